This design comes from an exercise in tuning for small area, a short achievable clock period and few clock cycles per item on the open sky130 flow, not from production work.
The RTL was checked by simulation tests, not by an equivalence proof against the original design.
Runs are listed by start time; runs that overlapped did not see each other's results, and the first one shown may already differ from the original design.
Not every run is shown, and edits may drop behaviour that the tests do not exercise.

### design/flow/design.v
package rmdr_pkg;
  localparam int FRAC_BITS = 16;
  localparam logic [15:0] COUNT_LIMIT = 16'hFFFF;
  localparam logic [22:0] HUNDRED_FX = 23'(100 << FRAC_BITS);
  localparam int DIV_W = 56;
  localparam int CNT_W = $clog2(DIV_W);
  localparam int SUM_W = 48;
  localparam int RSUM_W = 40;
  localparam logic [2:0] OP_OLD   = 3'd0;
  localparam logic [2:0] OP_MEAN  = 3'd1;
  localparam logic [2:0] OP_MLD   = 3'd2;
  localparam logic [2:0] OP_RATIO = 3'd3;
  localparam logic [2:0] OP_REL   = 3'd4;
endpackage
module running_mean_deviation_reliability (
  input  logic               clk,
  input  logic               rst,
  input  logic               in_valid,
  output logic               in_ready,
  input  logic signed [31:0] sample,
  output logic               out_valid,
  input  logic               out_ready,
  output logic signed [31:0] mean,
  output logic        [31:0] abs_deviation,
  output logic        [22:0] reliability,
  output logic        [15:0] count,
  output logic               overflow
);
  localparam logic [3:0] S_IDLE  = 4'd0;
  localparam logic [3:0] S_DIV   = 4'd1;
  localparam logic [3:0] S_POST  = 4'd2;
  localparam logic [3:0] S_AD    = 4'd3;
  localparam logic [3:0] S_DSUM  = 4'd4;
  localparam logic [3:0] S_SHIFT = 4'd5;
  localparam logic [3:0] S_MUL   = 4'd6;
  localparam logic [3:0] S_RSUM  = 4'd7;
  localparam logic [3:0] S_DONE  = 4'd8;
  localparam int DIV_WL = rmdr_pkg::DIV_W;
  localparam int CNT_WL = rmdr_pkg::CNT_W;
  localparam int PAD_SUM  = rmdr_pkg::DIV_W - rmdr_pkg::SUM_W;
  localparam int PAD_RSUM = rmdr_pkg::DIV_W - rmdr_pkg::RSUM_W;
  logic [3:0]                 state;
  logic [2:0]                 op;
  logic [rmdr_pkg::CNT_W-1:0] cnt;
  logic                       ovf_r;
  logic [47:0] value_sum;
  logic [47:0] deviation_sum;
  logic [39:0] reliability_sum;
  logic [15:0] sample_total;
  logic [31:0] mean_reg;
  logic [31:0] deviation_reg;
  logic [22:0] reliability_reg;
  logic [31:0] sample_r;
  logic [48:0] sum2;
  logic        old_neg;
  logic [31:0] old_mean;
  logic [31:0] mean_v;
  logic [32:0] ad;
  logic [32:0] shift;
  logic [31:0] mld;
  logic [22:0] add_r;
  logic [rmdr_pkg::DIV_W-1:0] q;
  logic [31:0]                rem;
  logic [31:0]                den;
  logic [32:0] rem_sh;
  logic        rem_ge;
  logic [32:0] rem_sub;
  logic [48:0] sum2_c;
  logic [47:0] vs_mag;
  logic [48:0] sum2_neg;
  logic [32:0] dev_diff;
  logic [32:0] shift_diff;
  logic [48:0] dsum_ext;
  logic [47:0] dsum_new;
  logic [40:0] rsum_ext;
  logic [39:0] rsum_new;
  logic [47:0] vs_sat;
  logic [15:0] n_inc;
  function automatic logic [31:0] clamp_q(input logic [DIV_WL-1:0] mag,
                                          input logic neg);
    logic [31:0] r;
    if (neg) begin
      if (mag > DIV_WL'(33'h0_8000_0000)) r = 32'h8000_0000;
      else r = ~mag[31:0] + 32'd1;
    end else begin
      if (mag > DIV_WL'(33'h0_7FFF_FFFF)) r = 32'h7FFF_FFFF;
      else r = mag[31:0];
    end
    clamp_q = r;
  endfunction
  assign rem_sh  = {rem, q[rmdr_pkg::DIV_W-1]};
  assign rem_ge  = rem_sh >= {1'b0, den};
  assign rem_sub = rem_sh - {1'b0, den};
  assign sum2_c   = {value_sum[47], value_sum} + {{17{sample[31]}}, sample};
  assign vs_mag   = value_sum[47] ? (~value_sum + 48'd1) : value_sum;
  assign sum2_neg = ~sum2 + 49'd1;
  assign dev_diff   = {mean_v[31], mean_v} - {sample_r[31], sample_r};
  assign shift_diff = {old_mean[31], old_mean} - {mean_v[31], mean_v};
  assign dsum_ext = {1'b0, deviation_sum} + {16'd0, ad};
  assign dsum_new = dsum_ext[48] ? 48'hFFFF_FFFF_FFFF : dsum_ext[47:0];
  assign rsum_ext = {1'b0, reliability_sum} + {18'd0, add_r};
  assign rsum_new = rsum_ext[40] ? 40'hFF_FFFF_FFFF : rsum_ext[39:0];
  assign vs_sat   = (sum2[48] != sum2[47])
                  ? (sum2[48] ? 48'h8000_0000_0000 : 48'h7FFF_FFFF_FFFF)
                  : sum2[47:0];
  assign n_inc    = sample_total + 16'd1;
  assign in_ready = (state == S_IDLE);
  always_ff @(posedge clk) begin
    if (rst) begin
      state           <= S_IDLE;
      op              <= rmdr_pkg::OP_OLD;
      cnt             <= '0;
      ovf_r           <= 1'b0;
      value_sum       <= '0;
      deviation_sum   <= '0;
      reliability_sum <= '0;
      sample_total    <= '0;
      mean_reg        <= '0;
      deviation_reg   <= '0;
      reliability_reg <= '0;
    end else begin
      unique case (state)
        S_IDLE: begin
          if (in_valid) begin
            sample_r <= sample;
            sum2     <= sum2_c;
            old_neg  <= value_sum[47];
            if (sample_total == 16'd0) begin
              mean_reg        <= '0;
              deviation_reg   <= '0;
              reliability_reg <= '0;
              value_sum       <= {{16{sample[31]}}, sample};
              deviation_sum   <= '0;
              reliability_sum <= '0;
              sample_total    <= 16'd1;
              ovf_r           <= 1'b0;
              state           <= S_DONE;
            end else if (sample_total >= rmdr_pkg::COUNT_LIMIT) begin
              ovf_r <= 1'b1;
              state <= S_DONE;
            end else begin
              ovf_r <= 1'b0;
              q     <= {vs_mag, PAD_SUM'(0)};
              rem   <= '0;
              den   <= {16'd0, sample_total};
              cnt   <= CNT_WL'(rmdr_pkg::SUM_W - 1);
              op    <= rmdr_pkg::OP_OLD;
              state <= S_DIV;
            end
          end
        end
        S_DIV: begin
          rem <= rem_ge ? rem_sub[31:0] : rem_sh[31:0];
          q   <= {q[rmdr_pkg::DIV_W-2:0], rem_ge};
          cnt <= cnt - CNT_WL'(1);
          if (cnt == '0) state <= S_POST;
        end
        S_POST: begin
          unique case (op)
            rmdr_pkg::OP_OLD: begin
              old_mean <= clamp_q(q, old_neg);
              q        <= {(sum2[48] ? sum2_neg[47:0] : sum2[47:0]), PAD_SUM'(0)};
              rem      <= '0;
              den      <= {16'd0, n_inc};
              cnt      <= CNT_WL'(rmdr_pkg::SUM_W - 1);
              op       <= rmdr_pkg::OP_MEAN;
              state    <= S_DIV;
            end
            rmdr_pkg::OP_MEAN: begin
              mean_v <= clamp_q(q, sum2[48]);
              state  <= S_AD;
            end
            rmdr_pkg::OP_MLD: begin
              mld   <= (q > DIV_WL'(32'hFFFF_FFFF)) ? 32'hFFFF_FFFF : q[31:0];
              state <= S_SHIFT;
            end
            rmdr_pkg::OP_RATIO: begin
              add_r <= rmdr_pkg::HUNDRED_FX - q[22:0];
              state <= S_RSUM;
            end
            rmdr_pkg::OP_REL: begin
              reliability_reg <= (q > DIV_WL'(23'h7F_FFFF)) ? 23'h7F_FFFF
                                                                     : q[22:0];
              mean_reg        <= mean_v;
              deviation_reg   <= mld;
              state           <= S_DONE;
            end
            default: state <= S_DONE;
          endcase
        end
        S_AD: begin
          ad    <= dev_diff[32] ? (~dev_diff + 33'd1) : dev_diff;
          state <= S_DSUM;
        end
        S_DSUM: begin
          deviation_sum <= dsum_new;
          q             <= {dsum_new, PAD_SUM'(0)};
          rem           <= '0;
          den           <= {16'd0, sample_total};
          cnt           <= CNT_WL'(rmdr_pkg::SUM_W - 1);
          op            <= rmdr_pkg::OP_MLD;
          state         <= S_DIV;
        end
        S_SHIFT: begin
          if (mld == 32'd0) begin
            add_r <= rmdr_pkg::HUNDRED_FX;
            state <= S_RSUM;
          end else begin
            shift <= shift_diff[32] ? (~shift_diff + 33'd1) : shift_diff;
            state <= S_MUL;
          end
        end
        S_MUL: begin
          if (shift < {1'b0, mld}) begin
            q     <= DIV_WL'(shift[31:0] * rmdr_pkg::HUNDRED_FX);
            rem   <= '0;
            den   <= mld;
            cnt   <= CNT_WL'(rmdr_pkg::DIV_W - 1);
            op    <= rmdr_pkg::OP_RATIO;
            state <= S_DIV;
          end else begin
            add_r <= '0;
            state <= S_RSUM;
          end
        end
        S_RSUM: begin
          reliability_sum <= rsum_new;
          value_sum       <= vs_sat;
          sample_total    <= n_inc;
          q               <= {rsum_new, PAD_RSUM'(0)};
          rem             <= '0;
          den             <= {16'd0, n_inc};
          cnt             <= CNT_WL'(rmdr_pkg::RSUM_W - 1);
          op              <= rmdr_pkg::OP_REL;
          state           <= S_DIV;
        end
        S_DONE: begin
          if (!out_valid || out_ready) state <= S_IDLE;
        end
        default: state <= S_IDLE;
      endcase
    end
  end
  always_ff @(posedge clk) begin
    if (rst) begin
      out_valid <= 1'b0;
    end else if (state == S_DONE && (!out_valid || out_ready)) begin
      out_valid <= 1'b1;
    end else if (out_ready) begin
      out_valid <= 1'b0;
    end
  end
  always_ff @(posedge clk) begin
    if (state == S_DONE && (!out_valid || out_ready)) begin
      mean          <= mean_reg;
      abs_deviation <= deviation_reg;
      reliability   <= reliability_reg;
      count         <= sample_total;
      overflow      <= ovf_r;
    end
  end
endmodule
### design/flow/run.sh
#!/bin/bash
# synth_recipe.tcl (not shown) runs the flow's synth.tcl, then flattens the netlist and writes it again
# the make line also repeats each setting of config.mk as NAME=value (left out here)
make -C /OpenROAD-flow-scripts/flow DESIGN_CONFIG=/design/flow/config.mk WORK_HOME=/design/flow/orfs CLKGATE_MAP_FILE= SYNTH_SCRIPT=/design/flow/synth_recipe.tcl finish
### design/flow/config.mk
export PLATFORM = sky130hd
export DESIGN_NAME = running_mean_deviation_reliability
export DESIGN_NICKNAME = running_mean_deviation_reliability
export VERILOG_FILES = /design/flow/design.v
export SDC_FILE = /design/flow/constraint.sdc
export NUM_CORES = 4
export LEC_CHECK = 0
export CAP_MARGIN = 20
export CORE_MARGIN = 2
export CORE_UTILIZATION = 40
export SLEW_MARGIN = 20
### design/flow/constraint.sdc
create_clock -name core_clock -period 8.0 [get_ports {clk}]
set_input_delay 1.6000 -clock core_clock [delete_from_list [all_inputs] [get_ports {clk}]]
set_output_delay 1.6000 -clock core_clock [all_outputs]
set_load 0.01 [all_outputs]
==> impl_metrics.json, run 1 <==
{
  "area_delta_synth_final_pct": 12.0,
  "clk_pin_slew_ns": 0.06,
  "synth_ff_type": "edfxtp_1",
  "crit_family": "compound AO/OA/AOI/OAI gates",
  "synth-edff-count": 491,
  "die_x_um": 356,
  "hold_viol": 0,
  "via_per_inst": 5.92,
  "r2r_slack_ns": 2.71,
  "drive_above_1_share": 0.0531,
  "critPathMostFrequentCell": "o21ai_0",
  "postRouteAntennaNets": 0,
  "synth_area_leader_cell": "edfxtp_1",
  "post_cts_buffers": 0,
  "design_area_um2": 55400,
  "cp_data_required_time_ns": 8.51,
  "synthTopCellsByArea": "edfxtp_1, dfxtp_1, ha_1",
  "setup_viol": 0,
  "drt_iter0_drc": 4369,
  "port_buffers": 141,
  "clock_skew_ns": 0.0346,
  "antenna_found_initial": 2,
  "grt_max_degree": 90,
  "dp_hpwl_um": 125000,
  "start_kind": "flop",
  "postCtsResizedCells": 0,
  "path_class": "reg2reg",
  "fin_setup_tns_ns": 0,
  "nNetsFinal": 5951,
  "cts_made_buffers": 88,
  "drt_pass1_iterations": 5,
  "end_kind": "flop",
  "routed_wl_um": 166000,
  "fin_crit_ns": 5.29,
  "die_h_um": 356,
  "layout_common_cells": "a21oi_1, nand2_1, edfxtp_1, inv_1, ha_1",
  "synth_seq_cells": 745,
  "route.detailed.wl_per_inst_um": 22.9,
  "ys_seq_area_frac": 0.401,
  "crit_path_top_delay_cell": "and2_2",
  "clock-sinks": 745,
  "drv_cap": 0,
  "rsz0062_at_grt": "no",
  "clockBufferDepth": 3,
  "seq_area_um2": 19800,
  "status": "timing/DRC/antenna clean",
  "fill_cells": 11900,
  "async_reset_ff_frac": 0,
  "grt_pass1_wl_um": 247000,
  "worstHoldPathType": "reg2reg",
  "num_vias": 42900,
  "multi_input_area_um2": 27300,
  "tightest_slew_ns": 1.17,
  "largest_register_ffs": 64,
  "yosysWarnings": 1,
  "fp.coreArea_um2": 123000,
  "syn_avg_cell_area_um2": 8.91,
  "fin_crit_sh": 0.661,
  "diodes": 0,
  "slew_headroom": 0.218,
  "hold_buffers": 0,
  "ioPinCount": 142,
  "final_common_cell": "a21oi_1",
  "num_rows": 129,
  "syn_area_um2": 49500,
  "finalMaxSlewViolations": 0,
  "path_max_fanout": 44,
  "grt.overflow.total": 0,
  "h-tree-depth": 3,
  "floorplan.die_area_um2": 126000,
  "synth_cell_types": 97,
  "max_stage_delay_ns": 0.91,
  "cp.arrival_ns": 5.80,
  "syn_nets": 5962,
  "clock-root-buffer": "clkbuf_16",
  "drc": 0,
  "clock_latency_ns": 0.69,
  "synth_top_area_share": 0.298,
  "critPathBufInv": 0,
  "cts_tree": "done",
  "grt_usage": 0.254,
  "grt_pass1_vias": 39400,
  "crit_chain": "ha_1, o211ai_1, a2111oi_0, o21ai_0, a211oi_1, o21ai_1, a31oi_1, and2_2, o21ai_0, a32oi_1",
  "place_congestion": 0.944,
  "placedInstanceArea_um2": 52300,
  "fin_util": 0.450,
  "max_freq_mhz": 189,
  "start_util": 0.402,
  "synth_cells": 5550
}
[final timing paths]
path,from,endpoint,depth (start not counted)
setup / recovery,ad[7],q[16],10
hold / removal,mean_reg[17],mean[17],0
setup reg to reg,ad[7],q[16],10
hold reg to reg,mean_reg[17],mean[17],0
[synth_stat cells, types with 158 or more instances]
master / instances
nand3_1: 170
inv_1: 365
o21ai_0: 343
dfxtp_1: 254
xnor2_1: 210
a21o_1: 158
nor2_1: 329
clkbuf_1: 270
edfxtp_1: 491
nand2_1: 596
ha_1: 343
a21oi_1: 619
[routing by layer]
layer	vias up	track usage	wire [um]
met3	215	0.0310	12400
met1	20700	0.370	75400
met4	4	0.0770	4860
met5	-	0	27
li1	20300	-	-
met2	1716	0.392	73300
[area by class of cell]
type / count / area share
Multi-Input combinational cell: 4148 / 0.493
Sequential cell: 745 / 0.358
Clock buffer: 113 / 0.0437
Tap cell: 1637 / 0.0370
Timing Repair Buffer: 190 / 0.0322
Inverter: 366 / 0.0248
Clock inverter: 51 / 0.0112
[cell families after synthesis]
family / count (synthesis) / synth area share
DFF: 745 / 0.401
adders and majority gates: 376 / 0.100
xor gates and xnor gates: 361 / 0.0639
and+or+nand+nor: 1696 / 0.166
buffers and inverters: 657 / 0.0501
muxes: 18 / 0.00379
AOI/OAI and AO/OA: 1697 / 0.216
[through the flow]
step | worst slack (ns) | cells | hold slack (ns)
2_1_floorplan | 1.09 | 5550 | 0.406
3_3_place_gp | 2.68 | 7086 | 0.414
3_5_place_dp | 2.73 | 7086 | 0.412
4_1_cts | 2.92 | 7250 | 0.428
5_1_grt | 2.56 | 7250 | 0.436
6_report | 2.71 | 7250 | 0.426
Testbench counts, summed over its fixed seeds: cycles 602,350, items 2,400.
Power of run 1 is not shown: the default activity estimate is doubtful for this run.
==> run 2, diff against run 1 <==
==> design/flow/design.v (replaced) <==
package rmdr_pkg;
  localparam int FRAC_BITS = 16;
  localparam logic [15:0] COUNT_LIMIT = 16'hFFFF;
  localparam logic [22:0] HUNDRED_FX = 23'(100 << FRAC_BITS);
  localparam int DIV_W = 56;
  localparam int CNT_W = $clog2(DIV_W);
  localparam int SUM_W = 48;
  localparam int RSUM_W = 40;
  localparam logic [2:0] OP_OLD   = 3'd0;
  localparam logic [2:0] OP_MEAN  = 3'd1;
  localparam logic [2:0] OP_MLD   = 3'd2;
  localparam logic [2:0] OP_RATIO = 3'd3;
  localparam logic [2:0] OP_REL   = 3'd4;
endpackage
module running_mean_deviation_reliability (
  input  logic               clk,
  input  logic               rst,
  input  logic               in_valid,
  output logic               in_ready,
  input  logic signed [31:0] sample,
  output logic               out_valid,
  input  logic               out_ready,
  output logic signed [31:0] mean,
  output logic        [31:0] abs_deviation,
  output logic        [22:0] reliability,
  output logic        [15:0] count,
  output logic               overflow
);
  localparam logic [22:0] HUNDRED = 23'd6553600;
  logic k_valid;
  logic adv;
  assign adv      = ~k_valid;
  assign in_ready = adv;
  logic        a_v;
  logic [31:0] a_s;
  logic        a_ovf;
  logic        a_first;
  logic        b_v;
  logic [47:0] b_sum;
  logic [15:0] b_cnt;
  logic [31:0] b_s;
  logic        b_ovf;
  logic        b_first;
  logic [47:0] b_mag;
  logic        m0_v;
  logic [15:0] m0_rem;
  logic [31:0] m0_dq;
  logic [15:0] m0_den;
  logic        m0_neg;
  logic [31:0] m0_s;
  logic        m0_ovf;
  logic        m0_first;
  logic [16:0] m1c_rs0;
  logic [16:0] m1c_df0;
  logic        m1c_ge0;
  logic [15:0] m1c_r0;
  logic [31:0] m1c_q0;
  logic [16:0] m1c_rs1;
  logic [16:0] m1c_df1;
  logic        m1c_ge1;
  logic [15:0] m1c_r1;
  logic [31:0] m1c_q1;
  logic [16:0] m1c_rs2;
  logic [16:0] m1c_df2;
  logic        m1c_ge2;
  logic [15:0] m1c_r2;
  logic [31:0] m1c_q2;
  logic        m1_v;
  logic [15:0] m1_rem;
  logic [31:0] m1_dq;
  logic [15:0] m1_den;
  logic        m1_neg;
  logic [31:0] m1_s;
  logic        m1_ovf;
  logic        m1_first;
  logic [16:0] m2c_rs0;
  logic [16:0] m2c_df0;
  logic        m2c_ge0;
  logic [15:0] m2c_r0;
  logic [31:0] m2c_q0;
  logic [16:0] m2c_rs1;
  logic [16:0] m2c_df1;
  logic        m2c_ge1;
  logic [15:0] m2c_r1;
  logic [31:0] m2c_q1;
  logic [16:0] m2c_rs2;
  logic [16:0] m2c_df2;
  logic        m2c_ge2;
  logic [15:0] m2c_r2;
  logic [31:0] m2c_q2;
  logic        m2_v;
  logic [15:0] m2_rem;
  logic [31:0] m2_dq;
  logic [15:0] m2_den;
  logic        m2_neg;
  logic [31:0] m2_s;
  logic        m2_ovf;
  logic        m2_first;
  logic [16:0] m3c_rs0;
  logic [16:0] m3c_df0;
  logic        m3c_ge0;
  logic [15:0] m3c_r0;
  logic [31:0] m3c_q0;
  logic [16:0] m3c_rs1;
  logic [16:0] m3c_df1;
  logic        m3c_ge1;
  logic [15:0] m3c_r1;
  logic [31:0] m3c_q1;
  logic [16:0] m3c_rs2;
  logic [16:0] m3c_df2;
  logic        m3c_ge2;
  logic [15:0] m3c_r2;
  logic [31:0] m3c_q2;
  logic        m3_v;
  logic [15:0] m3_rem;
  logic [31:0] m3_dq;
  logic [15:0] m3_den;
  logic        m3_neg;
  logic [31:0] m3_s;
  logic        m3_ovf;
  logic        m3_first;
  logic [16:0] m4c_rs0;
  logic [16:0] m4c_df0;
  logic        m4c_ge0;
  logic [15:0] m4c_r0;
  logic [31:0] m4c_q0;
  logic [16:0] m4c_rs1;
  logic [16:0] m4c_df1;
  logic        m4c_ge1;
  logic [15:0] m4c_r1;
  logic [31:0] m4c_q1;
  logic [16:0] m4c_rs2;
  logic [16:0] m4c_df2;
  logic        m4c_ge2;
  logic [15:0] m4c_r2;
  logic [31:0] m4c_q2;
  logic        m4_v;
  logic [15:0] m4_rem;
  logic [31:0] m4_dq;
  logic [15:0] m4_den;
  logic        m4_neg;
  logic [31:0] m4_s;
  logic        m4_ovf;
  logic        m4_first;
  logic [16:0] m5c_rs0;
  logic [16:0] m5c_df0;
  logic        m5c_ge0;
  logic [15:0] m5c_r0;
  logic [31:0] m5c_q0;
  logic [16:0] m5c_rs1;
  logic [16:0] m5c_df1;
  logic        m5c_ge1;
  logic [15:0] m5c_r1;
  logic [31:0] m5c_q1;
  logic [16:0] m5c_rs2;
  logic [16:0] m5c_df2;
  logic        m5c_ge2;
  logic [15:0] m5c_r2;
  logic [31:0] m5c_q2;
  logic        m5_v;
  logic [15:0] m5_rem;
  logic [31:0] m5_dq;
  logic [15:0] m5_den;
  logic        m5_neg;
  logic [31:0] m5_s;
  logic        m5_ovf;
  logic        m5_first;
  logic [16:0] m6c_rs0;
  logic [16:0] m6c_df0;
  logic        m6c_ge0;
  logic [15:0] m6c_r0;
  logic [31:0] m6c_q0;
  logic [16:0] m6c_rs1;
  logic [16:0] m6c_df1;
  logic        m6c_ge1;
  logic [15:0] m6c_r1;
  logic [31:0] m6c_q1;
  logic [16:0] m6c_rs2;
  logic [16:0] m6c_df2;
  logic        m6c_ge2;
  logic [15:0] m6c_r2;
  logic [31:0] m6c_q2;
  logic        m6_v;
  logic [15:0] m6_rem;
  logic [31:0] m6_dq;
  logic [15:0] m6_den;
  logic        m6_neg;
  logic [31:0] m6_s;
  logic        m6_ovf;
  logic        m6_first;
  logic [16:0] m7c_rs0;
  logic [16:0] m7c_df0;
  logic        m7c_ge0;
  logic [15:0] m7c_r0;
  logic [31:0] m7c_q0;
  logic [16:0] m7c_rs1;
  logic [16:0] m7c_df1;
  logic        m7c_ge1;
  logic [15:0] m7c_r1;
  logic [31:0] m7c_q1;
  logic [16:0] m7c_rs2;
  logic [16:0] m7c_df2;
  logic        m7c_ge2;
  logic [15:0] m7c_r2;
  logic [31:0] m7c_q2;
  logic        m7_v;
  logic [15:0] m7_rem;
  logic [31:0] m7_dq;
  logic [15:0] m7_den;
  logic        m7_neg;
  logic [31:0] m7_s;
  logic        m7_ovf;
  logic        m7_first;
  logic [16:0] m8c_rs0;
  logic [16:0] m8c_df0;
  logic        m8c_ge0;
  logic [15:0] m8c_r0;
  logic [31:0] m8c_q0;
  logic [16:0] m8c_rs1;
  logic [16:0] m8c_df1;
  logic        m8c_ge1;
  logic [15:0] m8c_r1;
  logic [31:0] m8c_q1;
  logic [16:0] m8c_rs2;
  logic [16:0] m8c_df2;
  logic        m8c_ge2;
  logic [15:0] m8c_r2;
  logic [31:0] m8c_q2;
  logic        m8_v;
  logic [15:0] m8_rem;
  logic [31:0] m8_dq;
  logic [15:0] m8_den;
  logic        m8_neg;
  logic [31:0] m8_s;
  logic        m8_ovf;
  logic        m8_first;
  logic [16:0] m9c_rs0;
  logic [16:0] m9c_df0;
  logic        m9c_ge0;
  logic [15:0] m9c_r0;
  logic [31:0] m9c_q0;
  logic [16:0] m9c_rs1;
  logic [16:0] m9c_df1;
  logic        m9c_ge1;
  logic [15:0] m9c_r1;
  logic [31:0] m9c_q1;
  logic [16:0] m9c_rs2;
  logic [16:0] m9c_df2;
  logic        m9c_ge2;
  logic [15:0] m9c_r2;
  logic [31:0] m9c_q2;
  logic        m9_v;
  logic [15:0] m9_rem;
  logic [31:0] m9_dq;
  logic [15:0] m9_den;
  logic        m9_neg;
  logic [31:0] m9_s;
  logic        m9_ovf;
  logic        m9_first;
  logic [16:0] m10c_rs0;
  logic [16:0] m10c_df0;
  logic        m10c_ge0;
  logic [15:0] m10c_r0;
  logic [31:0] m10c_q0;
  logic [16:0] m10c_rs1;
  logic [16:0] m10c_df1;
  logic        m10c_ge1;
  logic [15:0] m10c_r1;
  logic [31:0] m10c_q1;
  logic [16:0] m10c_rs2;
  logic [16:0] m10c_df2;
  logic        m10c_ge2;
  logic [15:0] m10c_r2;
  logic [31:0] m10c_q2;
  logic        m10_v;
  logic [15:0] m10_rem;
  logic [31:0] m10_dq;
  logic [15:0] m10_den;
  logic        m10_neg;
  logic [31:0] m10_s;
  logic        m10_ovf;
  logic        m10_first;
  logic [16:0] m11c_rs0;
  logic [16:0] m11c_df0;
  logic        m11c_ge0;
  logic [15:0] m11c_r0;
  logic [31:0] m11c_q0;
  logic [16:0] m11c_rs1;
  logic [16:0] m11c_df1;
  logic        m11c_ge1;
  logic [15:0] m11c_r1;
  logic [31:0] m11c_q1;
  logic        m11_v;
  logic [15:0] m11_rem;
  logic [31:0] m11_dq;
  logic [15:0] m11_den;
  logic        m11_neg;
  logic [31:0] m11_s;
  logic        m11_ovf;
  logic        m11_first;
  logic        e1_v;
  logic [31:0] e1_new;
  logic [31:0] e1_s;
  logic [15:0] e1_cnt;
  logic        e1_ovf;
  logic        e1_first;
  logic [31:0] old_mean;
  logic [32:0] e1_dd;
  logic [32:0] e1_sd;
  logic        e2_v;
  logic [31:0] e2_ad;
  logic [31:0] e2_shift;
  logic [31:0] e2_new;
  logic [15:0] e2_dvs;
  logic        e2_ovf;
  logic        e2_first;
  logic        e3_v;
  logic [47:0] e3_dsum;
  logic [31:0] e3_shift;
  logic [31:0] e3_new;
  logic [15:0] e3_dvs;
  logic        e3_ovf;
  logic        e3_first;
  logic [15:0] e3_rem;
  logic [31:0] e3_dq;
  logic [16:0] d1c_rs0;
  logic [16:0] d1c_df0;
  logic        d1c_ge0;
  logic [15:0] d1c_r0;
  logic [31:0] d1c_q0;
  logic [16:0] d1c_rs1;
  logic [16:0] d1c_df1;
  logic        d1c_ge1;
  logic [15:0] d1c_r1;
  logic [31:0] d1c_q1;
  logic [16:0] d1c_rs2;
  logic [16:0] d1c_df2;
  logic        d1c_ge2;
  logic [15:0] d1c_r2;
  logic [31:0] d1c_q2;
  logic        d1_v;
  logic [15:0] d1_rem;
  logic [31:0] d1_dq;
  logic [15:0] d1_dvs;
  logic [31:0] d1_shift;
  logic [31:0] d1_new;
  logic        d1_ovf;
  logic        d1_first;
  logic [16:0] d2c_rs0;
  logic [16:0] d2c_df0;
  logic        d2c_ge0;
  logic [15:0] d2c_r0;
  logic [31:0] d2c_q0;
  logic [16:0] d2c_rs1;
  logic [16:0] d2c_df1;
  logic        d2c_ge1;
  logic [15:0] d2c_r1;
  logic [31:0] d2c_q1;
  logic [16:0] d2c_rs2;
  logic [16:0] d2c_df2;
  logic        d2c_ge2;
  logic [15:0] d2c_r2;
  logic [31:0] d2c_q2;
  logic        d2_v;
  logic [15:0] d2_rem;
  logic [31:0] d2_dq;
  logic [15:0] d2_dvs;
  logic [31:0] d2_shift;
  logic [31:0] d2_new;
  logic        d2_ovf;
  logic        d2_first;
  logic [16:0] d3c_rs0;
  logic [16:0] d3c_df0;
  logic        d3c_ge0;
  logic [15:0] d3c_r0;
  logic [31:0] d3c_q0;
  logic [16:0] d3c_rs1;
  logic [16:0] d3c_df1;
  logic        d3c_ge1;
  logic [15:0] d3c_r1;
  logic [31:0] d3c_q1;
  logic [16:0] d3c_rs2;
  logic [16:0] d3c_df2;
  logic        d3c_ge2;
  logic [15:0] d3c_r2;
  logic [31:0] d3c_q2;
  logic        d3_v;
  logic [15:0] d3_rem;
  logic [31:0] d3_dq;
  logic [15:0] d3_dvs;
  logic [31:0] d3_shift;
  logic [31:0] d3_new;
  logic        d3_ovf;
  logic        d3_first;
  logic [16:0] d4c_rs0;
  logic [16:0] d4c_df0;
  logic        d4c_ge0;
  logic [15:0] d4c_r0;
  logic [31:0] d4c_q0;
  logic [16:0] d4c_rs1;
  logic [16:0] d4c_df1;
  logic        d4c_ge1;
  logic [15:0] d4c_r1;
  logic [31:0] d4c_q1;
  logic [16:0] d4c_rs2;
  logic [16:0] d4c_df2;
  logic        d4c_ge2;
  logic [15:0] d4c_r2;
  logic [31:0] d4c_q2;
  logic        d4_v;
  logic [15:0] d4_rem;
  logic [31:0] d4_dq;
  logic [15:0] d4_dvs;
  logic [31:0] d4_shift;
  logic [31:0] d4_new;
  logic        d4_ovf;
  logic        d4_first;
  logic [16:0] d5c_rs0;
  logic [16:0] d5c_df0;
  logic        d5c_ge0;
  logic [15:0] d5c_r0;
  logic [31:0] d5c_q0;
  logic [16:0] d5c_rs1;
  logic [16:0] d5c_df1;
  logic        d5c_ge1;
  logic [15:0] d5c_r1;
  logic [31:0] d5c_q1;
  logic [16:0] d5c_rs2;
  logic [16:0] d5c_df2;
  logic        d5c_ge2;
  logic [15:0] d5c_r2;
  logic [31:0] d5c_q2;
  logic        d5_v;
  logic [15:0] d5_rem;
  logic [31:0] d5_dq;
  logic [15:0] d5_dvs;
  logic [31:0] d5_shift;
  logic [31:0] d5_new;
  logic        d5_ovf;
  logic        d5_first;
  logic [16:0] d6c_rs0;
  logic [16:0] d6c_df0;
  logic        d6c_ge0;
  logic [15:0] d6c_r0;
  logic [31:0] d6c_q0;
  logic [16:0] d6c_rs1;
  logic [16:0] d6c_df1;
  logic        d6c_ge1;
  logic [15:0] d6c_r1;
  logic [31:0] d6c_q1;
  logic [16:0] d6c_rs2;
  logic [16:0] d6c_df2;
  logic        d6c_ge2;
  logic [15:0] d6c_r2;
  logic [31:0] d6c_q2;
  logic        d6_v;
  logic [15:0] d6_rem;
  logic [31:0] d6_dq;
  logic [15:0] d6_dvs;
  logic [31:0] d6_shift;
  logic [31:0] d6_new;
  logic        d6_ovf;
  logic        d6_first;
  logic [16:0] d7c_rs0;
  logic [16:0] d7c_df0;
  logic        d7c_ge0;
  logic [15:0] d7c_r0;
  logic [31:0] d7c_q0;
  logic [16:0] d7c_rs1;
  logic [16:0] d7c_df1;
  logic        d7c_ge1;
  logic [15:0] d7c_r1;
  logic [31:0] d7c_q1;
  logic [16:0] d7c_rs2;
  logic [16:0] d7c_df2;
  logic        d7c_ge2;
  logic [15:0] d7c_r2;
  logic [31:0] d7c_q2;
  logic        d7_v;
  logic [15:0] d7_rem;
  logic [31:0] d7_dq;
  logic [15:0] d7_dvs;
  logic [31:0] d7_shift;
  logic [31:0] d7_new;
  logic        d7_ovf;
  logic        d7_first;
  logic [16:0] d8c_rs0;
  logic [16:0] d8c_df0;
  logic        d8c_ge0;
  logic [15:0] d8c_r0;
  logic [31:0] d8c_q0;
  logic [16:0] d8c_rs1;
  logic [16:0] d8c_df1;
  logic        d8c_ge1;
  logic [15:0] d8c_r1;
  logic [31:0] d8c_q1;
  logic [16:0] d8c_rs2;
  logic [16:0] d8c_df2;
  logic        d8c_ge2;
  logic [15:0] d8c_r2;
  logic [31:0] d8c_q2;
  logic        d8_v;
  logic [15:0] d8_rem;
  logic [31:0] d8_dq;
  logic [15:0] d8_dvs;
  logic [31:0] d8_shift;
  logic [31:0] d8_new;
  logic        d8_ovf;
  logic        d8_first;
  logic [16:0] d9c_rs0;
  logic [16:0] d9c_df0;
  logic        d9c_ge0;
  logic [15:0] d9c_r0;
  logic [31:0] d9c_q0;
  logic [16:0] d9c_rs1;
  logic [16:0] d9c_df1;
  logic        d9c_ge1;
  logic [15:0] d9c_r1;
  logic [31:0] d9c_q1;
  logic [16:0] d9c_rs2;
  logic [16:0] d9c_df2;
  logic        d9c_ge2;
  logic [15:0] d9c_r2;
  logic [31:0] d9c_q2;
  logic        d9_v;
  logic [15:0] d9_rem;
  logic [31:0] d9_dq;
  logic [15:0] d9_dvs;
  logic [31:0] d9_shift;
  logic [31:0] d9_new;
  logic        d9_ovf;
  logic        d9_first;
  logic [16:0] d10c_rs0;
  logic [16:0] d10c_df0;
  logic        d10c_ge0;
  logic [15:0] d10c_r0;
  logic [31:0] d10c_q0;
  logic [16:0] d10c_rs1;
  logic [16:0] d10c_df1;
  logic        d10c_ge1;
  logic [15:0] d10c_r1;
  logic [31:0] d10c_q1;
  logic [16:0] d10c_rs2;
  logic [16:0] d10c_df2;
  logic        d10c_ge2;
  logic [15:0] d10c_r2;
  logic [31:0] d10c_q2;
  logic        d10_v;
  logic [15:0] d10_rem;
  logic [31:0] d10_dq;
  logic [15:0] d10_dvs;
  logic [31:0] d10_shift;
  logic [31:0] d10_new;
  logic        d10_ovf;
  logic        d10_first;
  logic [16:0] d11c_rs0;
  logic [16:0] d11c_df0;
  logic        d11c_ge0;
  logic [15:0] d11c_r0;
  logic [31:0] d11c_q0;
  logic [16:0] d11c_rs1;
  logic [16:0] d11c_df1;
  logic        d11c_ge1;
  logic [15:0] d11c_r1;
  logic [31:0] d11c_q1;
  logic        d11_v;
  logic [15:0] d11_rem;
  logic [31:0] d11_dq;
  logic [15:0] d11_dvs;
  logic [31:0] d11_shift;
  logic [31:0] d11_new;
  logic        d11_ovf;
  logic        d11_first;
  logic [36:0] f_x;
  logic        q0_v;
  logic [31:0] q0_rem;
  logic [22:0] q0_dq;
  logic [31:0] q0_den;
  logic        q0_zero;
  logic        q0_lt;
  logic [31:0] q0_new;
  logic [15:0] q0_dvs;
  logic        q0_ovf;
  logic        q0_first;
  logic [32:0] q1c_rs0;
  logic [32:0] q1c_df0;
  logic        q1c_ge0;
  logic [31:0] q1c_r0;
  logic [22:0] q1c_q0;
  logic [32:0] q1c_rs1;
  logic [32:0] q1c_df1;
  logic        q1c_ge1;
  logic [31:0] q1c_r1;
  logic [22:0] q1c_q1;
  logic        q1_v;
  logic [31:0] q1_rem;
  logic [22:0] q1_dq;
  logic [31:0] q1_den;
  logic        q1_zero;
  logic        q1_lt;
  logic [31:0] q1_new;
  logic [15:0] q1_dvs;
  logic        q1_ovf;
  logic        q1_first;
  logic [32:0] q2c_rs0;
  logic [32:0] q2c_df0;
  logic        q2c_ge0;
  logic [31:0] q2c_r0;
  logic [22:0] q2c_q0;
  logic [32:0] q2c_rs1;
  logic [32:0] q2c_df1;
  logic        q2c_ge1;
  logic [31:0] q2c_r1;
  logic [22:0] q2c_q1;
  logic        q2_v;
  logic [31:0] q2_rem;
  logic [22:0] q2_dq;
  logic [31:0] q2_den;
  logic        q2_zero;
  logic        q2_lt;
  logic [31:0] q2_new;
  logic [15:0] q2_dvs;
  logic        q2_ovf;
  logic        q2_first;
  logic [32:0] q3c_rs0;
  logic [32:0] q3c_df0;
  logic        q3c_ge0;
  logic [31:0] q3c_r0;
  logic [22:0] q3c_q0;
  logic [32:0] q3c_rs1;
  logic [32:0] q3c_df1;
  logic        q3c_ge1;
  logic [31:0] q3c_r1;
  logic [22:0] q3c_q1;
  logic        q3_v;
  logic [31:0] q3_rem;
  logic [22:0] q3_dq;
  logic [31:0] q3_den;
  logic        q3_zero;
  logic        q3_lt;
  logic [31:0] q3_new;
  logic [15:0] q3_dvs;
  logic        q3_ovf;
  logic        q3_first;
  logic [32:0] q4c_rs0;
  logic [32:0] q4c_df0;
  logic        q4c_ge0;
  logic [31:0] q4c_r0;
  logic [22:0] q4c_q0;
  logic [32:0] q4c_rs1;
  logic [32:0] q4c_df1;
  logic        q4c_ge1;
  logic [31:0] q4c_r1;
  logic [22:0] q4c_q1;
  logic        q4_v;
  logic [31:0] q4_rem;
  logic [22:0] q4_dq;
  logic [31:0] q4_den;
  logic        q4_zero;
  logic        q4_lt;
  logic [31:0] q4_new;
  logic [15:0] q4_dvs;
  logic        q4_ovf;
  logic        q4_first;
  logic [32:0] q5c_rs0;
  logic [32:0] q5c_df0;
  logic        q5c_ge0;
  logic [31:0] q5c_r0;
  logic [22:0] q5c_q0;
  logic [32:0] q5c_rs1;
  logic [32:0] q5c_df1;
  logic        q5c_ge1;
  logic [31:0] q5c_r1;
  logic [22:0] q5c_q1;
  logic        q5_v;
  logic [31:0] q5_rem;
  logic [22:0] q5_dq;
  logic [31:0] q5_den;
  logic        q5_zero;
  logic        q5_lt;
  logic [31:0] q5_new;
  logic [15:0] q5_dvs;
  logic        q5_ovf;
  logic        q5_first;
  logic [32:0] q6c_rs0;
  logic [32:0] q6c_df0;
  logic        q6c_ge0;
  logic [31:0] q6c_r0;
  logic [22:0] q6c_q0;
  logic [32:0] q6c_rs1;
  logic [32:0] q6c_df1;
  logic        q6c_ge1;
  logic [31:0] q6c_r1;
  logic [22:0] q6c_q1;
  logic        q6_v;
  logic [31:0] q6_rem;
  logic [22:0] q6_dq;
  logic [31:0] q6_den;
  logic        q6_zero;
  logic        q6_lt;
  logic [31:0] q6_new;
  logic [15:0] q6_dvs;
  logic        q6_ovf;
  logic        q6_first;
  logic [32:0] q7c_rs0;
  logic [32:0] q7c_df0;
  logic        q7c_ge0;
  logic [31:0] q7c_r0;
  logic [22:0] q7c_q0;
  logic [32:0] q7c_rs1;
  logic [32:0] q7c_df1;
  logic        q7c_ge1;
  logic [31:0] q7c_r1;
  logic [22:0] q7c_q1;
  logic        q7_v;
  logic [31:0] q7_rem;
  logic [22:0] q7_dq;
  logic [31:0] q7_den;
  logic        q7_zero;
  logic        q7_lt;
  logic [31:0] q7_new;
  logic [15:0] q7_dvs;
  logic        q7_ovf;
  logic        q7_first;
  logic [32:0] q8c_rs0;
  logic [32:0] q8c_df0;
  logic        q8c_ge0;
  logic [31:0] q8c_r0;
  logic [22:0] q8c_q0;
  logic [32:0] q8c_rs1;
  logic [32:0] q8c_df1;
  logic        q8c_ge1;
  logic [31:0] q8c_r1;
  logic [22:0] q8c_q1;
  logic        q8_v;
  logic [31:0] q8_rem;
  logic [22:0] q8_dq;
  logic [31:0] q8_den;
  logic        q8_zero;
  logic        q8_lt;
  logic [31:0] q8_new;
  logic [15:0] q8_dvs;
  logic        q8_ovf;
  logic        q8_first;
  logic [32:0] q9c_rs0;
  logic [32:0] q9c_df0;
  logic        q9c_ge0;
  logic [31:0] q9c_r0;
  logic [22:0] q9c_q0;
  logic [32:0] q9c_rs1;
  logic [32:0] q9c_df1;
  logic        q9c_ge1;
  logic [31:0] q9c_r1;
  logic [22:0] q9c_q1;
  logic        q9_v;
  logic [31:0] q9_rem;
  logic [22:0] q9_dq;
  logic [31:0] q9_den;
  logic        q9_zero;
  logic        q9_lt;
  logic [31:0] q9_new;
  logic [15:0] q9_dvs;
  logic        q9_ovf;
  logic        q9_first;
  logic [32:0] q10c_rs0;
  logic [32:0] q10c_df0;
  logic        q10c_ge0;
  logic [31:0] q10c_r0;
  logic [22:0] q10c_q0;
  logic [32:0] q10c_rs1;
  logic [32:0] q10c_df1;
  logic        q10c_ge1;
  logic [31:0] q10c_r1;
  logic [22:0] q10c_q1;
  logic        q10_v;
  logic [31:0] q10_rem;
  logic [22:0] q10_dq;
  logic [31:0] q10_den;
  logic        q10_zero;
  logic        q10_lt;
  logic [31:0] q10_new;
  logic [15:0] q10_dvs;
  logic        q10_ovf;
  logic        q10_first;
  logic [32:0] q11c_rs0;
  logic [32:0] q11c_df0;
  logic        q11c_ge0;
  logic [31:0] q11c_r0;
  logic [22:0] q11c_q0;
  logic [32:0] q11c_rs1;
  logic [32:0] q11c_df1;
  logic        q11c_ge1;
  logic [31:0] q11c_r1;
  logic [22:0] q11c_q1;
  logic        q11_v;
  logic [31:0] q11_rem;
  logic [22:0] q11_dq;
  logic [31:0] q11_den;
  logic        q11_zero;
  logic        q11_lt;
  logic [31:0] q11_new;
  logic [15:0] q11_dvs;
  logic        q11_ovf;
  logic        q11_first;
  logic [32:0] q12c_rs0;
  logic [32:0] q12c_df0;
  logic        q12c_ge0;
  logic [31:0] q12c_r0;
  logic [22:0] q12c_q0;
  logic        q12_v;
  logic [31:0] q12_rem;
  logic [22:0] q12_dq;
  logic [31:0] q12_den;
  logic        q12_zero;
  logic        q12_lt;
  logic [31:0] q12_new;
  logic [15:0] q12_dvs;
  logic        q12_ovf;
  logic        q12_first;
  logic [22:0] g_add;
  logic        g_v;
  logic [39:0] g_rsum;
  logic [31:0] g_mld;
  logic [31:0] g_new;
  logic [15:0] g_cnt;
  logic        g_ovf;
  logic [15:0] g_rem;
  logic [22:0] g_dq;
  logic [16:0] r1c_rs0;
  logic [16:0] r1c_df0;
  logic        r1c_ge0;
  logic [15:0] r1c_r0;
  logic [22:0] r1c_q0;
  logic [16:0] r1c_rs1;
  logic [16:0] r1c_df1;
  logic        r1c_ge1;
  logic [15:0] r1c_r1;
  logic [22:0] r1c_q1;
  logic [16:0] r1c_rs2;
  logic [16:0] r1c_df2;
  logic        r1c_ge2;
  logic [15:0] r1c_r2;
  logic [22:0] r1c_q2;
  logic        r1_v;
  logic [15:0] r1_rem;
  logic [22:0] r1_dq;
  logic [15:0] r1_cnt;
  logic [31:0] r1_mld;
  logic [31:0] r1_new;
  logic        r1_ovf;
  logic [16:0] r2c_rs0;
  logic [16:0] r2c_df0;
  logic        r2c_ge0;
  logic [15:0] r2c_r0;
  logic [22:0] r2c_q0;
  logic [16:0] r2c_rs1;
  logic [16:0] r2c_df1;
  logic        r2c_ge1;
  logic [15:0] r2c_r1;
  logic [22:0] r2c_q1;
  logic [16:0] r2c_rs2;
  logic [16:0] r2c_df2;
  logic        r2c_ge2;
  logic [15:0] r2c_r2;
  logic [22:0] r2c_q2;
  logic        r2_v;
  logic [15:0] r2_rem;
  logic [22:0] r2_dq;
  logic [15:0] r2_cnt;
  logic [31:0] r2_mld;
  logic [31:0] r2_new;
  logic        r2_ovf;
  logic [16:0] r3c_rs0;
  logic [16:0] r3c_df0;
  logic        r3c_ge0;
  logic [15:0] r3c_r0;
  logic [22:0] r3c_q0;
  logic [16:0] r3c_rs1;
  logic [16:0] r3c_df1;
  logic        r3c_ge1;
  logic [15:0] r3c_r1;
  logic [22:0] r3c_q1;
  logic [16:0] r3c_rs2;
  logic [16:0] r3c_df2;
  logic        r3c_ge2;
  logic [15:0] r3c_r2;
  logic [22:0] r3c_q2;
  logic        r3_v;
  logic [15:0] r3_rem;
  logic [22:0] r3_dq;
  logic [15:0] r3_cnt;
  logic [31:0] r3_mld;
  logic [31:0] r3_new;
  logic        r3_ovf;
  logic [16:0] r4c_rs0;
  logic [16:0] r4c_df0;
  logic        r4c_ge0;
  logic [15:0] r4c_r0;
  logic [22:0] r4c_q0;
  logic [16:0] r4c_rs1;
  logic [16:0] r4c_df1;
  logic        r4c_ge1;
  logic [15:0] r4c_r1;
  logic [22:0] r4c_q1;
  logic [16:0] r4c_rs2;
  logic [16:0] r4c_df2;
  logic        r4c_ge2;
  logic [15:0] r4c_r2;
  logic [22:0] r4c_q2;
  logic        r4_v;
  logic [15:0] r4_rem;
  logic [22:0] r4_dq;
  logic [15:0] r4_cnt;
  logic [31:0] r4_mld;
  logic [31:0] r4_new;
  logic        r4_ovf;
  logic [16:0] r5c_rs0;
  logic [16:0] r5c_df0;
  logic        r5c_ge0;
  logic [15:0] r5c_r0;
  logic [22:0] r5c_q0;
  logic [16:0] r5c_rs1;
  logic [16:0] r5c_df1;
  logic        r5c_ge1;
  logic [15:0] r5c_r1;
  logic [22:0] r5c_q1;
  logic [16:0] r5c_rs2;
  logic [16:0] r5c_df2;
  logic        r5c_ge2;
  logic [15:0] r5c_r2;
  logic [22:0] r5c_q2;
  logic        r5_v;
  logic [15:0] r5_rem;
  logic [22:0] r5_dq;
  logic [15:0] r5_cnt;
  logic [31:0] r5_mld;
  logic [31:0] r5_new;
  logic        r5_ovf;
  logic [16:0] r6c_rs0;
  logic [16:0] r6c_df0;
  logic        r6c_ge0;
  logic [15:0] r6c_r0;
  logic [22:0] r6c_q0;
  logic [16:0] r6c_rs1;
  logic [16:0] r6c_df1;
  logic        r6c_ge1;
  logic [15:0] r6c_r1;
  logic [22:0] r6c_q1;
  logic [16:0] r6c_rs2;
  logic [16:0] r6c_df2;
  logic        r6c_ge2;
  logic [15:0] r6c_r2;
  logic [22:0] r6c_q2;
  logic        r6_v;
  logic [15:0] r6_rem;
  logic [22:0] r6_dq;
  logic [15:0] r6_cnt;
  logic [31:0] r6_mld;
  logic [31:0] r6_new;
  logic        r6_ovf;
  logic [16:0] r7c_rs0;
  logic [16:0] r7c_df0;
  logic        r7c_ge0;
  logic [15:0] r7c_r0;
  logic [22:0] r7c_q0;
  logic [16:0] r7c_rs1;
  logic [16:0] r7c_df1;
  logic        r7c_ge1;
  logic [15:0] r7c_r1;
  logic [22:0] r7c_q1;
  logic [16:0] r7c_rs2;
  logic [16:0] r7c_df2;
  logic        r7c_ge2;
  logic [15:0] r7c_r2;
  logic [22:0] r7c_q2;
  logic        r7_v;
  logic [15:0] r7_rem;
  logic [22:0] r7_dq;
  logic [15:0] r7_cnt;
  logic [31:0] r7_mld;
  logic [31:0] r7_new;
  logic        r7_ovf;
  logic [16:0] r8c_rs0;
  logic [16:0] r8c_df0;
  logic        r8c_ge0;
  logic [15:0] r8c_r0;
  logic [22:0] r8c_q0;
  logic [16:0] r8c_rs1;
  logic [16:0] r8c_df1;
  logic        r8c_ge1;
  logic [15:0] r8c_r1;
  logic [22:0] r8c_q1;
  logic [31:0] k_mean;
  logic [31:0] k_dev;
  logic [22:0] k_rel;
  logic [15:0] k_cnt;
  logic        k_ovf;
  logic        res_v;
  logic        o_free;
  always_ff @(posedge clk) begin
    if (rst)      a_v <= 1'b0;
    else if (adv) a_v <= in_valid;
    if (adv) a_s <= sample;
  end
  assign a_ovf = b_cnt == 16'hFFFF;
  assign a_first = b_cnt == 16'd0;
  always_ff @(posedge clk) begin
    if (rst) begin
      b_v <= 1'b0;
      b_sum <= '0;
      b_cnt <= '0;
    end else if (adv) begin
      b_v <= a_v;
      if (a_v && !a_ovf) b_sum <= b_sum + {{16{a_s[31]}}, a_s};
      if (a_v && !a_ovf) b_cnt <= b_cnt + 16'd1;
    end
    if (adv && a_v) begin
      b_s <= a_s;
      b_ovf <= a_ovf;
      b_first <= a_first;
    end
  end
  assign b_mag = b_sum[47] ? (48'd0 - b_sum) : b_sum;
  always_ff @(posedge clk) begin
    if (rst) begin
      m0_v <= 1'b0;
    end else if (adv) begin
      m0_v <= b_v;
    end
    if (adv && b_v) begin
      m0_rem <= b_mag[47:32];
      m0_dq <= b_mag[31:0];
      m0_den <= b_cnt;
      m0_neg <= b_sum[47];
      m0_s <= b_s;
      m0_ovf <= b_ovf;
      m0_first <= b_first;
    end
  end
  assign m1c_rs0 = {m0_rem, m0_dq[31]};
  rmdr_psub #(.W(17)) u_m1c_s0 (.a(m1c_rs0), .b({1'b0, m0_den}), .d(m1c_df0), .ge(m1c_ge0));
  assign m1c_r0 = m1c_ge0 ? m1c_df0[15:0] : m1c_rs0[15:0];
  assign m1c_q0 = {m0_dq[30:0], m1c_ge0};
  assign m1c_rs1 = {m1c_r0, m1c_q0[31]};
  rmdr_psub #(.W(17)) u_m1c_s1 (.a(m1c_rs1), .b({1'b0, m0_den}), .d(m1c_df1), .ge(m1c_ge1));
  assign m1c_r1 = m1c_ge1 ? m1c_df1[15:0] : m1c_rs1[15:0];
  assign m1c_q1 = {m1c_q0[30:0], m1c_ge1};
  assign m1c_rs2 = {m1c_r1, m1c_q1[31]};
  rmdr_psub #(.W(17)) u_m1c_s2 (.a(m1c_rs2), .b({1'b0, m0_den}), .d(m1c_df2), .ge(m1c_ge2));
  assign m1c_r2 = m1c_ge2 ? m1c_df2[15:0] : m1c_rs2[15:0];
  assign m1c_q2 = {m1c_q1[30:0], m1c_ge2};
  always_ff @(posedge clk) begin
    if (rst) begin
      m1_v <= 1'b0;
    end else if (adv) begin
      m1_v <= m0_v;
    end
    if (adv && m0_v) begin
      m1_rem <= m1c_r2;
      m1_dq <= m1c_q2;
      m1_den <= m0_den;
      m1_neg <= m0_neg;
      m1_s <= m0_s;
      m1_ovf <= m0_ovf;
      m1_first <= m0_first;
    end
  end
  assign m2c_rs0 = {m1_rem, m1_dq[31]};
  rmdr_psub #(.W(17)) u_m2c_s0 (.a(m2c_rs0), .b({1'b0, m1_den}), .d(m2c_df0), .ge(m2c_ge0));
  assign m2c_r0 = m2c_ge0 ? m2c_df0[15:0] : m2c_rs0[15:0];
  assign m2c_q0 = {m1_dq[30:0], m2c_ge0};
  assign m2c_rs1 = {m2c_r0, m2c_q0[31]};
  rmdr_psub #(.W(17)) u_m2c_s1 (.a(m2c_rs1), .b({1'b0, m1_den}), .d(m2c_df1), .ge(m2c_ge1));
  assign m2c_r1 = m2c_ge1 ? m2c_df1[15:0] : m2c_rs1[15:0];
  assign m2c_q1 = {m2c_q0[30:0], m2c_ge1};
  assign m2c_rs2 = {m2c_r1, m2c_q1[31]};
  rmdr_psub #(.W(17)) u_m2c_s2 (.a(m2c_rs2), .b({1'b0, m1_den}), .d(m2c_df2), .ge(m2c_ge2));
  assign m2c_r2 = m2c_ge2 ? m2c_df2[15:0] : m2c_rs2[15:0];
  assign m2c_q2 = {m2c_q1[30:0], m2c_ge2};
  always_ff @(posedge clk) begin
    if (rst) begin
      m2_v <= 1'b0;
    end else if (adv) begin
      m2_v <= m1_v;
    end
    if (adv && m1_v) begin
      m2_rem <= m2c_r2;
      m2_dq <= m2c_q2;
      m2_den <= m1_den;
      m2_neg <= m1_neg;
      m2_s <= m1_s;
      m2_ovf <= m1_ovf;
      m2_first <= m1_first;
    end
  end
  assign m3c_rs0 = {m2_rem, m2_dq[31]};
  rmdr_psub #(.W(17)) u_m3c_s0 (.a(m3c_rs0), .b({1'b0, m2_den}), .d(m3c_df0), .ge(m3c_ge0));
  assign m3c_r0 = m3c_ge0 ? m3c_df0[15:0] : m3c_rs0[15:0];
  assign m3c_q0 = {m2_dq[30:0], m3c_ge0};
  assign m3c_rs1 = {m3c_r0, m3c_q0[31]};
  rmdr_psub #(.W(17)) u_m3c_s1 (.a(m3c_rs1), .b({1'b0, m2_den}), .d(m3c_df1), .ge(m3c_ge1));
  assign m3c_r1 = m3c_ge1 ? m3c_df1[15:0] : m3c_rs1[15:0];
  assign m3c_q1 = {m3c_q0[30:0], m3c_ge1};
  assign m3c_rs2 = {m3c_r1, m3c_q1[31]};
  rmdr_psub #(.W(17)) u_m3c_s2 (.a(m3c_rs2), .b({1'b0, m2_den}), .d(m3c_df2), .ge(m3c_ge2));
  assign m3c_r2 = m3c_ge2 ? m3c_df2[15:0] : m3c_rs2[15:0];
  assign m3c_q2 = {m3c_q1[30:0], m3c_ge2};
  always_ff @(posedge clk) begin
    if (rst) begin
      m3_v <= 1'b0;
    end else if (adv) begin
      m3_v <= m2_v;
    end
    if (adv && m2_v) begin
      m3_rem <= m3c_r2;
      m3_dq <= m3c_q2;
      m3_den <= m2_den;
      m3_neg <= m2_neg;
      m3_s <= m2_s;
      m3_ovf <= m2_ovf;
      m3_first <= m2_first;
    end
  end
  assign m4c_rs0 = {m3_rem, m3_dq[31]};
  rmdr_psub #(.W(17)) u_m4c_s0 (.a(m4c_rs0), .b({1'b0, m3_den}), .d(m4c_df0), .ge(m4c_ge0));
  assign m4c_r0 = m4c_ge0 ? m4c_df0[15:0] : m4c_rs0[15:0];
  assign m4c_q0 = {m3_dq[30:0], m4c_ge0};
  assign m4c_rs1 = {m4c_r0, m4c_q0[31]};
  rmdr_psub #(.W(17)) u_m4c_s1 (.a(m4c_rs1), .b({1'b0, m3_den}), .d(m4c_df1), .ge(m4c_ge1));
  assign m4c_r1 = m4c_ge1 ? m4c_df1[15:0] : m4c_rs1[15:0];
  assign m4c_q1 = {m4c_q0[30:0], m4c_ge1};
  assign m4c_rs2 = {m4c_r1, m4c_q1[31]};
  rmdr_psub #(.W(17)) u_m4c_s2 (.a(m4c_rs2), .b({1'b0, m3_den}), .d(m4c_df2), .ge(m4c_ge2));
  assign m4c_r2 = m4c_ge2 ? m4c_df2[15:0] : m4c_rs2[15:0];
  assign m4c_q2 = {m4c_q1[30:0], m4c_ge2};
  always_ff @(posedge clk) begin
    if (rst) begin
      m4_v <= 1'b0;
    end else if (adv) begin
      m4_v <= m3_v;
    end
    if (adv && m3_v) begin
      m4_rem <= m4c_r2;
      m4_dq <= m4c_q2;
      m4_den <= m3_den;
      m4_neg <= m3_neg;
      m4_s <= m3_s;
      m4_ovf <= m3_ovf;
      m4_first <= m3_first;
    end
  end
  assign m5c_rs0 = {m4_rem, m4_dq[31]};
  rmdr_psub #(.W(17)) u_m5c_s0 (.a(m5c_rs0), .b({1'b0, m4_den}), .d(m5c_df0), .ge(m5c_ge0));
  assign m5c_r0 = m5c_ge0 ? m5c_df0[15:0] : m5c_rs0[15:0];
  assign m5c_q0 = {m4_dq[30:0], m5c_ge0};
  assign m5c_rs1 = {m5c_r0, m5c_q0[31]};
  rmdr_psub #(.W(17)) u_m5c_s1 (.a(m5c_rs1), .b({1'b0, m4_den}), .d(m5c_df1), .ge(m5c_ge1));
  assign m5c_r1 = m5c_ge1 ? m5c_df1[15:0] : m5c_rs1[15:0];
  assign m5c_q1 = {m5c_q0[30:0], m5c_ge1};
  assign m5c_rs2 = {m5c_r1, m5c_q1[31]};
  rmdr_psub #(.W(17)) u_m5c_s2 (.a(m5c_rs2), .b({1'b0, m4_den}), .d(m5c_df2), .ge(m5c_ge2));
  assign m5c_r2 = m5c_ge2 ? m5c_df2[15:0] : m5c_rs2[15:0];
  assign m5c_q2 = {m5c_q1[30:0], m5c_ge2};
  always_ff @(posedge clk) begin
    if (rst) begin
      m5_v <= 1'b0;
    end else if (adv) begin
      m5_v <= m4_v;
    end
    if (adv && m4_v) begin
      m5_rem <= m5c_r2;
      m5_dq <= m5c_q2;
      m5_den <= m4_den;
      m5_neg <= m4_neg;
      m5_s <= m4_s;
      m5_ovf <= m4_ovf;
      m5_first <= m4_first;
    end
  end
  assign m6c_rs0 = {m5_rem, m5_dq[31]};
  rmdr_psub #(.W(17)) u_m6c_s0 (.a(m6c_rs0), .b({1'b0, m5_den}), .d(m6c_df0), .ge(m6c_ge0));
  assign m6c_r0 = m6c_ge0 ? m6c_df0[15:0] : m6c_rs0[15:0];
  assign m6c_q0 = {m5_dq[30:0], m6c_ge0};
  assign m6c_rs1 = {m6c_r0, m6c_q0[31]};
  rmdr_psub #(.W(17)) u_m6c_s1 (.a(m6c_rs1), .b({1'b0, m5_den}), .d(m6c_df1), .ge(m6c_ge1));
  assign m6c_r1 = m6c_ge1 ? m6c_df1[15:0] : m6c_rs1[15:0];
  assign m6c_q1 = {m6c_q0[30:0], m6c_ge1};
  assign m6c_rs2 = {m6c_r1, m6c_q1[31]};
  rmdr_psub #(.W(17)) u_m6c_s2 (.a(m6c_rs2), .b({1'b0, m5_den}), .d(m6c_df2), .ge(m6c_ge2));
  assign m6c_r2 = m6c_ge2 ? m6c_df2[15:0] : m6c_rs2[15:0];
  assign m6c_q2 = {m6c_q1[30:0], m6c_ge2};
  always_ff @(posedge clk) begin
    if (rst) begin
      m6_v <= 1'b0;
    end else if (adv) begin
      m6_v <= m5_v;
    end
    if (adv && m5_v) begin
      m6_rem <= m6c_r2;
      m6_dq <= m6c_q2;
      m6_den <= m5_den;
      m6_neg <= m5_neg;
      m6_s <= m5_s;
      m6_ovf <= m5_ovf;
      m6_first <= m5_first;
    end
  end
  assign m7c_rs0 = {m6_rem, m6_dq[31]};
  rmdr_psub #(.W(17)) u_m7c_s0 (.a(m7c_rs0), .b({1'b0, m6_den}), .d(m7c_df0), .ge(m7c_ge0));
  assign m7c_r0 = m7c_ge0 ? m7c_df0[15:0] : m7c_rs0[15:0];
  assign m7c_q0 = {m6_dq[30:0], m7c_ge0};
  assign m7c_rs1 = {m7c_r0, m7c_q0[31]};
  rmdr_psub #(.W(17)) u_m7c_s1 (.a(m7c_rs1), .b({1'b0, m6_den}), .d(m7c_df1), .ge(m7c_ge1));
  assign m7c_r1 = m7c_ge1 ? m7c_df1[15:0] : m7c_rs1[15:0];
  assign m7c_q1 = {m7c_q0[30:0], m7c_ge1};
  assign m7c_rs2 = {m7c_r1, m7c_q1[31]};
  rmdr_psub #(.W(17)) u_m7c_s2 (.a(m7c_rs2), .b({1'b0, m6_den}), .d(m7c_df2), .ge(m7c_ge2));
  assign m7c_r2 = m7c_ge2 ? m7c_df2[15:0] : m7c_rs2[15:0];
  assign m7c_q2 = {m7c_q1[30:0], m7c_ge2};
  always_ff @(posedge clk) begin
    if (rst) begin
      m7_v <= 1'b0;
    end else if (adv) begin
      m7_v <= m6_v;
    end
    if (adv && m6_v) begin
      m7_rem <= m7c_r2;
      m7_dq <= m7c_q2;
      m7_den <= m6_den;
      m7_neg <= m6_neg;
      m7_s <= m6_s;
      m7_ovf <= m6_ovf;
      m7_first <= m6_first;
    end
  end
  assign m8c_rs0 = {m7_rem, m7_dq[31]};
  rmdr_psub #(.W(17)) u_m8c_s0 (.a(m8c_rs0), .b({1'b0, m7_den}), .d(m8c_df0), .ge(m8c_ge0));
  assign m8c_r0 = m8c_ge0 ? m8c_df0[15:0] : m8c_rs0[15:0];
  assign m8c_q0 = {m7_dq[30:0], m8c_ge0};
  assign m8c_rs1 = {m8c_r0, m8c_q0[31]};
  rmdr_psub #(.W(17)) u_m8c_s1 (.a(m8c_rs1), .b({1'b0, m7_den}), .d(m8c_df1), .ge(m8c_ge1));
  assign m8c_r1 = m8c_ge1 ? m8c_df1[15:0] : m8c_rs1[15:0];
  assign m8c_q1 = {m8c_q0[30:0], m8c_ge1};
  assign m8c_rs2 = {m8c_r1, m8c_q1[31]};
  rmdr_psub #(.W(17)) u_m8c_s2 (.a(m8c_rs2), .b({1'b0, m7_den}), .d(m8c_df2), .ge(m8c_ge2));
  assign m8c_r2 = m8c_ge2 ? m8c_df2[15:0] : m8c_rs2[15:0];
  assign m8c_q2 = {m8c_q1[30:0], m8c_ge2};
  always_ff @(posedge clk) begin
    if (rst) begin
      m8_v <= 1'b0;
    end else if (adv) begin
      m8_v <= m7_v;
    end
    if (adv && m7_v) begin
      m8_rem <= m8c_r2;
      m8_dq <= m8c_q2;
      m8_den <= m7_den;
      m8_neg <= m7_neg;
      m8_s <= m7_s;
      m8_ovf <= m7_ovf;
      m8_first <= m7_first;
    end
  end
  assign m9c_rs0 = {m8_rem, m8_dq[31]};
  rmdr_psub #(.W(17)) u_m9c_s0 (.a(m9c_rs0), .b({1'b0, m8_den}), .d(m9c_df0), .ge(m9c_ge0));
  assign m9c_r0 = m9c_ge0 ? m9c_df0[15:0] : m9c_rs0[15:0];
  assign m9c_q0 = {m8_dq[30:0], m9c_ge0};
  assign m9c_rs1 = {m9c_r0, m9c_q0[31]};
  rmdr_psub #(.W(17)) u_m9c_s1 (.a(m9c_rs1), .b({1'b0, m8_den}), .d(m9c_df1), .ge(m9c_ge1));
  assign m9c_r1 = m9c_ge1 ? m9c_df1[15:0] : m9c_rs1[15:0];
  assign m9c_q1 = {m9c_q0[30:0], m9c_ge1};
  assign m9c_rs2 = {m9c_r1, m9c_q1[31]};
  rmdr_psub #(.W(17)) u_m9c_s2 (.a(m9c_rs2), .b({1'b0, m8_den}), .d(m9c_df2), .ge(m9c_ge2));
  assign m9c_r2 = m9c_ge2 ? m9c_df2[15:0] : m9c_rs2[15:0];
  assign m9c_q2 = {m9c_q1[30:0], m9c_ge2};
  always_ff @(posedge clk) begin
    if (rst) begin
      m9_v <= 1'b0;
    end else if (adv) begin
      m9_v <= m8_v;
    end
    if (adv && m8_v) begin
      m9_rem <= m9c_r2;
      m9_dq <= m9c_q2;
      m9_den <= m8_den;
      m9_neg <= m8_neg;
      m9_s <= m8_s;
      m9_ovf <= m8_ovf;
      m9_first <= m8_first;
    end
  end
  assign m10c_rs0 = {m9_rem, m9_dq[31]};
  rmdr_psub #(.W(17)) u_m10c_s0 (.a(m10c_rs0), .b({1'b0, m9_den}), .d(m10c_df0), .ge(m10c_ge0));
  assign m10c_r0 = m10c_ge0 ? m10c_df0[15:0] : m10c_rs0[15:0];
  assign m10c_q0 = {m9_dq[30:0], m10c_ge0};
  assign m10c_rs1 = {m10c_r0, m10c_q0[31]};
  rmdr_psub #(.W(17)) u_m10c_s1 (.a(m10c_rs1), .b({1'b0, m9_den}), .d(m10c_df1), .ge(m10c_ge1));
  assign m10c_r1 = m10c_ge1 ? m10c_df1[15:0] : m10c_rs1[15:0];
  assign m10c_q1 = {m10c_q0[30:0], m10c_ge1};
  assign m10c_rs2 = {m10c_r1, m10c_q1[31]};
  rmdr_psub #(.W(17)) u_m10c_s2 (.a(m10c_rs2), .b({1'b0, m9_den}), .d(m10c_df2), .ge(m10c_ge2));
  assign m10c_r2 = m10c_ge2 ? m10c_df2[15:0] : m10c_rs2[15:0];
  assign m10c_q2 = {m10c_q1[30:0], m10c_ge2};
  always_ff @(posedge clk) begin
    if (rst) begin
      m10_v <= 1'b0;
    end else if (adv) begin
      m10_v <= m9_v;
    end
    if (adv && m9_v) begin
      m10_rem <= m10c_r2;
      m10_dq <= m10c_q2;
      m10_den <= m9_den;
      m10_neg <= m9_neg;
      m10_s <= m9_s;
      m10_ovf <= m9_ovf;
      m10_first <= m9_first;
    end
  end
  assign m11c_rs0 = {m10_rem, m10_dq[31]};
  rmdr_psub #(.W(17)) u_m11c_s0 (.a(m11c_rs0), .b({1'b0, m10_den}), .d(m11c_df0), .ge(m11c_ge0));
  assign m11c_r0 = m11c_ge0 ? m11c_df0[15:0] : m11c_rs0[15:0];
  assign m11c_q0 = {m10_dq[30:0], m11c_ge0};
  assign m11c_rs1 = {m11c_r0, m11c_q0[31]};
  rmdr_psub #(.W(17)) u_m11c_s1 (.a(m11c_rs1), .b({1'b0, m10_den}), .d(m11c_df1), .ge(m11c_ge1));
  assign m11c_r1 = m11c_ge1 ? m11c_df1[15:0] : m11c_rs1[15:0];
  assign m11c_q1 = {m11c_q0[30:0], m11c_ge1};
  always_ff @(posedge clk) begin
    if (rst) begin
      m11_v <= 1'b0;
    end else if (adv) begin
      m11_v <= m10_v;
    end
    if (adv && m10_v) begin
      m11_rem <= m11c_r1;
      m11_dq <= m11c_q1;
      m11_den <= m10_den;
      m11_neg <= m10_neg;
      m11_s <= m10_s;
      m11_ovf <= m10_ovf;
      m11_first <= m10_first;
    end
  end
  always_ff @(posedge clk) begin
    if (rst) begin
      e1_v <= 1'b0;
    end else if (adv) begin
      e1_v <= m11_v;
    end
    if (adv && m11_v) begin
      e1_new <= m11_neg ? (32'd0 - m11_dq) : m11_dq;
      e1_s <= m11_s;
      e1_cnt <= m11_den;
      e1_ovf <= m11_ovf;
      e1_first <= m11_first;
    end
  end
  assign e1_dd = {e1_new[31], e1_new} - {e1_s[31], e1_s};
  assign e1_sd = {old_mean[31], old_mean} - {e1_new[31], e1_new};
  always_ff @(posedge clk) begin
    if (rst) begin
      e2_v <= 1'b0;
    end else if (adv) begin
      e2_v <= e1_v;
    end
    if (adv && e1_v) begin
      e2_ad <= e1_dd[32] ? 32'(33'd0 - e1_dd) : e1_dd[31:0];
      e2_shift <= e1_sd[32] ? 32'(33'd0 - e1_sd) : e1_sd[31:0];
      e2_new <= e1_first ? 32'd0 : e1_new;
      e2_dvs <= e1_first ? 16'd1 : (e1_cnt - 16'd1);
      e2_ovf <= e1_ovf;
      e2_first <= e1_first;
    end
    if (adv && e1_v) old_mean <= e1_new;
  end
  always_ff @(posedge clk) begin
    if (rst) begin
      e3_v <= 1'b0;
      e3_dsum <= '0;
    end else if (adv) begin
      e3_v <= e2_v;
      if (e2_v && !e2_ovf) e3_dsum <= e3_dsum + {16'd0, e2_ad};
    end
    if (adv && e2_v) begin
      e3_shift <= e2_shift;
      e3_new <= e2_new;
      e3_dvs <= e2_dvs;
      e3_ovf <= e2_ovf;
      e3_first <= e2_first;
    end
  end
  assign e3_rem = e3_dsum[47:32];
  assign e3_dq = e3_dsum[31:0];
  assign d1c_rs0 = {e3_rem, e3_dq[31]};
  rmdr_psub #(.W(17)) u_d1c_s0 (.a(d1c_rs0), .b({1'b0, e3_dvs}), .d(d1c_df0), .ge(d1c_ge0));
  assign d1c_r0 = d1c_ge0 ? d1c_df0[15:0] : d1c_rs0[15:0];
  assign d1c_q0 = {e3_dq[30:0], d1c_ge0};
  assign d1c_rs1 = {d1c_r0, d1c_q0[31]};
  rmdr_psub #(.W(17)) u_d1c_s1 (.a(d1c_rs1), .b({1'b0, e3_dvs}), .d(d1c_df1), .ge(d1c_ge1));
  assign d1c_r1 = d1c_ge1 ? d1c_df1[15:0] : d1c_rs1[15:0];
  assign d1c_q1 = {d1c_q0[30:0], d1c_ge1};
  assign d1c_rs2 = {d1c_r1, d1c_q1[31]};
  rmdr_psub #(.W(17)) u_d1c_s2 (.a(d1c_rs2), .b({1'b0, e3_dvs}), .d(d1c_df2), .ge(d1c_ge2));
  assign d1c_r2 = d1c_ge2 ? d1c_df2[15:0] : d1c_rs2[15:0];
  assign d1c_q2 = {d1c_q1[30:0], d1c_ge2};
  always_ff @(posedge clk) begin
    if (rst) begin
      d1_v <= 1'b0;
    end else if (adv) begin
      d1_v <= e3_v;
    end
    if (adv && e3_v) begin
      d1_rem <= d1c_r2;
      d1_dq <= d1c_q2;
      d1_dvs <= e3_dvs;
      d1_shift <= e3_shift;
      d1_new <= e3_new;
      d1_ovf <= e3_ovf;
      d1_first <= e3_first;
    end
  end
  assign d2c_rs0 = {d1_rem, d1_dq[31]};
  rmdr_psub #(.W(17)) u_d2c_s0 (.a(d2c_rs0), .b({1'b0, d1_dvs}), .d(d2c_df0), .ge(d2c_ge0));
  assign d2c_r0 = d2c_ge0 ? d2c_df0[15:0] : d2c_rs0[15:0];
  assign d2c_q0 = {d1_dq[30:0], d2c_ge0};
  assign d2c_rs1 = {d2c_r0, d2c_q0[31]};
  rmdr_psub #(.W(17)) u_d2c_s1 (.a(d2c_rs1), .b({1'b0, d1_dvs}), .d(d2c_df1), .ge(d2c_ge1));
  assign d2c_r1 = d2c_ge1 ? d2c_df1[15:0] : d2c_rs1[15:0];
  assign d2c_q1 = {d2c_q0[30:0], d2c_ge1};
  assign d2c_rs2 = {d2c_r1, d2c_q1[31]};
  rmdr_psub #(.W(17)) u_d2c_s2 (.a(d2c_rs2), .b({1'b0, d1_dvs}), .d(d2c_df2), .ge(d2c_ge2));
  assign d2c_r2 = d2c_ge2 ? d2c_df2[15:0] : d2c_rs2[15:0];
  assign d2c_q2 = {d2c_q1[30:0], d2c_ge2};
  always_ff @(posedge clk) begin
    if (rst) begin
      d2_v <= 1'b0;
    end else if (adv) begin
      d2_v <= d1_v;
    end
    if (adv && d1_v) begin
      d2_rem <= d2c_r2;
      d2_dq <= d2c_q2;
      d2_dvs <= d1_dvs;
      d2_shift <= d1_shift;
      d2_new <= d1_new;
      d2_ovf <= d1_ovf;
      d2_first <= d1_first;
    end
  end
  assign d3c_rs0 = {d2_rem, d2_dq[31]};
  rmdr_psub #(.W(17)) u_d3c_s0 (.a(d3c_rs0), .b({1'b0, d2_dvs}), .d(d3c_df0), .ge(d3c_ge0));
  assign d3c_r0 = d3c_ge0 ? d3c_df0[15:0] : d3c_rs0[15:0];
  assign d3c_q0 = {d2_dq[30:0], d3c_ge0};
  assign d3c_rs1 = {d3c_r0, d3c_q0[31]};
  rmdr_psub #(.W(17)) u_d3c_s1 (.a(d3c_rs1), .b({1'b0, d2_dvs}), .d(d3c_df1), .ge(d3c_ge1));
  assign d3c_r1 = d3c_ge1 ? d3c_df1[15:0] : d3c_rs1[15:0];
  assign d3c_q1 = {d3c_q0[30:0], d3c_ge1};
  assign d3c_rs2 = {d3c_r1, d3c_q1[31]};
  rmdr_psub #(.W(17)) u_d3c_s2 (.a(d3c_rs2), .b({1'b0, d2_dvs}), .d(d3c_df2), .ge(d3c_ge2));
  assign d3c_r2 = d3c_ge2 ? d3c_df2[15:0] : d3c_rs2[15:0];
  assign d3c_q2 = {d3c_q1[30:0], d3c_ge2};
  always_ff @(posedge clk) begin
    if (rst) begin
      d3_v <= 1'b0;
    end else if (adv) begin
      d3_v <= d2_v;
    end
    if (adv && d2_v) begin
      d3_rem <= d3c_r2;
      d3_dq <= d3c_q2;
      d3_dvs <= d2_dvs;
      d3_shift <= d2_shift;
      d3_new <= d2_new;
      d3_ovf <= d2_ovf;
      d3_first <= d2_first;
    end
  end
  assign d4c_rs0 = {d3_rem, d3_dq[31]};
  rmdr_psub #(.W(17)) u_d4c_s0 (.a(d4c_rs0), .b({1'b0, d3_dvs}), .d(d4c_df0), .ge(d4c_ge0));
  assign d4c_r0 = d4c_ge0 ? d4c_df0[15:0] : d4c_rs0[15:0];
  assign d4c_q0 = {d3_dq[30:0], d4c_ge0};
  assign d4c_rs1 = {d4c_r0, d4c_q0[31]};
  rmdr_psub #(.W(17)) u_d4c_s1 (.a(d4c_rs1), .b({1'b0, d3_dvs}), .d(d4c_df1), .ge(d4c_ge1));
  assign d4c_r1 = d4c_ge1 ? d4c_df1[15:0] : d4c_rs1[15:0];
  assign d4c_q1 = {d4c_q0[30:0], d4c_ge1};
  assign d4c_rs2 = {d4c_r1, d4c_q1[31]};
  rmdr_psub #(.W(17)) u_d4c_s2 (.a(d4c_rs2), .b({1'b0, d3_dvs}), .d(d4c_df2), .ge(d4c_ge2));
  assign d4c_r2 = d4c_ge2 ? d4c_df2[15:0] : d4c_rs2[15:0];
  assign d4c_q2 = {d4c_q1[30:0], d4c_ge2};
  always_ff @(posedge clk) begin
    if (rst) begin
      d4_v <= 1'b0;
    end else if (adv) begin
      d4_v <= d3_v;
    end
    if (adv && d3_v) begin
      d4_rem <= d4c_r2;
      d4_dq <= d4c_q2;
      d4_dvs <= d3_dvs;
      d4_shift <= d3_shift;
      d4_new <= d3_new;
      d4_ovf <= d3_ovf;
      d4_first <= d3_first;
    end
  end
  assign d5c_rs0 = {d4_rem, d4_dq[31]};
  rmdr_psub #(.W(17)) u_d5c_s0 (.a(d5c_rs0), .b({1'b0, d4_dvs}), .d(d5c_df0), .ge(d5c_ge0));
  assign d5c_r0 = d5c_ge0 ? d5c_df0[15:0] : d5c_rs0[15:0];
  assign d5c_q0 = {d4_dq[30:0], d5c_ge0};
  assign d5c_rs1 = {d5c_r0, d5c_q0[31]};
  rmdr_psub #(.W(17)) u_d5c_s1 (.a(d5c_rs1), .b({1'b0, d4_dvs}), .d(d5c_df1), .ge(d5c_ge1));
  assign d5c_r1 = d5c_ge1 ? d5c_df1[15:0] : d5c_rs1[15:0];
  assign d5c_q1 = {d5c_q0[30:0], d5c_ge1};
  assign d5c_rs2 = {d5c_r1, d5c_q1[31]};
  rmdr_psub #(.W(17)) u_d5c_s2 (.a(d5c_rs2), .b({1'b0, d4_dvs}), .d(d5c_df2), .ge(d5c_ge2));
  assign d5c_r2 = d5c_ge2 ? d5c_df2[15:0] : d5c_rs2[15:0];
  assign d5c_q2 = {d5c_q1[30:0], d5c_ge2};
  always_ff @(posedge clk) begin
    if (rst) begin
      d5_v <= 1'b0;
    end else if (adv) begin
      d5_v <= d4_v;
    end
    if (adv && d4_v) begin
      d5_rem <= d5c_r2;
      d5_dq <= d5c_q2;
      d5_dvs <= d4_dvs;
      d5_shift <= d4_shift;
      d5_new <= d4_new;
      d5_ovf <= d4_ovf;
      d5_first <= d4_first;
    end
  end
  assign d6c_rs0 = {d5_rem, d5_dq[31]};
  rmdr_psub #(.W(17)) u_d6c_s0 (.a(d6c_rs0), .b({1'b0, d5_dvs}), .d(d6c_df0), .ge(d6c_ge0));
  assign d6c_r0 = d6c_ge0 ? d6c_df0[15:0] : d6c_rs0[15:0];
  assign d6c_q0 = {d5_dq[30:0], d6c_ge0};
  assign d6c_rs1 = {d6c_r0, d6c_q0[31]};
  rmdr_psub #(.W(17)) u_d6c_s1 (.a(d6c_rs1), .b({1'b0, d5_dvs}), .d(d6c_df1), .ge(d6c_ge1));
  assign d6c_r1 = d6c_ge1 ? d6c_df1[15:0] : d6c_rs1[15:0];
  assign d6c_q1 = {d6c_q0[30:0], d6c_ge1};
  assign d6c_rs2 = {d6c_r1, d6c_q1[31]};
  rmdr_psub #(.W(17)) u_d6c_s2 (.a(d6c_rs2), .b({1'b0, d5_dvs}), .d(d6c_df2), .ge(d6c_ge2));
  assign d6c_r2 = d6c_ge2 ? d6c_df2[15:0] : d6c_rs2[15:0];
  assign d6c_q2 = {d6c_q1[30:0], d6c_ge2};
  always_ff @(posedge clk) begin
    if (rst) begin
      d6_v <= 1'b0;
    end else if (adv) begin
      d6_v <= d5_v;
    end
    if (adv && d5_v) begin
      d6_rem <= d6c_r2;
      d6_dq <= d6c_q2;
      d6_dvs <= d5_dvs;
      d6_shift <= d5_shift;
      d6_new <= d5_new;
      d6_ovf <= d5_ovf;
      d6_first <= d5_first;
    end
  end
  assign d7c_rs0 = {d6_rem, d6_dq[31]};
  rmdr_psub #(.W(17)) u_d7c_s0 (.a(d7c_rs0), .b({1'b0, d6_dvs}), .d(d7c_df0), .ge(d7c_ge0));
  assign d7c_r0 = d7c_ge0 ? d7c_df0[15:0] : d7c_rs0[15:0];
  assign d7c_q0 = {d6_dq[30:0], d7c_ge0};
  assign d7c_rs1 = {d7c_r0, d7c_q0[31]};
  rmdr_psub #(.W(17)) u_d7c_s1 (.a(d7c_rs1), .b({1'b0, d6_dvs}), .d(d7c_df1), .ge(d7c_ge1));
  assign d7c_r1 = d7c_ge1 ? d7c_df1[15:0] : d7c_rs1[15:0];
  assign d7c_q1 = {d7c_q0[30:0], d7c_ge1};
  assign d7c_rs2 = {d7c_r1, d7c_q1[31]};
  rmdr_psub #(.W(17)) u_d7c_s2 (.a(d7c_rs2), .b({1'b0, d6_dvs}), .d(d7c_df2), .ge(d7c_ge2));
  assign d7c_r2 = d7c_ge2 ? d7c_df2[15:0] : d7c_rs2[15:0];
  assign d7c_q2 = {d7c_q1[30:0], d7c_ge2};
  always_ff @(posedge clk) begin
    if (rst) begin
      d7_v <= 1'b0;
    end else if (adv) begin
      d7_v <= d6_v;
    end
    if (adv && d6_v) begin
      d7_rem <= d7c_r2;
      d7_dq <= d7c_q2;
      d7_dvs <= d6_dvs;
      d7_shift <= d6_shift;
      d7_new <= d6_new;
      d7_ovf <= d6_ovf;
      d7_first <= d6_first;
    end
  end
  assign d8c_rs0 = {d7_rem, d7_dq[31]};
  rmdr_psub #(.W(17)) u_d8c_s0 (.a(d8c_rs0), .b({1'b0, d7_dvs}), .d(d8c_df0), .ge(d8c_ge0));
  assign d8c_r0 = d8c_ge0 ? d8c_df0[15:0] : d8c_rs0[15:0];
  assign d8c_q0 = {d7_dq[30:0], d8c_ge0};
  assign d8c_rs1 = {d8c_r0, d8c_q0[31]};
  rmdr_psub #(.W(17)) u_d8c_s1 (.a(d8c_rs1), .b({1'b0, d7_dvs}), .d(d8c_df1), .ge(d8c_ge1));
  assign d8c_r1 = d8c_ge1 ? d8c_df1[15:0] : d8c_rs1[15:0];
  assign d8c_q1 = {d8c_q0[30:0], d8c_ge1};
  assign d8c_rs2 = {d8c_r1, d8c_q1[31]};
  rmdr_psub #(.W(17)) u_d8c_s2 (.a(d8c_rs2), .b({1'b0, d7_dvs}), .d(d8c_df2), .ge(d8c_ge2));
  assign d8c_r2 = d8c_ge2 ? d8c_df2[15:0] : d8c_rs2[15:0];
  assign d8c_q2 = {d8c_q1[30:0], d8c_ge2};
  always_ff @(posedge clk) begin
    if (rst) begin
      d8_v <= 1'b0;
    end else if (adv) begin
      d8_v <= d7_v;
    end
    if (adv && d7_v) begin
      d8_rem <= d8c_r2;
      d8_dq <= d8c_q2;
      d8_dvs <= d7_dvs;
      d8_shift <= d7_shift;
      d8_new <= d7_new;
      d8_ovf <= d7_ovf;
      d8_first <= d7_first;
    end
  end
  assign d9c_rs0 = {d8_rem, d8_dq[31]};
  rmdr_psub #(.W(17)) u_d9c_s0 (.a(d9c_rs0), .b({1'b0, d8_dvs}), .d(d9c_df0), .ge(d9c_ge0));
  assign d9c_r0 = d9c_ge0 ? d9c_df0[15:0] : d9c_rs0[15:0];
  assign d9c_q0 = {d8_dq[30:0], d9c_ge0};
  assign d9c_rs1 = {d9c_r0, d9c_q0[31]};
  rmdr_psub #(.W(17)) u_d9c_s1 (.a(d9c_rs1), .b({1'b0, d8_dvs}), .d(d9c_df1), .ge(d9c_ge1));
  assign d9c_r1 = d9c_ge1 ? d9c_df1[15:0] : d9c_rs1[15:0];
  assign d9c_q1 = {d9c_q0[30:0], d9c_ge1};
  assign d9c_rs2 = {d9c_r1, d9c_q1[31]};
  rmdr_psub #(.W(17)) u_d9c_s2 (.a(d9c_rs2), .b({1'b0, d8_dvs}), .d(d9c_df2), .ge(d9c_ge2));
  assign d9c_r2 = d9c_ge2 ? d9c_df2[15:0] : d9c_rs2[15:0];
  assign d9c_q2 = {d9c_q1[30:0], d9c_ge2};
  always_ff @(posedge clk) begin
    if (rst) begin
      d9_v <= 1'b0;
    end else if (adv) begin
      d9_v <= d8_v;
    end
    if (adv && d8_v) begin
      d9_rem <= d9c_r2;
      d9_dq <= d9c_q2;
      d9_dvs <= d8_dvs;
      d9_shift <= d8_shift;
      d9_new <= d8_new;
      d9_ovf <= d8_ovf;
      d9_first <= d8_first;
    end
  end
  assign d10c_rs0 = {d9_rem, d9_dq[31]};
  rmdr_psub #(.W(17)) u_d10c_s0 (.a(d10c_rs0), .b({1'b0, d9_dvs}), .d(d10c_df0), .ge(d10c_ge0));
  assign d10c_r0 = d10c_ge0 ? d10c_df0[15:0] : d10c_rs0[15:0];
  assign d10c_q0 = {d9_dq[30:0], d10c_ge0};
  assign d10c_rs1 = {d10c_r0, d10c_q0[31]};
  rmdr_psub #(.W(17)) u_d10c_s1 (.a(d10c_rs1), .b({1'b0, d9_dvs}), .d(d10c_df1), .ge(d10c_ge1));
  assign d10c_r1 = d10c_ge1 ? d10c_df1[15:0] : d10c_rs1[15:0];
  assign d10c_q1 = {d10c_q0[30:0], d10c_ge1};
  assign d10c_rs2 = {d10c_r1, d10c_q1[31]};
  rmdr_psub #(.W(17)) u_d10c_s2 (.a(d10c_rs2), .b({1'b0, d9_dvs}), .d(d10c_df2), .ge(d10c_ge2));
  assign d10c_r2 = d10c_ge2 ? d10c_df2[15:0] : d10c_rs2[15:0];
  assign d10c_q2 = {d10c_q1[30:0], d10c_ge2};
  always_ff @(posedge clk) begin
    if (rst) begin
      d10_v <= 1'b0;
    end else if (adv) begin
      d10_v <= d9_v;
    end
    if (adv && d9_v) begin
      d10_rem <= d10c_r2;
      d10_dq <= d10c_q2;
      d10_dvs <= d9_dvs;
      d10_shift <= d9_shift;
      d10_new <= d9_new;
      d10_ovf <= d9_ovf;
      d10_first <= d9_first;
    end
  end
  assign d11c_rs0 = {d10_rem, d10_dq[31]};
  rmdr_psub #(.W(17)) u_d11c_s0 (.a(d11c_rs0), .b({1'b0, d10_dvs}), .d(d11c_df0), .ge(d11c_ge0));
  assign d11c_r0 = d11c_ge0 ? d11c_df0[15:0] : d11c_rs0[15:0];
  assign d11c_q0 = {d10_dq[30:0], d11c_ge0};
  assign d11c_rs1 = {d11c_r0, d11c_q0[31]};
  rmdr_psub #(.W(17)) u_d11c_s1 (.a(d11c_rs1), .b({1'b0, d10_dvs}), .d(d11c_df1), .ge(d11c_ge1));
  assign d11c_r1 = d11c_ge1 ? d11c_df1[15:0] : d11c_rs1[15:0];
  assign d11c_q1 = {d11c_q0[30:0], d11c_ge1};
  always_ff @(posedge clk) begin
    if (rst) begin
      d11_v <= 1'b0;
    end else if (adv) begin
      d11_v <= d10_v;
    end
    if (adv && d10_v) begin
      d11_rem <= d11c_r1;
      d11_dq <= d11c_q1;
      d11_dvs <= d10_dvs;
      d11_shift <= d10_shift;
      d11_new <= d10_new;
      d11_ovf <= d10_ovf;
      d11_first <= d10_first;
    end
  end
  assign f_x = {1'b0, d11_shift, 4'd0} + {2'd0, d11_shift, 3'd0} + {5'd0, d11_shift};
  always_ff @(posedge clk) begin
    if (rst) begin
      q0_v <= 1'b0;
    end else if (adv) begin
      q0_v <= d11_v;
    end
    if (adv && d11_v) begin
      q0_rem <= f_x[36:5];
      q0_dq <= {f_x[4:0], 18'd0};
      q0_den <= d11_dq;
      q0_zero <= d11_dq == 32'd0;
      q0_lt <= d11_shift < d11_dq;
      q0_new <= d11_new;
      q0_dvs <= d11_dvs;
      q0_ovf <= d11_ovf;
      q0_first <= d11_first;
    end
  end
  assign q1c_rs0 = {q0_rem, q0_dq[22]};
  rmdr_psub #(.W(33)) u_q1c_s0 (.a(q1c_rs0), .b({1'b0, q0_den}), .d(q1c_df0), .ge(q1c_ge0));
  assign q1c_r0 = q1c_ge0 ? q1c_df0[31:0] : q1c_rs0[31:0];
  assign q1c_q0 = {q0_dq[21:0], q1c_ge0};
  assign q1c_rs1 = {q1c_r0, q1c_q0[22]};
  rmdr_psub #(.W(33)) u_q1c_s1 (.a(q1c_rs1), .b({1'b0, q0_den}), .d(q1c_df1), .ge(q1c_ge1));
  assign q1c_r1 = q1c_ge1 ? q1c_df1[31:0] : q1c_rs1[31:0];
  assign q1c_q1 = {q1c_q0[21:0], q1c_ge1};
  always_ff @(posedge clk) begin
    if (rst) begin
      q1_v <= 1'b0;
    end else if (adv) begin
      q1_v <= q0_v;
    end
    if (adv && q0_v) begin
      q1_rem <= q1c_r1;
      q1_dq <= q1c_q1;
      q1_den <= q0_den;
      q1_zero <= q0_zero;
      q1_lt <= q0_lt;
      q1_new <= q0_new;
      q1_dvs <= q0_dvs;
      q1_ovf <= q0_ovf;
      q1_first <= q0_first;
    end
  end
  assign q2c_rs0 = {q1_rem, q1_dq[22]};
  rmdr_psub #(.W(33)) u_q2c_s0 (.a(q2c_rs0), .b({1'b0, q1_den}), .d(q2c_df0), .ge(q2c_ge0));
  assign q2c_r0 = q2c_ge0 ? q2c_df0[31:0] : q2c_rs0[31:0];
  assign q2c_q0 = {q1_dq[21:0], q2c_ge0};
  assign q2c_rs1 = {q2c_r0, q2c_q0[22]};
  rmdr_psub #(.W(33)) u_q2c_s1 (.a(q2c_rs1), .b({1'b0, q1_den}), .d(q2c_df1), .ge(q2c_ge1));
  assign q2c_r1 = q2c_ge1 ? q2c_df1[31:0] : q2c_rs1[31:0];
  assign q2c_q1 = {q2c_q0[21:0], q2c_ge1};
  always_ff @(posedge clk) begin
    if (rst) begin
      q2_v <= 1'b0;
    end else if (adv) begin
      q2_v <= q1_v;
    end
    if (adv && q1_v) begin
      q2_rem <= q2c_r1;
      q2_dq <= q2c_q1;
      q2_den <= q1_den;
      q2_zero <= q1_zero;
      q2_lt <= q1_lt;
      q2_new <= q1_new;
      q2_dvs <= q1_dvs;
      q2_ovf <= q1_ovf;
      q2_first <= q1_first;
    end
  end
  assign q3c_rs0 = {q2_rem, q2_dq[22]};
  rmdr_psub #(.W(33)) u_q3c_s0 (.a(q3c_rs0), .b({1'b0, q2_den}), .d(q3c_df0), .ge(q3c_ge0));
  assign q3c_r0 = q3c_ge0 ? q3c_df0[31:0] : q3c_rs0[31:0];
  assign q3c_q0 = {q2_dq[21:0], q3c_ge0};
  assign q3c_rs1 = {q3c_r0, q3c_q0[22]};
  rmdr_psub #(.W(33)) u_q3c_s1 (.a(q3c_rs1), .b({1'b0, q2_den}), .d(q3c_df1), .ge(q3c_ge1));
  assign q3c_r1 = q3c_ge1 ? q3c_df1[31:0] : q3c_rs1[31:0];
  assign q3c_q1 = {q3c_q0[21:0], q3c_ge1};
  always_ff @(posedge clk) begin
    if (rst) begin
      q3_v <= 1'b0;
    end else if (adv) begin
      q3_v <= q2_v;
    end
    if (adv && q2_v) begin
      q3_rem <= q3c_r1;
      q3_dq <= q3c_q1;
      q3_den <= q2_den;
      q3_zero <= q2_zero;
      q3_lt <= q2_lt;
      q3_new <= q2_new;
      q3_dvs <= q2_dvs;
      q3_ovf <= q2_ovf;
      q3_first <= q2_first;
    end
  end
  assign q4c_rs0 = {q3_rem, q3_dq[22]};
  rmdr_psub #(.W(33)) u_q4c_s0 (.a(q4c_rs0), .b({1'b0, q3_den}), .d(q4c_df0), .ge(q4c_ge0));
  assign q4c_r0 = q4c_ge0 ? q4c_df0[31:0] : q4c_rs0[31:0];
  assign q4c_q0 = {q3_dq[21:0], q4c_ge0};
  assign q4c_rs1 = {q4c_r0, q4c_q0[22]};
  rmdr_psub #(.W(33)) u_q4c_s1 (.a(q4c_rs1), .b({1'b0, q3_den}), .d(q4c_df1), .ge(q4c_ge1));
  assign q4c_r1 = q4c_ge1 ? q4c_df1[31:0] : q4c_rs1[31:0];
  assign q4c_q1 = {q4c_q0[21:0], q4c_ge1};
  always_ff @(posedge clk) begin
    if (rst) begin
      q4_v <= 1'b0;
    end else if (adv) begin
      q4_v <= q3_v;
    end
    if (adv && q3_v) begin
      q4_rem <= q4c_r1;
      q4_dq <= q4c_q1;
      q4_den <= q3_den;
      q4_zero <= q3_zero;
      q4_lt <= q3_lt;
      q4_new <= q3_new;
      q4_dvs <= q3_dvs;
      q4_ovf <= q3_ovf;
      q4_first <= q3_first;
    end
  end
  assign q5c_rs0 = {q4_rem, q4_dq[22]};
  rmdr_psub #(.W(33)) u_q5c_s0 (.a(q5c_rs0), .b({1'b0, q4_den}), .d(q5c_df0), .ge(q5c_ge0));
  assign q5c_r0 = q5c_ge0 ? q5c_df0[31:0] : q5c_rs0[31:0];
  assign q5c_q0 = {q4_dq[21:0], q5c_ge0};
  assign q5c_rs1 = {q5c_r0, q5c_q0[22]};
  rmdr_psub #(.W(33)) u_q5c_s1 (.a(q5c_rs1), .b({1'b0, q4_den}), .d(q5c_df1), .ge(q5c_ge1));
  assign q5c_r1 = q5c_ge1 ? q5c_df1[31:0] : q5c_rs1[31:0];
  assign q5c_q1 = {q5c_q0[21:0], q5c_ge1};
  always_ff @(posedge clk) begin
    if (rst) begin
      q5_v <= 1'b0;
    end else if (adv) begin
      q5_v <= q4_v;
    end
    if (adv && q4_v) begin
      q5_rem <= q5c_r1;
      q5_dq <= q5c_q1;
      q5_den <= q4_den;
      q5_zero <= q4_zero;
      q5_lt <= q4_lt;
      q5_new <= q4_new;
      q5_dvs <= q4_dvs;
      q5_ovf <= q4_ovf;
      q5_first <= q4_first;
    end
  end
  assign q6c_rs0 = {q5_rem, q5_dq[22]};
  rmdr_psub #(.W(33)) u_q6c_s0 (.a(q6c_rs0), .b({1'b0, q5_den}), .d(q6c_df0), .ge(q6c_ge0));
  assign q6c_r0 = q6c_ge0 ? q6c_df0[31:0] : q6c_rs0[31:0];
  assign q6c_q0 = {q5_dq[21:0], q6c_ge0};
  assign q6c_rs1 = {q6c_r0, q6c_q0[22]};
  rmdr_psub #(.W(33)) u_q6c_s1 (.a(q6c_rs1), .b({1'b0, q5_den}), .d(q6c_df1), .ge(q6c_ge1));
  assign q6c_r1 = q6c_ge1 ? q6c_df1[31:0] : q6c_rs1[31:0];
  assign q6c_q1 = {q6c_q0[21:0], q6c_ge1};
  always_ff @(posedge clk) begin
    if (rst) begin
      q6_v <= 1'b0;
    end else if (adv) begin
      q6_v <= q5_v;
    end
    if (adv && q5_v) begin
      q6_rem <= q6c_r1;
      q6_dq <= q6c_q1;
      q6_den <= q5_den;
      q6_zero <= q5_zero;
      q6_lt <= q5_lt;
      q6_new <= q5_new;
      q6_dvs <= q5_dvs;
      q6_ovf <= q5_ovf;
      q6_first <= q5_first;
    end
  end
  assign q7c_rs0 = {q6_rem, q6_dq[22]};
  rmdr_psub #(.W(33)) u_q7c_s0 (.a(q7c_rs0), .b({1'b0, q6_den}), .d(q7c_df0), .ge(q7c_ge0));
  assign q7c_r0 = q7c_ge0 ? q7c_df0[31:0] : q7c_rs0[31:0];
  assign q7c_q0 = {q6_dq[21:0], q7c_ge0};
  assign q7c_rs1 = {q7c_r0, q7c_q0[22]};
  rmdr_psub #(.W(33)) u_q7c_s1 (.a(q7c_rs1), .b({1'b0, q6_den}), .d(q7c_df1), .ge(q7c_ge1));
  assign q7c_r1 = q7c_ge1 ? q7c_df1[31:0] : q7c_rs1[31:0];
  assign q7c_q1 = {q7c_q0[21:0], q7c_ge1};
  always_ff @(posedge clk) begin
    if (rst) begin
      q7_v <= 1'b0;
    end else if (adv) begin
      q7_v <= q6_v;
    end
    if (adv && q6_v) begin
      q7_rem <= q7c_r1;
      q7_dq <= q7c_q1;
      q7_den <= q6_den;
      q7_zero <= q6_zero;
      q7_lt <= q6_lt;
      q7_new <= q6_new;
      q7_dvs <= q6_dvs;
      q7_ovf <= q6_ovf;
      q7_first <= q6_first;
    end
  end
  assign q8c_rs0 = {q7_rem, q7_dq[22]};
  rmdr_psub #(.W(33)) u_q8c_s0 (.a(q8c_rs0), .b({1'b0, q7_den}), .d(q8c_df0), .ge(q8c_ge0));
  assign q8c_r0 = q8c_ge0 ? q8c_df0[31:0] : q8c_rs0[31:0];
  assign q8c_q0 = {q7_dq[21:0], q8c_ge0};
  assign q8c_rs1 = {q8c_r0, q8c_q0[22]};
  rmdr_psub #(.W(33)) u_q8c_s1 (.a(q8c_rs1), .b({1'b0, q7_den}), .d(q8c_df1), .ge(q8c_ge1));
  assign q8c_r1 = q8c_ge1 ? q8c_df1[31:0] : q8c_rs1[31:0];
  assign q8c_q1 = {q8c_q0[21:0], q8c_ge1};
  always_ff @(posedge clk) begin
    if (rst) begin
      q8_v <= 1'b0;
    end else if (adv) begin
      q8_v <= q7_v;
    end
    if (adv && q7_v) begin
      q8_rem <= q8c_r1;
      q8_dq <= q8c_q1;
      q8_den <= q7_den;
      q8_zero <= q7_zero;
      q8_lt <= q7_lt;
      q8_new <= q7_new;
      q8_dvs <= q7_dvs;
      q8_ovf <= q7_ovf;
      q8_first <= q7_first;
    end
  end
  assign q9c_rs0 = {q8_rem, q8_dq[22]};
  rmdr_psub #(.W(33)) u_q9c_s0 (.a(q9c_rs0), .b({1'b0, q8_den}), .d(q9c_df0), .ge(q9c_ge0));
  assign q9c_r0 = q9c_ge0 ? q9c_df0[31:0] : q9c_rs0[31:0];
  assign q9c_q0 = {q8_dq[21:0], q9c_ge0};
  assign q9c_rs1 = {q9c_r0, q9c_q0[22]};
  rmdr_psub #(.W(33)) u_q9c_s1 (.a(q9c_rs1), .b({1'b0, q8_den}), .d(q9c_df1), .ge(q9c_ge1));
  assign q9c_r1 = q9c_ge1 ? q9c_df1[31:0] : q9c_rs1[31:0];
  assign q9c_q1 = {q9c_q0[21:0], q9c_ge1};
  always_ff @(posedge clk) begin
    if (rst) begin
      q9_v <= 1'b0;
    end else if (adv) begin
      q9_v <= q8_v;
    end
    if (adv && q8_v) begin
      q9_rem <= q9c_r1;
      q9_dq <= q9c_q1;
      q9_den <= q8_den;
      q9_zero <= q8_zero;
      q9_lt <= q8_lt;
      q9_new <= q8_new;
      q9_dvs <= q8_dvs;
      q9_ovf <= q8_ovf;
      q9_first <= q8_first;
    end
  end
  assign q10c_rs0 = {q9_rem, q9_dq[22]};
  rmdr_psub #(.W(33)) u_q10c_s0 (.a(q10c_rs0), .b({1'b0, q9_den}), .d(q10c_df0), .ge(q10c_ge0));
  assign q10c_r0 = q10c_ge0 ? q10c_df0[31:0] : q10c_rs0[31:0];
  assign q10c_q0 = {q9_dq[21:0], q10c_ge0};
  assign q10c_rs1 = {q10c_r0, q10c_q0[22]};
  rmdr_psub #(.W(33)) u_q10c_s1 (.a(q10c_rs1), .b({1'b0, q9_den}), .d(q10c_df1), .ge(q10c_ge1));
  assign q10c_r1 = q10c_ge1 ? q10c_df1[31:0] : q10c_rs1[31:0];
  assign q10c_q1 = {q10c_q0[21:0], q10c_ge1};
  always_ff @(posedge clk) begin
    if (rst) begin
      q10_v <= 1'b0;
    end else if (adv) begin
      q10_v <= q9_v;
    end
    if (adv && q9_v) begin
      q10_rem <= q10c_r1;
      q10_dq <= q10c_q1;
      q10_den <= q9_den;
      q10_zero <= q9_zero;
      q10_lt <= q9_lt;
      q10_new <= q9_new;
      q10_dvs <= q9_dvs;
      q10_ovf <= q9_ovf;
      q10_first <= q9_first;
    end
  end
  assign q11c_rs0 = {q10_rem, q10_dq[22]};
  rmdr_psub #(.W(33)) u_q11c_s0 (.a(q11c_rs0), .b({1'b0, q10_den}), .d(q11c_df0), .ge(q11c_ge0));
  assign q11c_r0 = q11c_ge0 ? q11c_df0[31:0] : q11c_rs0[31:0];
  assign q11c_q0 = {q10_dq[21:0], q11c_ge0};
  assign q11c_rs1 = {q11c_r0, q11c_q0[22]};
  rmdr_psub #(.W(33)) u_q11c_s1 (.a(q11c_rs1), .b({1'b0, q10_den}), .d(q11c_df1), .ge(q11c_ge1));
  assign q11c_r1 = q11c_ge1 ? q11c_df1[31:0] : q11c_rs1[31:0];
  assign q11c_q1 = {q11c_q0[21:0], q11c_ge1};
  always_ff @(posedge clk) begin
    if (rst) begin
      q11_v <= 1'b0;
    end else if (adv) begin
      q11_v <= q10_v;
    end
    if (adv && q10_v) begin
      q11_rem <= q11c_r1;
      q11_dq <= q11c_q1;
      q11_den <= q10_den;
      q11_zero <= q10_zero;
      q11_lt <= q10_lt;
      q11_new <= q10_new;
      q11_dvs <= q10_dvs;
      q11_ovf <= q10_ovf;
      q11_first <= q10_first;
    end
  end
  assign q12c_rs0 = {q11_rem, q11_dq[22]};
  rmdr_psub #(.W(33)) u_q12c_s0 (.a(q12c_rs0), .b({1'b0, q11_den}), .d(q12c_df0), .ge(q12c_ge0));
  assign q12c_r0 = q12c_ge0 ? q12c_df0[31:0] : q12c_rs0[31:0];
  assign q12c_q0 = {q11_dq[21:0], q12c_ge0};
  always_ff @(posedge clk) begin
    if (rst) begin
      q12_v <= 1'b0;
    end else if (adv) begin
      q12_v <= q11_v;
    end
    if (adv && q11_v) begin
      q12_rem <= q12c_r0;
      q12_dq <= q12c_q0;
      q12_den <= q11_den;
      q12_zero <= q11_zero;
      q12_lt <= q11_lt;
      q12_new <= q11_new;
      q12_dvs <= q11_dvs;
      q12_ovf <= q11_ovf;
      q12_first <= q11_first;
    end
  end
  assign g_add = q12_zero ? HUNDRED : (q12_lt ? (HUNDRED - q12_dq) : 23'd0);
  always_ff @(posedge clk) begin
    if (rst) begin
      g_v <= 1'b0;
      g_rsum <= '0;
    end else if (adv) begin
      g_v <= q12_v;
      if (q12_v && !q12_ovf && !q12_first) g_rsum <= g_rsum + {17'd0, g_add};
    end
    if (adv && q12_v) begin
      g_mld <= q12_den;
      g_new <= q12_new;
      g_cnt <= q12_dvs + {15'd0, ~q12_first};
      g_ovf <= q12_ovf;
    end
  end
  assign g_rem = g_rsum[38:23];
  assign g_dq = g_rsum[22:0];
  assign r1c_rs0 = {g_rem, g_dq[22]};
  rmdr_psub #(.W(17)) u_r1c_s0 (.a(r1c_rs0), .b({1'b0, g_cnt}), .d(r1c_df0), .ge(r1c_ge0));
  assign r1c_r0 = r1c_ge0 ? r1c_df0[15:0] : r1c_rs0[15:0];
  assign r1c_q0 = {g_dq[21:0], r1c_ge0};
  assign r1c_rs1 = {r1c_r0, r1c_q0[22]};
  rmdr_psub #(.W(17)) u_r1c_s1 (.a(r1c_rs1), .b({1'b0, g_cnt}), .d(r1c_df1), .ge(r1c_ge1));
  assign r1c_r1 = r1c_ge1 ? r1c_df1[15:0] : r1c_rs1[15:0];
  assign r1c_q1 = {r1c_q0[21:0], r1c_ge1};
  assign r1c_rs2 = {r1c_r1, r1c_q1[22]};
  rmdr_psub #(.W(17)) u_r1c_s2 (.a(r1c_rs2), .b({1'b0, g_cnt}), .d(r1c_df2), .ge(r1c_ge2));
  assign r1c_r2 = r1c_ge2 ? r1c_df2[15:0] : r1c_rs2[15:0];
  assign r1c_q2 = {r1c_q1[21:0], r1c_ge2};
  always_ff @(posedge clk) begin
    if (rst) begin
      r1_v <= 1'b0;
    end else if (adv) begin
      r1_v <= g_v;
    end
    if (adv && g_v) begin
      r1_rem <= r1c_r2;
      r1_dq <= r1c_q2;
      r1_cnt <= g_cnt;
      r1_mld <= g_mld;
      r1_new <= g_new;
      r1_ovf <= g_ovf;
    end
  end
  assign r2c_rs0 = {r1_rem, r1_dq[22]};
  rmdr_psub #(.W(17)) u_r2c_s0 (.a(r2c_rs0), .b({1'b0, r1_cnt}), .d(r2c_df0), .ge(r2c_ge0));
  assign r2c_r0 = r2c_ge0 ? r2c_df0[15:0] : r2c_rs0[15:0];
  assign r2c_q0 = {r1_dq[21:0], r2c_ge0};
  assign r2c_rs1 = {r2c_r0, r2c_q0[22]};
  rmdr_psub #(.W(17)) u_r2c_s1 (.a(r2c_rs1), .b({1'b0, r1_cnt}), .d(r2c_df1), .ge(r2c_ge1));
  assign r2c_r1 = r2c_ge1 ? r2c_df1[15:0] : r2c_rs1[15:0];
  assign r2c_q1 = {r2c_q0[21:0], r2c_ge1};
  assign r2c_rs2 = {r2c_r1, r2c_q1[22]};
  rmdr_psub #(.W(17)) u_r2c_s2 (.a(r2c_rs2), .b({1'b0, r1_cnt}), .d(r2c_df2), .ge(r2c_ge2));
  assign r2c_r2 = r2c_ge2 ? r2c_df2[15:0] : r2c_rs2[15:0];
  assign r2c_q2 = {r2c_q1[21:0], r2c_ge2};
  always_ff @(posedge clk) begin
    if (rst) begin
      r2_v <= 1'b0;
    end else if (adv) begin
      r2_v <= r1_v;
    end
    if (adv && r1_v) begin
      r2_rem <= r2c_r2;
      r2_dq <= r2c_q2;
      r2_cnt <= r1_cnt;
      r2_mld <= r1_mld;
      r2_new <= r1_new;
      r2_ovf <= r1_ovf;
    end
  end
  assign r3c_rs0 = {r2_rem, r2_dq[22]};
  rmdr_psub #(.W(17)) u_r3c_s0 (.a(r3c_rs0), .b({1'b0, r2_cnt}), .d(r3c_df0), .ge(r3c_ge0));
  assign r3c_r0 = r3c_ge0 ? r3c_df0[15:0] : r3c_rs0[15:0];
  assign r3c_q0 = {r2_dq[21:0], r3c_ge0};
  assign r3c_rs1 = {r3c_r0, r3c_q0[22]};
  rmdr_psub #(.W(17)) u_r3c_s1 (.a(r3c_rs1), .b({1'b0, r2_cnt}), .d(r3c_df1), .ge(r3c_ge1));
  assign r3c_r1 = r3c_ge1 ? r3c_df1[15:0] : r3c_rs1[15:0];
  assign r3c_q1 = {r3c_q0[21:0], r3c_ge1};
  assign r3c_rs2 = {r3c_r1, r3c_q1[22]};
  rmdr_psub #(.W(17)) u_r3c_s2 (.a(r3c_rs2), .b({1'b0, r2_cnt}), .d(r3c_df2), .ge(r3c_ge2));
  assign r3c_r2 = r3c_ge2 ? r3c_df2[15:0] : r3c_rs2[15:0];
  assign r3c_q2 = {r3c_q1[21:0], r3c_ge2};
  always_ff @(posedge clk) begin
    if (rst) begin
      r3_v <= 1'b0;
    end else if (adv) begin
      r3_v <= r2_v;
    end
    if (adv && r2_v) begin
      r3_rem <= r3c_r2;
      r3_dq <= r3c_q2;
      r3_cnt <= r2_cnt;
      r3_mld <= r2_mld;
      r3_new <= r2_new;
      r3_ovf <= r2_ovf;
    end
  end
  assign r4c_rs0 = {r3_rem, r3_dq[22]};
  rmdr_psub #(.W(17)) u_r4c_s0 (.a(r4c_rs0), .b({1'b0, r3_cnt}), .d(r4c_df0), .ge(r4c_ge0));
  assign r4c_r0 = r4c_ge0 ? r4c_df0[15:0] : r4c_rs0[15:0];
  assign r4c_q0 = {r3_dq[21:0], r4c_ge0};
  assign r4c_rs1 = {r4c_r0, r4c_q0[22]};
  rmdr_psub #(.W(17)) u_r4c_s1 (.a(r4c_rs1), .b({1'b0, r3_cnt}), .d(r4c_df1), .ge(r4c_ge1));
  assign r4c_r1 = r4c_ge1 ? r4c_df1[15:0] : r4c_rs1[15:0];
  assign r4c_q1 = {r4c_q0[21:0], r4c_ge1};
  assign r4c_rs2 = {r4c_r1, r4c_q1[22]};
  rmdr_psub #(.W(17)) u_r4c_s2 (.a(r4c_rs2), .b({1'b0, r3_cnt}), .d(r4c_df2), .ge(r4c_ge2));
  assign r4c_r2 = r4c_ge2 ? r4c_df2[15:0] : r4c_rs2[15:0];
  assign r4c_q2 = {r4c_q1[21:0], r4c_ge2};
  always_ff @(posedge clk) begin
    if (rst) begin
      r4_v <= 1'b0;
    end else if (adv) begin
      r4_v <= r3_v;
    end
    if (adv && r3_v) begin
      r4_rem <= r4c_r2;
      r4_dq <= r4c_q2;
      r4_cnt <= r3_cnt;
      r4_mld <= r3_mld;
      r4_new <= r3_new;
      r4_ovf <= r3_ovf;
    end
  end
  assign r5c_rs0 = {r4_rem, r4_dq[22]};
  rmdr_psub #(.W(17)) u_r5c_s0 (.a(r5c_rs0), .b({1'b0, r4_cnt}), .d(r5c_df0), .ge(r5c_ge0));
  assign r5c_r0 = r5c_ge0 ? r5c_df0[15:0] : r5c_rs0[15:0];
  assign r5c_q0 = {r4_dq[21:0], r5c_ge0};
  assign r5c_rs1 = {r5c_r0, r5c_q0[22]};
  rmdr_psub #(.W(17)) u_r5c_s1 (.a(r5c_rs1), .b({1'b0, r4_cnt}), .d(r5c_df1), .ge(r5c_ge1));
  assign r5c_r1 = r5c_ge1 ? r5c_df1[15:0] : r5c_rs1[15:0];
  assign r5c_q1 = {r5c_q0[21:0], r5c_ge1};
  assign r5c_rs2 = {r5c_r1, r5c_q1[22]};
  rmdr_psub #(.W(17)) u_r5c_s2 (.a(r5c_rs2), .b({1'b0, r4_cnt}), .d(r5c_df2), .ge(r5c_ge2));
  assign r5c_r2 = r5c_ge2 ? r5c_df2[15:0] : r5c_rs2[15:0];
  assign r5c_q2 = {r5c_q1[21:0], r5c_ge2};
  always_ff @(posedge clk) begin
    if (rst) begin
      r5_v <= 1'b0;
    end else if (adv) begin
      r5_v <= r4_v;
    end
    if (adv && r4_v) begin
      r5_rem <= r5c_r2;
      r5_dq <= r5c_q2;
      r5_cnt <= r4_cnt;
      r5_mld <= r4_mld;
      r5_new <= r4_new;
      r5_ovf <= r4_ovf;
    end
  end
  assign r6c_rs0 = {r5_rem, r5_dq[22]};
  rmdr_psub #(.W(17)) u_r6c_s0 (.a(r6c_rs0), .b({1'b0, r5_cnt}), .d(r6c_df0), .ge(r6c_ge0));
  assign r6c_r0 = r6c_ge0 ? r6c_df0[15:0] : r6c_rs0[15:0];
  assign r6c_q0 = {r5_dq[21:0], r6c_ge0};
  assign r6c_rs1 = {r6c_r0, r6c_q0[22]};
  rmdr_psub #(.W(17)) u_r6c_s1 (.a(r6c_rs1), .b({1'b0, r5_cnt}), .d(r6c_df1), .ge(r6c_ge1));
  assign r6c_r1 = r6c_ge1 ? r6c_df1[15:0] : r6c_rs1[15:0];
  assign r6c_q1 = {r6c_q0[21:0], r6c_ge1};
  assign r6c_rs2 = {r6c_r1, r6c_q1[22]};
  rmdr_psub #(.W(17)) u_r6c_s2 (.a(r6c_rs2), .b({1'b0, r5_cnt}), .d(r6c_df2), .ge(r6c_ge2));
  assign r6c_r2 = r6c_ge2 ? r6c_df2[15:0] : r6c_rs2[15:0];
  assign r6c_q2 = {r6c_q1[21:0], r6c_ge2};
  always_ff @(posedge clk) begin
    if (rst) begin
      r6_v <= 1'b0;
    end else if (adv) begin
      r6_v <= r5_v;
    end
    if (adv && r5_v) begin
      r6_rem <= r6c_r2;
      r6_dq <= r6c_q2;
      r6_cnt <= r5_cnt;
      r6_mld <= r5_mld;
      r6_new <= r5_new;
      r6_ovf <= r5_ovf;
    end
  end
  assign r7c_rs0 = {r6_rem, r6_dq[22]};
  rmdr_psub #(.W(17)) u_r7c_s0 (.a(r7c_rs0), .b({1'b0, r6_cnt}), .d(r7c_df0), .ge(r7c_ge0));
  assign r7c_r0 = r7c_ge0 ? r7c_df0[15:0] : r7c_rs0[15:0];
  assign r7c_q0 = {r6_dq[21:0], r7c_ge0};
  assign r7c_rs1 = {r7c_r0, r7c_q0[22]};
  rmdr_psub #(.W(17)) u_r7c_s1 (.a(r7c_rs1), .b({1'b0, r6_cnt}), .d(r7c_df1), .ge(r7c_ge1));
  assign r7c_r1 = r7c_ge1 ? r7c_df1[15:0] : r7c_rs1[15:0];
  assign r7c_q1 = {r7c_q0[21:0], r7c_ge1};
  assign r7c_rs2 = {r7c_r1, r7c_q1[22]};
  rmdr_psub #(.W(17)) u_r7c_s2 (.a(r7c_rs2), .b({1'b0, r6_cnt}), .d(r7c_df2), .ge(r7c_ge2));
  assign r7c_r2 = r7c_ge2 ? r7c_df2[15:0] : r7c_rs2[15:0];
  assign r7c_q2 = {r7c_q1[21:0], r7c_ge2};
  always_ff @(posedge clk) begin
    if (rst) begin
      r7_v <= 1'b0;
    end else if (adv) begin
      r7_v <= r6_v;
    end
    if (adv && r6_v) begin
      r7_rem <= r7c_r2;
      r7_dq <= r7c_q2;
      r7_cnt <= r6_cnt;
      r7_mld <= r6_mld;
      r7_new <= r6_new;
      r7_ovf <= r6_ovf;
    end
  end
  assign r8c_rs0 = {r7_rem, r7_dq[22]};
  rmdr_psub #(.W(17)) u_r8c_s0 (.a(r8c_rs0), .b({1'b0, r7_cnt}), .d(r8c_df0), .ge(r8c_ge0));
  assign r8c_r0 = r8c_ge0 ? r8c_df0[15:0] : r8c_rs0[15:0];
  assign r8c_q0 = {r7_dq[21:0], r8c_ge0};
  assign r8c_rs1 = {r8c_r0, r8c_q0[22]};
  rmdr_psub #(.W(17)) u_r8c_s1 (.a(r8c_rs1), .b({1'b0, r7_cnt}), .d(r8c_df1), .ge(r8c_ge1));
  assign r8c_r1 = r8c_ge1 ? r8c_df1[15:0] : r8c_rs1[15:0];
  assign r8c_q1 = {r8c_q0[21:0], r8c_ge1};
  assign res_v = r7_v & adv;
  assign o_free = ~out_valid | out_ready;
  always_ff @(posedge clk) begin
    if (rst) begin
      out_valid <= 1'b0;
      k_valid   <= 1'b0;
    end else begin
      if (o_free) out_valid <= k_valid | res_v;
      if (k_valid) begin
        if (o_free) k_valid <= 1'b0;
      end else begin
        k_valid <= res_v & ~o_free;
      end
    end
    if (!k_valid && r7_v) begin
      k_mean <= r7_new;
      k_dev  <= r7_mld;
      k_rel  <= r8c_q1;
      k_cnt  <= r7_cnt;
      k_ovf  <= r7_ovf;
    end
    if (o_free && (k_valid || res_v)) begin
      mean          <= k_valid ? k_mean : r7_new;
      abs_deviation <= k_valid ? k_dev  : r7_mld;
      reliability   <= k_valid ? k_rel  : r8c_q1;
      count         <= k_valid ? k_cnt  : r7_cnt;
      overflow      <= k_valid ? k_ovf  : r7_ovf;
    end
  end
endmodule
module rmdr_psub #(parameter int W = 17) (
  input  logic [W-1:0] a,
  input  logic [W-1:0] b,
  output logic [W-1:0] d,
  output logic         ge
);
  logic [W-1:0] g, p, gn, pn;
  always_comb begin
    g = a & ~b;
    p = ~(a ^ b);
    g[0] = g[0] | p[0];           
    for (int s = 1; s < W; s = s * 2) begin
      gn = g;
      pn = p;
      for (int i = 0; i < W; i++) begin
        if ((i / s) % 2 == 1) begin
          gn[i] = g[i] | (p[i] & g[(i / s) * s - 1]);
          pn[i] = p[i] & p[(i / s) * s - 1];
        end
      end
      g = gn;
      p = pn;
    end
    d  = ~(a ^ b) ^ {g[W-2:0], 1'b1};
    ge = g[W-1];
  end
endmodule
--- a/design/flow/config.mk
+++ b/design/flow/config.mk
@@ -7,5 +7,6 @@
 export LEC_CHECK = 0
 export CAP_MARGIN = 20
 export CORE_MARGIN = 2
-export CORE_UTILIZATION = 40
+export CORE_UTILIZATION = 50
+export SETUP_SLACK_MARGIN = 3
 export SLEW_MARGIN = 20
==> impl_metrics.json, run 2 <==
{
  "status": "failed layout checks",
  "check.faults": "setup timing",
  "multi_input_area_um2": 121000,
  "die_x_um": 774,
  "critPathBufInv": 6,
  "synth-edff-count": 5731,
  "start_kind": "flop",
  "grt_pass1_vias": 182000,
  "synth_compound_area_frac": 0.0912,
  "cp_data_required_time_ns": 8.79,
  "fp.coreArea_um2": 591000,
  "setup_viol": 292,
  "crit_path_top_delay_cell": "a2111o_1",
  "place_congestion": 0.869,
  "final_common_cell": "edfxtp_1",
  "route.detailed.wl_per_inst_um": 18.8,
  "grt.overflow.total": 0,
  "syn_nets": 24900,
  "max_freq_mhz": 116,
  "routed_wl_um": 639000,
  "clock_skew_ns": 0.0794,
  "fin_crit_ns": 8.61,
  "drt_iter0_drc": 8295,
  "port_buffers": 141,
  "clock_latency_ns": 1.11,
  "antenna_found_initial": 11,
  "clk_pin_slew_ns": 0.07,
  "cp.arrival_ns": 9.40,
  "synthTopCellsByArea": "edfxtp_1, ha_1, mux2_2",
  "synth_ff_type": "edfxtp_1",
  "grt_pass1_wl_um": 989000,
  "ioPinCount": 142,
  "grt_usage": 0.205,
  "finalMaxSlewViolations": 0,
  "yosys.area_share.simple": 0.0673,
  "synth_seq_cells": 5933,
  "fin_setup_tns_ns": -65.66,
  "yosysWarnings": 3,
  "hold_buffers": 0,
  "path_max_fanout": 6,
  "grt_max_degree": 132,
  "path_class": "reg2reg",
  "drv_cap": 0,
  "async_reset_ff_frac": 0,
  "rsz0062_at_grt": "yes",
  "synth_cell_types": 107,
  "via_per_inst": 5.29,
  "top_regs": "b_sum (48), e3_dsum (48), g_rsum (39)",
  "clockBufferDepth": 4,
  "drt_pass1_iterations": 6,
  "yosysMostFrequentCell": "edfxtp_1",
  "syn_avg_cell_area_um2": 13.4,
  "postRouteAntennaNets": 0,
  "synth_top_area_share": 0.580,
  "clock-sinks": 5933,
  "end_kind": "flop",
  "drive_above_1_share": 0.244,
  "num_vias": 180000,
  "yosys-top-cells-count": "edfxtp_1, ha_1, inv_1",
  "fin_crit_sh": 1.08,
  "yosys.area_share.xor_xnor": 0.0465,
  "fill_cells": 45600,
  "max_stage_delay_ns": 0.44,
  "worstHoldPathType": "reg2reg",
  "dp_slack_ns": -0.890,
  "fin_ws_ns": -0.610,
  "die_h_um": 774,
  "layout_common_cells": "edfxtp_1, buf_4, ha_1, inv_1, nor2_1",
  "seq_area_um2": 176000,
  "cts_made_buffers": 623,
  "hold_slack_ns": 0.351,
  "crit_family": "compound AO/OA/AOI/OAI gates",
  "hold_viol": 0,
  "muxShareOfSynthArea": 0.0474,
  "synth_cells": 22100,
  "synth_comb_area_leader": "adder cells",
  "nNetsFinal": 28400,
  "tightest_slew_ns": 1.06,
  "synth_area_leader_cell": "edfxtp_1",
  "floorplan.die_area_um2": 600000,
  "cts_tree": "done",
  "slew_headroom": 0.294,
  "drc": 0,
  "area_delta_synth_final_pct": 22.0,
  "syn_area_um2": 297000,
  "h-tree-depth": 6,
  "fin_util": 0.613,
  "synthAdderAreaFrac": 0.127,
  "clock-root-buffer": "clkbuf_16",
  "num_rows": 282,
  "start_util": 0.502,
  "dp_hpwl_um": 466000,
  "ys_seq_area_frac": 0.594
}
==> run 2: what timing repair did <==
action                     in CTS  in global routing
gates resized for setup       644               1321
pin swaps                     325                579
gates cloned                   14                 47
setup buffers                 485                412
setup endpoints to repair     873                902
==> run 2: area by class of cell <==
type	count	share of cell area
antenna	5	0.0000346
multi-input combinational	14100	0.333
clock inverter	360	0.0115
timing repair buffer	3319	0.0776
clock buffer	787	0.0455
sequential	5933	0.487
inverter	1734	0.0182
tap	7810	0.0270
timing repair inverter	2	0.000114
==> run 2: path summary, 6_finish.rpt <==
check                           cells past startpoint        end  slack (ns)       from
worst max-delay path                               41  d7_rem[1]       -0.61  d6_dq[31]
worst min-delay path                                0   q8_dq[3]        0.35   q7_dq[1]
worst max register to register                     41  d7_rem[1]       -0.61  d6_dq[31]
worst min register to register                      0   q8_dq[3]        0.35   q7_dq[1]
==> run 2: routing by layer <==
metal / vias to the layer above / GRT usage / wire, um
met2: 2510 / 0.385 / 338000
met5: - / 0 / 0
met1: 87200 / 0.243 / 259000
met3: 1119 / 0.0213 / 17900
li1: 88900 / - / -
met4: 0 / 0.0699 / 23500
==> run 2: kinds of logic after synthesis <==
logic type / count (synthesis)
fa+ha+maj: 2724
compound gates: 4211
flops: 5933
buf+inv: 2113
mux: 1274
simple gates: 4266
xor+xnor: 1575
==> run 2: through the flow <==
stage               cell area (um2)  cells
floorplan                    298000  22100
CTS                          352000  33500
global placement             325000  31900
detailed placement           325000  31900
global route                 362000  34000
finish                       362000  34000
Testbench counts for the RTL of run 2, summed over its fixed seeds: cycles 2,800, items 2,400.
Power of run 2 is not shown: the default activity estimate is doubtful for this run.
--- run 3: outline of the changes from run 2 ---
design/flow/design.v: 2296 -> 3706 lines; modules unchanged: 0
  running_mean_deviation_reliability: edited, 2255 -> 3692 lines, shown in part
  removed: rmdr_psub
==> module running_mean_deviation_reliability, changes in run 3, first 75 of 5219 lines <==
@@ -20,962 +20,1621 @@
   logic        a_v;
   logic [31:0] a_s;
   logic        a_ovf;
-  logic        a_first;
   logic        b_v;
   logic [47:0] b_sum;
   logic [15:0] b_cnt;
   logic [31:0] b_s;
   logic        b_ovf;
-  logic        b_first;
   logic [47:0] b_mag;
+  logic        mn_z0;
+  logic [15:0] mn_n0;
+  logic        mn_z1;
+  logic [15:0] mn_n1;
+  logic        mn_z2;
+  logic [15:0] mn_n2;
+  logic        mn_z3;
+  logic [15:0] mn_n3;
+  logic [3:0] mn_sh;
+  logic [47:0] mx_l3;
+  logic [47:0] mx_l2;
+  logic [47:0] mx_l1;
+  logic [47:0] mx_l0;
+  logic [17:0] mi_ws;
+  logic [31:0] mi_dq;
+  logic [17:0] mi_wc;
   logic        m0_v;
-  logic [15:0] m0_rem;
+  logic [17:0] m0_ws;
+  logic [17:0] m0_wc;
   logic [31:0] m0_dq;
-  logic [15:0] m0_den;
+  logic [15:0] m0_d;
+  logic [3:0] m0_sh;
   logic        m0_neg;
   logic [31:0] m0_s;
   logic        m0_ovf;
-  logic        m0_first;
-  logic [16:0] m1c_rs0;
-  logic [16:0] m1c_df0;
-  logic        m1c_ge0;
-  logic [15:0] m1c_r0;
-  logic [31:0] m1c_q0;
-  logic [16:0] m1c_rs1;
-  logic [16:0] m1c_df1;
-  logic        m1c_ge1;
-  logic [15:0] m1c_r1;
-  logic [31:0] m1c_q1;
-  logic [16:0] m1c_rs2;
-  logic [16:0] m1c_df2;
-  logic        m1c_ge2;
-  logic [15:0] m1c_r2;
-  logic [31:0] m1c_q2;
+  logic [3:0] m1c_0_e;
+  logic        m1c_0_qp;
+  logic        m1c_0_qm;
+  logic [18:0] m1c_0_ys;
+  logic [18:0] m1c_0_yc;
+  logic [18:0] m1c_0_op;
+  logic [17:0] m1c_0_s;
+  logic [17:0] m1c_0_c;
+  logic [31:0] m1c_0_dq;
+  logic        m1c_0_qn;
+  logic [3:0] m1c_1_e;
+  logic        m1c_1_qp;
+  logic        m1c_1_qm;
+  logic [18:0] m1c_1_ys;
+  logic [18:0] m1c_1_yc;
+  logic [18:0] m1c_1_op;
+  logic [17:0] m1c_1_s;
+  logic [17:0] m1c_1_c;
+  logic [31:0] m1c_1_dq;
+  logic [1:0] m1c_1_qn;
--- a/design/flow/config.mk
+++ b/design/flow/config.mk
@@ -8,5 +8,5 @@
 export CAP_MARGIN = 20
 export CORE_MARGIN = 2
 export CORE_UTILIZATION = 50
-export SETUP_SLACK_MARGIN = 3
+export SETUP_SLACK_MARGIN = 1.0
 export SLEW_MARGIN = 20
==> impl_metrics.json, run 3 <==
{
  "fin_crit_ns": 6.85,
  "yosysMostFrequentCell": "edfxtp_1",
  "fp.coreArea_um2": 671000,
  "cts_tree": "done",
  "clock_skew_ns": 0.0923,
  "grtUsageMet1": 0.259,
  "use_met3": 0.0215,
  "h-tree-depth": 6,
  "cp.arrival_ns": 7.71,
  "port_buffers": 141,
  "yosysWarnings": 1,
  "syn_nets": 27800,
  "grt_pass1_vias": 190000,
  "synth_area_leader_cell": "edfxtp_1",
  "critPathMostFrequentCell": "fa_1",
  "ioPinCount": 142,
  "async_reset_ff_frac": 0,
  "yosys-top-cells-count": "edfxtp_1, inv_1, fa_1",
  "via_per_inst": 5.31,
  "grt_pass1_wl_um": 1120000,
  "reg2reg_from": "q6_wc[30]",
  "start_kind": "flop",
  "drc": 0,
  "clockBufferDepth": 4,
  "synth-edff-count": 6706,
  "syn_area_um2": 336000,
  "reg2reg_depth": 28,
  "worstHoldPathType": "reg2reg",
  "drv_cap": 0,
  "fin_cells": 35000,
  "grt.overflow.total": 0,
  "top_usage_layer": "met2",
  "syn_avg_cell_area_um2": 13.7,
  "min_path_cells": 0,
  "place_congestion": 0.895,
  "rsz0062_at_grt": "yes",
  "synth_seq_cells": 6925,
  "path_class": "reg2reg",
  "synth_ff_type": "edfxtp_1",
  "antenna_found_initial": 10,
  "grt_max_degree": 168,
  "layout_common_cells": "edfxtp_1, inv_1, fa_1, nor2_1, a21oi_1",
  "hold_viol": 0,
  "finalMaxSlewViolations": 0,
  "synth_cell_types": 95,
  "floorplan.die_area_um2": 679000,
  "postRouteAntennaNets": 0,
  "clock-sinks": 6925,
  "routed_wl_um": 738000,
  "crit_path_top_delay_cell": "fa_1",
  "max_stage_delay_ns": 0.54,
  "drive_above_1_share": 0.109,
  "die_x_um": 824,
  "synth_cells": 24500,
  "grt_util_met2": 0.388,
  "end_kind": "flop",
  "area_delta_synth_final_pct": 13.8,
  "min_from": "q0_new[22]",
  "setup_viol": 0,
  "route.detailed.wl_per_inst_um": 21.1,
  "drt_iter0_drc": 13100,
  "cp_data_required_time_ns": 8.86,
  "max_freq_mhz": 146,
  "start_util": 0.501,
  "r2r_slack_ns": 1.15,
  "dp_hpwl_um": 525000,
  "dp.cells": 33200,
  "cts_made_buffers": 721,
  "grt_usage": 0.211,
  "fin_util": 0.570,
  "final_common_cell": "edfxtp_1",
  "worst_r2r_endpoint": "q7_ws[26]",
  "synthTopCellsByArea": "edfxtp_1, fa_1, ha_1",
  "clock-root-buffer": "clkbuf_16",
  "top_regs": "b_sum (48), dd_dsum (48), g_rsum (39)",
  "path_max_fanout": 15,
  "nNetsFinal": 28700,
  "slew_headroom": 0.253,
  "drt_pass1_iterations": 8,
  "fin_crit_sh": 0.857,
  "die_h_um": 824,
  "clock_latency_ns": 1.13,
  "synth_top_area_share": 0.599,
  "min_to": "q1_new[22]",
  "tightest_slew_ns": 1.11,
  "num_rows": 301,
  "ys_seq_area_frac": 0.612,
  "num_vias": 186000,
  "status": "timing/DRC/antenna clean",
  "clk_pin_slew_ns": 0.06
}
==> run 3: cell type report <==
class                      instances  area, um2
sequential                      6925     206000
timing repair buffer             879       8640
antenna                           20       50.0
inverter                        3464      13000
multi-input combinational      13500     120000
tap                             8938      11200
fill                           53500     289000
clock inverter                   439       5140
clock buffer                     876      18800
==> run 3: worst max-delay path, delay by kind of cell, from the launching register on <==
| kind | cells | cell delay [ns] |
|---|---|---|
| compound gates | 3 | 0.48 |
| xor+xnor | 2 | 0.34 |
| fa+ha+maj | 9 | 3.34 |
| flops | 1 | 0.44 |
| simple gates | 8 | 1.33 |
| buf+inv | 6 | 0.65 |
==> run 3: per-stage QoR <==
stage	instance area, um2	setup WS [ns]	TNS, ns	hold WS (ns)
2_1_floorplan	336000	-0.557	-568.45	0.400
3_3_place_gp	350000	0.0464	0	0.400
3_5_place_dp	350000	0.0148	0	0.405
4_1_cts	376000	0.835	0	0.328
5_1_grt	383000	0.846	0	0.343
6_report	383000	1.15	0	0.341
==> run 3: worst max path at each step <==
stage	end	slack, ns	startpoint	depth (start not counted)
after global placement	mc_q[30]	0.05	m11_ws[2]	27
after CTS	d1_ws[9]	0.84	d0_wc[15]	31
after floorplan	r7_d[0]	-0.56	k_valid	3
after global routing	q7_ws[26]	0.85	q6_wc[30]	30
final	q7_ws[26]	1.15	q6_wc[30]	28
after detailed placement	mc_q[30]	0.01	m11_ws[2]	27
==> run 3: what timing repair did <==
action | in CTS | in global routing
resized for setup | 192 | 726
hold buffers | 0 | 0
setup buffers | 69 | 289
gates cloned | 27 | 43
hold endpoints to repair | 0 | 0
endpoints found under the setup margin | 1252 | 1250
pin swaps | 48 | 183
==> run 3: cell families (layout without fill, tap and decap cells) <==
family / after synthesis / after routing / synth area share
XOR/XNOR: 948 / 969 / 0.0247
buffers and inverters: 4165 / 5658 / 0.0466
multiplexers: 555 / 555 / 0.0199
AND/OR/NAND/NOR: 4351 / 4351 / 0.0561
AO/OA/AOI/OAI: 4375 / 4395 / 0.0750
flip-flops: 6925 / 6925 / 0.612
other: 0 / 20 / 0
adder cells (fa/ha/maj): 3203 / 3203 / 0.166
==> run 3: metal layers <==
layer | part of all wire | wire length (um)
met1 | 0.39 | 291000
met2 | 0.53 | 391000
met3 | 0.037 | 27400
met4 | 0.039 | 28500
met5 | 0 | 0
Testbench counts for the RTL of run 3, summed over its fixed seeds: cycles 2,808, items 2,400.
Power of run 3 is not shown: the default activity estimate is doubtful for this run.
==> run 4, diff against run 3 <==
==> design/flow/design.v (replaced) <==
package rmdr_pkg;
  localparam int FRAC_BITS = 16;
  localparam logic [15:0] COUNT_LIMIT = 16'hFFFF;
  localparam logic [22:0] HUNDRED_FX = 23'(100 << FRAC_BITS);
  localparam int DIV_W = 56;
  localparam int CNT_W = $clog2(DIV_W);
  localparam int SUM_W = 48;
  localparam int RSUM_W = 40;
  localparam logic [2:0] OP_OLD   = 3'd0;
  localparam logic [2:0] OP_MEAN  = 3'd1;
  localparam logic [2:0] OP_MLD   = 3'd2;
  localparam logic [2:0] OP_RATIO = 3'd3;
  localparam logic [2:0] OP_REL   = 3'd4;
endpackage
module running_mean_deviation_reliability (
  input  logic               clk,
  input  logic               rst,
  input  logic               in_valid,
  output logic               in_ready,
  input  logic signed [31:0] sample,
  output logic               out_valid,
  input  logic               out_ready,
  output logic signed [31:0] mean,
  output logic        [31:0] abs_deviation,
  output logic        [22:0] reliability,
  output logic        [15:0] count,
  output logic               overflow
);
  localparam logic [22:0] HUNDRED = 23'd6553600;
  logic k_valid;
  logic adv;
  assign adv      = ~k_valid;
  assign in_ready = adv;
  logic        a_v;
  logic [31:0] a_s;
  logic        a_ovf;
  logic        b_v;
  logic [47:0] b_sum;
  logic [15:0] b_cnt;
  logic [31:0] b_s;
  logic        b_ovf;
  logic [47:0] b_mag;
  logic        m0_v;
  logic [15:0] m0_rem;
  logic [31:0] m0_dq;
  logic [15:0] m0_den;
  logic        m0_neg;
  logic [31:0] m0_s;
  logic        m0_ovf;
  logic [16:0] m1c_rs0;
  logic [16:0] m1c_df0;
  logic        m1c_ge0;
  logic [15:0] m1c_r0;
  logic [31:0] m1c_q0;
  logic [16:0] m1c_rs1;
  logic [16:0] m1c_df1;
  logic        m1c_ge1;
  logic [15:0] m1c_r1;
  logic [31:0] m1c_q1;
  logic        m1_v;
  logic [15:0] m1_rem;
  logic [31:0] m1_dq;
  logic [15:0] m1_den;
  logic        m1_neg;
  logic [31:0] m1_s;
  logic        m1_ovf;
  logic [16:0] m2c_rs0;
  logic [16:0] m2c_df0;
  logic        m2c_ge0;
  logic [15:0] m2c_r0;
  logic [31:0] m2c_q0;
  logic [16:0] m2c_rs1;
  logic [16:0] m2c_df1;
  logic        m2c_ge1;
  logic [15:0] m2c_r1;
  logic [31:0] m2c_q1;
  logic        m2_v;
  logic [15:0] m2_rem;
  logic [31:0] m2_dq;
  logic [15:0] m2_den;
  logic        m2_neg;
  logic [31:0] m2_s;
  logic        m2_ovf;
  logic [16:0] m3c_rs0;
  logic [16:0] m3c_df0;
  logic        m3c_ge0;
  logic [15:0] m3c_r0;
  logic [31:0] m3c_q0;
  logic [16:0] m3c_rs1;
  logic [16:0] m3c_df1;
  logic        m3c_ge1;
  logic [15:0] m3c_r1;
  logic [31:0] m3c_q1;
  logic        m3_v;
  logic [15:0] m3_rem;
  logic [31:0] m3_dq;
  logic [15:0] m3_den;
  logic        m3_neg;
  logic [31:0] m3_s;
  logic        m3_ovf;
  logic [16:0] m4c_rs0;
  logic [16:0] m4c_df0;
  logic        m4c_ge0;
  logic [15:0] m4c_r0;
  logic [31:0] m4c_q0;
  logic [16:0] m4c_rs1;
  logic [16:0] m4c_df1;
  logic        m4c_ge1;
  logic [15:0] m4c_r1;
  logic [31:0] m4c_q1;
  logic        m4_v;
  logic [15:0] m4_rem;
  logic [31:0] m4_dq;
  logic [15:0] m4_den;
  logic        m4_neg;
  logic [31:0] m4_s;
  logic        m4_ovf;
  logic [16:0] m5c_rs0;
  logic [16:0] m5c_df0;
  logic        m5c_ge0;
  logic [15:0] m5c_r0;
  logic [31:0] m5c_q0;
  logic [16:0] m5c_rs1;
  logic [16:0] m5c_df1;
  logic        m5c_ge1;
  logic [15:0] m5c_r1;
  logic [31:0] m5c_q1;
  logic        m5_v;
  logic [15:0] m5_rem;
  logic [31:0] m5_dq;
  logic [15:0] m5_den;
  logic        m5_neg;
  logic [31:0] m5_s;
  logic        m5_ovf;
  logic [16:0] m6c_rs0;
  logic [16:0] m6c_df0;
  logic        m6c_ge0;
  logic [15:0] m6c_r0;
  logic [31:0] m6c_q0;
  logic [16:0] m6c_rs1;
  logic [16:0] m6c_df1;
  logic        m6c_ge1;
  logic [15:0] m6c_r1;
  logic [31:0] m6c_q1;
  logic        m6_v;
  logic [15:0] m6_rem;
  logic [31:0] m6_dq;
  logic [15:0] m6_den;
  logic        m6_neg;
  logic [31:0] m6_s;
  logic        m6_ovf;
  logic [16:0] m7c_rs0;
  logic [16:0] m7c_df0;
  logic        m7c_ge0;
  logic [15:0] m7c_r0;
  logic [31:0] m7c_q0;
  logic [16:0] m7c_rs1;
  logic [16:0] m7c_df1;
  logic        m7c_ge1;
  logic [15:0] m7c_r1;
  logic [31:0] m7c_q1;
  logic        m7_v;
  logic [15:0] m7_rem;
  logic [31:0] m7_dq;
  logic [15:0] m7_den;
  logic        m7_neg;
  logic [31:0] m7_s;
  logic        m7_ovf;
  logic [16:0] m8c_rs0;
  logic [16:0] m8c_df0;
  logic        m8c_ge0;
  logic [15:0] m8c_r0;
  logic [31:0] m8c_q0;
  logic [16:0] m8c_rs1;
  logic [16:0] m8c_df1;
  logic        m8c_ge1;
  logic [15:0] m8c_r1;
  logic [31:0] m8c_q1;
  logic        m8_v;
  logic [15:0] m8_rem;
  logic [31:0] m8_dq;
  logic [15:0] m8_den;
  logic        m8_neg;
  logic [31:0] m8_s;
  logic        m8_ovf;
  logic [16:0] m9c_rs0;
  logic [16:0] m9c_df0;
  logic        m9c_ge0;
  logic [15:0] m9c_r0;
  logic [31:0] m9c_q0;
  logic [16:0] m9c_rs1;
  logic [16:0] m9c_df1;
  logic        m9c_ge1;
  logic [15:0] m9c_r1;
  logic [31:0] m9c_q1;
  logic        m9_v;
  logic [15:0] m9_rem;
  logic [31:0] m9_dq;
  logic [15:0] m9_den;
  logic        m9_neg;
  logic [31:0] m9_s;
  logic        m9_ovf;
  logic [16:0] m10c_rs0;
  logic [16:0] m10c_df0;
  logic        m10c_ge0;
  logic [15:0] m10c_r0;
  logic [31:0] m10c_q0;
  logic [16:0] m10c_rs1;
  logic [16:0] m10c_df1;
  logic        m10c_ge1;
  logic [15:0] m10c_r1;
  logic [31:0] m10c_q1;
  logic        m10_v;
  logic [15:0] m10_rem;
  logic [31:0] m10_dq;
  logic [15:0] m10_den;
  logic        m10_neg;
  logic [31:0] m10_s;
  logic        m10_ovf;
  logic [16:0] m11c_rs0;
  logic [16:0] m11c_df0;
  logic        m11c_ge0;
  logic [15:0] m11c_r0;
  logic [31:0] m11c_q0;
  logic [16:0] m11c_rs1;
  logic [16:0] m11c_df1;
  logic        m11c_ge1;
  logic [15:0] m11c_r1;
  logic [31:0] m11c_q1;
  logic        m11_v;
  logic [15:0] m11_rem;
  logic [31:0] m11_dq;
  logic [15:0] m11_den;
  logic        m11_neg;
  logic [31:0] m11_s;
  logic        m11_ovf;
  logic [16:0] m12c_rs0;
  logic [16:0] m12c_df0;
  logic        m12c_ge0;
  logic [15:0] m12c_r0;
  logic [31:0] m12c_q0;
  logic [16:0] m12c_rs1;
  logic [16:0] m12c_df1;
  logic        m12c_ge1;
  logic [15:0] m12c_r1;
  logic [31:0] m12c_q1;
  logic        m12_v;
  logic [15:0] m12_rem;
  logic [31:0] m12_dq;
  logic [15:0] m12_den;
  logic        m12_neg;
  logic [31:0] m12_s;
  logic        m12_ovf;
  logic [16:0] m13c_rs0;
  logic [16:0] m13c_df0;
  logic        m13c_ge0;
  logic [15:0] m13c_r0;
  logic [31:0] m13c_q0;
  logic [16:0] m13c_rs1;
  logic [16:0] m13c_df1;
  logic        m13c_ge1;
  logic [15:0] m13c_r1;
  logic [31:0] m13c_q1;
  logic        m13_v;
  logic [15:0] m13_rem;
  logic [31:0] m13_dq;
  logic [15:0] m13_den;
  logic        m13_neg;
  logic [31:0] m13_s;
  logic        m13_ovf;
  logic [16:0] m14c_rs0;
  logic [16:0] m14c_df0;
  logic        m14c_ge0;
  logic [15:0] m14c_r0;
  logic [31:0] m14c_q0;
  logic [16:0] m14c_rs1;
  logic [16:0] m14c_df1;
  logic        m14c_ge1;
  logic [15:0] m14c_r1;
  logic [31:0] m14c_q1;
  logic        m14_v;
  logic [15:0] m14_rem;
  logic [31:0] m14_dq;
  logic [15:0] m14_den;
  logic        m14_neg;
  logic [31:0] m14_s;
  logic        m14_ovf;
  logic [16:0] m15c_rs0;
  logic [16:0] m15c_df0;
  logic        m15c_ge0;
  logic [15:0] m15c_r0;
  logic [31:0] m15c_q0;
  logic [16:0] m15c_rs1;
  logic [16:0] m15c_df1;
  logic        m15c_ge1;
  logic [15:0] m15c_r1;
  logic [31:0] m15c_q1;
  logic        m15_v;
  logic [15:0] m15_rem;
  logic [31:0] m15_dq;
  logic [15:0] m15_den;
  logic        m15_neg;
  logic [31:0] m15_s;
  logic        m15_ovf;
  logic [16:0] m16c_rs0;
  logic [16:0] m16c_df0;
  logic        m16c_ge0;
  logic [15:0] m16c_r0;
  logic [31:0] m16c_q0;
  logic [16:0] m16c_rs1;
  logic [16:0] m16c_df1;
  logic        m16c_ge1;
  logic [15:0] m16c_r1;
  logic [31:0] m16c_q1;
  logic        m16_v;
  logic [31:0] m16_dq;
  logic [15:0] m16_den;
  logic        m16_neg;
  logic [31:0] m16_s;
  logic        m16_ovf;
  logic [33:0] e_x;
  logic        e_v;
  logic [31:0] e_new;
  logic [31:0] e_ad;
  logic [15:0] e_dvs;
  logic        e_ovf;
  logic        dd_v;
  logic [47:0] dd_dsum;
  logic [31:0] dd_new;
  logic [15:0] dd_dvs;
  logic [15:0] dd_rem;
  logic [31:0] dd_dq;
  logic [16:0] d1c_rs0;
  logic [16:0] d1c_df0;
  logic        d1c_ge0;
  logic [15:0] d1c_r0;
  logic [31:0] d1c_q0;
  logic [16:0] d1c_rs1;
  logic [16:0] d1c_df1;
  logic        d1c_ge1;
  logic [15:0] d1c_r1;
  logic [31:0] d1c_q1;
  logic        d1_v;
  logic [15:0] d1_rem;
  logic [15:0] d1_dvs;
  logic [31:0] d1_dq;
  logic [31:0] d1_new;
  logic [16:0] d2c_rs0;
  logic [16:0] d2c_df0;
  logic        d2c_ge0;
  logic [15:0] d2c_r0;
  logic [31:0] d2c_q0;
  logic [16:0] d2c_rs1;
  logic [16:0] d2c_df1;
  logic        d2c_ge1;
  logic [15:0] d2c_r1;
  logic [31:0] d2c_q1;
  logic        d2_v;
  logic [15:0] d2_rem;
  logic [15:0] d2_dvs;
  logic [31:0] d2_dq;
  logic [31:0] d2_new;
  logic [16:0] d3c_rs0;
  logic [16:0] d3c_df0;
  logic        d3c_ge0;
  logic [15:0] d3c_r0;
  logic [31:0] d3c_q0;
  logic [16:0] d3c_rs1;
  logic [16:0] d3c_df1;
  logic        d3c_ge1;
  logic [15:0] d3c_r1;
  logic [31:0] d3c_q1;
  logic        d3_v;
  logic [15:0] d3_rem;
  logic [15:0] d3_dvs;
  logic [31:0] d3_dq;
  logic [31:0] d3_new;
  logic [16:0] d4c_rs0;
  logic [16:0] d4c_df0;
  logic        d4c_ge0;
  logic [15:0] d4c_r0;
  logic [31:0] d4c_q0;
  logic [16:0] d4c_rs1;
  logic [16:0] d4c_df1;
  logic        d4c_ge1;
  logic [15:0] d4c_r1;
  logic [31:0] d4c_q1;
  logic        d4_v;
  logic [15:0] d4_rem;
  logic [15:0] d4_dvs;
  logic [31:0] d4_dq;
  logic [31:0] d4_new;
  logic [16:0] d5c_rs0;
  logic [16:0] d5c_df0;
  logic        d5c_ge0;
  logic [15:0] d5c_r0;
  logic [31:0] d5c_q0;
  logic [16:0] d5c_rs1;
  logic [16:0] d5c_df1;
  logic        d5c_ge1;
  logic [15:0] d5c_r1;
  logic [31:0] d5c_q1;
  logic        d5_v;
  logic [15:0] d5_rem;
  logic [15:0] d5_dvs;
  logic [31:0] d5_dq;
  logic [31:0] d5_new;
  logic [16:0] d6c_rs0;
  logic [16:0] d6c_df0;
  logic        d6c_ge0;
  logic [15:0] d6c_r0;
  logic [31:0] d6c_q0;
  logic [16:0] d6c_rs1;
  logic [16:0] d6c_df1;
  logic        d6c_ge1;
  logic [15:0] d6c_r1;
  logic [31:0] d6c_q1;
  logic        d6_v;
  logic [15:0] d6_rem;
  logic [15:0] d6_dvs;
  logic [31:0] d6_dq;
  logic [31:0] d6_new;
  logic [16:0] d7c_rs0;
  logic [16:0] d7c_df0;
  logic        d7c_ge0;
  logic [15:0] d7c_r0;
  logic [31:0] d7c_q0;
  logic [16:0] d7c_rs1;
  logic [16:0] d7c_df1;
  logic        d7c_ge1;
  logic [15:0] d7c_r1;
  logic [31:0] d7c_q1;
  logic        d7_v;
  logic [15:0] d7_rem;
  logic [15:0] d7_dvs;
  logic [31:0] d7_dq;
  logic [31:0] d7_new;
  logic [16:0] d8c_rs0;
  logic [16:0] d8c_df0;
  logic        d8c_ge0;
  logic [15:0] d8c_r0;
  logic [31:0] d8c_q0;
  logic [16:0] d8c_rs1;
  logic [16:0] d8c_df1;
  logic        d8c_ge1;
  logic [15:0] d8c_r1;
  logic [31:0] d8c_q1;
  logic        d8_v;
  logic [15:0] d8_rem;
  logic [15:0] d8_dvs;
  logic [31:0] d8_dq;
  logic [31:0] d8_new;
  logic [16:0] d9c_rs0;
  logic [16:0] d9c_df0;
  logic        d9c_ge0;
  logic [15:0] d9c_r0;
  logic [31:0] d9c_q0;
  logic [16:0] d9c_rs1;
  logic [16:0] d9c_df1;
  logic        d9c_ge1;
  logic [15:0] d9c_r1;
  logic [31:0] d9c_q1;
  logic        d9_v;
  logic [15:0] d9_rem;
  logic [15:0] d9_dvs;
  logic [31:0] d9_dq;
  logic [31:0] d9_new;
  logic [16:0] d10c_rs0;
  logic [16:0] d10c_df0;
  logic        d10c_ge0;
  logic [15:0] d10c_r0;
  logic [31:0] d10c_q0;
  logic [16:0] d10c_rs1;
  logic [16:0] d10c_df1;
  logic        d10c_ge1;
  logic [15:0] d10c_r1;
  logic [31:0] d10c_q1;
  logic        d10_v;
  logic [15:0] d10_rem;
  logic [15:0] d10_dvs;
  logic [31:0] d10_dq;
  logic [31:0] d10_new;
  logic [16:0] d11c_rs0;
  logic [16:0] d11c_df0;
  logic        d11c_ge0;
  logic [15:0] d11c_r0;
  logic [31:0] d11c_q0;
  logic [16:0] d11c_rs1;
  logic [16:0] d11c_df1;
  logic        d11c_ge1;
  logic [15:0] d11c_r1;
  logic [31:0] d11c_q1;
  logic        d11_v;
  logic [15:0] d11_rem;
  logic [15:0] d11_dvs;
  logic [31:0] d11_dq;
  logic [31:0] d11_new;
  logic [16:0] d12c_rs0;
  logic [16:0] d12c_df0;
  logic        d12c_ge0;
  logic [15:0] d12c_r0;
  logic [31:0] d12c_q0;
  logic [16:0] d12c_rs1;
  logic [16:0] d12c_df1;
  logic        d12c_ge1;
  logic [15:0] d12c_r1;
  logic [31:0] d12c_q1;
  logic        d12_v;
  logic [15:0] d12_rem;
  logic [15:0] d12_dvs;
  logic [31:0] d12_dq;
  logic [31:0] d12_new;
  logic [16:0] d13c_rs0;
  logic [16:0] d13c_df0;
  logic        d13c_ge0;
  logic [15:0] d13c_r0;
  logic [31:0] d13c_q0;
  logic [16:0] d13c_rs1;
  logic [16:0] d13c_df1;
  logic        d13c_ge1;
  logic [15:0] d13c_r1;
  logic [31:0] d13c_q1;
  logic        d13_v;
  logic [15:0] d13_rem;
  logic [15:0] d13_dvs;
  logic [31:0] d13_dq;
  logic [31:0] d13_new;
  logic [16:0] d14c_rs0;
  logic [16:0] d14c_df0;
  logic        d14c_ge0;
  logic [15:0] d14c_r0;
  logic [31:0] d14c_q0;
  logic [16:0] d14c_rs1;
  logic [16:0] d14c_df1;
  logic        d14c_ge1;
  logic [15:0] d14c_r1;
  logic [31:0] d14c_q1;
  logic        d14_v;
  logic [15:0] d14_rem;
  logic [15:0] d14_dvs;
  logic [31:0] d14_dq;
  logic [31:0] d14_new;
  logic [16:0] d15c_rs0;
  logic [16:0] d15c_df0;
  logic        d15c_ge0;
  logic [15:0] d15c_r0;
  logic [31:0] d15c_q0;
  logic [16:0] d15c_rs1;
  logic [16:0] d15c_df1;
  logic        d15c_ge1;
  logic [15:0] d15c_r1;
  logic [31:0] d15c_q1;
  logic        d15_v;
  logic [15:0] d15_rem;
  logic [15:0] d15_dvs;
  logic [31:0] d15_dq;
  logic [31:0] d15_new;
  logic [16:0] d16c_rs0;
  logic [16:0] d16c_df0;
  logic        d16c_ge0;
  logic [15:0] d16c_r0;
  logic [31:0] d16c_q0;
  logic [16:0] d16c_rs1;
  logic [16:0] d16c_df1;
  logic        d16c_ge1;
  logic [15:0] d16c_r1;
  logic [31:0] d16c_q1;
  logic        d16_v;
  logic [31:0] d16_dq;
  logic [31:0] d16_new;
  logic [31:0] old_mean;
  logic [32:0] f_sd;
  logic        f1_v;
  logic [31:0] f1_shift;
  logic [31:0] f1_mld;
  logic [31:0] f1_new;
  logic [36:0] f_x;
  logic        q0_v;
  logic [31:0] q0_rem;
  logic [22:0] q0_dq;
  logic [31:0] q0_den;
  logic        q0_zero;
  logic        q0_lt;
  logic [31:0] q0_new;
  logic [32:0] q1c_rs0;
  logic [32:0] q1c_df0;
  logic        q1c_ge0;
  logic [31:0] q1c_r0;
  logic [22:0] q1c_q0;
  logic [32:0] q1c_rs1;
  logic [32:0] q1c_df1;
  logic        q1c_ge1;
  logic [31:0] q1c_r1;
  logic [22:0] q1c_q1;
  logic        q1_v;
  logic [31:0] q1_rem;
  logic [22:0] q1_dq;
  logic [31:0] q1_den;
  logic        q1_zero;
  logic        q1_lt;
  logic [31:0] q1_new;
  logic [32:0] q2c_rs0;
  logic [32:0] q2c_df0;
  logic        q2c_ge0;
  logic [31:0] q2c_r0;
  logic [22:0] q2c_q0;
  logic [32:0] q2c_rs1;
  logic [32:0] q2c_df1;
  logic        q2c_ge1;
  logic [31:0] q2c_r1;
  logic [22:0] q2c_q1;
  logic        q2_v;
  logic [31:0] q2_rem;
  logic [22:0] q2_dq;
  logic [31:0] q2_den;
  logic        q2_zero;
  logic        q2_lt;
  logic [31:0] q2_new;
  logic [32:0] q3c_rs0;
  logic [32:0] q3c_df0;
  logic        q3c_ge0;
  logic [31:0] q3c_r0;
  logic [22:0] q3c_q0;
  logic [32:0] q3c_rs1;
  logic [32:0] q3c_df1;
  logic        q3c_ge1;
  logic [31:0] q3c_r1;
  logic [22:0] q3c_q1;
  logic        q3_v;
  logic [31:0] q3_rem;
  logic [22:0] q3_dq;
  logic [31:0] q3_den;
  logic        q3_zero;
  logic        q3_lt;
  logic [31:0] q3_new;
  logic [32:0] q4c_rs0;
  logic [32:0] q4c_df0;
  logic        q4c_ge0;
  logic [31:0] q4c_r0;
  logic [22:0] q4c_q0;
  logic [32:0] q4c_rs1;
  logic [32:0] q4c_df1;
  logic        q4c_ge1;
  logic [31:0] q4c_r1;
  logic [22:0] q4c_q1;
  logic        q4_v;
  logic [31:0] q4_rem;
  logic [22:0] q4_dq;
  logic [31:0] q4_den;
  logic        q4_zero;
  logic        q4_lt;
  logic [31:0] q4_new;
  logic [32:0] q5c_rs0;
  logic [32:0] q5c_df0;
  logic        q5c_ge0;
  logic [31:0] q5c_r0;
  logic [22:0] q5c_q0;
  logic [32:0] q5c_rs1;
  logic [32:0] q5c_df1;
  logic        q5c_ge1;
  logic [31:0] q5c_r1;
  logic [22:0] q5c_q1;
  logic        q5_v;
  logic [31:0] q5_rem;
  logic [22:0] q5_dq;
  logic [31:0] q5_den;
  logic        q5_zero;
  logic        q5_lt;
  logic [31:0] q5_new;
  logic [32:0] q6c_rs0;
  logic [32:0] q6c_df0;
  logic        q6c_ge0;
  logic [31:0] q6c_r0;
  logic [22:0] q6c_q0;
  logic [32:0] q6c_rs1;
  logic [32:0] q6c_df1;
  logic        q6c_ge1;
  logic [31:0] q6c_r1;
  logic [22:0] q6c_q1;
  logic        q6_v;
  logic [31:0] q6_rem;
  logic [22:0] q6_dq;
  logic [31:0] q6_den;
  logic        q6_zero;
  logic        q6_lt;
  logic [31:0] q6_new;
  logic [32:0] q7c_rs0;
  logic [32:0] q7c_df0;
  logic        q7c_ge0;
  logic [31:0] q7c_r0;
  logic [22:0] q7c_q0;
  logic [32:0] q7c_rs1;
  logic [32:0] q7c_df1;
  logic        q7c_ge1;
  logic [31:0] q7c_r1;
  logic [22:0] q7c_q1;
  logic        q7_v;
  logic [31:0] q7_rem;
  logic [22:0] q7_dq;
  logic [31:0] q7_den;
  logic        q7_zero;
  logic        q7_lt;
  logic [31:0] q7_new;
  logic [32:0] q8c_rs0;
  logic [32:0] q8c_df0;
  logic        q8c_ge0;
  logic [31:0] q8c_r0;
  logic [22:0] q8c_q0;
  logic [32:0] q8c_rs1;
  logic [32:0] q8c_df1;
  logic        q8c_ge1;
  logic [31:0] q8c_r1;
  logic [22:0] q8c_q1;
  logic        q8_v;
  logic [31:0] q8_rem;
  logic [22:0] q8_dq;
  logic [31:0] q8_den;
  logic        q8_zero;
  logic        q8_lt;
  logic [31:0] q8_new;
  logic [32:0] q9c_rs0;
  logic [32:0] q9c_df0;
  logic        q9c_ge0;
  logic [31:0] q9c_r0;
  logic [22:0] q9c_q0;
  logic [32:0] q9c_rs1;
  logic [32:0] q9c_df1;
  logic        q9c_ge1;
  logic [31:0] q9c_r1;
  logic [22:0] q9c_q1;
  logic        q9_v;
  logic [31:0] q9_rem;
  logic [22:0] q9_dq;
  logic [31:0] q9_den;
  logic        q9_zero;
  logic        q9_lt;
  logic [31:0] q9_new;
  logic [32:0] q10c_rs0;
  logic [32:0] q10c_df0;
  logic        q10c_ge0;
  logic [31:0] q10c_r0;
  logic [22:0] q10c_q0;
  logic [32:0] q10c_rs1;
  logic [32:0] q10c_df1;
  logic        q10c_ge1;
  logic [31:0] q10c_r1;
  logic [22:0] q10c_q1;
  logic        q10_v;
  logic [31:0] q10_rem;
  logic [22:0] q10_dq;
  logic [31:0] q10_den;
  logic        q10_zero;
  logic        q10_lt;
  logic [31:0] q10_new;
  logic [32:0] q11c_rs0;
  logic [32:0] q11c_df0;
  logic        q11c_ge0;
  logic [31:0] q11c_r0;
  logic [22:0] q11c_q0;
  logic [32:0] q11c_rs1;
  logic [32:0] q11c_df1;
  logic        q11c_ge1;
  logic [31:0] q11c_r1;
  logic [22:0] q11c_q1;
  logic        q11_v;
  logic [31:0] q11_rem;
  logic [22:0] q11_dq;
  logic [31:0] q11_den;
  logic        q11_zero;
  logic        q11_lt;
  logic [31:0] q11_new;
  logic [32:0] q12c_rs0;
  logic [32:0] q12c_df0;
  logic        q12c_ge0;
  logic [31:0] q12c_r0;
  logic [22:0] q12c_q0;
  logic        q12_v;
  logic [22:0] q12_dq;
  logic [31:0] q12_den;
  logic        q12_zero;
  logic        q12_lt;
  logic [31:0] q12_new;
  logic [15:0] g_n;
  logic        g_isfirst;
  logic        g_isovf;
  logic [22:0] g_add;
  logic        g_v;
  logic [39:0] g_rsum;
  logic [15:0] g_cnt;
  logic [31:0] g_mld;
  logic [31:0] g_new;
  logic        g_ovf;
  logic [15:0] g_rem;
  logic [22:0] g_dq;
  logic [16:0] r1c_rs0;
  logic [16:0] r1c_df0;
  logic        r1c_ge0;
  logic [15:0] r1c_r0;
  logic [22:0] r1c_q0;
  logic [16:0] r1c_rs1;
  logic [16:0] r1c_df1;
  logic        r1c_ge1;
  logic [15:0] r1c_r1;
  logic [22:0] r1c_q1;
  logic        r1_v;
  logic [15:0] r1_rem;
  logic [22:0] r1_dq;
  logic [15:0] r1_cnt;
  logic [31:0] r1_mld;
  logic [31:0] r1_new;
  logic        r1_ovf;
  logic [16:0] r2c_rs0;
  logic [16:0] r2c_df0;
  logic        r2c_ge0;
  logic [15:0] r2c_r0;
  logic [22:0] r2c_q0;
  logic [16:0] r2c_rs1;
  logic [16:0] r2c_df1;
  logic        r2c_ge1;
  logic [15:0] r2c_r1;
  logic [22:0] r2c_q1;
  logic        r2_v;
  logic [15:0] r2_rem;
  logic [22:0] r2_dq;
  logic [15:0] r2_cnt;
  logic [31:0] r2_mld;
  logic [31:0] r2_new;
  logic        r2_ovf;
  logic [16:0] r3c_rs0;
  logic [16:0] r3c_df0;
  logic        r3c_ge0;
  logic [15:0] r3c_r0;
  logic [22:0] r3c_q0;
  logic [16:0] r3c_rs1;
  logic [16:0] r3c_df1;
  logic        r3c_ge1;
  logic [15:0] r3c_r1;
  logic [22:0] r3c_q1;
  logic        r3_v;
  logic [15:0] r3_rem;
  logic [22:0] r3_dq;
  logic [15:0] r3_cnt;
  logic [31:0] r3_mld;
  logic [31:0] r3_new;
  logic        r3_ovf;
  logic [16:0] r4c_rs0;
  logic [16:0] r4c_df0;
  logic        r4c_ge0;
  logic [15:0] r4c_r0;
  logic [22:0] r4c_q0;
  logic [16:0] r4c_rs1;
  logic [16:0] r4c_df1;
  logic        r4c_ge1;
  logic [15:0] r4c_r1;
  logic [22:0] r4c_q1;
  logic        r4_v;
  logic [15:0] r4_rem;
  logic [22:0] r4_dq;
  logic [15:0] r4_cnt;
  logic [31:0] r4_mld;
  logic [31:0] r4_new;
  logic        r4_ovf;
  logic [16:0] r5c_rs0;
  logic [16:0] r5c_df0;
  logic        r5c_ge0;
  logic [15:0] r5c_r0;
  logic [22:0] r5c_q0;
  logic [16:0] r5c_rs1;
  logic [16:0] r5c_df1;
  logic        r5c_ge1;
  logic [15:0] r5c_r1;
  logic [22:0] r5c_q1;
  logic        r5_v;
  logic [15:0] r5_rem;
  logic [22:0] r5_dq;
  logic [15:0] r5_cnt;
  logic [31:0] r5_mld;
  logic [31:0] r5_new;
  logic        r5_ovf;
  logic [16:0] r6c_rs0;
  logic [16:0] r6c_df0;
  logic        r6c_ge0;
  logic [15:0] r6c_r0;
  logic [22:0] r6c_q0;
  logic [16:0] r6c_rs1;
  logic [16:0] r6c_df1;
  logic        r6c_ge1;
  logic [15:0] r6c_r1;
  logic [22:0] r6c_q1;
  logic        r6_v;
  logic [15:0] r6_rem;
  logic [22:0] r6_dq;
  logic [15:0] r6_cnt;
  logic [31:0] r6_mld;
  logic [31:0] r6_new;
  logic        r6_ovf;
  logic [16:0] r7c_rs0;
  logic [16:0] r7c_df0;
  logic        r7c_ge0;
  logic [15:0] r7c_r0;
  logic [22:0] r7c_q0;
  logic [16:0] r7c_rs1;
  logic [16:0] r7c_df1;
  logic        r7c_ge1;
  logic [15:0] r7c_r1;
  logic [22:0] r7c_q1;
  logic        r7_v;
  logic [15:0] r7_rem;
  logic [22:0] r7_dq;
  logic [15:0] r7_cnt;
  logic [31:0] r7_mld;
  logic [31:0] r7_new;
  logic        r7_ovf;
  logic [16:0] r8c_rs0;
  logic [16:0] r8c_df0;
  logic        r8c_ge0;
  logic [15:0] r8c_r0;
  logic [22:0] r8c_q0;
  logic [16:0] r8c_rs1;
  logic [16:0] r8c_df1;
  logic        r8c_ge1;
  logic [15:0] r8c_r1;
  logic [22:0] r8c_q1;
  logic        r8_v;
  logic [15:0] r8_rem;
  logic [22:0] r8_dq;
  logic [15:0] r8_cnt;
  logic [31:0] r8_mld;
  logic [31:0] r8_new;
  logic        r8_ovf;
  logic [16:0] r9c_rs0;
  logic [16:0] r9c_df0;
  logic        r9c_ge0;
  logic [15:0] r9c_r0;
  logic [22:0] r9c_q0;
  logic [16:0] r9c_rs1;
  logic [16:0] r9c_df1;
  logic        r9c_ge1;
  logic [15:0] r9c_r1;
  logic [22:0] r9c_q1;
  logic        r9_v;
  logic [15:0] r9_rem;
  logic [22:0] r9_dq;
  logic [15:0] r9_cnt;
  logic [31:0] r9_mld;
  logic [31:0] r9_new;
  logic        r9_ovf;
  logic [16:0] r10c_rs0;
  logic [16:0] r10c_df0;
  logic        r10c_ge0;
  logic [15:0] r10c_r0;
  logic [22:0] r10c_q0;
  logic [16:0] r10c_rs1;
  logic [16:0] r10c_df1;
  logic        r10c_ge1;
  logic [15:0] r10c_r1;
  logic [22:0] r10c_q1;
  logic        r10_v;
  logic [15:0] r10_rem;
  logic [22:0] r10_dq;
  logic [15:0] r10_cnt;
  logic [31:0] r10_mld;
  logic [31:0] r10_new;
  logic        r10_ovf;
  logic [16:0] r11c_rs0;
  logic [16:0] r11c_df0;
  logic        r11c_ge0;
  logic [15:0] r11c_r0;
  logic [22:0] r11c_q0;
  logic [16:0] r11c_rs1;
  logic [16:0] r11c_df1;
  logic        r11c_ge1;
  logic [15:0] r11c_r1;
  logic [22:0] r11c_q1;
  logic        r11_v;
  logic [15:0] r11_rem;
  logic [22:0] r11_dq;
  logic [15:0] r11_cnt;
  logic [31:0] r11_mld;
  logic [31:0] r11_new;
  logic        r11_ovf;
  logic [16:0] r12c_rs0;
  logic [16:0] r12c_df0;
  logic        r12c_ge0;
  logic [15:0] r12c_r0;
  logic [22:0] r12c_q0;
  logic [31:0] k_mean;
  logic [31:0] k_dev;
  logic [22:0] k_rel;
  logic [15:0] k_cnt;
  logic        k_ovf;
  logic        res_v;
  logic        o_free;
  always_ff @(posedge clk) begin
    if (rst)      a_v <= 1'b0;
    else if (adv) a_v <= in_valid;
    if (adv && in_valid) a_s <= sample;
  end
  assign a_ovf = b_cnt == 16'hFFFF;
  always_ff @(posedge clk) begin
    if (rst) begin
      b_v <= 1'b0;
      b_sum <= '0;
      b_cnt <= '0;
    end else if (adv) begin
      b_v <= a_v;
      if (a_v && !a_ovf) b_sum <= b_sum + {{16{a_s[31]}}, a_s};
      if (a_v && !a_ovf) b_cnt <= b_cnt + 16'd1;
    end
    if (adv && a_v) begin
      b_s <= a_s;
      b_ovf <= a_ovf;
    end
  end
  assign b_mag = b_sum[47] ? (48'd0 - b_sum) : b_sum;
  always_ff @(posedge clk) begin
    if (rst) begin
      m0_v <= 1'b0;
    end else if (adv) begin
      m0_v <= b_v;
    end
    if (adv && b_v) begin
      m0_rem <= b_mag[47:32];
      m0_dq <= b_mag[31:0];
      m0_den <= b_cnt;
      m0_neg <= b_sum[47];
      m0_s <= b_s;
      m0_ovf <= b_ovf;
    end
  end
  assign m1c_rs0 = {m0_rem, m0_dq[31]};
  rmdr_psub #(.W(17)) u_m1c_s0 (.a(m1c_rs0), .b({1'b0, m0_den}), .d(m1c_df0), .ge(m1c_ge0));
  assign m1c_r0 = m1c_ge0 ? m1c_df0[15:0] : m1c_rs0[15:0];
  assign m1c_q0 = {m0_dq[30:0], m1c_ge0};
  assign m1c_rs1 = {m1c_r0, m1c_q0[31]};
  rmdr_psub #(.W(17)) u_m1c_s1 (.a(m1c_rs1), .b({1'b0, m0_den}), .d(m1c_df1), .ge(m1c_ge1));
  assign m1c_r1 = m1c_ge1 ? m1c_df1[15:0] : m1c_rs1[15:0];
  assign m1c_q1 = {m1c_q0[30:0], m1c_ge1};
  always_ff @(posedge clk) begin
    if (rst) begin
      m1_v <= 1'b0;
    end else if (adv) begin
      m1_v <= m0_v;
    end
    if (adv && m0_v) begin
      m1_rem <= m1c_r1;
      m1_dq <= m1c_q1;
      m1_den <= m0_den;
      m1_neg <= m0_neg;
      m1_s <= m0_s;
      m1_ovf <= m0_ovf;
    end
  end
  assign m2c_rs0 = {m1_rem, m1_dq[31]};
  rmdr_psub #(.W(17)) u_m2c_s0 (.a(m2c_rs0), .b({1'b0, m1_den}), .d(m2c_df0), .ge(m2c_ge0));
  assign m2c_r0 = m2c_ge0 ? m2c_df0[15:0] : m2c_rs0[15:0];
  assign m2c_q0 = {m1_dq[30:0], m2c_ge0};
  assign m2c_rs1 = {m2c_r0, m2c_q0[31]};
  rmdr_psub #(.W(17)) u_m2c_s1 (.a(m2c_rs1), .b({1'b0, m1_den}), .d(m2c_df1), .ge(m2c_ge1));
  assign m2c_r1 = m2c_ge1 ? m2c_df1[15:0] : m2c_rs1[15:0];
  assign m2c_q1 = {m2c_q0[30:0], m2c_ge1};
  always_ff @(posedge clk) begin
    if (rst) begin
      m2_v <= 1'b0;
    end else if (adv) begin
      m2_v <= m1_v;
    end
    if (adv && m1_v) begin
      m2_rem <= m2c_r1;
      m2_dq <= m2c_q1;
      m2_den <= m1_den;
      m2_neg <= m1_neg;
      m2_s <= m1_s;
      m2_ovf <= m1_ovf;
    end
  end
  assign m3c_rs0 = {m2_rem, m2_dq[31]};
  rmdr_psub #(.W(17)) u_m3c_s0 (.a(m3c_rs0), .b({1'b0, m2_den}), .d(m3c_df0), .ge(m3c_ge0));
  assign m3c_r0 = m3c_ge0 ? m3c_df0[15:0] : m3c_rs0[15:0];
  assign m3c_q0 = {m2_dq[30:0], m3c_ge0};
  assign m3c_rs1 = {m3c_r0, m3c_q0[31]};
  rmdr_psub #(.W(17)) u_m3c_s1 (.a(m3c_rs1), .b({1'b0, m2_den}), .d(m3c_df1), .ge(m3c_ge1));
  assign m3c_r1 = m3c_ge1 ? m3c_df1[15:0] : m3c_rs1[15:0];
  assign m3c_q1 = {m3c_q0[30:0], m3c_ge1};
  always_ff @(posedge clk) begin
    if (rst) begin
      m3_v <= 1'b0;
    end else if (adv) begin
      m3_v <= m2_v;
    end
    if (adv && m2_v) begin
      m3_rem <= m3c_r1;
      m3_dq <= m3c_q1;
      m3_den <= m2_den;
      m3_neg <= m2_neg;
      m3_s <= m2_s;
      m3_ovf <= m2_ovf;
    end
  end
  assign m4c_rs0 = {m3_rem, m3_dq[31]};
  rmdr_psub #(.W(17)) u_m4c_s0 (.a(m4c_rs0), .b({1'b0, m3_den}), .d(m4c_df0), .ge(m4c_ge0));
  assign m4c_r0 = m4c_ge0 ? m4c_df0[15:0] : m4c_rs0[15:0];
  assign m4c_q0 = {m3_dq[30:0], m4c_ge0};
  assign m4c_rs1 = {m4c_r0, m4c_q0[31]};
  rmdr_psub #(.W(17)) u_m4c_s1 (.a(m4c_rs1), .b({1'b0, m3_den}), .d(m4c_df1), .ge(m4c_ge1));
  assign m4c_r1 = m4c_ge1 ? m4c_df1[15:0] : m4c_rs1[15:0];
  assign m4c_q1 = {m4c_q0[30:0], m4c_ge1};
  always_ff @(posedge clk) begin
    if (rst) begin
      m4_v <= 1'b0;
    end else if (adv) begin
      m4_v <= m3_v;
    end
    if (adv && m3_v) begin
      m4_rem <= m4c_r1;
      m4_dq <= m4c_q1;
      m4_den <= m3_den;
      m4_neg <= m3_neg;
      m4_s <= m3_s;
      m4_ovf <= m3_ovf;
    end
  end
  assign m5c_rs0 = {m4_rem, m4_dq[31]};
  rmdr_psub #(.W(17)) u_m5c_s0 (.a(m5c_rs0), .b({1'b0, m4_den}), .d(m5c_df0), .ge(m5c_ge0));
  assign m5c_r0 = m5c_ge0 ? m5c_df0[15:0] : m5c_rs0[15:0];
  assign m5c_q0 = {m4_dq[30:0], m5c_ge0};
  assign m5c_rs1 = {m5c_r0, m5c_q0[31]};
  rmdr_psub #(.W(17)) u_m5c_s1 (.a(m5c_rs1), .b({1'b0, m4_den}), .d(m5c_df1), .ge(m5c_ge1));
  assign m5c_r1 = m5c_ge1 ? m5c_df1[15:0] : m5c_rs1[15:0];
  assign m5c_q1 = {m5c_q0[30:0], m5c_ge1};
  always_ff @(posedge clk) begin
    if (rst) begin
      m5_v <= 1'b0;
    end else if (adv) begin
      m5_v <= m4_v;
    end
    if (adv && m4_v) begin
      m5_rem <= m5c_r1;
      m5_dq <= m5c_q1;
      m5_den <= m4_den;
      m5_neg <= m4_neg;
      m5_s <= m4_s;
      m5_ovf <= m4_ovf;
    end
  end
  assign m6c_rs0 = {m5_rem, m5_dq[31]};
  rmdr_psub #(.W(17)) u_m6c_s0 (.a(m6c_rs0), .b({1'b0, m5_den}), .d(m6c_df0), .ge(m6c_ge0));
  assign m6c_r0 = m6c_ge0 ? m6c_df0[15:0] : m6c_rs0[15:0];
  assign m6c_q0 = {m5_dq[30:0], m6c_ge0};
  assign m6c_rs1 = {m6c_r0, m6c_q0[31]};
  rmdr_psub #(.W(17)) u_m6c_s1 (.a(m6c_rs1), .b({1'b0, m5_den}), .d(m6c_df1), .ge(m6c_ge1));
  assign m6c_r1 = m6c_ge1 ? m6c_df1[15:0] : m6c_rs1[15:0];
  assign m6c_q1 = {m6c_q0[30:0], m6c_ge1};
  always_ff @(posedge clk) begin
    if (rst) begin
      m6_v <= 1'b0;
    end else if (adv) begin
      m6_v <= m5_v;
    end
    if (adv && m5_v) begin
      m6_rem <= m6c_r1;
      m6_dq <= m6c_q1;
      m6_den <= m5_den;
      m6_neg <= m5_neg;
      m6_s <= m5_s;
      m6_ovf <= m5_ovf;
    end
  end
  assign m7c_rs0 = {m6_rem, m6_dq[31]};
  rmdr_psub #(.W(17)) u_m7c_s0 (.a(m7c_rs0), .b({1'b0, m6_den}), .d(m7c_df0), .ge(m7c_ge0));
  assign m7c_r0 = m7c_ge0 ? m7c_df0[15:0] : m7c_rs0[15:0];
  assign m7c_q0 = {m6_dq[30:0], m7c_ge0};
  assign m7c_rs1 = {m7c_r0, m7c_q0[31]};
  rmdr_psub #(.W(17)) u_m7c_s1 (.a(m7c_rs1), .b({1'b0, m6_den}), .d(m7c_df1), .ge(m7c_ge1));
  assign m7c_r1 = m7c_ge1 ? m7c_df1[15:0] : m7c_rs1[15:0];
  assign m7c_q1 = {m7c_q0[30:0], m7c_ge1};
  always_ff @(posedge clk) begin
    if (rst) begin
      m7_v <= 1'b0;
    end else if (adv) begin
      m7_v <= m6_v;
    end
    if (adv && m6_v) begin
      m7_rem <= m7c_r1;
      m7_dq <= m7c_q1;
      m7_den <= m6_den;
      m7_neg <= m6_neg;
      m7_s <= m6_s;
      m7_ovf <= m6_ovf;
    end
  end
  assign m8c_rs0 = {m7_rem, m7_dq[31]};
  rmdr_psub #(.W(17)) u_m8c_s0 (.a(m8c_rs0), .b({1'b0, m7_den}), .d(m8c_df0), .ge(m8c_ge0));
  assign m8c_r0 = m8c_ge0 ? m8c_df0[15:0] : m8c_rs0[15:0];
  assign m8c_q0 = {m7_dq[30:0], m8c_ge0};
  assign m8c_rs1 = {m8c_r0, m8c_q0[31]};
  rmdr_psub #(.W(17)) u_m8c_s1 (.a(m8c_rs1), .b({1'b0, m7_den}), .d(m8c_df1), .ge(m8c_ge1));
  assign m8c_r1 = m8c_ge1 ? m8c_df1[15:0] : m8c_rs1[15:0];
  assign m8c_q1 = {m8c_q0[30:0], m8c_ge1};
  always_ff @(posedge clk) begin
    if (rst) begin
      m8_v <= 1'b0;
    end else if (adv) begin
      m8_v <= m7_v;
    end
    if (adv && m7_v) begin
      m8_rem <= m8c_r1;
      m8_dq <= m8c_q1;
      m8_den <= m7_den;
      m8_neg <= m7_neg;
      m8_s <= m7_s;
      m8_ovf <= m7_ovf;
    end
  end
  assign m9c_rs0 = {m8_rem, m8_dq[31]};
  rmdr_psub #(.W(17)) u_m9c_s0 (.a(m9c_rs0), .b({1'b0, m8_den}), .d(m9c_df0), .ge(m9c_ge0));
  assign m9c_r0 = m9c_ge0 ? m9c_df0[15:0] : m9c_rs0[15:0];
  assign m9c_q0 = {m8_dq[30:0], m9c_ge0};
  assign m9c_rs1 = {m9c_r0, m9c_q0[31]};
  rmdr_psub #(.W(17)) u_m9c_s1 (.a(m9c_rs1), .b({1'b0, m8_den}), .d(m9c_df1), .ge(m9c_ge1));
  assign m9c_r1 = m9c_ge1 ? m9c_df1[15:0] : m9c_rs1[15:0];
  assign m9c_q1 = {m9c_q0[30:0], m9c_ge1};
  always_ff @(posedge clk) begin
    if (rst) begin
      m9_v <= 1'b0;
    end else if (adv) begin
      m9_v <= m8_v;
    end
    if (adv && m8_v) begin
      m9_rem <= m9c_r1;
      m9_dq <= m9c_q1;
      m9_den <= m8_den;
      m9_neg <= m8_neg;
      m9_s <= m8_s;
      m9_ovf <= m8_ovf;
    end
  end
  assign m10c_rs0 = {m9_rem, m9_dq[31]};
  rmdr_psub #(.W(17)) u_m10c_s0 (.a(m10c_rs0), .b({1'b0, m9_den}), .d(m10c_df0), .ge(m10c_ge0));
  assign m10c_r0 = m10c_ge0 ? m10c_df0[15:0] : m10c_rs0[15:0];
  assign m10c_q0 = {m9_dq[30:0], m10c_ge0};
  assign m10c_rs1 = {m10c_r0, m10c_q0[31]};
  rmdr_psub #(.W(17)) u_m10c_s1 (.a(m10c_rs1), .b({1'b0, m9_den}), .d(m10c_df1), .ge(m10c_ge1));
  assign m10c_r1 = m10c_ge1 ? m10c_df1[15:0] : m10c_rs1[15:0];
  assign m10c_q1 = {m10c_q0[30:0], m10c_ge1};
  always_ff @(posedge clk) begin
    if (rst) begin
      m10_v <= 1'b0;
    end else if (adv) begin
      m10_v <= m9_v;
    end
    if (adv && m9_v) begin
      m10_rem <= m10c_r1;
      m10_dq <= m10c_q1;
      m10_den <= m9_den;
      m10_neg <= m9_neg;
      m10_s <= m9_s;
      m10_ovf <= m9_ovf;
    end
  end
  assign m11c_rs0 = {m10_rem, m10_dq[31]};
  rmdr_psub #(.W(17)) u_m11c_s0 (.a(m11c_rs0), .b({1'b0, m10_den}), .d(m11c_df0), .ge(m11c_ge0));
  assign m11c_r0 = m11c_ge0 ? m11c_df0[15:0] : m11c_rs0[15:0];
  assign m11c_q0 = {m10_dq[30:0], m11c_ge0};
  assign m11c_rs1 = {m11c_r0, m11c_q0[31]};
  rmdr_psub #(.W(17)) u_m11c_s1 (.a(m11c_rs1), .b({1'b0, m10_den}), .d(m11c_df1), .ge(m11c_ge1));
  assign m11c_r1 = m11c_ge1 ? m11c_df1[15:0] : m11c_rs1[15:0];
  assign m11c_q1 = {m11c_q0[30:0], m11c_ge1};
  always_ff @(posedge clk) begin
    if (rst) begin
      m11_v <= 1'b0;
    end else if (adv) begin
      m11_v <= m10_v;
    end
    if (adv && m10_v) begin
      m11_rem <= m11c_r1;
      m11_dq <= m11c_q1;
      m11_den <= m10_den;
      m11_neg <= m10_neg;
      m11_s <= m10_s;
      m11_ovf <= m10_ovf;
    end
  end
  assign m12c_rs0 = {m11_rem, m11_dq[31]};
  rmdr_psub #(.W(17)) u_m12c_s0 (.a(m12c_rs0), .b({1'b0, m11_den}), .d(m12c_df0), .ge(m12c_ge0));
  assign m12c_r0 = m12c_ge0 ? m12c_df0[15:0] : m12c_rs0[15:0];
  assign m12c_q0 = {m11_dq[30:0], m12c_ge0};
  assign m12c_rs1 = {m12c_r0, m12c_q0[31]};
  rmdr_psub #(.W(17)) u_m12c_s1 (.a(m12c_rs1), .b({1'b0, m11_den}), .d(m12c_df1), .ge(m12c_ge1));
  assign m12c_r1 = m12c_ge1 ? m12c_df1[15:0] : m12c_rs1[15:0];
  assign m12c_q1 = {m12c_q0[30:0], m12c_ge1};
  always_ff @(posedge clk) begin
    if (rst) begin
      m12_v <= 1'b0;
    end else if (adv) begin
      m12_v <= m11_v;
    end
    if (adv && m11_v) begin
      m12_rem <= m12c_r1;
      m12_dq <= m12c_q1;
      m12_den <= m11_den;
      m12_neg <= m11_neg;
      m12_s <= m11_s;
      m12_ovf <= m11_ovf;
    end
  end
  assign m13c_rs0 = {m12_rem, m12_dq[31]};
  rmdr_psub #(.W(17)) u_m13c_s0 (.a(m13c_rs0), .b({1'b0, m12_den}), .d(m13c_df0), .ge(m13c_ge0));
  assign m13c_r0 = m13c_ge0 ? m13c_df0[15:0] : m13c_rs0[15:0];
  assign m13c_q0 = {m12_dq[30:0], m13c_ge0};
  assign m13c_rs1 = {m13c_r0, m13c_q0[31]};
  rmdr_psub #(.W(17)) u_m13c_s1 (.a(m13c_rs1), .b({1'b0, m12_den}), .d(m13c_df1), .ge(m13c_ge1));
  assign m13c_r1 = m13c_ge1 ? m13c_df1[15:0] : m13c_rs1[15:0];
  assign m13c_q1 = {m13c_q0[30:0], m13c_ge1};
  always_ff @(posedge clk) begin
    if (rst) begin
      m13_v <= 1'b0;
    end else if (adv) begin
      m13_v <= m12_v;
    end
    if (adv && m12_v) begin
      m13_rem <= m13c_r1;
      m13_dq <= m13c_q1;
      m13_den <= m12_den;
      m13_neg <= m12_neg;
      m13_s <= m12_s;
      m13_ovf <= m12_ovf;
    end
  end
  assign m14c_rs0 = {m13_rem, m13_dq[31]};
  rmdr_psub #(.W(17)) u_m14c_s0 (.a(m14c_rs0), .b({1'b0, m13_den}), .d(m14c_df0), .ge(m14c_ge0));
  assign m14c_r0 = m14c_ge0 ? m14c_df0[15:0] : m14c_rs0[15:0];
  assign m14c_q0 = {m13_dq[30:0], m14c_ge0};
  assign m14c_rs1 = {m14c_r0, m14c_q0[31]};
  rmdr_psub #(.W(17)) u_m14c_s1 (.a(m14c_rs1), .b({1'b0, m13_den}), .d(m14c_df1), .ge(m14c_ge1));
  assign m14c_r1 = m14c_ge1 ? m14c_df1[15:0] : m14c_rs1[15:0];
  assign m14c_q1 = {m14c_q0[30:0], m14c_ge1};
  always_ff @(posedge clk) begin
    if (rst) begin
      m14_v <= 1'b0;
    end else if (adv) begin
      m14_v <= m13_v;
    end
    if (adv && m13_v) begin
      m14_rem <= m14c_r1;
      m14_dq <= m14c_q1;
      m14_den <= m13_den;
      m14_neg <= m13_neg;
      m14_s <= m13_s;
      m14_ovf <= m13_ovf;
    end
  end
  assign m15c_rs0 = {m14_rem, m14_dq[31]};
  rmdr_psub #(.W(17)) u_m15c_s0 (.a(m15c_rs0), .b({1'b0, m14_den}), .d(m15c_df0), .ge(m15c_ge0));
  assign m15c_r0 = m15c_ge0 ? m15c_df0[15:0] : m15c_rs0[15:0];
  assign m15c_q0 = {m14_dq[30:0], m15c_ge0};
  assign m15c_rs1 = {m15c_r0, m15c_q0[31]};
  rmdr_psub #(.W(17)) u_m15c_s1 (.a(m15c_rs1), .b({1'b0, m14_den}), .d(m15c_df1), .ge(m15c_ge1));
  assign m15c_r1 = m15c_ge1 ? m15c_df1[15:0] : m15c_rs1[15:0];
  assign m15c_q1 = {m15c_q0[30:0], m15c_ge1};
  always_ff @(posedge clk) begin
    if (rst) begin
      m15_v <= 1'b0;
    end else if (adv) begin
      m15_v <= m14_v;
    end
    if (adv && m14_v) begin
      m15_rem <= m15c_r1;
      m15_dq <= m15c_q1;
      m15_den <= m14_den;
      m15_neg <= m14_neg;
      m15_s <= m14_s;
      m15_ovf <= m14_ovf;
    end
  end
  assign m16c_rs0 = {m15_rem, m15_dq[31]};
  rmdr_psub #(.W(17)) u_m16c_s0 (.a(m16c_rs0), .b({1'b0, m15_den}), .d(m16c_df0), .ge(m16c_ge0));
  assign m16c_r0 = m16c_ge0 ? m16c_df0[15:0] : m16c_rs0[15:0];
  assign m16c_q0 = {m15_dq[30:0], m16c_ge0};
  assign m16c_rs1 = {m16c_r0, m16c_q0[31]};
  rmdr_psub #(.W(17)) u_m16c_s1 (.a(m16c_rs1), .b({1'b0, m15_den}), .d(m16c_df1), .ge(m16c_ge1));
  assign m16c_r1 = m16c_ge1 ? m16c_df1[15:0] : m16c_rs1[15:0];
  assign m16c_q1 = {m16c_q0[30:0], m16c_ge1};
  always_ff @(posedge clk) begin
    if (rst) begin
      m16_v <= 1'b0;
    end else if (adv) begin
      m16_v <= m15_v;
    end
    if (adv && m15_v) begin
      m16_dq <= m16c_q1;
      m16_den <= m15_den;
      m16_neg <= m15_neg;
      m16_s <= m15_s;
      m16_ovf <= m15_ovf;
    end
  end
  assign e_x = m16_neg ? ({2'b0, m16_dq} + {{2{m16_s[31]}}, m16_s}) : ({2'b0, m16_dq} - {{2{m16_s[31]}}, m16_s});
  always_ff @(posedge clk) begin
    if (rst) begin
      e_v <= 1'b0;
    end else if (adv) begin
      e_v <= m16_v;
    end
    if (adv && m16_v) begin
      e_new <= m16_neg ? (32'd0 - m16_dq) : m16_dq;
      e_ad <= e_x[33] ? 32'(34'd0 - e_x) : e_x[31:0];
      e_dvs <= (m16_den == 16'd1) ? 16'd1 : (m16_den - 16'd1);
      e_ovf <= m16_ovf;
    end
  end
  always_ff @(posedge clk) begin
    if (rst) begin
      dd_v <= 1'b0;
      dd_dsum <= '0;
    end else if (adv) begin
      dd_v <= e_v;
      if (e_v && !e_ovf) dd_dsum <= dd_dsum + {16'd0, e_ad};
    end
    if (adv && e_v) begin
      dd_new <= e_new;
      dd_dvs <= e_dvs;
    end
  end
  assign dd_rem = dd_dsum[47:32];
  assign dd_dq = dd_dsum[31:0];
  assign d1c_rs0 = {dd_rem, dd_dq[31]};
  rmdr_psub #(.W(17)) u_d1c_s0 (.a(d1c_rs0), .b({1'b0, dd_dvs}), .d(d1c_df0), .ge(d1c_ge0));
  assign d1c_r0 = d1c_ge0 ? d1c_df0[15:0] : d1c_rs0[15:0];
  assign d1c_q0 = {dd_dq[30:0], d1c_ge0};
  assign d1c_rs1 = {d1c_r0, d1c_q0[31]};
  rmdr_psub #(.W(17)) u_d1c_s1 (.a(d1c_rs1), .b({1'b0, dd_dvs}), .d(d1c_df1), .ge(d1c_ge1));
  assign d1c_r1 = d1c_ge1 ? d1c_df1[15:0] : d1c_rs1[15:0];
  assign d1c_q1 = {d1c_q0[30:0], d1c_ge1};
  always_ff @(posedge clk) begin
    if (rst) begin
      d1_v <= 1'b0;
    end else if (adv) begin
      d1_v <= dd_v;
    end
    if (adv && dd_v) begin
      d1_rem <= d1c_r1;
      d1_dvs <= dd_dvs;
      d1_dq <= d1c_q1;
      d1_new <= dd_new;
    end
  end
  assign d2c_rs0 = {d1_rem, d1_dq[31]};
  rmdr_psub #(.W(17)) u_d2c_s0 (.a(d2c_rs0), .b({1'b0, d1_dvs}), .d(d2c_df0), .ge(d2c_ge0));
  assign d2c_r0 = d2c_ge0 ? d2c_df0[15:0] : d2c_rs0[15:0];
  assign d2c_q0 = {d1_dq[30:0], d2c_ge0};
  assign d2c_rs1 = {d2c_r0, d2c_q0[31]};
  rmdr_psub #(.W(17)) u_d2c_s1 (.a(d2c_rs1), .b({1'b0, d1_dvs}), .d(d2c_df1), .ge(d2c_ge1));
  assign d2c_r1 = d2c_ge1 ? d2c_df1[15:0] : d2c_rs1[15:0];
  assign d2c_q1 = {d2c_q0[30:0], d2c_ge1};
  always_ff @(posedge clk) begin
    if (rst) begin
      d2_v <= 1'b0;
    end else if (adv) begin
      d2_v <= d1_v;
    end
    if (adv && d1_v) begin
      d2_rem <= d2c_r1;
      d2_dvs <= d1_dvs;
      d2_dq <= d2c_q1;
      d2_new <= d1_new;
    end
  end
  assign d3c_rs0 = {d2_rem, d2_dq[31]};
  rmdr_psub #(.W(17)) u_d3c_s0 (.a(d3c_rs0), .b({1'b0, d2_dvs}), .d(d3c_df0), .ge(d3c_ge0));
  assign d3c_r0 = d3c_ge0 ? d3c_df0[15:0] : d3c_rs0[15:0];
  assign d3c_q0 = {d2_dq[30:0], d3c_ge0};
  assign d3c_rs1 = {d3c_r0, d3c_q0[31]};
  rmdr_psub #(.W(17)) u_d3c_s1 (.a(d3c_rs1), .b({1'b0, d2_dvs}), .d(d3c_df1), .ge(d3c_ge1));
  assign d3c_r1 = d3c_ge1 ? d3c_df1[15:0] : d3c_rs1[15:0];
  assign d3c_q1 = {d3c_q0[30:0], d3c_ge1};
  always_ff @(posedge clk) begin
    if (rst) begin
      d3_v <= 1'b0;
    end else if (adv) begin
      d3_v <= d2_v;
    end
    if (adv && d2_v) begin
      d3_rem <= d3c_r1;
      d3_dvs <= d2_dvs;
      d3_dq <= d3c_q1;
      d3_new <= d2_new;
    end
  end
  assign d4c_rs0 = {d3_rem, d3_dq[31]};
  rmdr_psub #(.W(17)) u_d4c_s0 (.a(d4c_rs0), .b({1'b0, d3_dvs}), .d(d4c_df0), .ge(d4c_ge0));
  assign d4c_r0 = d4c_ge0 ? d4c_df0[15:0] : d4c_rs0[15:0];
  assign d4c_q0 = {d3_dq[30:0], d4c_ge0};
  assign d4c_rs1 = {d4c_r0, d4c_q0[31]};
  rmdr_psub #(.W(17)) u_d4c_s1 (.a(d4c_rs1), .b({1'b0, d3_dvs}), .d(d4c_df1), .ge(d4c_ge1));
  assign d4c_r1 = d4c_ge1 ? d4c_df1[15:0] : d4c_rs1[15:0];
  assign d4c_q1 = {d4c_q0[30:0], d4c_ge1};
  always_ff @(posedge clk) begin
    if (rst) begin
      d4_v <= 1'b0;
    end else if (adv) begin
      d4_v <= d3_v;
    end
    if (adv && d3_v) begin
      d4_rem <= d4c_r1;
      d4_dvs <= d3_dvs;
      d4_dq <= d4c_q1;
      d4_new <= d3_new;
    end
  end
  assign d5c_rs0 = {d4_rem, d4_dq[31]};
  rmdr_psub #(.W(17)) u_d5c_s0 (.a(d5c_rs0), .b({1'b0, d4_dvs}), .d(d5c_df0), .ge(d5c_ge0));
  assign d5c_r0 = d5c_ge0 ? d5c_df0[15:0] : d5c_rs0[15:0];
  assign d5c_q0 = {d4_dq[30:0], d5c_ge0};
  assign d5c_rs1 = {d5c_r0, d5c_q0[31]};
  rmdr_psub #(.W(17)) u_d5c_s1 (.a(d5c_rs1), .b({1'b0, d4_dvs}), .d(d5c_df1), .ge(d5c_ge1));
  assign d5c_r1 = d5c_ge1 ? d5c_df1[15:0] : d5c_rs1[15:0];
  assign d5c_q1 = {d5c_q0[30:0], d5c_ge1};
  always_ff @(posedge clk) begin
    if (rst) begin
      d5_v <= 1'b0;
    end else if (adv) begin
      d5_v <= d4_v;
    end
    if (adv && d4_v) begin
      d5_rem <= d5c_r1;
      d5_dvs <= d4_dvs;
      d5_dq <= d5c_q1;
      d5_new <= d4_new;
    end
  end
  assign d6c_rs0 = {d5_rem, d5_dq[31]};
  rmdr_psub #(.W(17)) u_d6c_s0 (.a(d6c_rs0), .b({1'b0, d5_dvs}), .d(d6c_df0), .ge(d6c_ge0));
  assign d6c_r0 = d6c_ge0 ? d6c_df0[15:0] : d6c_rs0[15:0];
  assign d6c_q0 = {d5_dq[30:0], d6c_ge0};
  assign d6c_rs1 = {d6c_r0, d6c_q0[31]};
  rmdr_psub #(.W(17)) u_d6c_s1 (.a(d6c_rs1), .b({1'b0, d5_dvs}), .d(d6c_df1), .ge(d6c_ge1));
  assign d6c_r1 = d6c_ge1 ? d6c_df1[15:0] : d6c_rs1[15:0];
  assign d6c_q1 = {d6c_q0[30:0], d6c_ge1};
  always_ff @(posedge clk) begin
    if (rst) begin
      d6_v <= 1'b0;
    end else if (adv) begin
      d6_v <= d5_v;
    end
    if (adv && d5_v) begin
      d6_rem <= d6c_r1;
      d6_dvs <= d5_dvs;
      d6_dq <= d6c_q1;
      d6_new <= d5_new;
    end
  end
  assign d7c_rs0 = {d6_rem, d6_dq[31]};
  rmdr_psub #(.W(17)) u_d7c_s0 (.a(d7c_rs0), .b({1'b0, d6_dvs}), .d(d7c_df0), .ge(d7c_ge0));
  assign d7c_r0 = d7c_ge0 ? d7c_df0[15:0] : d7c_rs0[15:0];
  assign d7c_q0 = {d6_dq[30:0], d7c_ge0};
  assign d7c_rs1 = {d7c_r0, d7c_q0[31]};
  rmdr_psub #(.W(17)) u_d7c_s1 (.a(d7c_rs1), .b({1'b0, d6_dvs}), .d(d7c_df1), .ge(d7c_ge1));
  assign d7c_r1 = d7c_ge1 ? d7c_df1[15:0] : d7c_rs1[15:0];
  assign d7c_q1 = {d7c_q0[30:0], d7c_ge1};
  always_ff @(posedge clk) begin
    if (rst) begin
      d7_v <= 1'b0;
    end else if (adv) begin
      d7_v <= d6_v;
    end
    if (adv && d6_v) begin
      d7_rem <= d7c_r1;
      d7_dvs <= d6_dvs;
      d7_dq <= d7c_q1;
      d7_new <= d6_new;
    end
  end
  assign d8c_rs0 = {d7_rem, d7_dq[31]};
  rmdr_psub #(.W(17)) u_d8c_s0 (.a(d8c_rs0), .b({1'b0, d7_dvs}), .d(d8c_df0), .ge(d8c_ge0));
  assign d8c_r0 = d8c_ge0 ? d8c_df0[15:0] : d8c_rs0[15:0];
  assign d8c_q0 = {d7_dq[30:0], d8c_ge0};
  assign d8c_rs1 = {d8c_r0, d8c_q0[31]};
  rmdr_psub #(.W(17)) u_d8c_s1 (.a(d8c_rs1), .b({1'b0, d7_dvs}), .d(d8c_df1), .ge(d8c_ge1));
  assign d8c_r1 = d8c_ge1 ? d8c_df1[15:0] : d8c_rs1[15:0];
  assign d8c_q1 = {d8c_q0[30:0], d8c_ge1};
  always_ff @(posedge clk) begin
    if (rst) begin
      d8_v <= 1'b0;
    end else if (adv) begin
      d8_v <= d7_v;
    end
    if (adv && d7_v) begin
      d8_rem <= d8c_r1;
      d8_dvs <= d7_dvs;
      d8_dq <= d8c_q1;
      d8_new <= d7_new;
    end
  end
  assign d9c_rs0 = {d8_rem, d8_dq[31]};
  rmdr_psub #(.W(17)) u_d9c_s0 (.a(d9c_rs0), .b({1'b0, d8_dvs}), .d(d9c_df0), .ge(d9c_ge0));
  assign d9c_r0 = d9c_ge0 ? d9c_df0[15:0] : d9c_rs0[15:0];
  assign d9c_q0 = {d8_dq[30:0], d9c_ge0};
  assign d9c_rs1 = {d9c_r0, d9c_q0[31]};
  rmdr_psub #(.W(17)) u_d9c_s1 (.a(d9c_rs1), .b({1'b0, d8_dvs}), .d(d9c_df1), .ge(d9c_ge1));
  assign d9c_r1 = d9c_ge1 ? d9c_df1[15:0] : d9c_rs1[15:0];
  assign d9c_q1 = {d9c_q0[30:0], d9c_ge1};
  always_ff @(posedge clk) begin
    if (rst) begin
      d9_v <= 1'b0;
    end else if (adv) begin
      d9_v <= d8_v;
    end
    if (adv && d8_v) begin
      d9_rem <= d9c_r1;
      d9_dvs <= d8_dvs;
      d9_dq <= d9c_q1;
      d9_new <= d8_new;
    end
  end
  assign d10c_rs0 = {d9_rem, d9_dq[31]};
  rmdr_psub #(.W(17)) u_d10c_s0 (.a(d10c_rs0), .b({1'b0, d9_dvs}), .d(d10c_df0), .ge(d10c_ge0));
  assign d10c_r0 = d10c_ge0 ? d10c_df0[15:0] : d10c_rs0[15:0];
  assign d10c_q0 = {d9_dq[30:0], d10c_ge0};
  assign d10c_rs1 = {d10c_r0, d10c_q0[31]};
  rmdr_psub #(.W(17)) u_d10c_s1 (.a(d10c_rs1), .b({1'b0, d9_dvs}), .d(d10c_df1), .ge(d10c_ge1));
  assign d10c_r1 = d10c_ge1 ? d10c_df1[15:0] : d10c_rs1[15:0];
  assign d10c_q1 = {d10c_q0[30:0], d10c_ge1};
  always_ff @(posedge clk) begin
    if (rst) begin
      d10_v <= 1'b0;
    end else if (adv) begin
      d10_v <= d9_v;
    end
    if (adv && d9_v) begin
      d10_rem <= d10c_r1;
      d10_dvs <= d9_dvs;
      d10_dq <= d10c_q1;
      d10_new <= d9_new;
    end
  end
  assign d11c_rs0 = {d10_rem, d10_dq[31]};
  rmdr_psub #(.W(17)) u_d11c_s0 (.a(d11c_rs0), .b({1'b0, d10_dvs}), .d(d11c_df0), .ge(d11c_ge0));
  assign d11c_r0 = d11c_ge0 ? d11c_df0[15:0] : d11c_rs0[15:0];
  assign d11c_q0 = {d10_dq[30:0], d11c_ge0};
  assign d11c_rs1 = {d11c_r0, d11c_q0[31]};
  rmdr_psub #(.W(17)) u_d11c_s1 (.a(d11c_rs1), .b({1'b0, d10_dvs}), .d(d11c_df1), .ge(d11c_ge1));
  assign d11c_r1 = d11c_ge1 ? d11c_df1[15:0] : d11c_rs1[15:0];
  assign d11c_q1 = {d11c_q0[30:0], d11c_ge1};
  always_ff @(posedge clk) begin
    if (rst) begin
      d11_v <= 1'b0;
    end else if (adv) begin
      d11_v <= d10_v;
    end
    if (adv && d10_v) begin
      d11_rem <= d11c_r1;
      d11_dvs <= d10_dvs;
      d11_dq <= d11c_q1;
      d11_new <= d10_new;
    end
  end
  assign d12c_rs0 = {d11_rem, d11_dq[31]};
  rmdr_psub #(.W(17)) u_d12c_s0 (.a(d12c_rs0), .b({1'b0, d11_dvs}), .d(d12c_df0), .ge(d12c_ge0));
  assign d12c_r0 = d12c_ge0 ? d12c_df0[15:0] : d12c_rs0[15:0];
  assign d12c_q0 = {d11_dq[30:0], d12c_ge0};
  assign d12c_rs1 = {d12c_r0, d12c_q0[31]};
  rmdr_psub #(.W(17)) u_d12c_s1 (.a(d12c_rs1), .b({1'b0, d11_dvs}), .d(d12c_df1), .ge(d12c_ge1));
  assign d12c_r1 = d12c_ge1 ? d12c_df1[15:0] : d12c_rs1[15:0];
  assign d12c_q1 = {d12c_q0[30:0], d12c_ge1};
  always_ff @(posedge clk) begin
    if (rst) begin
      d12_v <= 1'b0;
    end else if (adv) begin
      d12_v <= d11_v;
    end
    if (adv && d11_v) begin
      d12_rem <= d12c_r1;
      d12_dvs <= d11_dvs;
      d12_dq <= d12c_q1;
      d12_new <= d11_new;
    end
  end
  assign d13c_rs0 = {d12_rem, d12_dq[31]};
  rmdr_psub #(.W(17)) u_d13c_s0 (.a(d13c_rs0), .b({1'b0, d12_dvs}), .d(d13c_df0), .ge(d13c_ge0));
  assign d13c_r0 = d13c_ge0 ? d13c_df0[15:0] : d13c_rs0[15:0];
  assign d13c_q0 = {d12_dq[30:0], d13c_ge0};
  assign d13c_rs1 = {d13c_r0, d13c_q0[31]};
  rmdr_psub #(.W(17)) u_d13c_s1 (.a(d13c_rs1), .b({1'b0, d12_dvs}), .d(d13c_df1), .ge(d13c_ge1));
  assign d13c_r1 = d13c_ge1 ? d13c_df1[15:0] : d13c_rs1[15:0];
  assign d13c_q1 = {d13c_q0[30:0], d13c_ge1};
  always_ff @(posedge clk) begin
    if (rst) begin
      d13_v <= 1'b0;
    end else if (adv) begin
      d13_v <= d12_v;
    end
    if (adv && d12_v) begin
      d13_rem <= d13c_r1;
      d13_dvs <= d12_dvs;
      d13_dq <= d13c_q1;
      d13_new <= d12_new;
    end
  end
  assign d14c_rs0 = {d13_rem, d13_dq[31]};
  rmdr_psub #(.W(17)) u_d14c_s0 (.a(d14c_rs0), .b({1'b0, d13_dvs}), .d(d14c_df0), .ge(d14c_ge0));
  assign d14c_r0 = d14c_ge0 ? d14c_df0[15:0] : d14c_rs0[15:0];
  assign d14c_q0 = {d13_dq[30:0], d14c_ge0};
  assign d14c_rs1 = {d14c_r0, d14c_q0[31]};
  rmdr_psub #(.W(17)) u_d14c_s1 (.a(d14c_rs1), .b({1'b0, d13_dvs}), .d(d14c_df1), .ge(d14c_ge1));
  assign d14c_r1 = d14c_ge1 ? d14c_df1[15:0] : d14c_rs1[15:0];
  assign d14c_q1 = {d14c_q0[30:0], d14c_ge1};
  always_ff @(posedge clk) begin
    if (rst) begin
      d14_v <= 1'b0;
    end else if (adv) begin
      d14_v <= d13_v;
    end
    if (adv && d13_v) begin
      d14_rem <= d14c_r1;
      d14_dvs <= d13_dvs;
      d14_dq <= d14c_q1;
      d14_new <= d13_new;
    end
  end
  assign d15c_rs0 = {d14_rem, d14_dq[31]};
  rmdr_psub #(.W(17)) u_d15c_s0 (.a(d15c_rs0), .b({1'b0, d14_dvs}), .d(d15c_df0), .ge(d15c_ge0));
  assign d15c_r0 = d15c_ge0 ? d15c_df0[15:0] : d15c_rs0[15:0];
  assign d15c_q0 = {d14_dq[30:0], d15c_ge0};
  assign d15c_rs1 = {d15c_r0, d15c_q0[31]};
  rmdr_psub #(.W(17)) u_d15c_s1 (.a(d15c_rs1), .b({1'b0, d14_dvs}), .d(d15c_df1), .ge(d15c_ge1));
  assign d15c_r1 = d15c_ge1 ? d15c_df1[15:0] : d15c_rs1[15:0];
  assign d15c_q1 = {d15c_q0[30:0], d15c_ge1};
  always_ff @(posedge clk) begin
    if (rst) begin
      d15_v <= 1'b0;
    end else if (adv) begin
      d15_v <= d14_v;
    end
    if (adv && d14_v) begin
      d15_rem <= d15c_r1;
      d15_dvs <= d14_dvs;
      d15_dq <= d15c_q1;
      d15_new <= d14_new;
    end
  end
  assign d16c_rs0 = {d15_rem, d15_dq[31]};
  rmdr_psub #(.W(17)) u_d16c_s0 (.a(d16c_rs0), .b({1'b0, d15_dvs}), .d(d16c_df0), .ge(d16c_ge0));
  assign d16c_r0 = d16c_ge0 ? d16c_df0[15:0] : d16c_rs0[15:0];
  assign d16c_q0 = {d15_dq[30:0], d16c_ge0};
  assign d16c_rs1 = {d16c_r0, d16c_q0[31]};
  rmdr_psub #(.W(17)) u_d16c_s1 (.a(d16c_rs1), .b({1'b0, d15_dvs}), .d(d16c_df1), .ge(d16c_ge1));
  assign d16c_r1 = d16c_ge1 ? d16c_df1[15:0] : d16c_rs1[15:0];
  assign d16c_q1 = {d16c_q0[30:0], d16c_ge1};
  always_ff @(posedge clk) begin
    if (rst) begin
      d16_v <= 1'b0;
    end else if (adv) begin
      d16_v <= d15_v;
    end
    if (adv && d15_v) begin
      d16_dq <= d16c_q1;
      d16_new <= d15_new;
    end
  end
  assign f_sd = {old_mean[31], old_mean} - {d16_new[31], d16_new};
  always_ff @(posedge clk) begin
    if (rst) begin
      f1_v <= 1'b0;
    end else if (adv) begin
      f1_v <= d16_v;
    end
    if (adv && d16_v) begin
      f1_shift <= f_sd[32] ? 32'(33'd0 - f_sd) : f_sd[31:0];
      f1_mld <= d16_dq;
      f1_new <= d16_new;
    end
    if (adv && d16_v) old_mean <= d16_new;
  end
  assign f_x = {1'b0, f1_shift, 4'd0} + {2'd0, f1_shift, 3'd0} + {5'd0, f1_shift};
  always_ff @(posedge clk) begin
    if (rst) begin
      q0_v <= 1'b0;
    end else if (adv) begin
      q0_v <= f1_v;
    end
    if (adv && f1_v) begin
      q0_rem <= f_x[36:5];
      q0_dq <= {f_x[4:0], 18'd0};
      q0_den <= f1_mld;
      q0_zero <= f1_mld == 32'd0;
      q0_lt <= f1_shift < f1_mld;
      q0_new <= f1_new;
    end
  end
  assign q1c_rs0 = {q0_rem, q0_dq[22]};
  rmdr_psub #(.W(33)) u_q1c_s0 (.a(q1c_rs0), .b({1'b0, q0_den}), .d(q1c_df0), .ge(q1c_ge0));
  assign q1c_r0 = q1c_ge0 ? q1c_df0[31:0] : q1c_rs0[31:0];
  assign q1c_q0 = {q0_dq[21:0], q1c_ge0};
  assign q1c_rs1 = {q1c_r0, q1c_q0[22]};
  rmdr_psub #(.W(33)) u_q1c_s1 (.a(q1c_rs1), .b({1'b0, q0_den}), .d(q1c_df1), .ge(q1c_ge1));
  assign q1c_r1 = q1c_ge1 ? q1c_df1[31:0] : q1c_rs1[31:0];
  assign q1c_q1 = {q1c_q0[21:0], q1c_ge1};
  always_ff @(posedge clk) begin
    if (rst) begin
      q1_v <= 1'b0;
    end else if (adv) begin
      q1_v <= q0_v;
    end
    if (adv && q0_v) begin
      q1_rem <= q1c_r1;
      q1_dq <= q1c_q1;
      q1_den <= q0_den;
      q1_zero <= q0_zero;
      q1_lt <= q0_lt;
      q1_new <= q0_new;
    end
  end
  assign q2c_rs0 = {q1_rem, q1_dq[22]};
  rmdr_psub #(.W(33)) u_q2c_s0 (.a(q2c_rs0), .b({1'b0, q1_den}), .d(q2c_df0), .ge(q2c_ge0));
  assign q2c_r0 = q2c_ge0 ? q2c_df0[31:0] : q2c_rs0[31:0];
  assign q2c_q0 = {q1_dq[21:0], q2c_ge0};
  assign q2c_rs1 = {q2c_r0, q2c_q0[22]};
  rmdr_psub #(.W(33)) u_q2c_s1 (.a(q2c_rs1), .b({1'b0, q1_den}), .d(q2c_df1), .ge(q2c_ge1));
  assign q2c_r1 = q2c_ge1 ? q2c_df1[31:0] : q2c_rs1[31:0];
  assign q2c_q1 = {q2c_q0[21:0], q2c_ge1};
  always_ff @(posedge clk) begin
    if (rst) begin
      q2_v <= 1'b0;
    end else if (adv) begin
      q2_v <= q1_v;
    end
    if (adv && q1_v) begin
      q2_rem <= q2c_r1;
      q2_dq <= q2c_q1;
      q2_den <= q1_den;
      q2_zero <= q1_zero;
      q2_lt <= q1_lt;
      q2_new <= q1_new;
    end
  end
  assign q3c_rs0 = {q2_rem, q2_dq[22]};
  rmdr_psub #(.W(33)) u_q3c_s0 (.a(q3c_rs0), .b({1'b0, q2_den}), .d(q3c_df0), .ge(q3c_ge0));
  assign q3c_r0 = q3c_ge0 ? q3c_df0[31:0] : q3c_rs0[31:0];
  assign q3c_q0 = {q2_dq[21:0], q3c_ge0};
  assign q3c_rs1 = {q3c_r0, q3c_q0[22]};
  rmdr_psub #(.W(33)) u_q3c_s1 (.a(q3c_rs1), .b({1'b0, q2_den}), .d(q3c_df1), .ge(q3c_ge1));
  assign q3c_r1 = q3c_ge1 ? q3c_df1[31:0] : q3c_rs1[31:0];
  assign q3c_q1 = {q3c_q0[21:0], q3c_ge1};
  always_ff @(posedge clk) begin
    if (rst) begin
      q3_v <= 1'b0;
    end else if (adv) begin
      q3_v <= q2_v;
    end
    if (adv && q2_v) begin
      q3_rem <= q3c_r1;
      q3_dq <= q3c_q1;
      q3_den <= q2_den;
      q3_zero <= q2_zero;
      q3_lt <= q2_lt;
      q3_new <= q2_new;
    end
  end
  assign q4c_rs0 = {q3_rem, q3_dq[22]};
  rmdr_psub #(.W(33)) u_q4c_s0 (.a(q4c_rs0), .b({1'b0, q3_den}), .d(q4c_df0), .ge(q4c_ge0));
  assign q4c_r0 = q4c_ge0 ? q4c_df0[31:0] : q4c_rs0[31:0];
  assign q4c_q0 = {q3_dq[21:0], q4c_ge0};
  assign q4c_rs1 = {q4c_r0, q4c_q0[22]};
  rmdr_psub #(.W(33)) u_q4c_s1 (.a(q4c_rs1), .b({1'b0, q3_den}), .d(q4c_df1), .ge(q4c_ge1));
  assign q4c_r1 = q4c_ge1 ? q4c_df1[31:0] : q4c_rs1[31:0];
  assign q4c_q1 = {q4c_q0[21:0], q4c_ge1};
  always_ff @(posedge clk) begin
    if (rst) begin
      q4_v <= 1'b0;
    end else if (adv) begin
      q4_v <= q3_v;
    end
    if (adv && q3_v) begin
      q4_rem <= q4c_r1;
      q4_dq <= q4c_q1;
      q4_den <= q3_den;
      q4_zero <= q3_zero;
      q4_lt <= q3_lt;
      q4_new <= q3_new;
    end
  end
  assign q5c_rs0 = {q4_rem, q4_dq[22]};
  rmdr_psub #(.W(33)) u_q5c_s0 (.a(q5c_rs0), .b({1'b0, q4_den}), .d(q5c_df0), .ge(q5c_ge0));
  assign q5c_r0 = q5c_ge0 ? q5c_df0[31:0] : q5c_rs0[31:0];
  assign q5c_q0 = {q4_dq[21:0], q5c_ge0};
  assign q5c_rs1 = {q5c_r0, q5c_q0[22]};
  rmdr_psub #(.W(33)) u_q5c_s1 (.a(q5c_rs1), .b({1'b0, q4_den}), .d(q5c_df1), .ge(q5c_ge1));
  assign q5c_r1 = q5c_ge1 ? q5c_df1[31:0] : q5c_rs1[31:0];
  assign q5c_q1 = {q5c_q0[21:0], q5c_ge1};
  always_ff @(posedge clk) begin
    if (rst) begin
      q5_v <= 1'b0;
    end else if (adv) begin
      q5_v <= q4_v;
    end
    if (adv && q4_v) begin
      q5_rem <= q5c_r1;
      q5_dq <= q5c_q1;
      q5_den <= q4_den;
      q5_zero <= q4_zero;
      q5_lt <= q4_lt;
      q5_new <= q4_new;
    end
  end
  assign q6c_rs0 = {q5_rem, q5_dq[22]};
  rmdr_psub #(.W(33)) u_q6c_s0 (.a(q6c_rs0), .b({1'b0, q5_den}), .d(q6c_df0), .ge(q6c_ge0));
  assign q6c_r0 = q6c_ge0 ? q6c_df0[31:0] : q6c_rs0[31:0];
  assign q6c_q0 = {q5_dq[21:0], q6c_ge0};
  assign q6c_rs1 = {q6c_r0, q6c_q0[22]};
  rmdr_psub #(.W(33)) u_q6c_s1 (.a(q6c_rs1), .b({1'b0, q5_den}), .d(q6c_df1), .ge(q6c_ge1));
  assign q6c_r1 = q6c_ge1 ? q6c_df1[31:0] : q6c_rs1[31:0];
  assign q6c_q1 = {q6c_q0[21:0], q6c_ge1};
  always_ff @(posedge clk) begin
    if (rst) begin
      q6_v <= 1'b0;
    end else if (adv) begin
      q6_v <= q5_v;
    end
    if (adv && q5_v) begin
      q6_rem <= q6c_r1;
      q6_dq <= q6c_q1;
      q6_den <= q5_den;
      q6_zero <= q5_zero;
      q6_lt <= q5_lt;
      q6_new <= q5_new;
    end
  end
  assign q7c_rs0 = {q6_rem, q6_dq[22]};
  rmdr_psub #(.W(33)) u_q7c_s0 (.a(q7c_rs0), .b({1'b0, q6_den}), .d(q7c_df0), .ge(q7c_ge0));
  assign q7c_r0 = q7c_ge0 ? q7c_df0[31:0] : q7c_rs0[31:0];
  assign q7c_q0 = {q6_dq[21:0], q7c_ge0};
  assign q7c_rs1 = {q7c_r0, q7c_q0[22]};
  rmdr_psub #(.W(33)) u_q7c_s1 (.a(q7c_rs1), .b({1'b0, q6_den}), .d(q7c_df1), .ge(q7c_ge1));
  assign q7c_r1 = q7c_ge1 ? q7c_df1[31:0] : q7c_rs1[31:0];
  assign q7c_q1 = {q7c_q0[21:0], q7c_ge1};
  always_ff @(posedge clk) begin
    if (rst) begin
      q7_v <= 1'b0;
    end else if (adv) begin
      q7_v <= q6_v;
    end
    if (adv && q6_v) begin
      q7_rem <= q7c_r1;
      q7_dq <= q7c_q1;
      q7_den <= q6_den;
      q7_zero <= q6_zero;
      q7_lt <= q6_lt;
      q7_new <= q6_new;
    end
  end
  assign q8c_rs0 = {q7_rem, q7_dq[22]};
  rmdr_psub #(.W(33)) u_q8c_s0 (.a(q8c_rs0), .b({1'b0, q7_den}), .d(q8c_df0), .ge(q8c_ge0));
  assign q8c_r0 = q8c_ge0 ? q8c_df0[31:0] : q8c_rs0[31:0];
  assign q8c_q0 = {q7_dq[21:0], q8c_ge0};
  assign q8c_rs1 = {q8c_r0, q8c_q0[22]};
  rmdr_psub #(.W(33)) u_q8c_s1 (.a(q8c_rs1), .b({1'b0, q7_den}), .d(q8c_df1), .ge(q8c_ge1));
  assign q8c_r1 = q8c_ge1 ? q8c_df1[31:0] : q8c_rs1[31:0];
  assign q8c_q1 = {q8c_q0[21:0], q8c_ge1};
  always_ff @(posedge clk) begin
    if (rst) begin
      q8_v <= 1'b0;
    end else if (adv) begin
      q8_v <= q7_v;
    end
    if (adv && q7_v) begin
      q8_rem <= q8c_r1;
      q8_dq <= q8c_q1;
      q8_den <= q7_den;
      q8_zero <= q7_zero;
      q8_lt <= q7_lt;
      q8_new <= q7_new;
    end
  end
  assign q9c_rs0 = {q8_rem, q8_dq[22]};
  rmdr_psub #(.W(33)) u_q9c_s0 (.a(q9c_rs0), .b({1'b0, q8_den}), .d(q9c_df0), .ge(q9c_ge0));
  assign q9c_r0 = q9c_ge0 ? q9c_df0[31:0] : q9c_rs0[31:0];
  assign q9c_q0 = {q8_dq[21:0], q9c_ge0};
  assign q9c_rs1 = {q9c_r0, q9c_q0[22]};
  rmdr_psub #(.W(33)) u_q9c_s1 (.a(q9c_rs1), .b({1'b0, q8_den}), .d(q9c_df1), .ge(q9c_ge1));
  assign q9c_r1 = q9c_ge1 ? q9c_df1[31:0] : q9c_rs1[31:0];
  assign q9c_q1 = {q9c_q0[21:0], q9c_ge1};
  always_ff @(posedge clk) begin
    if (rst) begin
      q9_v <= 1'b0;
    end else if (adv) begin
      q9_v <= q8_v;
    end
    if (adv && q8_v) begin
      q9_rem <= q9c_r1;
      q9_dq <= q9c_q1;
      q9_den <= q8_den;
      q9_zero <= q8_zero;
      q9_lt <= q8_lt;
      q9_new <= q8_new;
    end
  end
  assign q10c_rs0 = {q9_rem, q9_dq[22]};
  rmdr_psub #(.W(33)) u_q10c_s0 (.a(q10c_rs0), .b({1'b0, q9_den}), .d(q10c_df0), .ge(q10c_ge0));
  assign q10c_r0 = q10c_ge0 ? q10c_df0[31:0] : q10c_rs0[31:0];
  assign q10c_q0 = {q9_dq[21:0], q10c_ge0};
  assign q10c_rs1 = {q10c_r0, q10c_q0[22]};
  rmdr_psub #(.W(33)) u_q10c_s1 (.a(q10c_rs1), .b({1'b0, q9_den}), .d(q10c_df1), .ge(q10c_ge1));
  assign q10c_r1 = q10c_ge1 ? q10c_df1[31:0] : q10c_rs1[31:0];
  assign q10c_q1 = {q10c_q0[21:0], q10c_ge1};
  always_ff @(posedge clk) begin
    if (rst) begin
      q10_v <= 1'b0;
    end else if (adv) begin
      q10_v <= q9_v;
    end
    if (adv && q9_v) begin
      q10_rem <= q10c_r1;
      q10_dq <= q10c_q1;
      q10_den <= q9_den;
      q10_zero <= q9_zero;
      q10_lt <= q9_lt;
      q10_new <= q9_new;
    end
  end
  assign q11c_rs0 = {q10_rem, q10_dq[22]};
  rmdr_psub #(.W(33)) u_q11c_s0 (.a(q11c_rs0), .b({1'b0, q10_den}), .d(q11c_df0), .ge(q11c_ge0));
  assign q11c_r0 = q11c_ge0 ? q11c_df0[31:0] : q11c_rs0[31:0];
  assign q11c_q0 = {q10_dq[21:0], q11c_ge0};
  assign q11c_rs1 = {q11c_r0, q11c_q0[22]};
  rmdr_psub #(.W(33)) u_q11c_s1 (.a(q11c_rs1), .b({1'b0, q10_den}), .d(q11c_df1), .ge(q11c_ge1));
  assign q11c_r1 = q11c_ge1 ? q11c_df1[31:0] : q11c_rs1[31:0];
  assign q11c_q1 = {q11c_q0[21:0], q11c_ge1};
  always_ff @(posedge clk) begin
    if (rst) begin
      q11_v <= 1'b0;
    end else if (adv) begin
      q11_v <= q10_v;
    end
    if (adv && q10_v) begin
      q11_rem <= q11c_r1;
      q11_dq <= q11c_q1;
      q11_den <= q10_den;
      q11_zero <= q10_zero;
      q11_lt <= q10_lt;
      q11_new <= q10_new;
    end
  end
  assign q12c_rs0 = {q11_rem, q11_dq[22]};
  rmdr_psub #(.W(33)) u_q12c_s0 (.a(q12c_rs0), .b({1'b0, q11_den}), .d(q12c_df0), .ge(q12c_ge0));
  assign q12c_r0 = q12c_ge0 ? q12c_df0[31:0] : q12c_rs0[31:0];
  assign q12c_q0 = {q11_dq[21:0], q12c_ge0};
  always_ff @(posedge clk) begin
    if (rst) begin
      q12_v <= 1'b0;
    end else if (adv) begin
      q12_v <= q11_v;
    end
    if (adv && q11_v) begin
      q12_dq <= q12c_q0;
      q12_den <= q11_den;
      q12_zero <= q11_zero;
      q12_lt <= q11_lt;
      q12_new <= q11_new;
    end
  end
  assign g_isfirst = g_n == 16'd0;
  assign g_isovf = g_n == 16'hFFFF;
  assign g_add = q12_zero ? HUNDRED : (q12_lt ? (HUNDRED - q12_dq) : 23'd0);
  always_ff @(posedge clk) begin
    if (rst) begin
      g_v <= 1'b0;
      g_rsum <= '0;
    end else if (adv) begin
      g_v <= q12_v;
      if (q12_v && !g_isovf && !g_isfirst) g_rsum <= g_rsum + {17'd0, g_add};
    end
    if (adv && q12_v) begin
      g_cnt <= g_isovf ? g_n : (g_n + 16'd1);
      g_mld <= q12_den;
      g_new <= g_isfirst ? 32'd0 : q12_new;
      g_ovf <= g_isovf;
    end
    if (rst) g_n <= '0;
    else if (adv && q12_v && !g_isovf) g_n <= g_n + 16'd1;
  end
  assign g_rem = g_rsum[38:23];
  assign g_dq = g_rsum[22:0];
  assign r1c_rs0 = {g_rem, g_dq[22]};
  rmdr_psub #(.W(17)) u_r1c_s0 (.a(r1c_rs0), .b({1'b0, g_cnt}), .d(r1c_df0), .ge(r1c_ge0));
  assign r1c_r0 = r1c_ge0 ? r1c_df0[15:0] : r1c_rs0[15:0];
  assign r1c_q0 = {g_dq[21:0], r1c_ge0};
  assign r1c_rs1 = {r1c_r0, r1c_q0[22]};
  rmdr_psub #(.W(17)) u_r1c_s1 (.a(r1c_rs1), .b({1'b0, g_cnt}), .d(r1c_df1), .ge(r1c_ge1));
  assign r1c_r1 = r1c_ge1 ? r1c_df1[15:0] : r1c_rs1[15:0];
  assign r1c_q1 = {r1c_q0[21:0], r1c_ge1};
  always_ff @(posedge clk) begin
    if (rst) begin
      r1_v <= 1'b0;
    end else if (adv) begin
      r1_v <= g_v;
    end
    if (adv && g_v) begin
      r1_rem <= r1c_r1;
      r1_dq <= r1c_q1;
      r1_cnt <= g_cnt;
      r1_mld <= g_mld;
      r1_new <= g_new;
      r1_ovf <= g_ovf;
    end
  end
  assign r2c_rs0 = {r1_rem, r1_dq[22]};
  rmdr_psub #(.W(17)) u_r2c_s0 (.a(r2c_rs0), .b({1'b0, r1_cnt}), .d(r2c_df0), .ge(r2c_ge0));
  assign r2c_r0 = r2c_ge0 ? r2c_df0[15:0] : r2c_rs0[15:0];
  assign r2c_q0 = {r1_dq[21:0], r2c_ge0};
  assign r2c_rs1 = {r2c_r0, r2c_q0[22]};
  rmdr_psub #(.W(17)) u_r2c_s1 (.a(r2c_rs1), .b({1'b0, r1_cnt}), .d(r2c_df1), .ge(r2c_ge1));
  assign r2c_r1 = r2c_ge1 ? r2c_df1[15:0] : r2c_rs1[15:0];
  assign r2c_q1 = {r2c_q0[21:0], r2c_ge1};
  always_ff @(posedge clk) begin
    if (rst) begin
      r2_v <= 1'b0;
    end else if (adv) begin
      r2_v <= r1_v;
    end
    if (adv && r1_v) begin
      r2_rem <= r2c_r1;
      r2_dq <= r2c_q1;
      r2_cnt <= r1_cnt;
      r2_mld <= r1_mld;
      r2_new <= r1_new;
      r2_ovf <= r1_ovf;
    end
  end
  assign r3c_rs0 = {r2_rem, r2_dq[22]};
  rmdr_psub #(.W(17)) u_r3c_s0 (.a(r3c_rs0), .b({1'b0, r2_cnt}), .d(r3c_df0), .ge(r3c_ge0));
  assign r3c_r0 = r3c_ge0 ? r3c_df0[15:0] : r3c_rs0[15:0];
  assign r3c_q0 = {r2_dq[21:0], r3c_ge0};
  assign r3c_rs1 = {r3c_r0, r3c_q0[22]};
  rmdr_psub #(.W(17)) u_r3c_s1 (.a(r3c_rs1), .b({1'b0, r2_cnt}), .d(r3c_df1), .ge(r3c_ge1));
  assign r3c_r1 = r3c_ge1 ? r3c_df1[15:0] : r3c_rs1[15:0];
  assign r3c_q1 = {r3c_q0[21:0], r3c_ge1};
  always_ff @(posedge clk) begin
    if (rst) begin
      r3_v <= 1'b0;
    end else if (adv) begin
      r3_v <= r2_v;
    end
    if (adv && r2_v) begin
      r3_rem <= r3c_r1;
      r3_dq <= r3c_q1;
      r3_cnt <= r2_cnt;
      r3_mld <= r2_mld;
      r3_new <= r2_new;
      r3_ovf <= r2_ovf;
    end
  end
  assign r4c_rs0 = {r3_rem, r3_dq[22]};
  rmdr_psub #(.W(17)) u_r4c_s0 (.a(r4c_rs0), .b({1'b0, r3_cnt}), .d(r4c_df0), .ge(r4c_ge0));
  assign r4c_r0 = r4c_ge0 ? r4c_df0[15:0] : r4c_rs0[15:0];
  assign r4c_q0 = {r3_dq[21:0], r4c_ge0};
  assign r4c_rs1 = {r4c_r0, r4c_q0[22]};
  rmdr_psub #(.W(17)) u_r4c_s1 (.a(r4c_rs1), .b({1'b0, r3_cnt}), .d(r4c_df1), .ge(r4c_ge1));
  assign r4c_r1 = r4c_ge1 ? r4c_df1[15:0] : r4c_rs1[15:0];
  assign r4c_q1 = {r4c_q0[21:0], r4c_ge1};
  always_ff @(posedge clk) begin
    if (rst) begin
      r4_v <= 1'b0;
    end else if (adv) begin
      r4_v <= r3_v;
    end
    if (adv && r3_v) begin
      r4_rem <= r4c_r1;
      r4_dq <= r4c_q1;
      r4_cnt <= r3_cnt;
      r4_mld <= r3_mld;
      r4_new <= r3_new;
      r4_ovf <= r3_ovf;
    end
  end
  assign r5c_rs0 = {r4_rem, r4_dq[22]};
  rmdr_psub #(.W(17)) u_r5c_s0 (.a(r5c_rs0), .b({1'b0, r4_cnt}), .d(r5c_df0), .ge(r5c_ge0));
  assign r5c_r0 = r5c_ge0 ? r5c_df0[15:0] : r5c_rs0[15:0];
  assign r5c_q0 = {r4_dq[21:0], r5c_ge0};
  assign r5c_rs1 = {r5c_r0, r5c_q0[22]};
  rmdr_psub #(.W(17)) u_r5c_s1 (.a(r5c_rs1), .b({1'b0, r4_cnt}), .d(r5c_df1), .ge(r5c_ge1));
  assign r5c_r1 = r5c_ge1 ? r5c_df1[15:0] : r5c_rs1[15:0];
  assign r5c_q1 = {r5c_q0[21:0], r5c_ge1};
  always_ff @(posedge clk) begin
    if (rst) begin
      r5_v <= 1'b0;
    end else if (adv) begin
      r5_v <= r4_v;
    end
    if (adv && r4_v) begin
      r5_rem <= r5c_r1;
      r5_dq <= r5c_q1;
      r5_cnt <= r4_cnt;
      r5_mld <= r4_mld;
      r5_new <= r4_new;
      r5_ovf <= r4_ovf;
    end
  end
  assign r6c_rs0 = {r5_rem, r5_dq[22]};
  rmdr_psub #(.W(17)) u_r6c_s0 (.a(r6c_rs0), .b({1'b0, r5_cnt}), .d(r6c_df0), .ge(r6c_ge0));
  assign r6c_r0 = r6c_ge0 ? r6c_df0[15:0] : r6c_rs0[15:0];
  assign r6c_q0 = {r5_dq[21:0], r6c_ge0};
  assign r6c_rs1 = {r6c_r0, r6c_q0[22]};
  rmdr_psub #(.W(17)) u_r6c_s1 (.a(r6c_rs1), .b({1'b0, r5_cnt}), .d(r6c_df1), .ge(r6c_ge1));
  assign r6c_r1 = r6c_ge1 ? r6c_df1[15:0] : r6c_rs1[15:0];
  assign r6c_q1 = {r6c_q0[21:0], r6c_ge1};
  always_ff @(posedge clk) begin
    if (rst) begin
      r6_v <= 1'b0;
    end else if (adv) begin
      r6_v <= r5_v;
    end
    if (adv && r5_v) begin
      r6_rem <= r6c_r1;
      r6_dq <= r6c_q1;
      r6_cnt <= r5_cnt;
      r6_mld <= r5_mld;
      r6_new <= r5_new;
      r6_ovf <= r5_ovf;
    end
  end
  assign r7c_rs0 = {r6_rem, r6_dq[22]};
  rmdr_psub #(.W(17)) u_r7c_s0 (.a(r7c_rs0), .b({1'b0, r6_cnt}), .d(r7c_df0), .ge(r7c_ge0));
  assign r7c_r0 = r7c_ge0 ? r7c_df0[15:0] : r7c_rs0[15:0];
  assign r7c_q0 = {r6_dq[21:0], r7c_ge0};
  assign r7c_rs1 = {r7c_r0, r7c_q0[22]};
  rmdr_psub #(.W(17)) u_r7c_s1 (.a(r7c_rs1), .b({1'b0, r6_cnt}), .d(r7c_df1), .ge(r7c_ge1));
  assign r7c_r1 = r7c_ge1 ? r7c_df1[15:0] : r7c_rs1[15:0];
  assign r7c_q1 = {r7c_q0[21:0], r7c_ge1};
  always_ff @(posedge clk) begin
    if (rst) begin
      r7_v <= 1'b0;
    end else if (adv) begin
      r7_v <= r6_v;
    end
    if (adv && r6_v) begin
      r7_rem <= r7c_r1;
      r7_dq <= r7c_q1;
      r7_cnt <= r6_cnt;
      r7_mld <= r6_mld;
      r7_new <= r6_new;
      r7_ovf <= r6_ovf;
    end
  end
  assign r8c_rs0 = {r7_rem, r7_dq[22]};
  rmdr_psub #(.W(17)) u_r8c_s0 (.a(r8c_rs0), .b({1'b0, r7_cnt}), .d(r8c_df0), .ge(r8c_ge0));
  assign r8c_r0 = r8c_ge0 ? r8c_df0[15:0] : r8c_rs0[15:0];
  assign r8c_q0 = {r7_dq[21:0], r8c_ge0};
  assign r8c_rs1 = {r8c_r0, r8c_q0[22]};
  rmdr_psub #(.W(17)) u_r8c_s1 (.a(r8c_rs1), .b({1'b0, r7_cnt}), .d(r8c_df1), .ge(r8c_ge1));
  assign r8c_r1 = r8c_ge1 ? r8c_df1[15:0] : r8c_rs1[15:0];
  assign r8c_q1 = {r8c_q0[21:0], r8c_ge1};
  always_ff @(posedge clk) begin
    if (rst) begin
      r8_v <= 1'b0;
    end else if (adv) begin
      r8_v <= r7_v;
    end
    if (adv && r7_v) begin
      r8_rem <= r8c_r1;
      r8_dq <= r8c_q1;
      r8_cnt <= r7_cnt;
      r8_mld <= r7_mld;
      r8_new <= r7_new;
      r8_ovf <= r7_ovf;
    end
  end
  assign r9c_rs0 = {r8_rem, r8_dq[22]};
  rmdr_psub #(.W(17)) u_r9c_s0 (.a(r9c_rs0), .b({1'b0, r8_cnt}), .d(r9c_df0), .ge(r9c_ge0));
  assign r9c_r0 = r9c_ge0 ? r9c_df0[15:0] : r9c_rs0[15:0];
  assign r9c_q0 = {r8_dq[21:0], r9c_ge0};
  assign r9c_rs1 = {r9c_r0, r9c_q0[22]};
  rmdr_psub #(.W(17)) u_r9c_s1 (.a(r9c_rs1), .b({1'b0, r8_cnt}), .d(r9c_df1), .ge(r9c_ge1));
  assign r9c_r1 = r9c_ge1 ? r9c_df1[15:0] : r9c_rs1[15:0];
  assign r9c_q1 = {r9c_q0[21:0], r9c_ge1};
  always_ff @(posedge clk) begin
    if (rst) begin
      r9_v <= 1'b0;
    end else if (adv) begin
      r9_v <= r8_v;
    end
    if (adv && r8_v) begin
      r9_rem <= r9c_r1;
      r9_dq <= r9c_q1;
      r9_cnt <= r8_cnt;
      r9_mld <= r8_mld;
      r9_new <= r8_new;
      r9_ovf <= r8_ovf;
    end
  end
  assign r10c_rs0 = {r9_rem, r9_dq[22]};
  rmdr_psub #(.W(17)) u_r10c_s0 (.a(r10c_rs0), .b({1'b0, r9_cnt}), .d(r10c_df0), .ge(r10c_ge0));
  assign r10c_r0 = r10c_ge0 ? r10c_df0[15:0] : r10c_rs0[15:0];
  assign r10c_q0 = {r9_dq[21:0], r10c_ge0};
  assign r10c_rs1 = {r10c_r0, r10c_q0[22]};
  rmdr_psub #(.W(17)) u_r10c_s1 (.a(r10c_rs1), .b({1'b0, r9_cnt}), .d(r10c_df1), .ge(r10c_ge1));
  assign r10c_r1 = r10c_ge1 ? r10c_df1[15:0] : r10c_rs1[15:0];
  assign r10c_q1 = {r10c_q0[21:0], r10c_ge1};
  always_ff @(posedge clk) begin
    if (rst) begin
      r10_v <= 1'b0;
    end else if (adv) begin
      r10_v <= r9_v;
    end
    if (adv && r9_v) begin
      r10_rem <= r10c_r1;
      r10_dq <= r10c_q1;
      r10_cnt <= r9_cnt;
      r10_mld <= r9_mld;
      r10_new <= r9_new;
      r10_ovf <= r9_ovf;
    end
  end
  assign r11c_rs0 = {r10_rem, r10_dq[22]};
  rmdr_psub #(.W(17)) u_r11c_s0 (.a(r11c_rs0), .b({1'b0, r10_cnt}), .d(r11c_df0), .ge(r11c_ge0));
  assign r11c_r0 = r11c_ge0 ? r11c_df0[15:0] : r11c_rs0[15:0];
  assign r11c_q0 = {r10_dq[21:0], r11c_ge0};
  assign r11c_rs1 = {r11c_r0, r11c_q0[22]};
  rmdr_psub #(.W(17)) u_r11c_s1 (.a(r11c_rs1), .b({1'b0, r10_cnt}), .d(r11c_df1), .ge(r11c_ge1));
  assign r11c_r1 = r11c_ge1 ? r11c_df1[15:0] : r11c_rs1[15:0];
  assign r11c_q1 = {r11c_q0[21:0], r11c_ge1};
  always_ff @(posedge clk) begin
    if (rst) begin
      r11_v <= 1'b0;
    end else if (adv) begin
      r11_v <= r10_v;
    end
    if (adv && r10_v) begin
      r11_rem <= r11c_r1;
      r11_dq <= r11c_q1;
      r11_cnt <= r10_cnt;
      r11_mld <= r10_mld;
      r11_new <= r10_new;
      r11_ovf <= r10_ovf;
    end
  end
  assign r12c_rs0 = {r11_rem, r11_dq[22]};
  rmdr_psub #(.W(17)) u_r12c_s0 (.a(r12c_rs0), .b({1'b0, r11_cnt}), .d(r12c_df0), .ge(r12c_ge0));
  assign r12c_r0 = r12c_ge0 ? r12c_df0[15:0] : r12c_rs0[15:0];
  assign r12c_q0 = {r11_dq[21:0], r12c_ge0};
  assign res_v = r11_v & adv;
  assign o_free = ~out_valid | out_ready;
  always_ff @(posedge clk) begin
    if (rst) begin
      out_valid <= 1'b0;
      k_valid   <= 1'b0;
    end else begin
      if (o_free) out_valid <= k_valid | res_v;
      if (k_valid) begin
        if (o_free) k_valid <= 1'b0;
      end else begin
        k_valid <= res_v & ~o_free;
      end
    end
    if (!k_valid && r11_v) begin
      k_mean <= r11_new;
      k_dev  <= r11_mld;
      k_rel  <= r12c_q0;
      k_cnt  <= r11_cnt;
      k_ovf  <= r11_ovf;
    end
    if (o_free && (k_valid || res_v)) begin
      mean          <= k_valid ? k_mean : r11_new;
      abs_deviation <= k_valid ? k_dev  : r11_mld;
      reliability   <= k_valid ? k_rel  : r12c_q0;
      count         <= k_valid ? k_cnt  : r11_cnt;
      overflow      <= k_valid ? k_ovf  : r11_ovf;
    end
  end
endmodule
module rmdr_psub #(parameter int W = 17) (
  input  logic [W-1:0] a,
  input  logic [W-1:0] b,
  output logic [W-1:0] d,
  output logic         ge
);
  logic [W-1:0] g, p, gn, pn;
  always_comb begin
    g = a & ~b;
    p = ~(a ^ b);
    g[0] = g[0] | p[0];           
    for (int s = 1; s < W; s = s * 2) begin
      gn = g;
      pn = p;
      for (int i = 0; i < W; i++) begin
        if ((i / s) % 2 == 1) begin
          gn[i] = g[i] | (p[i] & g[(i / s) * s - 1]);
          pn[i] = p[i] & p[(i / s) * s - 1];
        end
      end
      g = gn;
      p = pn;
    end
    d  = ~(a ^ b) ^ {g[W-2:0], 1'b1};
    ge = g[W-1];
  end
endmodule
==> impl_metrics.json, run 4 <==
{
  "via_per_inst": 5.30,
  "syn_nets": 25500,
  "rsz0062_at_grt": "yes",
  "floorplan.die_area_um2": 642000,
  "synth_seq_cells": 6691,
  "start_util": 0.502,
  "num_vias": 175000,
  "max_stage_delay_ns": 0.45,
  "status": "timing/DRC/antenna clean",
  "synth_top_area_share": 0.610,
  "path_max_fanout": 8,
  "grt_usage": 0.192,
  "ys_seq_area_frac": 0.625,
  "top_regs": "b_sum (48), dd_dsum (48), g_rsum (39)",
  "worstHoldPathType": "reg2reg",
  "route.detailed.wl_per_inst_um": 19.2,
  "place_congestion": 0.859,
  "grt_max_degree": 110,
  "synthTopCellsByArea": "edfxtp_1, ha_1, mux2_2",
  "drt_iter0_drc": 8875,
  "cp_data_required_time_ns": 8.90,
  "hold_viol": 0,
  "dp_hpwl_um": 464000,
  "drt_pass1_iterations": 6,
  "start_kind": "flop",
  "cp.arrival_ns": 7.98,
  "drv_cap": 0,
  "crit_path_top_delay_cell": "a2111oi_4",
  "grt_pass1_vias": 178000,
  "grt_pass1_wl_um": 989000,
  "synth_cells": 22700,
  "ioPinCount": 142,
  "clk_pin_slew_ns": 0.06,
  "end_kind": "flop",
  "synth-edff-count": 6459,
  "cts_made_buffers": 691,
  "synth_ff_type": "edfxtp_1",
  "die_x_um": 801,
  "grt.overflow.total": 0,
  "tightest_slew_ns": 1.04,
  "yosysWarnings": 3,
  "syn_area_um2": 318000,
  "drive_above_1_share": 0.157,
  "drc": 0,
  "setup_viol": 0,
  "layout_common_cells": "edfxtp_1, ha_1, inv_1, nor2_1, a21oi_1",
  "placedInstanceArea_um2": 334000,
  "clock_skew_ns": 0.0755,
  "nNetsFinal": 26900,
  "port_buffers": 141,
  "syn_avg_cell_area_um2": 14.0,
  "clockBufferDepth": 4,
  "slew_headroom": 0.304,
  "fin_crit_ns": 7.08,
  "yosysMostFrequentCell": "edfxtp_1",
  "clock_latency_ns": 1.12,
  "async_reset_ff_frac": 0,
  "yosys-top-cells-count": "edfxtp_1, ha_1, inv_1",
  "design_area_um2": 365000,
  "path_class": "reg2reg",
  "fp.coreArea_um2": 633000,
  "cts_tree": "done",
  "routed_wl_um": 636000,
  "die_h_um": 801,
  "num_rows": 292,
  "clock-sinks": 6691,
  "critPathMostFrequentCell": "o21ai_2",
  "area_delta_synth_final_pct": 14.7,
  "fin_crit_sh": 0.885,
  "h-tree-depth": 6,
  "synth_cell_types": 87,
  "final_common_cell": "edfxtp_1",
  "antenna_found_initial": 18,
  "finalMaxSlewViolations": 0,
  "postRouteAntennaNets": 0,
  "max_freq_mhz": 141,
  "synth_area_leader_cell": "edfxtp_1",
  "clock-root-buffer": "clkbuf_16"
}
==> run 4: worst paths after layout <==
path / slack, ns / startpoint / depth (start not counted) / endpoint
worst min-delay path: 0.37 / q9_dq[6] / 0 / q10_dq[8]
worst max register to register: 0.92 / q0_dq[22] / 36 / q1_rem[6]
worst max-delay path: 0.92 / q0_dq[22] / 36 / q1_rem[6]
worst min register to register: 0.37 / q9_dq[6] / 0 / q10_dq[8]
==> run 4: cell type report <==
type,count,area (um2)
clock inverters,416,4300
clock buffers,859,18400
well taps,8379,10500
multi-input cells,13600,115000
repair buffers,1080,9980
inverters,1988,7490
flip-flops and latches,6691,199000
diodes,28,70.1
fillers,50100,268000
==> run 4: what timing repair did <==
action	in CTS	in global routing
pin swaps	92	389
hold buffers	0	0
gates resized for setup	451	664
setup buffers	87	306
endpoints found under the hold margin	0	0
cloned	15	26
endpoints found under the setup margin	1028	1045
==> run 4: kinds of logic after synthesis <==
family	share of synthesized area
mux	0.0474
xor+xnor	0.0416
buf+inv	0.0280
fa+ha+maj	0.118
compound gates	0.0775
simple gates	0.0622
flops	0.625
==> run 4: worst max-delay path: cells and delay by family (launching register included) <==
kind            cells  cell delay [ns]
compound gates     21             4.03
buf+inv             8             0.90
flops               1             0.38
mux                 2             0.53
fa+ha+maj           3             0.83
simple gates        2             0.21
==> run 4: routing by layer <==
layer	up-vias	part of all wire	track usage
met1	85500	0.40	0.227
met5	-	0	0
met3	1067	0.028	0.0208
met2	2270	0.53	0.360
met4	0	0.040	0.0726
li1	86400	-	-
==> run 4: through the flow <==
step	hold WS [ns]	instances	setup TNS, ns	setup slack [ns]	utilization
floorplan	0.400	22700	0	1.00	-
global route	0.365	33100	0	0.537	0.576
CTS	0.359	32700	0	0.909	0.567
detailed placement	0.405	31300	-2.83	-0.193	0.527
global placement	0.400	31300	-1.02	-0.186	0.527
finish	0.371	33100	0	0.922	0.576
Testbench counts for the RTL of run 4, summed over its fixed seeds: cycles 2,912, items 2,400.
Power of run 4 is not shown: the default activity estimate is doubtful for this run.
--- run 5: outline of the changes from run 4 ---
design/flow/design.v: 2397 -> 7790 lines; modules unchanged: 0
  running_mean_deviation_reliability: edited, 2356 -> 7776 lines, shown in part
  removed: rmdr_psub
==> module running_mean_deviation_reliability, changes in run 5, first 73 of 9473 lines <==
@@ -26,950 +26,3697 @@
   logic [31:0] b_s;
   logic        b_ovf;
   logic [47:0] b_mag;
+  logic        mn_z0;
+  logic [15:0] mn_n0;
+  logic        mn_z1;
+  logic [15:0] mn_n1;
+  logic        mn_z2;
+  logic [15:0] mn_n2;
+  logic        mn_z3;
+  logic [15:0] mn_n3;
+  logic [3:0] mn_sh;
+  logic [47:0] mx_in;
+  logic [47:0] mx_l3;
+  logic [47:0] mx_l2;
+  logic [47:0] mx_l1;
+  logic [47:0] mx_l0;
+  logic [17:0] mi_ws;
+  logic [31:0] mi_dq;
+  logic [17:0] mi_wc;
+  logic [3:0] mi_q_e;
+  logic        mi_q_p;
+  logic        mi_q_m;
   logic        m0_v;
-  logic [15:0] m0_rem;
+  logic [17:0] m0_ws;
+  logic [17:0] m0_wc;
   logic [31:0] m0_dq;
-  logic [15:0] m0_den;
+  logic        m0_qp;
+  logic        m0_qm;
+  logic [14:0] m0_d;
+  logic [3:0] m0_sh;
   logic        m0_neg;
   logic [31:0] m0_s;
   logic        m0_ovf;
-  logic [16:0] m1c_rs0;
-  logic [16:0] m1c_df0;
-  logic        m1c_ge0;
-  logic [15:0] m1c_r0;
-  logic [31:0] m1c_q0;
-  logic [16:0] m1c_rs1;
-  logic [16:0] m1c_df1;
-  logic        m1c_ge1;
-  logic [15:0] m1c_r1;
-  logic [31:0] m1c_q1;
+  logic [4:0] m1c_0x_ys;
+  logic [4:0] m1c_0x_yc;
+  logic [4:0] m1c_0x_oP;
+  logic [3:0] m1c_0x_sP;
+  logic [3:0] m1c_0x_cP;
+  logic [3:0] m1c_0x_P_e;
+  logic        m1c_0x_P_p;
+  logic        m1c_0x_P_m;
+  logic [4:0] m1c_0x_oZ;
+  logic [3:0] m1c_0x_sZ;
+  logic [3:0] m1c_0x_cZ;
+  logic [3:0] m1c_0x_Z_e;
+  logic        m1c_0x_Z_p;
+  logic        m1c_0x_Z_m;
+  logic [4:0] m1c_0x_oM;
+  logic [3:0] m1c_0x_sM;
+  logic [3:0] m1c_0x_cM;
+  logic [3:0] m1c_0x_M_e;
+  logic        m1c_0x_M_p;
+  logic        m1c_0x_M_m;
+  logic        m1c_0x_np;
+  logic        m1c_0x_nm;
+  logic [18:0] m1c_0_ys;
+  logic [18:0] m1c_0_yc;
+  logic [18:0] m1c_0_op;
+  logic [17:0] m1c_0_s;
--- a/design/flow/config.mk
+++ b/design/flow/config.mk
@@ -8,5 +8,5 @@
 export CAP_MARGIN = 20
 export CORE_MARGIN = 2
 export CORE_UTILIZATION = 50
-export SETUP_SLACK_MARGIN = 1.0
+export SETUP_SLACK_MARGIN = 2.0
 export SLEW_MARGIN = 20
==> impl_metrics.json, run 5 <==
{
  "max_stage_delay_ns": 0.55,
  "die_h_um": 821,
  "synth_area_leader_cell": "edfxtp_1",
  "startpoint": "d5_d[14]",
  "reg2reg_from": "d5_d[14]",
  "drt_iter0_drc": 12500,
  "syn_nets": 31700,
  "synth_ff_type": "edfxtp_1",
  "yosysWarnings": 1,
  "cp.arrival_ns": 7.22,
  "synthTopCellsByArea": "edfxtp_1, fa_1, ha_1",
  "num_rows": 300,
  "port_buffers": 141,
  "worstHoldPathType": "reg2reg",
  "hold_buffers": 0,
  "start_kind": "flop",
  "syn_area_um2": 334000,
  "syn_avg_cell_area_um2": 12.4,
  "min_path_cells": 0,
  "synth-edff-count": 5238,
  "place_congestion": 0.897,
  "top_regs": "b_sum (48), dd_dsum (48), g_rsum (39)",
  "h-tree-depth": 6,
  "rsz0062_at_grt": "yes",
  "fin_ws_ns": 1.60,
  "worst_r2r_endpoint": "d6_ws[14]",
  "min_from": "q5_dq[3]",
  "dp_slack_ns": 0.547,
  "clock-root-buffer": "clkbuf_16",
  "grt_max_degree": 135,
  "path_class": "reg2reg",
  "final_common_cell": "edfxtp_1",
  "cts_tree": "done",
  "cts_made_buffers": 595,
  "cp_data_required_time_ns": 8.82,
  "drc": 0,
  "finalMaxSlewViolations": 0,
  "synthAdderAreaFrac": 0.233,
  "drive_above_1_share": 0.205,
  "clock_latency_ns": 1.10,
  "die_x_um": 821,
  "num_vias": 201000,
  "setup_viol": 0,
  "grt_pass1_wl_um": 1220000,
  "synth_cells": 27000,
  "reg2reg_depth": 28,
  "postRouteAntennaNets": 0,
  "status": "timing/DRC/antenna clean",
  "yosysMostFrequentCell": "edfxtp_1",
  "path_max_fanout": 5,
  "clock_skew_ns": 0.0907,
  "start_util": 0.501,
  "antenna_found_initial": 16,
  "clock-sinks": 5447,
  "synth_seq_cells": 5447,
  "clk_pin_slew_ns": 0.06,
  "synth_cell_types": 122,
  "drv_cap": 0,
  "grt_pass1_vias": 210000,
  "floorplan.die_area_um2": 675000,
  "drt_pass1_iterations": 6,
  "hold_slack_ns": 0.383,
  "hold_viol": 0,
  "nNetsFinal": 33200,
  "ys_seq_area_frac": 0.483,
  "area_delta_synth_final_pct": 18.3,
  "crit_path_top_delay_cell": "fa_1",
  "clockBufferDepth": 4,
  "synth_top_area_share": 0.471,
  "r2r_slack_ns": 1.60,
  "grt.overflow.total": 0,
  "via_per_inst": 5.31,
  "end_kind": "flop",
  "synth_compound_area_frac": 0.0794,
  "route.detailed.wl_per_inst_um": 20.8,
  "max_freq_mhz": 156,
  "min_to": "q6_dq[6]",
  "muxShareOfSynthArea": 0.0469,
  "yosys.area_share.simple": 0.0564,
  "tightest_slew_ns": 1.18,
  "dp_hpwl_um": 562000,
  "fin_crit_ns": 6.40,
  "slew_headroom": 0.210,
  "yosys-top-cells-count": "edfxtp_1, inv_1, fa_1",
  "async_reset_ff_frac": 0,
  "yosys.area_share.xor_xnor": 0.0411,
  "fin_setup_tns_ns": 0,
  "synth_comb_area_leader": "adder cells",
  "layout_common_cells": "edfxtp_1, inv_1, ha_1, fa_1, nand2_1",
  "fp.coreArea_um2": 667000,
  "critPathMostFrequentCell": "fa_2",
  "fin_crit_sh": 0.800,
  "grt_usage": 0.229,
  "routed_wl_um": 788000,
  "ioPinCount": 142
}
## run 5: layout make-up
type | instances | area (um2)
sequential | 5447 | 161000
tap | 8909 | 11100
fill | 53000 | 272000
antenna | 9 | 22.5
clock buffer | 698 | 15400
clock inverter | 380 | 4740
timing repair buffer | 1760 | 18000
timing repair inverter | 1 | 8.76
multi-input combinational | 16300 | 168000
inverter | 4300 | 16400
## run 5: critical path, delay by kind of cell (launching register included)
family,cells,cell delay [ns]
buffers and inverters,8,0.82
adder cells (fa/ha/maj),8,2.85
XOR/XNOR,2,0.31
AO/OA/AOI/OAI,7,1.19
flip-flops,1,0.43
AND/OR/NAND/NOR,3,0.50
## run 5: cells by family after synthesis
group / Yosys count
DFF: 5447
buffers and inverters: 5261
adders and majority gates: 4740
AOI/OAI and AO/OA: 4363
and+or+nand+nor: 4200
xor gates and xnor gates: 1511
muxes: 1448
## run 5: worst max-delay path by stage
stage / end / slack (ns) / cells past startpoint
2_1_floorplan: r2_d[0] / 0.02 / 3
3_3_place_gp: m6_qm / 0.58 / 23
3_5_place_dp: m6_qm / 0.55 / 23
4_1_cts: r3_ws[4] / 1.54 / 27
5_1_grt: m6_ws[12] / 1.32 / 27
6_report: d6_ws[14] / 1.60 / 28
## run 5: repair_timing
item,CTS,global route
gates cloned,87,17
setup buffers,813,353
pin swaps,1150,1115
endpoints found under the setup margin,1162,1107
gates resized for setup,2715,1774
## run 5: stage by stage
| stage | utilization | instance area [um2] | instances |
|---|---|---|---|
| 2_1_floorplan | - | 334000 | 27000 |
| 3_3_place_gp | 0.520 | 347000 | 35400 |
| 3_5_place_dp | 0.520 | 347000 | 35400 |
| 4_1_cts | 0.577 | 385000 | 37400 |
| 5_1_grt | 0.593 | 395000 | 37800 |
| 6_report | 0.593 | 395000 | 37800 |
## run 5: per-layer routing
layer  global-route usage  vias up  part of all wire
met5                    0        -          0.000043
met4               0.0818        4             0.042
met3               0.0213     1308             0.032
met2                0.421     3496              0.52
met1                0.282   101000              0.40
li1                     -    95000                 -
Testbench counts for the RTL of run 5, summed over its fixed seeds: cycles 2,728, items 2,400.
Power of run 5 is not shown: the default activity estimate is doubtful for this run.
--- run 6: outline of the changes from run 5 ---
design/flow/design.v: 7790 -> 8272 lines; modules unchanged: 0
  running_mean_deviation_reliability: edited, 7776 -> 8230 lines, shown in part
  rmdr_add: new, 28 lines
==> module running_mean_deviation_reliability, changes in run 6, first 73 of 5182 lines <==
@@ -20,11 +20,19 @@
   logic        a_v;
   logic [31:0] a_s;
   logic        a_ovf;
+  logic [47:0] bs_a;
+  logic [47:0] bs_b;
+  logic [47:0] bs_sum;
+  logic        bs_co;
   logic        b_v;
   logic [47:0] b_sum;
   logic [15:0] b_cnt;
   logic [31:0] b_s;
   logic        b_ovf;
+  logic [47:0] bm_a;
+  logic [47:0] bm_b;
+  logic [47:0] bm_sum;
+  logic        bm_co;
   logic [47:0] b_mag;
   logic        mn_z0;
   logic [15:0] mn_n0;
@@ -144,40 +152,11 @@
   logic [17:0] m1c_2_c;
   logic [31:0] m1c_2_dq;
   logic [2:0] m1c_2_qn;
-  logic [4:0] m1c_3x_ys;
-  logic [4:0] m1c_3x_yc;
-  logic [4:0] m1c_3x_oP;
-  logic [3:0] m1c_3x_sP;
-  logic [3:0] m1c_3x_cP;
-  logic [3:0] m1c_3x_P_e;
-  logic        m1c_3x_P_p;
-  logic        m1c_3x_P_m;
-  logic [4:0] m1c_3x_oZ;
-  logic [3:0] m1c_3x_sZ;
-  logic [3:0] m1c_3x_cZ;
-  logic [3:0] m1c_3x_Z_e;
-  logic        m1c_3x_Z_p;
-  logic        m1c_3x_Z_m;
-  logic [4:0] m1c_3x_oM;
-  logic [3:0] m1c_3x_sM;
-  logic [3:0] m1c_3x_cM;
-  logic [3:0] m1c_3x_M_e;
-  logic        m1c_3x_M_p;
-  logic        m1c_3x_M_m;
-  logic        m1c_3x_np;
-  logic        m1c_3x_nm;
-  logic [18:0] m1c_3_ys;
-  logic [18:0] m1c_3_yc;
-  logic [18:0] m1c_3_op;
-  logic [17:0] m1c_3_s;
-  logic [17:0] m1c_3_c;
-  logic [31:0] m1c_3_dq;
-  logic [3:0] m1c_3_qn;
   logic        m1_v;
   logic [17:0] m1_ws;
   logic [17:0] m1_wc;
   logic [31:0] m1_dq;
-  logic [3:0] m1_qn;
+  logic [2:0] m1_qn;
   logic        m1_qp;
   logic        m1_qm;
   logic [14:0] m1_d;
@@ -213,7 +192,7 @@
   logic [17:0] m2c_0_s;
   logic [17:0] m2c_0_c;
   logic [31:0] m2c_0_dq;
-  logic [4:0] m2c_0_qn;
+  logic [3:0] m2c_0_qn;
   logic [4:0] m2c_1x_ys;
   logic [4:0] m2c_1x_yc;
   logic [4:0] m2c_1x_oP;
@@ -242,7 +221,7 @@
   logic [17:0] m2c_1_s;
==> module rmdr_add as of run 6 <==
module rmdr_add #(parameter int W = 32) (
  input  logic [W-1:0] a,
  input  logic [W-1:0] b,
  input  logic         ci,
  output logic [W-1:0] s,
  output logic         co
);
  logic [W-1:0] g, p, gn, pn, c;
  always_comb begin
    g = a & b;
    p = a ^ b;
    for (int k = 1; k < W; k = k * 2) begin
      gn = g;
      pn = p;
      for (int i = 0; i < W; i++) begin
        if ((i / k) % 2 == 1) begin
          gn[i] = g[i] | (p[i] & g[(i / k) * k - 1]);
          pn[i] = p[i] & p[(i / k) * k - 1];
        end
      end
      g = gn;
      p = pn;
    end
    c  = {g[W-2:0] | (p[W-2:0] & {(W-1){ci}}), ci};
    s  = a ^ b ^ c;
    co = g[W-1] | (p[W-1] & ci);
  end
endmodule
--- a/design/flow/config.mk
+++ b/design/flow/config.mk
@@ -7,6 +7,6 @@
 export LEC_CHECK = 0
 export CAP_MARGIN = 20
 export CORE_MARGIN = 2
-export CORE_UTILIZATION = 50
-export SETUP_SLACK_MARGIN = 2.0
+export CORE_UTILIZATION = 55
+export SETUP_SLACK_MARGIN = 3.3
 export SLEW_MARGIN = 20
==> impl_metrics.json, run 6 <==
{
  "cts_tree": "done",
  "ioPinCount": 142,
  "syn_area_um2": 375000,
  "num_vias": 212000,
  "finalMaxSlewViolations": 0,
  "layout_common_cells": "edfxtp_1, inv_1, fa_1, ha_1, nand2_1",
  "antenna_found_initial": 34,
  "status": "timing/DRC/antenna clean",
  "grt_pass1_wl_um": 1350000,
  "final_common_cell": "edfxtp_1",
  "synth-edff-count": 6743,
  "synth_cell_types": 107,
  "grt_pass1_vias": 222000,
  "floorplan.die_area_um2": 689000,
  "clock-sinks": 6963,
  "cp.arrival_ns": 6.03,
  "end_kind": "flop",
  "fin_setup_tns_ns": 0,
  "path_class": "reg2reg",
  "clk_pin_slew_ns": 0.06,
  "fin_util": 0.642,
  "synth_ff_type": "edfxtp_1",
  "fill_cells": 51000,
  "h-tree-depth": 6,
  "nNetsFinal": 34300,
  "cp_data_required_time_ns": 8.95,
  "hold_viol": 0,
  "async_reset_ff_frac": 0,
  "die_h_um": 830,
  "synth_area_leader_cell": "edfxtp_1",
  "dp_hpwl_um": 625000,
  "multi_input_area_um2": 160000,
  "top_regs": "b_sum (48), dd_dsum (48), g_rsum (39)",
  "clockBufferDepth": 4,
  "grt.overflow.total": 0,
  "fin_crit_ns": 5.08,
  "yosysMostFrequentCell": "edfxtp_1",
  "postRouteAntennaNets": 0,
  "fp.coreArea_um2": 680000,
  "die_x_um": 830,
  "rsz0062_at_grt": "yes",
  "max_freq_mhz": 197,
  "start_kind": "flop",
  "grt_usage": 0.257,
  "clock-root-buffer": "clkbuf_16",
  "ys_seq_area_frac": 0.551,
  "routed_wl_um": 897000,
  "synth_top_area_share": 0.540,
  "slew_headroom": 0.185,
  "tightest_slew_ns": 1.19,
  "clock_skew_ns": 0.0876,
  "worstHoldPathType": "reg2reg",
  "drv_cap": 0,
  "route.detailed.wl_per_inst_um": 22.9,
  "place_congestion": 0.896,
  "path_max_fanout": 5,
  "synthTopCellsByArea": "edfxtp_1, fa_1, ha_1",
  "synth_cells": 27800,
  "seq_area_um2": 207000,
  "setup_viol": 0,
  "clock_latency_ns": 1.22,
  "fin_crit_sh": 0.635,
  "drt_pass1_iterations": 6,
  "syn_avg_cell_area_um2": 13.5,
  "cts_made_buffers": 722,
  "drt_iter0_drc": 13200,
  "via_per_inst": 5.40,
  "drc": 0,
  "num_rows": 303,
  "synth_seq_cells": 6963,
  "start_util": 0.552,
  "port_buffers": 141,
  "area_delta_synth_final_pct": 16.4,
  "yosys-top-cells-count": "edfxtp_1, inv_1, fa_1",
  "syn_nets": 32600,
  "yosysWarnings": 9,
  "hold_buffers": 0,
  "drive_above_1_share": 0.188,
  "grt_max_degree": 161
}
-- run 6: cell types whose count changed after synthesis, sizes merged, moves of 94 or more --
cell    before   now
inv       4291  4554
edfxtp    5238  6743
a21oi     1540  1312
buf        212   118
nor2      1442  1176
mux2       275   407
-- run 6: layout make-up --
type / count / share of cell area
flip-flops and latches: 6963 / 0.474
multi-input cells: 15500 / 0.366
clock buffers: 873 / 0.0431
repair buffers: 1814 / 0.0409
inverters: 4561 / 0.0396
well taps: 8997 / 0.0258
clock inverters: 445 / 0.0110
diodes: 16 / 0.0000917
-- run 6: kinds of logic after synthesis --
| family | count (synthesis) | synth area share |
|---|---|---|
| DFF | 6963 | 0.551 |
| buffers and inverters | 5390 | 0.0542 |
| muxes | 1567 | 0.0448 |
| and+or+nand+nor | 3803 | 0.0454 |
| adders and majority gates | 4734 | 0.208 |
| AOI/OAI and AO/OA | 3870 | 0.0615 |
| xor gates and xnor gates | 1493 | 0.0349 |
-- run 6: path summary, 6_finish.rpt --
path              startpoint         end  slack (ns)  cells past startpoint
hold / removal    r7_new[24]  r8_new[24]        0.35                      0
setup reg to reg   d5_ws[13]       d6_qm        2.92                     18
setup / recovery   d5_ws[13]       d6_qm        2.92                     18
hold reg to reg   r7_new[24]  r8_new[24]        0.35                      0
-- run 6: through the flow --
step | worst slack (ns) | cells | hold slack [ns] | cell area, um2
floorplan | 0.835 | 27800 | 0.400 | 375000
global placement | 1.76 | 36500 | 0.400 | 388000
detailed placement | 1.73 | 36500 | 0.405 | 388000
CTS | 2.89 | 38700 | 0.347 | 426000
global route | 2.73 | 39200 | 0.361 | 437000
finish | 2.92 | 39200 | 0.351 | 437000
-- run 6: what timing repair did --
action,in CTS,in global routing
endpoints found under the setup margin,1457,1255
setup buffers,857,388
endpoints found under the hold margin,0,0
gates resized for setup,1760,1715
gates cloned,109,35
pin swaps,917,1132
-- run 6: per-layer routing --
metal | vias to the layer above | part of all wire | global-route usage
met4 | 6 | 0.050 | 0.102
li1 | 99000 | - | -
met1 | 107000 | 0.37 | 0.300
met5 | - | 0.000046 | 0
met2 | 4074 | 0.54 | 0.484
met3 | 1561 | 0.034 | 0.0251
-- run 6: critical path: stages (launching register included) --
cell and delay, ns:
edfxtp_1 0.53, inv_2 0.09, fa_1 0.60, inv_2 0.06, ha_4 0.16, fa_2 0.53
a311oi_2 0.10, o31ai_2 0.37, buf_6 0.19, nand2_2 0.06, o21ai_2 0.07, fa_2 0.48
fa_1 0.57, ha_2 0.21, inv_2 0.05, fa_2 0.42, nand3b_1 0.18, a21oi_2 0.12
a31oi_1 0.04
Testbench counts for the RTL of run 6, summed over its fixed seeds: cycles 2,816, items 2,400.
Power of run 6 is not shown: the default activity estimate is doubtful for this run.
--- run 7: outline of the changes from run 6 ---
design/flow/design.v: 8272 -> 8786 lines; modules unchanged: 1
  running_mean_deviation_reliability: edited, 8230 -> 8744 lines, shown in part
==> module running_mean_deviation_reliability as of run 7, first 71 of 8744 lines <==
module running_mean_deviation_reliability (
  input  logic               clk,
  input  logic               rst,
  input  logic               in_valid,
  output logic               in_ready,
  input  logic signed [31:0] sample,
  output logic               out_valid,
  input  logic               out_ready,
  output logic signed [31:0] mean,
  output logic        [31:0] abs_deviation,
  output logic        [22:0] reliability,
  output logic        [15:0] count,
  output logic               overflow
);
  localparam logic [22:0] HUNDRED = 23'd6553600;
  logic k_valid;
  logic adv;
  assign adv      = ~k_valid;
  assign in_ready = adv;
  logic        a_v;
  logic [31:0] a_s;
  logic        a_ovf;
  logic [47:0] bs_a;
  logic [47:0] bs_b;
  logic [47:0] bs_sum;
  logic        bs_co;
  logic        b_v;
  logic [47:0] b_sum;
  logic [15:0] b_cnt;
  logic [31:0] b_s;
  logic        b_ovf;
  logic [47:0] bm_a;
  logic [47:0] bm_b;
  logic [47:0] bm_sum;
  logic        bm_co;
  logic [47:0] b_mag;
  logic        mn_z0;
  logic [15:0] mn_n0;
  logic        mn_z1;
  logic [15:0] mn_n1;
  logic        mn_z2;
  logic [15:0] mn_n2;
  logic        mn_z3;
  logic [15:0] mn_n3;
  logic [3:0] mn_sh;
  logic [47:0] mx_in;
  logic [47:0] mx_l3;
  logic [47:0] mx_l2;
  logic [47:0] mx_l1;
  logic [47:0] mx_l0;
  logic [17:0] mi_ws;
  logic [31:0] mi_dq;
  logic [17:0] mi_wc;
  logic [3:0] mi_q_e;
  logic        mi_q_p;
  logic        mi_q_m;
  logic        m0_v;
  logic [17:0] m0_ws;
  logic [17:0] m0_wc;
  logic [31:0] m0_dq;
  logic        m0_qp;
  logic        m0_qm;
  logic [14:0] m0_d;
  logic [3:0] m0_sh;
  logic        m0_neg;
  logic [31:0] m0_s;
  logic        m0_ovf;
  logic [4:0] m1c_0x_ys;
  logic [4:0] m1c_0x_yc;
  logic [4:0] m1c_0x_oP;
  logic [3:0] m1c_0x_sP;
--- a/design/flow/config.mk
+++ b/design/flow/config.mk
@@ -8,5 +8,5 @@
 export CAP_MARGIN = 20
 export CORE_MARGIN = 2
 export CORE_UTILIZATION = 55
-export SETUP_SLACK_MARGIN = 3.3
+export SETUP_SLACK_MARGIN = 4.3
 export SLEW_MARGIN = 20
==> impl_metrics.json, run 7 <==
{
  "status": "timing/DRC/antenna clean",
  "routed_wl_um": 961000,
  "path_class": "reg2reg",
  "path_max_fanout": 8,
  "place_congestion": 0.856,
  "worstHoldPathType": "reg2reg",
  "num_rows": 331,
  "clock_latency_ns": 1.17,
  "max_freq_mhz": 228,
  "synth_area_leader_cell": "edfxtp_1",
  "yosysMostFrequentCell": "edfxtp_1",
  "h-tree-depth": 6,
  "start_util": 0.552,
  "drv_cap": 0,
  "hold_viol": 0,
  "grt_pass1_vias": 244000,
  "clock-sinks": 9372,
  "fin_setup_tns_ns": 0,
  "synthTopCellsByArea": "edfxtp_1, fa_1, ha_1",
  "fp.coreArea_um2": 813000,
  "port_buffers": 141,
  "syn_avg_cell_area_um2": 14.7,
  "drc": 0,
  "slew_headroom": 0.255,
  "floorplan.die_area_um2": 823000,
  "fin_crit_ns": 4.38,
  "grt.overflow.total": 0,
  "placedInstanceArea_um2": 465000,
  "clock-root-buffer": "clkbuf_16",
  "design_area_um2": 520000,
  "finalMaxSlewViolations": 0,
  "clock_skew_ns": 0.0740,
  "cts_tree": "done",
  "syn_nets": 35400,
  "cp.arrival_ns": 5.23,
  "start_kind": "flop",
  "cts_made_buffers": 941,
  "drive_above_1_share": 0.168,
  "route.detailed.wl_per_inst_um": 21.7,
  "synth_cells": 30600,
  "synth-edff-count": 9135,
  "die_x_um": 907,
  "drt_pass1_iterations": 6,
  "drt_iter0_drc": 14300,
  "rsz0062_at_grt": "yes",
  "final_common_cell": "edfxtp_1",
  "nNetsFinal": 37400,
  "end_kind": "flop",
  "hold_buffers": 0,
  "ys_seq_area_frac": 0.622,
  "tightest_slew_ns": 1.12,
  "grt_max_degree": 164,
  "synth_ff_type": "edfxtp_1",
  "synth_cell_types": 96,
  "synth_top_area_share": 0.611,
  "clk_pin_slew_ns": 0.06,
  "grt_usage": 0.229,
  "fin_util": 0.640,
  "yosysWarnings": 9,
  "synth_seq_cells": 9372,
  "syn_area_um2": 449000,
  "async_reset_ff_frac": 0,
  "antenna_found_initial": 11,
  "yosys-top-cells-count": "edfxtp_1, inv_1, fa_1",
  "top_regs": "b_sum (48), dd_dsum (48), g_rsum (39)",
  "dp_hpwl_um": 650000,
  "grt_pass1_wl_um": 1460000,
  "ioPinCount": 142,
  "postRouteAntennaNets": 0,
  "clockBufferDepth": 4,
  "setup_viol": 0,
  "die_h_um": 907,
  "cp_data_required_time_ns": 8.86,
  "via_per_inst": 5.29,
  "fin_crit_sh": 0.547,
  "area_delta_synth_final_pct": 15.8,
  "layout_common_cells": "edfxtp_1, inv_1, fa_1, ha_1, nor2_1",
  "num_vias": 234000
}
-- run 7: cell types whose count changed in the layout (fill, tap and decap cells not counted), moves of 181 or more --
cell	change
nand2_4	+181
o21ai_0	-408
inv_1	+724
nor2_1	+203
fa_1	+218
ha_1	+211
a21oi_1	+223
clkbuf_16	+234
fa_2	-218
edfxtp_1	+2392
nand2_1	-376
-- run 7: what timing repair did --
| action | in CTS | in global routing |
|---|---|---|
| setup buffers | 666 | 513 |
| endpoints found under the setup margin | 1943 | 1651 |
| resized for setup | 1569 | 1943 |
| pin swaps | 392 | 811 |
| gates cloned | 96 | 50 |
-- run 7: metal layers --
layer / GRT usage / part of all wire / vias to the layer above / wire, um
met5: 0 / 0.000014 / - / 13
met4: 0.0732 / 0.037 / 2 / 35300
met1: 0.281 / 0.40 / 119000 / 380000
met3: 0.0219 / 0.029 / 1454 / 27800
li1: - / - / 110000 / -
met2: 0.427 / 0.54 / 3677 / 518000
-- run 7: cells by family (layout without fill, tap and decap cells) --
| kind of cell | Yosys count | after routing | synth area share |
|---|---|---|---|
| xor gates and xnor gates | 1441 | 1442 | 0.0281 |
| buffers and inverters | 5890 | 8616 | 0.0494 |
| DFF | 9372 | 9372 | 0.622 |
| and+or+nand+nor | 3751 | 3752 | 0.0372 |
| AOI/OAI and AO/OA | 3848 | 3860 | 0.0508 |
| muxes | 1606 | 1606 | 0.0392 |
| other | 0 | 21 | 0 |
| adders and majority gates | 4734 | 4734 | 0.174 |
-- run 7: path summary, 6_finish.rpt --
path	endpoint	slack (ns)	startpoint	cells past startpoint
max reg2reg	q0_ws[12]	3.62	f_shift[0]	22
max	q0_ws[12]	3.62	f_shift[0]	22
min reg2reg	r2_mld[21]	0.37	r1_mld[21]	0
min	r2_mld[21]	0.37	r1_mld[21]	0
-- run 7: layout make-up --
cell class | instances | area (um2)
flip-flops and latches | 9372 | 279000
repair inverters | 2 | 25.0
inverters | 5089 | 19300
clock inverters | 603 | 6570
fillers | 59300 | 293000
well taps | 10800 | 13500
diodes | 21 | 52.6
repair buffers | 1781 | 18700
clock buffers | 1141 | 24600
multi-input cells | 15400 | 158000
-- run 7: critical path: stages, from the launching register on --
cell and delay [ns]:
edfxtp_1 0.43, buf_4 0.16, buf_4 0.17, ha_2 0.19, ha_2 0.18, inv_2 0.05
fa_2 0.22, nor2b_4 0.04, o21a_1 0.20, o2111a_2 0.29, buf_6 0.12, buf_6 0.11
buf_6 0.11, o21ai_4 0.17, nand2_2 0.09, fa_2 0.44, xor2_4 0.20, a21oi_2 0.17
o21ai_2 0.09, a22o_1 0.25, nor2_1 0.12, a21oi_2 0.05, mux2_2 0.27
-- run 7: through the flow --
| step | setup WS [ns] | instances | hold slack (ns) |
|---|---|---|---|
| floorplan | 2.52 | 30600 | 0.400 |
| global placement | 1.71 | 41100 | 0.400 |
| detailed placement | 1.76 | 41100 | 0.405 |
| CTS | 3.69 | 43600 | 0.368 |
| global route | 3.48 | 44200 | 0.357 |
| finish | 3.62 | 44200 | 0.366 |
Testbench counts for the RTL of run 7, summed over its fixed seeds: cycles 2,952, items 2,400.
Power of run 7 is not shown: the default activity estimate is doubtful for this run.
==> run 8, diff against run 7 <==
==> design/flow/design.v: back to that of run 6 <==
--- a/design/flow/config.mk
+++ b/design/flow/config.mk
@@ -7,6 +7,7 @@
 export LEC_CHECK = 0
 export CAP_MARGIN = 20
 export CORE_MARGIN = 2
-export CORE_UTILIZATION = 55
-export SETUP_SLACK_MARGIN = 4.3
+export CORE_UTILIZATION = 62
+export SETUP_SLACK_MARGIN = 3.0
 export SLEW_MARGIN = 20
+export TNS_END_PERCENT = 10
==> impl_metrics.json, run 8 <==
{
  "path_class": "reg2reg",
  "clock_skew_ns": 0.0976,
  "max_stage_delay_ns": 0.57,
  "drive_above_1_share": 0.128,
  "fin_crit_sh": 0.635,
  "synthTopCellsByArea": "edfxtp_1, fa_1, ha_1",
  "drc": 0,
  "clockBufferDepth": 4,
  "nNetsFinal": 33700,
  "start_util": 0.623,
  "muxShareOfSynthArea": 0.0448,
  "cp.arrival_ns": 5.97,
  "routed_wl_um": 816000,
  "clock-root-buffer": "clkbuf_16",
  "hold_viol": 0,
  "cts_made_buffers": 707,
  "status": "timing/DRC/antenna clean",
  "slew_headroom": 0.218,
  "path_max_fanout": 5,
  "clock_latency_ns": 1.15,
  "ioPinCount": 142,
  "syn_nets": 32600,
  "port_buffers": 141,
  "synth_top_area_share": 0.540,
  "crit_path_top_delay_cell": "fa_1",
  "fin_setup_tns_ns": 0,
  "yosysMostFrequentCell": "edfxtp_1",
  "drt_pass1_iterations": 6,
  "num_vias": 208000,
  "layout_common_cells": "edfxtp_1, inv_1, fa_1, ha_1, nand2_1",
  "ys_seq_area_frac": 0.551,
  "end_kind": "flop",
  "drt_iter0_drc": 13700,
  "critPathMostFrequentCell": "fa_1",
  "synth_cells": 27800,
  "async_reset_ff_frac": 0,
  "die_h_um": 782,
  "place_congestion": 0.895,
  "cts_tree": "done",
  "max_freq_mhz": 197,
  "yosys-top-cells-count": "edfxtp_1, inv_1, fa_1",
  "h-tree-depth": 6,
  "rsz0062_at_grt": "yes",
  "grt_pass1_wl_um": 1270000,
  "grt_usage": 0.266,
  "worstHoldPathType": "reg2reg",
  "synth_area_leader_cell": "edfxtp_1",
  "die_x_um": 782,
  "grt.overflow.total": 0,
  "synth_comb_area_leader": "adder cells",
  "synth-edff-count": 6743,
  "top_regs": "b_sum (48), dd_dsum (48), g_rsum (39)",
  "area_delta_synth_final_pct": 12.4,
  "route.detailed.wl_per_inst_um": 21.7,
  "final_common_cell": "edfxtp_1",
  "yosys.area_share.xor_xnor": 0.0349,
  "postRouteAntennaNets": 0,
  "critPathBufInv": 5,
  "yosys.area_share.simple": 0.0454,
  "grt_pass1_vias": 218000,
  "synthAdderAreaFrac": 0.208,
  "yosysWarnings": 9,
  "crit_family": "adder cells",
  "synth_compound_area_frac": 0.0615,
  "syn_avg_cell_area_um2": 13.5,
  "via_per_inst": 5.55,
  "grt_max_degree": 157,
  "synth_seq_cells": 6963,
  "cp_data_required_time_ns": 8.88,
  "num_rows": 285,
  "syn_area_um2": 375000,
  "fin_crit_ns": 5.08,
  "antenna_found_initial": 15,
  "dp_hpwl_um": 587000,
  "synth_ff_type": "edfxtp_1",
  "drv_cap": 0,
  "floorplan.die_area_um2": 611000,
  "finalMaxSlewViolations": 0,
  "setup_viol": 0,
  "fill_cells": 41400,
  "crit_chain": "inv_2, fa_1, inv_1, ha_2, fa_2, xor2_2, a311oi_2, o31ai_2, buf_6, a21oi_1, fa_1, inv_2, fa_1, ha_2, inv_1, fa_2, nand3b_1, a21oi_1, a31oi_1",
  "clock-sinks": 6963,
  "clk_pin_slew_ns": 0.06,
  "start_kind": "flop",
  "synth_cell_types": 107,
  "tightest_slew_ns": 1.14,
  "fp.coreArea_um2": 603000
}
==> run 8: final cells by class <==
| type | instances | area [um2] | area share |
|---|---|---|---|
| diodes | 13 | 32.5 | 0.0000772 |
| clock buffers | 854 | 18600 | 0.0440 |
| clock inverters | 457 | 5400 | 0.0128 |
| inverters | 4561 | 17200 | 0.0408 |
| multi-input cells | 15500 | 153000 | 0.362 |
| flip-flops and latches | 6963 | 207000 | 0.491 |
| well taps | 8036 | 10100 | 0.0239 |
| repair buffers | 1202 | 10800 | 0.0256 |
==> run 8: cell families after synthesis <==
family	Yosys count
adder cells (fa/ha/maj)	4734
buffers and inverters	5390
AND/OR/NAND/NOR	3803
AO/OA/AOI/OAI	3870
XOR/XNOR	1493
multiplexers	1567
flip-flops	6963
==> run 8: path summary, 6_finish.rpt <==
path,end,slack [ns],from,cells past startpoint
setup reg to reg,m2_qm,2.92,m1_d[14],19
hold / removal,q7_new[2],0.36,q6_new[2],0
setup / recovery,m2_qm,2.92,m1_d[14],19
hold reg to reg,q7_new[2],0.36,q6_new[2],0
==> run 8: metal layers <==
metal	track usage	vias to the layer above	wire, um
li1	-	97500	-
met1	0.337	105000	326000
met2	0.469	4628	416000
met3	0.0273	1437	31200
met4	0.117	2	42100
met5	0	-	13
==> run 8: worst reg2reg max path, cell delays in order (launching register included) <==
cell      delay (ns)
edfxtp_1        0.49
inv_2           0.09
fa_1            0.57
inv_1           0.05
ha_2            0.19
fa_2            0.41
xor2_2          0.17
a311oi_2        0.11
o31ai_2         0.32
buf_6           0.18
a21oi_1         0.09
fa_1            0.49
inv_2           0.13
fa_1            0.46
ha_2            0.20
inv_1           0.08
fa_2            0.42
nand3b_1        0.18
a21oi_1         0.16
a31oi_1         0.05
==> run 8: per-stage QoR <==
| step | hold WS [ns] | instances | setup slack (ns) | utilization | area, um2 |
|---|---|---|---|---|---|
| after global routing | 0.369 | 37600 | 2.72 | 0.699 | 422000 |
| after CTS | 0.344 | 37200 | 2.63 | 0.693 | 417000 |
| after floorplan | 0.400 | 27800 | 0.176 | - | 375000 |
| after detailed placement | 0.405 | 35500 | 1.67 | 0.642 | 387000 |
| after global placement | 0.400 | 35500 | 1.71 | 0.642 | 387000 |
| final | 0.357 | 37600 | 2.92 | 0.700 | 422000 |
==> run 8: repair_timing <==
item / 4_1_cts / 5_1_grt
setup buffers: 437 / 283
pin swaps: 461 / 281
setup endpoints to repair: 1236 / 1331
cloned: 37 / 17
gates resized for setup: 889 / 399
endpoints found under the hold margin: 0 / 0
hold buffers: 0 / 0
Testbench counts for the RTL of run 8, summed over its fixed seeds: cycles 2,816, items 2,400.
Power of run 8 is not shown: the default activity estimate is doubtful for this run.
==> run 9, diff against run 8 <==
--- a/design/flow/design.v
+++ b/design/flow/design.v
@@ -1147,26 +1147,21 @@
   logic [31:0] mq_q_b;
   logic [31:0] mq_q_sum;
   logic        mq_q_co;
+  logic [31:0] mq_q;
   logic [15:0] mcn_in;
   logic [15:0] mcn_r3;
   logic [15:0] mcn_r2;
   logic [15:0] mcn_r1;
   logic [15:0] mcn_r0;
+  logic [31:0] mnew_a;
+  logic [31:0] mnew_b;
+  logic [31:0] mnew_sum;
+  logic        mnew_co;
   logic        mc_v;
-  logic [31:0] mc_q;
+  logic [31:0] mc_new;
   logic [15:0] mc_cnt;
-  logic        mc_neg;
   logic [31:0] mc_s;
   logic        mc_ovf;
-  logic [31:0] en__a;
-  logic [31:0] en__b;
-  logic [31:0] en__sum;
-  logic        en__co;
-  logic        e1_v;
-  logic [31:0] e1_new;
-  logic [31:0] e1_s;
-  logic [15:0] e1_cnt;
-  logic        e1_ovf;
   logic [15:0] e_dvs;
   logic        en_z0;
   logic [15:0] en_n0;
@@ -3094,10 +3089,7 @@
   logic [31:0] qml_r2;
   logic [31:0] qml_r1;
   logic [31:0] qml_r0;
-  logic        h_v;
   logic [22:0] h_add;
-  logic [31:0] h_mld;
-  logic [31:0] h_new;
   logic [15:0] g_n;
   logic        g_isfirst;
   logic        g_isovf;
@@ -5151,11 +5143,15 @@
   assign mq_q_a = m11_dq;
   assign mq_q_b = ~m11_qn;
   rmdr_add #(.W(32)) u_mq_q (.a(mq_q_a), .b(mq_q_b), .ci(~mq_r_sum[17]), .s(mq_q_sum), .co(mq_q_co));
+  assign mq_q = mq_q_sum;
   assign mcn_in = {1'b1, m11_d};
   assign mcn_r3 = m11_sh[3] ? {8'd0, mcn_in[15:8]} : mcn_in;
   assign mcn_r2 = m11_sh[2] ? {4'd0, mcn_r3[15:4]} : mcn_r3;
   assign mcn_r1 = m11_sh[1] ? {2'd0, mcn_r2[15:2]} : mcn_r2;
   assign mcn_r0 = m11_sh[0] ? {1'd0, mcn_r1[15:1]} : mcn_r1;
+  assign mnew_a = mq_q ^ {32{m11_neg}};
+  assign mnew_b = 32'd0;
+  rmdr_add #(.W(32)) u_mnew (.a(mnew_a), .b(mnew_b), .ci(m11_neg), .s(mnew_sum), .co(mnew_co));
   always_ff @(posedge clk) begin
     if (rst) begin
       mc_v <= 1'b0;
@@ -5163,30 +5159,13 @@
       mc_v <= m11_v;
     end
     if (adv && m11_v) begin
-      mc_q <= mq_q_sum;
+      mc_new <= mnew_sum;
       mc_cnt <= mcn_r0;
-      mc_neg <= m11_neg;
       mc_s <= m11_s;
       mc_ovf <= m11_ovf;
     end
   end
-  assign en__a = mc_q ^ {32{mc_neg}};
-  assign en__b = 32'd0;
-  rmdr_add #(.W(32)) u_en_ (.a(en__a), .b(en__b), .ci(mc_neg), .s(en__sum), .co(en__co));
-  always_ff @(posedge clk) begin
-    if (rst) begin
-      e1_v <= 1'b0;
-    end else if (adv) begin
-      e1_v <= mc_v;
-    end
-    if (adv && mc_v) begin
-      e1_new <= en__sum;
-      e1_s <= mc_s;
-      e1_cnt <= mc_cnt;
-      e1_ovf <= mc_ovf;
-    end
-  end
-  assign e_dvs = (e1_cnt == 16'd1) ? 16'd1 : (e1_cnt - 16'd1);
+  assign e_dvs = (mc_cnt == 16'd1) ? 16'd1 : (mc_cnt - 16'd1);
   assign en_z0 = e_dvs[15:8] == 8'd0;
   assign en_n0 = en_z0 ? {e_dvs[7:0], 8'd0} : e_dvs;
   assign en_z1 = en_n0[15:12] == 4'd0;
@@ -5196,24 +5175,24 @@
   assign en_z3 = en_n2[15:15] == 1'd0;
   assign en_n3 = en_z3 ? {en_n2[14:0], 1'd0} : en_n2;
   assign en_sh = {en_z0, en_z1, en_z2, en_z3};
-  assign ead_1_a = {e1_new[31], e1_new};
-  assign ead_1_b = ~{e1_s[31], e1_s};
+  assign ead_1_a = {mc_new[31], mc_new};
+  assign ead_1_b = ~{mc_s[31], mc_s};
   rmdr_add #(.W(33)) u_ead_1 (.a(ead_1_a), .b(ead_1_b), .ci(1'b1), .s(ead_1_sum), .co(ead_1_co));
-  assign ead_2_a = {e1_s[31], e1_s};
-  assign ead_2_b = ~{e1_new[31], e1_new};
+  assign ead_2_a = {mc_s[31], mc_s};
+  assign ead_2_b = ~{mc_new[31], mc_new};
   rmdr_add #(.W(33)) u_ead_2 (.a(ead_2_a), .b(ead_2_b), .ci(1'b1), .s(ead_2_sum), .co(ead_2_co));
   always_ff @(posedge clk) begin
     if (rst) begin
       e_v <= 1'b0;
     end else if (adv) begin
-      e_v <= e1_v;
+      e_v <= mc_v;
     end
-    if (adv && e1_v) begin
-      e_new <= e1_new;
+    if (adv && mc_v) begin
+      e_new <= mc_new;
       e_ad <= (ead_1_sum[32] ? ead_2_sum[31:0] : ead_1_sum[31:0]);
       e_sh <= en_sh;
       e_d <= en_n3[14:0];
-      e_ovf <= e1_ovf;
+      e_ovf <= mc_ovf;
     end
   end
   assign dds_a = dd_dsum;
@@ -7296,18 +7275,7 @@
   assign qml_r2 = q8_sh[2] ? {4'd0, qml_r3[31:4]} : qml_r3;
   assign qml_r1 = q8_sh[1] ? {2'd0, qml_r2[31:2]} : qml_r2;
   assign qml_r0 = q8_sh[0] ? {1'd0, qml_r1[31:1]} : qml_r1;
-  always_ff @(posedge clk) begin
-    if (rst) begin
-      h_v <= 1'b0;
-    end else if (adv) begin
-      h_v <= q8_v;
-    end
-    if (adv && q8_v) begin
-      h_add <= q8_zero ? HUNDRED : (q8_lt ? hqf_sum : 23'd0);
-      h_mld <= qml_r0;
-      h_new <= q8_new;
-    end
-  end
+  assign h_add = q8_zero ? HUNDRED : (q8_lt ? hqf_sum : 23'd0);
   assign g_isfirst = g_n == 16'd0;
   assign g_isovf = g_n == 16'hFFFF;
   assign g_cntn = g_isovf ? g_n : (g_n + 16'd1);
@@ -7328,18 +7296,18 @@
       g_v <= 1'b0;
       g_rsum <= '0;
     end else if (adv) begin
-      g_v <= h_v;
-      if (h_v && !g_isovf && !g_isfirst) g_rsum <= grs_sum;
+      g_v <= q8_v;
+      if (q8_v && !g_isovf && !g_isfirst) g_rsum <= grs_sum;
     end
-    if (adv && h_v) begin
+    if (adv && q8_v) begin
       g_sh <= gn_sh;
       g_d <= gn_n3[14:0];
-      g_mld <= h_mld;
-      g_new <= g_isfirst ? 32'd0 : h_new;
+      g_mld <= qml_r0;
+      g_new <= g_isfirst ? 32'd0 : q8_new;
       g_ovf <= g_isovf;
     end
     if (rst) g_n <= '0;
-    else if (adv && h_v && !g_isovf) g_n <= g_n + 16'd1;
+    else if (adv && q8_v && !g_isovf) g_n <= g_n + 16'd1;
   end
   assign rx_in = g_rsum[38:0];
   assign rx_l3 = g_sh[3] ? {rx_in[30:0], 8'd0} : rx_in;
--- a/design/flow/config.mk
+++ b/design/flow/config.mk
@@ -7,7 +7,7 @@
 export LEC_CHECK = 0
 export CAP_MARGIN = 20
 export CORE_MARGIN = 2
-export CORE_UTILIZATION = 62
-export SETUP_SLACK_MARGIN = 3.0
+export CORE_UTILIZATION = 58
+export SETUP_SLACK_MARGIN = 2.9
 export SLEW_MARGIN = 20
 export TNS_END_PERCENT = 10
==> impl_metrics.json, run 9 <==
{
  "status": "timing/DRC/antenna clean",
  "syn_area_um2": 370000,
  "yosys.area_share.simple": 0.0438,
  "grt.overflow.total": 0,
  "synth-edff-count": 6574,
  "fin_setup_tns_ns": 0,
  "setup_viol": 0,
  "floorplan.die_area_um2": 645000,
  "grt_max_degree": 145,
  "drt_pass1_iterations": 8,
  "min_path_cells": 0,
  "antenna_found_initial": 22,
  "max_freq_mhz": 171,
  "postRouteAntennaNets": 0,
  "grt_usage": 0.245,
  "worstHoldPathType": "reg2reg",
  "clockBufferDepth": 4,
  "grt_pass1_wl_um": 1240000,
  "synth_area_leader_cell": "edfxtp_1",
  "end_kind": "flop",
  "fp.coreArea_um2": 636000,
  "async_reset_ff_frac": 0,
  "drv_cap": 0,
  "num_rows": 293,
  "die_x_um": 803,
  "worst-path-stages": 31,
  "grt_pass1_vias": 211000,
  "synthTopCellsByArea": "edfxtp_1, fa_1, ha_1",
  "num_vias": 202000,
  "port_buffers": 141,
  "syn_nets": 32200,
  "final_common_cell": "edfxtp_1",
  "ioPinCount": 142,
  "h-tree-depth": 6,
  "yosys-top-cells-count": "edfxtp_1, inv_1, fa_1",
  "critPathBufInv": 7,
  "crit_family": "compound AO/OA/AOI/OAI gates",
  "start_util": 0.582,
  "clock_latency_ns": 1.15,
  "fill_cells": 47100,
  "slew_headroom": 0.237,
  "path_class": "reg2reg",
  "fin_crit_sh": 0.731,
  "rsz0062_at_grt": "yes",
  "routed_wl_um": 786000,
  "start_kind": "flop",
  "cts_made_buffers": 705,
  "max_stage_delay_ns": 0.45,
  "cts_tree": "done",
  "fin_crit_ns": 5.85,
  "ys_seq_area_frac": 0.545,
  "route.detailed.wl_per_inst_um": 21.0,
  "reg2reg_depth": 31,
  "clock-sinks": 6792,
  "cp_data_required_time_ns": 9.02,
  "tightest_slew_ns": 1.14,
  "layout_common_cells": "edfxtp_1, inv_1, fa_1, ha_1, mux2i_1",
  "yosysWarnings": 9,
  "synth_comb_area_leader": "adder cells",
  "cp.arrival_ns": 6.87,
  "area_delta_synth_final_pct": 11.7,
  "crit_path_top_delay_cell": "fa_2",
  "drc": 0,
  "place_congestion": 0.883,
  "dp_hpwl_um": 577000,
  "via_per_inst": 5.41,
  "synth_seq_cells": 6792,
  "nNetsFinal": 33100,
  "synth_ff_type": "edfxtp_1",
  "syn_avg_cell_area_um2": 13.5,
  "synth_compound_area_frac": 0.0579,
  "clock-root-buffer": "clkbuf_16",
  "synth_cell_types": 104,
  "hold_viol": 0,
  "yosysMostFrequentCell": "edfxtp_1",
  "path_max_fanout": 2,
  "yosys.area_share.xor_xnor": 0.0354,
  "top_regs": "b_sum (48), dd_dsum (48), g_rsum (39)",
  "muxShareOfSynthArea": 0.0524,
  "clock_skew_ns": 0.0739,
  "drive_above_1_share": 0.107,
  "clk_pin_slew_ns": 0.06,
  "hold_buffers": 0,
  "synthAdderAreaFrac": 0.211,
  "drt_iter0_drc": 12400,
  "die_h_um": 803,
  "synth_top_area_share": 0.533,
  "synth_cells": 27400,
  "finalMaxSlewViolations": 0
}
[run 9: worst reg2reg max path: cells and delay by family, from the launching register on]
family,cells,cell delay [ns]
compound gates,15,2.51
fa+ha+maj,5,1.54
buf+inv,7,0.86
flops,1,0.37
simple gates,4,0.45
[run 9: logic make-up (layout without fill, tap and decap cells)]
kind of cell	Yosys count	after routing
buf+inv	5364	6873
fa+ha+maj	4734	4734
flops	6792	6792
simple gates	3608	3608
mux	1827	1827
other cells	0	16
xor+xnor	1495	1495
compound gates	3619	3623
[run 9: final cells by class]
cell class              count  area [um2]  share of cell area
diodes                     16        40.0           0.0000968
repair buffers            999        8960              0.0217
well taps                8407       10500              0.0254
clock buffers             848       18300              0.0443
multi-input cells       15300      151000               0.366
inverters                4581       17300              0.0418
repair inverters            2        17.5           0.0000424
clock inverters           443        5450              0.0132
flip-flops and latches   6792      202000               0.488
[run 9: timing repair]
action	4_1_cts	5_1_grt
pin swaps	266	100
gates resized for setup	617	166
setup buffers	317	177
gates cloned	20	2
endpoints found under the setup margin	948	1235
[run 9: per-layer routing]
metal | wire length, um | vias to the layer above | track usage
li1 | - | 95600 | -
met1 | 338000 | 102000 | 0.330
met2 | 388000 | 3629 | 0.422
met3 | 29300 | 1161 | 0.0251
met4 | 31400 | 0 | 0.0808
met5 | 0 | - | 0
[run 9: stage by stage]
step	hold WS, ns	setup slack [ns]	util	std cells	instance area, um2
after global placement	0.400	0.843	0.602	35600	383000
after floorplan	0.400	-0.00139	-	27400	370000
after global routing	0.379	1.86	0.650	37400	413000
after CTS	0.370	2.16	0.647	37200	411000
after detailed placement	0.405	1.04	0.602	35600	383000
final	0.378	2.15	0.650	37400	413000
[run 9: worst paths after layout]
path | start | end | slack [ns]
hold / removal | d9_qn[10] | d10_qn[13] | 0.38
hold reg to reg | d9_qn[10] | d10_qn[13] | 0.38
setup / recovery | q8_wc[2] | g_rsum[16] | 2.15
setup reg to reg | q8_wc[2] | g_rsum[16] | 2.15
Testbench counts for the RTL of run 9, summed over its fixed seeds: cycles 2,800, items 2,400.
Power of run 9 is not shown: the default activity estimate is doubtful for this run.
==> run 10, diff against run 9 <==
==> design/flow/design.v: back to that of run 6 <==
--- a/design/flow/config.mk
+++ b/design/flow/config.mk
@@ -7,7 +7,7 @@
 export LEC_CHECK = 0
 export CAP_MARGIN = 20
 export CORE_MARGIN = 2
-export CORE_UTILIZATION = 58
-export SETUP_SLACK_MARGIN = 2.9
+export CORE_UTILIZATION = 66
+export SETUP_SLACK_MARGIN = 3.0
 export SLEW_MARGIN = 20
-export TNS_END_PERCENT = 10
+export TNS_END_PERCENT = 5
==> impl_metrics.json, run 10 <==
{
  "status": "timing/DRC/antenna clean",
  "ioPinCount": 142,
  "drc": 0,
  "max_freq_mhz": 194,
  "synth-edff-count": 6743,
  "synth_cells": 27800,
  "top_regs": "b_sum (48), dd_dsum (48), g_rsum (39)",
  "synth_cell_types": 107,
  "clock_latency_ns": 1.15,
  "end_kind": "flop",
  "reg2reg_depth": 16,
  "yosys-top-cells-count": "edfxtp_1, inv_1, fa_1",
  "hold_buffers": 0,
  "layout_common_cells": "edfxtp_1, inv_1, fa_1, ha_1, nand2_1",
  "worst_r2r_endpoint": "r6_ws[9]",
  "start_util": 0.663,
  "synth_area_leader_cell": "edfxtp_1",
  "via_per_inst": 5.68,
  "seq_area_um2": 207000,
  "die_x_um": 758,
  "yosysWarnings": 9,
  "fin_crit_ns": 5.15,
  "drt_pass1_iterations": 8,
  "syn_avg_cell_area_um2": 13.5,
  "fp.coreArea_um2": 566000,
  "clock_skew_ns": 0.0906,
  "synth_seq_cells": 6963,
  "die_h_um": 758,
  "clock-sinks": 6963,
  "tightest_slew_ns": 1.08,
  "reg2reg_from": "r5_qm",
  "synth_top_area_share": 0.540,
  "r2r_slack_ns": 2.85,
  "hold_viol": 0,
  "dp_hpwl_um": 572000,
  "grt_pass1_wl_um": 1260000,
  "synth_ff_type": "edfxtp_1",
  "postRouteAntennaNets": 0,
  "num_vias": 209000,
  "clk_pin_slew_ns": 0.07,
  "cts_tree": "done",
  "cp_data_required_time_ns": 8.81,
  "async_reset_ff_frac": 0,
  "clockBufferDepth": 4,
  "drv_cap": 0,
  "path_max_fanout": 20,
  "h-tree-depth": 6,
  "routed_wl_um": 809000,
  "place_congestion": 0.906,
  "grt_usage": 0.283,
  "final_common_cell": "edfxtp_1",
  "cp-endpoint": "r6_ws[9]",
  "slew_headroom": 0.279,
  "startpoint": "r5_qm",
  "rsz0062_at_grt": "yes",
  "syn_area_um2": 375000,
  "fin_crit_sh": 0.643,
  "setup_viol": 0,
  "grt.overflow.total": 0,
  "yosysMostFrequentCell": "edfxtp_1",
  "ys_seq_area_frac": 0.551,
  "fin_setup_tns_ns": 0,
  "syn_nets": 32600,
  "path_class": "reg2reg",
  "worstHoldPathType": "reg2reg",
  "grt_pass1_vias": 219000,
  "num_rows": 276,
  "multi_input_area_um2": 152000,
  "nNetsFinal": 33400,
  "synthTopCellsByArea": "edfxtp_1, fa_1, ha_1",
  "floorplan.die_area_um2": 575000,
  "cts_made_buffers": 695,
  "grt_max_degree": 164,
  "area_delta_synth_final_pct": 11.3,
  "drive_above_1_share": 0.113,
  "fill_cells": 36100,
  "antenna_found_initial": 17,
  "start_kind": "flop",
  "port_buffers": 141,
  "drt_iter0_drc": 15200,
  "route.detailed.wl_per_inst_um": 22.0,
  "cp.arrival_ns": 5.96,
  "finalMaxSlewViolations": 0,
  "clock-root-buffer": "clkbuf_16"
}
==> run 10: changes by cell type in the layout (fill, tap and decap cells not counted), sizes merged, moves of 64 or more <==
cell,change
a21oi,-65
edfxtp,+169
mux2i,-278
nand2,+195
nand3,+64
nor2,-72
o21ai,+240
==> run 10: cell families (layout without fill, tap and decap cells) <==
group	Yosys count	in the layout	synth area share
flops	6963	6963	0.551
compound gates	3870	3873	0.0615
xor+xnor	1493	1493	0.0349
simple gates	3803	3804	0.0454
mux	1567	1568	0.0448
buf+inv	5390	6834	0.0542
other cells	0	7	0
fa+ha+maj	4734	4734	0.208
==> run 10: cell type report <==
type,count,area share
multi-input combinational,15500,0.363
inverter,4561,0.0411
sequential,6963,0.495
tap,7506,0.0225
clock inverter,438,0.0126
antenna,7,0.0000419
clock buffer,850,0.0438
timing repair buffer,985,0.0217
==> run 10: layer usage <==
metal  vias up  part of all wire  global-route usage
li1      97000                 -                   -
met1    105000              0.39               0.354
met2      5361              0.52               0.504
met3      1538             0.044              0.0303
met4        10             0.050               0.119
met5         -          0.000099                   0
==> run 10: worst min-delay path by stage <==
| stage | from | endpoint | slack [ns] | cells after the start |
|---|---|---|---|---|
| CTS | q3_new[22] | q4_new[22] | 0.34 | 0 |
| detailed placement | dd_new[17] | d0_new[17] | 0.40 | 0 |
| floorplan | dd_new[0] | d0_new[0] | 0.40 | 0 |
| global route | q0_new[30] | q1_new[30] | 0.35 | 0 |
| global placement | q6_new[21] | q7_new[21] | 0.40 | 0 |
| finish | q3_new[20] | q4_new[20] | 0.35 | 0 |
==> run 10: through the flow <==
stage / setup slack (ns) / cells / cell area [um2] / util / hold WS, ns
2_1_floorplan: 0.176 / 27800 / 375000 / - / 0.400
3_3_place_gp: 1.92 / 34900 / 386000 / 0.683 / 0.400
3_5_place_dp: 1.84 / 34900 / 386000 / 0.683 / 0.405
4_1_cts: 2.63 / 36600 / 415000 / 0.734 / 0.338
5_1_grt: 2.56 / 36800 / 418000 / 0.738 / 0.350
6_report: 2.85 / 36800 / 418000 / 0.738 / 0.348
==> run 10: repair_timing <==
action | 4_1_cts | 5_1_grt
resized for setup | 780 | 222
pin swaps | 412 | 108
setup buffers | 383 | 136
gates cloned | 33 | 14
setup endpoints to repair | 1276 | 1328
==> run 10: worst max-delay path, cell delays in order, from the launching register on <==
cell and delay (ns):
edfxtp_1 0.54, buf_4 0.27, mux2_2 0.29, fa_1 0.52, inv_1 0.11, fa_1 0.49, inv_1 0.08, ha_1 0.16
inv_1 0.06, fa_1 0.43, xor2_1 0.17, nor3b_1 0.22, nor3_1 0.08, a221o_2 0.55, nand2_1 0.13, o21ai_0 0.15
fa_1 0.57
Testbench counts for the RTL of run 10, summed over its fixed seeds: cycles 2,816, items 2,400.
Power of run 10 is not shown: the default activity estimate is doubtful for this run.

-- what the ideal ports hide --
How much do the figures lean on ideal ports? The routed layouts below were timed once more, with nothing changed but the port constraints.
Step 1: set_driving_cell puts a clkbuf_16 on clk and a buf_2 on each other input, an assumption about the parent block.
Step 2 moves the port delays by t, midway between the first and last clock arrival at a register: inputs arrive t later, outputs are due t later. That takes back most of the time a late clock gives input paths.
a / b / c = ideal / step 1 / step 2; a / b = the first two.
run	shift t [ns]	setup slack, ns	hold slack, ns
run 1	0.746	2.713 / 2.713 / 2.700	0.426 / 0.426 / 0.426
run 2	1.194	-0.610 / -0.610 / -0.610	0.351 / 0.351 / 0.351
run 3	1.229	1.148 / 1.148 / 1.148	0.341 / 0.341 / 0.341
run 4	1.211	0.922 / 0.922 / 0.922	0.371 / 0.371 / 0.371
run 5	1.187	1.596 / 1.596 / 1.596	0.383 / 0.383 / 0.383
run 6	1.282	2.923 / 2.923 / 2.923	0.351 / 0.351 / 0.351
run 7	1.283	3.622 / 3.622 / 3.622	0.366 / 0.366 / 0.366
run 8	1.242	2.917 / 2.917 / 2.917	0.357 / 0.357 / 0.357
run 9	1.249	2.151 / 2.151 / 2.151	0.378 / 0.378 / 0.378
run 10	1.240	2.855 / 2.855 / 2.855	0.348 / 0.348 / 0.348
The setup slack of run 1, which loses most, moves by 0.000 ns with the drivers and by -0.013 ns with both steps.
